This design comes from an exercise in tuning for small area, a short achievable clock period and few clock cycles per item on the open sky130 flow, not from production work.
At most, simulation tests tie the RTL to the original design; equivalence was not proved.
Order is by start time. A run may have started before the one above it ended, and the first run may already hold edits.
The series may have gaps, and a smaller design here may also do less where the tests do not look.
No functional check of the RTL was part of runs 4 to 12, 15 to 18, 20 and 22.
No activity file was given, so power comes from the tool's default toggle rates.

**design.v**
```verilog
`default_nettype none
package msb_pkg;
   localparam int ACTION_WIDTH   = 2;
   localparam int STACK_ID_WIDTH = 2;
   localparam int VALUE_WIDTH    = 32;
   localparam int STATUS_WIDTH   = 2;
   localparam int STACK_SLOTS    = 2 ** STACK_ID_WIDTH;
   localparam int NUM_STACKS_DEFAULT = 4;
   localparam int CAPACITY_DEFAULT   = 16;
   localparam int DATA_WIDTH_DEFAULT = 32;
   typedef enum logic [ACTION_WIDTH-1:0] {
      ACT_PUSH = 2'd0,
      ACT_POP  = 2'd1,
      ACT_PEEK = 2'd2,
      ACT_NOP  = 2'd3
   } action_type;
   typedef enum logic [STATUS_WIDTH-1:0] {
      ST_OK    = 2'd0,
      ST_FULL  = 2'd1,
      ST_EMPTY = 2'd2
   } status_type;
   typedef enum logic {
      PH_IDLE = 1'b0,
      PH_EXEC = 1'b1
   } phase_type;
   typedef struct packed {
      action_type                       action;
      logic [STACK_ID_WIDTH-1:0]        stack_id;
      logic signed [VALUE_WIDTH-1:0]    value;
   } req_type;
   typedef struct packed {
      logic signed [VALUE_WIDTH-1:0]    data;
      status_type                       status;
   } rsp_type;
   typedef struct packed {
      logic start;
      logic out_free;
   } eng_ctrl_type;
   typedef struct packed {
      logic busy;
      logic done;
   } eng_stat_type;
endpackage
`default_nettype wire
`default_nettype none
module msb_ram #(
   parameter int WIDTH = 32,
   parameter int DEPTH = 16
) (
   input  wire logic                       clock,
   input  wire logic                       wr_en,
   input  wire logic [$clog2(DEPTH)-1:0]   wr_addr,
   input  wire logic [WIDTH-1:0]           wr_data,
   input  wire logic                       rd_en,
   input  wire logic [$clog2(DEPTH)-1:0]   rd_addr,
   output      logic [WIDTH-1:0]           rd_data
);
   logic [WIDTH-1:0] mem [DEPTH];
   always_ff @(posedge clock) begin
      if (wr_en) begin
         mem[wr_addr] <= wr_data;
      end
      if (rd_en) begin
         rd_data <= mem[rd_addr];
      end
   end
endmodule
`default_nettype wire
`default_nettype none
module msb_engine #(
   parameter int NUM_STACKS = msb_pkg::NUM_STACKS_DEFAULT,
   parameter int CAPACITY   = msb_pkg::CAPACITY_DEFAULT,
   parameter int DATA_WIDTH = msb_pkg::DATA_WIDTH_DEFAULT
) (
   input  wire logic                  clock,
   input  wire logic                  reset,
   input  wire msb_pkg::eng_ctrl_type ctrl,
   input  wire msb_pkg::req_type      req,
   output      msb_pkg::eng_stat_type stat,
   output      msb_pkg::rsp_type      rsp
);
   localparam int LW         = $clog2(CAPACITY + 1);
   localparam int AW         = $clog2(CAPACITY);
   localparam int HEAD_DEPTH = (NUM_STACKS < msb_pkg::STACK_SLOTS) ? NUM_STACKS : msb_pkg::STACK_SLOTS;
   localparam logic [LW-1:0] NULL_LINK = LW'(CAPACITY);
   msb_pkg::phase_type                 phase_ff, phase_in;
   msb_pkg::req_type                   op_ff;
   logic [LW-1:0]             e_ff;
   logic                      hit_ff;
   logic [LW-1:0]             head_ff [HEAD_DEPTH];
   logic [LW-1:0]             free_head_ff, free_head_in;
   logic [LW-1:0]             fill_ff, fill_in;
   logic [LW-1:0]             head_req;
   logic                      sid_ok_req;
   logic [LW-1:0]             e_req;
   logic                      hit_req;
   logic                      rd_en;
   logic [LW-1:0]             head_op;
   logic [LW-1:0]             link_rd;
   logic [LW-1:0]             link_next;
   logic [DATA_WIDTH-1:0]     data_rd;
   logic [DATA_WIDTH-1:0]     data_wr;
   logic [msb_pkg::VALUE_WIDTH-1:0]    data_out;
   logic                      commit;
   logic                      link_we;
   logic [LW-1:0]             link_wd;
   logic                      data_we;
   logic                      head_we;
   logic [LW-1:0]             head_wd;
   always_comb begin
      head_req = NULL_LINK;
      for (int i = 0; i < HEAD_DEPTH; i++) begin
         if (req.stack_id == msb_pkg::STACK_ID_WIDTH'(i)) begin
            head_req = head_ff[i];
         end
      end
      sid_ok_req = (HEAD_DEPTH == msb_pkg::STACK_SLOTS) ||
                   (req.stack_id < msb_pkg::STACK_ID_WIDTH'(HEAD_DEPTH));
      e_req = (req.action == msb_pkg::ACT_PUSH) ? free_head_ff : head_req;
      hit_req = sid_ok_req && (e_req < NULL_LINK) && (req.action != msb_pkg::ACT_NOP);
      rd_en = ctrl.start && hit_req;
   end
   always_comb begin
      head_op = NULL_LINK;
      for (int i = 0; i < HEAD_DEPTH; i++) begin
         if (op_ff.stack_id == msb_pkg::STACK_ID_WIDTH'(i)) begin
            head_op = head_ff[i];
         end
      end
   end
   assign link_next = (e_ff < fill_ff) ? link_rd : e_ff + LW'(1);
   generate
      if (DATA_WIDTH > msb_pkg::VALUE_WIDTH) begin : g_wide
         assign data_wr  = {{(DATA_WIDTH - msb_pkg::VALUE_WIDTH){1'b0}}, op_ff.value};
         assign data_out = data_rd[msb_pkg::VALUE_WIDTH-1:0];
      end else if (DATA_WIDTH == msb_pkg::VALUE_WIDTH) begin : g_equal
         assign data_wr  = op_ff.value;
         assign data_out = data_rd;
      end else begin : g_narrow
         assign data_wr  = op_ff.value[DATA_WIDTH-1:0];
         assign data_out = {{(msb_pkg::VALUE_WIDTH - DATA_WIDTH){1'b0}}, data_rd};
      end
   endgenerate
   always_comb begin
      phase_in     = phase_ff;
      commit       = 1'b0;
      link_we      = 1'b0;
      link_wd      = head_op;
      data_we      = 1'b0;
      head_we      = 1'b0;
      head_wd      = e_ff;
      free_head_in = free_head_ff;
      fill_in      = fill_ff;
      rsp.data     = '0;
      rsp.status   = msb_pkg::ST_OK;
      unique case (phase_ff)
         msb_pkg::PH_IDLE: begin
            if (ctrl.start) begin
               phase_in = msb_pkg::PH_EXEC;
            end
         end
         msb_pkg::PH_EXEC: begin
            commit = ctrl.out_free;
            if (ctrl.out_free) begin
               phase_in = msb_pkg::PH_IDLE;
            end
            case (op_ff.action)
               msb_pkg::ACT_PUSH: begin
                  if (hit_ff) begin
                     link_we      = commit;
                     link_wd      = head_op;
                     data_we      = commit;
                     head_we      = commit;
                     head_wd      = e_ff;
                     free_head_in = link_next;
                     fill_in      = (e_ff < fill_ff) ? fill_ff : e_ff + LW'(1);
                  end else begin
                     rsp.status = msb_pkg::ST_FULL;
                  end
               end
               msb_pkg::ACT_POP: begin
                  if (hit_ff) begin
                     rsp.data     = data_out;
                     link_we      = commit;
                     link_wd      = free_head_ff;
                     head_we      = commit;
                     head_wd      = link_rd;
                     free_head_in = e_ff;
                  end else begin
                     rsp.status = msb_pkg::ST_EMPTY;
                  end
               end
               msb_pkg::ACT_PEEK: begin
                  if (hit_ff) begin
                     rsp.data = data_out;
                  end else begin
                     rsp.status = msb_pkg::ST_EMPTY;
                  end
               end
               default: begin
               end
            endcase
         end
         default: begin
            phase_in = msb_pkg::PH_IDLE;
         end
      endcase
      stat.busy = (phase_ff == msb_pkg::PH_EXEC);
      stat.done = commit;
   end
   always_ff @(posedge clock) begin
      if (reset) begin
         phase_ff     <= msb_pkg::PH_IDLE;
         free_head_ff <= '0;
         fill_ff      <= '0;
         for (int i = 0; i < HEAD_DEPTH; i++) begin
            head_ff[i] <= NULL_LINK;
         end
      end else begin
         phase_ff <= phase_in;
         if (commit) begin
            free_head_ff <= free_head_in;
            fill_ff      <= fill_in;
         end
         for (int i = 0; i < HEAD_DEPTH; i++) begin
            if (head_we && op_ff.stack_id == msb_pkg::STACK_ID_WIDTH'(i)) begin
               head_ff[i] <= head_wd;
            end
         end
      end
   end
   always_ff @(posedge clock) begin
      if (ctrl.start) begin
         op_ff  <= req;
         e_ff   <= e_req;
         hit_ff <= hit_req;
      end
   end
   msb_ram #(
      .WIDTH (LW),
      .DEPTH (CAPACITY)
   ) u_link_ram (
      .clock   (clock),
      .wr_en   (link_we),
      .wr_addr (e_ff[AW-1:0]),
      .wr_data (link_wd),
      .rd_en   (rd_en),
      .rd_addr (e_req[AW-1:0]),
      .rd_data (link_rd)
   );
   msb_ram #(
      .WIDTH (DATA_WIDTH),
      .DEPTH (CAPACITY)
   ) u_data_ram (
      .clock   (clock),
      .wr_en   (data_we),
      .wr_addr (e_ff[AW-1:0]),
      .wr_data (data_wr),
      .rd_en   (rd_en),
      .rd_addr (e_req[AW-1:0]),
      .rd_data (data_rd)
   );
endmodule
`default_nettype wire
`default_nettype none
module multi_stack_shared_buffer_core #(
   parameter int NUM_STACKS = msb_pkg::NUM_STACKS_DEFAULT,
   parameter int CAPACITY   = msb_pkg::CAPACITY_DEFAULT,
   parameter int DATA_WIDTH = msb_pkg::DATA_WIDTH_DEFAULT
) (
   input  wire logic        clock,
   input  wire logic        reset,
   input  wire logic        req_tvalid,
   output      logic        req_tready,
   input  wire logic [31:0] req_tdata,    
   input  wire logic [3:0]  req_tuser,    
   output      logic        rsp_tvalid,
   input  wire logic        rsp_tready,
   output      logic [31:0] rsp_tdata,    
   output      logic [1:0]  rsp_tuser     
);
   msb_pkg::eng_ctrl_type ctrl;
   msb_pkg::eng_stat_type stat;
   msb_pkg::req_type      req;
   msb_pkg::rsp_type      eng_rsp;
   msb_pkg::rsp_type      rsp_ff;
   logic         rsp_valid_ff, rsp_valid_in;
   assign req.action   = msb_pkg::action_type'(req_tuser[1:0]);
   assign req.stack_id = req_tuser[3:2];
   assign req.value    = req_tdata;
   assign req_tready    = !stat.busy;
   assign ctrl.start    = req_tvalid && !stat.busy;
   assign ctrl.out_free = !rsp_valid_ff || rsp_tready;
   always_comb begin
      rsp_valid_in = rsp_valid_ff;
      if (stat.done) begin
         rsp_valid_in = 1'b1;
      end else if (rsp_tready) begin
         rsp_valid_in = 1'b0;
      end
   end
   always_ff @(posedge clock) begin
      if (reset) begin
         rsp_valid_ff <= 1'b0;
      end else begin
         rsp_valid_ff <= rsp_valid_in;
      end
   end
   always_ff @(posedge clock) begin
      if (stat.done) begin
         rsp_ff <= eng_rsp;
      end
   end
   assign rsp_tvalid = rsp_valid_ff;
   assign rsp_tdata  = rsp_ff.data;
   assign rsp_tuser  = rsp_ff.status;
   msb_engine #(
      .NUM_STACKS (NUM_STACKS),
      .CAPACITY   (CAPACITY),
      .DATA_WIDTH (DATA_WIDTH)
   ) u_engine (
      .clock (clock),
      .reset (reset),
      .ctrl  (ctrl),
      .req   (req),
      .stat  (stat),
      .rsp   (eng_rsp)
   );
endmodule
`default_nettype wire
```
**run.sh**
```bash
#!/bin/bash
# synth_recipe.tcl (not shown) runs the flow's synth.tcl, then flattens the netlist and writes it again
# the make line also repeats each setting of config.mk as NAME=value (left out here)
make -C /OpenROAD-flow-scripts/flow DESIGN_CONFIG=/design/flow/config.mk WORK_HOME=/design/flow/orfs CLKGATE_MAP_FILE= SYNTH_SCRIPT=/design/flow/synth_recipe.tcl finish
```
**config.mk**
```make
export PLATFORM = sky130hd
export DESIGN_NAME = multi_stack_shared_buffer_core
export DESIGN_NICKNAME = multi_stack_shared_buffer_core
export VERILOG_FILES = /design/flow/design.v
export SDC_FILE = /design/flow/constraint.sdc
export NUM_CORES = 4
export LEC_CHECK = 0
export CAP_MARGIN = 20
export CORE_MARGIN = 2
export CORE_UTILIZATION = 40
export SLEW_MARGIN = 20
```
**constraint.sdc**
```tcl
create_clock -name core_clock -period 4.0 [get_ports {clock}]
set_input_delay 0.8000 -clock core_clock [delete_from_list [all_inputs] [get_ports {clock}]]
set_output_delay 0.8000 -clock core_clock [all_outputs]
set_load 0.01 [all_outputs]
```
==> flow_metrics.env, run 1 <==
export IMPL_worstSetupPathType="input pin to flop"
export IMPL_synthCells=1975
export IMPL_crit_top_cell="buf_12"
export IMPL_dp_cells=2945
export IMPL_multi_input_area_um2=6340
export IMPL_cts_buffers=74
export IMPL_slew_headroom_pct=32.8
export IMPL_slew_viol_final=0
export IMPL_setup_viol=0
export IMPL_crit_fanout=66
export IMPL_startpoint_type="input pin"
export IMPL_place_hpwl_um=36200
export IMPL_finalWeightedCongestion=0.798
export IMPL_p_per_area_nw_per_um2=479
export IMPL_grt_use_total_pct=18.1
export IMPL_dieWidth_um=272
export IMPL_fin_tns_setup_ps=0
export IMPL_antenna_found_initial=1
export IMPL_required_ps=4350
export IMPL_synthToLayoutAreaGrowth_pct=16.8
export IMPL_insertion_delay_ps=600
export IMPL_ir_drop_v=0.000275
export IMPL_grt_max_degree=85
export IMPL_cts_tree="done"
export IMPL_regArea_um2=21800
export IMPL_wire_per_inst_um=21.8
export IMPL_die_area_um2=73900
export IMPL_final_common_cell="edfxtp_1"
export IMPL_drive_above_1_share_pct=10.4
export IMPL_synth_avg_cell_area_um2=14.5
export IMPL_post_route_period_util_pct=79.0
export IMPL_vias=16700
export IMPL_nets=2122
export IMPL_path_delay_family="buffers and inverters"
export IMPL_htreeDepth=3
export IMPL_routed_wl_um=67100
export IMPL_hold_buffers=0
export IMPL_rows=98
export IMPL_path_clk_slew_ps=60
export IMPL_maxCapViolations=0
export IMPL_fin_util_pct=47.0
export IMPL_crit_path_max_incr_delay_ps=720
export IMPL_cts_buffer_depth=3
export IMPL_initial_utilization_pct=40.3
export IMPL_hold_class="flop to flop"
export IMPL_ys_flop_type="edfxtp_1"
export IMPL_finalNonFillerCells=3080
export IMPL_async_flop_share_pct=0
export IMPL_fillers=6089
export IMPL_finalClockSkew_ps=18.0
export IMPL_drt_iter0_drc=1381
export IMPL_antenna_cells=0
export IMPL_cts_root_buf="clkbuf_16"
export IMPL_via_per_inst=5.42
export IMPL_critPathArrivalTime_ps=3510
export IMPL_drc=0
export IMPL_final_cell_mix="edfxtp_1 (705), nand2_1 (427), a21oi_1 (160)"
export IMPL_cp_slowest_cell="clkdlybuf4s50_1"
export IMPL_num_io_pins=76
export IMPL_grt_overflow_total=0
export IMPL_core_um2=71200
export IMPL_fin_crit_ps=3160
export IMPL_cts_setup_buffers=0
export IMPL_ys_warn_count=5
export IMPL_p_leak_uw=0.0112
export IMPL_cts_resized=0
export IMPL_portBuffers=75
export IMPL_synth_distinct_cells=48
export IMPL_yosysSeqAreaShare_pct=76.0
export IMPL_grt_pass1_wl_um=101000
export IMPL_status="complete, no violations"
export IMPL_clock_sinks=737
export IMPL_cp_end_kind="flop"
export IMPL_synth_edff_count=705
export IMPL_firstDrtPassIters=7
export IMPL_max_freq_mhz=317
export IMPL_crit_chain="clkdlybuf4s50_1 > mux4_2 > a21oi_4 > buf_12 > buf_12 > mux2i_1 > a221oi_1 > a31oi_1 > nand2_1"
export IMPL_rsz0062_at_grt="no"
export IMPL_netlist_area_um2=28700
export IMPL_path_buf_inv=3
export IMPL_reg2reg_slack_ps=1420
export IMPL_synth_fp_nets=2026
export IMPL_die_y_um=272
export IMPL_grt_pass1_vias=16400
export IMPL_antenna_left=0
export IMPL_hold_viol=0
export IMPL_synth_seq_cells=737
export IMPL_worst_pin_slew_ps=1010
[path summary, 6_finish.rpt]
| check | start | end | cells after the start |
|---|---|---|---|
| worst min register to register | u_engine.fill_ff[1] | u_engine.fill_ff[1] | 2 |
| worst min-delay path | u_engine.fill_ff[1] | u_engine.fill_ff[1] | 2 |
| worst max register to register | u_engine.op_ff[35] | u_engine.u_link_ram.mem[11][4] | 5 |
| worst max-delay path | req_tuser[3] | u_engine.u_data_ram.rd_data[13] | 9 |
[logic make-up after synthesis]
| group | count (synthesis) | synth area share, % |
|---|---|---|
| AOI/OAI and AO/OA | 355 | 7.91 |
| xor gates and xnor gates | 3 | 0.0916 |
| adders and majority gates | 11 | 0.480 |
| buffers and inverters | 139 | 2.21 |
| DFF | 737 | 76.0 |
| muxes | 97 | 3.88 |
| and+or+nand+nor | 633 | 9.44 |
[routing by layer]
metal | wire length, um | global-route usage, % | up-vias
met5 | 13 | 0 | -
met3 | 3790 | 2.72 | 89
li1 | - | - | 7677
met1 | 29000 | 24.4 | 8388
met2 | 33000 | 30.1 | 530
met4 | 1270 | 5.62 | 2
[metrics by stage]
step	setup WS (ps)	area [um2]	total power, uW	hold WS, ps
after floorplan	60.9	28700	9020	448
after global placement	271	31100	9270	460
after detailed placement	216	31100	9290	473
after CTS	836	33500	16200	481
after global routing	670	33500	16500	536
final	841	33500	16100	480
[power by group]
group,total (uW),leakage (uW),internal [uW],switching (uW)
logic,463,0.00346,183,280
registers,8650,0.00655,8540,111
clock network,6940,0.00120,4130,2810
total,16100,0.0112,12900,3200
[sequential cells by signal (all words and copies together), names as in the netlist]
signal and cells:
u_engine.u_data_ram.mem 512, u_engine.u_data_ram.rd_data 32, u_engine.u_link_ram.mem 80, rsp_ff 34
u_engine.op_ff 36, u_engine.fill_ff 5, rsp_valid_ff 1, u_engine.head_ff 20
u_engine.hit_ff 1, u_engine.e_ff 5, u_engine.u_link_ram.rd_data 5, u_engine.phase_ff 1
u_engine.free_head_ff 5
[Yosys cell counts (all sizes together) (5+ instances only)]
| library cell | instances | area share (%) |
|---|---|---|
| a21oi | 161 | 2.8 |
| clkbuf | 61 | 0.80 |
| dfxtp | 32 | 2.2 |
| mux4 | 10 | 0.78 |
| nand2 | 427 | 5.6 |
| edfxtp | 705 | 74 |
| and2 | 36 | 0.78 |
| o21ai | 6 | 0.10 |
| mux2i | 82 | 2.9 |
| nor3b | 7 | 0.22 |
| buf | 62 | 1.2 |
| ha | 11 | 0.48 |
| mux2 | 5 | 0.20 |
| nor3 | 14 | 0.24 |
| and3 | 18 | 0.39 |
| a211oi | 16 | 0.42 |
| a221oi | 75 | 2.3 |
| nand3 | 80 | 1.4 |
| nor2 | 36 | 0.47 |
| a21o | 6 | 0.16 |
| a31oi | 77 | 1.7 |
| inv | 16 | 0.21 |
[worst min-delay path, delay by kind of cell (launching register included)]
family	cells	cell delay (ps)
AO/OA/AOI/OAI	2	120
flip-flops	1	310
[cell type report]
class	count	share of cell area, %
clock buffer	98	6.23
timing repair buffer	143	4.97
clock inverter	37	1.05
multi-input combinational	1099	18.9
tap	950	3.55
inverter	16	0.194
sequential	737	65.1
Testbench counts, summed over its fixed seeds: cycles 16,008, items 8,000.
==> run 2: changes to the inputs <==
==> design.v (replaced) <==
`default_nettype none
package msb_pkg;
   localparam int ACTION_WIDTH   = 2;
   localparam int STACK_ID_WIDTH = 2;
   localparam int VALUE_WIDTH    = 32;
   localparam int STATUS_WIDTH   = 2;
   localparam int STACK_SLOTS    = 2 ** STACK_ID_WIDTH;
   localparam int NUM_STACKS_DEFAULT = 4;
   localparam int CAPACITY_DEFAULT   = 16;
   localparam int DATA_WIDTH_DEFAULT = 32;
   typedef enum logic [ACTION_WIDTH-1:0] {
      ACT_PUSH = 2'd0,
      ACT_POP  = 2'd1,
      ACT_PEEK = 2'd2,
      ACT_NOP  = 2'd3
   } action_type;
   typedef enum logic [STATUS_WIDTH-1:0] {
      ST_OK    = 2'd0,
      ST_FULL  = 2'd1,
      ST_EMPTY = 2'd2
   } status_type;
   typedef enum logic {
      PH_IDLE = 1'b0,
      PH_EXEC = 1'b1
   } phase_type;
   typedef struct packed {
      action_type                       action;
      logic [STACK_ID_WIDTH-1:0]        stack_id;
      logic signed [VALUE_WIDTH-1:0]    value;
   } req_type;
   typedef struct packed {
      logic signed [VALUE_WIDTH-1:0]    data;
      status_type                       status;
   } rsp_type;
   typedef struct packed {
      logic start;
      logic out_free;
   } eng_ctrl_type;
   typedef struct packed {
      logic busy;
      logic done;
   } eng_stat_type;
endpackage
`default_nettype wire
`default_nettype none
module msb_ram #(
   parameter int WIDTH = 32,
   parameter int DEPTH = 16
) (
   input  wire logic                       clock,
   input  wire logic [DEPTH-1:0]           wr_en,
   input  wire logic [WIDTH-1:0]           wr_data,
   input  wire logic [$clog2(DEPTH)-1:0]   rd_addr,
   output      logic [WIDTH-1:0]           rd_data
);
   logic [WIDTH-1:0] mem [DEPTH];
   always_ff @(posedge clock) begin
      for (int i = 0; i < DEPTH; i++) begin
         if (wr_en[i]) begin
            mem[i] <= wr_data;
         end
      end
   end
   assign rd_data = mem[rd_addr];
endmodule
`default_nettype wire
`default_nettype none
module msb_engine #(
   parameter int NUM_STACKS = msb_pkg::NUM_STACKS_DEFAULT,
   parameter int CAPACITY   = msb_pkg::CAPACITY_DEFAULT,
   parameter int DATA_WIDTH = msb_pkg::DATA_WIDTH_DEFAULT
) (
   input  wire logic                    clock,
   input  wire logic                    reset,
   input  wire logic                    req_valid,
   output      logic                    req_ready,
   input  wire msb_pkg::req_type        req,
   output      logic                    rsp_valid,
   input  wire logic                    rsp_ready,
   output      msb_pkg::rsp_type        rsp
);
   localparam int AW = $clog2(CAPACITY);
   localparam int NS = msb_pkg::STACK_SLOTS;
   logic [AW-1:0]       head_ff [NS];
   logic [NS-1:0]       ne_ff;           
   logic [AW-1:0]       link_ff [CAPACITY];
   logic [CAPACITY-1:0] bot_ff;          
   logic [CAPACITY-1:0] used_ff;
   logic                rsp_valid_ff;
   msb_pkg::status_type rsp_status_ff;
   logic                rsp_hit_ff;
   logic [AW-1:0]       rsp_ptr_ff;
   logic [CAPACITY-1:0] alloc_oh;
   logic [AW-1:0]       alloc_idx;
   logic                full;
   logic                accept;
   logic [AW-1:0]       head_s;
   logic                ne_s;
   logic                sid_ok;
   logic                is_push, is_pop, is_rd;
   logic                push_ok, pop_ok;
   logic [DATA_WIDTH-1:0] rd_data;
   always_comb begin
      alloc_oh  = '0;
      alloc_idx = '0;
      for (int i = CAPACITY - 1; i >= 0; i--) begin
         if (!used_ff[i]) begin
            alloc_oh  = '0;
            alloc_oh[i] = 1'b1;
            alloc_idx = AW'(i);
         end
      end
      full = &used_ff;
   end
   assign req_ready = !rsp_valid_ff || rsp_ready;
   assign accept    = req_valid && req_ready;
   assign head_s  = head_ff[req.stack_id];
   assign sid_ok  = (req.stack_id < msb_pkg::STACK_ID_WIDTH'(NUM_STACKS)) || (NUM_STACKS >= NS);
   assign ne_s    = ne_ff[req.stack_id] && sid_ok;
   assign is_push = (req.action == msb_pkg::ACT_PUSH);
   assign is_pop  = (req.action == msb_pkg::ACT_POP);
   assign is_rd   = (req.action == msb_pkg::ACT_POP) || (req.action == msb_pkg::ACT_PEEK);
   assign push_ok = is_push && !full && sid_ok;
   assign pop_ok  = is_pop && ne_s;
   always_ff @(posedge clock) begin
      if (reset) begin
         used_ff <= '0;
         ne_ff   <= '0;
      end else if (accept) begin
         if (push_ok) begin
            used_ff <= used_ff | alloc_oh;
            ne_ff[req.stack_id] <= 1'b1;
         end
         if (pop_ok) begin
            used_ff[head_s] <= 1'b0;
            ne_ff[req.stack_id] <= !bot_ff[head_s];
         end
      end
   end
   always_ff @(posedge clock) begin
      if (accept) begin
         if (push_ok) begin
            head_ff[req.stack_id] <= alloc_idx;
         end
         if (pop_ok) begin
            head_ff[req.stack_id] <= link_ff[head_s];
         end
      end
   end
   always_ff @(posedge clock) begin
      for (int i = 0; i < CAPACITY; i++) begin
         if (alloc_oh[i]) begin
            link_ff[i] <= head_s;
            bot_ff[i]  <= !ne_s;
         end
      end
   end
   always_ff @(posedge clock) begin
      if (reset) begin
         rsp_valid_ff <= 1'b0;
      end else if (accept) begin
         rsp_valid_ff <= 1'b1;
      end else if (rsp_ready) begin
         rsp_valid_ff <= 1'b0;
      end
   end
   always_ff @(posedge clock) begin
      if (accept) begin
         rsp_hit_ff <= is_rd && ne_s;
         rsp_ptr_ff <= head_s;
         if (is_push && full) begin
            rsp_status_ff <= msb_pkg::ST_FULL;
         end else if (is_rd && !ne_s) begin
            rsp_status_ff <= msb_pkg::ST_EMPTY;
         end else begin
            rsp_status_ff <= msb_pkg::ST_OK;
         end
      end
   end
   msb_ram #(
      .WIDTH (DATA_WIDTH),
      .DEPTH (CAPACITY)
   ) u_data_ram (
      .clock   (clock),
      .wr_en   (alloc_oh & {CAPACITY{req_ready}}),
      .wr_data (req.value[DATA_WIDTH-1:0]),
      .rd_addr (rsp_ptr_ff),
      .rd_data (rd_data)
   );
   assign rsp_valid  = rsp_valid_ff;
   assign rsp.status = rsp_status_ff;
   assign rsp.data   = rsp_hit_ff ? msb_pkg::VALUE_WIDTH'(rd_data) : '0;
endmodule
`default_nettype wire
`default_nettype none
module multi_stack_shared_buffer_core #(
   parameter int NUM_STACKS = msb_pkg::NUM_STACKS_DEFAULT,
   parameter int CAPACITY   = msb_pkg::CAPACITY_DEFAULT,
   parameter int DATA_WIDTH = msb_pkg::DATA_WIDTH_DEFAULT
) (
   input  wire logic        clock,
   input  wire logic        reset,
   input  wire logic        req_tvalid,
   output      logic        req_tready,
   input  wire logic [31:0] req_tdata,    
   input  wire logic [3:0]  req_tuser,    
   output      logic        rsp_tvalid,
   input  wire logic        rsp_tready,
   output      logic [31:0] rsp_tdata,    
   output      logic [1:0]  rsp_tuser     
);
   msb_pkg::req_type req;
   msb_pkg::rsp_type rsp;
   assign req.action   = msb_pkg::action_type'(req_tuser[1:0]);
   assign req.stack_id = req_tuser[3:2];
   assign req.value    = req_tdata;
   msb_engine #(
      .NUM_STACKS (NUM_STACKS),
      .CAPACITY   (CAPACITY),
      .DATA_WIDTH (DATA_WIDTH)
   ) u_engine (
      .clock     (clock),
      .reset     (reset),
      .req_valid (req_tvalid),
      .req_ready (req_tready),
      .req       (req),
      .rsp_valid (rsp_tvalid),
      .rsp_ready (rsp_tready),
      .rsp       (rsp)
   );
   assign rsp_tdata = rsp.data;
   assign rsp_tuser = rsp.status;
endmodule
`default_nettype wire
==> run 2 against run 1 <==
Still clean on timing, DRC and antenna. Clock power decreased by 6.8%. Non-clock buffer count grew 86. Via count is 6.5% lower. Sequential cell count fell by 101. Routed wire length rose by 10%. Final cell count fell by 18%. Combinational power grew 69%. Critical endpoint is now rsp_tdata[13].
==> flow_metrics.env, run 2 <==
export IMPL_num_io_pins=76
export IMPL_place_hpwl_um=42500
export IMPL_timing_hold_ws_ps=577
export IMPL_cts_root_buf="clkbuf_16"
export IMPL_p_per_area_nw_per_um2=489
export IMPL_grtUsageMet3_pct=4.69
export IMPL_top_register="u_engine.u_data_ram.mem"
export IMPL_final_common_cell="edfxtp_1"
export IMPL_fin_util_pct=49.5
export IMPL_async_flop_share_pct=0
export IMPL_core_um2=60500
export IMPL_yosys_area_top_type="edfxtp_1"
export IMPL_synth_fp_nets=1545
export IMPL_drt_iter0_drc=1951
export IMPL_ys_warn_count=4
export IMPL_antenna_found_initial=0
export IMPL_busiest_layer="met2"
export IMPL_use_met1_pct=32.8
export IMPL_grt_use_total_pct=23.1
export IMPL_worst_pin_slew_ps=941
export IMPL_antenna_left=0
export IMPL_multi_input_area_um2=5450
export IMPL_yosysSeqAreaShare_pct=77.0
export IMPL_fillers=4990
export IMPL_synth_most_common_cell="edfxtp_1"
export IMPL_p_leak_uw=0.00982
export IMPL_slew_headroom_pct=37.1
export IMPL_initial_utilization_pct=40.5
export IMPL_post_route_period_util_pct=99.0
export IMPL_finalClockSkew_ps=18.4
export IMPL_fin_crit_ps=3960
export IMPL_cts_tree="done"
export IMPL_total_power_uw=14600
export IMPL_cp_end_kind="output port"
export IMPL_via_per_inst=6.15
export IMPL_status="complete, no violations"
export IMPL_final_cell_mix="edfxtp_1 (615), buf_4 (124), a22oi_1 (100)"
export IMPL_synthCells=1494
export IMPL_met2_usage_pct=36.3
export IMPL_hold_buffers=0
export IMPL_netlist_area_leader_share_pct=75.3
export IMPL_worstSetupPathType="flop to output port"
export IMPL_drc=0
export IMPL_vias=15600
export IMPL_max_freq_mhz=252
export IMPL_die_area_um2=63300
export IMPL_firstDrtPassIters=6
export IMPL_grt_max_degree=33
export IMPL_grt_overflow_total=0
export IMPL_cts_buffers=69
export IMPL_synth_seq_cells=636
export IMPL_slew_viol_final=0
export IMPL_ys_flop_type="edfxtp_1"
export IMPL_htreeDepth=3
export IMPL_grt_pass1_wl_um=106000
export IMPL_antenna_cells=0
export IMPL_cts_buffer_depth=3
export IMPL_regArea_um2=18900
export IMPL_clock_sinks=636
export IMPL_hold_viol=0
export IMPL_maxCapViolations=0
export IMPL_synth_area_top_cells="edfxtp_1 (75%), a22oi_1 (3.1%), dfxtp_1 (1.7%), a221oi_1 (1.4%), nor2_1 (1.2%)"
export IMPL_hold_class="flop to flop"
export IMPL_largest_reg_flops=512
export IMPL_rows=90
export IMPL_nets=1757
export IMPL_critPathArrivalTime_ps=3160
export IMPL_hold_path_depth=2
export IMPL_grt_pass1_vias=15200
export IMPL_routed_wl_um=74100
export IMPL_synth_distinct_cells=73
export IMPL_die_y_um=252
export IMPL_path_clk_slew_ps=60
export IMPL_setup_viol=0
export IMPL_reg2regPathDepth=5
export IMPL_synthToLayoutAreaGrowth_pct=22.1
export IMPL_ir_drop_v=0.000292
export IMPL_synth_avg_cell_area_um2=16.4
export IMPL_startpoint_type="flop"
export IMPL_finalWeightedCongestion=0.914
export IMPL_synthTopCellsByCount="edfxtp_1 (615), a22oi_1 (100), nor2_1 (78)"
export IMPL_crit_fanout=13
export IMPL_portBuffers=75
export IMPL_insertion_delay_ps=620
export IMPL_largestRegisters="u_engine.u_data_ram.mem: 512 flops, u_engine.link_ff: 64 flops"
export IMPL_dieWidth_um=252
export IMPL_synth_edff_count=615
export IMPL_required_ps=3200
export IMPL_drive_above_1_share_pct=20.0
export IMPL_wire_per_inst_um=29.2
export IMPL_netlist_area_um2=24500
==> run 2: changes by cell type after synthesis, sizes merged, moves of 35 or more <==
| cell | delta |
|---|---|
| a221oi | -35 |
| a22oi | +100 |
| nand3 | -41 |
| nor2 | +42 |
| nand2 | -371 |
| o21ai | +49 |
| edfxtp | -90 |
| mux2i | -55 |
| a31oi | -50 |
| a21oi | -129 |
==> run 2: final timing paths <==
path                                                       end              startpoint  slack (ps)
worst max-delay path                             rsp_tdata[13]  u_engine.rsp_ptr_ff[1]          40
worst min-delay path                       u_engine.used_ff[9]     u_engine.used_ff[9]         580
worst max register to register  u_engine.u_data_ram.mem[15][8]     u_engine.used_ff[0]         510
worst min register to register             u_engine.used_ff[9]     u_engine.used_ff[9]         580
==> run 2: cells by family after synthesis <==
group,count (synthesis),synth area share (%)
flip-flops,636,77.0
XOR/XNOR,3,0.107
AO/OA/AOI/OAI,406,12.5
adder cells (fa/ha/maj),11,0.561
multiplexers,48,2.28
buffers and inverters,109,1.94
AND/OR/NAND/NOR,281,5.59
==> run 2: where the power goes <==
part / total, uW / switching (uW) / internal [uW]
logic: 784 / 484 / 300
clock network: 6470 / 2640 / 3830
registers: 7380 / 21.0 / 7360
total: 14600 / 3150 / 11500
==> run 2: what timing repair did <==
action	in CTS	in global routing
gates resized for setup	38	41
setup endpoints to repair	30	22
cloned	1	1
pin swaps	5	10
setup buffers	14	13
==> run 2: worst max-delay path, cell delays in order (launching register included) <==
cell and delay [ps]:
edfxtp_1 470, buf_4 180, buf_4 160, inv_1 110
buf_8 210, o21ai_0 140, a21boi_0 140, o21ai_0 150
nand2_1 100, a41oi_2 300, clkdlybuf4s50_1 590
==> run 2: through the flow <==
step / setup TNS, ps / cell area (um2) / worst slack [ps] / instances
detailed placement: -241 / 27100 / -53.0 / 2388
global placement: 0 / 27100 / 127 / 2388
floorplan: -68460 / 24500 / -795 / 1494
finish: 0 / 29900 / 39.4 / 2539
global route: -34.6 / 29900 / -14.5 / 2539
CTS: 0 / 29700 / 2.97 / 2525
==> run 2: routing by layer <==
metal / wire, um / up-vias / part of all wire, %
li1: - / 6574 / -
met4: 1550 / 0 / 2.1
met1: 30900 / 8105 / 42
met5: 0 / - / 0
met2: 34700 / 827 / 47
met3: 6930 / 102 / 9.4
==> run 2: layout make-up <==
cell class                 count  share of cell area, %
tap                          782                   3.27
clock inverter                38                   1.54
clock buffer                  84                   6.17
sequential                   636                   63.1
inverter                      21                  0.288
multi-input combinational    749                   18.2
timing repair buffer         229                   7.40
Testbench counts for the RTL of run 2, summed over its fixed seeds: cycles 8,008, items 8,000.
==> run 3: changes to the inputs <==
--- a/design.v
+++ b/design.v
@@ -84,7 +84,6 @@
    logic [AW-1:0]       head_ff [NS];
    logic [NS-1:0]       ne_ff;           
    logic [AW-1:0]       link_ff [CAPACITY];
-   logic [CAPACITY-1:0] bot_ff;          
    logic [CAPACITY-1:0] used_ff;
    logic                rsp_valid_ff;
    msb_pkg::status_type rsp_status_ff;
@@ -100,6 +99,8 @@
    logic                is_push, is_pop, is_rd;
    logic                push_ok, pop_ok;
    logic [DATA_WIDTH-1:0] rd_data;
+   logic [AW-1:0]       below_s;
+   logic                last_s;          
    always_comb begin
       alloc_oh  = '0;
       alloc_idx = '0;
@@ -117,6 +118,8 @@
    assign head_s  = head_ff[req.stack_id];
    assign sid_ok  = (req.stack_id < msb_pkg::STACK_ID_WIDTH'(NUM_STACKS)) || (NUM_STACKS >= NS);
    assign ne_s    = ne_ff[req.stack_id] && sid_ok;
+   assign below_s = link_ff[head_s];
+   assign last_s  = (below_s == head_s);    
    assign is_push = (req.action == msb_pkg::ACT_PUSH);
    assign is_pop  = (req.action == msb_pkg::ACT_POP);
    assign is_rd   = (req.action == msb_pkg::ACT_POP) || (req.action == msb_pkg::ACT_PEEK);
@@ -133,7 +136,7 @@
          end
          if (pop_ok) begin
             used_ff[head_s] <= 1'b0;
-            ne_ff[req.stack_id] <= !bot_ff[head_s];
+            ne_ff[req.stack_id] <= !last_s;
          end
       end
    end
@@ -143,15 +146,14 @@
             head_ff[req.stack_id] <= alloc_idx;
          end
          if (pop_ok) begin
-            head_ff[req.stack_id] <= link_ff[head_s];
+            head_ff[req.stack_id] <= below_s;
          end
       end
    end
    always_ff @(posedge clock) begin
       for (int i = 0; i < CAPACITY; i++) begin
          if (alloc_oh[i]) begin
-            link_ff[i] <= head_s;
-            bot_ff[i]  <= !ne_s;
+            link_ff[i] <= ne_s ? head_s : alloc_idx;
          end
       end
    end
==> run 3 against run 2 <==
Critical endpoint is now rsp_tdata[31]. Highest routed layer is now met5. Synthesized cell count is 5.9% lower. Clock power is 9.3% lower. Sequential power is 2% lower. Combinational power is 3.1% higher. Still clean. Core utilization is 0.55 points lower. Power is 5.1% lower. Worst setup slack better by 28 ps. Non-clock buffer count is 39 lower. Sequential cell count is 16 lower. Routed wire length is 12% lower.
==> flow_metrics.env, run 3 <==
export IMPL_synth_most_common_cell="edfxtp_1"
export IMPL_path_delay_family="buffers and inverters"
export IMPL_die_area_um2=60800
export IMPL_yosys_area_top_type="edfxtp_1"
export IMPL_cts_buffer_depth=3
export IMPL_insertion_delay_ps=610
export IMPL_core_um2=57900
export IMPL_grt_max_degree=33
export IMPL_antenna_left=0
export IMPL_pwr_share_clk_pct=42.3
export IMPL_firstDrtPassIters=5
export IMPL_synthCells=1406
export IMPL_crit_fanout=16
export IMPL_startpoint_type="flop"
export IMPL_via_per_inst=5.95
export IMPL_synth_distinct_cells=64
export IMPL_clock_sinks=620
export IMPL_antenna_found_initial=4
export IMPL_path_clk_slew_ps=60
export IMPL_synth_seq_cells=620
export IMPL_grt_pass1_vias=14200
export IMPL_cp_slowest_cell="edfxtp_1"
export IMPL_drive_above_1_share_pct=18.5
export IMPL_slew_headroom_pct=46.2
export IMPL_final_cell_mix="edfxtp_1 (599), a22oi_1 (182), buf_4 (95)"
export IMPL_synth_fp_nets=1457
export IMPL_top_register="u_engine.u_data_ram.mem"
export IMPL_p_seq_share_pct=51.9
export IMPL_grt_pass1_wl_um=94700
export IMPL_finalClockSkew_ps=21.1
export IMPL_drc=0
export IMPL_htreeDepth=3
export IMPL_worst_pin_slew_ps=800
export IMPL_worstSetupPathType="flop to output port"
export IMPL_netlist_area_leader_share_pct=76.4
export IMPL_netlist_area_um2=23500
export IMPL_grt_use_total_pct=21.6
export IMPL_synth_avg_cell_area_um2=16.7
export IMPL_cts_buffers=66
export IMPL_fin_crit_ps=3930
export IMPL_vias=14300
export IMPL_ys_flop_type="edfxtp_1"
export IMPL_routed_wl_um=65300
export IMPL_crit_path_max_incr_delay_ps=550
export IMPL_fillers=4899
export IMPL_portBuffers=75
export IMPL_regArea_um2=18400
export IMPL_cp_end_kind="output port"
export IMPL_setup_slack_ps=67.7
export IMPL_multi_input_area_um2=4980
export IMPL_synthTopCellsByCount="edfxtp_1 (599), a22oi_1 (182), clkbuf_1 (71)"
export IMPL_critPathArrivalTime_ps=3130
export IMPL_nets=1631
export IMPL_initial_utilization_pct=40.6
export IMPL_maxCapViolations=0
export IMPL_rows=88
export IMPL_setup_viol=0
export IMPL_status="complete, no violations"
export IMPL_timing_hold_ws_ps=549
export IMPL_grt_overflow_total=0
export IMPL_yosysSeqAreaShare_pct=78.2
export IMPL_async_flop_share_pct=0
export IMPL_place_hpwl_um=35500
export IMPL_fin_tns_setup_ps=0
export IMPL_ir_drop_v=0.000356
export IMPL_largest_reg_flops=512
export IMPL_switching_power_uw=3020
export IMPL_max_freq_mhz=254
export IMPL_sw_frac_of_total_pct=21.7
export IMPL_cts_root_buf="clkbuf_16"
export IMPL_crit_chain="nand2b_4 > nor2_4 > buf_4 > buf_12 > a22o_1 > a221oi_1 > nand3_1 > o221a_2 > clkdlybuf4s50_1"
export IMPL_hold_class="flop to flop"
export IMPL_post_route_period_util_pct=98.3
export IMPL_final_common_cell="edfxtp_1"
export IMPL_ys_warn_count=4
export IMPL_dieWidth_um=247
export IMPL_largestRegisters="u_engine.u_data_ram.mem: 512 flops, u_engine.link_ff: 64 flops"
export IMPL_p_leak_uw=0.00906
export IMPL_synth_edff_count=599
export IMPL_required_ps=3200
export IMPL_wire_per_inst_um=27.2
export IMPL_comb_power_share_pct=5.8
export IMPL_slew_viol_final=0
export IMPL_hold_viol=0
export IMPL_synth_area_top_cells="edfxtp_1 (76%), a22oi_1 (5.8%), dfxtp_1 (1.8%), o221a_2 (1.5%), nand4_1 (1.2%)"
export IMPL_synthToLayoutAreaGrowth_pct=20.4
export IMPL_num_io_pins=76
export IMPL_total_power_uw=13900
export IMPL_p_per_area_nw_per_um2=490
export IMPL_die_y_um=247
export IMPL_path_buf_inv=3
export IMPL_hold_buffers=0
export IMPL_finalWeightedCongestion=0.825
export IMPL_post_place_ws_ps=-338
export IMPL_cts_tree="done"
export IMPL_rsz0062_at_grt="yes"
export IMPL_p_int_uw=10900
export IMPL_drt_iter0_drc=1515
## run 3: per-stage QoR
| stage | area (um2) | util (%) | instances |
|---|---|---|---|
| floorplan | 23600 | - | 1406 |
| global placement | 26100 | 45.0 | 2260 |
| detailed placement | 26100 | 45.0 | 2260 |
| CTS | 28200 | 48.7 | 2385 |
| global route | 28300 | 48.9 | 2397 |
| finish | 28300 | 48.9 | 2397 |
## run 3: power groups by stage
stage               Combinational [uW]  Sequential, uW  Clock (uW)
finish                             808            7210        5870
floorplan                          365            7340           0
global placement                   771            7350           0
detailed placement                 780            7350           0
global route                       868            7210        6240
CTS                                792            7210        5970
## run 3: worst register-to-register path: cells and delay by family, from the launching register on
kind,cells,cell delay (ps)
flops,1,570
buf+inv,1,290
simple gates,6,2140
## run 3: final cells by class
cell class / instances / share of cell area, %
Inverter: 14 / 0.185
Sequential cell: 620 / 64.9
Clock buffer: 79 / 6.03
Clock inverter: 40 / 1.31
Tap cell: 765 / 3.38
Antenna cell: 1 / 0.00883
Timing Repair Buffer: 190 / 6.56
Multi-Input combinational cell: 688 / 17.6
## run 3: path summary, 6_finish.rpt
path,startpoint,end,slack [ps],cells past startpoint
hold / removal,u_engine.used_ff[15],u_engine.used_ff[15],550,2
hold reg to reg,u_engine.used_ff[15],u_engine.used_ff[15],550,2
setup / recovery,u_engine.rsp_ptr_ff[2],rsp_tdata[31],70,9
setup reg to reg,u_engine.used_ff[0],u_engine.u_data_ram.mem[11][26],690,7
## run 3: kinds of logic (layout without fill, tap and decap cells)
| logic type | Yosys count | after routing | synth area share (%) |
|---|---|---|---|
| compound gates | 386 | 386 | 12.5 |
| xor+xnor | 2 | 2 | 0.0744 |
| fa+ha+maj | 11 | 11 | 0.585 |
| buf+inv | 98 | 323 | 1.71 |
| flops | 620 | 620 | 78.2 |
| mux | 21 | 21 | 1.15 |
| other cells | 0 | 1 | 0 |
| simple gates | 268 | 268 | 5.82 |
## run 3: repair_timing
action                                  CTS  global route
resized for setup                         8             5
endpoints found under the setup margin   30            29
setup buffers                             6            11
pin swaps                                 1             1
## run 3: layer usage
metal	part of all wire (%)	routed length, um	track usage, %	up-vias
li1	-	-	-	6177
met1	41	26600	29.0	7306
met2	49	32000	35.6	657
met3	7.8	5120	4.38	116
met4	2.3	1520	6.08	6
met5	0.060	39	0	-
Testbench counts for the RTL of run 3, summed over its fixed seeds: cycles 8,008, items 8,000.
==> run 4: changes to the inputs <==
--- a/design.v
+++ b/design.v
@@ -87,8 +87,7 @@
    logic [CAPACITY-1:0] used_ff;
    logic                rsp_valid_ff;
    msb_pkg::status_type rsp_status_ff;
-   logic                rsp_hit_ff;
-   logic [AW-1:0]       rsp_ptr_ff;
+   logic [DATA_WIDTH-1:0] rsp_data_ff;
    logic [CAPACITY-1:0] alloc_oh;
    logic [AW-1:0]       alloc_idx;
    logic                full;
@@ -168,8 +167,7 @@
    end
    always_ff @(posedge clock) begin
       if (accept) begin
-         rsp_hit_ff <= is_rd && ne_s;
-         rsp_ptr_ff <= head_s;
+         rsp_data_ff <= (is_rd && ne_s) ? rd_data : '0;
          if (is_push && full) begin
             rsp_status_ff <= msb_pkg::ST_FULL;
          end else if (is_rd && !ne_s) begin
@@ -184,14 +182,14 @@
       .DEPTH (CAPACITY)
    ) u_data_ram (
       .clock   (clock),
-      .wr_en   (alloc_oh & {CAPACITY{req_ready}}),
+      .wr_en   (alloc_oh),
       .wr_data (req.value[DATA_WIDTH-1:0]),
-      .rd_addr (rsp_ptr_ff),
+      .rd_addr (head_s),
       .rd_data (rd_data)
    );
    assign rsp_valid  = rsp_valid_ff;
    assign rsp.status = rsp_status_ff;
-   assign rsp.data   = rsp_hit_ff ? msb_pkg::VALUE_WIDTH'(rd_data) : '0;
+   assign rsp.data   = msb_pkg::VALUE_WIDTH'(rsp_data_ff);
 endmodule
 `default_nettype wire
 `default_nettype none
--- a/config.mk
+++ b/config.mk
@@ -8,4 +8,5 @@
 export CAP_MARGIN = 20
 export CORE_MARGIN = 2
 export CORE_UTILIZATION = 40
+export SETUP_SLACK_MARGIN = 1.5
 export SLEW_MARGIN = 20
==> run 4 against run 3 <==
Still clean. Area after synthesis grew 2.2%. Clock power increased by 2%. Final cell count increased by 3.8%. Via count rose by 4.4%. Routed wire length increased by 8.1%. Clock skew rose by 20 ps. Sequential cell count grew 27. Critical path depth is 3 higher. Non-clock buffer count rose by 116. Design area grew 9.0%. Sequential power increased by 4.2%. Critical path type is now flop to flop. Largest cell class unchanged.
==> flow_metrics.env, run 4 <==
export IMPL_regArea_um2=19200
export IMPL_cts_root_buf="clkbuf_16"
export IMPL_met2_usage_pct=35.1
export IMPL_nets=1720
export IMPL_firstDrtPassIters=9
export IMPL_post_route_period_util_pct=76.2
export IMPL_synth_seq_cells=647
export IMPL_async_flop_share_pct=0
export IMPL_grt_pass1_vias=14600
export IMPL_crit_path_max_incr_delay_ps=580
export IMPL_synth_distinct_cells=63
export IMPL_reg2reg_slack_ps=950
export IMPL_cp_slowest_cell="mux4_2"
export IMPL_cts_tree="done"
export IMPL_multi_input_area_um2=5350
export IMPL_holdPathEnd="u_engine.rsp_valid_ff"
export IMPL_wire_per_inst_um=28.4
export IMPL_largestRegisters="u_engine.u_data_ram.mem: 512 flops, u_engine.link_ff: 64 flops, u_engine.rsp_data_ff: 32 flops"
export IMPL_path_buf_inv=5
export IMPL_rows=89
export IMPL_hold_path_depth=2
export IMPL_p_per_area_nw_per_um2=465
export IMPL_reg2reg_to="u_engine.rsp_data_ff[12]"
export IMPL_portBuffers=75
export IMPL_slew_headroom_pct=32.3
export IMPL_yosys_area_top_type="edfxtp_1"
export IMPL_drt_iter0_drc=1886
export IMPL_worst_pin_slew_ps=1010
export IMPL_grt_use_total_pct=22.0
export IMPL_status="complete, no violations"
export IMPL_timing_hold_ws_ps=526
export IMPL_dp_cells=2266
export IMPL_finalNonFillerCells=2489
export IMPL_ir_drop_v=0.000284
export IMPL_yosysSeqAreaShare_pct=79.9
export IMPL_synth_fp_nets=1426
export IMPL_netlist_area_um2=24100
export IMPL_synth_most_common_cell="edfxtp_1"
export IMPL_hold_class="flop to flop"
export IMPL_synth_compound_area_share_pct=11.0
export IMPL_hold_buffers=0
export IMPL_synthAdderAreaFrac_pct=0.624
export IMPL_rsz0062_at_grt="yes"
export IMPL_initial_utilization_pct=40.6
export IMPL_largest_reg_flops=512
export IMPL_crit_fanout=6
export IMPL_place_hpwl_um=37500
export IMPL_fin_area_um2=30900
export IMPL_rr_startpoint="u_engine.head_ff[2][1]"
export IMPL_grt_max_degree=38
export IMPL_die_y_um=249
export IMPL_fin_crit_ps=3050
export IMPL_synth_simple_area_share_pct=4.87
export IMPL_finalClockSkew_ps=41.5
export IMPL_critPathArrivalTime_ps=3400
export IMPL_top_register="u_engine.u_data_ram.mem"
export IMPL_synth_comb_area_leader="compound AO/OA/AOI/OAI gates"
export IMPL_path_delay_family="buffers and inverters"
export IMPL_final_common_cell="edfxtp_1"
export IMPL_grtUsageMet3_pct=4.55
export IMPL_antenna_left=0
export IMPL_synthTopCellsByCount="edfxtp_1 (626), a22oi_1 (92), nand2_1 (87)"
export IMPL_muxShareOfSynthArea_pct=1.49
export IMPL_synth_area_top_cells="edfxtp_1 (78%), a22oi_1 (2.9%), a222oi_1 (2.0%), dfxtp_1 (1.7%), a221oi_1 (1.5%)"
export IMPL_required_ps=4360
export IMPL_synth_avg_cell_area_um2=17.5
export IMPL_maxCapViolations=0
export IMPL_netlist_area_leader_share_pct=78.2
export IMPL_crit_chain="mux4_2 > ha_4 > buf_12 > buf_6 > and3b_2 > buf_6 > buf_12 > buf_6 > a222oi_1 > nand2_1 > a2111oi_4 > nor2_1"
export IMPL_ys_flop_type="edfxtp_1"
export IMPL_startpoint_type="flop"
export IMPL_routed_wl_um=70600
export IMPL_max_freq_mhz=328
export IMPL_antenna_found_initial=5
export IMPL_cts_buffers=68
export IMPL_setup_viol=0
export IMPL_drc=0
export IMPL_grt_pass1_wl_um=99400
export IMPL_cts_buffer_depth=3
export IMPL_p_leak_uw=0.0102
export IMPL_num_io_pins=76
export IMPL_htreeDepth=3
export IMPL_core_um2=59200
export IMPL_post_place_ws_ps=-198
export IMPL_synth_xor_area_share_pct=0.255
export IMPL_clock_sinks=647
export IMPL_insertion_delay_ps=620
export IMPL_hold_start="u_engine.rsp_valid_ff"
export IMPL_finalWeightedCongestion=0.862
export IMPL_busiest_layer="met2"
export IMPL_die_area_um2=62100
export IMPL_reg2regPathDepth=12
export IMPL_synthCells=1374
export IMPL_dieWidth_um=249
export IMPL_synthToLayoutAreaGrowth_pct=28.4
export IMPL_slew_viol_final=0
export IMPL_via_per_inst=5.98
export IMPL_final_cell_mix="edfxtp_1 (626), buf_4 (149), nand2_1 (82)"
export IMPL_synth_edff_count=626
export IMPL_vias=14900
export IMPL_hold_viol=0
export IMPL_worstSetupPathType="flop to flop"
export IMPL_drive_above_1_share_pct=29.0
export IMPL_ys_warn_count=4
export IMPL_fillers=4719
export IMPL_dpl_instance_area_um2=26900
export IMPL_use_met1_pct=30.4
export IMPL_grt_overflow_total=0
export IMPL_crit_top_cell="buf_6"
export IMPL_cp_end_kind="flop"
export IMPL_setup_slack_ps=953
export IMPL_path_clk_slew_ps=60
-- run 4: kinds of logic (layout without fill, tap and decap cells) --
group           Yosys count  in the layout
flops                   647            647
simple gates            238            239
compound gates          339            339
other cells               0              4
fa+ha+maj                12             12
buf+inv                 103            439
xor+xnor                  7              7
mux                      28             29
-- run 4: per-stage QoR --
step	utilization, %	setup TNS (ps)	total power (uW)
floorplan	-	0	8010
global placement	45.5	-769	8370
detailed placement	45.5	-2670	8380
CTS	50.9	0	14400
global route	52.1	0	14700
finish	52.1	0	14400
-- run 4: repair_timing --
action	4_1_cts	5_1_grt
gates resized for setup	140	76
setup endpoints to repair	269	231
setup buffers	52	48
gates cloned	3	2
pin swaps	92	80
-- run 4: cell type report --
| cell class | count | share of cell area, % |
|---|---|---|
| Antenna cell | 4 | 0.0324 |
| Clock buffer | 89 | 5.80 |
| Clock inverter | 25 | 0.899 |
| Inverter | 19 | 0.263 |
| Multi-Input combinational cell | 626 | 17.3 |
| Sequential cell | 647 | 62.2 |
| Tap cell | 773 | 3.13 |
| Timing Repair Buffer | 306 | 10.3 |
-- run 4: tightest hold or removal path, cell delays in order (launching register included) --
cell	delay [ps]
dfxtp_1	310
nand2b_1	100
a21oi_1	70
-- run 4: worst max path at each step --
stage	start	to	slack, ps	depth (start not counted)
2_1_floorplan	req_tuser[2]	u_engine.ne_ff[1]	660	12
3_3_place_gp	req_tuser[2]	u_engine.ne_ff[1]	-110	12
3_5_place_dp	req_tuser[2]	u_engine.ne_ff[1]	-200	11
4_1_cts	u_engine.head_ff[2][1]	u_engine.ne_ff[0]	1040	11
5_1_grt	u_engine.head_ff[2][1]	u_engine.ne_ff[0]	840	11
6_report	u_engine.head_ff[2][1]	u_engine.rsp_data_ff[12]	950	12
-- run 4: layer usage --
metal | up-vias | routed length [um]
met3 | 133 | 6080
met5 | - | 103
li1 | 6279 | -
met4 | 4 | 2110
met2 | 771 | 32900
met1 | 7696 | 29400
-- run 4: where the power goes --
group | total, uW | switching [uW] | internal, uW
clock network | 5960 | 2590 | 3370
logic | 892 | 501 | 391
registers | 7510 | 24.0 | 7490
total | 14400 | 3120 | 11300
==> run 5: changes to the inputs <==
--- a/design.v
+++ b/design.v
@@ -50,7 +50,7 @@
    input  wire logic                       clock,
    input  wire logic [DEPTH-1:0]           wr_en,
    input  wire logic [WIDTH-1:0]           wr_data,
-   input  wire logic [$clog2(DEPTH)-1:0]   rd_addr,
+   input  wire logic [DEPTH-1:0]           rd_sel,
    output      logic [WIDTH-1:0]           rd_data
 );
    logic [WIDTH-1:0] mem [DEPTH];
@@ -61,7 +61,12 @@
          end
       end
    end
-   assign rd_data = mem[rd_addr];
+   always_comb begin
+      rd_data = '0;
+      for (int i = 0; i < DEPTH; i++) begin
+         rd_data = rd_data | (mem[i] & {WIDTH{rd_sel[i]}});
+      end
+   end
 endmodule
 `default_nettype wire
 `default_nettype none
@@ -85,45 +90,84 @@
    logic [NS-1:0]       ne_ff;           
    logic [AW-1:0]       link_ff [CAPACITY];
    logic [CAPACITY-1:0] used_ff;
-   logic                rsp_valid_ff;
-   msb_pkg::status_type rsp_status_ff;
-   logic [DATA_WIDTH-1:0] rsp_data_ff;
+   logic                rdy_ff;          
+   logic                main_valid_ff;
+   msb_pkg::status_type main_status_ff;
+   logic [DATA_WIDTH-1:0] main_data_ff;
+   msb_pkg::status_type skid_status_ff;
+   logic                skid_hit_ff;
+   logic [AW-1:0]       skid_ptr_ff;
    logic [CAPACITY-1:0] alloc_oh;
    logic [AW-1:0]       alloc_idx;
    logic                full;
    logic                accept;
+   logic [NS-1:0]       sid_oh;
+   logic [CAPACITY-1:0] head_oh [NS];
+   logic [CAPACITY-1:0] is_self;
+   logic [CAPACITY-1:0] top_sel;         
+   logic [CAPACITY-1:0] rd_sel;
    logic [AW-1:0]       head_s;
+   logic [AW-1:0]       below_s;
+   logic                last_s;
    logic                ne_s;
-   logic                sid_ok;
    logic                is_push, is_pop, is_rd;
    logic                push_ok, pop_ok;
+   msb_pkg::status_type status_new;
    logic [DATA_WIDTH-1:0] rd_data;
-   logic [AW-1:0]       below_s;
-   logic                last_s;          
    always_comb begin
       alloc_oh  = '0;
       alloc_idx = '0;
       for (int i = CAPACITY - 1; i >= 0; i--) begin
          if (!used_ff[i]) begin
-            alloc_oh  = '0;
+            alloc_oh    = '0;
             alloc_oh[i] = 1'b1;
-            alloc_idx = AW'(i);
+            alloc_idx   = AW'(i);
          end
       end
       full = &used_ff;
    end
-   assign req_ready = !rsp_valid_ff || rsp_ready;
-   assign accept    = req_valid && req_ready;
-   assign head_s  = head_ff[req.stack_id];
-   assign sid_ok  = (req.stack_id < msb_pkg::STACK_ID_WIDTH'(NUM_STACKS)) || (NUM_STACKS >= NS);
-   assign ne_s    = ne_ff[req.stack_id] && sid_ok;
-   assign below_s = link_ff[head_s];
-   assign last_s  = (below_s == head_s);    
+   always_comb begin
+      for (int s = 0; s < NS; s++) begin
+         for (int i = 0; i < CAPACITY; i++) begin
+            head_oh[s][i] = ne_ff[s] && (head_ff[s] == AW'(i)) && (s < NUM_STACKS);
+         end
+      end
+      for (int i = 0; i < CAPACITY; i++) begin
+         is_self[i] = (link_ff[i] == AW'(i));
+      end
+   end
+   assign req_ready = rdy_ff;
+   assign accept    = req_valid && rdy_ff;
+   always_comb begin
+      for (int s = 0; s < NS; s++) begin
+         sid_oh[s] = (req.stack_id == msb_pkg::STACK_ID_WIDTH'(s));
+      end
+      top_sel = '0;
+      for (int s = 0; s < NS; s++) begin
+         top_sel = top_sel | (head_oh[s] & {CAPACITY{sid_oh[s]}});
+      end
+      ne_s    = |top_sel;
+      head_s  = head_ff[req.stack_id];
+      below_s = '0;
+      for (int i = 0; i < CAPACITY; i++) begin
+         below_s = below_s | (link_ff[i] & {AW{top_sel[i]}});
+      end
+      last_s  = |(top_sel & is_self);
+   end
    assign is_push = (req.action == msb_pkg::ACT_PUSH);
    assign is_pop  = (req.action == msb_pkg::ACT_POP);
    assign is_rd   = (req.action == msb_pkg::ACT_POP) || (req.action == msb_pkg::ACT_PEEK);
-   assign push_ok = is_push && !full && sid_ok;
+   assign push_ok = is_push && !full && (req.stack_id < msb_pkg::STACK_ID_WIDTH'(NUM_STACKS) || NUM_STACKS >= NS);
    assign pop_ok  = is_pop && ne_s;
+   always_comb begin
+      if (is_push && !push_ok) begin
+         status_new = msb_pkg::ST_FULL;
+      end else if (is_rd && !ne_s) begin
+         status_new = msb_pkg::ST_EMPTY;
+      end else begin
+         status_new = msb_pkg::ST_OK;
+      end
+   end
    always_ff @(posedge clock) begin
       if (reset) begin
          used_ff <= '0;
@@ -134,7 +178,7 @@
             ne_ff[req.stack_id] <= 1'b1;
          end
          if (pop_ok) begin
-            used_ff[head_s] <= 1'b0;
+            used_ff <= used_ff & ~top_sel;
             ne_ff[req.stack_id] <= !last_s;
          end
       end
@@ -152,29 +196,52 @@
    always_ff @(posedge clock) begin
       for (int i = 0; i < CAPACITY; i++) begin
          if (alloc_oh[i]) begin
-            link_ff[i] <= ne_s ? head_s : alloc_idx;
-         end
+            link_ff[i] <= ne_s ? head_s : AW'(i);
+         end
+      end
+   end
+   always_comb begin
+      if (!rdy_ff) begin
+         for (int i = 0; i < CAPACITY; i++) begin
+            rd_sel[i] = skid_hit_ff && (skid_ptr_ff == AW'(i));
+         end
+      end else begin
+         rd_sel = top_sel & {CAPACITY{is_rd}};
       end
    end
    always_ff @(posedge clock) begin
       if (reset) begin
-         rsp_valid_ff <= 1'b0;
+         rdy_ff        <= 1'b1;
+         main_valid_ff <= 1'b0;
+      end else if (!rdy_ff) begin
+         if (rsp_ready) begin
+            rdy_ff <= 1'b1;
+         end
       end else if (accept) begin
-         rsp_valid_ff <= 1'b1;
+         main_valid_ff <= 1'b1;
+         if (main_valid_ff && !rsp_ready) begin
+            rdy_ff <= 1'b0;
+         end
       end else if (rsp_ready) begin
-         rsp_valid_ff <= 1'b0;
-      end
-   end
-   always_ff @(posedge clock) begin
-      if (accept) begin
-         rsp_data_ff <= (is_rd && ne_s) ? rd_data : '0;
-         if (is_push && full) begin
-            rsp_status_ff <= msb_pkg::ST_FULL;
-         end else if (is_rd && !ne_s) begin
-            rsp_status_ff <= msb_pkg::ST_EMPTY;
-         end else begin
-            rsp_status_ff <= msb_pkg::ST_OK;
-         end
+         main_valid_ff <= 1'b0;
+      end
+   end
+   always_ff @(posedge clock) begin
+      if (!rdy_ff) begin
+         if (rsp_ready) begin
+            main_status_ff <= skid_status_ff;
+            main_data_ff   <= rd_data;
+         end
+      end else if (accept && (!main_valid_ff || rsp_ready)) begin
+         main_status_ff <= status_new;
+         main_data_ff   <= rd_data;
+      end
+   end
+   always_ff @(posedge clock) begin
+      if (rdy_ff) begin
+         skid_status_ff <= status_new;
+         skid_hit_ff    <= is_rd && ne_s;
+         skid_ptr_ff    <= head_s;
       end
    end
    msb_ram #(
@@ -182,14 +249,14 @@
       .DEPTH (CAPACITY)
    ) u_data_ram (
       .clock   (clock),
-      .wr_en   (alloc_oh),
+      .wr_en   (alloc_oh & {CAPACITY{rdy_ff}}),
       .wr_data (req.value[DATA_WIDTH-1:0]),
-      .rd_addr (head_s),
+      .rd_sel  (rd_sel),
       .rd_data (rd_data)
    );
-   assign rsp_valid  = rsp_valid_ff;
-   assign rsp.status = rsp_status_ff;
-   assign rsp.data   = msb_pkg::VALUE_WIDTH'(rsp_data_ff);
+   assign rsp_valid  = main_valid_ff;
+   assign rsp.status = main_status_ff;
+   assign rsp.data   = msb_pkg::VALUE_WIDTH'(main_data_ff);
 endmodule
 `default_nettype wire
 `default_nettype none
--- a/config.mk
+++ b/config.mk
@@ -8,5 +8,5 @@
 export CAP_MARGIN = 20
 export CORE_MARGIN = 2
 export CORE_UTILIZATION = 40
-export SETUP_SLACK_MARGIN = 1.5
+export SETUP_SLACK_MARGIN = 1.8
 export SLEW_MARGIN = 20
==> run 5 against run 4 <==
Maximum frequency is 11% higher. Highest routed layer unchanged. Clock skew down 18 ps. Still clean. Sequential power up 2%. Final cell count grew 7.6%. Design area increased by 8.5%. Clock power grew 5.7%.
==> flow_metrics.env, run 5 <==
export IMPL_status="complete, no violations"
export IMPL_hold_viol=0
export IMPL_die_area_um2=64300
export IMPL_place_hpwl_um=46400
export IMPL_wire_per_inst_um=30.8
export IMPL_ir_drop_v=0.000270
export IMPL_crit_fanout=5
export IMPL_fin_crit_ps=2760
export IMPL_reg2reg_slack_ps=1240
export IMPL_synth_edff_count=633
export IMPL_finalWeightedCongestion=0.988
export IMPL_insertion_delay_ps=630
export IMPL_rr_startpoint="u_engine.head_ff[2][1]"
export IMPL_num_io_pins=76
export IMPL_setup_viol=0
export IMPL_largest_reg_flops=512
export IMPL_yosys_area_top_type="edfxtp_1"
export IMPL_firstDrtPassIters=6
export IMPL_max_freq_mhz=363
export IMPL_drt_iter0_drc=1729
export IMPL_post_route_period_util_pct=68.9
export IMPL_cp_end_kind="flop"
export IMPL_cts_buffer_depth=3
export IMPL_finalClockSkew_ps=23.7
export IMPL_reg2regPathDepth=8
export IMPL_yosysSeqAreaShare_pct=78.1
export IMPL_hold_start="req_tuser[2]"
export IMPL_drc=0
export IMPL_fin_area_um2=33500
export IMPL_ys_flop_type="edfxtp_1"
export IMPL_grt_pass1_wl_um=115000
export IMPL_worst_pin_slew_ps=1010
export IMPL_htreeDepth=3
export IMPL_dpl_instance_area_um2=28100
export IMPL_slew_viol_final=0
export IMPL_antenna_left=0
export IMPL_rsz0062_at_grt="yes"
export IMPL_holdPathEnd="u_engine.ne_ff[2]"
export IMPL_startpoint_type="flop"
export IMPL_synth_seq_cells=655
export IMPL_grt_pass1_vias=16100
export IMPL_hold_class="input pin to flop"
export IMPL_synth_area_top_cells="edfxtp_1 (76%), a221oi_1 (5.2%), a22o_1 (5.1%), dfxtp_1 (1.8%), nand4_1 (1.1%)"
export IMPL_p_leak_uw=0.0112
export IMPL_slew_headroom_pct=31.9
export IMPL_initial_utilization_pct=40.4
export IMPL_ys_warn_count=5
export IMPL_synth_distinct_cells=59
export IMPL_maxCapViolations=0
export IMPL_core_um2=61600
export IMPL_path_clk_slew_ps=60
export IMPL_synthCells=1420
export IMPL_worstSetupPathType="flop to flop"
export IMPL_antenna_found_initial=3
export IMPL_synthTopCellsByCount="edfxtp_1 (633), a221oi_1 (147), a22o_1 (144)"
export IMPL_rows=91
export IMPL_nets=1832
export IMPL_reg2reg_to="u_engine.head_ff[1][1]"
export IMPL_grt_overflow_total=0
export IMPL_cts_tree="done"
export IMPL_timing_hold_ws_ps=533
export IMPL_die_y_um=254
export IMPL_portBuffers=75
export IMPL_grt_use_total_pct=25.2
export IMPL_via_per_inst=6.13
export IMPL_synth_avg_cell_area_um2=17.5
export IMPL_p_per_area_nw_per_um2=427
export IMPL_synth_most_common_cell="edfxtp_1"
export IMPL_grt_max_degree=33
export IMPL_drive_above_1_share_pct=35.9
export IMPL_synthToLayoutAreaGrowth_pct=34.5
export IMPL_critPathArrivalTime_ps=3110
export IMPL_routed_wl_um=82600
export IMPL_clock_sinks=655
export IMPL_required_ps=4350
export IMPL_cts_root_buf="clkbuf_16"
export IMPL_vias=16400
export IMPL_largestRegisters="u_engine.u_data_ram.mem: 512 flops, u_engine.link_ff: 64 flops, u_engine.main_data_ff: 32 flops"
export IMPL_async_flop_share_pct=0
export IMPL_netlist_area_um2=24900
export IMPL_final_common_cell="edfxtp_1"
export IMPL_cts_buffers=70
export IMPL_final_cell_mix="edfxtp_1 (633), buf_4 (175), a22o_1 (142)"
export IMPL_hold_path_depth=4
export IMPL_dieWidth_um=254
export IMPL_top_register="u_engine.u_data_ram.mem"
export IMPL_synth_fp_nets=1466
export IMPL_hold_buffers=0
export IMPL_netlist_area_leader_share_pct=76.3
run 5: critical path, cell delays in order (launching register included):
cell and delay [ps]:
edfxtp_1 490, nand4_1 290, o22ai_2 150, or3_4 440
buf_6 170, a22o_1 240, a221oi_2 190, nand4_1 220
mux2_4 330
run 5: logic make-up (layout without fill, tap and decap cells):
family,after synthesis,after routing,synth area share (%)
flip-flops,655,655,78.1
buffers and inverters,103,512,1.69
AO/OA/AOI/OAI,414,416,13.9
adder cells (fa/ha/maj),6,6,0.301
AND/OR/NAND/NOR,232,241,5.46
other,0,2,0
multiplexers,10,10,0.628
run 5: worst max path at each step:
stage          slack, ps              startpoint                   endpoint  cells past startpoint
6_report            1240  u_engine.head_ff[2][1]     u_engine.head_ff[1][1]                      8
5_1_grt             1190  u_engine.head_ff[3][1]  u_engine.main_data_ff[20]                     10
4_1_cts             1300  u_engine.head_ff[2][1]  u_engine.main_data_ff[17]                      8
3_5_place_dp         -90            req_tuser[2]  u_engine.main_data_ff[18]                     11
3_3_place_gp         -80            req_tuser[2]  u_engine.main_data_ff[23]                     11
2_1_floorplan        900            req_tuser[2]  u_engine.main_data_ff[11]                     13
run 5: area by class of cell:
class / instances / area, um2
multi-input combinational: 673 / 6670
clock inverter: 45 / 393
sequential: 655 / 19500
antenna: 2 / 5.00
timing repair buffer: 362 / 3980
tap: 837 / 1050
fill: 4829 / 28100
inverter: 24 / 97.6
clock buffer: 81 / 1830
run 5: routing by layer:
layer  vias to the layer above  GRT usage, %  share of wire [%]
met1                      8491          33.5                 40
li1                       6847             -                  -
met3                       164          4.72                8.4
met4                         6          8.74                3.3
met5                         -             0              0.047
met2                       903          41.5                 48
run 5: what timing repair did:
item                       CTS  global route
setup buffers              105            39
cloned                      18             2
setup endpoints to repair  656           412
gates resized for setup    261            91
pin swaps                   66            54
run 5: metrics by stage:
stage | utilization [%] | TNS, ps | total power (uW) | worst slack [ps] | std cells
final | 54.4 | 0 | 14300 | 1240 | 2679
after global routing | 54.4 | 0 | 14700 | 1190 | 2677
after global placement | 45.6 | -1040 | 8110 | -80.7 | 2387
after CTS | 53.0 | 0 | 14400 | 1300 | 2636
after detailed placement | 45.6 | -692 | 8120 | -90.5 | 2387
after floorplan | - | 0 | 7870 | 900 | 1420
run 5: report_power, final:
| part | total, uW | switching [uW] | internal [uW] | leakage, uW |
|---|---|---|---|---|
| logic | 376 | 243 | 133 | 0.00408 |
| registers | 7630 | 36.2 | 7590 | 0.00602 |
| clock network | 6300 | 2710 | 3580 | 0.00109 |
==> run 6: changes to the inputs <==
==> design.v: back to that of run 4 <==
--- a/config.mk
+++ b/config.mk
@@ -8,5 +8,8 @@
 export CAP_MARGIN = 20
 export CORE_MARGIN = 2
 export CORE_UTILIZATION = 40
-export SETUP_SLACK_MARGIN = 1.8
+export CTS_BUF_LIST = sky130_fd_sc_hd__clkbuf_8
+export CTS_CLUSTER_SIZE = 20
+export SETUP_SLACK_MARGIN = 1.5
 export SLEW_MARGIN = 20
+export TNS_END_PERCENT = 0
==> run 6 against run 5 <==
Via count is 11% lower. Combinational power is 99% higher. Critical endpoint is now u_engine.ne_ff[0]. Sequential power is 2% lower. Largest cell class unchanged. Sequential share of layout area is 8.4 points higher. Core utilization is 5.6 points lower. Highest routed layer unchanged. Power is 6.0% lower.
==> flow_metrics.env, run 6 <==
export IMPL_timing_hold_ws_ps=552
export IMPL_grt_pass1_vias=14500
export IMPL_maxCapViolations=0
export IMPL_synth_edff_count=626
export IMPL_nets=1666
export IMPL_post_route_period_util_pct=76.0
export IMPL_sw_frac_of_total_pct=22.7
export IMPL_cts_buffer_depth=3
export IMPL_fin_tns_setup_ps=0
export IMPL_antenna_left=0
export IMPL_drt_iter0_drc=2026
export IMPL_synthTopCellsByCount="edfxtp_1 (626), a22oi_1 (92), nand2_1 (87)"
export IMPL_die_area_um2=62100
export IMPL_fin_util_pct=48.7
export IMPL_antenna_found_initial=2
export IMPL_num_io_pins=76
export IMPL_initial_utilization_pct=40.6
export IMPL_hold_viol=0
export IMPL_p_seq_share_pct=55.9
export IMPL_htreeDepth=3
export IMPL_hold_buffers=0
export IMPL_final_cell_mix="edfxtp_1 (626), buf_4 (123), clkbuf_8 (106)"
export IMPL_cts_root_buf="clkbuf_8"
export IMPL_synthToLayoutAreaGrowth_pct=20.1
export IMPL_netlist_area_leader_share_pct=78.2
export IMPL_async_flop_share_pct=0
export IMPL_routed_wl_um=67300
export IMPL_firstDrtPassIters=6
export IMPL_largest_reg_flops=512
export IMPL_clock_sinks=647
export IMPL_setup_viol=0
export IMPL_yosysSeqAreaShare_pct=79.9
export IMPL_switching_power_uw=3050
export IMPL_startpoint_type="input pin"
export IMPL_required_ps=4540
export IMPL_ys_flop_type="edfxtp_1"
export IMPL_ys_warn_count=4
export IMPL_grt_use_total_pct=21.5
export IMPL_largestRegisters="u_engine.u_data_ram.mem: 512 flops, u_engine.link_ff: 64 flops, u_engine.rsp_data_ff: 32 flops"
export IMPL_finalClockSkew_ps=38.8
export IMPL_worst_pin_slew_ps=1050
export IMPL_cts_tree="done"
export IMPL_synth_avg_cell_area_um2=17.5
export IMPL_yosys_area_top_type="edfxtp_1"
export IMPL_hold_class="flop to flop"
export IMPL_vias=14500
export IMPL_cp_end_kind="flop"
export IMPL_pwr_share_clk_pct=38.5
export IMPL_top_register="u_engine.u_data_ram.mem"
export IMPL_dieWidth_um=249
export IMPL_p_int_uw=10400
export IMPL_via_per_inst=5.89
export IMPL_busiest_layer="met2"
export IMPL_slew_viol_final=0
export IMPL_rsz0062_at_grt="yes"
export IMPL_synth_most_common_cell="edfxtp_1"
export IMPL_ir_drop_v=0.000287
export IMPL_insertion_delay_ps=730
export IMPL_worstSetupPathType="input pin to flop"
export IMPL_crit_fanout=20
export IMPL_cts_buffers=105
export IMPL_core_um2=59200
export IMPL_comb_power_share_pct=5.6
export IMPL_wire_per_inst_um=27.3
export IMPL_p_per_area_nw_per_um2=465
export IMPL_grt_overflow_total=0
export IMPL_synth_area_top_cells="edfxtp_1 (78%), a22oi_1 (2.9%), a222oi_1 (2.0%), dfxtp_1 (1.7%), a221oi_1 (1.5%)"
export IMPL_use_met1_pct=31.0
export IMPL_synth_fp_nets=1426
export IMPL_synthCells=1374
export IMPL_portBuffers=75
export IMPL_drc=0
export IMPL_status="complete, no violations"
export IMPL_synth_seq_cells=647
export IMPL_grt_max_degree=40
export IMPL_rows=89
export IMPL_synth_distinct_cells=63
export IMPL_grtUsageMet3_pct=4.68
export IMPL_grt_pass1_wl_um=98100
export IMPL_die_y_um=249
export IMPL_path_clk_slew_ps=60
export IMPL_final_common_cell="edfxtp_1"
export IMPL_max_freq_mhz=329
export IMPL_p_leak_uw=0.00952
export IMPL_drive_above_1_share_pct=20.1
export IMPL_fin_crit_ps=3040
export IMPL_met2_usage_pct=33.5
export IMPL_critPathArrivalTime_ps=3580
export IMPL_slew_headroom_pct=29.8
export IMPL_netlist_area_um2=24100
export IMPL_place_hpwl_um=37400
export IMPL_finalWeightedCongestion=0.845
==> run 6: changes by cell type after synthesis, moves of 22 or more <==
cell      previous run  this run
a22oi_1              0        92
a221oi_1           147        41
a21oi_1             11        33
nand2_1             17        87
o22ai_1             42         2
a22o_1             144        25
a222oi_1             0        48
==> run 6: worst max-delay path, stage by stage <==
cell	delay [ps]
clkdlybuf4s15_2	230
buf_4	150
buf_4	170
mux4_2	540
buf_12	180
buf_4	160
mux2i_1	140
o2bb2ai_1	90
a211o_1	340
o22ai_4	180
xnor2_2	100
nor4_4	240
buf_4	180
o31ai_1	60
==> run 6: logic make-up after synthesis <==
family | synth area share [%]
AOI/OAI and AO/OA | 11.0
xor gates and xnor gates | 0.255
adders and majority gates | 0.624
muxes | 1.49
buffers and inverters | 1.82
DFF | 79.9
and+or+nand+nor | 4.87
==> run 6: cell type report <==
class / count / area (um2)
clock buffers: 106 / 1460
repair buffers: 217 / 2040
flip-flops and latches: 647 / 19200
multi-input cells: 624 / 4710
well taps: 773 / 967
clock inverters: 79 / 407
fillers: 4993 / 30400
inverters: 19 / 71.3
diodes: 3 / 7.51
==> run 6: power groups by stage <==
stage	Combinational [uW]	Sequential, uW	Clock [uW]
CTS	726	7510	5290
floorplan	304	7660	0
detailed placement	698	7650	0
global route	800	7520	5570
finish	747	7510	5180
global placement	688	7650	0
==> run 6: path summary, 6_finish.rpt <==
| kind | from | end | slack, ps | cells after the start |
|---|---|---|---|---|
| setup / recovery | req_tuser[2] | u_engine.ne_ff[0] | 960 | 14 |
| hold / removal | u_engine.rsp_valid_ff | u_engine.rsp_valid_ff | 550 | 2 |
| setup reg to reg | u_engine.head_ff[2][0] | u_engine.rsp_data_ff[12] | 980 | 10 |
| hold reg to reg | u_engine.rsp_valid_ff | u_engine.rsp_valid_ff | 550 | 2 |
==> run 6: what timing repair did <==
| action | 4_1_cts | 5_1_grt |
|---|---|---|
| endpoints found under the setup margin | 255 | 410 |
| gates cloned | 0 | 0 |
| pin swaps | 11 | 11 |
| setup buffers | 8 | 0 |
| resized for setup | 19 | 16 |
==> run 6: metal layers <==
layer	vias up	wire, um
met2	727	31200
met3	90	5900
li1	6174	-
met4	2	1160
met5	-	13
met1	7551	29000
==> run 6: stage by stage <==
step	setup WS [ps]	area (um2)	std cells	total power [uW]
2_1_floorplan	447	24100	1374	7960
3_3_place_gp	-136	26800	2272	8340
3_5_place_dp	-244	26800	2272	8350
4_1_cts	927	28800	2465	13500
5_1_grt	803	28900	2466	13900
6_report	961	28900	2468	13400
==> run 7: changes to the inputs <==
--- a/design.v
+++ b/design.v
@@ -50,7 +50,7 @@
    input  wire logic                       clock,
    input  wire logic [DEPTH-1:0]           wr_en,
    input  wire logic [WIDTH-1:0]           wr_data,
-   input  wire logic [$clog2(DEPTH)-1:0]   rd_addr,
+   input  wire logic [DEPTH-1:0]           rd_sel,
    output      logic [WIDTH-1:0]           rd_data
 );
    logic [WIDTH-1:0] mem [DEPTH];
@@ -61,7 +61,12 @@
          end
       end
    end
-   assign rd_data = mem[rd_addr];
+   always_comb begin
+      rd_data = '0;
+      for (int i = 0; i < DEPTH; i++) begin
+         rd_data = rd_data | (mem[i] & {WIDTH{rd_sel[i]}});
+      end
+   end
 endmodule
 `default_nettype wire
 `default_nettype none
@@ -85,45 +90,89 @@
    logic [NS-1:0]       ne_ff;           
    logic [AW-1:0]       link_ff [CAPACITY];
    logic [CAPACITY-1:0] used_ff;
-   logic                rsp_valid_ff;
-   msb_pkg::status_type rsp_status_ff;
-   logic [DATA_WIDTH-1:0] rsp_data_ff;
+   logic                rdy_ff;          
+   logic                rd_valid_ff;
+   msb_pkg::status_type rd_status_ff;
+   logic [CAPACITY-1:0] rd_sel_ff;       
+   logic                main_valid_ff;
+   msb_pkg::status_type main_status_ff;
+   logic [DATA_WIDTH-1:0] main_data_ff;
+   logic                skid_valid_ff;
+   msb_pkg::status_type skid_status_ff;
+   logic [DATA_WIDTH-1:0] skid_data_ff;
+   logic                rd_move;
+   logic                take;
+   logic                rd_valid_in, main_valid_in, skid_valid_in;
    logic [CAPACITY-1:0] alloc_oh;
    logic [AW-1:0]       alloc_idx;
    logic                full;
    logic                accept;
+   logic [NS-1:0]       sid_oh;
+   logic [CAPACITY-1:0] head_oh [NS];
+   logic [CAPACITY-1:0] is_self;
+   logic [CAPACITY-1:0] top_sel;         
    logic [AW-1:0]       head_s;
+   logic [AW-1:0]       below_s;
+   logic                last_s;
    logic                ne_s;
-   logic                sid_ok;
    logic                is_push, is_pop, is_rd;
    logic                push_ok, pop_ok;
+   msb_pkg::status_type status_new;
    logic [DATA_WIDTH-1:0] rd_data;
-   logic [AW-1:0]       below_s;
-   logic                last_s;          
    always_comb begin
       alloc_oh  = '0;
       alloc_idx = '0;
       for (int i = CAPACITY - 1; i >= 0; i--) begin
          if (!used_ff[i]) begin
-            alloc_oh  = '0;
+            alloc_oh    = '0;
             alloc_oh[i] = 1'b1;
-            alloc_idx = AW'(i);
+            alloc_idx   = AW'(i);
          end
       end
       full = &used_ff;
    end
-   assign req_ready = !rsp_valid_ff || rsp_ready;
-   assign accept    = req_valid && req_ready;
-   assign head_s  = head_ff[req.stack_id];
-   assign sid_ok  = (req.stack_id < msb_pkg::STACK_ID_WIDTH'(NUM_STACKS)) || (NUM_STACKS >= NS);
-   assign ne_s    = ne_ff[req.stack_id] && sid_ok;
-   assign below_s = link_ff[head_s];
-   assign last_s  = (below_s == head_s);    
+   always_comb begin
+      for (int s = 0; s < NS; s++) begin
+         for (int i = 0; i < CAPACITY; i++) begin
+            head_oh[s][i] = ne_ff[s] && (head_ff[s] == AW'(i)) && (s < NUM_STACKS);
+         end
+      end
+      for (int i = 0; i < CAPACITY; i++) begin
+         is_self[i] = (link_ff[i] == AW'(i));
+      end
+   end
+   assign req_ready = rdy_ff;
+   assign accept    = req_valid && rdy_ff;
+   always_comb begin
+      for (int s = 0; s < NS; s++) begin
+         sid_oh[s] = (req.stack_id == msb_pkg::STACK_ID_WIDTH'(s));
+      end
+      top_sel = '0;
+      for (int s = 0; s < NS; s++) begin
+         top_sel = top_sel | (head_oh[s] & {CAPACITY{sid_oh[s]}});
+      end
+      ne_s    = |top_sel;
+      head_s  = head_ff[req.stack_id];
+      below_s = '0;
+      for (int i = 0; i < CAPACITY; i++) begin
+         below_s = below_s | (link_ff[i] & {AW{top_sel[i]}});
+      end
+      last_s  = |(top_sel & is_self);
+   end
    assign is_push = (req.action == msb_pkg::ACT_PUSH);
    assign is_pop  = (req.action == msb_pkg::ACT_POP);
    assign is_rd   = (req.action == msb_pkg::ACT_POP) || (req.action == msb_pkg::ACT_PEEK);
-   assign push_ok = is_push && !full && sid_ok;
+   assign push_ok = is_push && !full && (req.stack_id < msb_pkg::STACK_ID_WIDTH'(NUM_STACKS) || NUM_STACKS >= NS);
    assign pop_ok  = is_pop && ne_s;
+   always_comb begin
+      if (is_push && !push_ok) begin
+         status_new = msb_pkg::ST_FULL;
+      end else if (is_rd && !ne_s) begin
+         status_new = msb_pkg::ST_EMPTY;
+      end else begin
+         status_new = msb_pkg::ST_OK;
+      end
+   end
    always_ff @(posedge clock) begin
       if (reset) begin
          used_ff <= '0;
@@ -134,7 +183,7 @@
             ne_ff[req.stack_id] <= 1'b1;
          end
          if (pop_ok) begin
-            used_ff[head_s] <= 1'b0;
+            used_ff <= used_ff & ~top_sel;
             ne_ff[req.stack_id] <= !last_s;
          end
       end
@@ -152,29 +201,50 @@
    always_ff @(posedge clock) begin
       for (int i = 0; i < CAPACITY; i++) begin
          if (alloc_oh[i]) begin
-            link_ff[i] <= ne_s ? head_s : alloc_idx;
-         end
-      end
+            link_ff[i] <= ne_s ? head_s : AW'(i);
+         end
+      end
+   end
+   assign take    = main_valid_ff && rsp_ready;
+   assign rd_move = rd_valid_ff && (!skid_valid_ff || rsp_ready);
+   always_comb begin
+      rd_valid_in   = accept || (rd_valid_ff && !rd_move);
+      main_valid_in = (main_valid_ff && !take) || skid_valid_ff || rd_move;
+      skid_valid_in = skid_valid_ff ? !take || rd_move
+                                    : rd_move && main_valid_ff && !take;
    end
    always_ff @(posedge clock) begin
       if (reset) begin
-         rsp_valid_ff <= 1'b0;
-      end else if (accept) begin
-         rsp_valid_ff <= 1'b1;
-      end else if (rsp_ready) begin
-         rsp_valid_ff <= 1'b0;
+         rdy_ff        <= 1'b1;
+         rd_valid_ff   <= 1'b0;
+         main_valid_ff <= 1'b0;
+         skid_valid_ff <= 1'b0;
+      end else begin
+         rdy_ff        <= !(rd_valid_in && main_valid_in && skid_valid_in);
+         rd_valid_ff   <= rd_valid_in;
+         main_valid_ff <= main_valid_in;
+         skid_valid_ff <= skid_valid_in;
       end
    end
    always_ff @(posedge clock) begin
       if (accept) begin
-         rsp_data_ff <= (is_rd && ne_s) ? rd_data : '0;
-         if (is_push && full) begin
-            rsp_status_ff <= msb_pkg::ST_FULL;
-         end else if (is_rd && !ne_s) begin
-            rsp_status_ff <= msb_pkg::ST_EMPTY;
+         rd_status_ff <= status_new;
+         rd_sel_ff    <= top_sel & {CAPACITY{is_rd}};
+      end
+   end
+   always_ff @(posedge clock) begin
+      if (!main_valid_ff || take) begin
+         if (skid_valid_ff) begin
+            main_status_ff <= skid_status_ff;
+            main_data_ff   <= skid_data_ff;
          end else begin
-            rsp_status_ff <= msb_pkg::ST_OK;
-         end
+            main_status_ff <= rd_status_ff;
+            main_data_ff   <= rd_data;
+         end
+      end
+      if (!skid_valid_ff || take) begin
+         skid_status_ff <= rd_status_ff;
+         skid_data_ff   <= rd_data;
       end
    end
    msb_ram #(
@@ -182,14 +252,14 @@
       .DEPTH (CAPACITY)
    ) u_data_ram (
       .clock   (clock),
-      .wr_en   (alloc_oh),
+      .wr_en   (alloc_oh & {CAPACITY{rdy_ff}}),
       .wr_data (req.value[DATA_WIDTH-1:0]),
-      .rd_addr (head_s),
+      .rd_sel  (rd_sel_ff),
       .rd_data (rd_data)
    );
-   assign rsp_valid  = rsp_valid_ff;
-   assign rsp.status = rsp_status_ff;
-   assign rsp.data   = msb_pkg::VALUE_WIDTH'(rsp_data_ff);
+   assign rsp_valid  = main_valid_ff;
+   assign rsp.status = main_status_ff;
+   assign rsp.data   = msb_pkg::VALUE_WIDTH'(main_data_ff);
 endmodule
 `default_nettype wire
 `default_nettype none
--- a/config.mk
+++ b/config.mk
@@ -8,8 +8,5 @@
 export CAP_MARGIN = 20
 export CORE_MARGIN = 2
 export CORE_UTILIZATION = 40
-export CTS_BUF_LIST = sky130_fd_sc_hd__clkbuf_8
-export CTS_CLUSTER_SIZE = 20
-export SETUP_SLACK_MARGIN = 1.5
+export SETUP_SLACK_MARGIN = 1.8
 export SLEW_MARGIN = 20
-export TNS_END_PERCENT = 0
==> run 7 against run 6 <==
Still clean. Synthesized cell count rose by 7.3%. Global-route usage rose by 2.4 points. Via count rose by 12%. Register-to-register slack barely moved. Area after synthesis rose by 9.8%. Die area rose by 9.7%. Worst hold slack got worse by 93 ps. Critical path depth fell by 1. Power rose by 14%. Non-clock buffer count rose by 38. Clock skew fell by 15 ps. Final cell count rose by 7.7%. Largest power group unchanged. Highest routed layer unchanged.
==> flow_metrics.env, run 7 <==
export IMPL_status="complete, no violations"
export IMPL_fin_crit_ps=3100
export IMPL_dieWidth_um=261
export IMPL_portBuffers=75
export IMPL_drive_above_1_share_pct=24.3
export IMPL_synth_comb_area_leader="compound AO/OA/AOI/OAI gates"
export IMPL_synth_seq_cells=702
export IMPL_ys_warn_count=5
export IMPL_ys_flop_type="edfxtp_1"
export IMPL_hold_buffers=0
export IMPL_rr_startpoint="u_engine.head_ff[1][1]"
export IMPL_path_clk_slew_ps=50
export IMPL_synthAdderAreaFrac_pct=0.332
export IMPL_netlist_area_um2=26400
export IMPL_maxCapViolations=0
export IMPL_startpoint_type="input pin"
export IMPL_nets=1782
export IMPL_yosys_area_top_type="edfxtp_1"
export IMPL_reg2reg_to="u_engine.head_ff[0][1]"
export IMPL_via_per_inst=6.14
export IMPL_crit_fanout=5
export IMPL_switching_power_uw=3230
export IMPL_firstDrtPassIters=5
export IMPL_grt_use_total_pct=23.9
export IMPL_synth_most_common_cell="edfxtp_1"
export IMPL_final_common_cell="edfxtp_1"
export IMPL_setup_viol=0
export IMPL_core_um2=65500
export IMPL_insertion_delay_ps=620
export IMPL_comb_power_share_pct=3.5
export IMPL_grt_max_degree=33
export IMPL_regArea_um2=20900
export IMPL_post_route_period_util_pct=77.6
export IMPL_grt_pass1_wl_um=115000
export IMPL_cts_buffer_depth=3
export IMPL_synth_fp_nets=1521
export IMPL_pwr_share_clk_pct=43.4
export IMPL_hold_viol=0
export IMPL_crit_chain="buf_6 > buf_6 > buf_4 > ha_4 > nand4b_1 > o22ai_4 > or2_4 > or4_4 > o41ai_4 > buf_4 > buf_6 > nor2_4 > mux2_4"
export IMPL_fin_area_um2=32800
export IMPL_antenna_found_initial=5
export IMPL_clock_sinks=702
export IMPL_finalWeightedCongestion=0.921
export IMPL_final_cell_mix="edfxtp_1 (678), a22o_1 (129), a221oi_1 (129)"
export IMPL_reg2regPathDepth=9
export IMPL_dpl_instance_area_um2=29000
export IMPL_largestRegisters="u_engine.u_data_ram.mem: 512 flops, u_engine.link_ff: 64 flops"
export IMPL_critPathArrivalTime_ps=3460
export IMPL_synthToLayoutAreaGrowth_pct=24.0
export IMPL_crit_path_max_incr_delay_ps=500
export IMPL_cp_end_kind="flop"
export IMPL_synth_compound_area_share_pct=12.3
export IMPL_fillers=5418
export IMPL_cts_buffers=73
export IMPL_cts_root_buf="clkbuf_16"
export IMPL_async_flop_share_pct=0
export IMPL_timing_hold_ws_ps=460
export IMPL_muxShareOfSynthArea_pct=1.95
export IMPL_hold_class="flop to flop"
export IMPL_path_delay_family="simple AND/OR/NAND/NOR gates"
export IMPL_initial_utilization_pct=40.3
export IMPL_slew_headroom_pct=25.8
export IMPL_num_io_pins=76
export IMPL_routed_wl_um=83000
export IMPL_yosysSeqAreaShare_pct=78.9
export IMPL_rsz0062_at_grt="yes"
export IMPL_antenna_left=0
export IMPL_rows=94
export IMPL_slew_viol_final=0
export IMPL_antenna_cells=0
export IMPL_cts_tree="done"
export IMPL_p_int_uw=12100
export IMPL_drc=0
export IMPL_p_seq_share_pct=53.1
export IMPL_cp_slowest_cell="or4_4"
export IMPL_largest_reg_flops=512
export IMPL_synth_edff_count=678
export IMPL_grt_overflow_total=0
export IMPL_fin_util_pct=50.0
export IMPL_synth_area_top_cells="edfxtp_1 (77%), a221oi_1 (4.3%), a22o_1 (4.3%), dfxtp_1 (1.8%), mux2_2 (1.5%)"
export IMPL_p_leak_uw=0.0105
export IMPL_max_freq_mhz=322
export IMPL_die_area_um2=68100
export IMPL_htreeDepth=3
export IMPL_grt_pass1_vias=15900
export IMPL_multi_input_area_um2=5710
export IMPL_worst_pin_slew_ps=1100
export IMPL_wire_per_inst_um=31.2
export IMPL_synth_distinct_cells=57
export IMPL_top_register="u_engine.u_data_ram.mem"
export IMPL_hold_path_depth=0
export IMPL_vias=16300
export IMPL_holdPathEnd="u_engine.skid_status_ff[0]"
export IMPL_synth_avg_cell_area_um2=17.9
export IMPL_synth_simple_area_share_pct=5.24
export IMPL_finalClockSkew_ps=23.9
export IMPL_synthCells=1474
export IMPL_sw_frac_of_total_pct=21.0
export IMPL_worstSetupPathType="input pin to flop"
export IMPL_place_hpwl_um=43600
export IMPL_path_buf_inv=5
export IMPL_netlist_area_leader_share_pct=77.1
export IMPL_crit_top_cell="buf_6"
export IMPL_p_per_area_nw_per_um2=469
export IMPL_ir_drop_v=0.000287
export IMPL_synthTopCellsByCount="edfxtp_1 (678), a221oi_1 (129), a22o_1 (129)"
export IMPL_fin_tns_setup_ps=0
export IMPL_drt_iter0_drc=1919
export IMPL_die_y_um=261
export IMPL_reg2reg_slack_ps=990
export IMPL_hold_start="u_engine.rd_status_ff[0]"
export IMPL_required_ps=4360
export IMPL_synth_xor_area_share_pct=0
[run 7: cell count changes after synthesis, sizes merged, moves of 15 or more]
cell	before	now
a22o	25	129
a221oi	41	129
a22oi	92	29
nand2	87	32
edfxtp	626	678
a222oi	48	0
mux2	2	35
nand4	24	49
and2	9	33
a21oi	33	13
o21ai	27	8
mux2i	20	3
or2	1	16
[run 7: repair_timing]
action                                  in CTS  in global routing
resized for setup                          124                 40
endpoints found under the setup margin     728                427
cloned                                       6                  8
setup buffers                               56                 12
pin swaps                                   35                 14
[run 7: cell type report]
| class | instances | area share [%] |
|---|---|---|
| flip-flops and latches | 702 | 63.7 |
| inverters | 15 | 0.195 |
| clock inverters | 52 | 1.46 |
| repair buffers | 255 | 8.25 |
| well taps | 864 | 3.30 |
| clock buffers | 81 | 5.67 |
| multi-input cells | 688 | 17.4 |
[run 7: per-layer routing]
metal / vias up / GRT usage, % / wire length [um]
met5: - / 0 / 64
met2: 805 / 38.2 / 39100
met4: 10 / 7.92 / 2380
met1: 8564 / 32.8 / 34000
met3: 129 / 5.08 / 7430
li1: 6806 / - / -
[run 7: cells by family (layout without fill, tap and decap cells)]
family                   count (synthesis)  in the layout
buffers and inverters                   88            403
multiplexers                            42             42
adder cells (fa/ha/maj)                  7              7
flip-flops                             702            702
AND/OR/NAND/NOR                        243            247
AO/OA/AOI/OAI                          392            392
[run 7: how the worst max path moves through the flow]
stage | from | endpoint | slack (ps) | cells past startpoint
after floorplan | req_tuser[2] | u_engine.head_ff[0][2] | 440 | 13
after global placement | req_tuser[2] | u_engine.head_ff[3][1] | -190 | 12
after detailed placement | req_tuser[2] | u_engine.head_ff[3][1] | -190 | 12
after CTS | req_tuser[2] | u_engine.head_ff[1][1] | 960 | 15
after global routing | req_tuser[2] | u_engine.head_ff[2][1] | 860 | 13
final | req_tuser[2] | u_engine.head_ff[0][1] | 900 | 13
[run 7: power groups by stage]
stage	Sequential, uW	Clock, uW	Combinational (uW)
2_1_floorplan	8310	0	223
3_3_place_gp	8320	0	496
3_5_place_dp	8330	0	502
4_1_cts	8160	6770	530
5_1_grt	8160	7050	565
6_report	8160	6670	533
[run 7: stage by stage]
stage,power [uW],worst slack (ps),std cells
2_1_floorplan,8530,440,1474
3_3_place_gp,8820,-186,2442
3_5_place_dp,8830,-191,2442
4_1_cts,15500,959,2637
5_1_grt,15800,863,2657
6_report,15400,896,2657
==> run 8: changes to the inputs <==
--- a/config.mk
+++ b/config.mk
@@ -8,5 +8,7 @@
 export CAP_MARGIN = 20
 export CORE_MARGIN = 2
 export CORE_UTILIZATION = 40
-export SETUP_SLACK_MARGIN = 1.8
+export CTS_BUF_LIST = sky130_fd_sc_hd__clkbuf_8
+export SETUP_SLACK_MARGIN = 1.9
 export SLEW_MARGIN = 20
+export TNS_END_PERCENT = 0
==> run 8 against run 7 <==
Worst hold slack got worse by 0.50 ps. Critical path depth fell by 2. Area after synthesis did not move. First-iteration DRC count fell by 4.2%. Combinational power fell by 4.7%. Via count fell by 2.0%. Core utilization fell by 2.3 points. Clock skew rose by 25 ps. Power fell by 8.1%. Maximum frequency rose by 4.7%. Synthesized cell count did not move.
==> flow_metrics.env, run 8 <==
export IMPL_total_power_uw=14100
export IMPL_num_io_pins=76
export IMPL_top_register="u_engine.u_data_ram.mem"
export IMPL_synth_fp_nets=1521
export IMPL_fin_area_um2=31300
export IMPL_final_common_cell="edfxtp_1"
export IMPL_netlist_area_um2=26400
export IMPL_finalWeightedCongestion=0.942
export IMPL_grt_use_total_pct=22.5
export IMPL_dpl_instance_area_um2=28900
export IMPL_dieWidth_um=261
export IMPL_fin_crit_ps=2970
export IMPL_place_hpwl_um=42000
export IMPL_sw_frac_of_total_pct=21.9
export IMPL_grt_overflow_total=0
export IMPL_hold_class="flop to flop"
export IMPL_yosysSeqAreaShare_pct=78.9
export IMPL_firstDrtPassIters=5
export IMPL_core_um2=65500
export IMPL_nets=1756
export IMPL_grt_pass1_vias=16200
export IMPL_ys_flop_type="edfxtp_1"
export IMPL_slew_headroom_pct=41.4
export IMPL_routed_wl_um=77000
export IMPL_pwr_share_clk_pct=38.6
export IMPL_synth_area_top_cells="edfxtp_1 (77%), a221oi_1 (4.3%), a22o_1 (4.3%), dfxtp_1 (1.8%), mux2_2 (1.5%)"
export IMPL_rsz0062_at_grt="yes"
export IMPL_cp_end_kind="flop"
export IMPL_setup_viol=0
export IMPL_synth_edff_count=678
export IMPL_finalClockSkew_ps=49.0
export IMPL_synth_most_common_cell="edfxtp_1"
export IMPL_synthToLayoutAreaGrowth_pct=18.4
export IMPL_cts_buffers=109
export IMPL_rows=94
export IMPL_startpoint_type="input pin"
export IMPL_final_cell_mix="edfxtp_1 (678), a22o_1 (129), a221oi_1 (129)"
export IMPL_initial_utilization_pct=40.3
export IMPL_die_y_um=261
export IMPL_crit_chain="buf_2 > inv_4 > ha_2 > nand4b_1 > o22ai_2 > or2_1 > or4_4 > o41ai_4 > buf_12 > nor2_4 > mux2_4"
export IMPL_grtUsageMet3_pct=4.86
export IMPL_drc=0
export IMPL_antenna_left=0
export IMPL_critPathArrivalTime_ps=3410
export IMPL_netlist_area_leader_share_pct=77.1
export IMPL_drt_iter0_drc=1839
export IMPL_cts_buffer_depth=3
export IMPL_wire_per_inst_um=28.9
export IMPL_drive_above_1_share_pct=19.9
export IMPL_grt_pass1_wl_um=110000
export IMPL_fin_tns_setup_ps=0
export IMPL_largest_reg_flops=512
export IMPL_htreeDepth=3
export IMPL_path_clk_slew_ps=60
export IMPL_die_area_um2=68100
export IMPL_cts_tree="done"
export IMPL_yosys_area_top_type="edfxtp_1"
export IMPL_multi_input_area_um2=5490
export IMPL_synth_seq_cells=702
export IMPL_via_per_inst=6.01
export IMPL_ys_warn_count=5
export IMPL_antenna_found_initial=4
export IMPL_required_ps=4440
export IMPL_p_int_uw=11000
export IMPL_finalNonFillerCells=2660
export IMPL_busiest_layer="met2"
export IMPL_comb_power_share_pct=3.6
export IMPL_synth_distinct_cells=57
export IMPL_fillers=5478
export IMPL_crit_fanout=6
export IMPL_cp_slowest_cell="or4_4"
export IMPL_synthCells=1474
export IMPL_async_flop_share_pct=0
export IMPL_dp_cells=2436
export IMPL_use_met1_pct=30.2
export IMPL_ir_drop_v=0.000241
export IMPL_met2_usage_pct=36.6
export IMPL_p_per_area_nw_per_um2=451
export IMPL_hold_viol=0
export IMPL_switching_power_uw=3100
export IMPL_largestRegisters="u_engine.u_data_ram.mem: 512 flops, u_engine.link_ff: 64 flops"
export IMPL_status="complete, no violations"
export IMPL_cts_root_buf="clkbuf_8"
export IMPL_slew_viol_final=0
export IMPL_maxCapViolations=0
export IMPL_p_seq_share_pct=57.8
export IMPL_synthTopCellsByCount="edfxtp_1 (678), a221oi_1 (129), a22o_1 (129)"
export IMPL_crit_path_max_incr_delay_ps=570
export IMPL_max_freq_mhz=337
export IMPL_fin_util_pct=47.7
export IMPL_synth_avg_cell_area_um2=17.9
export IMPL_p_leak_uw=0.0100
export IMPL_insertion_delay_ps=720
export IMPL_post_route_period_util_pct=74.1
export IMPL_vias=16000
export IMPL_portBuffers=75
export IMPL_grt_max_degree=33
export IMPL_regArea_um2=20800
export IMPL_worstSetupPathType="input pin to flop"
export IMPL_clock_sinks=702
export IMPL_worst_pin_slew_ps=879
[run 8: what timing repair did]
action / in CTS / in global routing
hold endpoints to repair: 0 / 0
setup endpoints to repair: 684 / 727
setup buffers: 16 / 10
hold buffers: 0 / 0
resized for setup: 39 / 10
pin swaps: 15 / 14
[run 8: final timing paths]
check,start,to,slack [ps],cells after the start
hold / removal,u_engine.rd_status_ff[0],u_engine.skid_status_ff[0],460,0
hold reg to reg,u_engine.rd_status_ff[0],u_engine.skid_status_ff[0],460,0
setup reg to reg,u_engine.head_ff[1][0],u_engine.head_ff[0][1],1060,9
setup / recovery,req_tuser[2],u_engine.head_ff[0][1],1030,11
[run 8: layout make-up]
cell class	instances	share of cell area, %
clock buffers	111	4.89
well taps	864	3.46
repair buffers	197	5.85
diodes	3	0.0240
multi-input cells	684	17.5
inverters	15	0.188
flip-flops and latches	702	66.7
clock inverters	84	1.38
[run 8: cell families after synthesis]
kind of cell | Yosys count | share of synthesized area [%]
flops | 702 | 78.9
buf+inv | 88 | 1.28
compound gates | 392 | 12.3
mux | 42 | 1.95
fa+ha+maj | 7 | 0.332
simple gates | 243 | 5.24
[run 8: per-layer routing]
layer | vias up | wire length, um
met4 | 4 | 2460
met5 | - | 26
li1 | 6742 | -
met3 | 171 | 6130
met1 | 8247 | 31500
met2 | 830 | 36900
[run 8: stage by stage]
| step | hold slack [ps] | worst slack (ps) |
|---|---|---|
| finish | 459 | 1030 |
| global route | 492 | 1000 |
| CTS | 469 | 1160 |
| detailed placement | 455 | -107 |
| global placement | 434 | -108 |
| floorplan | 422 | 435 |
[run 8: power by group through the flow]
| stage | clock network [uW] | registers [uW] | logic (uW) |
|---|---|---|---|
| after detailed placement | 0 | 8320 | 503 |
| after floorplan | 0 | 8310 | 220 |
| after CTS | 5540 | 8160 | 509 |
| after global routing | 5860 | 8170 | 542 |
| final | 5440 | 8160 | 508 |
| after global placement | 0 | 8310 | 496 |
[run 8: critical path, delay by kind of cell]
kind            cells  cell delay, ps
simple gates        4            1110
compound gates      2             520
buf+inv             3             430
mux                 1             320
fa+ha+maj           1             210
==> run 9: changes to the inputs <==
--- a/design.v
+++ b/design.v
@@ -112,8 +112,8 @@
    logic [CAPACITY-1:0] is_self;
    logic [CAPACITY-1:0] top_sel;         
    logic [AW-1:0]       head_s;
-   logic [AW-1:0]       below_s;
-   logic                last_s;
+   logic [AW-1:0]       below [NS];      
+   logic [NS-1:0]       last;            
    logic                ne_s;
    logic                is_push, is_pop, is_rd;
    logic                push_ok, pop_ok;
@@ -153,11 +153,15 @@
       end
       ne_s    = |top_sel;
       head_s  = head_ff[req.stack_id];
-      below_s = '0;
-      for (int i = 0; i < CAPACITY; i++) begin
-         below_s = below_s | (link_ff[i] & {AW{top_sel[i]}});
+   end
+   always_comb begin
+      for (int s = 0; s < NS; s++) begin
+         below[s] = '0;
+         for (int i = 0; i < CAPACITY; i++) begin
+            below[s] = below[s] | (link_ff[i] & {AW{head_oh[s][i]}});
+         end
+         last[s] = |(head_oh[s] & is_self);
       end
-      last_s  = |(top_sel & is_self);
    end
    assign is_push = (req.action == msb_pkg::ACT_PUSH);
    assign is_pop  = (req.action == msb_pkg::ACT_POP);
@@ -184,7 +188,7 @@
          end
          if (pop_ok) begin
             used_ff <= used_ff & ~top_sel;
-            ne_ff[req.stack_id] <= !last_s;
+            ne_ff[req.stack_id] <= !last[req.stack_id];
          end
       end
    end
@@ -194,7 +198,7 @@
             head_ff[req.stack_id] <= alloc_idx;
          end
          if (pop_ok) begin
-            head_ff[req.stack_id] <= below_s;
+            head_ff[req.stack_id] <= below[req.stack_id];
          end
       end
    end
==> run 9 against run 8 <==
Clock skew decreased by 4.7 ps. Power is 3.8% higher. Design area grew 13%. Worst hold slack better by 48 ps. Combinational power up 25%. Clock-buffer cell count up 4. Final cell count increased by 20%. Largest cell class unchanged. Sequential cell count did not move. Sequential power is 0.7% higher. Area after synthesis grew 10%.
==> flow_metrics.env, run 9 <==
export IMPL_wire_per_inst_um=33.9
export IMPL_rsz0062_at_grt="yes"
export IMPL_fin_crit_ps=2960
export IMPL_dieWidth_um=274
export IMPL_worstSetupPathType="flop to flop"
export IMPL_grt_pass1_vias=20100
export IMPL_ys_flop_type="edfxtp_1"
export IMPL_place_hpwl_um=68500
export IMPL_ir_drop_v=0.000233
export IMPL_comb_power_share_pct=4.3
export IMPL_firstDrtPassIters=5
export IMPL_core_um2=71900
export IMPL_p_leak_uw=0.0115
export IMPL_final_cell_mix="edfxtp_1 (678), buf_4 (197), a221oi_1 (137)"
export IMPL_fillers=6197
export IMPL_yosysSeqAreaShare_pct=71.5
export IMPL_htreeDepth=3
export IMPL_ys_warn_count=6
export IMPL_finalWeightedCongestion=1.04
export IMPL_drt_iter0_drc=2477
export IMPL_synth_edff_count=678
export IMPL_hold_viol=0
export IMPL_critPathArrivalTime_ps=3370
export IMPL_initial_utilization_pct=40.6
export IMPL_fin_area_um2=35200
export IMPL_synth_seq_cells=702
export IMPL_dpl_instance_area_um2=32100
export IMPL_required_ps=4410
export IMPL_clock_sinks=702
export IMPL_maxCapViolations=0
export IMPL_cp_slowest_cell="nor4_1"
export IMPL_rows=98
export IMPL_regArea_um2=20800
export IMPL_yosys_area_top_type="edfxtp_1"
export IMPL_crit_chain="nand3_1 > nor2_1 > nand2_1 > nor4_1 > and2_4 > buf_12"
export IMPL_crit_fanout=18
export IMPL_worst_pin_slew_ps=1090
export IMPL_cts_tree="done"
export IMPL_die_y_um=274
export IMPL_synthTopCellsByCount="edfxtp_1 (678), a221oi_1 (149), a22o_1 (136)"
export IMPL_nets=2208
export IMPL_cts_buffer_depth=3
export IMPL_startpoint_type="flop"
export IMPL_synthCells=1871
export IMPL_multi_input_area_um2=8250
export IMPL_routed_wl_um=109000
export IMPL_antenna_left=0
export IMPL_antenna_found_initial=3
export IMPL_hold_class="flop to flop"
export IMPL_synth_fp_nets=1917
export IMPL_top_register="u_engine.u_data_ram.mem"
export IMPL_timing_hold_ws_ps=507
export IMPL_switching_power_uw=3380
export IMPL_fin_tns_setup_ps=0
export IMPL_cts_root_buf="clkbuf_8"
export IMPL_num_io_pins=76
export IMPL_p_seq_share_pct=56.1
export IMPL_pwr_share_clk_pct=39.6
export IMPL_netlist_area_leader_share_pct=69.8
export IMPL_drc=0
export IMPL_via_per_inst=6.36
export IMPL_status="complete, no violations"
export IMPL_slew_headroom_pct=27.6
export IMPL_slew_viol_final=0
export IMPL_die_area_um2=75100
export IMPL_async_flop_share_pct=0
export IMPL_synth_distinct_cells=74
export IMPL_grt_overflow_total=0
export IMPL_synth_most_common_cell="edfxtp_1"
export IMPL_setup_viol=0
export IMPL_portBuffers=75
export IMPL_synth_avg_cell_area_um2=15.6
export IMPL_largest_reg_flops=512
export IMPL_largestRegisters="u_engine.u_data_ram.mem: 512 flops, u_engine.link_ff: 64 flops"
export IMPL_vias=20400
export IMPL_cp_end_kind="flop"
export IMPL_crit_path_max_incr_delay_ps=600
export IMPL_grt_use_total_pct=28.6
export IMPL_p_int_uw=11300
export IMPL_netlist_area_um2=29200
export IMPL_cts_buffers=113
export IMPL_synth_area_top_cells="edfxtp_1 (70%), a221oi_1 (4.5%), a22o_1 (4.1%), mux2_2 (1.9%), dfxtp_1 (1.6%)"
export IMPL_sw_frac_of_total_pct=23.1
export IMPL_finalClockSkew_ps=44.3
export IMPL_drive_above_1_share_pct=25.3
export IMPL_insertion_delay_ps=750
export IMPL_p_per_area_nw_per_um2=416
export IMPL_synthToLayoutAreaGrowth_pct=20.7
export IMPL_max_freq_mhz=338
export IMPL_hold_buffers=0
export IMPL_path_clk_slew_ps=60
export IMPL_grt_pass1_wl_um=151000
export IMPL_post_route_period_util_pct=74.0
export IMPL_grt_max_degree=37
export IMPL_final_common_cell="edfxtp_1"
==> run 9: cell types whose count changed after synthesis, sizes merged, moves of 12 or more <==
cell and delta:
clkbuf +33, mux2 +14, a221oi +22, nor3 +18
nand3 +24, o31ai +12, o21ai +25, mux2i +21
nor2b +20, a32oi +14, nor2 +34, nand2 +25
buf +20, a21oi +31
==> run 9: logic make-up (layout without fill, tap and decap cells) <==
family,after synthesis,after routing,synth area share (%)
AO/OA/AOI/OAI,537,537,14.8
adder cells (fa/ha/maj),6,6,0.258
buffers and inverters,151,527,2.12
flip-flops,702,702,71.5
multiplexers,86,86,3.72
other,0,6,0
AND/OR/NAND/NOR,389,389,7.61
==> run 9: worst paths after layout <==
| kind | start | endpoint | slack, ps | depth (start not counted) |
|---|---|---|---|---|
| min reg2reg | u_engine.rd_valid_ff | u_engine.main_valid_ff | 510 | 2 |
| max | u_engine.used_ff[0] | u_engine.u_data_ram.mem[15][28] | 1040 | 6 |
| min | u_engine.rd_valid_ff | u_engine.main_valid_ff | 510 | 2 |
| max reg2reg | u_engine.used_ff[0] | u_engine.u_data_ram.mem[15][28] | 1040 | 6 |
==> run 9: area by class of cell <==
class	count	area share, %
Multi-Input combinational cell	1018	23.5
Timing Repair Buffer	302	7.59
Clock inverter	85	1.49
Inverter	25	0.292
Tap cell	950	3.38
Sequential cell	702	59.3
Clock buffer	115	4.50
Antenna cell	6	0.0427
==> run 9: stage by stage <==
stage / setup WS [ps] / cells / total power [uW] / util [%]
2_1_floorplan: 732 / 1871 / 8610 / -
4_1_cts: 1070 / 3179 / 14700 / 48.3
5_1_grt: 1020 / 3200 / 15100 / 49.0
3_5_place_dp: -145 / 2941 / 8960 / 44.7
6_report: 1040 / 3203 / 14700 / 49.0
3_3_place_gp: -156 / 2940 / 8950 / 44.7
==> run 9: timing repair <==
item                                    CTS  global route
endpoints found under the setup margin  752           726
cloned                                    0             1
pin swaps                                10            23
resized for setup                        52            72
setup buffers                            38            17
==> run 9: layer usage <==
layer	vias to the layer above	track usage, %	share of wire (%)
met5	-	0	0
met4	0	11.7	4.0
met3	216	5.13	8.7
met2	1176	45.5	47
met1	10500	38.7	41
li1	8467	-	-
==> run 9: critical path, delay by kind of cell, from the launching register on <==
family | cells | cell delay (ps)
buffers and inverters | 1 | 260
flip-flops | 1 | 540
AND/OR/NAND/NOR | 5 | 1750
==> run 9: power groups by stage <==
stage                     clock network (uW)  logic [uW]  registers [uW]
after CTS                               5910         616            8210
after detailed placement                   0         591            8370
after global routing                    6210         668            8220
after global placement                     0         586            8370
after floorplan                            0         288            8320
final                                   5800         633            8220
==> run 10: changes to the inputs <==
--- a/design.v
+++ b/design.v
@@ -112,8 +112,8 @@
    logic [CAPACITY-1:0] is_self;
    logic [CAPACITY-1:0] top_sel;         
    logic [AW-1:0]       head_s;
-   logic [AW-1:0]       below [NS];      
-   logic [NS-1:0]       last;            
+   logic [AW-1:0]       below_s;
+   logic                last_s;
    logic                ne_s;
    logic                is_push, is_pop, is_rd;
    logic                push_ok, pop_ok;
@@ -151,17 +151,13 @@
       for (int s = 0; s < NS; s++) begin
          top_sel = top_sel | (head_oh[s] & {CAPACITY{sid_oh[s]}});
       end
-      ne_s    = |top_sel;
+      ne_s    = ne_ff[req.stack_id] && (req.stack_id < msb_pkg::STACK_ID_WIDTH'(NUM_STACKS) || NUM_STACKS >= NS);
       head_s  = head_ff[req.stack_id];
-   end
-   always_comb begin
-      for (int s = 0; s < NS; s++) begin
-         below[s] = '0;
-         for (int i = 0; i < CAPACITY; i++) begin
-            below[s] = below[s] | (link_ff[i] & {AW{head_oh[s][i]}});
-         end
-         last[s] = |(head_oh[s] & is_self);
+      below_s = '0;
+      for (int i = 0; i < CAPACITY; i++) begin
+         below_s = below_s | (link_ff[i] & {AW{top_sel[i]}});
       end
+      last_s  = |(top_sel & is_self);
    end
    assign is_push = (req.action == msb_pkg::ACT_PUSH);
    assign is_pop  = (req.action == msb_pkg::ACT_POP);
@@ -188,7 +184,7 @@
          end
          if (pop_ok) begin
             used_ff <= used_ff & ~top_sel;
-            ne_ff[req.stack_id] <= !last[req.stack_id];
+            ne_ff[req.stack_id] <= !last_s;
          end
       end
    end
@@ -198,7 +194,7 @@
             head_ff[req.stack_id] <= alloc_idx;
          end
          if (pop_ok) begin
-            head_ff[req.stack_id] <= below[req.stack_id];
+            head_ff[req.stack_id] <= below_s;
          end
       end
    end
==> run 10 against run 9 <==
Critical path type unchanged. Critical path depth up 2. Clock-buffer cell count unchanged. Non-clock buffer count down 106. Routed wire length down 26%. Highest routed layer is now met5. Sequential cell count unchanged. Register-to-register slack better by 570 ps. Worst setup slack better by 570 ps. Clock power up 2%. Still clean. First-iteration DRC count down 20%. Maximum frequency up 24%. Core utilization down 0.58 points.
==> flow_metrics.env, run 10 <==
export IMPL_final_cell_mix="edfxtp_1 (678), a22o_1 (129), a221oi_1 (128)"
export IMPL_via_per_inst=6.02
export IMPL_drt_iter0_drc=1979
export IMPL_reg2regPathDepth=8
export IMPL_crit_top_cell="buf_12"
export IMPL_reg2reg_slack_ps=1610
export IMPL_async_flop_share_pct=0
export IMPL_grt_max_degree=37
export IMPL_netlist_area_leader_share_pct=77.3
export IMPL_drc=0
export IMPL_ir_drop_v=0.000230
export IMPL_post_route_period_util_pct=59.8
export IMPL_synthToLayoutAreaGrowth_pct=20.3
export IMPL_finalClockSkew_ps=33.3
export IMPL_hold_buffers=0
export IMPL_initial_utilization_pct=40.2
export IMPL_slew_viol_final=0
export IMPL_synth_most_common_cell="edfxtp_1"
export IMPL_top_register="u_engine.u_data_ram.mem"
export IMPL_cp_slowest_cell="or4_4"
export IMPL_worst_pin_slew_ps=790
export IMPL_p_seq_share_pct=56.0
export IMPL_drive_above_1_share_pct=21.8
export IMPL_crit_path_max_incr_delay_ps=630
export IMPL_grt_overflow_total=0
export IMPL_holdPathEnd="u_engine.skid_status_ff[1]"
export IMPL_largestRegisters="u_engine.u_data_ram.mem: 512 flops, u_engine.link_ff: 64 flops"
export IMPL_rows=94
export IMPL_ys_warn_count=5
export IMPL_yosys_area_top_type="edfxtp_1"
export IMPL_final_common_cell="edfxtp_1"
export IMPL_yosysSeqAreaShare_pct=79.1
export IMPL_startpoint_type="flop"
export IMPL_finalWeightedCongestion=0.911
export IMPL_dp_cells=2385
export IMPL_fin_crit_ps=2390
export IMPL_largest_reg_flops=512
export IMPL_critPathArrivalTime_ps=2810
export IMPL_p_per_area_nw_per_um2=463
export IMPL_netlist_area_um2=26300
export IMPL_path_clk_slew_ps=60
export IMPL_rsz0062_at_grt="yes"
export IMPL_place_hpwl_um=42500
export IMPL_firstDrtPassIters=6
export IMPL_synth_seq_cells=702
export IMPL_switching_power_uw=3250
export IMPL_max_freq_mhz=418
export IMPL_pwr_share_clk_pct=40.3
export IMPL_synth_distinct_cells=57
export IMPL_status="complete, no violations"
export IMPL_crit_chain="nand4_1 > or4_4 > buf_12 > nor2_2 > buf_6 > and2_4 > buf_12 > buf_16"
export IMPL_fin_util_pct=48.4
export IMPL_worstSetupPathType="flop to flop"
export IMPL_antenna_found_initial=6
export IMPL_synthCells=1461
export IMPL_grt_use_total_pct=23.5
export IMPL_num_io_pins=76
export IMPL_vias=16000
export IMPL_reg2reg_to="u_engine.u_data_ram.mem[12][25]"
export IMPL_cts_tree="done"
export IMPL_rr_startpoint="u_engine.used_ff[8]"
export IMPL_finalNonFillerCells=2656
export IMPL_cts_buffer_depth=3
export IMPL_routed_wl_um=80400
export IMPL_wire_per_inst_um=30.3
export IMPL_synth_avg_cell_area_um2=18.0
export IMPL_htreeDepth=3
export IMPL_synth_edff_count=678
export IMPL_fin_tns_setup_ps=0
export IMPL_die_area_um2=67900
export IMPL_hold_path_depth=0
export IMPL_p_int_uw=11400
export IMPL_cts_buffers=110
export IMPL_synthTopCellsByCount="edfxtp_1 (678), a221oi_1 (129), a22o_1 (129)"
export IMPL_crit_fanout=8
export IMPL_comb_power_share_pct=3.8
export IMPL_grt_pass1_vias=15900
export IMPL_cp_end_kind="flop"
export IMPL_grt_pass1_wl_um=114000
export IMPL_setup_viol=0
export IMPL_hold_viol=0
export IMPL_ys_flop_type="edfxtp_1"
export IMPL_clock_sinks=702
export IMPL_portBuffers=75
export IMPL_die_y_um=261
export IMPL_synth_area_top_cells="edfxtp_1 (77%), a221oi_1 (4.3%), a22o_1 (4.3%), dfxtp_1 (1.8%), mux2_2 (1.5%)"
export IMPL_antenna_left=0
export IMPL_required_ps=4420
export IMPL_core_um2=65500
export IMPL_dieWidth_um=261
export IMPL_total_power_uw=14700
export IMPL_maxCapViolations=0
export IMPL_p_leak_uw=0.0102
export IMPL_nets=1745
export IMPL_synth_fp_nets=1508
export IMPL_slew_headroom_pct=47.3
export IMPL_sw_frac_of_total_pct=22.2
export IMPL_hold_class="flop to flop"
export IMPL_insertion_delay_ps=740
export IMPL_hold_start="u_engine.rd_status_ff[1]"
export IMPL_cts_root_buf="clkbuf_8"
[run 10: changes by cell type after synthesis, sizes merged, moves of 21 or more]
cell / before / now
mux2i: 24 / 0
nand3: 39 / 6
a21oi: 44 / 14
nor2b: 30 / 5
buf: 28 / 7
a221oi: 151 / 129
nor2: 65 / 36
clkbuf: 98 / 66
nor3: 34 / 8
[run 10: metrics by stage]
stage | setup WS, ps | area [um2] | hold slack [ps]
final | 1610 | 31700 | 484
after global placement | 289 | 28600 | 464
after global routing | 1600 | 31700 | 494
after floorplan | 1440 | 26500 | 422
after CTS | 1710 | 31600 | 457
after detailed placement | 192 | 28600 | 458
[run 10: how the worst max path moves through the flow]
stage | end | depth (start not counted) | from | slack, ps
final | u_engine.u_data_ram.mem[12][25] | 8 | u_engine.used_ff[8] | 1610
after global routing | u_engine.u_data_ram.mem[12][13] | 8 | u_engine.used_ff[8] | 1600
after CTS | u_engine.u_data_ram.mem[13][6] | 6 | u_engine.used_ff[11] | 1710
after detailed placement | u_engine.ne_ff[2] | 8 | req_tuser[2] | 190
after global placement | u_engine.head_ff[0][2] | 10 | req_tuser[3] | 290
after floorplan | u_engine.ne_ff[1] | 11 | req_tuser[2] | 1440
[run 10: logic make-up after synthesis]
logic type,Yosys count,synth area share (%)
flip-flops,702,79.1
buffers and inverters,85,1.29
AND/OR/NAND/NOR,246,5.37
AO/OA/AOI/OAI,382,12.0
multiplexers,39,1.88
adder cells (fa/ha/maj),7,0.332
[run 10: layout make-up]
| class | instances | area, um2 |
|---|---|---|
| clock inverters | 87 | 551 |
| repair buffers | 196 | 2040 |
| flip-flops and latches | 702 | 20900 |
| clock buffers | 115 | 1580 |
| well taps | 864 | 1080 |
| inverters | 12 | 50.0 |
| multi-input cells | 676 | 5520 |
| fillers | 5432 | 33800 |
| diodes | 4 | 10.0 |
[run 10: critical path: cells and delay by family (launching register included)]
kind	cells	cell delay [ps]
buf+inv	4	560
flops	1	340
simple gates	4	1170
[run 10: power groups by stage]
stage                     Clock [uW]  Sequential (uW)  Combinational [uW]
after floorplan                    0             8360                 241
after global placement             0             8390                 505
after detailed placement           0             8390                 514
after CTS                       6020             8210                 548
after global routing            6330             8210                 584
final                           5910             8210                 551
[run 10: metal layers]
metal  part of all wire (%)  track usage (%)  up-vias  wire, um
met5                  0.032                0        -        26
met4                    2.0             6.41        4      1600
met3                    8.6             4.07      125      6890
met2                     48             38.6      834     38600
met1                     41             32.4     8324     33300
li1                       -                -     6700         -
[run 10: timing repair]
action / in CTS / in global routing
pin swaps: 8 / 5
setup buffers: 50 / 8
resized for setup: 111 / 11
gates cloned: 7 / 0
endpoints found under the setup margin: 680 / 542
==> run 11: changes to the inputs <==
--- a/design.v
+++ b/design.v
@@ -112,8 +112,8 @@
    logic [CAPACITY-1:0] is_self;
    logic [CAPACITY-1:0] top_sel;         
    logic [AW-1:0]       head_s;
-   logic [AW-1:0]       below_s;
-   logic                last_s;
+   logic [AW-1:0]       below [NS];      
+   logic [NS-1:0]       last;            
    logic                ne_s;
    logic                is_push, is_pop, is_rd;
    logic                push_ok, pop_ok;
@@ -153,11 +153,15 @@
       end
       ne_s    = ne_ff[req.stack_id] && (req.stack_id < msb_pkg::STACK_ID_WIDTH'(NUM_STACKS) || NUM_STACKS >= NS);
       head_s  = head_ff[req.stack_id];
-      below_s = '0;
-      for (int i = 0; i < CAPACITY; i++) begin
-         below_s = below_s | (link_ff[i] & {AW{top_sel[i]}});
+   end
+   always_comb begin
+      for (int s = 0; s < NS; s++) begin
+         below[s] = '0;
+         for (int i = 0; i < CAPACITY; i++) begin
+            below[s] = below[s] | (link_ff[i] & {AW{head_oh[s][i]}});
+         end
+         last[s] = |(head_oh[s] & is_self);
       end
-      last_s  = |(top_sel & is_self);
    end
    assign is_push = (req.action == msb_pkg::ACT_PUSH);
    assign is_pop  = (req.action == msb_pkg::ACT_POP);
@@ -184,7 +188,7 @@
          end
          if (pop_ok) begin
             used_ff <= used_ff & ~top_sel;
-            ne_ff[req.stack_id] <= !last_s;
+            ne_ff[req.stack_id] <= !last[req.stack_id];
          end
       end
    end
@@ -194,7 +198,7 @@
             head_ff[req.stack_id] <= alloc_idx;
          end
          if (pop_ok) begin
-            head_ff[req.stack_id] <= below_s;
+            head_ff[req.stack_id] <= below[req.stack_id];
          end
       end
    end
==> run 11 against run 10 <==
Sequential share of layout area fell by 5.1 points. Maximum frequency fell by 12%. Synthesized cell count increased by 20%. Largest power group unchanged. Highest routed layer unchanged.
==> flow_metrics.env, run 11 <==
export IMPL_core_um2=69800
export IMPL_slew_headroom_pct=23.8
export IMPL_synth_avg_cell_area_um2=16.0
export IMPL_nets=2118
export IMPL_num_io_pins=76
export IMPL_setup_viol=0
export IMPL_antenna_left=0
export IMPL_comb_power_share_pct=4.0
export IMPL_largest_reg_flops=512
export IMPL_cts_buffer_depth=3
export IMPL_netlist_area_um2=28100
export IMPL_ys_flop_type="edfxtp_1"
export IMPL_ys_warn_count=6
export IMPL_path_clk_slew_ps=60
export IMPL_switching_power_uw=3270
export IMPL_via_per_inst=6.35
export IMPL_fin_crit_ps=2730
export IMPL_firstDrtPassIters=6
export IMPL_drc=0
export IMPL_ir_drop_v=0.000259
export IMPL_htreeDepth=3
export IMPL_synth_fp_nets=1803
export IMPL_grt_use_total_pct=29.2
export IMPL_grt_pass1_wl_um=150000
export IMPL_clock_sinks=702
export IMPL_cts_buffers=111
export IMPL_cp_end_kind="flop"
export IMPL_rows=97
export IMPL_p_seq_share_pct=57.2
export IMPL_finalClockSkew_ps=39.1
export IMPL_yosys_area_top_type="edfxtp_1"
export IMPL_synthTopCellsByCount="edfxtp_1 (678), a221oi_1 (135), a22oi_1 (135)"
export IMPL_portBuffers=75
export IMPL_total_power_uw=14300
export IMPL_fin_tns_setup_ps=0
export IMPL_yosysSeqAreaShare_pct=74.1
export IMPL_critPathArrivalTime_ps=3320
export IMPL_routed_wl_um=107000
export IMPL_hold_class="flop to flop"
export IMPL_synth_edff_count=678
export IMPL_netlist_area_leader_share_pct=72.4
export IMPL_max_freq_mhz=367
export IMPL_post_route_period_util_pct=68.2
export IMPL_synth_distinct_cells=66
export IMPL_pwr_share_clk_pct=38.8
export IMPL_p_int_uw=11100
export IMPL_place_hpwl_um=66200
export IMPL_synthCells=1757
export IMPL_wire_per_inst_um=34.5
export IMPL_synth_seq_cells=702
export IMPL_dp_cells=2793
export IMPL_status="complete, no violations"
export IMPL_drive_above_1_share_pct=24.5
export IMPL_p_per_area_nw_per_um2=418
export IMPL_maxCapViolations=0
export IMPL_hold_buffers=0
export IMPL_crit_path_max_incr_delay_ps=510
export IMPL_final_cell_mix="edfxtp_1 (678), buf_4 (178), a221oi_1 (134)"
export IMPL_top_register="u_engine.u_data_ram.mem"
export IMPL_antenna_found_initial=4
export IMPL_sw_frac_of_total_pct=22.8
export IMPL_required_ps=4590
export IMPL_cts_tree="done"
export IMPL_p_leak_uw=0.0113
export IMPL_worst_pin_slew_ps=1140
export IMPL_finalWeightedCongestion=1.02
export IMPL_die_y_um=269
export IMPL_grt_pass1_vias=19600
export IMPL_synth_area_top_cells="edfxtp_1 (72%), a221oi_1 (4.2%), a22o_1 (4.1%), a22oi_1 (3.6%), dfxtp_1 (1.7%)"
export IMPL_crit_chain="nand3b_1 > buf_4 > nor2_2 > a22o_1 > a221oi_1 > a31oi_1 > mux2i_1 > a41o_1"
export IMPL_worstSetupPathType="flop to flop"
export IMPL_slew_viol_final=0
export IMPL_cp_slowest_cell="nor2_2"
export IMPL_finalNonFillerCells=3103
export IMPL_cts_root_buf="clkbuf_8"
export IMPL_hold_viol=0
export IMPL_final_common_cell="edfxtp_1"
export IMPL_dieWidth_um=269
export IMPL_grt_max_degree=35
export IMPL_grt_overflow_total=0
export IMPL_async_flop_share_pct=0
export IMPL_insertion_delay_ps=730
export IMPL_rsz0062_at_grt="yes"
export IMPL_crit_fanout=6
export IMPL_startpoint_type="flop"
export IMPL_die_area_um2=72500
export IMPL_synth_most_common_cell="edfxtp_1"
export IMPL_largestRegisters="u_engine.u_data_ram.mem: 512 flops, u_engine.link_ff: 64 flops"
export IMPL_vias=19700
export IMPL_drt_iter0_drc=2419
export IMPL_synthToLayoutAreaGrowth_pct=22.1
export IMPL_initial_utilization_pct=40.3
run 11: changes by cell type in the layout (fill, tap and decap cells not counted), sizes merged, moves of 16 or more:
cell           previous run  this run
clkdlybuf4s50            37        72
buf                     120       210
nand2                    39        93
a22oi                    37       135
nor3                      8        36
nor2                     36        75
o21ai                    14        30
dlygate4sd2              35         3
run 11: stage by stage:
stage	hold slack, ps	setup slack (ps)	cell area, um2	util, %
floorplan	422	1550	28200	-
global placement	437	582	30800	44.1
detailed placement	443	503	30800	44.2
CTS	456	1470	34200	49.0
global route	463	1280	34400	49.2
finish	458	1270	34400	49.2
run 11: final cells by class:
class | count | area [um2]
multi-input combinational | 956 | 7590
inverter | 16 | 60.1
antenna | 5 | 12.5
fill | 5919 | 35400
tap | 940 | 1180
timing repair buffer | 285 | 2640
clock buffer | 114 | 1570
sequential | 702 | 20900
clock inverter | 85 | 462
run 11: worst paths after layout:
kind | startpoint | cells after the start | slack (ps) | to
setup / recovery | u_engine.head_ff[2][0] | 8 | 1270 | u_engine.ne_ff[2]
hold / removal | u_engine.rd_status_ff[0] | 0 | 460 | u_engine.skid_status_ff[0]
setup reg to reg | u_engine.head_ff[2][0] | 8 | 1270 | u_engine.ne_ff[2]
hold reg to reg | u_engine.rd_status_ff[0] | 0 | 460 | u_engine.skid_status_ff[0]
run 11: kinds of logic after synthesis:
group                      Yosys count  share of synthesized area [%]
buffers and inverters              101                           1.45
AOI/OAI and AO/OA                  512                           14.6
muxes                               56                           2.56
and+or+nand+nor                    380                           7.04
adders and majority gates            6                          0.267
DFF                                702                           74.1
run 11: repair_timing:
action / in CTS / in global routing
gates cloned: 3 / 0
gates resized for setup: 131 / 17
pin swaps: 32 / 9
setup buffers: 94 / 9
setup endpoints to repair: 671 / 672
run 11: power by group through the flow:
stage | logic, uW | clock network [uW] | registers (uW)
6_report | 569 | 5570 | 8210
5_1_grt | 605 | 6000 | 8210
4_1_cts | 564 | 5670 | 8200
3_5_place_dp | 529 | 0 | 8370
3_3_place_gp | 518 | 0 | 8370
2_1_floorplan | 250 | 0 | 8330
run 11: worst max-delay path, delay by kind of cell, from the launching register on:
family	cells	cell delay [ps]
compound gates	4	890
buf+inv	1	210
flops	1	460
mux	1	210
simple gates	2	820
run 11: per-layer routing:
layer / vias to the layer above / global-route usage [%] / wire length, um
li1: 8067 / - / -
met1: 10200 / 37.7 / 41800
met2: 1173 / 46.8 / 49800
met3: 294 / 5.26 / 8740
met4: 2 / 16.2 / 6710
met5: - / 0 / 12
==> run 12: changes to the inputs <==
--- a/design.v
+++ b/design.v
@@ -101,6 +101,7 @@
    msb_pkg::status_type skid_status_ff;
    logic [DATA_WIDTH-1:0] skid_data_ff;
    logic                rd_move;
+   logic                room;
    logic                take;
    logic                rd_valid_in, main_valid_in, skid_valid_in;
    logic [CAPACITY-1:0] alloc_oh;
@@ -112,8 +113,8 @@
    logic [CAPACITY-1:0] is_self;
    logic [CAPACITY-1:0] top_sel;         
    logic [AW-1:0]       head_s;
-   logic [AW-1:0]       below [NS];      
-   logic [NS-1:0]       last;            
+   logic [AW-1:0]       below_s;
+   logic                last_s;
    logic                ne_s;
    logic                is_push, is_pop, is_rd;
    logic                push_ok, pop_ok;
@@ -142,7 +143,8 @@
       end
    end
    assign req_ready = rdy_ff;
-   assign accept    = req_valid && rdy_ff;
+   assign room      = !(rd_valid_ff && skid_valid_ff);
+   assign accept    = req_valid && room;
    always_comb begin
       for (int s = 0; s < NS; s++) begin
          sid_oh[s] = (req.stack_id == msb_pkg::STACK_ID_WIDTH'(s));
@@ -153,15 +155,11 @@
       end
       ne_s    = ne_ff[req.stack_id] && (req.stack_id < msb_pkg::STACK_ID_WIDTH'(NUM_STACKS) || NUM_STACKS >= NS);
       head_s  = head_ff[req.stack_id];
-   end
-   always_comb begin
-      for (int s = 0; s < NS; s++) begin
-         below[s] = '0;
-         for (int i = 0; i < CAPACITY; i++) begin
-            below[s] = below[s] | (link_ff[i] & {AW{head_oh[s][i]}});
-         end
-         last[s] = |(head_oh[s] & is_self);
+      below_s = '0;
+      for (int i = 0; i < CAPACITY; i++) begin
+         below_s = below_s | (link_ff[i] & {AW{top_sel[i]}});
       end
+      last_s  = |(top_sel & is_self);
    end
    assign is_push = (req.action == msb_pkg::ACT_PUSH);
    assign is_pop  = (req.action == msb_pkg::ACT_POP);
@@ -188,7 +186,7 @@
          end
          if (pop_ok) begin
             used_ff <= used_ff & ~top_sel;
-            ne_ff[req.stack_id] <= !last[req.stack_id];
+            ne_ff[req.stack_id] <= !last_s;
          end
       end
    end
@@ -198,7 +196,7 @@
             head_ff[req.stack_id] <= alloc_idx;
          end
          if (pop_ok) begin
-            head_ff[req.stack_id] <= below[req.stack_id];
+            head_ff[req.stack_id] <= below_s;
          end
       end
    end
@@ -256,7 +254,7 @@
       .DEPTH (CAPACITY)
    ) u_data_ram (
       .clock   (clock),
-      .wr_en   (alloc_oh & {CAPACITY{rdy_ff}}),
+      .wr_en   (alloc_oh & {CAPACITY{room}}),
       .wr_data (req.value[DATA_WIDTH-1:0]),
       .rd_sel  (rd_sel_ff),
       .rd_data (rd_data)
==> run 12 against run 11 <==
Highest routed layer unchanged. Clock skew down 17 ps. Sequential power about the same. Routed wire length down 26%. Largest cell class unchanged. Still clean. Sequential share of layout area up 5.6 points. Register-to-register slack better by 310 ps. Critical endpoint is now u_engine.head_ff[2][2]. Die area down 5.8%. Core utilization down 1.3 points. Non-clock buffer count down 120.
==> flow_metrics.env, run 12 <==
export IMPL_status="complete, no violations"
export IMPL_reg2reg_slack_ps=1580
export IMPL_grt_use_total_pct=23.1
export IMPL_slew_viol_final=0
export IMPL_critPathLaunch="req_tuser[3]"
export IMPL_use_met1_pct=31.2
export IMPL_via_per_inst=6.00
export IMPL_grt_pass1_wl_um=113000
export IMPL_place_hpwl_um=41800
export IMPL_final_cell_mix="edfxtp_1 (678), a22o_1 (130), a221oi_1 (128)"
export IMPL_die_y_um=261
export IMPL_hold_viol=0
export IMPL_met2_usage_pct=38.5
export IMPL_p_int_uw=11500
export IMPL_cp_slowest_cell="or3_4"
export IMPL_synthTopCellsByCount="edfxtp_1 (678), a22o_1 (130), a221oi_1 (129)"
export IMPL_netlist_area_um2=26500
export IMPL_grtUsageMet3_pct=3.82
export IMPL_hold_buffers=0
export IMPL_rows=94
export IMPL_pwr_share_clk_pct=40.2
export IMPL_rr_startpoint="u_engine.head_ff[1][0]"
export IMPL_finalClockSkew_ps=22.5
export IMPL_drive_above_1_share_pct=20.7
export IMPL_switching_power_uw=3220
export IMPL_synth_avg_cell_area_um2=17.8
export IMPL_crit_fanout=7
export IMPL_crit_chain="clkdlybuf4s15_1 > inv_2 > ha_4 > nand4b_1 > o22ai_2 > or3_4 > a22oi_2 > nand4_1 > nor4_4 > a21oi_2"
export IMPL_largestRegisters="u_engine.u_data_ram.mem: 512 flops, u_engine.link_ff: 64 flops"
export IMPL_top_register="u_engine.u_data_ram.mem"
export IMPL_cp_end_kind="flop"
export IMPL_vias=15900
export IMPL_path_clk_slew_ps=60
export IMPL_synth_distinct_cells=70
export IMPL_firstDrtPassIters=5
export IMPL_crit_path_max_incr_delay_ps=440
export IMPL_drt_iter0_drc=1897
export IMPL_portBuffers=75
export IMPL_reg2reg_to="u_engine.head_ff[2][2]"
export IMPL_routed_wl_um=78900
export IMPL_hold_class="flop to flop"
export IMPL_startpoint_type="input pin"
export IMPL_antenna_found_initial=5
export IMPL_max_freq_mhz=408
export IMPL_final_common_cell="edfxtp_1"
export IMPL_required_ps=4420
export IMPL_p_seq_share_pct=55.9
export IMPL_core_um2=65600
export IMPL_fillers=5578
export IMPL_ys_warn_count=5
export IMPL_num_io_pins=76
export IMPL_fin_tns_setup_ps=0
export IMPL_initial_utilization_pct=40.3
export IMPL_cts_root_buf="clkbuf_8"
export IMPL_grt_pass1_vias=16000
export IMPL_p_leak_uw=0.0100
export IMPL_cts_buffers=113
export IMPL_grt_overflow_total=0
export IMPL_clock_sinks=702
export IMPL_fin_util_pct=48.0
export IMPL_maxCapViolations=0
export IMPL_finalWeightedCongestion=0.909
export IMPL_reg2regPathDepth=7
export IMPL_sw_frac_of_total_pct=21.9
export IMPL_antenna_left=0
export IMPL_drc=0
export IMPL_insertion_delay_ps=710
export IMPL_total_power_uw=14700
export IMPL_dieWidth_um=261
export IMPL_cts_buffer_depth=3
export IMPL_endpoint="u_engine.head_ff[2][2]"
export IMPL_p_per_area_nw_per_um2=467
export IMPL_post_route_period_util_pct=61.3
export IMPL_synth_fp_nets=1532
export IMPL_critPathArrivalTime_ps=2880
export IMPL_regArea_um2=20900
export IMPL_die_area_um2=68300
export IMPL_synth_most_common_cell="edfxtp_1"
export IMPL_yosysSeqAreaShare_pct=78.7
export IMPL_busiest_layer="met2"
export IMPL_largest_reg_flops=512
export IMPL_timing_hold_ws_ps=460
export IMPL_multi_input_area_um2=5750
export IMPL_fin_crit_ps=2450
export IMPL_rsz0062_at_grt="yes"
export IMPL_worst_pin_slew_ps=1000
export IMPL_synthToLayoutAreaGrowth_pct=18.9
export IMPL_slew_headroom_pct=32.8
export IMPL_setup_viol=0
export IMPL_synth_seq_cells=702
export IMPL_grt_max_degree=38
export IMPL_cts_tree="done"
export IMPL_htreeDepth=3
export IMPL_comb_power_share_pct=3.9
export IMPL_synthCells=1485
export IMPL_synth_area_top_cells="edfxtp_1 (77%), a22o_1 (4.3%), a221oi_1 (4.3%), dfxtp_1 (1.8%), mux2_2 (1.4%)"
export IMPL_wire_per_inst_um=29.8
export IMPL_ys_flop_type="edfxtp_1"
export IMPL_yosys_area_top_type="edfxtp_1"
export IMPL_netlist_area_leader_share_pct=76.9
export IMPL_async_flop_share_pct=0
export IMPL_nets=1735
export IMPL_ir_drop_v=0.000254
export IMPL_worstSetupPathType="input pin to flop"
export IMPL_synth_edff_count=678
run 12: worst min path at each step:
stage                                        start                    endpoint  slack, ps  cells past startpoint
final                     u_engine.rd_status_ff[0]  u_engine.skid_status_ff[0]        460                      0
after global routing      u_engine.rd_status_ff[0]  u_engine.skid_status_ff[0]        460                      0
after CTS                 u_engine.rd_status_ff[0]  u_engine.skid_status_ff[0]        460                      0
after detailed placement  u_engine.rd_status_ff[0]  u_engine.skid_status_ff[0]        440                      0
after global placement    u_engine.rd_status_ff[0]  u_engine.skid_status_ff[0]        430                      0
after floorplan           u_engine.rd_status_ff[0]  u_engine.skid_status_ff[0]        420                      0
run 12: logic make-up after synthesis:
family | count (synthesis) | share of synthesized area (%)
compound gates | 390 | 11.9
fa+ha+maj | 7 | 0.331
buf+inv | 87 | 1.35
flops | 702 | 78.7
mux | 39 | 1.89
simple gates | 260 | 5.78
run 12: worst max-delay path, delay by kind of cell:
family | cells | cell delay, ps
buffers and inverters | 2 | 310
AO/OA/AOI/OAI | 3 | 420
adder cells (fa/ha/maj) | 1 | 200
AND/OR/NAND/NOR | 4 | 1150
run 12: per-layer routing:
layer | vias up | routed length [um]
met2 | 688 | 38800
met5 | - | 37
li1 | 6712 | -
met3 | 120 | 5320
met4 | 6 | 1780
met1 | 8369 | 33000
run 12: layout make-up:
cell class	count	share of cell area [%]
tap	864	3.43
inverter	10	0.147
clock buffer	119	5.20
clock inverter	89	1.70
multi-input combinational	696	18.3
sequential	702	66.3
timing repair buffer	165	4.98
antenna	2	0.0159
run 12: power by group through the flow:
stage	registers, uW	logic [uW]	clock network (uW)
6_report	8220	571	5920
2_1_floorplan	8360	255	0
4_1_cts	8220	567	6040
5_1_grt	8230	605	6370
3_5_place_dp	8390	536	0
3_3_place_gp	8390	525	0
run 12: through the flow:
stage / setup WS (ps) / cell area (um2) / instances
3_3_place_gp: 390 / 28600 / 2394
6_report: 1550 / 31500 / 2647
5_1_grt: 1510 / 31500 / 2647
4_1_cts: 1620 / 31300 / 2634
2_1_floorplan: 1360 / 26700 / 1485
3_5_place_dp: 344 / 28600 / 2394
run 12: repair_timing:
item                                    CTS  global route
endpoints found under the setup margin  739           453
pin swaps                                13            12
cloned                                    3             0
gates resized for setup                  92            21
setup buffers                            29            11
==> run 13: changes to the inputs <==
--- a/design.v
+++ b/design.v
@@ -90,20 +90,16 @@
    logic [NS-1:0]       ne_ff;           
    logic [AW-1:0]       link_ff [CAPACITY];
    logic [CAPACITY-1:0] used_ff;
-   logic                rdy_ff;          
    logic                rd_valid_ff;
    msb_pkg::status_type rd_status_ff;
    logic [CAPACITY-1:0] rd_sel_ff;       
    logic                main_valid_ff;
    msb_pkg::status_type main_status_ff;
    logic [DATA_WIDTH-1:0] main_data_ff;
-   logic                skid_valid_ff;
-   msb_pkg::status_type skid_status_ff;
-   logic [DATA_WIDTH-1:0] skid_data_ff;
    logic                rd_move;
    logic                room;
    logic                take;
-   logic                rd_valid_in, main_valid_in, skid_valid_in;
+   logic                rd_valid_in, main_valid_in;
    logic [CAPACITY-1:0] alloc_oh;
    logic [AW-1:0]       alloc_idx;
    logic                full;
@@ -142,8 +138,8 @@
          is_self[i] = (link_ff[i] == AW'(i));
       end
    end
-   assign req_ready = rdy_ff;
-   assign room      = !(rd_valid_ff && skid_valid_ff);
+   assign room      = !rd_valid_ff || !main_valid_ff || rsp_ready;
+   assign req_ready = room;
    assign accept    = req_valid && room;
    always_comb begin
       for (int s = 0; s < NS; s++) begin
@@ -208,24 +204,18 @@
       end
    end
    assign take    = main_valid_ff && rsp_ready;
-   assign rd_move = rd_valid_ff && (!skid_valid_ff || rsp_ready);
+   assign rd_move = rd_valid_ff && (!main_valid_ff || rsp_ready);
    always_comb begin
       rd_valid_in   = accept || (rd_valid_ff && !rd_move);
-      main_valid_in = (main_valid_ff && !take) || skid_valid_ff || rd_move;
-      skid_valid_in = skid_valid_ff ? !take || rd_move
-                                    : rd_move && main_valid_ff && !take;
+      main_valid_in = rd_move || (main_valid_ff && !take);
    end
    always_ff @(posedge clock) begin
       if (reset) begin
-         rdy_ff        <= 1'b1;
          rd_valid_ff   <= 1'b0;
          main_valid_ff <= 1'b0;
-         skid_valid_ff <= 1'b0;
       end else begin
-         rdy_ff        <= !(rd_valid_in && main_valid_in && skid_valid_in);
          rd_valid_ff   <= rd_valid_in;
          main_valid_ff <= main_valid_in;
-         skid_valid_ff <= skid_valid_in;
       end
    end
    always_ff @(posedge clock) begin
@@ -235,18 +225,9 @@
       end
    end
    always_ff @(posedge clock) begin
-      if (!main_valid_ff || take) begin
-         if (skid_valid_ff) begin
-            main_status_ff <= skid_status_ff;
-            main_data_ff   <= skid_data_ff;
-         end else begin
-            main_status_ff <= rd_status_ff;
-            main_data_ff   <= rd_data;
-         end
-      end
-      if (!skid_valid_ff || take) begin
-         skid_status_ff <= rd_status_ff;
-         skid_data_ff   <= rd_data;
+      if (!main_valid_ff || rsp_ready) begin
+         main_status_ff <= rd_status_ff;
+         main_data_ff   <= rd_data;
       end
    end
    msb_ram #(
==> run 13 against run 12 <==
Clock power down 14%. Non-clock buffer count down 14. Sequential share of layout area up 0.61 points. Design area down 5.9%. Maximum frequency up 2.9%. Register-to-register slack better by 60 ps. Critical path depth down 1. Power down 9.3%. Die area down 5.2%. Clock skew up 9.8 ps. Core utilization about the same. Critical endpoint is now u_engine.head_ff[1][2]. Largest power group unchanged.
==> flow_metrics.env, run 13 <==
export IMPL_drive_above_1_share_pct=17.7
export IMPL_synth_seq_cells=666
export IMPL_drt_iter0_drc=1452
export IMPL_netlist_area_leader_share_pct=77.2
export IMPL_synthTopCellsByCount="edfxtp_1 (644), a22o_1 (129), a221oi_1 (128)"
export IMPL_top_register="u_engine.u_data_ram.mem"
export IMPL_async_flop_share_pct=0
export IMPL_initial_utilization_pct=40.5
export IMPL_grt_pass1_wl_um=107000
export IMPL_rows=91
export IMPL_synth_avg_cell_area_um2=17.5
export IMPL_post_route_period_util_pct=59.6
export IMPL_synth_distinct_cells=73
export IMPL_slew_headroom_pct=19.6
export IMPL_critPathArrivalTime_ps=2780
export IMPL_sw_frac_of_total_pct=22.2
export IMPL_antenna_left=0
export IMPL_htreeDepth=3
export IMPL_die_y_um=254
export IMPL_rsz0062_at_grt="yes"
export IMPL_yosysSeqAreaShare_pct=78.9
export IMPL_num_io_pins=76
export IMPL_crit_fanout=7
export IMPL_firstDrtPassIters=5
export IMPL_finalWeightedCongestion=0.926
export IMPL_setup_viol=0
export IMPL_netlist_area_um2=25100
export IMPL_final_common_cell="edfxtp_1"
export IMPL_routed_wl_um=75400
export IMPL_path_clk_slew_ps=60
export IMPL_hold_viol=0
export IMPL_synthToLayoutAreaGrowth_pct=18.2
export IMPL_maxCapViolations=0
export IMPL_cts_buffer_depth=3
export IMPL_cts_tree="done"
export IMPL_largest_reg_flops=512
export IMPL_switching_power_uw=2960
export IMPL_place_hpwl_um=41400
export IMPL_nets=1675
export IMPL_p_leak_uw=0.00941
export IMPL_regArea_um2=19800
export IMPL_antenna_found_initial=4
export IMPL_pwr_share_clk_pct=38.4
export IMPL_timing_hold_ws_ps=418
export IMPL_fin_tns_setup_ps=0
export IMPL_worstSetupPathType="input pin to flop"
export IMPL_clock_sinks=666
export IMPL_p_per_area_nw_per_um2=450
export IMPL_grt_pass1_vias=15200
export IMPL_insertion_delay_ps=690
export IMPL_max_freq_mhz=419
export IMPL_yosys_area_top_type="edfxtp_1"
export IMPL_core_um2=61800
export IMPL_cts_buffers=104
export IMPL_multi_input_area_um2=5350
export IMPL_synthCells=1432
export IMPL_synth_most_common_cell="edfxtp_1"
export IMPL_drc=0
export IMPL_dieWidth_um=254
export IMPL_via_per_inst=5.94
export IMPL_die_area_um2=64700
export IMPL_slew_viol_final=0
export IMPL_ir_drop_v=0.000244
export IMPL_vias=15200
export IMPL_comb_power_share_pct=3.6
export IMPL_synth_fp_nets=1479
export IMPL_reg2reg_slack_ps=1640
export IMPL_cp_end_kind="flop"
export IMPL_grt_use_total_pct=23.4
export IMPL_fillers=5266
export IMPL_required_ps=4400
export IMPL_grt_max_degree=36
export IMPL_ys_warn_count=5
export IMPL_hold_buffers=0
export IMPL_hold_class="flop to flop"
export IMPL_wire_per_inst_um=29.6
export IMPL_synth_edff_count=644
export IMPL_p_int_uw=10400
export IMPL_ys_flop_type="edfxtp_1"
export IMPL_grt_overflow_total=0
export IMPL_status="complete, no violations"
export IMPL_finalClockSkew_ps=32.4
export IMPL_fin_util_pct=47.9
export IMPL_final_cell_mix="edfxtp_1 (644), a22o_1 (129), a221oi_1 (128)"
export IMPL_p_seq_share_pct=58.0
export IMPL_cts_root_buf="clkbuf_8"
export IMPL_fin_crit_ps=2380
export IMPL_synth_area_top_cells="edfxtp_1 (77%), a22o_1 (4.5%), a221oi_1 (4.5%), dfxtp_1 (1.8%), nand4_1 (1.1%)"
export IMPL_total_power_uw=13300
export IMPL_portBuffers=75
export IMPL_startpoint_type="input pin"
export IMPL_worst_pin_slew_ps=1210
export IMPL_largestRegisters="u_engine.u_data_ram.mem: 512 flops, u_engine.link_ff: 64 flops, u_engine.main_data_ff: 32 flops"
[run 13: layout make-up]
type	instances	share of cell area (%)
sequential	666	66.9
multi-input combinational	678	18.0
timing repair buffer	151	4.93
clock buffer	105	4.88
tap	837	3.53
clock inverter	84	1.38
inverter	27	0.363
antenna	2	0.0169
[run 13: layer usage]
metal	up-vias	global-route usage, %	share of wire, %
li1	6465	-	-
met1	7838	30.6	40
met2	720	40.2	50
met3	126	4.43	7.7
met4	6	6.27	2.2
met5	-	0	0.044
[run 13: power groups by stage]
stage          logic [uW]  clock network (uW)  registers [uW]
6_report              486                5120            7740
5_1_grt               519                5530            7740
4_1_cts               487                5230            7740
3_5_place_dp          482                   0            7890
3_3_place_gp          476                   0            7890
2_1_floorplan         215                   0            7880
[run 13: worst paths after layout]
check,start,to,cells after the start
worst max register to register,u_engine.head_ff[0][0],u_engine.head_ff[1][2],6
worst max-delay path,req_tuser[2],u_engine.head_ff[1][2],9
worst min-delay path,u_engine.rd_status_ff[0],u_engine.main_status_ff[0],0
worst min register to register,u_engine.rd_status_ff[0],u_engine.main_status_ff[0],0
[run 13: logic make-up after synthesis]
logic type / Yosys count / synth area share [%]
fa+ha+maj: 7 / 0.349
buf+inv: 88 / 1.39
flops: 666 / 78.9
compound gates: 412 / 12.9
mux: 5 / 0.449
simple gates: 254 / 5.95
[run 13: stage by stage]
step / area [um2] / instances / setup slack (ps)
floorplan: 25300 / 1432 / 1250
global placement: 27300 / 2332 / 261
detailed placement: 27300 / 2332 / 221
CTS: 29600 / 2548 / 1690
global route: 29600 / 2549 / 1550
finish: 29600 / 2550 / 1620
[run 13: critical path: stages]
cell and delay (ps):
buf_4 150, inv_2 100, ha_4 200, nand4_1 230, o22ai_1 140, or2_2 370
a222oi_1 290, nand4b_1 150, o31a_1 360
[run 13: repair_timing]
item / 4_1_cts / 5_1_grt
setup endpoints to repair: 617 / 456
pin swaps: 28 / 0
setup buffers: 26 / 0
gates cloned: 1 / 0
resized for setup: 134 / 0
Testbench counts for the RTL of run 13, summed over its fixed seeds: cycles 8,016, items 8,000.
==> run 14: changes to the inputs <==
==> flow/run.sh (new file) <==
#!/bin/bash
export BUFFER_PORTS_ARGS="-buffer_cell sky130_fd_sc_hd__buf_2"
export CTS_ARGS="-sink_clustering_enable -repair_clock_nets -dont_use_dummy_load -buf_list sky130_fd_sc_hd__clkbuf_8"
bash standard.sh > standard.log 2>&1
==> standard.sh (new file) <==
#!/bin/bash
# synth_recipe.tcl (not shown) runs the flow's synth.tcl, then flattens the netlist and writes it again
# the make line also repeats each setting of config.mk as NAME=value (left out here)
make -C /OpenROAD-flow-scripts/flow DESIGN_CONFIG=/design/flow/config.mk WORK_HOME=/design/flow/orfs CLKGATE_MAP_FILE= SYNTH_SCRIPT=/design/flow/synth_recipe.tcl "${@:-finish}"
removed: run.sh
==> run 14 against run 13 <==
Power down 4.4%. Clock-buffer cell count is 1 lower. Maximum frequency is 2.3% lower. Still clean on timing, DRC and antenna. Highest routed layer is now met4. Synthesized cell count did not move. Sequential share of layout area is 1.6 points higher. Area after synthesis stayed put. First-iteration DRC count up 10%. Non-clock buffer count up 7. Largest cell class unchanged. Largest power group unchanged. Global-route usage decreased by 0.59 points. Routed wire length is 1.7% lower.
==> flow_metrics.env, run 14 <==
export IMPL_switching_power_uw=2640
export IMPL_fin_util_pct=46.8
export IMPL_reg2reg_slack_ps=1590
export IMPL_cp_slowest_cell="nor2_1"
export IMPL_status="complete, no violations"
export IMPL_critPathLaunch="req_tuser[2]"
export IMPL_comb_power_share_pct=3.7
export IMPL_cts_buffer_depth=3
export IMPL_rows=91
export IMPL_antenna_found_initial=2
export IMPL_top_register="u_engine.u_data_ram.mem"
export IMPL_crit_path_max_incr_delay_ps=410
export IMPL_path_buf_inv=3
export IMPL_drive_above_1_share_pct=22.8
export IMPL_firstDrtPassIters=5
export IMPL_hold_buffers=0
export IMPL_routed_wl_um=74100
export IMPL_synth_most_common_cell="edfxtp_1"
export IMPL_crit_cells=10
export IMPL_synthCells=1432
export IMPL_path_clk_slew_ps=60
export IMPL_reg2regPathDepth=7
export IMPL_num_io_pins=76
export IMPL_netlist_area_um2=25100
export IMPL_fin_tns_setup_ps=0
export IMPL_p_leak_uw=0.00912
export IMPL_cts_buffers=104
export IMPL_sw_frac_of_total_pct=20.7
export IMPL_ys_warn_count=5
export IMPL_pwr_share_clk_pct=35.6
export IMPL_startpoint_type="input pin"
export IMPL_required_ps=4590
export IMPL_ys_flop_type="edfxtp_1"
export IMPL_insertion_delay_ps=720
export IMPL_max_freq_mhz=410
export IMPL_hold_path_depth=0
export IMPL_antenna_left=0
export IMPL_busiest_layer="met2"
export IMPL_vias=15300
export IMPL_finalClockSkew_ps=128
export IMPL_p_int_uw=10100
export IMPL_ir_drop_v=0.000255
export IMPL_cts_tree="done"
export IMPL_core_um2=61800
export IMPL_finalWeightedCongestion=0.940
export IMPL_path_delay_family="compound AO/OA/AOI/OAI gates"
export IMPL_yosys_area_top_type="edfxtp_1"
export IMPL_grtUsageMet3_pct=3.49
export IMPL_worst_pin_slew_ps=826
export IMPL_hold_class="flop to flop"
export IMPL_die_y_um=254
export IMPL_synthToLayoutAreaGrowth_pct=15.4
export IMPL_worstSetupPathType="input pin to flop"
export IMPL_cts_root_buf="clkbuf_8"
export IMPL_use_met1_pct=31.1
export IMPL_netlist_area_leader_share_pct=77.2
export IMPL_final_cell_mix="edfxtp_1 (644), a22o_1 (129), a221oi_1 (128)"
export IMPL_async_flop_share_pct=0
export IMPL_reg2reg_to="u_engine.ne_ff[2]"
export IMPL_synth_edff_count=644
export IMPL_place_hpwl_um=41200
export IMPL_crit_fanout=8
export IMPL_initial_utilization_pct=40.5
export IMPL_htreeDepth=3
export IMPL_setup_viol=0
export IMPL_drt_iter0_drc=1601
export IMPL_slew_headroom_pct=44.9
export IMPL_synth_area_top_cells="edfxtp_1 (77%), a22o_1 (4.5%), a221oi_1 (4.5%), dfxtp_1 (1.8%), nand4_1 (1.1%)"
export IMPL_largest_reg_flops=512
export IMPL_drc=0
export IMPL_nets=1682
export IMPL_largestRegisters="u_engine.u_data_ram.mem: 512 flops, u_engine.link_ff: 64 flops, u_engine.main_data_ff: 32 flops"
export IMPL_total_power_uw=12800
export IMPL_critPathArrivalTime_ps=3030
export IMPL_post_route_period_util_pct=61.0
export IMPL_clock_sinks=666
export IMPL_synth_fp_nets=1479
export IMPL_dpl_instance_area_um2=26800
export IMPL_slew_viol_final=0
export IMPL_met2_usage_pct=37.7
export IMPL_p_seq_share_pct=60.7
export IMPL_crit_chain="buf_12 > clkinvlp_4 > ha_4 > nand4b_1 > o22ai_1 > nor2_1 > o21ai_1 > a2111oi_2 > buf_4 > a41o_1"
export IMPL_via_per_inst=6.17
export IMPL_cp_end_kind="flop"
export IMPL_maxCapViolations=0
export IMPL_endpoint="u_engine.ne_ff[2]"
export IMPL_hold_viol=0
export IMPL_yosysSeqAreaShare_pct=78.9
export IMPL_grt_use_total_pct=22.8
export IMPL_die_area_um2=64700
export IMPL_p_per_area_nw_per_um2=441
export IMPL_grt_pass1_vias=15100
export IMPL_wire_per_inst_um=30.0
export IMPL_rr_startpoint="u_engine.head_ff[3][0]"
export IMPL_grt_overflow_total=0
export IMPL_fin_crit_ps=2440
export IMPL_dieWidth_um=254
export IMPL_grt_pass1_wl_um=105000
export IMPL_grt_max_degree=36
export IMPL_synth_distinct_cells=73
export IMPL_synthTopCellsByCount="edfxtp_1 (644), a22o_1 (129), a221oi_1 (128)"
export IMPL_synth_seq_cells=666
export IMPL_rsz0062_at_grt="yes"
export IMPL_portBuffers=75
export IMPL_synth_avg_cell_area_um2=17.5
export IMPL_fin_area_um2=28900
export IMPL_final_common_cell="edfxtp_1"
-- run 14: cell counts after synthesis --
No cell type changed its count.
-- run 14: final cells by class --
class                   count  area (um2)
diodes                      1        2.50
fillers                  5306       32900
well taps                 837        1050
repair buffers            158        1120
flip-flops and latches    666       19800
inverters                  27         111
multi-input cells         678        5410
clock buffers             104        1430
-- run 14: how the worst min path moves through the flow --
stage / from / endpoint / slack (ps)
2_1_floorplan: u_engine.rd_status_ff[0] / u_engine.main_status_ff[0] / 400
3_3_place_gp: u_engine.rd_status_ff[0] / u_engine.main_status_ff[0] / 400
3_5_place_dp: u_engine.rd_status_ff[1] / u_engine.main_status_ff[1] / 420
4_1_cts: req_tvalid / u_engine.rd_valid_ff / 380
5_1_grt: u_engine.rd_status_ff[1] / u_engine.main_status_ff[1] / 410
6_report: u_engine.rd_status_ff[1] / u_engine.main_status_ff[1] / 420
-- run 14: power groups by stage --
stage	Sequential, uW	Combinational [uW]	Clock, uW
after global placement	7880	440	0
after global routing	7750	499	4920
after floorplan	7880	215	0
after CTS	7750	460	4650
after detailed placement	7890	448	0
final	7750	469	4550
-- run 14: through the flow --
stage	std cells	hold WS (ps)	setup WS [ps]
2_1_floorplan	1432	400	1250
3_3_place_gp	2323	405	578
3_5_place_dp	2323	416	429
4_1_cts	2455	382	1650
5_1_grt	2470	408	1530
6_report	2471	418	1560
-- run 14: routing by layer --
metal  routed length (um)  share of wire (%)
met1                30600                 41
met2                35800                 48
met3                 5520                7.4
met4                 2160                2.9
met5                    0                  0
-- run 14: kinds of logic (layout without fill, tap and decap cells) --
group | count (synthesis) | after routing | share of synthesized area (%)
mux | 5 | 5 | 0.449
simple gates | 254 | 254 | 5.95
other cells | 0 | 1 | 0
flops | 666 | 666 | 78.9
compound gates | 412 | 412 | 12.9
fa+ha+maj | 7 | 7 | 0.349
buf+inv | 88 | 289 | 1.39
-- run 14: timing repair --
| action | CTS | global route |
|---|---|---|
| pin swaps | 22 | 19 |
| endpoints found under the setup margin | 536 | 437 |
| setup buffers | 27 | 15 |
| resized for setup | 73 | 21 |
| gates cloned | 1 | 0 |
| hold endpoints to repair | 0 | 0 |
-- run 14: worst register-to-register path, stage by stage, from the launching register on --
cell and delay (ps):
edfxtp_1 500, nand4b_1 320, o22ai_1 200, nor2_1 430, o21ai_1 160, a2111oi_2 360
buf_4 210, a41o_1 180
==> run 15: changes to the inputs <==
--- a/design.v
+++ b/design.v
@@ -100,12 +100,12 @@
    logic                room;
    logic                take;
    logic                rd_valid_in, main_valid_in;
-   logic [CAPACITY-1:0] alloc_oh;
+   logic [CAPACITY-1:0] alloc_oh;        
+   logic [CAPACITY-1:0] alloc_in;
+   logic [CAPACITY-1:0] used_in;
    logic [AW-1:0]       alloc_idx;
    logic                full;
    logic                accept;
-   logic [NS-1:0]       sid_oh;
-   logic [CAPACITY-1:0] head_oh [NS];
    logic [CAPACITY-1:0] is_self;
    logic [CAPACITY-1:0] top_sel;         
    logic [AW-1:0]       head_s;
@@ -117,23 +117,13 @@
    msb_pkg::status_type status_new;
    logic [DATA_WIDTH-1:0] rd_data;
    always_comb begin
-      alloc_oh  = '0;
       alloc_idx = '0;
-      for (int i = CAPACITY - 1; i >= 0; i--) begin
-         if (!used_ff[i]) begin
-            alloc_oh    = '0;
-            alloc_oh[i] = 1'b1;
-            alloc_idx   = AW'(i);
-         end
-      end
-      full = &used_ff;
-   end
-   always_comb begin
-      for (int s = 0; s < NS; s++) begin
-         for (int i = 0; i < CAPACITY; i++) begin
-            head_oh[s][i] = ne_ff[s] && (head_ff[s] == AW'(i)) && (s < NUM_STACKS);
-         end
-      end
+      for (int i = 0; i < CAPACITY; i++) begin
+         if (alloc_oh[i]) begin
+            alloc_idx = alloc_idx | AW'(i);
+         end
+      end
+      full = !(|alloc_oh);
       for (int i = 0; i < CAPACITY; i++) begin
          is_self[i] = (link_ff[i] == AW'(i));
       end
@@ -142,15 +132,11 @@
    assign req_ready = room;
    assign accept    = req_valid && room;
    always_comb begin
-      for (int s = 0; s < NS; s++) begin
-         sid_oh[s] = (req.stack_id == msb_pkg::STACK_ID_WIDTH'(s));
-      end
-      top_sel = '0;
-      for (int s = 0; s < NS; s++) begin
-         top_sel = top_sel | (head_oh[s] & {CAPACITY{sid_oh[s]}});
-      end
       ne_s    = ne_ff[req.stack_id] && (req.stack_id < msb_pkg::STACK_ID_WIDTH'(NUM_STACKS) || NUM_STACKS >= NS);
       head_s  = head_ff[req.stack_id];
+      for (int i = 0; i < CAPACITY; i++) begin
+         top_sel[i] = ne_s && (head_s == AW'(i));
+      end
       below_s = '0;
       for (int i = 0; i < CAPACITY; i++) begin
          below_s = below_s | (link_ff[i] & {AW{top_sel[i]}});
@@ -171,17 +157,39 @@
          status_new = msb_pkg::ST_OK;
       end
    end
+   always_comb begin
+      used_in = used_ff;
+      if (accept && push_ok) begin
+         used_in = used_ff | alloc_oh;
+      end
+      if (accept && pop_ok) begin
+         used_in = used_ff & ~top_sel;
+      end
+      alloc_in = '0;
+      for (int i = CAPACITY - 1; i >= 0; i--) begin
+         if (!used_in[i]) begin
+            alloc_in    = '0;
+            alloc_in[i] = 1'b1;
+         end
+      end
+   end
    always_ff @(posedge clock) begin
       if (reset) begin
-         used_ff <= '0;
-         ne_ff   <= '0;
+         used_ff  <= '0;
+         alloc_oh <= CAPACITY'(1);
+      end else begin
+         used_ff  <= used_in;
+         alloc_oh <= alloc_in;
+      end
+   end
+   always_ff @(posedge clock) begin
+      if (reset) begin
+         ne_ff <= '0;
       end else if (accept) begin
          if (push_ok) begin
-            used_ff <= used_ff | alloc_oh;
             ne_ff[req.stack_id] <= 1'b1;
          end
          if (pop_ok) begin
-            used_ff <= used_ff & ~top_sel;
             ne_ff[req.stack_id] <= !last_s;
          end
       end
==> run.sh (new file) <==
#!/bin/bash
# synth_recipe.tcl (not shown) runs the flow's synth.tcl, then flattens the netlist and writes it again
# the make line also repeats each setting of config.mk as NAME=value (left out here)
make -C /OpenROAD-flow-scripts/flow DESIGN_CONFIG=/design/flow/config.mk WORK_HOME=/design/flow/orfs CLKGATE_MAP_FILE= SYNTH_SCRIPT=/design/flow/synth_recipe.tcl finish
removed: flow/run.sh
removed: standard.sh
==> run 15 against run 14 <==
Area after synthesis is 0.41% higher. Synthesized cell count is 3.4% lower. Clock skew is 80 ps lower. Final cell count is 3.4% higher. First-iteration DRC count is 5.7% lower. Register-to-register slack worse by 340 ps. Maximum frequency is 11% lower. Via count is 1.7% lower. Worst setup slack worse by 310 ps. Largest cell class unchanged. Highest routed layer is now met5.
==> flow_metrics.env, run 15 <==
export IMPL_ir_drop_v=0.000243
export IMPL_dieWidth_um=255
export IMPL_p_leak_uw=0.0100
export IMPL_grt_overflow_total=0
export IMPL_finalWeightedCongestion=0.937
export IMPL_yosysSeqAreaShare_pct=79.9
export IMPL_rsz0062_at_grt="yes"
export IMPL_top_register="u_engine.u_data_ram.mem"
export IMPL_final_common_cell="edfxtp_1"
export IMPL_drc=0
export IMPL_cts_buffers=107
export IMPL_drt_iter0_drc=1510
export IMPL_grt_use_total_pct=22.3
export IMPL_fin_tns_setup_ps=0
export IMPL_use_met1_pct=29.3
export IMPL_wire_per_inst_um=28.3
export IMPL_async_flop_share_pct=0
export IMPL_antenna_left=0
export IMPL_largest_reg_flops=512
export IMPL_maxCapViolations=0
export IMPL_cts_root_buf="clkbuf_8"
export IMPL_ys_warn_count=4
export IMPL_grt_pass1_wl_um=103000
export IMPL_firstDrtPassIters=5
export IMPL_antenna_found_initial=2
export IMPL_slew_headroom_pct=50.6
export IMPL_synth_seq_cells=682
export IMPL_synth_area_top_cells="edfxtp_1 (77%), a221oi_1 (4.6%), a22o_1 (4.5%), dfxtp_1 (3.0%), clkbuf_1 (0.88%)"
export IMPL_hold_viol=0
export IMPL_finalClockSkew_ps=48.8
export IMPL_initial_utilization_pct=40.6
export IMPL_via_per_inst=5.87
export IMPL_synth_fp_nets=1430
export IMPL_netlist_area_leader_share_pct=76.8
export IMPL_grtUsageMet3_pct=4.28
export IMPL_setup_viol=0
export IMPL_clock_sinks=682
export IMPL_insertion_delay_ps=730
export IMPL_cp_end_kind="flop"
export IMPL_slew_viol_final=0
export IMPL_synthCells=1384
export IMPL_cts_tree="done"
export IMPL_die_y_um=255
export IMPL_crit_fanout=5
export IMPL_die_area_um2=64900
export IMPL_yosys_area_top_type="edfxtp_1"
export IMPL_largestRegisters="u_engine.u_data_ram.mem: 512 flops, u_engine.link_ff: 64 flops, u_engine.main_data_ff: 32 flops"
export IMPL_met2_usage_pct=37.2
export IMPL_status="complete, no violations"
export IMPL_busiest_layer="met2"
export IMPL_synth_distinct_cells=67
export IMPL_synthToLayoutAreaGrowth_pct=19.9
export IMPL_required_ps=4580
export IMPL_timing_hold_ws_ps=422
export IMPL_synth_edff_count=644
export IMPL_routed_wl_um=72300
export IMPL_nets=1684
export IMPL_vias=15000
export IMPL_path_clk_slew_ps=60
export IMPL_p_per_area_nw_per_um2=461
export IMPL_final_cell_mix="edfxtp_1 (644), a221oi_1 (130), a22o_1 (129)"
export IMPL_num_io_pins=76
export IMPL_portBuffers=75
export IMPL_rows=91
export IMPL_startpoint_type="flop"
export IMPL_netlist_area_um2=25200
export IMPL_place_hpwl_um=40800
export IMPL_drive_above_1_share_pct=20.5
export IMPL_critPathArrivalTime_ps=3340
export IMPL_max_freq_mhz=363
export IMPL_hold_class="flop to flop"
export IMPL_synthTopCellsByCount="edfxtp_1 (644), a221oi_1 (133), a22o_1 (129)"
export IMPL_synth_avg_cell_area_um2=18.2
export IMPL_grt_pass1_vias=15200
export IMPL_grt_max_degree=33
export IMPL_core_um2=61900
export IMPL_reg2reg_slack_ps=1250
export IMPL_cts_buffer_depth=3
export IMPL_antenna_cells=0
export IMPL_post_route_period_util_pct=68.8
export IMPL_worst_pin_slew_ps=735
export IMPL_worstSetupPathType="flop to flop"
export IMPL_ys_flop_type="edfxtp_1"
export IMPL_fin_crit_ps=2750
export IMPL_synth_most_common_cell="edfxtp_1"
export IMPL_htreeDepth=3
[run 15: what timing repair did]
| action | CTS | global route |
|---|---|---|
| setup endpoints to repair | 323 | 410 |
| gates cloned | 1 | 0 |
| pin swaps | 12 | 15 |
| hold buffers | 0 | 0 |
| setup buffers | 23 | 22 |
| resized for setup | 23 | 46 |
[run 15: critical path, stage by stage, from the launching register on]
cell and delay (ps):
edfxtp_1 430, mux4_2 560, buf_4 180, or3b_4 430
buf_4 170, o311ai_4 390, nor4_4 90, a221oi_2 300
nor3_1 80
[run 15: power by group]
group	internal, uW	switching, uW	total [uW]	leakage (uW)
logic	214	371	585	0.00274
clock network	2730	2690	5420	0.00112
registers	7880	30.6	7910	0.00618
total	10800	3090	13900	0.0100
[run 15: area by class of cell]
cell class                      count  area, um2
Fill cell                        5229      31800
Sequential cell                   682      20100
Multi-Input combinational cell    620       5020
Timing Repair Buffer              214       1990
Clock buffer                      112       1540
Tap cell                          837       1050
Clock inverter                     78        420
Inverter                           13       48.8
[run 15: logic make-up (layout without fill, tap and decap cells)]
family	Yosys count	count (layout)	share of synthesized area, %
adder cells (fa/ha/maj)	6	6	0.298
buffers and inverters	82	417	1.33
multiplexers	19	19	1.12
flip-flops	682	682	79.9
AO/OA/AOI/OAI	348	348	11.6
AND/OR/NAND/NOR	247	247	5.79
[run 15: per-stage QoR]
| step | util, % | area [um2] | setup slack, ps | instances | total power (uW) |
|---|---|---|---|---|---|
| 2_1_floorplan | - | 25200 | 1000 | 1384 | 8290 |
| 3_3_place_gp | 44.5 | 27600 | 32.7 | 2320 | 8590 |
| 3_5_place_dp | 44.5 | 27600 | 23.8 | 2320 | 8600 |
| 4_1_cts | 48.1 | 29800 | 1200 | 2534 | 14000 |
| 5_1_grt | 48.7 | 30200 | 1140 | 2556 | 14400 |
| 6_report | 48.7 | 30200 | 1250 | 2556 | 13900 |
[run 15: metal layers]
metal / routed length, um / vias up
met5: 24 / -
met4: 1960 / 4
met3: 5180 / 138
met2: 35700 / 653
met1: 29400 / 7819
li1: - / 6388
[run 15: final timing paths]
path                             from                         end  cells past startpoint
max            u_engine.head_ff[2][3]           u_engine.ne_ff[1]                      8
min          u_engine.rd_status_ff[0]  u_engine.main_status_ff[0]                      0
max reg2reg    u_engine.head_ff[2][3]           u_engine.ne_ff[1]                      8
min reg2reg  u_engine.rd_status_ff[0]  u_engine.main_status_ff[0]                      0
==> run 16: changes to the inputs <==
--- a/config.mk
+++ b/config.mk
@@ -8,7 +8,9 @@
 export CAP_MARGIN = 20
 export CORE_MARGIN = 2
 export CORE_UTILIZATION = 40
-export CTS_BUF_LIST = sky130_fd_sc_hd__clkbuf_8
+export CTS_BUF_LIST = sky130_fd_sc_hd__clkbuf_16
+export CTS_CLUSTER_DIAMETER = 70
+export CTS_CLUSTER_SIZE = 24
 export SETUP_SLACK_MARGIN = 1.9
 export SLEW_MARGIN = 20
 export TNS_END_PERCENT = 0
==> run 16 against run 15 <==
Routed wire length down 1.0%. Maximum frequency up 1.3%. Critical endpoint is now u_engine.head_ff[3][0]. Die area unchanged. Clock power down about 20%. Combinational power up 1%. Sequential cell count unchanged. Final cell count down 5.0%. Still clean. Largest cell class unchanged. Core utilization down 1.1 points. Synthesized cell count unchanged. Sequential share of layout area up 1.6 points. Power down 8.1%. First-iteration DRC count down 2.4%.
==> flow_metrics.env, run 16 <==
export IMPL_reg2reg_to="u_engine.head_ff[3][0]"
export IMPL_slew_viol_final=0
export IMPL_cp_end_kind="flop"
export IMPL_routed_wl_um=71600
export IMPL_grtUsageMet3_pct=3.19
export IMPL_endpoint="u_engine.head_ff[3][0]"
export IMPL_ir_drop_v=0.000317
export IMPL_crit_path_max_incr_delay_ps=600
export IMPL_hold_viol=0
export IMPL_timing_hold_ws_ps=431
export IMPL_antenna_left=0
export IMPL_finalWeightedCongestion=0.937
export IMPL_synthCells=1384
export IMPL_crit_cells=9
export IMPL_worst_pin_slew_ps=814
export IMPL_num_io_pins=76
export IMPL_synthTopCellsByCount="edfxtp_1 (644), a221oi_1 (133), a22o_1 (129)"
export IMPL_synthToLayoutAreaGrowth_pct=17.1
export IMPL_cts_buffers=39
export IMPL_ys_warn_count=4
export IMPL_drive_above_1_share_pct=18.3
export IMPL_reg2regPathDepth=9
export IMPL_cts_buffer_depth=3
export IMPL_rows=91
export IMPL_largestRegisters="u_engine.u_data_ram.mem: 512 flops, u_engine.link_ff: 64 flops, u_engine.main_data_ff: 32 flops"
export IMPL_grt_pass1_wl_um=103000
export IMPL_busiest_layer="met2"
export IMPL_antenna_cells=0
export IMPL_path_clk_slew_ps=90
export IMPL_fillers=5248
export IMPL_reg2reg_slack_ps=1280
export IMPL_critPathArrivalTime_ps=3060
export IMPL_synth_distinct_cells=67
export IMPL_insertion_delay_ps=600
export IMPL_rsz0062_at_grt="yes"
export IMPL_place_hpwl_um=40800
export IMPL_yosysSeqAreaShare_pct=79.9
export IMPL_top_register="u_engine.u_data_ram.mem"
export IMPL_yosys_area_top_type="edfxtp_1"
export IMPL_path_delay_family="multiplexers"
export IMPL_nets=1616
export IMPL_drc=0
export IMPL_crit_fanout=8
export IMPL_finalClockSkew_ps=29.9
export IMPL_antenna_found_initial=2
export IMPL_ys_flop_type="edfxtp_1"
export IMPL_initial_utilization_pct=40.6
export IMPL_dieWidth_um=255
export IMPL_p_leak_uw=0.00953
export IMPL_max_freq_mhz=368
export IMPL_synth_avg_cell_area_um2=18.2
export IMPL_setup_viol=0
export IMPL_grt_use_total_pct=22.0
export IMPL_clock_sinks=682
export IMPL_startpoint_type="flop"
export IMPL_dpl_instance_area_um2=27600
export IMPL_worstSetupPathType="flop to flop"
export IMPL_via_per_inst=6.00
export IMPL_cts_tree="done"
export IMPL_core_um2=61900
export IMPL_hold_class="flop to flop"
export IMPL_synth_most_common_cell="edfxtp_1"
export IMPL_firstDrtPassIters=5
export IMPL_portBuffers=75
export IMPL_grt_pass1_vias=14700
export IMPL_htreeDepth=2
export IMPL_rr_startpoint="u_engine.head_ff[0][3]"
export IMPL_async_flop_share_pct=0
export IMPL_fin_area_um2=29500
export IMPL_status="complete, no violations"
export IMPL_use_met1_pct=30.0
export IMPL_path_buf_inv=2
export IMPL_fin_crit_ps=2720
export IMPL_final_cell_mix="edfxtp_1 (644), a221oi_1 (131), a22o_1 (129)"
export IMPL_wire_per_inst_um=29.5
export IMPL_synth_fp_nets=1430
export IMPL_post_route_period_util_pct=68.0
export IMPL_die_area_um2=64900
export IMPL_crit_top_cell="buf_4"
export IMPL_synth_area_top_cells="edfxtp_1 (77%), a221oi_1 (4.6%), a22o_1 (4.5%), dfxtp_1 (3.0%), clkbuf_1 (0.88%)"
export IMPL_netlist_area_leader_share_pct=76.8
export IMPL_grt_max_degree=33
export IMPL_finalNonFillerCells=2429
export IMPL_dp_cells=2320
export IMPL_fin_tns_setup_ps=0
export IMPL_maxCapViolations=0
export IMPL_hold_start="u_engine.rd_status_ff[0]"
export IMPL_cts_root_buf="clkbuf_16"
export IMPL_crit_chain="mux4_2 > buf_4 > nor2b_1 > nand2_2 > nor2_1 > a222oi_1 > and3_1 > a21oi_1 > buf_4"
export IMPL_total_power_uw=12800
export IMPL_slew_headroom_pct=45.0
export IMPL_die_y_um=255
export IMPL_largest_reg_flops=512
export IMPL_final_common_cell="edfxtp_1"
export IMPL_grt_overflow_total=0
export IMPL_cp_slowest_cell="mux4_2"
export IMPL_critPathLaunch="u_engine.head_ff[0][3]"
export IMPL_drt_iter0_drc=1474
export IMPL_synth_seq_cells=682
export IMPL_vias=14600
export IMPL_netlist_area_um2=25200
export IMPL_synth_edff_count=644
export IMPL_hold_buffers=0
export IMPL_required_ps=4340
export IMPL_p_per_area_nw_per_um2=434
export IMPL_met2_usage_pct=37.3
## run 16: per-layer routing
| layer | share of wire, % | up-vias |
|---|---|---|
| met3 | 6.3 | 104 |
| met2 | 50 | 587 |
| li1 | - | 6224 |
| met1 | 42 | 7667 |
| met5 | 0.042 | - |
| met4 | 2.5 | 4 |
## run 16: area by class of cell
type                            instances  area (um2)  share of cell area [%]
Sequential cell                       682       20100                    68.2
Multi-Input combinational cell        621        5080                    17.2
Timing Repair Buffer                  213        1960                    6.66
Tap cell                              837        1050                    3.55
Clock buffer                           40        1000                    3.40
Clock inverter                         23         229                   0.777
Inverter                               13        52.6                   0.178
## run 16: timing repair
action	4_1_cts	5_1_grt
gates cloned	3	0
setup endpoints to repair	547	607
pin swaps	13	11
hold endpoints to repair	0	0
setup buffers	36	7
gates resized for setup	50	37
## run 16: power by group
group | internal, uW | total (uW) | switching (uW)
logic | 219 | 592 | 373
registers | 7860 | 7890 | 29.9
clock network | 1960 | 4310 | 2340
total | 10000 | 12800 | 2750
## run 16: how the worst min path moves through the flow
| stage | endpoint | slack [ps] | depth (start not counted) |
|---|---|---|---|
| after global routing | u_engine.main_status_ff[0] | 440 | 0 |
| after global placement | u_engine.main_status_ff[0] | 430 | 0 |
| after detailed placement | u_engine.main_status_ff[1] | 410 | 0 |
| after CTS | u_engine.main_status_ff[0] | 430 | 0 |
| final | u_engine.main_status_ff[0] | 430 | 0 |
| after floorplan | u_engine.main_status_ff[0] | 400 | 0 |
## run 16: kinds of logic after synthesis
family | after synthesis | synth area share [%]
compound gates | 348 | 11.6
simple gates | 247 | 5.79
buf+inv | 82 | 1.33
mux | 19 | 1.12
flops | 682 | 79.9
fa+ha+maj | 6 | 0.298
## run 16: worst reg2reg max path, cell delays in order, from the launching register on
cell      delay, ps
edfxtp_1        450
mux4_2          600
buf_4           210
nor2b_1         150
nand2_2         130
nor2_1          100
a222oi_1        400
and3_1          220
a21oi_1          40
buf_4           170
## run 16: metrics by stage
| step | utilization [%] | worst slack, ps |
|---|---|---|
| after detailed placement | 44.5 | 23.8 |
| after global routing | 47.6 | 1220 |
| after global placement | 44.5 | 32.7 |
| final | 47.6 | 1280 |
| after floorplan | - | 1000 |
| after CTS | 47.2 | 1300 |
==> run 17: changes to the inputs <==
--- a/design.v
+++ b/design.v
@@ -107,10 +107,12 @@
    logic                full;
    logic                accept;
    logic [CAPACITY-1:0] is_self;
+   logic [NS-1:0]       sid_oh;
+   logic [CAPACITY-1:0] head_oh [NS];    
+   logic [NS-1:0]       last;            
    logic [CAPACITY-1:0] top_sel;         
    logic [AW-1:0]       head_s;
    logic [AW-1:0]       below_s;
-   logic                last_s;
    logic                ne_s;
    logic                is_push, is_pop, is_rd;
    logic                push_ok, pop_ok;
@@ -127,6 +129,12 @@
       for (int i = 0; i < CAPACITY; i++) begin
          is_self[i] = (link_ff[i] == AW'(i));
       end
+      for (int s = 0; s < NS; s++) begin
+         for (int i = 0; i < CAPACITY; i++) begin
+            head_oh[s][i] = ne_ff[s] && (head_ff[s] == AW'(i)) && (s < NUM_STACKS);
+         end
+         last[s] = |(head_oh[s] & is_self);
+      end
    end
    assign room      = !rd_valid_ff || !main_valid_ff || rsp_ready;
    assign req_ready = room;
@@ -134,14 +142,17 @@
    always_comb begin
       ne_s    = ne_ff[req.stack_id] && (req.stack_id < msb_pkg::STACK_ID_WIDTH'(NUM_STACKS) || NUM_STACKS >= NS);
       head_s  = head_ff[req.stack_id];
-      for (int i = 0; i < CAPACITY; i++) begin
-         top_sel[i] = ne_s && (head_s == AW'(i));
+      for (int s = 0; s < NS; s++) begin
+         sid_oh[s] = (req.stack_id == msb_pkg::STACK_ID_WIDTH'(s));
+      end
+      top_sel = '0;
+      for (int s = 0; s < NS; s++) begin
+         top_sel = top_sel | (head_oh[s] & {CAPACITY{sid_oh[s]}});
       end
       below_s = '0;
       for (int i = 0; i < CAPACITY; i++) begin
          below_s = below_s | (link_ff[i] & {AW{top_sel[i]}});
       end
-      last_s  = |(top_sel & is_self);
    end
    assign is_push = (req.action == msb_pkg::ACT_PUSH);
    assign is_pop  = (req.action == msb_pkg::ACT_POP);
@@ -190,7 +201,7 @@
             ne_ff[req.stack_id] <= 1'b1;
          end
          if (pop_ok) begin
-            ne_ff[req.stack_id] <= !last_s;
+            ne_ff[req.stack_id] <= !last[req.stack_id];
          end
       end
    end
--- a/config.mk
+++ b/config.mk
@@ -8,9 +8,7 @@
 export CAP_MARGIN = 20
 export CORE_MARGIN = 2
 export CORE_UTILIZATION = 40
-export CTS_BUF_LIST = sky130_fd_sc_hd__clkbuf_16
-export CTS_CLUSTER_DIAMETER = 70
-export CTS_CLUSTER_SIZE = 24
+export CTS_BUF_LIST = sky130_fd_sc_hd__clkbuf_8
 export SETUP_SLACK_MARGIN = 1.9
 export SLEW_MARGIN = 20
 export TNS_END_PERCENT = 0
==> run 17 against run 16 <==
Synthesized cell count grew 10%. Power grew 13%. Combinational power shrank 2%. Non-clock buffer count shrank 38. Core utilization grew 0.12 points. Via count grew 9.6%. Critical path depth shrank 1. First-iteration DRC count grew 19%. Clock skew grew 16 ps. Clock-buffer cell count grew 76. Maximum frequency shrank 0.26%. Critical path type unchanged. Critical endpoint is now u_engine.alloc_oh[8].
==> flow_metrics.env, run 17 <==
export IMPL_grt_use_total_pct=22.4
export IMPL_fin_crit_ps=2730
export IMPL_routed_wl_um=75800
export IMPL_fin_tns_setup_ps=0
export IMPL_grt_pass1_vias=15900
export IMPL_slew_viol_final=0
export IMPL_synth_fp_nets=1571
export IMPL_initial_utilization_pct=40.4
export IMPL_synthCells=1524
export IMPL_netlist_area_leader_share_pct=74.3
export IMPL_synth_area_top_cells="edfxtp_1 (74%), a221oi_1 (4.6%), a22o_1 (4.6%), dfxtp_1 (2.9%), clkbuf_1 (1.2%)"
export IMPL_cp_slowest_cell="edfxtp_1"
export IMPL_grt_pass1_wl_um=109000
export IMPL_post_place_ws_ps=19.2
export IMPL_critPathArrivalTime_ps=3390
export IMPL_post_route_period_util_pct=68.2
export IMPL_dieWidth_um=259
export IMPL_drive_above_1_share_pct=17.8
export IMPL_synth_edff_count=644
export IMPL_path_clk_slew_ps=60
export IMPL_antenna_found_initial=3
export IMPL_synth_seq_cells=682
export IMPL_drc=0
export IMPL_setup_viol=0
export IMPL_crit_fanout=8
export IMPL_slew_headroom_pct=44.2
export IMPL_final_common_cell="edfxtp_1"
export IMPL_total_power_uw=14500
export IMPL_cts_buffers=111
export IMPL_wire_per_inst_um=28.4
export IMPL_cp_end_kind="flop"
export IMPL_insertion_delay_ps=740
export IMPL_rsz0062_at_grt="yes"
export IMPL_firstDrtPassIters=6
export IMPL_finalWeightedCongestion=0.948
export IMPL_cts_buffer_depth=3
export IMPL_portBuffers=75
export IMPL_dpl_instance_area_um2=28100
export IMPL_path_buf_inv=1
export IMPL_max_freq_mhz=367
export IMPL_clock_sinks=682
export IMPL_required_ps=4660
export IMPL_hold_buffers=0
export IMPL_drt_iter0_drc=1761
export IMPL_path_delay_family="simple AND/OR/NAND/NOR gates"
export IMPL_largest_reg_flops=512
export IMPL_p_per_area_nw_per_um2=472
export IMPL_maxCapViolations=0
export IMPL_netlist_area_um2=26000
export IMPL_crit_path_max_incr_delay_ps=470
export IMPL_fin_area_um2=30700
export IMPL_ys_warn_count=5
export IMPL_num_io_pins=76
export IMPL_hold_viol=0
export IMPL_worstSetupPathType="flop to flop"
export IMPL_grt_overflow_total=0
export IMPL_rows=93
export IMPL_setup_slack_ps=1270
export IMPL_core_um2=64300
export IMPL_synthToLayoutAreaGrowth_pct=17.9
export IMPL_async_flop_share_pct=0
export IMPL_finalClockSkew_ps=45.7
export IMPL_yosysSeqAreaShare_pct=77.2
export IMPL_status="complete, no violations"
export IMPL_die_y_um=259
export IMPL_worst_pin_slew_ps=837
export IMPL_synth_most_common_cell="edfxtp_1"
export IMPL_cts_tree="done"
export IMPL_vias=16000
export IMPL_fin_util_pct=47.7
export IMPL_synthTopCellsByCount="edfxtp_1 (644), a221oi_1 (138), a22o_1 (138)"
export IMPL_top_register="u_engine.u_data_ram.mem"
export IMPL_die_area_um2=67100
export IMPL_ir_drop_v=0.000262
export IMPL_place_hpwl_um=43100
export IMPL_final_cell_mix="edfxtp_1 (644), a22o_1 (138), a221oi_1 (137)"
export IMPL_grt_max_degree=33
export IMPL_p_leak_uw=0.0100
export IMPL_yosys_area_top_type="edfxtp_1"
export IMPL_synth_avg_cell_area_um2=17.1
export IMPL_htreeDepth=3
export IMPL_ys_flop_type="edfxtp_1"
export IMPL_crit_chain="nand2b_1 > o22ai_1 > or3_4 > a221o_1 > nor4_4 > nand4_4 > buf_6 > nor2_1"
export IMPL_antenna_left=0
export IMPL_largestRegisters="u_engine.u_data_ram.mem: 512 flops, u_engine.link_ff: 64 flops, u_engine.main_data_ff: 32 flops"
export IMPL_reg2reg_slack_ps=1270
export IMPL_nets=1764
export IMPL_cts_root_buf="clkbuf_8"
export IMPL_synth_distinct_cells=71
export IMPL_via_per_inst=5.99
export IMPL_hold_class="flop to flop"
export IMPL_startpoint_type="flop"
-- run 17: logic make-up after synthesis --
logic type                 count (synthesis)  share of synthesized area [%]
buffers and inverters                    111                           1.65
DFF                                      682                           77.2
AOI/OAI and AO/OA                        399                           12.5
and+or+nand+nor                          311                           7.42
adders and majority gates                  7                          0.337
muxes                                     14                          0.841
-- run 17: worst paths after layout --
check,from,end,depth (start not counted)
min,u_engine.rd_valid_ff,u_engine.main_valid_ff,2
max,u_engine.head_ff[2][1],u_engine.alloc_oh[8],8
max reg2reg,u_engine.head_ff[2][1],u_engine.alloc_oh[8],8
min reg2reg,u_engine.rd_valid_ff,u_engine.main_valid_ff,2
-- run 17: final cells by class --
type / instances / area (um2)
multi-input cells: 731 / 5650
inverters: 16 / 65.1
repair buffers: 175 / 1580
flip-flops and latches: 682 / 20100
clock inverters: 91 / 612
well taps: 855 / 1070
diodes: 1 / 2.50
clock buffers: 116 / 1600
fillers: 5445 / 33700
-- run 17: what timing repair did --
item,in CTS,in global routing
setup buffers,34,2
gates resized for setup,34,12
endpoints found under the setup margin,327,497
cloned,0,0
endpoints found under the hold margin,0,0
pin swaps,4,6
-- run 17: worst register-to-register path, stage by stage (launching register included) --
cell and delay [ps]:
edfxtp_1 470, nand2b_1 340, o22ai_1 160, or3_4 440, a221o_1 430, nor4_4 370, nand4_4 220, buf_6 180
nor2_1 70
-- run 17: per-layer routing --
metal  GRT usage (%)  up-vias  share of wire, %
li1                -     6836                 -
met2            37.5      752                49
met1            29.7     8252                41
met3            4.34      135               7.7
met5               0        -             0.026
met4            6.73        4               2.5
-- run 17: report_power, final --
part           switching [uW]  internal, uW  total, uW
Clock                    2810          3170       5980
Sequential               33.3          7890       7930
Combinational             385           196        581
Total                    3220         11300      14500
-- run 17: stage by stage --
step | hold slack [ps] | instances
2_1_floorplan | 400 | 1524
3_3_place_gp | 409 | 2423
3_5_place_dp | 422 | 2423
4_1_cts | 414 | 2664
5_1_grt | 436 | 2667
6_report | 421 | 2667
==> run 18: changes to the inputs <==
--- a/design.v
+++ b/design.v
@@ -109,7 +109,7 @@
    logic [CAPACITY-1:0] is_self;
    logic [NS-1:0]       sid_oh;
    logic [CAPACITY-1:0] head_oh [NS];    
-   logic [NS-1:0]       last;            
+   logic                last_s;
    logic [CAPACITY-1:0] top_sel;         
    logic [AW-1:0]       head_s;
    logic [AW-1:0]       below_s;
@@ -133,7 +133,6 @@
          for (int i = 0; i < CAPACITY; i++) begin
             head_oh[s][i] = ne_ff[s] && (head_ff[s] == AW'(i)) && (s < NUM_STACKS);
          end
-         last[s] = |(head_oh[s] & is_self);
       end
    end
    assign room      = !rd_valid_ff || !main_valid_ff || rsp_ready;
@@ -149,6 +148,7 @@
       for (int s = 0; s < NS; s++) begin
          top_sel = top_sel | (head_oh[s] & {CAPACITY{sid_oh[s]}});
       end
+      last_s  = |(top_sel & is_self);
       below_s = '0;
       for (int i = 0; i < CAPACITY; i++) begin
          below_s = below_s | (link_ff[i] & {AW{top_sel[i]}});
@@ -201,7 +201,7 @@
             ne_ff[req.stack_id] <= 1'b1;
          end
          if (pop_ok) begin
-            ne_ff[req.stack_id] <= !last[req.stack_id];
+            ne_ff[req.stack_id] <= !last_s;
          end
       end
    end
==> run 18 against run 17 <==
Worst hold slack worse by 6.9 ps. Still clean. Die area down 2.4%. Final cell count down 4.0%. Design area is 2.0% lower. First-iteration DRC count fell by 9.3%. Register-to-register slack improved by 290 ps. Largest cell class unchanged. Synthesized cell count is 7.2% lower. Area after synthesis decreased by 2.4%. Global-route usage down 0.32 points. Sequential share of layout area is 1.3 points higher. Worst setup slack gained 290 ps. Sequential cell count unchanged. Highest routed layer unchanged.
==> flow_metrics.env, run 18 <==
export IMPL_status="complete, no violations"
export IMPL_finalClockSkew_ps=42.2
export IMPL_fin_crit_ps=2440
export IMPL_clock_sinks=682
export IMPL_async_flop_share_pct=0
export IMPL_die_y_um=256
export IMPL_synth_seq_cells=682
export IMPL_worstSetupPathType="flop to flop"
export IMPL_rr_startpoint="u_engine.head_ff[3][1]"
export IMPL_hold_start="u_engine.rd_status_ff[1]"
export IMPL_drt_iter0_drc=1598
export IMPL_netlist_area_um2=25400
export IMPL_startpoint_type="flop"
export IMPL_cts_buffers=105
export IMPL_hold_buffers=0
export IMPL_slew_headroom_pct=25.2
export IMPL_antenna_found_initial=4
export IMPL_synthCells=1415
export IMPL_fin_area_um2=30100
export IMPL_path_delay_family="simple AND/OR/NAND/NOR gates"
export IMPL_top_register="u_engine.u_data_ram.mem"
export IMPL_finalWeightedCongestion=0.974
export IMPL_largest_reg_flops=512
export IMPL_yosysSeqAreaShare_pct=79.1
export IMPL_worst_pin_slew_ps=1120
export IMPL_grt_pass1_vias=15200
export IMPL_hold_viol=0
export IMPL_fin_util_pct=47.8
export IMPL_setup_viol=0
export IMPL_synth_most_common_cell="edfxtp_1"
export IMPL_crit_fanout=6
export IMPL_cts_tree="done"
export IMPL_synth_fp_nets=1462
export IMPL_firstDrtPassIters=5
export IMPL_yosys_area_top_type="edfxtp_1"
export IMPL_cp_end_kind="flop"
export IMPL_num_io_pins=76
export IMPL_grt_max_degree=33
export IMPL_rsz0062_at_grt="yes"
export IMPL_slew_viol_final=0
export IMPL_final_common_cell="edfxtp_1"
export IMPL_required_ps=4480
export IMPL_via_per_inst=6.00
export IMPL_p_leak_uw=0.00978
export IMPL_synthToLayoutAreaGrowth_pct=18.5
export IMPL_ir_drop_v=0.000248
export IMPL_portBuffers=75
export IMPL_largestRegisters="u_engine.u_data_ram.mem: 512 flops, u_engine.link_ff: 64 flops, u_engine.main_data_ff: 32 flops"
export IMPL_cp_slowest_cell="edfxtp_1"
export IMPL_crit_path_max_incr_delay_ps=470
export IMPL_routed_wl_um=73500
export IMPL_synthTopCellsByCount="edfxtp_1 (644), a221oi_1 (133), a22o_1 (132)"
export IMPL_ys_flop_type="edfxtp_1"
export IMPL_core_um2=63000
export IMPL_cts_buffer_depth=3
export IMPL_drc=0
export IMPL_crit_chain="buf_4 > nand4b_1 > o22ai_1 > or2_4 > a222oi_1 > and3_1 > and3_1 > a21oi_2"
export IMPL_grt_use_total_pct=22.1
export IMPL_path_buf_inv=1
export IMPL_max_freq_mhz=410
export IMPL_synth_edff_count=644
export IMPL_fillers=5358
export IMPL_dieWidth_um=256
export IMPL_post_route_period_util_pct=60.9
export IMPL_critPathLaunch="u_engine.head_ff[3][1]"
export IMPL_initial_utilization_pct=40.3
export IMPL_path_clk_slew_ps=70
export IMPL_dpl_instance_area_um2=27600
export IMPL_fin_tns_setup_ps=0
export IMPL_synth_avg_cell_area_um2=18.0
export IMPL_htreeDepth=3
export IMPL_netlist_area_leader_share_pct=76.1
export IMPL_vias=15400
export IMPL_maxCapViolations=0
export IMPL_hold_class="flop to flop"
export IMPL_grt_pass1_wl_um=106000
export IMPL_synth_area_top_cells="edfxtp_1 (76%), a221oi_1 (4.6%), a22o_1 (4.6%), dfxtp_1 (3.0%), nand4_1 (1.1%)"
export IMPL_drive_above_1_share_pct=19.6
export IMPL_critPathArrivalTime_ps=2920
export IMPL_antenna_left=0
export IMPL_p_per_area_nw_per_um2=457
export IMPL_grt_overflow_total=0
export IMPL_wire_per_inst_um=28.7
export IMPL_insertion_delay_ps=710
export IMPL_crit_top_cell="and3_1"
export IMPL_ys_warn_count=5
export IMPL_final_cell_mix="edfxtp_1 (644), a22o_1 (132), a221oi_1 (130)"
export IMPL_rows=92
export IMPL_nets=1676
export IMPL_place_hpwl_um=40300
export IMPL_cts_root_buf="clkbuf_8"
export IMPL_die_area_um2=65500
export IMPL_synth_distinct_cells=65
## run 18: path summary, 6_finish.rpt
check | endpoint | slack [ps] | cells after the start
setup / recovery | u_engine.head_ff[3][0] | 1560 | 8
hold / removal | u_engine.main_status_ff[1] | 410 | 0
setup reg to reg | u_engine.head_ff[3][0] | 1560 | 8
hold reg to reg | u_engine.main_status_ff[1] | 410 | 0
## run 18: stage by stage
step                cells  setup slack [ps]  hold WS (ps)  total power [uW]
detailed placement   2329               199           415              8600
global placement     2329               242           418              8590
finish               2561              1560           414             13700
floorplan            1415              1200           400              8300
CTS                  2546              1660           374             13900
global route         2561              1530           425             14200
## run 18: layout make-up
class | instances | area [um2] | area share [%]
antenna | 1 | 2.50 | 0.00832
clock buffer | 108 | 1490 | 4.94
clock inverter | 84 | 425 | 1.41
inverter | 10 | 52.6 | 0.175
multi-input combinational | 653 | 5360 | 17.8
sequential | 682 | 20100 | 66.8
tap | 846 | 1060 | 3.52
timing repair buffer | 177 | 1600 | 5.31
## run 18: repair_timing
item / in CTS / in global routing
resized for setup: 110 / 22
setup buffers: 25 / 14
setup endpoints to repair: 629 / 291
pin swaps: 26 / 28
## run 18: cell families (layout without fill, tap and decap cells)
logic type | Yosys count | count (layout) | share of synthesized area (%)
buffers and inverters | 80 | 379 | 1.27
multiplexers | 6 | 6 | 0.502
AO/OA/AOI/OAI | 390 | 390 | 12.6
other | 0 | 1 | 0
flip-flops | 682 | 682 | 79.1
AND/OR/NAND/NOR | 250 | 250 | 6.12
adder cells (fa/ha/maj) | 7 | 7 | 0.345
## run 18: layer usage
layer	track usage, %	vias to the layer above	routed length [um]
li1	-	6454	-
met1	30.2	7963	30500
met2	35.7	792	34900
met3	4.45	149	5850
met4	6.97	6	2190
met5	0	-	32
## run 18: report_power, final
group | leakage (uW) | switching, uW | internal [uW]
sequential | 0.00619 | 37.1 | 7880
combinational | 0.00247 | 360 | 182
clock | 0.00112 | 2640 | 2650
total | 0.00978 | 3040 | 10700
==> run 19: changes to the inputs <==
==> design.v: back to that of run 13 <==
--- a/config.mk
+++ b/config.mk
@@ -8,7 +8,9 @@
 export CAP_MARGIN = 20
 export CORE_MARGIN = 2
 export CORE_UTILIZATION = 40
-export CTS_BUF_LIST = sky130_fd_sc_hd__clkbuf_8
+export CTS_BUF_LIST = sky130_fd_sc_hd__clkbuf_16
+export CTS_CLUSTER_DIAMETER = 70
+export CTS_CLUSTER_SIZE = 24
 export SETUP_SLACK_MARGIN = 1.9
 export SLEW_MARGIN = 20
 export TNS_END_PERCENT = 0
==> run 19 against run 18 <==
Area after synthesis is 1.3% lower. Power is 8.6% lower. Worst setup slack better by 8.2 ps. Maximum frequency is 0.34% higher. Global-route usage is 0.86 points higher. Sequential share of layout area is 1.5 points higher. Clock-buffer cell count is 69 lower. Non-clock buffer count is 28 lower. Combinational power is 9.0% lower. Final cell count is 5.5% lower. Worst hold slack better by 18 ps. Clock power is 18% lower. Critical path type is now input pin to flop. Critical endpoint is now u_engine.ne_ff[2].
==> flow_metrics.env, run 19 <==
export IMPL_crit_fanout=6
export IMPL_holdPathEnd="u_engine.main_status_ff[0]"
export IMPL_muxShareOfSynthArea_pct=0.449
export IMPL_final_common_cell="edfxtp_1"
export IMPL_p_per_area_nw_per_um2=433
export IMPL_htreeDepth=2
export IMPL_drc=0
export IMPL_setup_viol=0
export IMPL_synth_simple_area_share_pct=5.95
export IMPL_final_cell_mix="edfxtp_1 (644), a22o_1 (129), a221oi_1 (128)"
export IMPL_synth_most_common_cell="edfxtp_1"
export IMPL_synth_distinct_cells=73
export IMPL_worstSetupPathType="input pin to flop"
export IMPL_netlist_area_leader_share_pct=77.2
export IMPL_fin_tns_setup_ps=0
export IMPL_startpoint_type="input pin"
export IMPL_async_flop_share_pct=0
export IMPL_rows=91
export IMPL_initial_utilization_pct=40.5
export IMPL_rsz0062_at_grt="yes"
export IMPL_synth_compound_area_share_pct=12.9
export IMPL_status="complete, no violations"
export IMPL_cts_buffer_depth=3
export IMPL_synthCells=1432
export IMPL_hold_class="flop to flop"
export IMPL_yosys_area_top_type="edfxtp_1"
export IMPL_reg2regPathDepth=6
export IMPL_cts_root_buf="clkbuf_16"
export IMPL_critPathArrivalTime_ps=2940
export IMPL_netlist_area_um2=25100
export IMPL_largestRegisters="u_engine.u_data_ram.mem: 512 flops, u_engine.link_ff: 64 flops, u_engine.main_data_ff: 32 flops"
export IMPL_grt_use_total_pct=23.0
export IMPL_synthTopCellsByCount="edfxtp_1 (644), a22o_1 (129), a221oi_1 (128)"
export IMPL_required_ps=4510
export IMPL_num_io_pins=76
export IMPL_synthAdderAreaFrac_pct=0.349
export IMPL_drt_iter0_drc=1464
export IMPL_dpl_instance_area_um2=27300
export IMPL_die_area_um2=64700
export IMPL_insertion_delay_ps=600
export IMPL_synth_comb_area_leader="compound AO/OA/AOI/OAI gates"
export IMPL_via_per_inst=6.10
export IMPL_finalWeightedCongestion=0.926
export IMPL_portBuffers=75
export IMPL_post_place_ws_ps=221
export IMPL_synth_area_top_cells="edfxtp_1 (77%), a22o_1 (4.5%), a221oi_1 (4.5%), dfxtp_1 (1.8%), nand4_1 (1.1%)"
export IMPL_dieWidth_um=254
export IMPL_clock_sinks=666
export IMPL_grt_max_degree=36
export IMPL_place_hpwl_um=41400
export IMPL_synth_xor_area_share_pct=0
export IMPL_setup_slack_ps=1570
export IMPL_core_um2=61800
export IMPL_synth_fp_nets=1479
export IMPL_synth_avg_cell_area_um2=17.5
export IMPL_maxCapViolations=0
export IMPL_ys_flop_type="edfxtp_1"
export IMPL_cts_tree="done"
export IMPL_antenna_left=0
export IMPL_synth_edff_count=644
export IMPL_grt_pass1_wl_um=105000
export IMPL_max_freq_mhz=412
export IMPL_largest_reg_flops=512
export IMPL_nets=1608
export IMPL_hold_viol=0
export IMPL_reg2reg_to="u_engine.u_data_ram.mem[15][10]"
export IMPL_path_clk_slew_ps=90
export IMPL_synthToLayoutAreaGrowth_pct=15.7
export IMPL_total_power_uw=12600
export IMPL_routed_wl_um=74200
export IMPL_finalClockSkew_ps=25.7
export IMPL_hold_buffers=0
export IMPL_fillers=5260
export IMPL_antenna_found_initial=3
export IMPL_reg2reg_slack_ps=1620
export IMPL_p_leak_uw=0.00901
export IMPL_post_route_period_util_pct=60.7
export IMPL_slew_headroom_pct=21.6
export IMPL_slew_viol_final=0
export IMPL_rr_startpoint="u_engine.used_ff[2]"
export IMPL_grt_pass1_vias=14600
export IMPL_yosysSeqAreaShare_pct=78.9
export IMPL_ir_drop_v=0.000307
export IMPL_fin_area_um2=29000
export IMPL_drive_above_1_share_pct=14.8
export IMPL_cts_buffers=39
export IMPL_ys_warn_count=5
export IMPL_hold_start="u_engine.rd_status_ff[0]"
export IMPL_vias=14800
export IMPL_fin_crit_ps=2430
export IMPL_die_y_um=254
export IMPL_hold_path_depth=0
export IMPL_cp_end_kind="flop"
export IMPL_multi_input_area_um2=5370
export IMPL_top_register="u_engine.u_data_ram.mem"
export IMPL_worst_pin_slew_ps=1180
export IMPL_grt_overflow_total=0
export IMPL_synth_seq_cells=666
export IMPL_firstDrtPassIters=8
export IMPL_regArea_um2=19800
export IMPL_wire_per_inst_um=30.6
[run 19: report_power, final]
part / internal, uW / leakage, uW / switching (uW)
Clock: 2000 / 0.000610 / 2350
Combinational: 166 / 0.00231 / 327
Sequential: 7690 / 0.00608 / 35.2
Total: 9850 / 0.00901 / 2710
[run 19: stage by stage]
stage	hold slack (ps)	utilization, %	instances
global placement	405	44.1	2332
detailed placement	413	44.1	2332
CTS	436	46.9	2417
floorplan	400	-	1432
global route	446	46.9	2421
finish	432	46.9	2421
[run 19: what timing repair did]
| action | in CTS | in global routing |
|---|---|---|
| endpoints found under the setup margin | 649 | 456 |
| gates cloned | 0 | 0 |
| pin swaps | 23 | 1 |
| resized for setup | 96 | 2 |
| setup buffers | 22 | 3 |
[run 19: how the worst max path moves through the flow]
stage	startpoint	to	slack [ps]	depth (start not counted)
floorplan	u_engine.used_ff[0]	u_engine.u_data_ram.mem[10][0]	1250	5
global route	req_tuser[2]	u_engine.head_ff[1][2]	1510	9
CTS	req_tuser[2]	u_engine.head_ff[1][2]	1630	9
finish	req_tuser[2]	u_engine.ne_ff[2]	1570	10
global placement	req_tuser[3]	u_engine.head_ff[0][1]	260	9
detailed placement	req_tuser[3]	u_engine.head_ff[2][1]	220	9
[run 19: area by class of cell]
class | count | area share (%)
tap | 837 | 3.61
clock buffer | 39 | 3.37
clock inverter | 24 | 0.928
multi-input combinational | 678 | 18.5
sequential | 666 | 68.3
timing repair buffer | 149 | 4.92
antenna | 1 | 0.00863
inverter | 27 | 0.371
[run 19: cell families after synthesis]
logic type	after synthesis
buffers and inverters	88
flip-flops	666
multiplexers	5
AO/OA/AOI/OAI	412
AND/OR/NAND/NOR	254
adder cells (fa/ha/maj)	7
[run 19: worst max-delay path: stages]
cell       delay, ps
buf_4            150
inv_2            100
ha_4             190
nand4b_1         230
o22ai_1          150
o21ai_0          400
o21ai_1          180
a2111oi_2        370
buf_4            200
a41o_1           170
[run 19: routing by layer]
metal,part of all wire (%),global-route usage [%],vias up
met5,0.031,0,-
met3,7.4,3.18,114
met2,50,39.6,652
met1,40,30.5,7724
met4,2.5,6.45,4
li1,-,-,6272
Testbench counts for the RTL of run 19, summed over its fixed seeds: cycles 8,016, items 8,000.
==> run 20: changes to the inputs <==
--- a/design.v
+++ b/design.v
@@ -92,7 +92,9 @@
    logic [CAPACITY-1:0] used_ff;
    logic                rd_valid_ff;
    msb_pkg::status_type rd_status_ff;
-   logic [CAPACITY-1:0] rd_sel_ff;       
+   logic                rd_hit_ff;       
+   logic [AW-1:0]       rd_ptr_ff;       
+   logic [CAPACITY-1:0] rd_sel;
    logic                main_valid_ff;
    msb_pkg::status_type main_status_ff;
    logic [DATA_WIDTH-1:0] main_data_ff;
@@ -203,6 +205,11 @@
          end
       end
    end
+   always_comb begin
+      for (int i = 0; i < CAPACITY; i++) begin
+         rd_sel[i] = rd_hit_ff && (rd_ptr_ff == AW'(i));
+      end
+   end
    assign take    = main_valid_ff && rsp_ready;
    assign rd_move = rd_valid_ff && (!main_valid_ff || rsp_ready);
    always_comb begin
@@ -221,7 +228,8 @@
    always_ff @(posedge clock) begin
       if (accept) begin
          rd_status_ff <= status_new;
-         rd_sel_ff    <= top_sel & {CAPACITY{is_rd}};
+         rd_hit_ff    <= is_rd && ne_s;
+         rd_ptr_ff    <= head_s;
       end
    end
    always_ff @(posedge clock) begin
@@ -237,7 +245,7 @@
       .clock   (clock),
       .wr_en   (alloc_oh & {CAPACITY{room}}),
       .wr_data (req.value[DATA_WIDTH-1:0]),
-      .rd_sel  (rd_sel_ff),
+      .rd_sel  (rd_sel),
       .rd_data (rd_data)
    );
    assign rsp_valid  = main_valid_ff;
==> run 20 against run 19 <==
Core utilization grew 0.61 points. Clock-buffer cell count is the same. Clock power shrank 2%. Worst setup slack gained 39 ps. First-iteration DRC count grew 24%. Area after synthesis grew 0.51%. Sequential power shrank 1%. Power shrank 1.1%. Clock skew grew 12 ps. Via count grew 1.5%. Sequential share of layout area shrank 2.9 points. Non-clock buffer count grew 57.
==> flow_metrics.env, run 20 <==
export IMPL_drc=0
export IMPL_rr_startpoint="u_engine.head_ff[0][0]"
export IMPL_die_y_um=255
export IMPL_place_hpwl_um=42300
export IMPL_netlist_area_leader_share_pct=75.5
export IMPL_portBuffers=75
export IMPL_hold_class="flop to flop"
export IMPL_fin_tns_setup_ps=0
export IMPL_grt_overflow_total=0
export IMPL_cts_buffers=39
export IMPL_worstSetupPathType="flop to flop"
export IMPL_dp_cells=2380
export IMPL_num_io_pins=76
export IMPL_worst_pin_slew_ps=921
export IMPL_status="complete, no violations"
export IMPL_final_common_cell="edfxtp_1"
export IMPL_synth_edff_count=633
export IMPL_wire_per_inst_um=28.5
export IMPL_cts_buffer_depth=3
export IMPL_netlist_area_um2=25200
export IMPL_drt_iter0_drc=1814
export IMPL_cts_root_buf="clkbuf_16"
export IMPL_p_per_area_nw_per_um2=418
export IMPL_slew_headroom_pct=38.2
export IMPL_grt_use_total_pct=21.7
export IMPL_largest_reg_flops=512
export IMPL_ys_flop_type="edfxtp_1"
export IMPL_hold_viol=0
export IMPL_fin_crit_ps=2390
export IMPL_top_register="u_engine.u_data_ram.mem"
export IMPL_required_ps=4460
export IMPL_met3_length_um=5120
export IMPL_slew_viol_final=0
export IMPL_critPathArrivalTime_ps=2850
export IMPL_rows=92
export IMPL_nets=1691
export IMPL_htreeDepth=2
export IMPL_dieWidth_um=255
export IMPL_maxCapViolations=0
export IMPL_synthToLayoutAreaGrowth_pct=18.1
export IMPL_top_layer_used="met5"
export IMPL_drive_above_1_share_pct=20.2
export IMPL_cts_tree="done"
export IMPL_synthCells=1472
export IMPL_ir_drop_v=0.000288
export IMPL_p_leak_uw=0.00957
export IMPL_reg2reg_to="u_engine.ne_ff[3]"
export IMPL_drt_met1_wl_um=29400
export IMPL_reg2reg_slack_ps=1610
export IMPL_initial_utilization_pct=40.2
export IMPL_core_um2=62600
export IMPL_insertion_delay_ps=600
export IMPL_routed_wl_um=71600
export IMPL_grt_max_degree=35
export IMPL_die_area_um2=65000
export IMPL_firstDrtPassIters=7
export IMPL_cp_end_kind="flop"
export IMPL_wl_met2_um=35100
export IMPL_finalClockSkew_ps=38.0
export IMPL_path_clk_slew_ps=80
export IMPL_synth_distinct_cells=85
export IMPL_post_route_period_util_pct=59.8
export IMPL_largestRegisters="u_engine.u_data_ram.mem: 512 flops, u_engine.link_ff: 64 flops, u_engine.main_data_ff: 32 flops"
export IMPL_setup_viol=0
export IMPL_fin_util_pct=47.5
export IMPL_synth_avg_cell_area_um2=17.1
export IMPL_setup_slack_ps=1610
export IMPL_crit_fanout=6
export IMPL_startpoint_type="flop"
export IMPL_antenna_found_initial=6
export IMPL_max_freq_mhz=418
export IMPL_synth_most_common_cell="edfxtp_1"
export IMPL_async_flop_share_pct=0
export IMPL_via_per_inst=5.96
export IMPL_post_place_ws_ps=112
export IMPL_yosys_area_top_type="edfxtp_1"
export IMPL_synth_fp_nets=1518
export IMPL_vias=15000
export IMPL_critPathLaunch="u_engine.head_ff[0][0]"
export IMPL_yosysSeqAreaShare_pct=77.2
export IMPL_hold_buffers=0
export IMPL_synthTopCellsByCount="edfxtp_1 (633), nand2_1 (85), a22oi_1 (78)"
export IMPL_grt_pass1_vias=14600
export IMPL_rsz0062_at_grt="yes"
export IMPL_endpoint="u_engine.ne_ff[3]"
export IMPL_synth_area_top_cells="edfxtp_1 (75%), a22oi_1 (2.3%), a222oi_1 (1.9%), dfxtp_1 (1.7%), a221oi_1 (1.7%)"
export IMPL_antenna_left=0
export IMPL_synth_seq_cells=655
export IMPL_reg2regPathDepth=8
export IMPL_finalWeightedCongestion=0.927
export IMPL_clock_sinks=655
export IMPL_grt_pass1_wl_um=101000
export IMPL_ys_warn_count=5
export IMPL_finalNonFillerCells=2512
export IMPL_final_cell_mix="edfxtp_1 (633), buf_4 (107), nand2_1 (82)"
run 20: layout make-up:
class,count,area (um2)
fill,5323,32900
sequential,655,19500
multi-input combinational,726,6000
timing repair buffer,206,1940
tap,846,1060
clock buffer,39,976
clock inverter,22,246
inverter,17,73.8
antenna,1,2.50
run 20: worst min path at each step:
stage,cells after the start,slack [ps],to,startpoint
3_5_place_dp,0,430,u_engine.main_status_ff[0],u_engine.rd_status_ff[0]
5_1_grt,0,450,u_engine.main_status_ff[0],u_engine.rd_status_ff[0]
4_1_cts,0,450,u_engine.main_status_ff[0],u_engine.rd_status_ff[0]
6_report,0,440,u_engine.main_status_ff[0],u_engine.rd_status_ff[0]
2_1_floorplan,0,400,u_engine.main_status_ff[0],u_engine.rd_status_ff[0]
3_3_place_gp,0,440,u_engine.main_status_ff[1],u_engine.rd_status_ff[1]
run 20: per-layer routing:
metal | vias up | GRT usage (%)
met5 | - | 0
met4 | 6 | 6.20
met3 | 112 | 3.72
met2 | 637 | 36.8
met1 | 7763 | 29.0
li1 | 6463 | -
run 20: stage by stage:
stage,cell area (um2),power [uW],hold WS [ps]
5_1_grt,29800,12800,453
4_1_cts,29400,12500,454
3_5_place_dp,27400,8300,430
3_3_place_gp,27400,8290,445
2_1_floorplan,25400,7990,400
6_report,29800,12400,440
run 20: logic make-up (layout without fill, tap and decap cells):
group                    count (synthesis)  after routing  synth area share [%]
AO/OA/AOI/OAI                          335            336                  10.8
other                                    0              1                     0
multiplexers                            39             39                  1.94
flip-flops                             655            655                  77.2
buffers and inverters                   92            284                  1.79
adder cells (fa/ha/maj)                  6              6                 0.298
AND/OR/NAND/NOR                        345            345                  7.93
run 20: report_power, final:
part / internal [uW] / switching [uW]
Combinational: 217 / 321
Clock: 1900 / 2350
Sequential: 7600 / 41.4
run 20: critical path, cell delays in order (launching register included):
cell	delay (ps)
edfxtp_1	610
nand2_2	210
o22ai_2	270
nor2_4	100
or4_4	500
o311ai_4	130
nor4_4	70
buf_4	170
a31o_1	170
run 20: timing repair:
action / CTS / global route
setup endpoints to repair: 595 / 461
setup buffers: 47 / 22
pin swaps: 18 / 13
gates cloned: 0 / 1
resized for setup: 90 / 39
==> run 21: changes to the inputs <==
--- a/design.v
+++ b/design.v
@@ -92,9 +92,7 @@
    logic [CAPACITY-1:0] used_ff;
    logic                rd_valid_ff;
    msb_pkg::status_type rd_status_ff;
-   logic                rd_hit_ff;       
-   logic [AW-1:0]       rd_ptr_ff;       
-   logic [CAPACITY-1:0] rd_sel;
+   logic [CAPACITY-1:0] rd_sel_ff;       
    logic                main_valid_ff;
    msb_pkg::status_type main_status_ff;
    logic [DATA_WIDTH-1:0] main_data_ff;
@@ -205,11 +203,6 @@
          end
       end
    end
-   always_comb begin
-      for (int i = 0; i < CAPACITY; i++) begin
-         rd_sel[i] = rd_hit_ff && (rd_ptr_ff == AW'(i));
-      end
-   end
    assign take    = main_valid_ff && rsp_ready;
    assign rd_move = rd_valid_ff && (!main_valid_ff || rsp_ready);
    always_comb begin
@@ -228,8 +221,7 @@
    always_ff @(posedge clock) begin
       if (accept) begin
          rd_status_ff <= status_new;
-         rd_hit_ff    <= is_rd && ne_s;
-         rd_ptr_ff    <= head_s;
+         rd_sel_ff    <= top_sel & {CAPACITY{is_rd}};
       end
    end
    always_ff @(posedge clock) begin
@@ -245,7 +237,7 @@
       .clock   (clock),
       .wr_en   (alloc_oh & {CAPACITY{room}}),
       .wr_data (req.value[DATA_WIDTH-1:0]),
-      .rd_sel  (rd_sel),
+      .rd_sel  (rd_sel_ff),
       .rd_data (rd_data)
    );
    assign rsp_valid  = main_valid_ff;
--- a/config.mk
+++ b/config.mk
@@ -11,6 +11,6 @@
 export CTS_BUF_LIST = sky130_fd_sc_hd__clkbuf_16
 export CTS_CLUSTER_DIAMETER = 70
 export CTS_CLUSTER_SIZE = 24
-export SETUP_SLACK_MARGIN = 1.9
+export SETUP_SLACK_MARGIN = 2.3
 export SLEW_MARGIN = 20
 export TNS_END_PERCENT = 0
==> run 21 against run 20 <==
Non-clock buffer count fell by 51. Synthesized cell count fell by 2.7%. Worst hold slack got worse by 6.6 ps. Power rose by 1.1%. Clock skew fell by 10 ps. Register-to-register slack improved by 20 ps. Largest cell class unchanged. Die area fell by 0.50%. Still clean.
==> flow_metrics.env, run 21 <==
export IMPL_status="complete, no violations"
export IMPL_setup_viol=0
export IMPL_grt_pass1_vias=14600
export IMPL_largest_reg_flops=512
export IMPL_ys_warn_count=5
export IMPL_p_per_area_nw_per_um2=432
export IMPL_cts_buffer_depth=3
export IMPL_worstSetupPathType="input pin to flop"
export IMPL_cts_root_buf="clkbuf_16"
export IMPL_synth_fp_nets=1479
export IMPL_insertion_delay_ps=600
export IMPL_synth_compound_area_share_pct=12.9
export IMPL_die_y_um=254
export IMPL_num_io_pins=76
export IMPL_p_int_uw=9850
export IMPL_final_common_cell="edfxtp_1"
export IMPL_via_per_inst=6.10
export IMPL_cts_buffers=39
export IMPL_routed_wl_um=74700
export IMPL_crit_fanout=7
export IMPL_portBuffers=75
export IMPL_ir_drop_v=0.000307
export IMPL_synth_simple_area_share_pct=5.95
export IMPL_fin_crit_ps=2400
export IMPL_final_cell_mix="edfxtp_1 (644), a22o_1 (129), a221oi_1 (128)"
export IMPL_netlist_area_leader_share_pct=77.2
export IMPL_synth_avg_cell_area_um2=17.5
export IMPL_synthTopCellsByCount="edfxtp_1 (644), a22o_1 (129), a221oi_1 (128)"
export IMPL_synth_distinct_cells=73
export IMPL_total_power_uw=12600
export IMPL_vias=14800
export IMPL_ys_flop_type="edfxtp_1"
export IMPL_cp_end_kind="flop"
export IMPL_fin_tns_setup_ps=0
export IMPL_p_seq_share_pct=61.4
export IMPL_post_route_period_util_pct=60.1
export IMPL_finalWeightedCongestion=0.926
export IMPL_antenna_found_initial=3
export IMPL_netlist_area_um2=25100
export IMPL_maxCapViolations=0
export IMPL_synth_xor_area_share_pct=0
export IMPL_synth_seq_cells=666
export IMPL_required_ps=4510
export IMPL_finalClockSkew_ps=27.6
export IMPL_synth_comb_area_leader="compound AO/OA/AOI/OAI gates"
export IMPL_synth_area_top_cells="edfxtp_1 (77%), a22o_1 (4.5%), a221oi_1 (4.5%), dfxtp_1 (1.8%), nand4_1 (1.1%)"
export IMPL_initial_utilization_pct=40.5
export IMPL_rows=91
export IMPL_worst_pin_slew_ps=1160
export IMPL_post_place_ws_ps=221
export IMPL_critPathArrivalTime_ps=2910
export IMPL_hold_viol=0
export IMPL_core_um2=61800
export IMPL_slew_headroom_pct=22.5
export IMPL_wire_per_inst_um=30.8
export IMPL_grt_overflow_total=0
export IMPL_synthAdderAreaFrac_pct=0.349
export IMPL_yosys_area_top_type="edfxtp_1"
export IMPL_rsz0062_at_grt="yes"
export IMPL_drc=0
export IMPL_reg2regPathDepth=3
export IMPL_async_flop_share_pct=0
export IMPL_synth_most_common_cell="edfxtp_1"
export IMPL_die_area_um2=64700
export IMPL_synthToLayoutAreaGrowth_pct=16.1
export IMPL_setup_slack_ps=1600
export IMPL_grt_use_total_pct=23.1
export IMPL_firstDrtPassIters=6
export IMPL_top_register="u_engine.u_data_ram.mem"
export IMPL_cts_tree="done"
export IMPL_synth_edff_count=644
export IMPL_sw_frac_of_total_pct=21.6
export IMPL_place_hpwl_um=41400
export IMPL_clock_sinks=666
export IMPL_dieWidth_um=254
export IMPL_switching_power_uw=2720
export IMPL_p_leak_uw=0.00904
export IMPL_slew_viol_final=0
export IMPL_pwr_share_clk_pct=34.6
export IMPL_max_freq_mhz=416
export IMPL_path_clk_slew_ps=90
export IMPL_htreeDepth=2
export IMPL_nets=1614
export IMPL_grt_pass1_wl_um=105000
export IMPL_startpoint_type="input pin"
export IMPL_muxShareOfSynthArea_pct=0.449
export IMPL_hold_path_depth=0
export IMPL_drive_above_1_share_pct=15.2
export IMPL_synthCells=1432
export IMPL_comb_power_share_pct=3.9
export IMPL_yosysSeqAreaShare_pct=78.9
export IMPL_largestRegisters="u_engine.u_data_ram.mem: 512 flops, u_engine.link_ff: 64 flops, u_engine.main_data_ff: 32 flops"
export IMPL_grt_max_degree=36
export IMPL_antenna_left=0
export IMPL_drt_iter0_drc=1624
export IMPL_hold_class="flop to flop"
export IMPL_hold_buffers=0
-- run 21: cell count changes after synthesis, moves of 27 or more --
| cell | change |
|---|---|
| a22o_1 | +98 |
| a221oi_1 | +78 |
| a22oi_1 | -76 |
| nand2_1 | -47 |
| a222oi_1 | -45 |
| buf_2 | -32 |
| o22ai_1 | +28 |
| clkbuf_1 | +27 |
-- run 21: cells by family (layout without fill, tap and decap cells) --
group | count (synthesis) | count (layout)
flip-flops | 666 | 666
AO/OA/AOI/OAI | 412 | 412
AND/OR/NAND/NOR | 254 | 254
buffers and inverters | 88 | 245
adder cells (fa/ha/maj) | 7 | 7
multiplexers | 5 | 5
other | 0 | 2
-- run 21: cell type report --
class | count | area (um2)
Antenna cell | 2 | 5.00
Clock buffer | 39 | 976
Clock inverter | 24 | 269
Fill cell | 5247 | 32700
Inverter | 27 | 110
Multi-Input combinational cell | 678 | 5370
Sequential cell | 666 | 19800
Tap cell | 837 | 1050
Timing Repair Buffer | 155 | 1520
-- run 21: final timing paths --
kind                       startpoint                         end  slack [ps]
min reg2reg  u_engine.rd_status_ff[0]  u_engine.main_status_ff[0]         430
max reg2reg       u_engine.used_ff[1]     u_engine.link_ff[10][3]        1630
max                      req_tuser[3]           u_engine.ne_ff[2]        1600
min          u_engine.rd_status_ff[0]  u_engine.main_status_ff[0]         430
-- run 21: critical path, stage by stage --
cell and delay [ps]:
buf_8 100, buf_6 120, ha_4 180, nand4b_1 230, o22ai_1 160, o21ai_0 390
o21ai_1 170, a2111oi_2 370, buf_4 210, a41o_1 170
-- run 21: power groups by stage --
stage | clock, uW | sequential (uW) | combinational, uW
after floorplan | 0 | 7880 | 215
after global placement | 0 | 7890 | 476
after detailed placement | 0 | 7890 | 482
after CTS | 4440 | 7720 | 494
after global routing | 4670 | 7730 | 527
final | 4350 | 7720 | 494
-- run 21: per-stage QoR --
stage / instance area (um2) / instances / utilization (%) / hold slack [ps]
floorplan: 25300 / 1432 / - / 400
global placement: 27300 / 2332 / 44.1 / 405
detailed placement: 27300 / 2332 / 44.1 / 413
CTS: 29100 / 2423 / 47.0 / 436
global route: 29100 / 2427 / 47.1 / 446
finish: 29100 / 2428 / 47.1 / 434
-- run 21: routing by layer --
metal / GRT usage [%] / vias to the layer above / routed length (um)
li1: - / 6291 / -
met1: 30.7 / 7756 / 30200
met2: 39.7 / 648 / 37200
met3: 3.19 / 116 / 5320
met4: 6.64 / 4 / 1980
met5: 0 / - / 23
-- run 21: timing repair --
action	CTS	global route
gates cloned	1	0
resized for setup	112	1
setup buffers	27	3
endpoints found under the setup margin	819	753
pin swaps	28	1
Testbench counts for the RTL of run 21, summed over its fixed seeds: cycles 8,016, items 8,000.
==> run 22: changes to the inputs <==
--- a/design.v
+++ b/design.v
@@ -103,7 +103,9 @@
    logic [CAPACITY-1:0] alloc_oh;
    logic [AW-1:0]       alloc_idx;
    logic                full;
-   logic                accept;
+   logic                go;              
+   logic                op_valid_ff;
+   msb_pkg::req_type    op_ff;
    logic [NS-1:0]       sid_oh;
    logic [CAPACITY-1:0] head_oh [NS];
    logic [CAPACITY-1:0] is_self;
@@ -139,28 +141,40 @@
       end
    end
    assign room      = !rd_valid_ff || !main_valid_ff || rsp_ready;
-   assign req_ready = room;
-   assign accept    = req_valid && room;
+   assign go        = op_valid_ff && room;
+   assign req_ready = !op_valid_ff || room;
+   always_ff @(posedge clock) begin
+      if (reset) begin
+         op_valid_ff <= 1'b0;
+      end else if (req_ready) begin
+         op_valid_ff <= req_valid;
+      end
+   end
+   always_ff @(posedge clock) begin
+      if (req_ready) begin
+         op_ff <= req;
+      end
+   end
    always_comb begin
       for (int s = 0; s < NS; s++) begin
-         sid_oh[s] = (req.stack_id == msb_pkg::STACK_ID_WIDTH'(s));
+         sid_oh[s] = (op_ff.stack_id == msb_pkg::STACK_ID_WIDTH'(s));
       end
       top_sel = '0;
       for (int s = 0; s < NS; s++) begin
          top_sel = top_sel | (head_oh[s] & {CAPACITY{sid_oh[s]}});
       end
-      ne_s    = ne_ff[req.stack_id] && (req.stack_id < msb_pkg::STACK_ID_WIDTH'(NUM_STACKS) || NUM_STACKS >= NS);
-      head_s  = head_ff[req.stack_id];
+      ne_s    = ne_ff[op_ff.stack_id] && (op_ff.stack_id < msb_pkg::STACK_ID_WIDTH'(NUM_STACKS) || NUM_STACKS >= NS);
+      head_s  = head_ff[op_ff.stack_id];
       below_s = '0;
       for (int i = 0; i < CAPACITY; i++) begin
          below_s = below_s | (link_ff[i] & {AW{top_sel[i]}});
       end
       last_s  = |(top_sel & is_self);
    end
-   assign is_push = (req.action == msb_pkg::ACT_PUSH);
-   assign is_pop  = (req.action == msb_pkg::ACT_POP);
-   assign is_rd   = (req.action == msb_pkg::ACT_POP) || (req.action == msb_pkg::ACT_PEEK);
-   assign push_ok = is_push && !full && (req.stack_id < msb_pkg::STACK_ID_WIDTH'(NUM_STACKS) || NUM_STACKS >= NS);
+   assign is_push = (op_ff.action == msb_pkg::ACT_PUSH);
+   assign is_pop  = (op_ff.action == msb_pkg::ACT_POP);
+   assign is_rd   = (op_ff.action == msb_pkg::ACT_POP) || (op_ff.action == msb_pkg::ACT_PEEK);
+   assign push_ok = is_push && !full && (op_ff.stack_id < msb_pkg::STACK_ID_WIDTH'(NUM_STACKS) || NUM_STACKS >= NS);
    assign pop_ok  = is_pop && ne_s;
    always_comb begin
       if (is_push && !push_ok) begin
@@ -175,24 +189,24 @@
       if (reset) begin
          used_ff <= '0;
          ne_ff   <= '0;
-      end else if (accept) begin
+      end else if (go) begin
          if (push_ok) begin
             used_ff <= used_ff | alloc_oh;
-            ne_ff[req.stack_id] <= 1'b1;
+            ne_ff[op_ff.stack_id] <= 1'b1;
          end
          if (pop_ok) begin
             used_ff <= used_ff & ~top_sel;
-            ne_ff[req.stack_id] <= !last_s;
-         end
-      end
-   end
-   always_ff @(posedge clock) begin
-      if (accept) begin
+            ne_ff[op_ff.stack_id] <= !last_s;
+         end
+      end
+   end
+   always_ff @(posedge clock) begin
+      if (go) begin
          if (push_ok) begin
-            head_ff[req.stack_id] <= alloc_idx;
+            head_ff[op_ff.stack_id] <= alloc_idx;
          end
          if (pop_ok) begin
-            head_ff[req.stack_id] <= below_s;
+            head_ff[op_ff.stack_id] <= below_s;
          end
       end
    end
@@ -206,7 +220,7 @@
    assign take    = main_valid_ff && rsp_ready;
    assign rd_move = rd_valid_ff && (!main_valid_ff || rsp_ready);
    always_comb begin
-      rd_valid_in   = accept || (rd_valid_ff && !rd_move);
+      rd_valid_in   = go || (rd_valid_ff && !rd_move);
       main_valid_in = rd_move || (main_valid_ff && !take);
    end
    always_ff @(posedge clock) begin
@@ -219,7 +233,7 @@
       end
    end
    always_ff @(posedge clock) begin
-      if (accept) begin
+      if (go) begin
          rd_status_ff <= status_new;
          rd_sel_ff    <= top_sel & {CAPACITY{is_rd}};
       end
@@ -236,7 +250,7 @@
    ) u_data_ram (
       .clock   (clock),
       .wr_en   (alloc_oh & {CAPACITY{room}}),
-      .wr_data (req.value[DATA_WIDTH-1:0]),
+      .wr_data (op_ff.value[DATA_WIDTH-1:0]),
       .rd_sel  (rd_sel_ff),
       .rd_data (rd_data)
    );
==> run 22 against run 21 <==
Combinational power decreased by 31%. Final cell count grew 3.7%. Clock skew grew 2.5 ps. Power grew 5.4%. Routed wire length is 2.2% lower. Sequential share of layout area is 0.15 points lower. Register-to-register slack got worse by 130 ps. Synthesized cell count up 4.7%. Sequential cell count increased by 39. Clock power up 7.4%. Still clean. Clock-buffer cell count is 5 higher. Worst hold slack improved by 11 ps.
==> flow_metrics.env, run 22 <==
export IMPL_grt_pass1_vias=15200
export IMPL_p_seq_share_pct=62.2
export IMPL_slew_viol_final=0
export IMPL_finalWeightedCongestion=0.906
export IMPL_total_power_uw=13200
export IMPL_fin_tns_setup_ps=0
export IMPL_synth_xor_area_share_pct=0
export IMPL_reg2reg_slack_ps=1500
export IMPL_grt_overflow_total=0
export IMPL_vias=15500
export IMPL_num_io_pins=76
export IMPL_insertion_delay_ps=610
export IMPL_synth_simple_area_share_pct=5.23
export IMPL_met3_length_um=5410
export IMPL_fin_crit_ps=2500
export IMPL_antenna_cells=0
export IMPL_grt_pass1_wl_um=105000
export IMPL_comb_power_share_pct=2.6
export IMPL_ys_flop_type="edfxtp_1"
export IMPL_antenna_found_initial=0
export IMPL_final_cell_mix="edfxtp_1 (680), a22o_1 (128), a221oi_1 (128)"
export IMPL_startpoint_type="flop"
export IMPL_cp_end_kind="flop"
export IMPL_die_y_um=260
export IMPL_synth_area_top_cells="edfxtp_1 (78%), a221oi_1 (4.3%), a22o_1 (4.3%), dfxtp_1 (1.9%), o21ai_0 (1.8%)"
export IMPL_critPathArrivalTime_ps=2830
export IMPL_drt_met1_wl_um=30300
export IMPL_netlist_area_um2=26300
export IMPL_antenna_left=0
export IMPL_portBuffers=75
export IMPL_grt_use_total_pct=21.4
export IMPL_hold_viol=0
export IMPL_synthAdderAreaFrac_pct=0.333
export IMPL_synth_avg_cell_area_um2=17.5
export IMPL_synthCells=1499
export IMPL_via_per_inst=6.17
export IMPL_crit_fanout=6
export IMPL_wl_met2_um=35300
export IMPL_worst_pin_slew_ps=979
export IMPL_cts_buffers=41
export IMPL_top_layer_used="met4"
export IMPL_cts_root_buf="clkbuf_16"
export IMPL_p_per_area_nw_per_um2=430
export IMPL_synth_fp_nets=1546
export IMPL_final_common_cell="edfxtp_1"
export IMPL_setup_viol=0
export IMPL_drc=0
export IMPL_synth_most_common_cell="edfxtp_1"
export IMPL_largest_reg_flops=512
export IMPL_cts_tree="done"
export IMPL_dieWidth_um=260
export IMPL_routed_wl_um=73000
export IMPL_drive_above_1_share_pct=16.2
export IMPL_netlist_area_leader_share_pct=77.7
export IMPL_synth_compound_area_share_pct=13.1
export IMPL_clock_sinks=705
export IMPL_p_int_uw=10400
export IMPL_yosysSeqAreaShare_pct=79.6
export IMPL_synth_seq_cells=705
export IMPL_maxCapViolations=0
export IMPL_fin_area_um2=30800
export IMPL_async_flop_share_pct=0
export IMPL_muxShareOfSynthArea_pct=0.428
export IMPL_synthToLayoutAreaGrowth_pct=17.3
export IMPL_largestRegisters="u_engine.u_data_ram.mem: 512 flops, u_engine.link_ff: 64 flops, u_engine.op_ff: 36 flops"
export IMPL_dpl_instance_area_um2=28400
export IMPL_ys_warn_count=5
export IMPL_synth_comb_area_leader="compound AO/OA/AOI/OAI gates"
export IMPL_firstDrtPassIters=6
export IMPL_drt_iter0_drc=1978
export IMPL_synth_edff_count=680
export IMPL_core_um2=64700
export IMPL_rsz0062_at_grt="yes"
export IMPL_sw_frac_of_total_pct=21.2
export IMPL_ir_drop_v=0.000402
export IMPL_synthTopCellsByCount="edfxtp_1 (680), a221oi_1 (128), a22o_1 (128)"
export IMPL_finalClockSkew_ps=30.1
export IMPL_place_hpwl_um=40300
export IMPL_worstSetupPathType="flop to flop"
export IMPL_yosys_area_top_type="edfxtp_1"
export IMPL_switching_power_uw=2810
export IMPL_cts_buffer_depth=3
export IMPL_fillers=5443
export IMPL_fin_util_pct=47.6
export IMPL_status="complete, no violations"
export IMPL_wire_per_inst_um=29.0
export IMPL_htreeDepth=2
export IMPL_max_freq_mhz=399
export IMPL_rows=93
export IMPL_grt_max_degree=41
export IMPL_pwr_share_clk_pct=35.2
export IMPL_initial_utilization_pct=40.6
export IMPL_p_leak_uw=0.00956
export IMPL_slew_headroom_pct=34.2
export IMPL_top_register="u_engine.u_data_ram.mem"
export IMPL_synth_distinct_cells=59
export IMPL_nets=1687
export IMPL_required_ps=4330
export IMPL_post_route_period_util_pct=62.6
export IMPL_hold_class="flop to flop"
export IMPL_path_clk_slew_ps=80
export IMPL_die_area_um2=67800
-- run 22: stage by stage --
step,hold WS (ps),cells,setup slack [ps]
after floorplan,400,1499,1200
after global routing,466,2517,1480
after global placement,432,2409,548
after CTS,446,2514,1540
after detailed placement,439,2409,579
final,445,2517,1500
-- run 22: power by group through the flow --
stage | combinational [uW] | clock, uW | sequential [uW]
floorplan | 161 | 0 | 8370
global placement | 314 | 0 | 8400
detailed placement | 316 | 0 | 8410
CTS | 336 | 4770 | 8240
global route | 361 | 5010 | 8250
finish | 340 | 4670 | 8240
-- run 22: path summary, 6_finish.rpt --
path	startpoint	endpoint	depth (start not counted)
worst max-delay path	u_engine.op_ff[32]	u_engine.head_ff[0][3]	10
worst max register to register	u_engine.op_ff[32]	u_engine.head_ff[0][3]	10
worst min register to register	u_engine.rd_valid_ff	u_engine.main_valid_ff	2
worst min-delay path	u_engine.rd_valid_ff	u_engine.main_valid_ff	2
-- run 22: logic make-up after synthesis --
| family | Yosys count |
|---|---|
| compound gates | 465 |
| fa+ha+maj | 7 |
| buf+inv | 86 |
| flops | 705 |
| mux | 5 |
| simple gates | 231 |
-- run 22: final cells by class --
type                    count  area [um2]  area share, %
well taps                 855        1070           3.47
flip-flops and latches    705       20900           67.9
clock buffers              44        1100           3.57
multi-input cells         708        5780           18.8
clock inverters            21         259          0.840
inverters                  19        73.8          0.240
repair buffers            165        1600           5.18
-- run 22: critical path, cell delays in order, from the launching register on --
cell and delay, ps:
edfxtp_1 400, buf_4 140, inv_4 50, ha_4 190
nand4b_1 200, buf_6 170, o22ai_4 110, o21ai_2 240
o2111ai_2 190, nor4_4 380, o21ai_2 160
-- run 22: repair_timing --
| action | CTS | global route |
|---|---|---|
| cloned | 2 | 0 |
| pin swaps | 24 | 13 |
| setup buffers | 38 | 3 |
| gates resized for setup | 117 | 35 |
| hold buffers | 0 | 0 |
| setup endpoints to repair | 847 | 800 |
-- run 22: routing by layer --
layer,track usage [%],vias up
met5,0,-
met4,5.59,0
met3,3.23,131
li1,-,6584
met1,29.9,8064
met2,35.3,752
==> run 23: changes to the inputs <==
==> design.v: back to that of run 13 <==
--- a/config.mk
+++ b/config.mk
@@ -7,7 +7,7 @@
 export LEC_CHECK = 0
 export CAP_MARGIN = 20
 export CORE_MARGIN = 2
-export CORE_UTILIZATION = 40
+export CORE_UTILIZATION = 65
 export CTS_BUF_LIST = sky130_fd_sc_hd__clkbuf_16
 export CTS_CLUSTER_DIAMETER = 70
 export CTS_CLUSTER_SIZE = 24
==> run 23 against run 22 <==
Final cell count down 16%. Design area down 6.9%. Core utilization up 28 points. Critical path depth up 1. Power down 8.7%. Global-route usage up 13 points. Combinational power up 47%. Clock skew down 7.5 ps. Clock-buffer cell count down 8. Largest power group unchanged.
==> flow_metrics.env, run 23 <==
export IMPL_status="complete, no violations"
export IMPL_synth_area_top_cells="edfxtp_1 (77%), a22o_1 (4.5%), a221oi_1 (4.5%), dfxtp_1 (1.8%), nand4_1 (1.1%)"
export IMPL_synth_seq_cells=666
export IMPL_slew_viol_final=0
export IMPL_final_common_cell="edfxtp_1"
export IMPL_finalClockSkew_ps=22.6
export IMPL_yosys_area_top_type="edfxtp_1"
export IMPL_grt_overflow_total=0
export IMPL_post_route_period_util_pct=60.6
export IMPL_netlist_area_um2=25100
export IMPL_synthTopCellsByCount="edfxtp_1 (644), a22o_1 (129), a221oi_1 (128)"
export IMPL_vias=15300
export IMPL_insertion_delay_ps=580
export IMPL_clock_sinks=666
export IMPL_drc=0
export IMPL_nets=1623
export IMPL_path_clk_slew_ps=80
export IMPL_synthToLayoutAreaGrowth_pct=14.5
export IMPL_die_y_um=200
export IMPL_dieWidth_um=200
export IMPL_portBuffers=75
export IMPL_fin_area_um2=28700
export IMPL_maxCapViolations=0
export IMPL_crit_fanout=7
export IMPL_met3_length_um=7590
export IMPL_firstDrtPassIters=5
export IMPL_fin_tns_setup_ps=0
export IMPL_finalWeightedCongestion=0.998
export IMPL_num_io_pins=76
export IMPL_cts_tree="done"
export IMPL_die_area_um2=40100
export IMPL_drt_met1_wl_um=25400
export IMPL_synth_most_common_cell="edfxtp_1"
export IMPL_grt_use_total_pct=34.5
export IMPL_wl_met2_um=33400
export IMPL_hold_class="flop to flop"
export IMPL_top_register="u_engine.u_data_ram.mem"
export IMPL_synth_fp_nets=1479
export IMPL_synth_xor_area_share_pct=0
export IMPL_worstSetupPathType="input pin to flop"
export IMPL_place_hpwl_um=38400
export IMPL_required_ps=4480
export IMPL_fin_util_pct=75.9
export IMPL_startpoint_type="input pin"
export IMPL_rows=71
export IMPL_yosysSeqAreaShare_pct=78.9
export IMPL_synthCells=1432
export IMPL_setup_viol=0
export IMPL_grt_pass1_wl_um=99500
export IMPL_rsz0062_at_grt="yes"
export IMPL_hold_buffers=0
export IMPL_timing_hold_ws_ps=432
export IMPL_wire_per_inst_um=32.7
export IMPL_async_flop_share_pct=0
export IMPL_worst_pin_slew_ps=874
export IMPL_ys_flop_type="edfxtp_1"
export IMPL_cts_buffers=35
export IMPL_synth_avg_cell_area_um2=17.5
export IMPL_routed_wl_um=68800
export IMPL_max_freq_mhz=412
export IMPL_reg2reg_slack_ps=1630
export IMPL_netlist_area_leader_share_pct=77.2
export IMPL_critPathArrivalTime_ps=2900
export IMPL_synthAdderAreaFrac_pct=0.349
export IMPL_antenna_left=0
export IMPL_initial_utilization_pct=66.2
export IMPL_synth_simple_area_share_pct=5.95
export IMPL_p_per_area_nw_per_um2=421
export IMPL_final_cell_mix="edfxtp_1 (644), a22o_1 (129), a221oi_1 (128)"
export IMPL_synth_compound_area_share_pct=12.9
export IMPL_cts_buffer_depth=3
export IMPL_drt_iter0_drc=1968
export IMPL_drive_above_1_share_pct=15.7
export IMPL_grt_pass1_vias=15200
export IMPL_top_layer_used="met5"
export IMPL_core_um2=37800
export IMPL_largest_reg_flops=512
export IMPL_antenna_found_initial=2
export IMPL_via_per_inst=7.25
export IMPL_fin_crit_ps=2420
export IMPL_synth_distinct_cells=73
export IMPL_cp_end_kind="flop"
export IMPL_ys_warn_count=5
export IMPL_ir_drop_v=0.000437
export IMPL_p_leak_uw=0.00909
export IMPL_hold_viol=0
export IMPL_synth_comb_area_leader="compound AO/OA/AOI/OAI gates"
export IMPL_largestRegisters="u_engine.u_data_ram.mem: 512 flops, u_engine.link_ff: 64 flops, u_engine.main_data_ff: 32 flops"
export IMPL_slew_headroom_pct=41.7
export IMPL_muxShareOfSynthArea_pct=0.449
export IMPL_synth_edff_count=644
export IMPL_htreeDepth=2
export IMPL_total_power_uw=12100
export IMPL_dpl_instance_area_um2=26900
export IMPL_grt_max_degree=36
export IMPL_cts_root_buf="clkbuf_16"
-- run 23: path summary, 6_finish.rpt --
| check | startpoint | endpoint | depth (start not counted) |
|---|---|---|---|
| hold reg to reg | u_engine.rd_status_ff[1] | u_engine.main_status_ff[1] | 0 |
| setup / recovery | req_tuser[2] | u_engine.ne_ff[0] | 11 |
| setup reg to reg | u_engine.used_ff[3] | u_engine.u_data_ram.mem[15][23] | 5 |
| hold / removal | u_engine.rd_status_ff[1] | u_engine.main_status_ff[1] | 0 |
-- run 23: report_power, final --
part	total (uW)	internal (uW)	leakage, uW	switching, uW
Sequential	7730	7690	0.00608	36.2
Combinational	499	173	0.00246	326
Clock	3870	1740	0.000554	2120
-- run 23: cell type report --
class	count	area, um2
inverter	27	110
sequential	666	19800
multi-input combinational	678	5480
antenna	1	2.50
timing repair buffer	168	1630
fill	2152	9140
clock inverter	19	153
tap	511	639
clock buffer	36	901
-- run 23: per-layer routing --
metal	track usage, %	vias to the layer above
li1	-	6296
met1	47.2	7732
met2	56.4	1078
met3	6.48	166
met4	12.8	2
met5	0	-
-- run 23: logic make-up (layout without fill, tap and decap cells) --
family	after synthesis	count (layout)
AOI/OAI and AO/OA	412	412
and+or+nand+nor	254	254
muxes	5	5
DFF	666	666
buffers and inverters	88	250
adders and majority gates	7	7
other	0	1
-- run 23: worst max-delay path, stage by stage --
cell	delay (ps)
buf_4	140
inv_4	100
ha_4	190
nand4b_1	180
buf_4	210
o22ai_1	360
nor2_1	100
buf_4	180
o21ai_1	250
a2111oi_4	120
a32o_1	270
-- run 23: metrics by stage --
step                      setup WS (ps)  std cells
after global placement            -41.3       2018
after floorplan                    1250       1432
after detailed placement          0.462       2018
after global routing               1560       2106
final                              1580       2106
after CTS                          1660       2104
-- run 23: what timing repair did --
| item | in CTS | in global routing |
|---|---|---|
| resized for setup | 112 | 4 |
| endpoints found under the setup margin | 810 | 776 |
| pin swaps | 31 | 5 |
| cloned | 2 | 0 |
| setup buffers | 29 | 1 |
Testbench counts for the RTL of run 23, summed over its fixed seeds: cycles 8,016, items 8,000.
==> run 24: changes to the inputs <==
--- a/config.mk
+++ b/config.mk
@@ -7,10 +7,10 @@
 export LEC_CHECK = 0
 export CAP_MARGIN = 20
 export CORE_MARGIN = 2
-export CORE_UTILIZATION = 65
+export CORE_UTILIZATION = 60
 export CTS_BUF_LIST = sky130_fd_sc_hd__clkbuf_16
 export CTS_CLUSTER_DIAMETER = 70
 export CTS_CLUSTER_SIZE = 24
-export SETUP_SLACK_MARGIN = 2.3
+export SETUP_SLACK_MARGIN = 1.9
 export SLEW_MARGIN = 20
 export TNS_END_PERCENT = 0
==> run 24 against run 23 <==
Combinational power up 3%. Synthesized cell count unchanged. Largest cell class unchanged. Highest routed layer unchanged. Clock power up 12%. Routed wire length up 8.4%. Final cell count up 1.3%. Still clean on timing, DRC and antenna. First-iteration DRC count up 20%. Largest power group unchanged. Sequential share of layout area down 0.96 points.
==> flow_metrics.env, run 24 <==
export IMPL_status="complete, no violations"
export IMPL_grt_use_total_pct=33.8
export IMPL_hold_path_depth=0
export IMPL_slew_viol_final=0
export IMPL_ys_warn_count=5
export IMPL_vias=15500
export IMPL_crit_fanout=29
export IMPL_finalNonFillerCells=2133
export IMPL_max_freq_mhz=425
export IMPL_synth_fp_nets=1479
export IMPL_path_clk_slew_ps=90
export IMPL_num_io_pins=76
export IMPL_synthTopCellsByCount="edfxtp_1 (644), a22o_1 (129), a221oi_1 (128)"
export IMPL_startpoint_type="flop"
export IMPL_required_ps=4260
export IMPL_nets=1630
export IMPL_cts_buffers=38
export IMPL_antenna_left=0
export IMPL_portBuffers=75
export IMPL_final_cell_mix="edfxtp_1 (644), a22o_1 (129), a221oi_1 (128)"
export IMPL_synthToLayoutAreaGrowth_pct=16.2
export IMPL_p_leak_uw=0.00918
export IMPL_drc=0
export IMPL_cts_buffer_depth=3
export IMPL_fin_tns_setup_ps=0
export IMPL_grt_pass1_vias=14800
export IMPL_hold_start="u_engine.rd_status_ff[0]"
export IMPL_critPathArrivalTime_ps=2620
export IMPL_synth_most_common_cell="edfxtp_1"
export IMPL_reg2reg_to="u_engine.u_data_ram.mem[8][20]"
export IMPL_maxCapViolations=0
export IMPL_cp_end_kind="flop"
export IMPL_core_um2=41000
export IMPL_cts_root_buf="clkbuf_16"
export IMPL_insertion_delay_ps=610
export IMPL_synth_seq_cells=666
export IMPL_die_area_um2=43400
export IMPL_grt_overflow_total=0
export IMPL_rr_startpoint="u_engine.used_ff[0]"
export IMPL_ys_flop_type="edfxtp_1"
export IMPL_post_route_period_util_pct=58.8
export IMPL_place_hpwl_um=40600
export IMPL_holdPathEnd="u_engine.main_status_ff[0]"
export IMPL_dp_cells=2027
export IMPL_top_register="u_engine.u_data_ram.mem"
export IMPL_p_per_area_nw_per_um2=432
export IMPL_slew_headroom_pct=42.5
export IMPL_antenna_cells=0
export IMPL_die_y_um=208
export IMPL_hold_viol=0
export IMPL_drive_above_1_share_pct=18.0
export IMPL_synth_edff_count=644
export IMPL_htreeDepth=2
export IMPL_yosys_area_top_type="edfxtp_1"
export IMPL_synth_area_top_cells="edfxtp_1 (77%), a22o_1 (4.5%), a221oi_1 (4.5%), dfxtp_1 (1.8%), nand4_1 (1.1%)"
export IMPL_worstSetupPathType="flop to flop"
export IMPL_netlist_area_leader_share_pct=77.2
export IMPL_yosysSeqAreaShare_pct=78.9
export IMPL_setup_viol=0
export IMPL_rsz0062_at_grt="yes"
export IMPL_via_per_inst=7.24
export IMPL_finalWeightedCongestion=0.984
export IMPL_wire_per_inst_um=35.0
export IMPL_ir_drop_v=0.000450
export IMPL_clock_sinks=666
export IMPL_fin_crit_ps=2350
export IMPL_netlist_area_um2=25100
export IMPL_routed_wl_um=74600
export IMPL_worst_pin_slew_ps=862
export IMPL_reg2regPathDepth=5
export IMPL_final_common_cell="edfxtp_1"
export IMPL_fillers=2588
export IMPL_antenna_found_initial=2
export IMPL_synth_distinct_cells=73
export IMPL_dieWidth_um=208
export IMPL_synth_avg_cell_area_um2=17.5
export IMPL_drt_iter0_drc=2367
export IMPL_initial_utilization_pct=61.1
export IMPL_rows=74
export IMPL_grt_max_degree=36
export IMPL_grt_pass1_wl_um=103000
export IMPL_hold_class="flop to flop"
export IMPL_reg2reg_slack_ps=1650
export IMPL_largestRegisters="u_engine.u_data_ram.mem: 512 flops, u_engine.link_ff: 64 flops, u_engine.main_data_ff: 32 flops"
export IMPL_synthCells=1432
export IMPL_cts_tree="done"
export IMPL_async_flop_share_pct=0
export IMPL_largest_reg_flops=512
export IMPL_firstDrtPassIters=6
export IMPL_finalClockSkew_ps=44.9
[run 24: repair_timing]
| item | CTS | global route |
|---|---|---|
| resized for setup | 85 | 69 |
| gates cloned | 2 | 2 |
| setup endpoints to repair | 678 | 481 |
| pin swaps | 18 | 25 |
| setup buffers | 19 | 25 |
| hold buffers | 0 | 0 |
[run 24: per-layer routing]
| layer | share of wire (%) | track usage [%] | vias up |
|---|---|---|---|
| met5 | 0.012 | 0 | - |
| met4 | 4.1 | 12.7 | 2 |
| met3 | 12 | 6.16 | 161 |
| met2 | 46 | 53.0 | 1136 |
| met1 | 38 | 48.2 | 7853 |
| li1 | - | - | 6300 |
[run 24: cells by family (layout without fill, tap and decap cells)]
family          after synthesis  in the layout  synth area share, %
simple gates                254            254                 5.95
fa+ha+maj                     7              7                0.349
mux                           5              5                0.449
compound gates              412            412                 12.9
buf+inv                      88            257                 1.39
flops                       666            666                 78.9
[run 24: area by class of cell]
| type | instances | area (um2) | area share [%] |
|---|---|---|---|
| repair buffers | 172 | 1700 | 5.84 |
| clock inverters | 18 | 253 | 0.868 |
| well taps | 532 | 666 | 2.29 |
| clock buffers | 40 | 1000 | 3.44 |
| multi-input cells | 678 | 5590 | 19.2 |
| flip-flops and latches | 666 | 19800 | 68.0 |
| inverters | 27 | 113 | 0.387 |
[run 24: where the power goes]
group	total (uW)	internal, uW	leakage (uW)	switching, uW
Clock	4340	2020	0.000619	2320
Combinational	514	171	0.00247	343
Sequential	7720	7690	0.00609	32.6
Total	12600	9880	0.00918	2700
[run 24: how the worst max path moves through the flow]
stage / start / endpoint / cells after the start
global placement: req_tuser[3] / u_engine.ne_ff[2] / 10
finish: u_engine.used_ff[0] / u_engine.u_data_ram.mem[8][20] / 5
CTS: u_engine.main_data_ff[20] / rsp_tdata[20] / 1
global route: req_tuser[2] / u_engine.head_ff[2][1] / 10
floorplan: u_engine.used_ff[0] / u_engine.u_data_ram.mem[10][0] / 5
detailed placement: req_tuser[3] / u_engine.head_ff[1][3] / 9
[run 24: worst max-delay path, stage by stage, from the launching register on]
cell,delay (ps)
dfxtp_4,410
nand2_4,100
or4_4,610
buf_4,190
nor3_4,350
buf_12,310
[run 24: stage by stage]
step                      worst slack, ps  total power [uW]  hold slack [ps]  utilization, %  cell area, um2
final                                1650             12600              471            71.0           29100
after global routing                 1610             12800              464            71.0           29100
after CTS                            1650             12600              459            69.7           28600
after detailed placement             90.2              8370              440            65.6           26900
after global placement               67.7              8350              442            65.6           26900
after floorplan                      1250              8090              400               -           25300
==> run 25: changes to the inputs <==
==> flow/run.sh (new file) <==
#!/bin/bash
export BUFFER_PORTS_ARGS="-buffer_cell sky130_fd_sc_hd__buf_2"
export CTS_ARGS="-sink_clustering_enable -repair_clock_nets -dont_use_dummy_load -buf_list sky130_fd_sc_hd__clkbuf_16 -sink_clustering_size 24 -sink_clustering_max_diameter 70"
bash standard.sh > standard.log 2>&1
==> standard.sh (new file) <==
#!/bin/bash
# synth_recipe.tcl (not shown) runs the flow's synth.tcl, then flattens the netlist and writes it again
# the make line also repeats each setting of config.mk as NAME=value (left out here)
make -C /OpenROAD-flow-scripts/flow DESIGN_CONFIG=/design/flow/config.mk WORK_HOME=/design/flow/orfs CLKGATE_MAP_FILE= SYNTH_SCRIPT=/design/flow/synth_recipe.tcl "${@:-finish}"
removed: run.sh
==> run 25 against run 24 <==
Critical path depth is 3 higher. Combinational power is 8.0% lower. Worst hold slack worse by 33 ps. Clock-buffer cell count is 4 lower. Largest power group unchanged. Maximum frequency is 7.0% lower. Synthesized cell count stayed put. Critical path type is now input pin to flop.
==> flow_metrics.env, run 25 <==
export IMPL_synthCells=1432
export IMPL_slew_viol_final=0
export IMPL_hold_class="flop to flop"
export IMPL_synth_comb_area_leader="compound AO/OA/AOI/OAI gates"
export IMPL_fin_util_pct=67.6
export IMPL_synth_simple_area_share_pct=5.95
export IMPL_synthToLayoutAreaGrowth_pct=10.7
export IMPL_setup_slack_ps=1470
export IMPL_critPathArrivalTime_ps=2780
export IMPL_p_int_uw=9450
export IMPL_timing_hold_ws_ps=438
export IMPL_muxShareOfSynthArea_pct=0.449
export IMPL_max_freq_mhz=395
export IMPL_rr_startpoint="u_engine.head_ff[0][1]"
export IMPL_num_io_pins=76
export IMPL_yosys_area_top_type="edfxtp_1"
export IMPL_required_ps=4250
export IMPL_routed_wl_um=69900
export IMPL_reg2reg_slack_ps=1490
export IMPL_rows=74
export IMPL_dieWidth_um=208
export IMPL_ir_drop_v=0.000353
export IMPL_grt_max_degree=36
export IMPL_multi_input_area_um2=5280
export IMPL_drive_above_1_share_pct=17.5
export IMPL_firstDrtPassIters=6
export IMPL_place_hpwl_um=39900
export IMPL_drt_iter0_drc=1730
export IMPL_grt_pass1_vias=14900
export IMPL_status="complete, no violations"
export IMPL_cts_buffers=36
export IMPL_grt_pass1_wl_um=101000
export IMPL_crit_fanout=7
export IMPL_synthAdderAreaFrac_pct=0.349
export IMPL_synth_most_common_cell="edfxtp_1"
export IMPL_fin_tns_setup_ps=0
export IMPL_hold_viol=0
export IMPL_startpoint_type="input pin"
export IMPL_grt_overflow_total=0
export IMPL_maxCapViolations=0
export IMPL_rsz0062_at_grt="yes"
export IMPL_worst_pin_slew_ps=1180
export IMPL_largest_reg_flops=512
export IMPL_endpoint="u_engine.head_ff[0][2]"
export IMPL_ys_warn_count=5
export IMPL_async_flop_share_pct=0
export IMPL_vias=14900
export IMPL_slew_headroom_pct=21.4
export IMPL_netlist_area_um2=25100
export IMPL_regArea_um2=19800
export IMPL_synth_compound_area_share_pct=12.9
export IMPL_fin_area_um2=27700
export IMPL_fin_crit_ps=2530
export IMPL_ys_flop_type="edfxtp_1"
export IMPL_dpl_instance_area_um2=26400
export IMPL_synthTopCellsByCount="edfxtp_1 (644), a22o_1 (129), a221oi_1 (128)"
export IMPL_crit_top_cell="nand4b_1"
export IMPL_core_um2=41000
export IMPL_initial_utilization_pct=61.1
export IMPL_final_cell_mix="edfxtp_1 (644), a22o_1 (129), a221oi_1 (128)"
export IMPL_cts_root_buf="clkbuf_16"
export IMPL_cp_end_kind="flop"
export IMPL_post_place_ws_ps=510
export IMPL_comb_power_share_pct=4.0
export IMPL_crit_path_max_incr_delay_ps=410
export IMPL_htreeDepth=2
export IMPL_largestRegisters="u_engine.u_data_ram.mem: 512 flops, u_engine.link_ff: 64 flops, u_engine.main_data_ff: 32 flops"
export IMPL_hold_buffers=0
export IMPL_via_per_inst=7.16
export IMPL_path_delay_family="compound AO/OA/AOI/OAI gates"
export IMPL_critPathLaunch="req_tuser[2]"
export IMPL_synth_seq_cells=666
export IMPL_setup_viol=0
export IMPL_synth_edff_count=644
export IMPL_wire_per_inst_um=33.6
export IMPL_finalClockSkew_ps=58.9
export IMPL_synth_avg_cell_area_um2=17.5
export IMPL_p_per_area_nw_per_um2=426
export IMPL_finalWeightedCongestion=0.984
export IMPL_antenna_cells=0
export IMPL_synth_xor_area_share_pct=0
export IMPL_grt_use_total_pct=32.5
export IMPL_top_register="u_engine.u_data_ram.mem"
export IMPL_reg2reg_to="u_engine.head_ff[0][2]"
export IMPL_drc=0
export IMPL_synth_fp_nets=1479
export IMPL_pwr_share_clk_pct=30.7
export IMPL_cp_slowest_cell="a222oi_1"
export IMPL_die_y_um=208
export IMPL_path_clk_slew_ps=80
export IMPL_post_route_period_util_pct=63.3
export IMPL_antenna_left=0
export IMPL_cts_tree="done"
export IMPL_p_seq_share_pct=65.3
export IMPL_p_leak_uw=0.00870
export IMPL_sw_frac_of_total_pct=20.1
export IMPL_worstSetupPathType="input pin to flop"
export IMPL_switching_power_uw=2380
export IMPL_reg2regPathDepth=6
export IMPL_insertion_delay_ps=580
export IMPL_crit_cells=8
export IMPL_die_area_um2=43400
export IMPL_fillers=2750
export IMPL_cts_buffer_depth=3
export IMPL_yosysSeqAreaShare_pct=78.9
export IMPL_netlist_area_leader_share_pct=77.2
export IMPL_path_buf_inv=1
export IMPL_final_common_cell="edfxtp_1"
export IMPL_synth_distinct_cells=73
export IMPL_crit_chain="buf_12 > ha_2 > nand4b_1 > o22ai_2 > or2_4 > a222oi_1 > nand4b_1 > o31a_1"
export IMPL_nets=1599
export IMPL_clock_sinks=666
export IMPL_synth_area_top_cells="edfxtp_1 (77%), a22o_1 (4.5%), a221oi_1 (4.5%), dfxtp_1 (1.8%), nand4_1 (1.1%)"
export IMPL_antenna_found_initial=1
export IMPL_portBuffers=75
## run 25: cell counts after synthesis
No cell type changed its count.
## run 25: final cells by class
cell class,instances,share of cell area (%)
flip-flops and latches,666,71.4
multi-input cells,678,19.0
repair buffers,143,3.52
clock buffers,36,3.25
well taps,532,2.40
inverters,27,0.424
## run 25: worst register-to-register path, delay by kind of cell (launching register included)
kind / cells / cell delay, ps
flops: 1 / 420
simple gates: 3 / 830
compound gates: 3 / 980
## run 25: power by group through the flow
stage / clock network [uW] / registers (uW) / logic, uW
after floorplan: 0 / 7880 / 215
after global placement: 0 / 7880 / 442
after detailed placement: 0 / 7880 / 451
after CTS: 3650 / 7720 / 468
after global routing: 3880 / 7730 / 502
final: 3630 / 7720 / 473
## run 25: metrics by stage
stage | power (uW) | cells
after floorplan | 8090 | 1432
after global placement | 8320 | 2020
after detailed placement | 8330 | 2020
after CTS | 11800 | 2080
after global routing | 12100 | 2082
final | 11800 | 2082
## run 25: how the worst min path moves through the flow
| stage | from | endpoint | slack, ps | cells after the start |
|---|---|---|---|---|
| 6_report | u_engine.rd_status_ff[0] | u_engine.main_status_ff[0] | 440 | 0 |
| 5_1_grt | u_engine.rd_status_ff[1] | u_engine.main_status_ff[1] | 440 | 0 |
| 4_1_cts | u_engine.rd_status_ff[1] | u_engine.main_status_ff[1] | 440 | 0 |
| 3_5_place_dp | u_engine.rd_status_ff[1] | u_engine.main_status_ff[1] | 420 | 0 |
| 3_3_place_gp | u_engine.rd_status_ff[0] | u_engine.main_status_ff[0] | 400 | 0 |
| 2_1_floorplan | u_engine.rd_status_ff[0] | u_engine.main_status_ff[0] | 400 | 0 |
## run 25: cell families (layout without fill, tap and decap cells)
logic type,after synthesis,in the layout
flip-flops,666,666
multiplexers,5,5
AO/OA/AOI/OAI,412,412
adder cells (fa/ha/maj),7,7
buffers and inverters,88,206
AND/OR/NAND/NOR,254,254
## run 25: routing by layer
metal	up-vias	track usage, %	part of all wire [%]
li1	6208	-	-
met1	7635	43.8	38
met2	905	54.8	50
met3	152	4.02	8.6
met4	2	12.8	3.8
met5	-	0	0.019
## run 25: what timing repair did
item	4_1_cts	5_1_grt
setup buffers	24	2
gates resized for setup	62	4
endpoints found under the setup margin	504	420
pin swaps	17	5
==> run 26: changes to the inputs <==
--- a/config.mk
+++ b/config.mk
@@ -7,10 +7,10 @@
 export LEC_CHECK = 0
 export CAP_MARGIN = 20
 export CORE_MARGIN = 2
-export CORE_UTILIZATION = 60
+export CORE_UTILIZATION = 65
 export CTS_BUF_LIST = sky130_fd_sc_hd__clkbuf_16
 export CTS_CLUSTER_DIAMETER = 70
 export CTS_CLUSTER_SIZE = 24
-export SETUP_SLACK_MARGIN = 1.9
+export SETUP_SLACK_MARGIN = 2.3
 export SLEW_MARGIN = 20
 export TNS_END_PERCENT = 0
==> run 26 against run 25 <==
Combinational power decreased by 3%. Design area increased by 0.92%. Worst hold slack got worse by 9.3 ps. Die area decreased by 7.5%. Via count increased by 1.2%. Sequential cell count unchanged. Routed wire length decreased by 4.5%. Clock power decreased by 4%. Critical endpoint is now u_engine.head_ff[3][1].
==> flow_metrics.env, run 26 <==
export IMPL_status="complete, no violations"
export IMPL_ys_flop_type="edfxtp_1"
export IMPL_p_seq_share_pct=66.1
export IMPL_hold_class="flop to flop"
export IMPL_required_ps=4300
export IMPL_slew_viol_final=0
export IMPL_via_per_inst=7.29
export IMPL_yosysSeqAreaShare_pct=78.9
export IMPL_slew_headroom_pct=41.7
export IMPL_synth_area_top_cells="edfxtp_1 (77%), a22o_1 (4.5%), a221oi_1 (4.5%), dfxtp_1 (1.8%), nand4_1 (1.1%)"
export IMPL_nets=1606
export IMPL_p_leak_uw=0.00879
export IMPL_grt_max_degree=36
export IMPL_rows=71
export IMPL_antenna_left=0
export IMPL_crit_chain="buf_12 > inv_4 > ha_4 > nand4b_1 > buf_4 > o22a_1 > o221ai_4 > a222oi_1 > and4b_1 > a22oi_2 > buf_6"
export IMPL_path_buf_inv=4
export IMPL_ys_warn_count=5
export IMPL_worstSetupPathType="input pin to flop"
export IMPL_core_um2=37800
export IMPL_drive_above_1_share_pct=18.6
export IMPL_largestRegisters="u_engine.u_data_ram.mem: 512 flops, u_engine.link_ff: 64 flops, u_engine.main_data_ff: 32 flops"
export IMPL_path_clk_slew_ps=80
export IMPL_dieWidth_um=200
export IMPL_hold_buffers=0
export IMPL_htreeDepth=2
export IMPL_path_delay_family="compound AO/OA/AOI/OAI gates"
export IMPL_synth_fp_nets=1479
export IMPL_synthCells=1432
export IMPL_synth_avg_cell_area_um2=17.5
export IMPL_reg2reg_to="u_engine.head_ff[3][1]"
export IMPL_cp_end_kind="flop"
export IMPL_hold_viol=0
export IMPL_synthToLayoutAreaGrowth_pct=11.7
export IMPL_total_power_uw=11700
export IMPL_synth_edff_count=644
export IMPL_cp_slowest_cell="a222oi_1"
export IMPL_wire_per_inst_um=32.3
export IMPL_switching_power_uw=2340
export IMPL_netlist_area_um2=25100
export IMPL_ir_drop_v=0.000419
export IMPL_hold_path_depth=0
export IMPL_grt_overflow_total=0
export IMPL_reg2regPathDepth=7
export IMPL_antenna_cells=0
export IMPL_fillers=2326
export IMPL_netlist_area_leader_share_pct=77.2
export IMPL_finalWeightedCongestion=1.04
export IMPL_cts_buffer_depth=3
export IMPL_setup_viol=0
export IMPL_holdPathEnd="u_engine.main_status_ff[0]"
export IMPL_fin_crit_ps=2390
export IMPL_cts_tree="done"
export IMPL_grt_use_total_pct=33.6
export IMPL_finalClockSkew_ps=37.0
export IMPL_drc=0
export IMPL_clock_sinks=666
export IMPL_fin_util_pct=74.0
export IMPL_hold_start="u_engine.rd_status_ff[0]"
export IMPL_cts_buffers=34
export IMPL_post_route_period_util_pct=59.7
export IMPL_critPathArrivalTime_ps=2690
export IMPL_crit_fanout=6
export IMPL_crit_path_max_incr_delay_ps=370
export IMPL_yosys_area_top_type="edfxtp_1"
export IMPL_drt_iter0_drc=1896
export IMPL_comb_power_share_pct=3.9
export IMPL_final_cell_mix="edfxtp_1 (644), a22o_1 (129), a221oi_1 (128)"
export IMPL_final_common_cell="edfxtp_1"
export IMPL_synth_seq_cells=666
export IMPL_die_area_um2=40100
export IMPL_grt_pass1_vias=14700
export IMPL_async_flop_share_pct=0
export IMPL_num_io_pins=76
export IMPL_rsz0062_at_grt="yes"
export IMPL_startpoint_type="input pin"
export IMPL_p_int_uw=9360
export IMPL_synthTopCellsByCount="edfxtp_1 (644), a22o_1 (129), a221oi_1 (128)"
export IMPL_worst_pin_slew_ps=874
export IMPL_vias=15100
export IMPL_timing_hold_ws_ps=429
export IMPL_rr_startpoint="u_engine.head_ff[3][1]"
export IMPL_synth_distinct_cells=73
export IMPL_maxCapViolations=0
export IMPL_reg2reg_slack_ps=1640
export IMPL_initial_utilization_pct=66.2
export IMPL_portBuffers=75
export IMPL_p_per_area_nw_per_um2=418
export IMPL_cts_root_buf="clkbuf_16"
export IMPL_routed_wl_um=66800
export IMPL_firstDrtPassIters=6
export IMPL_max_freq_mhz=419
export IMPL_fin_tns_setup_ps=0
export IMPL_largest_reg_flops=512
export IMPL_place_hpwl_um=38700
export IMPL_die_y_um=200
export IMPL_grt_pass1_wl_um=97500
export IMPL_pwr_share_clk_pct=30.0
export IMPL_top_register="u_engine.u_data_ram.mem"
export IMPL_sw_frac_of_total_pct=20.0
export IMPL_setup_slack_ps=1610
export IMPL_synth_most_common_cell="edfxtp_1"
export IMPL_post_place_ws_ps=394
export IMPL_antenna_found_initial=1
export IMPL_insertion_delay_ps=570
## run 26: cell types whose count changed in the layout (fill, tap and decap cells not counted), moves of 4 or more
cell     previous run  this run
o21ai_1             8        12
o22ai_1            22        14
o22ai_2            10        18
o21ai_0            50        46
buf_12              6        11
## run 26: kinds of logic (layout without fill, tap and decap cells)
group	after synthesis	count (layout)	share of synthesized area, %
flip-flops	666	666	78.9
AO/OA/AOI/OAI	412	412	12.9
AND/OR/NAND/NOR	254	254	5.95
buffers and inverters	88	213	1.39
adder cells (fa/ha/maj)	7	7	0.349
multiplexers	5	5	0.449
## run 26: layer usage
layer	routed length [um]	up-vias	GRT usage, %
met1	25400	7578	47.8
met2	31600	1094	53.4
li1	-	6232	-
met5	13	-	0
met3	7490	175	6.88
met4	2340	2	10.5
## run 26: how the worst max path moves through the flow
| stage | start | cells past startpoint | end |
|---|---|---|---|
| after floorplan | u_engine.used_ff[0] | 5 | u_engine.u_data_ram.mem[10][0] |
| final | req_tuser[3] | 11 | u_engine.head_ff[3][1] |
| after CTS | req_tuser[2] | 10 | u_engine.head_ff[3][1] |
| after global placement | req_tuser[2] | 10 | u_engine.head_ff[1][3] |
| after detailed placement | req_tuser[2] | 10 | u_engine.head_ff[0][3] |
| after global routing | u_engine.ne_ff[2] | 7 | u_engine.head_ff[3][0] |
## run 26: area by class of cell
type,instances,area [um2],share of cell area (%)
flip-flops and latches,666,19800,70.7
repair buffers,152,1160,4.13
inverters,27,118,0.420
multi-input cells,678,5430,19.4
clock buffers,34,851,3.04
well taps,511,639,2.28
## run 26: metrics by stage
stage | std cells | instance area [um2]
after floorplan | 1432 | 25300
after global placement | 1998 | 26400
after detailed placement | 1998 | 26400
after CTS | 2068 | 28000
after global routing | 2068 | 28000
final | 2068 | 28000
## run 26: repair_timing
| item | CTS | global route |
|---|---|---|
| endpoints found under the setup margin | 772 | 756 |
| gates cloned | 2 | 0 |
| pin swaps | 23 | 4 |
| gates resized for setup | 96 | 6 |
| setup buffers | 34 | 0 |
## run 26: power by group through the flow
stage	Combinational (uW)	Sequential (uW)	Clock [uW]
global placement	424	7880	0
finish	461	7730	3500
CTS	454	7730	3530
floorplan	215	7880	0
detailed placement	433	7890	0
global route	491	7730	3760
## run 26: worst reg2reg max path: stages, from the launching register on
cell and delay (ps):
edfxtp_1 420, nand2b_1 370, o22ai_2 140, or2_4 300, a222oi_1 400, and4b_1 270, a22oi_2 60, buf_6 140
==> run 27: changes to the inputs <==
--- a/config.mk
+++ b/config.mk
@@ -7,10 +7,10 @@
 export LEC_CHECK = 0
 export CAP_MARGIN = 20
 export CORE_MARGIN = 2
-export CORE_UTILIZATION = 65
+export CORE_UTILIZATION = 70
 export CTS_BUF_LIST = sky130_fd_sc_hd__clkbuf_16
 export CTS_CLUSTER_DIAMETER = 70
 export CTS_CLUSTER_SIZE = 24
-export SETUP_SLACK_MARGIN = 2.3
+export SETUP_SLACK_MARGIN = 2.5
 export SLEW_MARGIN = 20
 export TNS_END_PERCENT = 0
==> run 27 against run 26 <==
Sequential power barely moved. Global-route usage is 4.2 points higher. Worst hold slack gained 69 ps. Largest cell class unchanged. Highest routed layer is now met4.
==> flow_metrics.env, run 27 <==
export IMPL_netlist_area_um2=25100
export IMPL_dieWidth_um=193
export IMPL_maxCapViolations=0
export IMPL_cp_slowest_cell="o31a_1"
export IMPL_p_leak_uw=0.00879
export IMPL_antenna_found_initial=2
export IMPL_startpoint_type="input pin"
export IMPL_status="complete, no violations"
export IMPL_worstSetupPathType="input pin to flop"
export IMPL_timing_hold_ws_ps=498
export IMPL_synthTopCellsByCount="edfxtp_1 (644), a22o_1 (129), a221oi_1 (128)"
export IMPL_fin_tns_setup_ps=0
export IMPL_crit_path_max_incr_delay_ps=360
export IMPL_grt_pass1_wl_um=103000
export IMPL_htreeDepth=2
export IMPL_vias=15600
export IMPL_crit_top_cell="nand4b_1"
export IMPL_worst_pin_slew_ps=964
export IMPL_rows=69
export IMPL_slew_viol_final=0
export IMPL_largestRegisters="u_engine.u_data_ram.mem: 512 flops, u_engine.link_ff: 64 flops, u_engine.main_data_ff: 32 flops"
export IMPL_hold_viol=0
export IMPL_ys_warn_count=5
export IMPL_portBuffers=75
export IMPL_setup_viol=0
export IMPL_rsz0062_at_grt="yes"
export IMPL_synth_avg_cell_area_um2=17.5
export IMPL_netlist_area_leader_share_pct=77.2
export IMPL_initial_utilization_pct=70.8
export IMPL_synth_fp_nets=1479
export IMPL_grt_pass1_vias=15800
export IMPL_die_area_um2=37300
export IMPL_synth_edff_count=644
export IMPL_fin_crit_ps=2430
export IMPL_num_io_pins=76
export IMPL_async_flop_share_pct=0
export IMPL_critPathArrivalTime_ps=2640
export IMPL_cts_buffers=35
export IMPL_synth_distinct_cells=73
export IMPL_largest_reg_flops=512
export IMPL_crit_chain="buf_12 > inv_8 > ha_4 > nand4b_1 > o22ai_2 > or2_4 > a222oi_1 > nand4b_1 > o31a_1"
export IMPL_place_hpwl_um=40100
export IMPL_ys_flop_type="edfxtp_1"
export IMPL_cp_end_kind="flop"
export IMPL_synth_seq_cells=666
export IMPL_top_layer_used="met4"
export IMPL_grt_overflow_total=0
export IMPL_setup_slack_ps=1570
export IMPL_max_freq_mhz=412
export IMPL_cts_root_buf="clkbuf_16"
export IMPL_yosys_area_top_type="edfxtp_1"
export IMPL_dp_cells=1948
export IMPL_ir_drop_v=0.000446
export IMPL_drive_above_1_share_pct=18.6
export IMPL_synthToLayoutAreaGrowth_pct=11.3
export IMPL_wire_per_inst_um=35.0
export IMPL_p_per_area_nw_per_um2=422
export IMPL_routed_wl_um=70700
export IMPL_post_place_ws_ps=439
export IMPL_total_power_uw=11800
export IMPL_wl_met2_um=34100
export IMPL_synth_area_top_cells="edfxtp_1 (77%), a22o_1 (4.5%), a221oi_1 (4.5%), dfxtp_1 (1.8%), nand4_1 (1.1%)"
export IMPL_synth_most_common_cell="edfxtp_1"
export IMPL_grt_use_total_pct=37.8
export IMPL_final_common_cell="edfxtp_1"
export IMPL_finalClockSkew_ps=64.5
export IMPL_grt_max_degree=36
export IMPL_top_register="u_engine.u_data_ram.mem"
export IMPL_clock_sinks=666
export IMPL_die_y_um=193
export IMPL_path_buf_inv=2
export IMPL_core_um2=35400
export IMPL_via_per_inst=7.71
export IMPL_finalWeightedCongestion=0.949
export IMPL_synthCells=1432
export IMPL_cts_tree="done"
export IMPL_drc=0
export IMPL_post_route_period_util_pct=60.7
export IMPL_required_ps=4220
export IMPL_met3_length_um=8720
export IMPL_firstDrtPassIters=6
export IMPL_final_cell_mix="edfxtp_1 (644), a22o_1 (129), a221oi_1 (128)"
export IMPL_nets=1607
export IMPL_insertion_delay_ps=560
export IMPL_antenna_left=0
export IMPL_path_clk_slew_ps=90
export IMPL_path_delay_family="compound AO/OA/AOI/OAI gates"
export IMPL_drt_iter0_drc=2172
export IMPL_hold_class="flop to flop"
export IMPL_crit_fanout=6
export IMPL_finalNonFillerCells=2021
export IMPL_slew_headroom_pct=35.7
export IMPL_drt_met1_wl_um=24000
export IMPL_yosysSeqAreaShare_pct=78.9
export IMPL_cts_buffer_depth=3
-- run 27: final cells by class --
type,instances,area (um2)
inverters,27,118
well taps,461,577
multi-input cells,678,5410
repair buffers,152,1120
fillers,1809,7490
diodes,2,5.00
clock buffers,35,876
flip-flops and latches,666,19800
-- run 27: worst reg2reg max path, delay by kind of cell (launching register included) --
family,cells,cell delay (ps)
compound gates,2,710
buf+inv,1,410
flops,1,800
simple gates,1,210
-- run 27: path summary, 6_finish.rpt --
kind | to | slack, ps | start | depth (start not counted)
max | u_engine.head_ff[0][2] | 1570 | req_tuser[2] | 9
min reg2reg | u_engine.main_status_ff[1] | 500 | u_engine.rd_status_ff[1] | 0
min | u_engine.main_status_ff[1] | 500 | u_engine.rd_status_ff[1] | 0
max reg2reg | u_engine.main_data_ff[9] | 1570 | u_engine.rd_sel_ff[6] | 4
-- run 27: cells by family (layout without fill, tap and decap cells) --
logic type | count (synthesis) | count (layout) | share of synthesized area, %
adder cells (fa/ha/maj) | 7 | 7 | 0.349
buffers and inverters | 88 | 214 | 1.39
multiplexers | 5 | 5 | 0.449
AO/OA/AOI/OAI | 412 | 412 | 12.9
other | 0 | 2 | 0
AND/OR/NAND/NOR | 254 | 254 | 5.95
flip-flops | 666 | 666 | 78.9
-- run 27: power by group --
group          leakage, uW  internal (uW)  switching [uW]
clock network     0.000431           1570            2000
registers          0.00608           7690            40.6
logic              0.00227            145             332
-- run 27: what timing repair did --
action / in CTS / in global routing
cloned: 1 / 0
pin swaps: 26 / 4
hold buffers: 0 / 0
endpoints found under the setup margin: 780 / 778
resized for setup: 97 / 0
setup buffers: 35 / 0
hold endpoints to repair: 0 / 0
-- run 27: metal layers --
metal / up-vias / global-route usage [%]
met2: 1447 / 61.5
met4: 0 / 19.0
li1: 6240 / -
met1: 7614 / 49.4
met5: - / 0
met3: 281 / 7.65
-- run 27: per-stage QoR --
| stage | area (um2) | utilization, % |
|---|---|---|
| 6_report | 27900 | 78.8 |
| 5_1_grt | 27900 | 78.8 |
| 4_1_cts | 27900 | 78.8 |
| 3_5_place_dp | 26300 | 74.3 |
| 3_3_place_gp | 26300 | 74.3 |
| 2_1_floorplan | 25300 | - |
==> run 28: changes to the inputs <==
--- a/design.v
+++ b/design.v
@@ -106,6 +106,7 @@
    logic                accept;
    logic [NS-1:0]       sid_oh;
    logic [CAPACITY-1:0] head_oh [NS];
+   logic [CAPACITY-1:0] top_any;         
    logic [CAPACITY-1:0] is_self;
    logic [CAPACITY-1:0] top_sel;         
    logic [AW-1:0]       head_s;
@@ -131,7 +132,7 @@
    always_comb begin
       for (int s = 0; s < NS; s++) begin
          for (int i = 0; i < CAPACITY; i++) begin
-            head_oh[s][i] = ne_ff[s] && (head_ff[s] == AW'(i)) && (s < NUM_STACKS);
+            head_oh[s][i] = (head_ff[s] == AW'(i)) && (s < NUM_STACKS);
          end
       end
       for (int i = 0; i < CAPACITY; i++) begin
@@ -145,17 +146,18 @@
       for (int s = 0; s < NS; s++) begin
          sid_oh[s] = (req.stack_id == msb_pkg::STACK_ID_WIDTH'(s));
       end
-      top_sel = '0;
+      top_any = '0;
       for (int s = 0; s < NS; s++) begin
-         top_sel = top_sel | (head_oh[s] & {CAPACITY{sid_oh[s]}});
+         top_any = top_any | (head_oh[s] & {CAPACITY{sid_oh[s]}});
       end
       ne_s    = ne_ff[req.stack_id] && (req.stack_id < msb_pkg::STACK_ID_WIDTH'(NUM_STACKS) || NUM_STACKS >= NS);
+      top_sel = top_any & {CAPACITY{ne_s}};
       head_s  = head_ff[req.stack_id];
       below_s = '0;
       for (int i = 0; i < CAPACITY; i++) begin
-         below_s = below_s | (link_ff[i] & {AW{top_sel[i]}});
-      end
-      last_s  = |(top_sel & is_self);
+         below_s = below_s | (link_ff[i] & {AW{top_any[i]}});
+      end
+      last_s  = |(top_any & is_self);
    end
    assign is_push = (req.action == msb_pkg::ACT_PUSH);
    assign is_pop  = (req.action == msb_pkg::ACT_POP);
==> run 28 against run 27 <==
Via count is 4.0% lower. Maximum frequency is 1.1% higher. Register-to-register slack better by 30 ps. Die area is 0.27% lower. Critical path type is now flop to flop.
==> flow_metrics.env, run 28 <==
export IMPL_status="complete, no violations"
export IMPL_crit_chain="nand3b_1 > buf_4 > o221ai_4 > nand3_1 > o311a_2 > a31oi_4 > a211oi_2"
export IMPL_hold_buffers=0
export IMPL_cts_buffer_depth=3
export IMPL_yosys_area_top_type="edfxtp_1"
export IMPL_drc=0
export IMPL_muxShareOfSynthArea_pct=0.511
export IMPL_rsz0062_at_grt="yes"
export IMPL_post_place_ws_ps=570
export IMPL_grt_pass1_vias=14700
export IMPL_htreeDepth=2
export IMPL_core_um2=35400
export IMPL_slew_headroom_pct=35.3
export IMPL_clock_sinks=666
export IMPL_crit_fanout=7
export IMPL_setup_viol=0
export IMPL_synth_edff_count=644
export IMPL_max_freq_mhz=416
export IMPL_cts_tree="done"
export IMPL_wire_per_inst_um=33.4
export IMPL_reg2regPathDepth=7
export IMPL_p_per_area_nw_per_um2=425
export IMPL_die_area_um2=37200
export IMPL_ir_drop_v=0.000408
export IMPL_synth_seq_cells=666
export IMPL_firstDrtPassIters=5
export IMPL_largest_reg_flops=512
export IMPL_critPathLaunch="u_engine.head_ff[0][2]"
export IMPL_netlist_area_um2=25000
export IMPL_reg2reg_to="u_engine.ne_ff[1]"
export IMPL_final_cell_mix="edfxtp_1 (644), a22o_1 (128), a221oi_1 (128)"
export IMPL_worstSetupPathType="flop to flop"
export IMPL_async_flop_share_pct=0
export IMPL_hold_class="flop to flop"
export IMPL_crit_path_max_incr_delay_ps=540
export IMPL_num_io_pins=76
export IMPL_place_hpwl_um=37700
export IMPL_cts_root_buf="clkbuf_16"
export IMPL_timing_hold_ws_ps=435
export IMPL_post_route_period_util_pct=60.1
export IMPL_drt_iter0_drc=1917
export IMPL_antenna_left=0
export IMPL_antenna_found_initial=1
export IMPL_cp_end_kind="flop"
export IMPL_cp_slowest_cell="edfxtp_1"
export IMPL_vias=15000
export IMPL_grt_use_total_pct=35.8
export IMPL_startpoint_type="flop"
export IMPL_largestRegisters="u_engine.u_data_ram.mem: 512 flops, u_engine.link_ff: 64 flops, u_engine.main_data_ff: 32 flops"
export IMPL_fin_util_pct=78.1
export IMPL_synth_compound_area_share_pct=12.8
export IMPL_die_y_um=193
export IMPL_synth_fp_nets=1452
export IMPL_synth_area_top_cells="edfxtp_1 (77%), a221oi_1 (4.5%), a22o_1 (4.5%), dfxtp_1 (1.8%), nand4_1 (1.1%)"
export IMPL_yosysSeqAreaShare_pct=79.1
export IMPL_ys_flop_type="edfxtp_1"
export IMPL_hold_viol=0
export IMPL_synth_most_common_cell="edfxtp_1"
export IMPL_synthToLayoutAreaGrowth_pct=10.6
export IMPL_synth_xor_area_share_pct=0
export IMPL_endpoint="u_engine.ne_ff[1]"
export IMPL_top_register="u_engine.u_data_ram.mem"
export IMPL_fin_tns_setup_ps=0
export IMPL_setup_slack_ps=1600
export IMPL_reg2reg_slack_ps=1600
export IMPL_grt_max_degree=35
export IMPL_grt_overflow_total=0
export IMPL_routed_wl_um=65600
export IMPL_drive_above_1_share_pct=19.1
export IMPL_critPathArrivalTime_ps=2740
export IMPL_grt_pass1_wl_um=94000
export IMPL_rows=69
export IMPL_synth_distinct_cells=66
export IMPL_worst_pin_slew_ps=970
export IMPL_portBuffers=75
export IMPL_nets=1550
export IMPL_synthCells=1405
export IMPL_fillers=1894
export IMPL_synth_simple_area_share_pct=5.68
export IMPL_initial_utilization_pct=70.6
export IMPL_finalClockSkew_ps=68.1
export IMPL_p_leak_uw=0.00867
export IMPL_finalWeightedCongestion=0.981
export IMPL_insertion_delay_ps=550
export IMPL_regArea_um2=19800
export IMPL_required_ps=4340
export IMPL_dieWidth_um=193
export IMPL_final_common_cell="edfxtp_1"
export IMPL_synth_avg_cell_area_um2=17.8
export IMPL_netlist_area_leader_share_pct=77.4
export IMPL_synthAdderAreaFrac_pct=0.350
export IMPL_synth_comb_area_leader="compound AO/OA/AOI/OAI gates"
export IMPL_slew_viol_final=0
export IMPL_fin_crit_ps=2400
export IMPL_synthTopCellsByCount="edfxtp_1 (644), a221oi_1 (128), a22o_1 (128)"
export IMPL_cts_buffers=35
export IMPL_multi_input_area_um2=5360
export IMPL_via_per_inst=7.62
export IMPL_rr_startpoint="u_engine.head_ff[0][2]"
export IMPL_ys_warn_count=5
export IMPL_path_clk_slew_ps=90
export IMPL_maxCapViolations=0
run 28: cell types whose count changed after synthesis, sizes merged, moves of 6 or more:
| cell | delta |
|---|---|
| clkbuf | +13 |
| nand3b | +8 |
| inv | -15 |
| nor2 | -14 |
| or2 | +8 |
| nand3 | +11 |
| o22ai | -6 |
| o21ai | -47 |
| a22oi | +32 |
| nor2b | +6 |
| a21oi | -6 |
| nand4b | -8 |
run 28: per-stage QoR:
step           cells  power (uW)  area (um2)
6_report        1963       11700       27600
5_1_grt         1962       12000       27600
4_1_cts         1959       11700       27500
3_5_place_dp    1901        8340       26100
3_3_place_gp    1901        8330       26100
2_1_floorplan   1405        8120       25200
run 28: final cells by class:
class / instances / share of cell area, %
Sequential cell: 666 / 71.6
Multi-Input combinational cell: 649 / 19.4
Tap cell: 461 / 2.09
Clock buffer: 35 / 3.17
Antenna cell: 1 / 0.00905
Inverter: 12 / 0.231
Timing Repair Buffer: 139 / 3.53
run 28: worst min path at each step:
stage          depth (start not counted)  slack, ps                startpoint                          to
3_3_place_gp                           0        420  u_engine.rd_status_ff[0]  u_engine.main_status_ff[0]
4_1_cts                                0        440  u_engine.rd_status_ff[0]  u_engine.main_status_ff[0]
5_1_grt                                0        450  u_engine.rd_status_ff[0]  u_engine.main_status_ff[0]
6_report                               0        430  u_engine.rd_status_ff[0]  u_engine.main_status_ff[0]
2_1_floorplan                          0        400  u_engine.rd_status_ff[0]  u_engine.main_status_ff[0]
3_5_place_dp                           0        410  u_engine.rd_status_ff[1]  u_engine.main_status_ff[1]
run 28: layer usage:
| layer | GRT usage [%] | wire length, um |
|---|---|---|
| met1 | 50.1 | 23900 |
| met2 | 57.4 | 31600 |
| met3 | 6.21 | 7690 |
| met4 | 14.4 | 2480 |
| met5 | 0 | 0 |
run 28: power by group:
group | leakage, uW | switching [uW] | internal, uW
Combinational | 0.00217 | 334 | 151
Sequential | 0.00607 | 44.2 | 7700
Clock | 0.000431 | 1950 | 1570
Total | 0.00867 | 2330 | 9420
run 28: worst max-delay path, delay by kind of cell, from the launching register on:
kind,cells,cell delay [ps]
AO/OA/AOI/OAI,4,920
buffers and inverters,1,210
flip-flops,1,540
AND/OR/NAND/NOR,2,540
run 28: kinds of logic (layout without fill, tap and decap cells):
group / count (synthesis) / after routing
flip-flops: 666 / 666
AO/OA/AOI/OAI: 387 / 387
AND/OR/NAND/NOR: 249 / 250
buffers and inverters: 91 / 186
adder cells (fa/ha/maj): 7 / 7
multiplexers: 5 / 5
other: 0 / 1
run 28: what timing repair did:
item | 4_1_cts | 5_1_grt
setup buffers | 22 | 3
gates resized for setup | 81 | 25
gates cloned | 1 | 0
pin swaps | 20 | 12
endpoints found under the setup margin | 822 | 816
Testbench counts for the RTL of run 28, summed over its fixed seeds: cycles 8,016, items 8,000.
==> run 29: changes to the inputs <==
--- a/config.mk
+++ b/config.mk
@@ -7,10 +7,10 @@
 export LEC_CHECK = 0
 export CAP_MARGIN = 20
 export CORE_MARGIN = 2
-export CORE_UTILIZATION = 70
+export CORE_UTILIZATION = 65
 export CTS_BUF_LIST = sky130_fd_sc_hd__clkbuf_16
 export CTS_CLUSTER_DIAMETER = 70
 export CTS_CLUSTER_SIZE = 24
-export SETUP_SLACK_MARGIN = 2.5
+export SETUP_SLACK_MARGIN = 2.3
 export SLEW_MARGIN = 20
 export TNS_END_PERCENT = 0
==> run 29 against run 28 <==
Global-route usage fell by 1.1 points. Critical endpoint is now u_engine.ne_ff[3]. Die area rose by 7.5%. Worst setup slack improved by 130 ps. Routed wire length grew 3.5%. Combinational power is essentially flat. Synthesized cell count stayed put. Still clean on timing, DRC and antenna.
==> flow_metrics.env, run 29 <==
export IMPL_status="complete, no violations"
export IMPL_grt_max_degree=35
export IMPL_dieWidth_um=200
export IMPL_slew_headroom_pct=36.7
export IMPL_switching_power_uw=2370
export IMPL_p_int_uw=9420
export IMPL_via_per_inst=7.43
export IMPL_rsz0062_at_grt="yes"
export IMPL_drive_above_1_share_pct=19.8
export IMPL_startpoint_type="input pin"
export IMPL_hold_viol=0
export IMPL_synth_xor_area_share_pct=0
export IMPL_cts_buffer_depth=3
export IMPL_firstDrtPassIters=7
export IMPL_wire_per_inst_um=33.5
export IMPL_synthTopCellsByCount="edfxtp_1 (644), a221oi_1 (128), a22o_1 (128)"
export IMPL_num_io_pins=76
export IMPL_grt_use_total_pct=34.7
export IMPL_netlist_area_um2=25000
export IMPL_fin_tns_setup_ps=0
export IMPL_antenna_cells=0
export IMPL_ir_drop_v=0.000377
export IMPL_synth_avg_cell_area_um2=17.8
export IMPL_largest_reg_flops=512
export IMPL_max_freq_mhz=440
export IMPL_cts_buffers=35
export IMPL_synth_seq_cells=666
export IMPL_path_clk_slew_ps=90
export IMPL_crit_fanout=7
export IMPL_die_area_um2=40000
export IMPL_fillers=2213
export IMPL_comb_power_share_pct=4.1
export IMPL_sw_frac_of_total_pct=20.1
export IMPL_grt_pass1_vias=14400
export IMPL_die_y_um=200
export IMPL_rows=71
export IMPL_final_common_cell="edfxtp_1"
export IMPL_initial_utilization_pct=66.2
export IMPL_finalWeightedCongestion=0.955
export IMPL_drc=0
export IMPL_final_cell_mix="edfxtp_1 (644), a22o_1 (128), a221oi_1 (128)"
export IMPL_core_um2=37800
export IMPL_slew_viol_final=0
export IMPL_finalNonFillerCells=2024
export IMPL_ys_warn_count=5
export IMPL_finalClockSkew_ps=58.1
export IMPL_worst_pin_slew_ps=950
export IMPL_p_per_area_nw_per_um2=423
export IMPL_dpl_instance_area_um2=26200
export IMPL_setup_viol=0
export IMPL_synth_distinct_cells=66
export IMPL_synth_compound_area_share_pct=12.8
export IMPL_vias=15000
export IMPL_synth_most_common_cell="edfxtp_1"
export IMPL_antenna_found_initial=1
export IMPL_timing_hold_ws_ps=440
export IMPL_place_hpwl_um=38400
export IMPL_synthAdderAreaFrac_pct=0.350
export IMPL_synth_area_top_cells="edfxtp_1 (77%), a221oi_1 (4.5%), a22o_1 (4.5%), dfxtp_1 (1.8%), nand4_1 (1.1%)"
export IMPL_total_power_uw=11800
export IMPL_largestRegisters="u_engine.u_data_ram.mem: 512 flops, u_engine.link_ff: 64 flops, u_engine.main_data_ff: 32 flops"
export IMPL_synth_edff_count=644
export IMPL_synthCells=1405
export IMPL_cp_end_kind="flop"
export IMPL_hold_class="flop to flop"
export IMPL_p_leak_uw=0.00878
export IMPL_pwr_share_clk_pct=30.2
export IMPL_grt_pass1_wl_um=97300
export IMPL_drt_iter0_drc=2130
export IMPL_htreeDepth=2
export IMPL_muxShareOfSynthArea_pct=0.511
export IMPL_netlist_area_leader_share_pct=77.4
export IMPL_fin_area_um2=27900
export IMPL_synth_comb_area_leader="compound AO/OA/AOI/OAI gates"
export IMPL_antenna_left=0
export IMPL_cts_tree="done"
export IMPL_post_route_period_util_pct=56.8
export IMPL_maxCapViolations=0
export IMPL_synthToLayoutAreaGrowth_pct=11.6
export IMPL_ys_flop_type="edfxtp_1"
export IMPL_async_flop_share_pct=0
export IMPL_critPathArrivalTime_ps=2750
export IMPL_cts_root_buf="clkbuf_16"
export IMPL_worstSetupPathType="input pin to flop"
export IMPL_crit_path_max_incr_delay_ps=420
export IMPL_crit_chain="buf_12 > ha_4 > nand3b_1 > o22ai_2 > o2111ai_2 > nand4_1 > nor4b_4 > a31oi_1 > a211oi_1"
export IMPL_p_seq_share_pct=65.7
export IMPL_top_register="u_engine.u_data_ram.mem"
export IMPL_yosys_area_top_type="edfxtp_1"
export IMPL_cp_slowest_cell="nor4b_4"
export IMPL_synth_fp_nets=1452
export IMPL_routed_wl_um=67900
export IMPL_required_ps=4470
export IMPL_hold_buffers=0
export IMPL_clock_sinks=666
export IMPL_yosysSeqAreaShare_pct=79.1
export IMPL_regArea_um2=19800
export IMPL_dp_cells=1951
export IMPL_nets=1562
export IMPL_fin_crit_ps=2270
export IMPL_path_delay_family="simple AND/OR/NAND/NOR gates"
export IMPL_portBuffers=75
export IMPL_synth_simple_area_share_pct=5.68
export IMPL_path_buf_inv=1
export IMPL_insertion_delay_ps=570
export IMPL_grt_overflow_total=0
export IMPL_multi_input_area_um2=5350
[run 29: cell counts after synthesis]
Identical to the previous run, type by type.
[run 29: cell families after synthesis]
group,after synthesis
mux,5
simple gates,249
buf+inv,91
compound gates,387
flops,666
fa+ha+maj,7
[run 29: metal layers]
metal  global-route usage [%]  up-vias  part of all wire [%]
met5                        0        -                 0.015
met4                     9.08        2                   2.7
met3                     5.80      148                    12
met2                     55.7     1091                    48
met1                     50.6     7678                    38
li1                         -     6113                     -
[run 29: final cells by class]
class / instances / share of cell area, %
clock buffers: 35 / 3.14
inverters: 12 / 0.229
multi-input cells: 649 / 19.2
flip-flops and latches: 666 / 71.0
well taps: 511 / 2.29
repair buffers: 151 / 4.14
[run 29: timing repair]
action                     4_1_cts  5_1_grt
resized for setup              103       12
pin swaps                       23        8
setup endpoints to repair      779      806
cloned                           3        0
setup buffers                   31        4
[run 29: power by group through the flow]
stage	combinational, uW	clock (uW)	sequential, uW
after floorplan	232	0	7890
after global placement	439	0	7900
after detailed placement	452	0	7900
after CTS	474	3580	7740
after global routing	517	3800	7750
final	486	3560	7740
[run 29: through the flow]
stage / util, % / setup slack, ps
after detailed placement: 69.4 / 533
after floorplan: - / 1320
final: 73.9 / 1730
after global placement: 69.4 / 539
after global routing: 73.9 / 1670
after CTS: 73.7 / 1810
[run 29: worst register-to-register path, cell delays in order, from the launching register on]
cell	delay, ps
edfxtp_1	540
nand2_1	250
o22ai_1	140
o21ai_1	230
nand4_1	240
nor4b_4	420
a31oi_1	140
a211oi_1	230
[run 29: worst paths after layout]
kind | startpoint | slack (ps) | depth (start not counted) | end
min | u_engine.rd_status_ff[0] | 440 | 0 | u_engine.main_status_ff[0]
min reg2reg | u_engine.rd_status_ff[0] | 440 | 0 | u_engine.main_status_ff[0]
max reg2reg | u_engine.head_ff[1][0] | 1730 | 7 | u_engine.ne_ff[3]
max | req_tuser[2] | 1730 | 9 | u_engine.ne_ff[3]
==> run 30: changes to the inputs <==
==> flow/run.sh (replaced) <==
#!/bin/bash
export BUFFER_PORTS_ARGS="-buffer_cell sky130_fd_sc_hd__buf_2"
export CTS_ARGS="-sink_clustering_enable -repair_clock_nets -dont_use_dummy_load -buf_list sky130_fd_sc_hd__clkbuf_16 -sink_clustering_size 32 -sink_clustering_max_diameter 80"
bash standard.sh > standard.log 2>&1
--- a/config.mk
+++ b/config.mk
@@ -9,8 +9,8 @@
 export CORE_MARGIN = 2
 export CORE_UTILIZATION = 65
 export CTS_BUF_LIST = sky130_fd_sc_hd__clkbuf_16
-export CTS_CLUSTER_DIAMETER = 70
-export CTS_CLUSTER_SIZE = 24
+export CTS_CLUSTER_DIAMETER = 80
+export CTS_CLUSTER_SIZE = 32
 export SETUP_SLACK_MARGIN = 2.3
 export SLEW_MARGIN = 20
 export TNS_END_PERCENT = 0
==> run 30 against run 29 <==
Synthesized cell count did not move. Routed wire length about the same. Critical endpoint is now u_engine.head_ff[2][0]. Worst hold slack got worse by 24 ps. Clock-buffer cell count shrank 6. Still clean. Sequential share of layout area shrank 0.22 points. Design area up 0.34%.
==> flow_metrics.env, run 30 <==
export IMPL_status="complete, no violations"
export IMPL_fin_crit_ps=2280
export IMPL_crit_path_max_incr_delay_ps=310
export IMPL_drt_iter0_drc=1950
export IMPL_num_io_pins=76
export IMPL_firstDrtPassIters=5
export IMPL_path_clk_slew_ps=90
export IMPL_holdPathEnd="u_engine.main_status_ff[0]"
export IMPL_netlist_area_leader_share_pct=77.4
export IMPL_vias=15000
export IMPL_grt_overflow_total=0
export IMPL_timing_hold_ws_ps=416
export IMPL_synth_area_top_cells="edfxtp_1 (77%), a221oi_1 (4.5%), a22o_1 (4.5%), dfxtp_1 (1.8%), nand4_1 (1.1%)"
export IMPL_synth_seq_cells=666
export IMPL_synthTopCellsByCount="edfxtp_1 (644), a221oi_1 (128), a22o_1 (128)"
export IMPL_rows=71
export IMPL_total_power_uw=11400
export IMPL_htreeDepth=1
export IMPL_final_common_cell="edfxtp_1"
export IMPL_worst_pin_slew_ps=1130
export IMPL_antenna_left=0
export IMPL_critPathArrivalTime_ps=2560
export IMPL_synth_distinct_cells=66
export IMPL_clock_sinks=666
export IMPL_reg2reg_to="u_engine.u_data_ram.mem[5][5]"
export IMPL_initial_utilization_pct=66.2
export IMPL_insertion_delay_ps=620
export IMPL_largest_reg_flops=512
export IMPL_rsz0062_at_grt="yes"
export IMPL_die_area_um2=40000
export IMPL_dpl_instance_area_um2=26200
export IMPL_synthAdderAreaFrac_pct=0.350
export IMPL_ys_flop_type="edfxtp_1"
export IMPL_synthCells=1405
export IMPL_portBuffers=75
export IMPL_path_buf_inv=1
export IMPL_grt_pass1_wl_um=96100
export IMPL_wire_per_inst_um=33.3
export IMPL_ys_warn_count=5
export IMPL_p_seq_share_pct=67.8
export IMPL_final_cell_mix="edfxtp_1 (644), a22o_1 (128), a221oi_1 (128)"
export IMPL_hold_start="u_engine.rd_status_ff[0]"
export IMPL_required_ps=4280
export IMPL_rr_startpoint="u_engine.used_ff[1]"
export IMPL_die_y_um=200
export IMPL_dieWidth_um=200
export IMPL_synthToLayoutAreaGrowth_pct=11.9
export IMPL_worstSetupPathType="input pin to flop"
export IMPL_antenna_found_initial=2
export IMPL_fin_area_um2=28000
export IMPL_drive_above_1_share_pct=20.9
export IMPL_startpoint_type="input pin"
export IMPL_slew_headroom_pct=24.7
export IMPL_sw_frac_of_total_pct=19.9
export IMPL_core_um2=37800
export IMPL_synth_xor_area_share_pct=0
export IMPL_post_route_period_util_pct=57.0
export IMPL_synth_edff_count=644
export IMPL_p_per_area_nw_per_um2=408
export IMPL_cp_slowest_cell="or2_4"
export IMPL_reg2regPathDepth=6
export IMPL_grt_pass1_vias=14200
export IMPL_p_leak_uw=0.00881
export IMPL_cts_buffer_depth=3
export IMPL_top_register="u_engine.u_data_ram.mem"
export IMPL_pwr_share_clk_pct=27.9
export IMPL_place_hpwl_um=38400
export IMPL_max_freq_mhz=439
export IMPL_hold_viol=0
export IMPL_comb_power_share_pct=4.4
export IMPL_muxShareOfSynthArea_pct=0.511
export IMPL_setup_viol=0
export IMPL_path_delay_family="simple AND/OR/NAND/NOR gates"
export IMPL_grt_max_degree=35
export IMPL_switching_power_uw=2270
export IMPL_synth_simple_area_share_pct=5.68
export IMPL_yosys_area_top_type="edfxtp_1"
export IMPL_synth_avg_cell_area_um2=17.8
export IMPL_yosysSeqAreaShare_pct=79.1
export IMPL_hold_buffers=0
export IMPL_cts_tree="done"
export IMPL_maxCapViolations=0
export IMPL_synth_comb_area_leader="compound AO/OA/AOI/OAI gates"
export IMPL_netlist_area_um2=25000
export IMPL_crit_chain="buf_12 > ha_4 > nand3b_1 > o22ai_1 > or2_4 > a22oi_1 > nand4_1 > nor3_2 > a32oi_2"
export IMPL_synth_compound_area_share_pct=12.8
export IMPL_via_per_inst=7.34
export IMPL_slew_viol_final=0
export IMPL_p_int_uw=9150
export IMPL_fin_tns_setup_ps=0
export IMPL_finalWeightedCongestion=0.955
export IMPL_cts_root_buf="clkbuf_16"
export IMPL_hold_path_depth=0
export IMPL_hold_class="flop to flop"
export IMPL_async_flop_share_pct=0
export IMPL_crit_fanout=7
export IMPL_drc=0
export IMPL_routed_wl_um=67800
export IMPL_ir_drop_v=0.000382
export IMPL_synth_most_common_cell="edfxtp_1"
export IMPL_reg2reg_slack_ps=1730
export IMPL_cts_buffers=29
export IMPL_finalClockSkew_ps=112
export IMPL_largestRegisters="u_engine.u_data_ram.mem: 512 flops, u_engine.link_ff: 64 flops, u_engine.main_data_ff: 32 flops"
export IMPL_synth_fp_nets=1452
export IMPL_cp_end_kind="flop"
export IMPL_grt_use_total_pct=34.1
export IMPL_nets=1577
==> run 30: changes by cell type in the layout (fill, tap and decap cells not counted), sizes merged <==
cell | previous run | this run
clkinv | 1 | 0
diode | 0 | 1
inv | 11 | 12
bufbuf | 1 | 2
buf | 150 | 168
clkbuf | 35 | 31
==> run 30: worst max path at each step <==
stage,startpoint,endpoint,depth (start not counted)
finish,req_tuser[2],u_engine.head_ff[2][0],9
floorplan,req_tuser[2],u_engine.head_ff[0][3],11
CTS,req_tuser[2],u_engine.ne_ff[0],10
global route,u_engine.used_ff[7],u_engine.used_ff[4],7
global placement,req_tuser[2],u_engine.head_ff[2][0],8
detailed placement,req_tuser[2],u_engine.head_ff[0][0],8
==> run 30: through the flow <==
step	util, %	setup slack [ps]	std cells
2_1_floorplan	-	1320	1405
3_3_place_gp	69.4	539	1951
3_5_place_dp	69.4	533	1951
4_1_cts	73.3	1800	2016
5_1_grt	74.1	1670	2040
6_report	74.1	1720	2040
==> run 30: power by group through the flow <==
stage	logic [uW]	registers (uW)	clock network [uW]
floorplan	232	7890	0
global placement	439	7900	0
detailed placement	452	7900	0
CTS	477	7740	3200
global route	527	7740	3430
finish	498	7740	3180
==> run 30: logic make-up after synthesis <==
kind of cell               after synthesis
DFF                                    666
AOI/OAI and AO/OA                      387
muxes                                    5
adders and majority gates                7
buffers and inverters                   91
and+or+nand+nor                        249
==> run 30: area by class of cell <==
cell class / count / area [um2]
Sequential cell: 666 / 19800
Fill cell: 2212 / 9770
Multi-Input combinational cell: 649 / 5370
Timing Repair Buffer: 172 / 1380
Clock buffer: 29 / 726
Tap cell: 511 / 639
Inverter: 12 / 60.1
Antenna cell: 1 / 2.50
==> run 30: metal layers <==
metal	part of all wire [%]	up-vias	wire, um	GRT usage [%]
met5	0.010	-	7	0
li1	-	6139	-	-
met1	38	7604	25700	50.2
met2	48	1091	32600	55.0
met4	2.8	2	1880	9.08
met3	11	144	7650	4.62
==> run 30: timing repair <==
action / in CTS / in global routing
pin swaps: 31 / 18
endpoints found under the setup margin: 788 / 801
gates resized for setup: 104 / 20
setup buffers: 32 / 21
gates cloned: 4 / 2

[re-timing with driven ports]
The flow's constraints put no driver on any port. The routed layouts listed below were extracted and timed again, unchanged, in two steps. Step 1, drivers: a clkbuf_16 drives clock and a buf_2 each remaining input, both assumed. Step 2, shift: input delay + t, output delay - t, t = (earliest + latest rising clock arrival at the registers) / 2. This alone moves slack from input paths to output paths. Three values: no drivers, after step 1, after step 2; two values: the first two.
run | shift t [ns] | setup slack, ns | worst hold slack (ns) | clock arrival spread, ns | worst data-port slew with drivers (ns)
run 1 | 0.656 | 0.841 / 0.877 / 0.221 | 0.480 / 0.480 / 0.480 | 0.022 / 0.022 | 0.05
run 2 | 0.662 | 0.039 / -0.015 / -0.070 | 0.577 / 0.577 / 0.577 | 0.026 / 0.026 | 0.08
run 3 | 0.653 | 0.068 / 0.013 / -0.383 | 0.549 / 0.549 / 0.549 | 0.024 / 0.025 | 0.12
run 4 | 0.662 | 0.953 / 0.953 / 0.331 | 0.526 / 0.526 / 0.526 | 0.045 / 0.044 | 0.11
run 5 | 0.677 | 1.243 / 1.243 / 0.575 | 0.533 / 0.530 / 0.534 | 0.028 / 0.028 | 0.10
run 6 | 0.769 | 0.961 / 0.977 / 0.224 | 0.552 / 0.552 / 0.552 | 0.038 / 0.038 | 0.13
run 7 | 0.674 | 0.896 / 0.928 / 0.254 | 0.460 / 0.460 / 0.460 | 0.027 / 0.027 | 0.12
run 8 | 0.756 | 1.034 / 1.061 / 0.314 | 0.459 / 0.459 / 0.459 | 0.055 / 0.056 | 0.11
run 9 | 0.791 | 1.039 / 1.039 / 0.279 | 0.507 / 0.507 / 0.507 | 0.047 / 0.047 | 0.10
run 10 | 0.779 | 1.609 / 1.609 / 0.953 | 0.484 / 0.459 / 0.484 | 0.037 / 0.036 | 0.12
run 11 | 0.776 | 1.273 / 1.273 / 0.725 | 0.458 / 0.458 / 0.458 | 0.047 / 0.047 | 0.16
run 12 | 0.762 | 1.547 / 1.577 / 0.820 | 0.460 / 0.460 / 0.460 | 0.025 / 0.026 | 0.12
run 13 | 0.732 | 1.615 / 1.636 / 0.905 | 0.418 / 0.418 / 0.418 | 0.047 / 0.047 | 0.10
run 14 | 0.704 | 1.558 / 1.550 / 0.846 | 0.418 / 0.417 / 0.418 | 0.144 / 0.144 | 0.11
run 15 | 0.762 | 1.247 / 1.221 / 0.549 | 0.422 / 0.422 / 0.422 | 0.049 / 0.049 | 0.12
run 16 | 0.643 | 1.281 / 1.281 / 0.677 | 0.431 / 0.431 / 0.431 | 0.033 / 0.033 | 0.11
run 17 | 0.772 | 1.274 / 1.274 / 0.603 | 0.421 / 0.421 / 0.421 | 0.048 / 0.048 | 0.11
run 18 | 0.736 | 1.562 / 1.562 / 0.868 | 0.414 / 0.414 / 0.414 | 0.048 / 0.048 | 0.13
run 19 | 0.639 | 1.570 / 1.599 / 0.960 | 0.432 / 0.432 / 0.432 | 0.035 / 0.035 | 0.10
run 20 | 0.649 | 1.609 / 1.609 / 0.986 | 0.440 / 0.440 / 0.440 | 0.050 / 0.050 | 0.10
run 21 | 0.637 | 1.597 / 1.610 / 0.973 | 0.434 / 0.434 / 0.434 | 0.039 / 0.039 | 0.10
run 22 | 0.657 | 1.495 / 1.495 / 1.102 | 0.445 / 0.445 / 0.445 | 0.030 / 0.030 | 0.04
run 23 | 0.632 | 1.576 / 1.594 / 0.962 | 0.432 / 0.432 / 0.432 | 0.025 / 0.026 | 0.09
run 24 | 0.648 | 1.647 / 1.612 / 1.020 | 0.471 / 0.471 / 0.471 | 0.048 / 0.048 | 0.11
run 25 | 0.607 | 1.468 / 1.471 / 0.865 | 0.438 / 0.438 / 0.438 | 0.060 / 0.061 | 0.08
run 26 | 0.611 | 1.613 / 1.608 / 0.997 | 0.429 / 0.429 / 0.429 | 0.038 / 0.038 | 0.08
run 27 | 0.574 | 1.572 / 1.563 / 0.989 | 0.498 / 0.470 / 0.498 | 0.073 / 0.073 | 0.08
run 28 | 0.573 | 1.598 / 1.598 / 1.036 | 0.435 / 0.435 / 0.435 | 0.074 / 0.074 | 0.09
run 29 | 0.603 | 1.727 / 1.710 / 1.107 | 0.440 / 0.440 / 0.440 | 0.067 / 0.067 | 0.08
run 30 | 0.631 | 1.721 / 1.706 / 1.075 | 0.416 / 0.416 / 0.416 | 0.126 / 0.126 | 0.08
With both steps, setup timing fails in run 2 and run 3, where it was met with ideal ports. For run 9, which loses most, drivers alone change the setup slack by 0.000 ns; drivers and shift together by -0.760 ns.
